Context: an optimization exercise on an open-source flow, tuned for small area, a short achievable clock period and few clock cycles per item. The choices shown serve that exercise and are no tape-out recipe. In this exercise RTL edits were held to simulation tests only and were not proved equivalent to the original. The runs stand in the order in which they began. Some may have run side by side, so a run need not build on the results above it, and the first need not be the original design. The series may have gaps, and a smaller design here may also do less where the tests do not look.

[flow/design.v]
package mdc_pkg;
    typedef logic signed [11-1:0] elem_t;
    typedef logic signed [23-1:0] det2_t;
    typedef logic signed [51-1:0] det3_t;
    typedef struct packed {
        logic                   strobe;
        logic                   first;
        elem_t                  value;
        logic [5-1:0] mode;
    } dec_word_t;
    typedef struct packed {
        elem_t [16-1:0] elems;
        logic [5-1:0]    mode;
    } matrix_t;
    localparam int DET3_PAD_W = 207 - 4 * 51;
    typedef struct packed {
        logic [DET3_PAD_W-1:0]       pad;
        det3_t [4-1:0]   slot;
    } det3_view_t;
    typedef union packed {
        det2_t [9-1:0] det2_view;
        det3_view_t                det3_view;
    } out_word_t;
endpackage
`timescale 1ns/1ps
import mdc_pkg::*;
module mdc_input_decoder (
    input  logic                        clk,
    input  logic                        rst_n,
    input  logic                        in_valid,
    input  logic [15-1:0]      in_data,
    input  logic [9-1:0] in_mode,
    output mdc_pkg::dec_word_t          word
);
    logic                   in_run;
    logic                   first_q;
    logic [11-1:0] data_fix;
    logic [11-1:0] mode_fix;
    mdc_pkg::elem_t                  value_q;
    logic [5-1:0] mode_q;
    function automatic logic [11-1:0] ham_correct(
        input logic [15-1:0] code
    );
        logic [3:0]             syn;
        logic [15-1:0] fixed;
        logic [11-1:0] data;
        syn = '0;
        for (int p = 1; p <= 15; p++) begin
            if (code[15 - p]) begin
                syn = syn ^ 4'(p);
            end
        end
        for (int p = 1; p <= 15; p++) begin
            fixed[15 - p] = code[15 - p] ^ (syn == 4'(p));
        end
        data = {fixed[15 - 3], fixed[15 - 5 -: 3],
                fixed[15 - 9 -: 7]};
        ham_correct = data;
    endfunction
    assign data_fix = ham_correct(in_data);
    assign mode_fix = ham_correct(
        {in_mode, {(15 - 9){1'b0}}}
    );
    always_ff @(posedge clk or negedge rst_n) begin
        if (!rst_n) begin
            in_run  <= 1'b0;
            first_q <= 1'b0;
        end else begin
            in_run  <= in_valid;
            first_q <= in_valid && !in_run;
        end
    end
    always_ff @(posedge clk) begin
        if (in_valid) begin
            value_q <= data_fix;
            if (!in_run) begin
                mode_q <= mode_fix[11-1 -: 5];
            end
        end
    end
    assign word = {in_run, first_q, value_q, mode_q};
endmodule
`timescale 1ns/1ps
import mdc_pkg::*;
module mdc_matrix_buffer (
    input  logic               clk,
    input  logic               rst_n,
    input  mdc_pkg::dec_word_t word,
    output mdc_pkg::matrix_t   matrix,
    output logic               start
);
    mdc_pkg::elem_t [16-1:0] elems_q;
    logic [5-1:0]    mode_q;
    logic [3:0]                fill_q;
    logic [3:0]                fill_base;
    logic                      last_elem;
    assign fill_base = word.first ? 4'd0 : fill_q;
    assign last_elem = word.strobe && (fill_base == 4'(16 - 1));
    always_ff @(posedge clk or negedge rst_n) begin
        if (!rst_n) begin
            fill_q <= 4'd0;
            start  <= 1'b0;
        end else begin
            start <= last_elem;
            if (word.strobe) begin
                fill_q <= fill_base + 4'd1;
            end
        end
    end
    always_ff @(posedge clk) begin
        if (word.strobe) begin
            elems_q <= {word.value, elems_q[16-1:1]};
            if (word.first) begin
                mode_q <= word.mode;
            end
        end
    end
    assign matrix = {elems_q, mode_q};
endmodule
`timescale 1ns/1ps
import mdc_pkg::*;
module mdc_det_engine (
    input  logic               clk,
    input  logic               rst_n,
    input  logic               start,
    input  mdc_pkg::matrix_t   matrix,
    output logic               out_valid,
    output logic [207-1:0] out_data
);
    logic       busy_q;
    logic       is_det3_q;
    logic [3:0] step_q;
    logic       last_step;
    logic [1:0] grp;
    logic [1:0] pos;
    logic [1:0] sub_row;
    logic [1:0] sub_col;
    logic [1:0] top_row;
    logic [1:0] col_l;
    logic [1:0] col_r;
    mdc_pkg::elem_t      e_tl;
    mdc_pkg::elem_t      e_tr;
    mdc_pkg::elem_t      e_bl;
    mdc_pkg::elem_t      e_br;
    logic signed [2*11-1:0] prod_a;
    logic signed [2*11-1:0] prod_b;
    mdc_pkg::det2_t      minor;
    mdc_pkg::elem_t      pivot;
    logic signed [36-1:0] term;
    logic signed [36-1:0] acc_base;
    logic signed [36-1:0] acc_sum;
    logic signed [36-1:0] acc_q;
    logic [207-1:0] res_q;
    function automatic logic [3:0] elem_idx(input logic [1:0] row, input logic [1:0] col);
        elem_idx = 4'(row * 4 + col);
    endfunction
    assign grp     = 2'(step_q / 4'd3);
    assign pos     = 2'(step_q % 4'd3);
    assign sub_row = {1'b0, grp[1]};
    assign sub_col = {1'b0, grp[0]};
    assign last_step = busy_q && (step_q == (is_det3_q ? 4'(3 * 4 - 1)
                                                       : 4'(9 - 1)));
    always_ff @(posedge clk or negedge rst_n) begin
        if (!rst_n) begin
            busy_q    <= 1'b0;
            is_det3_q <= 1'b0;
            step_q    <= 4'd0;
            out_valid <= 1'b0;
        end else begin
            out_valid <= last_step;
            if (start) begin
                busy_q    <= 1'b1;
                step_q    <= 4'd0;
                is_det3_q <= matrix.mode[1];
            end else if (busy_q) begin
                if (last_step) begin
                    busy_q <= 1'b0;
                end else begin
                    step_q <= step_q + 4'd1;
                end
            end
        end
    end
    always_comb begin
        top_row = grp;
        col_l   = pos;
        col_r   = pos + 2'd1;
        pivot   = '0;
        if (is_det3_q) begin
            top_row = sub_row + 2'd1;
            pivot   = matrix.elems[elem_idx(sub_row, sub_col + pos)];
            case (pos)
                2'd0: begin
                    col_l = sub_col + 2'd1;
                    col_r = sub_col + 2'd2;
                end
                2'd1: begin
                    col_l = sub_col;
                    col_r = sub_col + 2'd2;
                end
                default: begin
                    col_l = sub_col;
                    col_r = sub_col + 2'd1;
                end
            endcase
        end
    end
    assign e_tl = matrix.elems[elem_idx(top_row, col_l)];
    assign e_tr = matrix.elems[elem_idx(top_row, col_r)];
    assign e_bl = matrix.elems[elem_idx(top_row + 2'd1, col_l)];
    assign e_br = matrix.elems[elem_idx(top_row + 2'd1, col_r)];
    assign prod_a = e_tl * e_br;
    assign prod_b = e_tr * e_bl;
    assign minor  = prod_a - prod_b;
    assign term = pivot * minor;
    always_comb begin
        acc_base = (pos == 2'd0) ? '0 : acc_q;
        if (pos == 2'd1) begin
            acc_sum = acc_base - term;
        end else begin
            acc_sum = acc_base + term;
        end
    end
    always_ff @(posedge clk) begin
        if (busy_q && is_det3_q) begin
            acc_q <= acc_sum;
        end
    end
    always_ff @(posedge clk or negedge rst_n) begin
        if (!rst_n) begin
            res_q <= '0;
        end else if (start) begin
            res_q <= '0;
        end else if (busy_q) begin
            if (!is_det3_q) begin
                res_q[(4'(9 - 1) - step_q) * 23 +: 23] <= minor;
            end else if (pos == 2'd2) begin
                res_q[(2'd3 - grp) * 51 +: 51] <= {
                    {(51 - 36){acc_sum[36-1]}}, acc_sum
                };
            end
        end
    end
    assign out_data = out_valid ? res_q : '0;
endmodule
`timescale 1ns/1ps
import mdc_pkg::*;
module mdc_top (
    input  logic                        clk,
    input  logic                        rst_n,
    input  logic                        in_valid,
    input  logic [15-1:0]      in_data,
    input  logic [9-1:0] in_mode,
    output logic                        out_valid,
    output logic [207-1:0]      out_data
);
    mdc_pkg::dec_word_t dec_word;
    mdc_pkg::matrix_t   matrix;
    logic      start;
    mdc_input_decoder u_decoder (
        .clk      (clk),
        .rst_n    (rst_n),
        .in_valid (in_valid),
        .in_data  (in_data),
        .in_mode  (in_mode),
        .word     (dec_word)
    );
    mdc_matrix_buffer u_buffer (
        .clk    (clk),
        .rst_n  (rst_n),
        .word   (dec_word),
        .matrix (matrix),
        .start  (start)
    );
    mdc_det_engine u_engine (
        .clk       (clk),
        .rst_n     (rst_n),
        .start     (start),
        .matrix    (matrix),
        .out_valid (out_valid),
        .out_data  (out_data)
    );
endmodule
[flow/run.sh]
#!/bin/bash
# synth_recipe.tcl (not shown) runs the flow's synth.tcl, then flattens the netlist and writes it again
# the make line also repeats each setting of config.mk as NAME=value (left out here)
make -C /OpenROAD-flow-scripts/flow DESIGN_CONFIG=/design/flow/config.mk WORK_HOME=/design/flow/orfs CLKGATE_MAP_FILE= SYNTH_SCRIPT=/design/flow/synth_recipe.tcl finish
[flow/config.mk]
export PLATFORM = sky130hd
export DESIGN_NAME = mdc_top
export DESIGN_NICKNAME = mdc_top
export VERILOG_FILES = /design/flow/design.v
export SDC_FILE = /design/flow/constraint.sdc
export NUM_CORES = 4
export LEC_CHECK = 0
export CAP_MARGIN = 20
export CORE_MARGIN = 2
export CORE_UTILIZATION = 40
export SLEW_MARGIN = 20
[flow/constraint.sdc]
create_clock -name core_clock -period 20.0 [get_ports {clk}]
set_input_delay 4.0000 -clock core_clock [delete_from_list [all_inputs] [get_ports {clk}]]
set_output_delay 4.0000 -clock core_clock [all_outputs]
set_load 0.01 [all_outputs]
==> results of run 1 <==
-- sequential cells by signal, summed over array words and instances, names as in the netlist, 4 cells and up --
signal / flops
u_buffer.fill_q: 4
u_engine.res_q: 207
u_engine.step_q: 4
u_buffer.elems_q: 176
u_decoder.value_q: 11
u_engine.acc_q: 36
-- area by class of cell --
cell class                 count  area share, %
antenna                       13         0.0449
clock buffer                  72           2.20
clock inverter                38          0.720
inverter                     625           3.25
multi-input combinational   5971           61.5
sequential                   446           17.0
tap                         2016           3.48
timing repair buffer        1022           11.8
-- cells in the mapped netlist (all sizes together) (56+ instances only) --
library cell,number
a22oi,57
mux2i,60
o21ai,441
o211ai,81
fa,503
nand3,200
xnor2,122
a221oi,87
edfxtp,225
buf,82
nand2,1005
inv,618
nor3,152
clkbuf,441
a21oi,503
o31ai,64
xor2,70
o22ai,106
or3,56
a21o,67
and2,361
ha,232
a31oi,143
nor2,610
a211oi,121
dfrtp,221
nand2b,79
nor2b,83
o221ai,57
-- layer usage --
layer / global-route usage (%) / part of all wire [%] / wire length, µm
met4: 31.9 / 8.8 / 31400
met5: 0 / 0.11 / 382
met1: 57.0 / 38 / 136000
met2: 64.6 / 41 / 145000
met3: 15.1 / 12 / 43100
-- per-stage QoR --
step | util, % | hold slack, ns | cells | cell area, µm² | TNS, ns
finish | 48.4 | 0.418 | 10200 | 72500 | 0
global route | 48.4 | 0.431 | 10200 | 72500 | -1.67
CTS | 48.0 | 0.418 | 10200 | 71900 | 0
detailed placement | 46.5 | 0.405 | 10100 | 69700 | -0.397
global placement | 46.5 | 0.405 | 10100 | 69700 | -0.131
floorplan | - | 0.400 | 7563 | 60500 | 0
-- cell families after synthesis --
| group | synth area share (%) |
|---|---|
| simple gates | 21.5 |
| xor+xnor | 2.83 |
| flops | 20.4 |
| fa+ha+maj | 21.5 |
| mux | 2.76 |
| compound gates | 23.8 |
| buf+inv | 7.23 |
-- worst max path at each step --
| stage | from | end | slack (ns) | cells after the start |
|---|---|---|---|---|
| 2_1_floorplan | u_engine.step_q[0] | u_engine.res_q[133] | 0.02 | 86 |
| 3_3_place_gp | u_engine.step_q[2] | u_engine.res_q[189] | -0.13 | 75 |
| 3_5_place_dp | u_engine.step_q[1] | u_engine.res_q[189] | -0.27 | 72 |
| 4_1_cts | u_engine.step_q[1] | u_engine.res_q[136] | 0.09 | 73 |
| 5_1_grt | u_engine.step_q[2] | u_engine.res_q[54] | -0.14 | 86 |
| 6_report | u_engine.step_q[1] | u_engine.res_q[147] | 0.73 | 77 |
-- what timing repair did --
action | CTS | global route
resized for setup | 1 | 80
setup buffers | 3 | 18
setup endpoints to repair | 4 | 187
gates cloned | 0 | 2
pin swaps | 1 | 13
-- worst max-delay path: cells and delay by family (launching register included) --
family,cells,cell delay [ns]
buffers and inverters,18,2.04
AO/OA/AOI/OAI,23,4.94
multiplexers,1,0.34
AND/OR/NAND/NOR,14,3.12
adder cells (fa/ha/maj),19,7.98
flip-flops,1,0.38
XOR/XNOR,2,0.34
==> impl_metrics.json, run 1 <==
{
  "yosysTopAreaCell": "fa_1",
  "hold_violations": 0,
  "via_count": 67100,
  "setup_viol": 0,
  "start_util_pct": 40.3,
  "holdPathStages": 0,
  "outcome": "no timing/DRC/antenna violations",
  "io_pins": 235,
  "preCtsSetupSlack_ns": -0.273,
  "row_count": 142,
  "drtIter0Drc": 9398,
  "yosysWarnings": 3,
  "start_kind": "register",
  "slowest_stage": "fa_1",
  "synth_edf_count": 225,
  "yosysSeqAreaShare_pct": 20.4,
  "ff2ff_path_depth": 77,
  "wl_um": 356000,
  "clk_latency_ns": 0.76,
  "period_minus_slack_ns": 19.27,
  "die_h_um": 392,
  "synthesis.area_um2": 60300,
  "synth_ff_type": "edfxtp_1",
  "multi_input_area_um2": 44600,
  "max_cap_viol_count": 0,
  "clk_path_buf_depth": 3,
  "dr.pass1.iters": 7,
  "synth.avg_cell_area_um2": 7.98,
  "grt_pass1_wl_um": 495000,
  "track_usage_pct": 45.2,
  "cts_hold_buffers": 0,
  "synth_top_area_share_pct": 16.7,
  "arrival_ns": 19.86,
  "r2r_start": "u_engine.step_q[1]",
  "worst-slew-pin-transition_ns": 1.31,
  "slew_headroom_pct": 11.8,
  "min_to": "u_buffer.elems_q[169]",
  "clk_pin_slew_worst_paths_ns": 0.07,
  "critical-path-max-stage-delay_ns": 0.62,
  "worstSetupEndpointType": "register",
  "layout-drive-gt1-share_pct": 14.7,
  "syn_inst": 7563,
  "io_buffer_count": 234,
  "die_area_um2": 154000,
  "crit_type": "reg -> reg",
  "async_reset_ff_share_pct": 49.6,
  "layout_setup_ws_ns": 0.728,
  "nFillCells": 14600,
  "hp-start": "u_decoder.value_q[4]",
  "cts_tree": "built",
  "ys_ff_latch": 446,
  "fin_nets": 8888,
  "r2r-end": "u_engine.res_q[147]",
  "r2r_slack_ns": 0.73,
  "viasPerCell": 6.57,
  "root_buffer": "clkbuf_16",
  "max_freq_mhz": 51.9,
  "cts_buffers": 60,
  "path_max_fanout": 12,
  "synth_cell_type_count": 100,
  "drc": 0,
  "final_cell_mix": "nand2_1, buf_4, inv_1, nor2_1, fa_1",
  "fin_skew_ns": 0.106,
  "layout_commonest_cell": "nand2_1",
  "regArea_um2": 12300,
  "fp.dieW_um": 392,
  "grt_overflow": 0,
  "core_um2": 150000,
  "wl_per_cell_um": 34.9,
  "path_common_cell": "fa_1",
  "finalCritPeriodShare_pct": 96.4,
  "required_ns": 20.59,
  "cts_num_sinks": 446,
  "hold_class": "reg -> reg",
  "ant_nets": 0,
  "synthToLayoutAreaGrowth_pct": 20.2,
  "grt_pass1_vias": 64300,
  "place_hpwl_um": 268000,
  "grt_max_degree": 126,
  "antenna_found_initial": 29,
  "finalWeightedCongestion": 1.11,
  "slew_viol_final": 0,
  "ctsHtreeMaxLevel": 2,
  "ys_top_cells_by_area": "fa_1, edfxtp_1, dfrtp_1"
}
Testbench counts, summed over its fixed seeds: cycles 68,390, matrices 2,400.
Power of run 1 is left out: the tool's default activity adds up to more than one toggle a clock period on the data nets, which glitch-free logic cannot reach.
==> run 2: changes to the inputs <==
==> flow/design.v (replaced) <==
package mdc_pkg;
    typedef logic signed [11-1:0] elem_t;
endpackage
`timescale 1ns/1ps
module mdc_input_decoder (
    input  logic [15-1:0] code,
    output logic [11-1:0] data
);
    logic [3:0]             syn;
    logic [15-1:0] fixed;
    always_comb begin
        syn = '0;
        for (int p = 1; p <= 15; p++) begin
            if (code[15 - p]) begin
                syn = syn ^ 4'(p);
            end
        end
        for (int p = 1; p <= 15; p++) begin
            fixed[15 - p] = code[15 - p] ^ (syn == 4'(p));
        end
    end
    assign data = {fixed[15 - 3], fixed[15 - 5 -: 3],
                   fixed[15 - 9 -: 7]};
endmodule
`timescale 1ns/1ps
module mdc_top (
    input  logic                        clk,
    input  logic                        rst_n,
    input  logic                        in_valid,
    input  logic [15-1:0]      in_data,
    input  logic [9-1:0] in_mode,
    output logic                        out_valid,
    output logic [207-1:0]       out_data
);
    localparam int EW = 11;    
    localparam int MW = 22;             
    localparam int AW = 34;             
    logic [4:0] t_q;
    logic       det3_q;
    logic       start;
    logic       mode_det3;
    assign start = in_valid && (t_q == 5'd0 || t_q >= 5'd16);
    always_ff @(posedge clk or negedge rst_n) begin
        if (!rst_n) begin
            t_q       <= 5'd0;
            out_valid <= 1'b0;
        end else begin
            if (start) begin
                t_q <= 5'd1;
            end else if (t_q != 5'd0 && t_q < 5'd16) begin
                if (in_valid) t_q <= t_q + 5'd1;
            end else if (t_q >= 5'd16 && t_q != 5'd20) begin
                t_q <= t_q + 5'd1;
            end
            out_valid <= det3_q ? (t_q == 5'd17) : (t_q == 5'd16);
        end
    end
    always_ff @(posedge clk) begin
        if (start) det3_q <= mode_det3;
    end
    logic [EW-1:0] elem;
    logic [EW-1:0] mode_fix;
    mdc_input_decoder u_dec_data (.code(in_data), .data(elem));
    mdc_input_decoder u_dec_mode (
        .code ({in_mode, {(15 - 9){1'b0}}}),
        .data (mode_fix)
    );
    assign mode_det3 = mode_fix[EW - 5 + 1];
    logic signed [EW-1:0] d_q  [0:8];
    logic signed [EW-1:0] r0_q [0:3];
    always_ff @(posedge clk) begin
        if (in_valid) begin
            d_q[0] <= elem;
            for (int i = 1; i <= 8; i++) d_q[i] <= d_q[i-1];
        end
        if (start)                        r0_q[0] <= elem;
        if (in_valid && t_q == 5'd1)      r0_q[1] <= elem;
        if (in_valid && t_q == 5'd2)      r0_q[2] <= elem;
        if (in_valid && t_q == 5'd3)      r0_q[3] <= elem;
    end
    logic                 gap;
    logic signed [EW-1:0] mx1, my1, mx2, my2;
    logic signed [MW-1:0] minor;
    assign gap = det3_q && (t_q == 5'd13 || t_q == 5'd14);
    assign mx1 = gap ? d_q[6] : d_q[5];
    assign my1 = gap ? d_q[4] : d_q[0];
    assign mx2 = gap ? d_q[8] : d_q[4];
    assign my2 = gap ? d_q[2] : d_q[1];
    assign minor = MW'(mx1 * my1) - MW'(mx2 * my2);
    logic signed [MW-1:0] m01_q, m12_q, m23_q, n02_q, n13_q;
    always_ff @(posedge clk) begin
        if (t_q == 5'd10) m01_q <= minor;
        if (t_q == 5'd11) m12_q <= minor;
        if (t_q == 5'd12) m23_q <= minor;
        if (t_q == 5'd13) n02_q <= minor;
        if (t_q == 5'd14) n13_q <= minor;
    end
    logic [207-1:0] res_q;
    logic signed [AW-1:0] slot [0:3];
    always_comb begin
        for (int s = 0; s < 4; s++) begin
            slot[s] = res_q[s * 51 +: AW];
        end
    end
    logic signed [EW-1:0] x0;
    logic signed [MW-1:0] y0;
    logic signed [AW-1:0] z0, acc0;
    logic                 we0_s3, we0_s1;
    always_comb begin
        x0 = d_q[0];
        y0 = m01_q;
        z0 = '0;
        we0_s3 = 1'b0;
        we0_s1 = 1'b0;
        case (t_q)
            5'd11: begin x0 = r0_q[2]; y0 = m01_q;                we0_s3 = 1'b1; end
            5'd12: begin x0 = r0_q[0]; y0 = m12_q; z0 = slot[3];  we0_s3 = 1'b1; end
            5'd13: begin               y0 = m12_q;                we0_s1 = 1'b1; end
            5'd14: begin               y0 = n02_q; z0 = slot[1];  we0_s1 = 1'b1; end
            5'd15: begin               y0 = m01_q; z0 = slot[1];  we0_s1 = 1'b1; end
            5'd16: begin x0 = r0_q[1]; y0 = n02_q; z0 = slot[3];  we0_s3 = 1'b1; end
            default: ;
        endcase
        we0_s3 = we0_s3 && det3_q;
        we0_s1 = we0_s1 && det3_q;
    end
    assign acc0 = z0 + AW'(x0 * y0);
    logic signed [EW-1:0] x1;
    logic signed [MW-1:0] y1;
    logic signed [AW-1:0] z1, acc1;
    logic                 we1_s2, we1_s0;
    always_comb begin
        x1 = d_q[0];
        y1 = m12_q;
        z1 = '0;
        we1_s2 = 1'b0;
        we1_s0 = 1'b0;
        case (t_q)
            5'd12: begin x1 = r0_q[3]; y1 = m12_q;                we1_s2 = 1'b1; end
            5'd13: begin x1 = r0_q[1]; y1 = m23_q; z1 = slot[2];  we1_s2 = 1'b1; end
            5'd14: begin               y1 = m23_q;                we1_s0 = 1'b1; end
            5'd15: begin               y1 = n13_q; z1 = slot[0];  we1_s0 = 1'b1; end
            5'd16: begin               y1 = m12_q; z1 = slot[0];  we1_s0 = 1'b1; end
            5'd17: begin x1 = r0_q[2]; y1 = n13_q; z1 = slot[2];  we1_s2 = 1'b1; end
            default: ;
        endcase
        we1_s2 = we1_s2 && det3_q;
        we1_s0 = we1_s0 && det3_q;
    end
    assign acc1 = z1 + AW'(x1 * y1);
    logic sh_en;
    always_comb begin
        case (t_q)
            5'd6, 5'd7, 5'd8, 5'd10, 5'd11, 5'd12, 5'd14, 5'd15, 5'd16:
                sh_en = !det3_q;
            default:
                sh_en = 1'b0;
        endcase
    end
    localparam int W3 = 51;
    localparam int W2 = 23;
    always_ff @(posedge clk) begin
        if (sh_en) begin
            res_q <= {res_q[207-W2-1:0], {(W2 - MW){minor[MW-1]}}, minor};
        end
        if (we1_s0) res_q[0*W3 +: W3] <= {{(W3 - AW){acc1[AW-1]}}, acc1};
        if (we0_s1) res_q[1*W3 +: W3] <= {{(W3 - AW){acc0[AW-1]}}, acc0};
        if (we1_s2) res_q[2*W3 +: W3] <= {{(W3 - AW){acc1[AW-1]}}, acc1};
        if (we0_s3) res_q[3*W3 +: W3] <= {{(W3 - AW){acc0[AW-1]}}, acc0};
    end
    assign out_data = out_valid ? {det3_q ? 3'b000 : res_q[207-1 -: 3],
                                   res_q[207-4:0]}
                                : '0;
endmodule
==> impl_metrics.json, run 2 <==
{
  "worst-slew-pin-transition_ns": 1.08,
  "start_util_pct": 40.4,
  "fin_skew_ns": 0.0374,
  "grt_max_degree": 142,
  "synth_most_common_cell": "inv_1",
  "nFillCells": 11900,
  "io_buffer_count": 234,
  "yosysSeqAreaShare_pct": 28.0,
  "drc": 0,
  "synth.avg_cell_area_um2": 9.99,
  "hold_violations": 0,
  "post_cts_buffers": 0,
  "layout_commonest_cell": "inv_1",
  "hold_class": "reg -> reg",
  "synth_cell_type_count": 81,
  "async_reset_ff_share_pct": 1.28,
  "required_ns": 20.50,
  "max_freq_mhz": 102,
  "ctsHtreeMaxLevel": 2,
  "synthToLayoutAreaGrowth_pct": 11.7,
  "rsz0062_at_grt": "false",
  "core_um2": 124000,
  "max_cap_viol_count": 0,
  "ys_top_cells_by_area": "fa_1, edfxtp_1, inv_1",
  "synth_ff_type": "edfxtp_1",
  "final_cell_mix": "inv_1, fa_1, nand2_1, edfxtp_1, nor2_1",
  "cts_num_sinks": 467,
  "grt_pass1_wl_um": 235000,
  "top_regs": "res_q x207, d_q x99, r0_q x44",
  "outcome": "no timing/DRC/antenna violations",
  "slew_viol_final": 0,
  "holdPathStages": 0,
  "ys_ff_latch": 467,
  "antenna_found_initial": 7,
  "setup_viol": 0,
  "cts_tree": "built",
  "cts.repair.resized": 0,
  "cts_buffers": 52,
  "viasPerCell": 5.27,
  "fin_cells": 6848,
  "die_h_um": 358,
  "largest_register_ff_count": 207,
  "cts_hold_buffers": 0,
  "via_count": 36100,
  "layout-drive-gt1-share_pct": 4.97,
  "ant_nets": 0,
  "wl_per_cell_um": 23.0,
  "die_area_um2": 128000,
  "drtIter0Drc": 3380,
  "start_kind": "register",
  "place_hpwl_um": 126000,
  "slew_headroom_pct": 25.6,
  "dr.pass1.iters": 5,
  "period_minus_slack_ns": 9.80,
  "clk_pin_slew_worst_paths_ns": 0.08,
  "root_buffer": "clkbuf_16",
  "clk_latency_ns": 0.65,
  "yosysWarnings": 5,
  "crit_type": "reg -> reg",
  "synthesis.area_um2": 50100,
  "synth_common_cells": "inv_1, fa_1, nand2_1, edfxtp_1, nor2_1",
  "clk_path_buf_depth": 3,
  "wl_um": 157000,
  "fin_nets": 6221,
  "grt_overflow": 0,
  "syn_inst": 5012,
  "track_usage_pct": 24.9,
  "worstSetupEndpointType": "register",
  "arrival_ns": 10.30,
  "row_count": 129,
  "synth_edf_count": 461,
  "dp_cells": 6751,
  "finalCritPeriodShare_pct": 49.0,
  "timing.setup.tns_ns": 0,
  "largest_register": "res_q",
  "grt_pass1_vias": 37100,
  "ff2ff_path_depth": 27,
  "yosysTopAreaCell": "fa_1",
  "fp.dieW_um": 358,
  "io_pins": 235,
  "synth_top_area_share_pct": 30.9,
  "finalWeightedCongestion": 0.916,
  "path_max_fanout": 65
}
run 2: cell count changes after synthesis, moves of 173 or more:
cell	delta
a21oi_1	-349
clkbuf_1	-297
dfrtp_1	-215
edfxtp_1	+236
fa_1	+271
inv_1	+359
nand2_1	-262
nand3_1	-173
nor2_1	-274
o21ai_0	-284
run 2: cell families (layout without fill, tap and decap cells):
| logic type | after synthesis | in the layout | share of synthesized area (%) |
|---|---|---|---|
| XOR/XNOR | 138 | 138 | 2.43 |
| adder cells (fa/ha/maj) | 1025 | 1025 | 37.2 |
| multiplexers | 91 | 91 | 2.00 |
| flip-flops | 467 | 467 | 28.0 |
| buffers and inverters | 1171 | 1367 | 8.95 |
| AO/OA/AOI/OAI | 579 | 579 | 7.44 |
| AND/OR/NAND/NOR | 1541 | 1541 | 14.0 |
| other | 0 | 3 | 0 |
run 2: per-layer routing:
layer	global-route usage (%)	vias up	share of wire (%)
li1	-	16100	-
met1	33.9	18300	41
met2	38.2	1491	45
met3	6.03	251	9.6
met4	9.96	4	4.5
met5	0	-	0.017
run 2: metrics by stage:
stage / worst slack, ns / hold WS [ns] / instance area (µm²) / utilization (%)
2_1_floorplan: 11.90 / 0.400 / 50100 / -
3_3_place_gp: 10.34 / 0.402 / 54200 / 43.7
3_5_place_dp: 10.23 / 0.405 / 54200 / 43.7
4_1_cts: 10.16 / 0.417 / 55800 / 45.0
5_1_grt: 9.68 / 0.429 / 55900 / 45.1
6_report: 10.20 / 0.412 / 55900 / 45.1
run 2: cell type report:
cell class	instances	area (µm²)	area share (%)
Antenna cell	3	7.51	0.0134
Clock buffer	62	1340	2.39
Clock inverter	31	289	0.517
Inverter	972	3650	6.53
Multi-Input combinational cell	3374	31700	56.7
Sequential cell	467	14000	25.0
Tap cell	1637	2050	3.66
Timing Repair Buffer	302	2870	5.13
run 2: worst paths after layout:
check / from / endpoint / slack [ns]
max in group asynchronous: rst_n / out_valid / 16.00
setup / recovery: t_q[2] / res_q[18] / 10.20
min in group asynchronous: rst_n / t_q[2] / 3.67
hold / removal: d_q[3][6] / d_q[4][6] / 0.41
hold reg to reg: d_q[3][6] / d_q[4][6] / 0.41
setup reg to reg: t_q[2] / res_q[18] / 10.20
run 2: worst max-delay path: stages, from the launching register on:
cell,delay [ns]
dfrtp_1,0.53
and3b_1,0.29
and2_1,0.17
nand2b_1,0.14
buf_4,0.26
nand2_4,0.12
buf_4,0.79
mux2i_1,0.97
or2_2,0.27
inv_1,0.09
fa_1,0.48
inv_1,0.21
fa_1,0.48
fa_1,0.56
fa_1,0.43
fa_1,0.46
fa_1,0.49
inv_1,0.05
fa_1,0.51
inv_1,0.08
ha_1,0.33
a21o_1,0.17
nand2_1,0.10
nand2_1,0.06
o311ai_0,0.61
nand2b_1,0.14
xor2_1,0.47
mux2_2,0.26
Testbench counts for the RTL of run 2, summed over its fixed seeds: cycles 42,002, matrices 2,400.
Power of run 2 is left out for the same reason.
==> run 3: changes to the inputs <==
==> flow/design.v (replaced) <==
package mdc_pkg;
    typedef logic signed [11-1:0] elem_t;
endpackage
`timescale 1ns/1ps
module mdc_input_decoder (
    input  logic [15-1:0] code,
    output logic [11-1:0] data
);
    logic [3:0]             syn;
    logic [15-1:0] fixed;
    always_comb begin
        syn = '0;
        for (int p = 1; p <= 15; p++) begin
            if (code[15 - p]) begin
                syn = syn ^ 4'(p);
            end
        end
        for (int p = 1; p <= 15; p++) begin
            fixed[15 - p] = code[15 - p] ^ (syn == 4'(p));
        end
    end
    assign data = {fixed[15 - 3], fixed[15 - 5 -: 3],
                   fixed[15 - 9 -: 7]};
endmodule
`timescale 1ns/1ps
module mdc_minor_unit (
    input  logic [10:0] x1,
    input  logic [10:0] y1,
    input  logic [10:0] x2,
    input  logic [10:0] y2,
    output logic [21:0] minor
);
    wire n_1 = ~(x1[0] & y1[10]);
    wire n_2 = ~(x1[1] & y1[10]);
    wire n_3 = ~(x1[2] & y1[10]);
    wire n_4 = ~(x1[3] & y1[10]);
    wire n_5 = ~(x1[4] & y1[10]);
    wire n_6 = ~(x1[5] & y1[10]);
    wire n_7 = ~(x1[6] & y1[10]);
    wire n_8 = ~(x1[7] & y1[10]);
    wire n_9 = ~(x1[8] & y1[10]);
    wire n_10 = ~(x1[9] & y1[10]);
    wire n_11 = ~(x1[10] & y1[0]);
    wire n_12 = ~(x1[10] & y1[1]);
    wire n_13 = ~(x1[10] & y1[2]);
    wire n_14 = ~(x1[10] & y1[3]);
    wire n_15 = ~(x1[10] & y1[4]);
    wire n_16 = ~(x1[10] & y1[5]);
    wire n_17 = ~(x1[10] & y1[6]);
    wire n_18 = ~(x1[10] & y1[7]);
    wire n_19 = ~(x1[10] & y1[8]);
    wire n_20 = ~(x1[10] & y1[9]);
    wire n_21 = ~(x2[0] & y2[0]);
    wire n_22 = ~(x2[0] & y2[1]);
    wire n_23 = ~(x2[0] & y2[2]);
    wire n_24 = ~(x2[0] & y2[3]);
    wire n_25 = ~(x2[0] & y2[4]);
    wire n_26 = ~(x2[0] & y2[5]);
    wire n_27 = ~(x2[0] & y2[6]);
    wire n_28 = ~(x2[0] & y2[7]);
    wire n_29 = ~(x2[0] & y2[8]);
    wire n_30 = ~(x2[0] & y2[9]);
    wire n_31 = ~(x2[1] & y2[0]);
    wire n_32 = ~(x2[1] & y2[1]);
    wire n_33 = ~(x2[1] & y2[2]);
    wire n_34 = ~(x2[1] & y2[3]);
    wire n_35 = ~(x2[1] & y2[4]);
    wire n_36 = ~(x2[1] & y2[5]);
    wire n_37 = ~(x2[1] & y2[6]);
    wire n_38 = ~(x2[1] & y2[7]);
    wire n_39 = ~(x2[1] & y2[8]);
    wire n_40 = ~(x2[1] & y2[9]);
    wire n_41 = ~(x2[2] & y2[0]);
    wire n_42 = ~(x2[2] & y2[1]);
    wire n_43 = ~(x2[2] & y2[2]);
    wire n_44 = ~(x2[2] & y2[3]);
    wire n_45 = ~(x2[2] & y2[4]);
    wire n_46 = ~(x2[2] & y2[5]);
    wire n_47 = ~(x2[2] & y2[6]);
    wire n_48 = ~(x2[2] & y2[7]);
    wire n_49 = ~(x2[2] & y2[8]);
    wire n_50 = ~(x2[2] & y2[9]);
    wire n_51 = ~(x2[3] & y2[0]);
    wire n_52 = ~(x2[3] & y2[1]);
    wire n_53 = ~(x2[3] & y2[2]);
    wire n_54 = ~(x2[3] & y2[3]);
    wire n_55 = ~(x2[3] & y2[4]);
    wire n_56 = ~(x2[3] & y2[5]);
    wire n_57 = ~(x2[3] & y2[6]);
    wire n_58 = ~(x2[3] & y2[7]);
    wire n_59 = ~(x2[3] & y2[8]);
    wire n_60 = ~(x2[3] & y2[9]);
    wire n_61 = ~(x2[4] & y2[0]);
    wire n_62 = ~(x2[4] & y2[1]);
    wire n_63 = ~(x2[4] & y2[2]);
    wire n_64 = ~(x2[4] & y2[3]);
    wire n_65 = ~(x2[4] & y2[4]);
    wire n_66 = ~(x2[4] & y2[5]);
    wire n_67 = ~(x2[4] & y2[6]);
    wire n_68 = ~(x2[4] & y2[7]);
    wire n_69 = ~(x2[4] & y2[8]);
    wire n_70 = ~(x2[4] & y2[9]);
    wire n_71 = ~(x2[5] & y2[0]);
    wire n_72 = ~(x2[5] & y2[1]);
    wire n_73 = ~(x2[5] & y2[2]);
    wire n_74 = ~(x2[5] & y2[3]);
    wire n_75 = ~(x2[5] & y2[4]);
    wire n_76 = ~(x2[5] & y2[5]);
    wire n_77 = ~(x2[5] & y2[6]);
    wire n_78 = ~(x2[5] & y2[7]);
    wire n_79 = ~(x2[5] & y2[8]);
    wire n_80 = ~(x2[5] & y2[9]);
    wire n_81 = ~(x2[6] & y2[0]);
    wire n_82 = ~(x2[6] & y2[1]);
    wire n_83 = ~(x2[6] & y2[2]);
    wire n_84 = ~(x2[6] & y2[3]);
    wire n_85 = ~(x2[6] & y2[4]);
    wire n_86 = ~(x2[6] & y2[5]);
    wire n_87 = ~(x2[6] & y2[6]);
    wire n_88 = ~(x2[6] & y2[7]);
    wire n_89 = ~(x2[6] & y2[8]);
    wire n_90 = ~(x2[6] & y2[9]);
    wire n_91 = ~(x2[7] & y2[0]);
    wire n_92 = ~(x2[7] & y2[1]);
    wire n_93 = ~(x2[7] & y2[2]);
    wire n_94 = ~(x2[7] & y2[3]);
    wire n_95 = ~(x2[7] & y2[4]);
    wire n_96 = ~(x2[7] & y2[5]);
    wire n_97 = ~(x2[7] & y2[6]);
    wire n_98 = ~(x2[7] & y2[7]);
    wire n_99 = ~(x2[7] & y2[8]);
    wire n_100 = ~(x2[7] & y2[9]);
    wire n_101 = ~(x2[8] & y2[0]);
    wire n_102 = ~(x2[8] & y2[1]);
    wire n_103 = ~(x2[8] & y2[2]);
    wire n_104 = ~(x2[8] & y2[3]);
    wire n_105 = ~(x2[8] & y2[4]);
    wire n_106 = ~(x2[8] & y2[5]);
    wire n_107 = ~(x2[8] & y2[6]);
    wire n_108 = ~(x2[8] & y2[7]);
    wire n_109 = ~(x2[8] & y2[8]);
    wire n_110 = ~(x2[8] & y2[9]);
    wire n_111 = ~(x2[9] & y2[0]);
    wire n_112 = ~(x2[9] & y2[1]);
    wire n_113 = ~(x2[9] & y2[2]);
    wire n_114 = ~(x2[9] & y2[3]);
    wire n_115 = ~(x2[9] & y2[4]);
    wire n_116 = ~(x2[9] & y2[5]);
    wire n_117 = ~(x2[9] & y2[6]);
    wire n_118 = ~(x2[9] & y2[7]);
    wire n_119 = ~(x2[9] & y2[8]);
    wire n_120 = ~(x2[9] & y2[9]);
    wire n_121 = ~(x2[10] & y2[10]);
    wire n_122 = 1'b1 ^ x1[0] & y1[0] ^ n_21;
    wire n_123 = (1'b1 & x1[0] & y1[0]) | (1'b1 & n_21) | (x1[0] & y1[0] & n_21);
    wire n_124 = 1'b1 ^ x1[0] & y1[1] ^ x1[1] & y1[0];
    wire n_125 = (1'b1 & x1[0] & y1[1]) | (1'b1 & x1[1] & y1[0]) | (x1[0] & y1[1] & x1[1] & y1[0]);
    wire n_126 = n_22 ^ n_31;
    wire n_127 = n_22 & n_31;
    wire n_128 = 1'b1 ^ x1[0] & y1[2] ^ x1[1] & y1[1];
    wire n_129 = (1'b1 & x1[0] & y1[2]) | (1'b1 & x1[1] & y1[1]) | (x1[0] & y1[2] & x1[1] & y1[1]);
    wire n_130 = x1[2] & y1[0] ^ n_23 ^ n_32;
    wire n_131 = (x1[2] & y1[0] & n_23) | (x1[2] & y1[0] & n_32) | (n_23 & n_32);
    wire n_132 = 1'b1 ^ x1[0] & y1[3] ^ x1[1] & y1[2];
    wire n_133 = (1'b1 & x1[0] & y1[3]) | (1'b1 & x1[1] & y1[2]) | (x1[0] & y1[3] & x1[1] & y1[2]);
    wire n_134 = x1[2] & y1[1] ^ x1[3] & y1[0] ^ n_24;
    wire n_135 = (x1[2] & y1[1] & x1[3] & y1[0]) | (x1[2] & y1[1] & n_24) | (x1[3] & y1[0] & n_24);
    wire n_136 = n_33 ^ n_42 ^ n_51;
    wire n_137 = (n_33 & n_42) | (n_33 & n_51) | (n_42 & n_51);
    wire n_138 = 1'b1 ^ x1[0] & y1[4] ^ x1[1] & y1[3];
    wire n_139 = (1'b1 & x1[0] & y1[4]) | (1'b1 & x1[1] & y1[3]) | (x1[0] & y1[4] & x1[1] & y1[3]);
    wire n_140 = x1[2] & y1[2] ^ x1[3] & y1[1] ^ x1[4] & y1[0];
    wire n_141 = (x1[2] & y1[2] & x1[3] & y1[1]) | (x1[2] & y1[2] & x1[4] & y1[0]) | (x1[3] & y1[1] & x1[4] & y1[0]);
    wire n_142 = n_25 ^ n_34 ^ n_43;
    wire n_143 = (n_25 & n_34) | (n_25 & n_43) | (n_34 & n_43);
    wire n_144 = n_52 ^ n_61;
    wire n_145 = n_52 & n_61;
    wire n_146 = 1'b1 ^ x1[0] & y1[5] ^ x1[1] & y1[4];
    wire n_147 = (1'b1 & x1[0] & y1[5]) | (1'b1 & x1[1] & y1[4]) | (x1[0] & y1[5] & x1[1] & y1[4]);
    wire n_148 = x1[2] & y1[3] ^ x1[3] & y1[2] ^ x1[4] & y1[1];
    wire n_149 = (x1[2] & y1[3] & x1[3] & y1[2]) | (x1[2] & y1[3] & x1[4] & y1[1]) | (x1[3] & y1[2] & x1[4] & y1[1]);
    wire n_150 = x1[5] & y1[0] ^ n_26 ^ n_35;
    wire n_151 = (x1[5] & y1[0] & n_26) | (x1[5] & y1[0] & n_35) | (n_26 & n_35);
    wire n_152 = n_44 ^ n_53 ^ n_62;
    wire n_153 = (n_44 & n_53) | (n_44 & n_62) | (n_53 & n_62);
    wire n_154 = 1'b1 ^ x1[0] & y1[6] ^ x1[1] & y1[5];
    wire n_155 = (1'b1 & x1[0] & y1[6]) | (1'b1 & x1[1] & y1[5]) | (x1[0] & y1[6] & x1[1] & y1[5]);
    wire n_156 = x1[2] & y1[4] ^ x1[3] & y1[3] ^ x1[4] & y1[2];
    wire n_157 = (x1[2] & y1[4] & x1[3] & y1[3]) | (x1[2] & y1[4] & x1[4] & y1[2]) | (x1[3] & y1[3] & x1[4] & y1[2]);
    wire n_158 = x1[5] & y1[1] ^ x1[6] & y1[0] ^ n_27;
    wire n_159 = (x1[5] & y1[1] & x1[6] & y1[0]) | (x1[5] & y1[1] & n_27) | (x1[6] & y1[0] & n_27);
    wire n_160 = n_36 ^ n_45 ^ n_54;
    wire n_161 = (n_36 & n_45) | (n_36 & n_54) | (n_45 & n_54);
    wire n_162 = n_63 ^ n_72 ^ n_81;
    wire n_163 = (n_63 & n_72) | (n_63 & n_81) | (n_72 & n_81);
    wire n_164 = 1'b1 ^ x1[0] & y1[7] ^ x1[1] & y1[6];
    wire n_165 = (1'b1 & x1[0] & y1[7]) | (1'b1 & x1[1] & y1[6]) | (x1[0] & y1[7] & x1[1] & y1[6]);
    wire n_166 = x1[2] & y1[5] ^ x1[3] & y1[4] ^ x1[4] & y1[3];
    wire n_167 = (x1[2] & y1[5] & x1[3] & y1[4]) | (x1[2] & y1[5] & x1[4] & y1[3]) | (x1[3] & y1[4] & x1[4] & y1[3]);
    wire n_168 = x1[5] & y1[2] ^ x1[6] & y1[1] ^ x1[7] & y1[0];
    wire n_169 = (x1[5] & y1[2] & x1[6] & y1[1]) | (x1[5] & y1[2] & x1[7] & y1[0]) | (x1[6] & y1[1] & x1[7] & y1[0]);
    wire n_170 = n_28 ^ n_37 ^ n_46;
    wire n_171 = (n_28 & n_37) | (n_28 & n_46) | (n_37 & n_46);
    wire n_172 = n_55 ^ n_64 ^ n_73;
    wire n_173 = (n_55 & n_64) | (n_55 & n_73) | (n_64 & n_73);
    wire n_174 = n_82 ^ n_91;
    wire n_175 = n_82 & n_91;
    wire n_176 = 1'b1 ^ x1[0] & y1[8] ^ x1[1] & y1[7];
    wire n_177 = (1'b1 & x1[0] & y1[8]) | (1'b1 & x1[1] & y1[7]) | (x1[0] & y1[8] & x1[1] & y1[7]);
    wire n_178 = x1[2] & y1[6] ^ x1[3] & y1[5] ^ x1[4] & y1[4];
    wire n_179 = (x1[2] & y1[6] & x1[3] & y1[5]) | (x1[2] & y1[6] & x1[4] & y1[4]) | (x1[3] & y1[5] & x1[4] & y1[4]);
    wire n_180 = x1[5] & y1[3] ^ x1[6] & y1[2] ^ x1[7] & y1[1];
    wire n_181 = (x1[5] & y1[3] & x1[6] & y1[2]) | (x1[5] & y1[3] & x1[7] & y1[1]) | (x1[6] & y1[2] & x1[7] & y1[1]);
    wire n_182 = x1[8] & y1[0] ^ n_29 ^ n_38;
    wire n_183 = (x1[8] & y1[0] & n_29) | (x1[8] & y1[0] & n_38) | (n_29 & n_38);
    wire n_184 = n_47 ^ n_56 ^ n_65;
    wire n_185 = (n_47 & n_56) | (n_47 & n_65) | (n_56 & n_65);
    wire n_186 = n_74 ^ n_83 ^ n_92;
    wire n_187 = (n_74 & n_83) | (n_74 & n_92) | (n_83 & n_92);
    wire n_188 = 1'b1 ^ x1[0] & y1[9] ^ x1[1] & y1[8];
    wire n_189 = (1'b1 & x1[0] & y1[9]) | (1'b1 & x1[1] & y1[8]) | (x1[0] & y1[9] & x1[1] & y1[8]);
    wire n_190 = x1[2] & y1[7] ^ x1[3] & y1[6] ^ x1[4] & y1[5];
    wire n_191 = (x1[2] & y1[7] & x1[3] & y1[6]) | (x1[2] & y1[7] & x1[4] & y1[5]) | (x1[3] & y1[6] & x1[4] & y1[5]);
    wire n_192 = x1[5] & y1[4] ^ x1[6] & y1[3] ^ x1[7] & y1[2];
    wire n_193 = (x1[5] & y1[4] & x1[6] & y1[3]) | (x1[5] & y1[4] & x1[7] & y1[2]) | (x1[6] & y1[3] & x1[7] & y1[2]);
    wire n_194 = x1[8] & y1[1] ^ x1[9] & y1[0] ^ n_30;
    wire n_195 = (x1[8] & y1[1] & x1[9] & y1[0]) | (x1[8] & y1[1] & n_30) | (x1[9] & y1[0] & n_30);
    wire n_196 = n_39 ^ n_48 ^ n_57;
    wire n_197 = (n_39 & n_48) | (n_39 & n_57) | (n_48 & n_57);
    wire n_198 = n_66 ^ n_75 ^ n_84;
    wire n_199 = (n_66 & n_75) | (n_66 & n_84) | (n_75 & n_84);
    wire n_200 = n_93 ^ n_102 ^ n_111;
    wire n_201 = (n_93 & n_102) | (n_93 & n_111) | (n_102 & n_111);
    wire n_202 = 1'b1 ^ x1[1] & y1[9] ^ x1[2] & y1[8];
    wire n_203 = (1'b1 & x1[1] & y1[9]) | (1'b1 & x1[2] & y1[8]) | (x1[1] & y1[9] & x1[2] & y1[8]);
    wire n_204 = x1[3] & y1[7] ^ x1[4] & y1[6] ^ x1[5] & y1[5];
    wire n_205 = (x1[3] & y1[7] & x1[4] & y1[6]) | (x1[3] & y1[7] & x1[5] & y1[5]) | (x1[4] & y1[6] & x1[5] & y1[5]);
    wire n_206 = x1[6] & y1[4] ^ x1[7] & y1[3] ^ x1[8] & y1[2];
    wire n_207 = (x1[6] & y1[4] & x1[7] & y1[3]) | (x1[6] & y1[4] & x1[8] & y1[2]) | (x1[7] & y1[3] & x1[8] & y1[2]);
    wire n_208 = x1[9] & y1[1] ^ x2[0] & y2[10] ^ x2[10] & y2[0];
    wire n_209 = (x1[9] & y1[1] & x2[0] & y2[10]) | (x1[9] & y1[1] & x2[10] & y2[0]) | (x2[0] & y2[10] & x2[10] & y2[0]);
    wire n_210 = n_1 ^ n_11 ^ n_40;
    wire n_211 = (n_1 & n_11) | (n_1 & n_40) | (n_11 & n_40);
    wire n_212 = n_49 ^ n_58 ^ n_67;
    wire n_213 = (n_49 & n_58) | (n_49 & n_67) | (n_58 & n_67);
    wire n_214 = n_76 ^ n_85 ^ n_94;
    wire n_215 = (n_76 & n_85) | (n_76 & n_94) | (n_85 & n_94);
    wire n_216 = n_103 ^ n_112;
    wire n_217 = n_103 & n_112;
    wire n_218 = 1'b1 ^ x1[2] & y1[9] ^ x1[3] & y1[8];
    wire n_219 = (1'b1 & x1[2] & y1[9]) | (1'b1 & x1[3] & y1[8]) | (x1[2] & y1[9] & x1[3] & y1[8]);
    wire n_220 = x1[4] & y1[7] ^ x1[5] & y1[6] ^ x1[6] & y1[5];
    wire n_221 = (x1[4] & y1[7] & x1[5] & y1[6]) | (x1[4] & y1[7] & x1[6] & y1[5]) | (x1[5] & y1[6] & x1[6] & y1[5]);
    wire n_222 = x1[7] & y1[4] ^ x1[8] & y1[3] ^ x1[9] & y1[2];
    wire n_223 = (x1[7] & y1[4] & x1[8] & y1[3]) | (x1[7] & y1[4] & x1[9] & y1[2]) | (x1[8] & y1[3] & x1[9] & y1[2]);
    wire n_224 = x2[1] & y2[10] ^ x2[10] & y2[1] ^ n_2;
    wire n_225 = (x2[1] & y2[10] & x2[10] & y2[1]) | (x2[1] & y2[10] & n_2) | (x2[10] & y2[1] & n_2);
    wire n_226 = n_12 ^ n_50 ^ n_59;
    wire n_227 = (n_12 & n_50) | (n_12 & n_59) | (n_50 & n_59);
    wire n_228 = n_68 ^ n_77 ^ n_86;
    wire n_229 = (n_68 & n_77) | (n_68 & n_86) | (n_77 & n_86);
    wire n_230 = n_95 ^ n_104 ^ n_113;
    wire n_231 = (n_95 & n_104) | (n_95 & n_113) | (n_104 & n_113);
    wire n_232 = x1[3] & y1[9] ^ x1[4] & y1[8] ^ x1[5] & y1[7];
    wire n_233 = (x1[3] & y1[9] & x1[4] & y1[8]) | (x1[3] & y1[9] & x1[5] & y1[7]) | (x1[4] & y1[8] & x1[5] & y1[7]);
    wire n_234 = x1[6] & y1[6] ^ x1[7] & y1[5] ^ x1[8] & y1[4];
    wire n_235 = (x1[6] & y1[6] & x1[7] & y1[5]) | (x1[6] & y1[6] & x1[8] & y1[4]) | (x1[7] & y1[5] & x1[8] & y1[4]);
    wire n_236 = x1[9] & y1[3] ^ x2[2] & y2[10] ^ x2[10] & y2[2];
    wire n_237 = (x1[9] & y1[3] & x2[2] & y2[10]) | (x1[9] & y1[3] & x2[10] & y2[2]) | (x2[2] & y2[10] & x2[10] & y2[2]);
    wire n_238 = n_3 ^ n_13 ^ n_60;
    wire n_239 = (n_3 & n_13) | (n_3 & n_60) | (n_13 & n_60);
    wire n_240 = n_69 ^ n_78 ^ n_87;
    wire n_241 = (n_69 & n_78) | (n_69 & n_87) | (n_78 & n_87);
    wire n_242 = n_96 ^ n_105 ^ n_114;
    wire n_243 = (n_96 & n_105) | (n_96 & n_114) | (n_105 & n_114);
    wire n_244 = x1[4] & y1[9] ^ x1[5] & y1[8] ^ x1[6] & y1[7];
    wire n_245 = (x1[4] & y1[9] & x1[5] & y1[8]) | (x1[4] & y1[9] & x1[6] & y1[7]) | (x1[5] & y1[8] & x1[6] & y1[7]);
    wire n_246 = x1[7] & y1[6] ^ x1[8] & y1[5] ^ x1[9] & y1[4];
    wire n_247 = (x1[7] & y1[6] & x1[8] & y1[5]) | (x1[7] & y1[6] & x1[9] & y1[4]) | (x1[8] & y1[5] & x1[9] & y1[4]);
    wire n_248 = x2[3] & y2[10] ^ x2[10] & y2[3] ^ n_4;
    wire n_249 = (x2[3] & y2[10] & x2[10] & y2[3]) | (x2[3] & y2[10] & n_4) | (x2[10] & y2[3] & n_4);
    wire n_250 = n_14 ^ n_70 ^ n_79;
    wire n_251 = (n_14 & n_70) | (n_14 & n_79) | (n_70 & n_79);
    wire n_252 = n_88 ^ n_97 ^ n_106;
    wire n_253 = (n_88 & n_97) | (n_88 & n_106) | (n_97 & n_106);
    wire n_254 = x1[5] & y1[9] ^ x1[6] & y1[8] ^ x1[7] & y1[7];
    wire n_255 = (x1[5] & y1[9] & x1[6] & y1[8]) | (x1[5] & y1[9] & x1[7] & y1[7]) | (x1[6] & y1[8] & x1[7] & y1[7]);
    wire n_256 = x1[8] & y1[6] ^ x1[9] & y1[5] ^ x2[4] & y2[10];
    wire n_257 = (x1[8] & y1[6] & x1[9] & y1[5]) | (x1[8] & y1[6] & x2[4] & y2[10]) | (x1[9] & y1[5] & x2[4] & y2[10]);
    wire n_258 = x2[10] & y2[4] ^ n_5 ^ n_15;
    wire n_259 = (x2[10] & y2[4] & n_5) | (x2[10] & y2[4] & n_15) | (n_5 & n_15);
    wire n_260 = n_80 ^ n_89 ^ n_98;
    wire n_261 = (n_80 & n_89) | (n_80 & n_98) | (n_89 & n_98);
    wire n_262 = n_107 ^ n_116;
    wire n_263 = n_107 & n_116;
    wire n_264 = x1[6] & y1[9] ^ x1[7] & y1[8] ^ x1[8] & y1[7];
    wire n_265 = (x1[6] & y1[9] & x1[7] & y1[8]) | (x1[6] & y1[9] & x1[8] & y1[7]) | (x1[7] & y1[8] & x1[8] & y1[7]);
    wire n_266 = x1[9] & y1[6] ^ x2[5] & y2[10] ^ x2[10] & y2[5];
    wire n_267 = (x1[9] & y1[6] & x2[5] & y2[10]) | (x1[9] & y1[6] & x2[10] & y2[5]) | (x2[5] & y2[10] & x2[10] & y2[5]);
    wire n_268 = n_6 ^ n_16 ^ n_90;
    wire n_269 = (n_6 & n_16) | (n_6 & n_90) | (n_16 & n_90);
    wire n_270 = n_99 ^ n_108 ^ n_117;
    wire n_271 = (n_99 & n_108) | (n_99 & n_117) | (n_108 & n_117);
    wire n_272 = x1[7] & y1[9] ^ x1[8] & y1[8] ^ x1[9] & y1[7];
    wire n_273 = (x1[7] & y1[9] & x1[8] & y1[8]) | (x1[7] & y1[9] & x1[9] & y1[7]) | (x1[8] & y1[8] & x1[9] & y1[7]);
    wire n_274 = x2[6] & y2[10] ^ x2[10] & y2[6] ^ n_7;
    wire n_275 = (x2[6] & y2[10] & x2[10] & y2[6]) | (x2[6] & y2[10] & n_7) | (x2[10] & y2[6] & n_7);
    wire n_276 = n_17 ^ n_100 ^ n_109;
    wire n_277 = (n_17 & n_100) | (n_17 & n_109) | (n_100 & n_109);
    wire n_278 = x1[8] & y1[9] ^ x1[9] & y1[8] ^ x2[7] & y2[10];
    wire n_279 = (x1[8] & y1[9] & x1[9] & y1[8]) | (x1[8] & y1[9] & x2[7] & y2[10]) | (x1[9] & y1[8] & x2[7] & y2[10]);
    wire n_280 = x2[10] & y2[7] ^ n_8 ^ n_18;
    wire n_281 = (x2[10] & y2[7] & n_8) | (x2[10] & y2[7] & n_18) | (n_8 & n_18);
    wire n_282 = n_110 ^ n_119;
    wire n_283 = n_110 & n_119;
    wire n_284 = x1[9] & y1[9] ^ x2[8] & y2[10] ^ x2[10] & y2[8];
    wire n_285 = (x1[9] & y1[9] & x2[8] & y2[10]) | (x1[9] & y1[9] & x2[10] & y2[8]) | (x2[8] & y2[10] & x2[10] & y2[8]);
    wire n_286 = n_9 ^ n_19 ^ n_120;
    wire n_287 = (n_9 & n_19) | (n_9 & n_120) | (n_19 & n_120);
    wire n_288 = x2[9] & y2[10] ^ x2[10] & y2[9] ^ n_10;
    wire n_289 = (x2[9] & y2[10] & x2[10] & y2[9]) | (x2[9] & y2[10] & n_10) | (x2[10] & y2[9] & n_10);
    wire n_290 = x1[10] & y1[10] ^ n_121;
    wire n_291 = x1[10] & y1[10] & n_121;
    wire n_292 = n_124 ^ n_126 ^ n_123;
    wire n_293 = (n_124 & n_126) | (n_124 & n_123) | (n_126 & n_123);
    wire n_294 = n_41 ^ n_125 ^ n_128;
    wire n_295 = (n_41 & n_125) | (n_41 & n_128) | (n_125 & n_128);
    wire n_296 = n_127 ^ n_130;
    wire n_297 = n_127 & n_130;
    wire n_298 = n_129 ^ n_132 ^ n_131;
    wire n_299 = (n_129 & n_132) | (n_129 & n_131) | (n_132 & n_131);
    wire n_300 = n_134 ^ n_136;
    wire n_301 = n_134 & n_136;
    wire n_302 = n_133 ^ n_138 ^ n_140;
    wire n_303 = (n_133 & n_138) | (n_133 & n_140) | (n_138 & n_140);
    wire n_304 = n_144 ^ n_135 ^ n_137;
    wire n_305 = (n_144 & n_135) | (n_144 & n_137) | (n_135 & n_137);
    wire n_306 = n_71 ^ n_139 ^ n_141;
    wire n_307 = (n_71 & n_139) | (n_71 & n_141) | (n_139 & n_141);
    wire n_308 = n_146 ^ n_148 ^ n_145;
    wire n_309 = (n_146 & n_148) | (n_146 & n_145) | (n_148 & n_145);
    wire n_310 = n_143 ^ n_150 ^ n_152;
    wire n_311 = (n_143 & n_150) | (n_143 & n_152) | (n_150 & n_152);
    wire n_312 = n_147 ^ n_149 ^ n_154;
    wire n_313 = (n_147 & n_149) | (n_147 & n_154) | (n_149 & n_154);
    wire n_314 = n_156 ^ n_151 ^ n_153;
    wire n_315 = (n_156 & n_151) | (n_156 & n_153) | (n_151 & n_153);
    wire n_316 = n_158 ^ n_160 ^ n_162;
    wire n_317 = (n_158 & n_160) | (n_158 & n_162) | (n_160 & n_162);
    wire n_318 = n_155 ^ n_157 ^ n_164;
    wire n_319 = (n_155 & n_157) | (n_155 & n_164) | (n_157 & n_164);
    wire n_320 = n_166 ^ n_168 ^ n_174;
    wire n_321 = (n_166 & n_168) | (n_166 & n_174) | (n_168 & n_174);
    wire n_322 = n_159 ^ n_161 ^ n_163;
    wire n_323 = (n_159 & n_161) | (n_159 & n_163) | (n_161 & n_163);
    wire n_324 = n_170 ^ n_172;
    wire n_325 = n_170 & n_172;
    wire n_326 = n_101 ^ n_165 ^ n_167;
    wire n_327 = (n_101 & n_165) | (n_101 & n_167) | (n_165 & n_167);
    wire n_328 = n_169 ^ n_176 ^ n_178;
    wire n_329 = (n_169 & n_176) | (n_169 & n_178) | (n_176 & n_178);
    wire n_330 = n_180 ^ n_175 ^ n_171;
    wire n_331 = (n_180 & n_175) | (n_180 & n_171) | (n_175 & n_171);
    wire n_332 = n_173 ^ n_182 ^ n_184;
    wire n_333 = (n_173 & n_182) | (n_173 & n_184) | (n_182 & n_184);
    wire n_334 = n_177 ^ n_179 ^ n_181;
    wire n_335 = (n_177 & n_179) | (n_177 & n_181) | (n_179 & n_181);
    wire n_336 = n_188 ^ n_190 ^ n_192;
    wire n_337 = (n_188 & n_190) | (n_188 & n_192) | (n_190 & n_192);
    wire n_338 = n_183 ^ n_185 ^ n_187;
    wire n_339 = (n_183 & n_185) | (n_183 & n_187) | (n_185 & n_187);
    wire n_340 = n_194 ^ n_196 ^ n_198;
    wire n_341 = (n_194 & n_196) | (n_194 & n_198) | (n_196 & n_198);
    wire n_342 = n_189 ^ n_191 ^ n_193;
    wire n_343 = (n_189 & n_191) | (n_189 & n_193) | (n_191 & n_193);
    wire n_344 = n_202 ^ n_204 ^ n_206;
    wire n_345 = (n_202 & n_204) | (n_202 & n_206) | (n_204 & n_206);
    wire n_346 = n_208 ^ n_216 ^ n_195;
    wire n_347 = (n_208 & n_216) | (n_208 & n_195) | (n_216 & n_195);
    wire n_348 = n_197 ^ n_199 ^ n_201;
    wire n_349 = (n_197 & n_199) | (n_197 & n_201) | (n_199 & n_201);
    wire n_350 = n_210 ^ n_212 ^ n_214;
    wire n_351 = (n_210 & n_212) | (n_210 & n_214) | (n_212 & n_214);
    wire n_352 = n_203 ^ n_205 ^ n_207;
    wire n_353 = (n_203 & n_205) | (n_203 & n_207) | (n_205 & n_207);
    wire n_354 = n_209 ^ n_218 ^ n_220;
    wire n_355 = (n_209 & n_218) | (n_209 & n_220) | (n_218 & n_220);
    wire n_356 = n_222 ^ n_217 ^ n_211;
    wire n_357 = (n_222 & n_217) | (n_222 & n_211) | (n_217 & n_211);
    wire n_358 = n_213 ^ n_215 ^ n_224;
    wire n_359 = (n_213 & n_215) | (n_213 & n_224) | (n_215 & n_224);
    wire n_360 = n_226 ^ n_228 ^ n_230;
    wire n_361 = (n_226 & n_228) | (n_226 & n_230) | (n_228 & n_230);
    wire n_362 = n_219 ^ n_221 ^ n_223;
    wire n_363 = (n_219 & n_221) | (n_219 & n_223) | (n_221 & n_223);
    wire n_364 = n_232 ^ n_234 ^ n_236;
    wire n_365 = (n_232 & n_234) | (n_232 & n_236) | (n_234 & n_236);
    wire n_366 = n_225 ^ n_227 ^ n_229;
    wire n_367 = (n_225 & n_227) | (n_225 & n_229) | (n_227 & n_229);
    wire n_368 = n_231 ^ n_238 ^ n_240;
    wire n_369 = (n_231 & n_238) | (n_231 & n_240) | (n_238 & n_240);
    wire n_370 = n_115 ^ n_233 ^ n_235;
    wire n_371 = (n_115 & n_233) | (n_115 & n_235) | (n_233 & n_235);
    wire n_372 = n_237 ^ n_244 ^ n_246;
    wire n_373 = (n_237 & n_244) | (n_237 & n_246) | (n_244 & n_246);
    wire n_374 = n_239 ^ n_241 ^ n_243;
    wire n_375 = (n_239 & n_241) | (n_239 & n_243) | (n_241 & n_243);
    wire n_376 = n_248 ^ n_250 ^ n_252;
    wire n_377 = (n_248 & n_250) | (n_248 & n_252) | (n_250 & n_252);
    wire n_378 = n_245 ^ n_247 ^ n_254;
    wire n_379 = (n_245 & n_247) | (n_245 & n_254) | (n_247 & n_254);
    wire n_380 = n_256 ^ n_262 ^ n_249;
    wire n_381 = (n_256 & n_262) | (n_256 & n_249) | (n_262 & n_249);
    wire n_382 = n_251 ^ n_253 ^ n_258;
    wire n_383 = (n_251 & n_253) | (n_251 & n_258) | (n_253 & n_258);
    wire n_384 = n_255 ^ n_257 ^ n_264;
    wire n_385 = (n_255 & n_257) | (n_255 & n_264) | (n_257 & n_264);
    wire n_386 = n_266 ^ n_263 ^ n_259;
    wire n_387 = (n_266 & n_263) | (n_266 & n_259) | (n_263 & n_259);
    wire n_388 = n_261 ^ n_268 ^ n_270;
    wire n_389 = (n_261 & n_268) | (n_261 & n_270) | (n_268 & n_270);
    wire n_390 = n_118 ^ n_265 ^ n_267;
    wire n_391 = (n_118 & n_265) | (n_118 & n_267) | (n_265 & n_267);
    wire n_392 = n_272 ^ n_269 ^ n_271;
    wire n_393 = (n_272 & n_269) | (n_272 & n_271) | (n_269 & n_271);
    wire n_394 = n_274 ^ n_276;
    wire n_395 = n_274 & n_276;
    wire n_396 = n_273 ^ n_278 ^ n_282;
    wire n_397 = (n_273 & n_278) | (n_273 & n_282) | (n_278 & n_282);
    wire n_398 = n_275 ^ n_277 ^ n_280;
    wire n_399 = (n_275 & n_277) | (n_275 & n_280) | (n_277 & n_280);
    wire n_400 = n_279 ^ n_284 ^ n_283;
    wire n_401 = (n_279 & n_284) | (n_279 & n_283) | (n_284 & n_283);
    wire n_402 = n_281 ^ n_286;
    wire n_403 = n_281 & n_286;
    wire n_404 = n_20 ^ n_285 ^ n_287;
    wire n_405 = (n_20 & n_285) | (n_20 & n_287) | (n_285 & n_287);
    wire n_406 = n_290 ^ n_289;
    wire n_407 = n_290 & n_289;
    wire n_408 = n_294 ^ n_296 ^ n_293;
    wire n_409 = (n_294 & n_296) | (n_294 & n_293) | (n_296 & n_293);
    wire n_410 = n_295 ^ n_297 ^ n_300;
    wire n_411 = (n_295 & n_297) | (n_295 & n_300) | (n_297 & n_300);
    wire n_412 = n_142 ^ n_302 ^ n_301;
    wire n_413 = (n_142 & n_302) | (n_142 & n_301) | (n_302 & n_301);
    wire n_414 = n_299 ^ n_304;
    wire n_415 = n_299 & n_304;
    wire n_416 = n_303 ^ n_306 ^ n_308;
    wire n_417 = (n_303 & n_306) | (n_303 & n_308) | (n_306 & n_308);
    wire n_418 = n_305 ^ n_310;
    wire n_419 = n_305 & n_310;
    wire n_420 = n_307 ^ n_312 ^ n_309;
    wire n_421 = (n_307 & n_312) | (n_307 & n_309) | (n_312 & n_309);
    wire n_422 = n_311 ^ n_314 ^ n_316;
    wire n_423 = (n_311 & n_314) | (n_311 & n_316) | (n_314 & n_316);
    wire n_424 = n_313 ^ n_318 ^ n_320;
    wire n_425 = (n_313 & n_318) | (n_313 & n_320) | (n_318 & n_320);
    wire n_426 = n_324 ^ n_315 ^ n_317;
    wire n_427 = (n_324 & n_315) | (n_324 & n_317) | (n_315 & n_317);
    wire n_428 = n_186 ^ n_319 ^ n_326;
    wire n_429 = (n_186 & n_319) | (n_186 & n_326) | (n_319 & n_326);
    wire n_430 = n_328 ^ n_321 ^ n_325;
    wire n_431 = (n_328 & n_321) | (n_328 & n_325) | (n_321 & n_325);
    wire n_432 = n_323 ^ n_330 ^ n_332;
    wire n_433 = (n_323 & n_330) | (n_323 & n_332) | (n_330 & n_332);
    wire n_434 = n_200 ^ n_327 ^ n_329;
    wire n_435 = (n_200 & n_327) | (n_200 & n_329) | (n_327 & n_329);
    wire n_436 = n_334 ^ n_336 ^ n_331;
    wire n_437 = (n_334 & n_336) | (n_334 & n_331) | (n_336 & n_331);
    wire n_438 = n_333 ^ n_338 ^ n_340;
    wire n_439 = (n_333 & n_338) | (n_333 & n_340) | (n_338 & n_340);
    wire n_440 = n_335 ^ n_337 ^ n_342;
    wire n_441 = (n_335 & n_337) | (n_335 & n_342) | (n_337 & n_342);
    wire n_442 = n_344 ^ n_339 ^ n_341;
    wire n_443 = (n_344 & n_339) | (n_344 & n_341) | (n_339 & n_341);
    wire n_444 = n_346 ^ n_348 ^ n_350;
    wire n_445 = (n_346 & n_348) | (n_346 & n_350) | (n_348 & n_350);
    wire n_446 = n_343 ^ n_345 ^ n_352;
    wire n_447 = (n_343 & n_345) | (n_343 & n_352) | (n_345 & n_352);
    wire n_448 = n_354 ^ n_347 ^ n_349;
    wire n_449 = (n_354 & n_347) | (n_354 & n_349) | (n_347 & n_349);
    wire n_450 = n_351 ^ n_356 ^ n_358;
    wire n_451 = (n_351 & n_356) | (n_351 & n_358) | (n_356 & n_358);
    wire n_452 = n_242 ^ n_353 ^ n_355;
    wire n_453 = (n_242 & n_353) | (n_242 & n_355) | (n_353 & n_355);
    wire n_454 = n_362 ^ n_364 ^ n_357;
    wire n_455 = (n_362 & n_364) | (n_362 & n_357) | (n_364 & n_357);
    wire n_456 = n_359 ^ n_361 ^ n_366;
    wire n_457 = (n_359 & n_361) | (n_359 & n_366) | (n_361 & n_366);
    wire n_458 = n_363 ^ n_365 ^ n_370;
    wire n_459 = (n_363 & n_365) | (n_363 & n_370) | (n_365 & n_370);
    wire n_460 = n_372 ^ n_367 ^ n_369;
    wire n_461 = (n_372 & n_367) | (n_372 & n_369) | (n_367 & n_369);
    wire n_462 = n_374 ^ n_376;
    wire n_463 = n_374 & n_376;
    wire n_464 = n_260 ^ n_371 ^ n_373;
    wire n_465 = (n_260 & n_371) | (n_260 & n_373) | (n_371 & n_373);
    wire n_466 = n_378 ^ n_375 ^ n_377;
    wire n_467 = (n_378 & n_375) | (n_378 & n_377) | (n_375 & n_377);
    wire n_468 = n_380 ^ n_382;
    wire n_469 = n_380 & n_382;
    wire n_470 = n_379 ^ n_384 ^ n_381;
    wire n_471 = (n_379 & n_384) | (n_379 & n_381) | (n_384 & n_381);
    wire n_472 = n_383 ^ n_386 ^ n_388;
    wire n_473 = (n_383 & n_386) | (n_383 & n_388) | (n_386 & n_388);
    wire n_474 = n_385 ^ n_390 ^ n_394;
    wire n_475 = (n_385 & n_390) | (n_385 & n_394) | (n_390 & n_394);
    wire n_476 = n_387 ^ n_389 ^ n_392;
    wire n_477 = (n_387 & n_389) | (n_387 & n_392) | (n_389 & n_392);
    wire n_478 = n_391 ^ n_395 ^ n_396;
    wire n_479 = (n_391 & n_395) | (n_391 & n_396) | (n_395 & n_396);
    wire n_480 = n_393 ^ n_398;
    wire n_481 = n_393 & n_398;
    wire n_482 = n_397 ^ n_400 ^ n_402;
    wire n_483 = (n_397 & n_400) | (n_397 & n_402) | (n_400 & n_402);
    wire n_484 = n_288 ^ n_401 ^ n_403;
    wire n_485 = (n_288 & n_401) | (n_288 & n_403) | (n_401 & n_403);
    wire n_486 = n_406 ^ n_405;
    wire n_487 = n_406 & n_405;
    wire n_488 = n_291 ^ n_407;
    wire n_489 = n_291 & n_407;
    wire n_490 = n_298 ^ n_410 ^ n_409;
    wire n_491 = (n_298 & n_410) | (n_298 & n_409) | (n_410 & n_409);
    wire n_492 = n_411 ^ n_412 ^ n_414;
    wire n_493 = (n_411 & n_412) | (n_411 & n_414) | (n_412 & n_414);
    wire n_494 = n_413 ^ n_415 ^ n_416;
    wire n_495 = (n_413 & n_415) | (n_413 & n_416) | (n_415 & n_416);
    wire n_496 = n_417 ^ n_419 ^ n_420;
    wire n_497 = (n_417 & n_419) | (n_417 & n_420) | (n_419 & n_420);
    wire n_498 = n_322 ^ n_421 ^ n_424;
    wire n_499 = (n_322 & n_421) | (n_322 & n_424) | (n_421 & n_424);
    wire n_500 = n_423 ^ n_426;
    wire n_501 = n_423 & n_426;
    wire n_502 = n_428 ^ n_425 ^ n_430;
    wire n_503 = (n_428 & n_425) | (n_428 & n_430) | (n_425 & n_430);
    wire n_504 = n_427 ^ n_432;
    wire n_505 = n_427 & n_432;
    wire n_506 = n_429 ^ n_434 ^ n_431;
    wire n_507 = (n_429 & n_434) | (n_429 & n_431) | (n_434 & n_431);
    wire n_508 = n_433 ^ n_436 ^ n_438;
    wire n_509 = (n_433 & n_436) | (n_433 & n_438) | (n_436 & n_438);
    wire n_510 = n_435 ^ n_440 ^ n_437;
    wire n_511 = (n_435 & n_440) | (n_435 & n_437) | (n_440 & n_437);
    wire n_512 = n_439 ^ n_442 ^ n_444;
    wire n_513 = (n_439 & n_442) | (n_439 & n_444) | (n_442 & n_444);
    wire n_514 = n_360 ^ n_441 ^ n_446;
    wire n_515 = (n_360 & n_441) | (n_360 & n_446) | (n_441 & n_446);
    wire n_516 = n_443 ^ n_445 ^ n_448;
    wire n_517 = (n_443 & n_445) | (n_443 & n_448) | (n_445 & n_448);
    wire n_518 = n_368 ^ n_447 ^ n_452;
    wire n_519 = (n_368 & n_447) | (n_368 & n_452) | (n_447 & n_452);
    wire n_520 = n_449 ^ n_451 ^ n_454;
    wire n_521 = (n_449 & n_451) | (n_449 & n_454) | (n_451 & n_454);
    wire n_522 = n_453 ^ n_458 ^ n_462;
    wire n_523 = (n_453 & n_458) | (n_453 & n_462) | (n_458 & n_462);
    wire n_524 = n_455 ^ n_457 ^ n_460;
    wire n_525 = (n_455 & n_457) | (n_455 & n_460) | (n_457 & n_460);
    wire n_526 = n_459 ^ n_464 ^ n_463;
    wire n_527 = (n_459 & n_464) | (n_459 & n_463) | (n_464 & n_463);
    wire n_528 = n_468 ^ n_461 ^ n_466;
    wire n_529 = (n_468 & n_461) | (n_468 & n_466) | (n_461 & n_466);
    wire n_530 = n_465 ^ n_469 ^ n_467;
    wire n_531 = (n_465 & n_469) | (n_465 & n_467) | (n_469 & n_467);
    wire n_532 = n_470 ^ n_472;
    wire n_533 = n_470 & n_472;
    wire n_534 = n_474 ^ n_471 ^ n_473;
    wire n_535 = (n_474 & n_471) | (n_474 & n_473) | (n_471 & n_473);
    wire n_536 = n_475 ^ n_478 ^ n_480;
    wire n_537 = (n_475 & n_478) | (n_475 & n_480) | (n_478 & n_480);
    wire n_538 = n_399 ^ n_479 ^ n_481;
    wire n_539 = (n_399 & n_479) | (n_399 & n_481) | (n_479 & n_481);
    wire n_540 = n_404 ^ n_483 ^ n_484;
    wire n_541 = (n_404 & n_483) | (n_404 & n_484) | (n_483 & n_484);
    wire n_542 = n_485 ^ n_486;
    wire n_543 = n_485 & n_486;
    wire n_544 = n_488 ^ n_487;
    wire n_545 = n_488 & n_487;
    wire n_546 = n_418 ^ n_493 ^ n_494;
    wire n_547 = (n_418 & n_493) | (n_418 & n_494) | (n_493 & n_494);
    wire n_548 = n_422 ^ n_495 ^ n_496;
    wire n_549 = (n_422 & n_495) | (n_422 & n_496) | (n_495 & n_496);
    wire n_550 = n_497 ^ n_498 ^ n_500;
    wire n_551 = (n_497 & n_498) | (n_497 & n_500) | (n_498 & n_500);
    wire n_552 = n_499 ^ n_501 ^ n_502;
    wire n_553 = (n_499 & n_501) | (n_499 & n_502) | (n_501 & n_502);
    wire n_554 = n_503 ^ n_505 ^ n_506;
    wire n_555 = (n_503 & n_505) | (n_503 & n_506) | (n_505 & n_506);
    wire n_556 = n_507 ^ n_509 ^ n_510;
    wire n_557 = (n_507 & n_509) | (n_507 & n_510) | (n_509 & n_510);
    wire n_558 = n_450 ^ n_514 ^ n_511;
    wire n_559 = (n_450 & n_514) | (n_450 & n_511) | (n_514 & n_511);
    wire n_560 = n_513 ^ n_516;
    wire n_561 = n_513 & n_516;
    wire n_562 = n_456 ^ n_515 ^ n_518;
    wire n_563 = (n_456 & n_515) | (n_456 & n_518) | (n_515 & n_518);
    wire n_564 = n_517 ^ n_520;
    wire n_565 = n_517 & n_520;
    wire n_566 = n_519 ^ n_522 ^ n_521;
    wire n_567 = (n_519 & n_522) | (n_519 & n_521) | (n_522 & n_521);
    wire n_568 = n_523 ^ n_526 ^ n_525;
    wire n_569 = (n_523 & n_526) | (n_523 & n_525) | (n_526 & n_525);
    wire n_570 = n_527 ^ n_532 ^ n_529;
    wire n_571 = (n_527 & n_532) | (n_527 & n_529) | (n_532 & n_529);
    wire n_572 = n_476 ^ n_533 ^ n_531;
    wire n_573 = (n_476 & n_533) | (n_476 & n_531) | (n_533 & n_531);
    wire n_574 = n_477 ^ n_536 ^ n_535;
    wire n_575 = (n_477 & n_536) | (n_477 & n_535) | (n_536 & n_535);
    wire n_576 = n_482 ^ n_537 ^ n_538;
    wire n_577 = (n_482 & n_537) | (n_482 & n_538) | (n_537 & n_538);
    wire n_578 = n_539 ^ n_540;
    wire n_579 = n_539 & n_540;
    wire n_580 = n_542 ^ n_541;
    wire n_581 = n_542 & n_541;
    wire n_582 = n_543 ^ n_544;
    wire n_583 = n_543 & n_544;
    wire n_584 = n_504 ^ n_551 ^ n_552;
    wire n_585 = (n_504 & n_551) | (n_504 & n_552) | (n_551 & n_552);
    wire n_586 = n_508 ^ n_553 ^ n_554;
    wire n_587 = (n_508 & n_553) | (n_508 & n_554) | (n_553 & n_554);
    wire n_588 = n_512 ^ n_555 ^ n_556;
    wire n_589 = (n_512 & n_555) | (n_512 & n_556) | (n_555 & n_556);
    wire n_590 = n_560 ^ n_557 ^ n_558;
    wire n_591 = (n_560 & n_557) | (n_560 & n_558) | (n_557 & n_558);
    wire n_592 = n_562 ^ n_561 ^ n_564;
    wire n_593 = (n_562 & n_561) | (n_562 & n_564) | (n_561 & n_564);
    wire n_594 = n_524 ^ n_563 ^ n_565;
    wire n_595 = (n_524 & n_563) | (n_524 & n_565) | (n_563 & n_565);
    wire n_596 = n_528 ^ n_567 ^ n_568;
    wire n_597 = (n_528 & n_567) | (n_528 & n_568) | (n_567 & n_568);
    wire n_598 = n_530 ^ n_569 ^ n_570;
    wire n_599 = (n_530 & n_569) | (n_530 & n_570) | (n_569 & n_570);
    wire n_600 = n_534 ^ n_571 ^ n_572;
    wire n_601 = (n_534 & n_571) | (n_534 & n_572) | (n_571 & n_572);
    wire n_602 = n_573 ^ n_574;
    wire n_603 = n_573 & n_574;
    wire n_604 = n_576 ^ n_575;
    wire n_605 = n_576 & n_575;
    wire n_606 = n_578 ^ n_577;
    wire n_607 = n_578 & n_577;
    wire n_608 = n_579 ^ n_580;
    wire n_609 = n_579 & n_580;
    wire n_610 = n_582 ^ n_581;
    wire n_611 = n_582 & n_581;
    wire n_612 = n_559 ^ n_592 ^ n_591;
    wire n_613 = (n_559 & n_592) | (n_559 & n_591) | (n_592 & n_591);
    wire n_614 = n_566 ^ n_593 ^ n_594;
    wire n_615 = (n_566 & n_593) | (n_566 & n_594) | (n_593 & n_594);
    wire n_616 = n_595 ^ n_596;
    wire n_617 = n_595 & n_596;
    wire n_618 = n_597 ^ n_598;
    wire n_619 = n_597 & n_598;
    wire n_620 = n_599 ^ n_600;
    wire n_621 = n_599 & n_600;
    wire n_622 = n_602 ^ n_601;
    wire n_623 = n_602 & n_601;
    wire n_624 = n_603 ^ n_604;
    wire n_625 = n_603 & n_604;
    wire n_626 = n_606 ^ n_605;
    wire n_627 = n_606 & n_605;
    wire n_628 = n_608 ^ n_607;
    wire n_629 = n_608 & n_607;
    wire n_630 = n_609 ^ n_610;
    wire n_631 = n_609 & n_610;
    wire [21:0] row_a = {n_629, n_627, n_625, n_623, n_621, n_619, n_617, n_615, n_613, n_612, n_589, n_587, n_585, n_584, n_549, n_547, n_546, n_492, n_490, n_408, n_292, n_122};
    wire [21:0] row_b = {n_630, n_628, n_626, n_624, n_622, n_620, n_618, n_616, n_614, 1'b0, n_590, n_588, n_586, 1'b0, n_550, n_548, 1'b0, n_491, 1'b0, 1'b0, 1'b0, 1'b0};
    assign minor = row_a + row_b;
endmodule
module mdc_mac_unit (
    input  logic [10:0] x,
    input  logic [21:0] y,
    input  logic [33:0] z,
    output logic [33:0] acc
);
    wire n_1 = ~(x[0] & y[21]);
    wire n_2 = ~(x[1] & y[21]);
    wire n_3 = ~(x[2] & y[21]);
    wire n_4 = ~(x[3] & y[21]);
    wire n_5 = ~(x[4] & y[21]);
    wire n_6 = ~(x[5] & y[21]);
    wire n_7 = ~(x[6] & y[21]);
    wire n_8 = ~(x[7] & y[21]);
    wire n_9 = ~(x[8] & y[21]);
    wire n_10 = ~(x[9] & y[21]);
    wire n_11 = ~(x[10] & y[0]);
    wire n_12 = ~(x[10] & y[1]);
    wire n_13 = ~(x[10] & y[2]);
    wire n_14 = ~(x[10] & y[3]);
    wire n_15 = ~(x[10] & y[4]);
    wire n_16 = ~(x[10] & y[5]);
    wire n_17 = ~(x[10] & y[6]);
    wire n_18 = ~(x[10] & y[7]);
    wire n_19 = ~(x[10] & y[8]);
    wire n_20 = ~(x[10] & y[9]);
    wire n_21 = ~(x[10] & y[10]);
    wire n_22 = ~(x[10] & y[11]);
    wire n_23 = ~(x[10] & y[12]);
    wire n_24 = ~(x[10] & y[13]);
    wire n_25 = ~(x[10] & y[14]);
    wire n_26 = ~(x[10] & y[15]);
    wire n_27 = ~(x[10] & y[16]);
    wire n_28 = ~(x[10] & y[17]);
    wire n_29 = ~(x[10] & y[18]);
    wire n_30 = ~(x[10] & y[19]);
    wire n_31 = ~(x[10] & y[20]);
    wire n_32 = ~(z[33]);
    wire n_33 = z[1] ^ x[0] & y[1] ^ x[1] & y[0];
    wire n_34 = (z[1] & x[0] & y[1]) | (z[1] & x[1] & y[0]) | (x[0] & y[1] & x[1] & y[0]);
    wire n_35 = z[2] ^ x[0] & y[2] ^ x[1] & y[1];
    wire n_36 = (z[2] & x[0] & y[2]) | (z[2] & x[1] & y[1]) | (x[0] & y[2] & x[1] & y[1]);
    wire n_37 = z[3] ^ x[0] & y[3] ^ x[1] & y[2];
    wire n_38 = (z[3] & x[0] & y[3]) | (z[3] & x[1] & y[2]) | (x[0] & y[3] & x[1] & y[2]);
    wire n_39 = x[2] & y[1] ^ x[3] & y[0];
    wire n_40 = x[2] & y[1] & x[3] & y[0];
    wire n_41 = z[4] ^ x[0] & y[4] ^ x[1] & y[3];
    wire n_42 = (z[4] & x[0] & y[4]) | (z[4] & x[1] & y[3]) | (x[0] & y[4] & x[1] & y[3]);
    wire n_43 = x[2] & y[2] ^ x[3] & y[1] ^ x[4] & y[0];
    wire n_44 = (x[2] & y[2] & x[3] & y[1]) | (x[2] & y[2] & x[4] & y[0]) | (x[3] & y[1] & x[4] & y[0]);
    wire n_45 = z[5] ^ x[0] & y[5] ^ x[1] & y[4];
    wire n_46 = (z[5] & x[0] & y[5]) | (z[5] & x[1] & y[4]) | (x[0] & y[5] & x[1] & y[4]);
    wire n_47 = x[2] & y[3] ^ x[3] & y[2] ^ x[4] & y[1];
    wire n_48 = (x[2] & y[3] & x[3] & y[2]) | (x[2] & y[3] & x[4] & y[1]) | (x[3] & y[2] & x[4] & y[1]);
    wire n_49 = z[6] ^ x[0] & y[6] ^ x[1] & y[5];
    wire n_50 = (z[6] & x[0] & y[6]) | (z[6] & x[1] & y[5]) | (x[0] & y[6] & x[1] & y[5]);
    wire n_51 = x[2] & y[4] ^ x[3] & y[3] ^ x[4] & y[2];
    wire n_52 = (x[2] & y[4] & x[3] & y[3]) | (x[2] & y[4] & x[4] & y[2]) | (x[3] & y[3] & x[4] & y[2]);
    wire n_53 = x[5] & y[1] ^ x[6] & y[0];
    wire n_54 = x[5] & y[1] & x[6] & y[0];
    wire n_55 = z[7] ^ x[0] & y[7] ^ x[1] & y[6];
    wire n_56 = (z[7] & x[0] & y[7]) | (z[7] & x[1] & y[6]) | (x[0] & y[7] & x[1] & y[6]);
    wire n_57 = x[2] & y[5] ^ x[3] & y[4] ^ x[4] & y[3];
    wire n_58 = (x[2] & y[5] & x[3] & y[4]) | (x[2] & y[5] & x[4] & y[3]) | (x[3] & y[4] & x[4] & y[3]);
    wire n_59 = x[5] & y[2] ^ x[6] & y[1] ^ x[7] & y[0];
    wire n_60 = (x[5] & y[2] & x[6] & y[1]) | (x[5] & y[2] & x[7] & y[0]) | (x[6] & y[1] & x[7] & y[0]);
    wire n_61 = z[8] ^ x[0] & y[8] ^ x[1] & y[7];
    wire n_62 = (z[8] & x[0] & y[8]) | (z[8] & x[1] & y[7]) | (x[0] & y[8] & x[1] & y[7]);
    wire n_63 = x[2] & y[6] ^ x[3] & y[5] ^ x[4] & y[4];
    wire n_64 = (x[2] & y[6] & x[3] & y[5]) | (x[2] & y[6] & x[4] & y[4]) | (x[3] & y[5] & x[4] & y[4]);
    wire n_65 = x[5] & y[3] ^ x[6] & y[2] ^ x[7] & y[1];
    wire n_66 = (x[5] & y[3] & x[6] & y[2]) | (x[5] & y[3] & x[7] & y[1]) | (x[6] & y[2] & x[7] & y[1]);
    wire n_67 = z[9] ^ x[0] & y[9] ^ x[1] & y[8];
    wire n_68 = (z[9] & x[0] & y[9]) | (z[9] & x[1] & y[8]) | (x[0] & y[9] & x[1] & y[8]);
    wire n_69 = x[2] & y[7] ^ x[3] & y[6] ^ x[4] & y[5];
    wire n_70 = (x[2] & y[7] & x[3] & y[6]) | (x[2] & y[7] & x[4] & y[5]) | (x[3] & y[6] & x[4] & y[5]);
    wire n_71 = x[5] & y[4] ^ x[6] & y[3] ^ x[7] & y[2];
    wire n_72 = (x[5] & y[4] & x[6] & y[3]) | (x[5] & y[4] & x[7] & y[2]) | (x[6] & y[3] & x[7] & y[2]);
    wire n_73 = x[8] & y[1] ^ x[9] & y[0];
    wire n_74 = x[8] & y[1] & x[9] & y[0];
    wire n_75 = z[10] ^ 1'b1 ^ x[0] & y[10];
    wire n_76 = (z[10] & 1'b1) | (z[10] & x[0] & y[10]) | (1'b1 & x[0] & y[10]);
    wire n_77 = x[1] & y[9] ^ x[2] & y[8] ^ x[3] & y[7];
    wire n_78 = (x[1] & y[9] & x[2] & y[8]) | (x[1] & y[9] & x[3] & y[7]) | (x[2] & y[8] & x[3] & y[7]);
    wire n_79 = x[4] & y[6] ^ x[5] & y[5] ^ x[6] & y[4];
    wire n_80 = (x[4] & y[6] & x[5] & y[5]) | (x[4] & y[6] & x[6] & y[4]) | (x[5] & y[5] & x[6] & y[4]);
    wire n_81 = x[7] & y[3] ^ x[8] & y[2] ^ x[9] & y[1];
    wire n_82 = (x[7] & y[3] & x[8] & y[2]) | (x[7] & y[3] & x[9] & y[1]) | (x[8] & y[2] & x[9] & y[1]);
    wire n_83 = z[11] ^ x[0] & y[11] ^ x[1] & y[10];
    wire n_84 = (z[11] & x[0] & y[11]) | (z[11] & x[1] & y[10]) | (x[0] & y[11] & x[1] & y[10]);
    wire n_85 = x[2] & y[9] ^ x[3] & y[8] ^ x[4] & y[7];
    wire n_86 = (x[2] & y[9] & x[3] & y[8]) | (x[2] & y[9] & x[4] & y[7]) | (x[3] & y[8] & x[4] & y[7]);
    wire n_87 = x[5] & y[6] ^ x[6] & y[5] ^ x[7] & y[4];
    wire n_88 = (x[5] & y[6] & x[6] & y[5]) | (x[5] & y[6] & x[7] & y[4]) | (x[6] & y[5] & x[7] & y[4]);
    wire n_89 = x[8] & y[3] ^ x[9] & y[2] ^ n_12;
    wire n_90 = (x[8] & y[3] & x[9] & y[2]) | (x[8] & y[3] & n_12) | (x[9] & y[2] & n_12);
    wire n_91 = z[12] ^ x[0] & y[12] ^ x[1] & y[11];
    wire n_92 = (z[12] & x[0] & y[12]) | (z[12] & x[1] & y[11]) | (x[0] & y[12] & x[1] & y[11]);
    wire n_93 = x[2] & y[10] ^ x[3] & y[9] ^ x[4] & y[8];
    wire n_94 = (x[2] & y[10] & x[3] & y[9]) | (x[2] & y[10] & x[4] & y[8]) | (x[3] & y[9] & x[4] & y[8]);
    wire n_95 = x[5] & y[7] ^ x[6] & y[6] ^ x[7] & y[5];
    wire n_96 = (x[5] & y[7] & x[6] & y[6]) | (x[5] & y[7] & x[7] & y[5]) | (x[6] & y[6] & x[7] & y[5]);
    wire n_97 = x[8] & y[4] ^ x[9] & y[3] ^ n_13;
    wire n_98 = (x[8] & y[4] & x[9] & y[3]) | (x[8] & y[4] & n_13) | (x[9] & y[3] & n_13);
    wire n_99 = z[13] ^ x[0] & y[13] ^ x[1] & y[12];
    wire n_100 = (z[13] & x[0] & y[13]) | (z[13] & x[1] & y[12]) | (x[0] & y[13] & x[1] & y[12]);
    wire n_101 = x[2] & y[11] ^ x[3] & y[10] ^ x[4] & y[9];
    wire n_102 = (x[2] & y[11] & x[3] & y[10]) | (x[2] & y[11] & x[4] & y[9]) | (x[3] & y[10] & x[4] & y[9]);
    wire n_103 = x[5] & y[8] ^ x[6] & y[7] ^ x[7] & y[6];
    wire n_104 = (x[5] & y[8] & x[6] & y[7]) | (x[5] & y[8] & x[7] & y[6]) | (x[6] & y[7] & x[7] & y[6]);
    wire n_105 = x[8] & y[5] ^ x[9] & y[4] ^ n_14;
    wire n_106 = (x[8] & y[5] & x[9] & y[4]) | (x[8] & y[5] & n_14) | (x[9] & y[4] & n_14);
    wire n_107 = z[14] ^ x[0] & y[14] ^ x[1] & y[13];
    wire n_108 = (z[14] & x[0] & y[14]) | (z[14] & x[1] & y[13]) | (x[0] & y[14] & x[1] & y[13]);
    wire n_109 = x[2] & y[12] ^ x[3] & y[11] ^ x[4] & y[10];
    wire n_110 = (x[2] & y[12] & x[3] & y[11]) | (x[2] & y[12] & x[4] & y[10]) | (x[3] & y[11] & x[4] & y[10]);
    wire n_111 = x[5] & y[9] ^ x[6] & y[8] ^ x[7] & y[7];
    wire n_112 = (x[5] & y[9] & x[6] & y[8]) | (x[5] & y[9] & x[7] & y[7]) | (x[6] & y[8] & x[7] & y[7]);
    wire n_113 = x[8] & y[6] ^ x[9] & y[5] ^ n_15;
    wire n_114 = (x[8] & y[6] & x[9] & y[5]) | (x[8] & y[6] & n_15) | (x[9] & y[5] & n_15);
    wire n_115 = z[15] ^ x[0] & y[15] ^ x[1] & y[14];
    wire n_116 = (z[15] & x[0] & y[15]) | (z[15] & x[1] & y[14]) | (x[0] & y[15] & x[1] & y[14]);
    wire n_117 = x[2] & y[13] ^ x[3] & y[12] ^ x[4] & y[11];
    wire n_118 = (x[2] & y[13] & x[3] & y[12]) | (x[2] & y[13] & x[4] & y[11]) | (x[3] & y[12] & x[4] & y[11]);
    wire n_119 = x[5] & y[10] ^ x[6] & y[9] ^ x[7] & y[8];
    wire n_120 = (x[5] & y[10] & x[6] & y[9]) | (x[5] & y[10] & x[7] & y[8]) | (x[6] & y[9] & x[7] & y[8]);
    wire n_121 = x[8] & y[7] ^ x[9] & y[6] ^ n_16;
    wire n_122 = (x[8] & y[7] & x[9] & y[6]) | (x[8] & y[7] & n_16) | (x[9] & y[6] & n_16);
    wire n_123 = z[16] ^ x[0] & y[16] ^ x[1] & y[15];
    wire n_124 = (z[16] & x[0] & y[16]) | (z[16] & x[1] & y[15]) | (x[0] & y[16] & x[1] & y[15]);
    wire n_125 = x[2] & y[14] ^ x[3] & y[13] ^ x[4] & y[12];
    wire n_126 = (x[2] & y[14] & x[3] & y[13]) | (x[2] & y[14] & x[4] & y[12]) | (x[3] & y[13] & x[4] & y[12]);
    wire n_127 = x[5] & y[11] ^ x[6] & y[10] ^ x[7] & y[9];
    wire n_128 = (x[5] & y[11] & x[6] & y[10]) | (x[5] & y[11] & x[7] & y[9]) | (x[6] & y[10] & x[7] & y[9]);
    wire n_129 = x[8] & y[8] ^ x[9] & y[7] ^ n_17;
    wire n_130 = (x[8] & y[8] & x[9] & y[7]) | (x[8] & y[8] & n_17) | (x[9] & y[7] & n_17);
    wire n_131 = z[17] ^ x[0] & y[17] ^ x[1] & y[16];
    wire n_132 = (z[17] & x[0] & y[17]) | (z[17] & x[1] & y[16]) | (x[0] & y[17] & x[1] & y[16]);
    wire n_133 = x[2] & y[15] ^ x[3] & y[14] ^ x[4] & y[13];
    wire n_134 = (x[2] & y[15] & x[3] & y[14]) | (x[2] & y[15] & x[4] & y[13]) | (x[3] & y[14] & x[4] & y[13]);
    wire n_135 = x[5] & y[12] ^ x[6] & y[11] ^ x[7] & y[10];
    wire n_136 = (x[5] & y[12] & x[6] & y[11]) | (x[5] & y[12] & x[7] & y[10]) | (x[6] & y[11] & x[7] & y[10]);
    wire n_137 = x[8] & y[9] ^ x[9] & y[8] ^ n_18;
    wire n_138 = (x[8] & y[9] & x[9] & y[8]) | (x[8] & y[9] & n_18) | (x[9] & y[8] & n_18);
    wire n_139 = z[18] ^ x[0] & y[18] ^ x[1] & y[17];
    wire n_140 = (z[18] & x[0] & y[18]) | (z[18] & x[1] & y[17]) | (x[0] & y[18] & x[1] & y[17]);
    wire n_141 = x[2] & y[16] ^ x[3] & y[15] ^ x[4] & y[14];
    wire n_142 = (x[2] & y[16] & x[3] & y[15]) | (x[2] & y[16] & x[4] & y[14]) | (x[3] & y[15] & x[4] & y[14]);
    wire n_143 = x[5] & y[13] ^ x[6] & y[12] ^ x[7] & y[11];
    wire n_144 = (x[5] & y[13] & x[6] & y[12]) | (x[5] & y[13] & x[7] & y[11]) | (x[6] & y[12] & x[7] & y[11]);
    wire n_145 = x[8] & y[10] ^ x[9] & y[9] ^ n_19;
    wire n_146 = (x[8] & y[10] & x[9] & y[9]) | (x[8] & y[10] & n_19) | (x[9] & y[9] & n_19);
    wire n_147 = z[19] ^ x[0] & y[19] ^ x[1] & y[18];
    wire n_148 = (z[19] & x[0] & y[19]) | (z[19] & x[1] & y[18]) | (x[0] & y[19] & x[1] & y[18]);
    wire n_149 = x[2] & y[17] ^ x[3] & y[16] ^ x[4] & y[15];
    wire n_150 = (x[2] & y[17] & x[3] & y[16]) | (x[2] & y[17] & x[4] & y[15]) | (x[3] & y[16] & x[4] & y[15]);
    wire n_151 = x[5] & y[14] ^ x[6] & y[13] ^ x[7] & y[12];
    wire n_152 = (x[5] & y[14] & x[6] & y[13]) | (x[5] & y[14] & x[7] & y[12]) | (x[6] & y[13] & x[7] & y[12]);
    wire n_153 = x[8] & y[11] ^ x[9] & y[10] ^ n_20;
    wire n_154 = (x[8] & y[11] & x[9] & y[10]) | (x[8] & y[11] & n_20) | (x[9] & y[10] & n_20);
    wire n_155 = z[20] ^ x[0] & y[20] ^ x[1] & y[19];
    wire n_156 = (z[20] & x[0] & y[20]) | (z[20] & x[1] & y[19]) | (x[0] & y[20] & x[1] & y[19]);
    wire n_157 = x[2] & y[18] ^ x[3] & y[17] ^ x[4] & y[16];
    wire n_158 = (x[2] & y[18] & x[3] & y[17]) | (x[2] & y[18] & x[4] & y[16]) | (x[3] & y[17] & x[4] & y[16]);
    wire n_159 = x[5] & y[15] ^ x[6] & y[14] ^ x[7] & y[13];
    wire n_160 = (x[5] & y[15] & x[6] & y[14]) | (x[5] & y[15] & x[7] & y[13]) | (x[6] & y[14] & x[7] & y[13]);
    wire n_161 = x[8] & y[12] ^ x[9] & y[11] ^ n_21;
    wire n_162 = (x[8] & y[12] & x[9] & y[11]) | (x[8] & y[12] & n_21) | (x[9] & y[11] & n_21);
    wire n_163 = z[21] ^ 1'b1 ^ x[1] & y[20];
    wire n_164 = (z[21] & 1'b1) | (z[21] & x[1] & y[20]) | (1'b1 & x[1] & y[20]);
    wire n_165 = x[2] & y[19] ^ x[3] & y[18] ^ x[4] & y[17];
    wire n_166 = (x[2] & y[19] & x[3] & y[18]) | (x[2] & y[19] & x[4] & y[17]) | (x[3] & y[18] & x[4] & y[17]);
    wire n_167 = x[5] & y[16] ^ x[6] & y[15] ^ x[7] & y[14];
    wire n_168 = (x[5] & y[16] & x[6] & y[15]) | (x[5] & y[16] & x[7] & y[14]) | (x[6] & y[15] & x[7] & y[14]);
    wire n_169 = x[8] & y[13] ^ x[9] & y[12] ^ n_1;
    wire n_170 = (x[8] & y[13] & x[9] & y[12]) | (x[8] & y[13] & n_1) | (x[9] & y[12] & n_1);
    wire n_171 = z[22] ^ x[2] & y[20] ^ x[3] & y[19];
    wire n_172 = (z[22] & x[2] & y[20]) | (z[22] & x[3] & y[19]) | (x[2] & y[20] & x[3] & y[19]);
    wire n_173 = x[4] & y[18] ^ x[5] & y[17] ^ x[6] & y[16];
    wire n_174 = (x[4] & y[18] & x[5] & y[17]) | (x[4] & y[18] & x[6] & y[16]) | (x[5] & y[17] & x[6] & y[16]);
    wire n_175 = x[7] & y[15] ^ x[8] & y[14] ^ x[9] & y[13];
    wire n_176 = (x[7] & y[15] & x[8] & y[14]) | (x[7] & y[15] & x[9] & y[13]) | (x[8] & y[14] & x[9] & y[13]);
    wire n_177 = n_2 ^ n_23;
    wire n_178 = n_2 & n_23;
    wire n_179 = z[23] ^ x[3] & y[20] ^ x[4] & y[19];
    wire n_180 = (z[23] & x[3] & y[20]) | (z[23] & x[4] & y[19]) | (x[3] & y[20] & x[4] & y[19]);
    wire n_181 = x[5] & y[18] ^ x[6] & y[17] ^ x[7] & y[16];
    wire n_182 = (x[5] & y[18] & x[6] & y[17]) | (x[5] & y[18] & x[7] & y[16]) | (x[6] & y[17] & x[7] & y[16]);
    wire n_183 = x[8] & y[15] ^ x[9] & y[14] ^ n_3;
    wire n_184 = (x[8] & y[15] & x[9] & y[14]) | (x[8] & y[15] & n_3) | (x[9] & y[14] & n_3);
    wire n_185 = z[24] ^ x[4] & y[20] ^ x[5] & y[19];
    wire n_186 = (z[24] & x[4] & y[20]) | (z[24] & x[5] & y[19]) | (x[4] & y[20] & x[5] & y[19]);
    wire n_187 = x[6] & y[18] ^ x[7] & y[17] ^ x[8] & y[16];
    wire n_188 = (x[6] & y[18] & x[7] & y[17]) | (x[6] & y[18] & x[8] & y[16]) | (x[7] & y[17] & x[8] & y[16]);
    wire n_189 = x[9] & y[15] ^ n_4 ^ n_25;
    wire n_190 = (x[9] & y[15] & n_4) | (x[9] & y[15] & n_25) | (n_4 & n_25);
    wire n_191 = z[25] ^ x[5] & y[20] ^ x[6] & y[19];
    wire n_192 = (z[25] & x[5] & y[20]) | (z[25] & x[6] & y[19]) | (x[5] & y[20] & x[6] & y[19]);
    wire n_193 = x[7] & y[18] ^ x[8] & y[17] ^ x[9] & y[16];
    wire n_194 = (x[7] & y[18] & x[8] & y[17]) | (x[7] & y[18] & x[9] & y[16]) | (x[8] & y[17] & x[9] & y[16]);
    wire n_195 = n_5 ^ n_26;
    wire n_196 = n_5 & n_26;
    wire n_197 = z[26] ^ x[6] & y[20] ^ x[7] & y[19];
    wire n_198 = (z[26] & x[6] & y[20]) | (z[26] & x[7] & y[19]) | (x[6] & y[20] & x[7] & y[19]);
    wire n_199 = x[8] & y[18] ^ x[9] & y[17] ^ n_6;
    wire n_200 = (x[8] & y[18] & x[9] & y[17]) | (x[8] & y[18] & n_6) | (x[9] & y[17] & n_6);
    wire n_201 = z[27] ^ x[7] & y[20] ^ x[8] & y[19];
    wire n_202 = (z[27] & x[7] & y[20]) | (z[27] & x[8] & y[19]) | (x[7] & y[20] & x[8] & y[19]);
    wire n_203 = x[9] & y[18] ^ n_7 ^ n_28;
    wire n_204 = (x[9] & y[18] & n_7) | (x[9] & y[18] & n_28) | (n_7 & n_28);
    wire n_205 = z[28] ^ x[8] & y[20] ^ x[9] & y[19];
    wire n_206 = (z[28] & x[8] & y[20]) | (z[28] & x[9] & y[19]) | (x[8] & y[20] & x[9] & y[19]);
    wire n_207 = n_8 ^ n_29;
    wire n_208 = n_8 & n_29;
    wire n_209 = z[29] ^ x[9] & y[20] ^ n_9;
    wire n_210 = (z[29] & x[9] & y[20]) | (z[29] & n_9) | (x[9] & y[20] & n_9);
    wire n_211 = z[30] ^ n_10 ^ n_31;
    wire n_212 = (z[30] & n_10) | (z[30] & n_31) | (n_10 & n_31);
    wire n_213 = z[31] ^ x[10] & y[21];
    wire n_214 = z[31] & x[10] & y[21];
    wire n_215 = z[32] ^ 1'b1;
    wire n_216 = z[32] & 1'b1;
    wire n_217 = x[2] & y[0] ^ n_34 ^ n_35;
    wire n_218 = (x[2] & y[0] & n_34) | (x[2] & y[0] & n_35) | (n_34 & n_35);
    wire n_219 = n_39 ^ n_36 ^ n_37;
    wire n_220 = (n_39 & n_36) | (n_39 & n_37) | (n_36 & n_37);
    wire n_221 = n_40 ^ n_38 ^ n_41;
    wire n_222 = (n_40 & n_38) | (n_40 & n_41) | (n_38 & n_41);
    wire n_223 = x[5] & y[0] ^ n_42 ^ n_44;
    wire n_224 = (x[5] & y[0] & n_42) | (x[5] & y[0] & n_44) | (n_42 & n_44);
    wire n_225 = n_45 ^ n_47;
    wire n_226 = n_45 & n_47;
    wire n_227 = n_53 ^ n_46 ^ n_48;
    wire n_228 = (n_53 & n_46) | (n_53 & n_48) | (n_46 & n_48);
    wire n_229 = n_49 ^ n_51;
    wire n_230 = n_49 & n_51;
    wire n_231 = n_54 ^ n_50 ^ n_52;
    wire n_232 = (n_54 & n_50) | (n_54 & n_52) | (n_50 & n_52);
    wire n_233 = n_55 ^ n_57 ^ n_59;
    wire n_234 = (n_55 & n_57) | (n_55 & n_59) | (n_57 & n_59);
    wire n_235 = x[8] & y[0] ^ n_56 ^ n_58;
    wire n_236 = (x[8] & y[0] & n_56) | (x[8] & y[0] & n_58) | (n_56 & n_58);
    wire n_237 = n_60 ^ n_61 ^ n_63;
    wire n_238 = (n_60 & n_61) | (n_60 & n_63) | (n_61 & n_63);
    wire n_239 = n_73 ^ n_62 ^ n_64;
    wire n_240 = (n_73 & n_62) | (n_73 & n_64) | (n_62 & n_64);
    wire n_241 = n_66 ^ n_67 ^ n_69;
    wire n_242 = (n_66 & n_67) | (n_66 & n_69) | (n_67 & n_69);
    wire n_243 = n_11 ^ n_74 ^ n_68;
    wire n_244 = (n_11 & n_74) | (n_11 & n_68) | (n_74 & n_68);
    wire n_245 = n_70 ^ n_72 ^ n_75;
    wire n_246 = (n_70 & n_72) | (n_70 & n_75) | (n_72 & n_75);
    wire n_247 = n_77 ^ n_79 ^ n_81;
    wire n_248 = (n_77 & n_79) | (n_77 & n_81) | (n_79 & n_81);
    wire n_249 = n_76 ^ n_78 ^ n_80;
    wire n_250 = (n_76 & n_78) | (n_76 & n_80) | (n_78 & n_80);
    wire n_251 = n_82 ^ n_83 ^ n_85;
    wire n_252 = (n_82 & n_83) | (n_82 & n_85) | (n_83 & n_85);
    wire n_253 = n_87 ^ n_89;
    wire n_254 = n_87 & n_89;
    wire n_255 = n_84 ^ n_86 ^ n_88;
    wire n_256 = (n_84 & n_86) | (n_84 & n_88) | (n_86 & n_88);
    wire n_257 = n_91 ^ n_93 ^ n_95;
    wire n_258 = (n_91 & n_93) | (n_91 & n_95) | (n_93 & n_95);
    wire n_259 = n_90 ^ n_97;
    wire n_260 = n_90 & n_97;
    wire n_261 = n_92 ^ n_94 ^ n_96;
    wire n_262 = (n_92 & n_94) | (n_92 & n_96) | (n_94 & n_96);
    wire n_263 = n_99 ^ n_101 ^ n_103;
    wire n_264 = (n_99 & n_101) | (n_99 & n_103) | (n_101 & n_103);
    wire n_265 = n_98 ^ n_105;
    wire n_266 = n_98 & n_105;
    wire n_267 = n_100 ^ n_102 ^ n_104;
    wire n_268 = (n_100 & n_102) | (n_100 & n_104) | (n_102 & n_104);
    wire n_269 = n_107 ^ n_109 ^ n_111;
    wire n_270 = (n_107 & n_109) | (n_107 & n_111) | (n_109 & n_111);
    wire n_271 = n_106 ^ n_113;
    wire n_272 = n_106 & n_113;
    wire n_273 = n_108 ^ n_110 ^ n_112;
    wire n_274 = (n_108 & n_110) | (n_108 & n_112) | (n_110 & n_112);
    wire n_275 = n_115 ^ n_117 ^ n_119;
    wire n_276 = (n_115 & n_117) | (n_115 & n_119) | (n_117 & n_119);
    wire n_277 = n_114 ^ n_121;
    wire n_278 = n_114 & n_121;
    wire n_279 = n_116 ^ n_118 ^ n_120;
    wire n_280 = (n_116 & n_118) | (n_116 & n_120) | (n_118 & n_120);
    wire n_281 = n_123 ^ n_125 ^ n_127;
    wire n_282 = (n_123 & n_125) | (n_123 & n_127) | (n_125 & n_127);
    wire n_283 = n_122 ^ n_129;
    wire n_284 = n_122 & n_129;
    wire n_285 = n_124 ^ n_126 ^ n_128;
    wire n_286 = (n_124 & n_126) | (n_124 & n_128) | (n_126 & n_128);
    wire n_287 = n_131 ^ n_133 ^ n_135;
    wire n_288 = (n_131 & n_133) | (n_131 & n_135) | (n_133 & n_135);
    wire n_289 = n_130 ^ n_137;
    wire n_290 = n_130 & n_137;
    wire n_291 = n_132 ^ n_134 ^ n_136;
    wire n_292 = (n_132 & n_134) | (n_132 & n_136) | (n_134 & n_136);
    wire n_293 = n_139 ^ n_141 ^ n_143;
    wire n_294 = (n_139 & n_141) | (n_139 & n_143) | (n_141 & n_143);
    wire n_295 = n_138 ^ n_145;
    wire n_296 = n_138 & n_145;
    wire n_297 = n_140 ^ n_142 ^ n_144;
    wire n_298 = (n_140 & n_142) | (n_140 & n_144) | (n_142 & n_144);
    wire n_299 = n_147 ^ n_149 ^ n_151;
    wire n_300 = (n_147 & n_149) | (n_147 & n_151) | (n_149 & n_151);
    wire n_301 = n_146 ^ n_153;
    wire n_302 = n_146 & n_153;
    wire n_303 = n_148 ^ n_150 ^ n_152;
    wire n_304 = (n_148 & n_150) | (n_148 & n_152) | (n_150 & n_152);
    wire n_305 = n_155 ^ n_157 ^ n_159;
    wire n_306 = (n_155 & n_157) | (n_155 & n_159) | (n_157 & n_159);
    wire n_307 = n_154 ^ n_161;
    wire n_308 = n_154 & n_161;
    wire n_309 = n_22 ^ n_156 ^ n_158;
    wire n_310 = (n_22 & n_156) | (n_22 & n_158) | (n_156 & n_158);
    wire n_311 = n_160 ^ n_163 ^ n_165;
    wire n_312 = (n_160 & n_163) | (n_160 & n_165) | (n_163 & n_165);
    wire n_313 = n_167 ^ n_162 ^ n_169;
    wire n_314 = (n_167 & n_162) | (n_167 & n_169) | (n_162 & n_169);
    wire n_315 = n_164 ^ n_166 ^ n_168;
    wire n_316 = (n_164 & n_166) | (n_164 & n_168) | (n_166 & n_168);
    wire n_317 = n_171 ^ n_173 ^ n_175;
    wire n_318 = (n_171 & n_173) | (n_171 & n_175) | (n_173 & n_175);
    wire n_319 = n_177 ^ n_170;
    wire n_320 = n_177 & n_170;
    wire n_321 = n_24 ^ n_172 ^ n_174;
    wire n_322 = (n_24 & n_172) | (n_24 & n_174) | (n_172 & n_174);
    wire n_323 = n_176 ^ n_179 ^ n_181;
    wire n_324 = (n_176 & n_179) | (n_176 & n_181) | (n_179 & n_181);
    wire n_325 = n_178 ^ n_183;
    wire n_326 = n_178 & n_183;
    wire n_327 = n_180 ^ n_182 ^ n_185;
    wire n_328 = (n_180 & n_182) | (n_180 & n_185) | (n_182 & n_185);
    wire n_329 = n_187 ^ n_184 ^ n_189;
    wire n_330 = (n_187 & n_184) | (n_187 & n_189) | (n_184 & n_189);
    wire n_331 = n_186 ^ n_188 ^ n_191;
    wire n_332 = (n_186 & n_188) | (n_186 & n_191) | (n_188 & n_191);
    wire n_333 = n_193 ^ n_195 ^ n_190;
    wire n_334 = (n_193 & n_195) | (n_193 & n_190) | (n_195 & n_190);
    wire n_335 = n_27 ^ n_192 ^ n_194;
    wire n_336 = (n_27 & n_192) | (n_27 & n_194) | (n_192 & n_194);
    wire n_337 = n_197 ^ n_196 ^ n_199;
    wire n_338 = (n_197 & n_196) | (n_197 & n_199) | (n_196 & n_199);
    wire n_339 = n_198 ^ n_201 ^ n_200;
    wire n_340 = (n_198 & n_201) | (n_198 & n_200) | (n_201 & n_200);
    wire n_341 = n_202 ^ n_205 ^ n_207;
    wire n_342 = (n_202 & n_205) | (n_202 & n_207) | (n_205 & n_207);
    wire n_343 = n_30 ^ n_206 ^ n_208;
    wire n_344 = (n_30 & n_206) | (n_30 & n_208) | (n_206 & n_208);
    wire n_345 = n_210 ^ n_211;
    wire n_346 = n_210 & n_211;
    wire n_347 = n_213 ^ n_212;
    wire n_348 = n_213 & n_212;
    wire n_349 = n_215 ^ n_214;
    wire n_350 = n_215 & n_214;
    wire n_351 = n_32 ^ n_216;
    wire n_352 = n_32 & n_216;
    wire n_353 = n_43 ^ n_220 ^ n_221;
    wire n_354 = (n_43 & n_220) | (n_43 & n_221) | (n_220 & n_221);
    wire n_355 = n_225 ^ n_222 ^ n_223;
    wire n_356 = (n_225 & n_222) | (n_225 & n_223) | (n_222 & n_223);
    wire n_357 = n_226 ^ n_229 ^ n_224;
    wire n_358 = (n_226 & n_229) | (n_226 & n_224) | (n_229 & n_224);
    wire n_359 = n_230 ^ n_228 ^ n_231;
    wire n_360 = (n_230 & n_228) | (n_230 & n_231) | (n_228 & n_231);
    wire n_361 = n_65 ^ n_232 ^ n_234;
    wire n_362 = (n_65 & n_232) | (n_65 & n_234) | (n_232 & n_234);
    wire n_363 = n_235 ^ n_237;
    wire n_364 = n_235 & n_237;
    wire n_365 = n_71 ^ n_236 ^ n_238;
    wire n_366 = (n_71 & n_236) | (n_71 & n_238) | (n_236 & n_238);
    wire n_367 = n_239 ^ n_241;
    wire n_368 = n_239 & n_241;
    wire n_369 = n_240 ^ n_242 ^ n_243;
    wire n_370 = (n_240 & n_242) | (n_240 & n_243) | (n_242 & n_243);
    wire n_371 = n_245 ^ n_247;
    wire n_372 = n_245 & n_247;
    wire n_373 = n_244 ^ n_246 ^ n_248;
    wire n_374 = (n_244 & n_246) | (n_244 & n_248) | (n_246 & n_248);
    wire n_375 = n_249 ^ n_251 ^ n_253;
    wire n_376 = (n_249 & n_251) | (n_249 & n_253) | (n_251 & n_253);
    wire n_377 = n_250 ^ n_252 ^ n_255;
    wire n_378 = (n_250 & n_252) | (n_250 & n_255) | (n_252 & n_255);
    wire n_379 = n_257 ^ n_254 ^ n_259;
    wire n_380 = (n_257 & n_254) | (n_257 & n_259) | (n_254 & n_259);
    wire n_381 = n_256 ^ n_258 ^ n_261;
    wire n_382 = (n_256 & n_258) | (n_256 & n_261) | (n_258 & n_261);
    wire n_383 = n_263 ^ n_260 ^ n_265;
    wire n_384 = (n_263 & n_260) | (n_263 & n_265) | (n_260 & n_265);
    wire n_385 = n_262 ^ n_264 ^ n_267;
    wire n_386 = (n_262 & n_264) | (n_262 & n_267) | (n_264 & n_267);
    wire n_387 = n_269 ^ n_266 ^ n_271;
    wire n_388 = (n_269 & n_266) | (n_269 & n_271) | (n_266 & n_271);
    wire n_389 = n_268 ^ n_270 ^ n_273;
    wire n_390 = (n_268 & n_270) | (n_268 & n_273) | (n_270 & n_273);
    wire n_391 = n_275 ^ n_272 ^ n_277;
    wire n_392 = (n_275 & n_272) | (n_275 & n_277) | (n_272 & n_277);
    wire n_393 = n_274 ^ n_276 ^ n_279;
    wire n_394 = (n_274 & n_276) | (n_274 & n_279) | (n_276 & n_279);
    wire n_395 = n_281 ^ n_278 ^ n_283;
    wire n_396 = (n_281 & n_278) | (n_281 & n_283) | (n_278 & n_283);
    wire n_397 = n_280 ^ n_282 ^ n_285;
    wire n_398 = (n_280 & n_282) | (n_280 & n_285) | (n_282 & n_285);
    wire n_399 = n_287 ^ n_284 ^ n_289;
    wire n_400 = (n_287 & n_284) | (n_287 & n_289) | (n_284 & n_289);
    wire n_401 = n_286 ^ n_288 ^ n_291;
    wire n_402 = (n_286 & n_288) | (n_286 & n_291) | (n_288 & n_291);
    wire n_403 = n_293 ^ n_290 ^ n_295;
    wire n_404 = (n_293 & n_290) | (n_293 & n_295) | (n_290 & n_295);
    wire n_405 = n_292 ^ n_294 ^ n_297;
    wire n_406 = (n_292 & n_294) | (n_292 & n_297) | (n_294 & n_297);
    wire n_407 = n_299 ^ n_296 ^ n_301;
    wire n_408 = (n_299 & n_296) | (n_299 & n_301) | (n_296 & n_301);
    wire n_409 = n_298 ^ n_300 ^ n_303;
    wire n_410 = (n_298 & n_300) | (n_298 & n_303) | (n_300 & n_303);
    wire n_411 = n_305 ^ n_302 ^ n_307;
    wire n_412 = (n_305 & n_302) | (n_305 & n_307) | (n_302 & n_307);
    wire n_413 = n_304 ^ n_306 ^ n_309;
    wire n_414 = (n_304 & n_306) | (n_304 & n_309) | (n_306 & n_309);
    wire n_415 = n_311 ^ n_308 ^ n_313;
    wire n_416 = (n_311 & n_308) | (n_311 & n_313) | (n_308 & n_313);
    wire n_417 = n_310 ^ n_312 ^ n_315;
    wire n_418 = (n_310 & n_312) | (n_310 & n_315) | (n_312 & n_315);
    wire n_419 = n_317 ^ n_319 ^ n_314;
    wire n_420 = (n_317 & n_319) | (n_317 & n_314) | (n_319 & n_314);
    wire n_421 = n_316 ^ n_318 ^ n_321;
    wire n_422 = (n_316 & n_318) | (n_316 & n_321) | (n_318 & n_321);
    wire n_423 = n_323 ^ n_320 ^ n_325;
    wire n_424 = (n_323 & n_320) | (n_323 & n_325) | (n_320 & n_325);
    wire n_425 = n_322 ^ n_324 ^ n_327;
    wire n_426 = (n_322 & n_324) | (n_322 & n_327) | (n_324 & n_327);
    wire n_427 = n_326 ^ n_329;
    wire n_428 = n_326 & n_329;
    wire n_429 = n_328 ^ n_331 ^ n_330;
    wire n_430 = (n_328 & n_331) | (n_328 & n_330) | (n_331 & n_330);
    wire n_431 = n_332 ^ n_335 ^ n_334;
    wire n_432 = (n_332 & n_335) | (n_332 & n_334) | (n_335 & n_334);
    wire n_433 = n_203 ^ n_336 ^ n_338;
    wire n_434 = (n_203 & n_336) | (n_203 & n_338) | (n_336 & n_338);
    wire n_435 = n_204 ^ n_341 ^ n_340;
    wire n_436 = (n_204 & n_341) | (n_204 & n_340) | (n_341 & n_340);
    wire n_437 = n_209 ^ n_342 ^ n_343;
    wire n_438 = (n_209 & n_342) | (n_209 & n_343) | (n_342 & n_343);
    wire n_439 = n_344 ^ n_345;
    wire n_440 = n_344 & n_345;
    wire n_441 = n_346 ^ n_347;
    wire n_442 = n_346 & n_347;
    wire n_443 = n_349 ^ n_348;
    wire n_444 = n_349 & n_348;
    wire n_445 = n_351 ^ n_350;
    wire n_446 = n_351 & n_350;
    wire n_447 = n_227 ^ n_356 ^ n_357;
    wire n_448 = (n_227 & n_356) | (n_227 & n_357) | (n_356 & n_357);
    wire n_449 = n_233 ^ n_358 ^ n_359;
    wire n_450 = (n_233 & n_358) | (n_233 & n_359) | (n_358 & n_359);
    wire n_451 = n_363 ^ n_360 ^ n_361;
    wire n_452 = (n_363 & n_360) | (n_363 & n_361) | (n_360 & n_361);
    wire n_453 = n_364 ^ n_367 ^ n_362;
    wire n_454 = (n_364 & n_367) | (n_364 & n_362) | (n_367 & n_362);
    wire n_455 = n_368 ^ n_371 ^ n_366;
    wire n_456 = (n_368 & n_371) | (n_368 & n_366) | (n_371 & n_366);
    wire n_457 = n_372 ^ n_370 ^ n_373;
    wire n_458 = (n_372 & n_370) | (n_372 & n_373) | (n_370 & n_373);
    wire n_459 = n_374 ^ n_377 ^ n_376;
    wire n_460 = (n_374 & n_377) | (n_374 & n_376) | (n_377 & n_376);
    wire n_461 = n_378 ^ n_381 ^ n_380;
    wire n_462 = (n_378 & n_381) | (n_378 & n_380) | (n_381 & n_380);
    wire n_463 = n_382 ^ n_385 ^ n_384;
    wire n_464 = (n_382 & n_385) | (n_382 & n_384) | (n_385 & n_384);
    wire n_465 = n_386 ^ n_389 ^ n_388;
    wire n_466 = (n_386 & n_389) | (n_386 & n_388) | (n_389 & n_388);
    wire n_467 = n_390 ^ n_393 ^ n_392;
    wire n_468 = (n_390 & n_393) | (n_390 & n_392) | (n_393 & n_392);
    wire n_469 = n_394 ^ n_397 ^ n_396;
    wire n_470 = (n_394 & n_397) | (n_394 & n_396) | (n_397 & n_396);
    wire n_471 = n_398 ^ n_401 ^ n_400;
    wire n_472 = (n_398 & n_401) | (n_398 & n_400) | (n_401 & n_400);
    wire n_473 = n_402 ^ n_405 ^ n_404;
    wire n_474 = (n_402 & n_405) | (n_402 & n_404) | (n_405 & n_404);
    wire n_475 = n_406 ^ n_409 ^ n_408;
    wire n_476 = (n_406 & n_409) | (n_406 & n_408) | (n_409 & n_408);
    wire n_477 = n_410 ^ n_413 ^ n_412;
    wire n_478 = (n_410 & n_413) | (n_410 & n_412) | (n_413 & n_412);
    wire n_479 = n_414 ^ n_417 ^ n_416;
    wire n_480 = (n_414 & n_417) | (n_414 & n_416) | (n_417 & n_416);
    wire n_481 = n_418 ^ n_421 ^ n_423;
    wire n_482 = (n_418 & n_421) | (n_418 & n_423) | (n_421 & n_423);
    wire n_483 = n_422 ^ n_425 ^ n_424;
    wire n_484 = (n_422 & n_425) | (n_422 & n_424) | (n_425 & n_424);
    wire n_485 = n_333 ^ n_426 ^ n_428;
    wire n_486 = (n_333 & n_426) | (n_333 & n_428) | (n_426 & n_428);
    wire n_487 = n_337 ^ n_430 ^ n_431;
    wire n_488 = (n_337 & n_430) | (n_337 & n_431) | (n_430 & n_431);
    wire n_489 = n_339 ^ n_432 ^ n_433;
    wire n_490 = (n_339 & n_432) | (n_339 & n_433) | (n_432 & n_433);
    wire n_491 = n_434 ^ n_435;
    wire n_492 = n_434 & n_435;
    wire n_493 = n_437 ^ n_436;
    wire n_494 = n_437 & n_436;
    wire n_495 = n_439 ^ n_438;
    wire n_496 = n_439 & n_438;
    wire n_497 = n_440 ^ n_441;
    wire n_498 = n_440 & n_441;
    wire n_499 = n_442 ^ n_443;
    wire n_500 = n_442 & n_443;
    wire n_501 = n_445 ^ n_444;
    wire n_502 = n_445 & n_444;
    wire n_503 = n_365 ^ n_452 ^ n_453;
    wire n_504 = (n_365 & n_452) | (n_365 & n_453) | (n_452 & n_453);
    wire n_505 = n_369 ^ n_454 ^ n_455;
    wire n_506 = (n_369 & n_454) | (n_369 & n_455) | (n_454 & n_455);
    wire n_507 = n_375 ^ n_456 ^ n_457;
    wire n_508 = (n_375 & n_456) | (n_375 & n_457) | (n_456 & n_457);
    wire n_509 = n_379 ^ n_458 ^ n_459;
    wire n_510 = (n_379 & n_458) | (n_379 & n_459) | (n_458 & n_459);
    wire n_511 = n_383 ^ n_460 ^ n_461;
    wire n_512 = (n_383 & n_460) | (n_383 & n_461) | (n_460 & n_461);
    wire n_513 = n_387 ^ n_462 ^ n_463;
    wire n_514 = (n_387 & n_462) | (n_387 & n_463) | (n_462 & n_463);
    wire n_515 = n_391 ^ n_464 ^ n_465;
    wire n_516 = (n_391 & n_464) | (n_391 & n_465) | (n_464 & n_465);
    wire n_517 = n_395 ^ n_466 ^ n_467;
    wire n_518 = (n_395 & n_466) | (n_395 & n_467) | (n_466 & n_467);
    wire n_519 = n_399 ^ n_468 ^ n_469;
    wire n_520 = (n_399 & n_468) | (n_399 & n_469) | (n_468 & n_469);
    wire n_521 = n_403 ^ n_470 ^ n_471;
    wire n_522 = (n_403 & n_470) | (n_403 & n_471) | (n_470 & n_471);
    wire n_523 = n_407 ^ n_472 ^ n_473;
    wire n_524 = (n_407 & n_472) | (n_407 & n_473) | (n_472 & n_473);
    wire n_525 = n_411 ^ n_474 ^ n_475;
    wire n_526 = (n_411 & n_474) | (n_411 & n_475) | (n_474 & n_475);
    wire n_527 = n_415 ^ n_476 ^ n_477;
    wire n_528 = (n_415 & n_476) | (n_415 & n_477) | (n_476 & n_477);
    wire n_529 = n_419 ^ n_478 ^ n_479;
    wire n_530 = (n_419 & n_478) | (n_419 & n_479) | (n_478 & n_479);
    wire n_531 = n_420 ^ n_481 ^ n_480;
    wire n_532 = (n_420 & n_481) | (n_420 & n_480) | (n_481 & n_480);
    wire n_533 = n_427 ^ n_482 ^ n_483;
    wire n_534 = (n_427 & n_482) | (n_427 & n_483) | (n_482 & n_483);
    wire n_535 = n_429 ^ n_484 ^ n_485;
    wire n_536 = (n_429 & n_484) | (n_429 & n_485) | (n_484 & n_485);
    wire n_537 = n_486 ^ n_487;
    wire n_538 = n_486 & n_487;
    wire n_539 = n_488 ^ n_489;
    wire n_540 = n_488 & n_489;
    wire n_541 = n_491 ^ n_490;
    wire n_542 = n_491 & n_490;
    wire n_543 = n_492 ^ n_493;
    wire n_544 = n_492 & n_493;
    wire n_545 = n_495 ^ n_494;
    wire n_546 = n_495 & n_494;
    wire n_547 = n_497 ^ n_496;
    wire n_548 = n_497 & n_496;
    wire n_549 = n_498 ^ n_499;
    wire n_550 = n_498 & n_499;
    wire n_551 = n_500 ^ n_501;
    wire n_552 = n_500 & n_501;
    wire [33:0] row_a = {n_550, n_548, n_546, n_544, n_542, n_540, n_538, n_536, n_534, n_532, n_530, n_528, n_526, n_524, n_522, n_520, n_518, n_516, n_514, n_512, n_510, n_508, n_506, n_504, n_503, n_450, n_448, n_447, n_354, n_353, n_218, n_217, n_33, z[0]};
    wire [33:0] row_b = {n_551, n_549, n_547, n_545, n_543, n_541, n_539, n_537, n_535, n_533, n_531, n_529, n_527, n_525, n_523, n_521, n_519, n_517, n_515, n_513, n_511, n_509, n_507, n_505, 1'b0, n_451, n_449, 1'b0, n_355, 1'b0, n_219, 1'b0, 1'b0, x[0] & y[0]};
    assign acc = row_a + row_b;
endmodule
`timescale 1ns/1ps
module mdc_top (
    input  logic                        clk,
    input  logic                        rst_n,
    input  logic                        in_valid,
    input  logic [15-1:0]      in_data,
    input  logic [9-1:0] in_mode,
    output logic                        out_valid,
    output logic [207-1:0]       out_data
);
    localparam int EW = 11;    
    localparam int MW = 22;             
    localparam int AW = 34;             
    logic [4:0] t_q;
    logic [4:0] t_nx;
    logic       det3_q;
    logic       start;
    logic       mode_det3;
    assign start = in_valid && (t_q == 5'd0 || t_q >= 5'd16);
    always_comb begin
        t_nx = t_q;
        if (start) begin
            t_nx = 5'd1;
        end else if (t_q != 5'd0 && t_q < 5'd16) begin
            if (in_valid) t_nx = t_q + 5'd1;
        end else if (t_q >= 5'd16 && t_q != 5'd20) begin
            t_nx = t_q + 5'd1;
        end
    end
    always_ff @(posedge clk or negedge rst_n) begin
        if (!rst_n) begin
            t_q       <= 5'd0;
            out_valid <= 1'b0;
        end else begin
            t_q       <= t_nx;
            out_valid <= det3_q ? (t_q == 5'd17) : (t_q == 5'd16);
        end
    end
    always_ff @(posedge clk) begin
        if (start) det3_q <= mode_det3;
    end
    logic c_gap, c_sh;
    logic c_m01, c_m12, c_m23, c_n02, c_n13;
    logic c0_xr0, c0_xr1, c0_xr2, c0_xd0, c0_ym01, c0_ym12, c0_yn02;
    logic c0_zs3, c0_zs1, c0_ws3, c0_ws1;
    logic c1_xr1, c1_xr2, c1_xr3, c1_xd0, c1_ym12, c1_ym23, c1_yn13;
    logic c1_zs2, c1_zs0, c1_ws2, c1_ws0;
    always_ff @(posedge clk or negedge rst_n) begin
        if (!rst_n) begin
            {c_gap, c_sh, c_m01, c_m12, c_m23, c_n02, c_n13} <= '0;
            {c0_xr0, c0_xr1, c0_xr2, c0_xd0, c0_ym01, c0_ym12, c0_yn02} <= '0;
            {c0_zs3, c0_zs1, c0_ws3, c0_ws1} <= '0;
            {c1_xr1, c1_xr2, c1_xr3, c1_xd0, c1_ym12, c1_ym23, c1_yn13} <= '0;
            {c1_zs2, c1_zs0, c1_ws2, c1_ws0} <= '0;
        end else begin
            c_gap   <= det3_q && (t_nx == 5'd13 || t_nx == 5'd14);
            c_sh    <= !det3_q && (t_nx == 5'd6  || t_nx == 5'd7  || t_nx == 5'd8  ||
                                   t_nx == 5'd10 || t_nx == 5'd11 || t_nx == 5'd12 ||
                                   t_nx == 5'd14 || t_nx == 5'd15 || t_nx == 5'd16);
            c_m01   <= det3_q && t_nx == 5'd10;
            c_m12   <= det3_q && t_nx == 5'd11;
            c_m23   <= det3_q && t_nx == 5'd12;
            c_n02   <= det3_q && t_nx == 5'd13;
            c_n13   <= det3_q && t_nx == 5'd14;
            c0_xr2  <= t_nx == 5'd11;
            c0_xr0  <= t_nx == 5'd12;
            c0_xr1  <= t_nx == 5'd16;
            c0_xd0  <= t_nx == 5'd13 || t_nx == 5'd14 || t_nx == 5'd15;
            c0_ym01 <= t_nx == 5'd11 || t_nx == 5'd15;
            c0_ym12 <= t_nx == 5'd12 || t_nx == 5'd13;
            c0_yn02 <= t_nx == 5'd14 || t_nx == 5'd16;
            c0_zs3  <= t_nx == 5'd12 || t_nx == 5'd16;
            c0_zs1  <= t_nx == 5'd14 || t_nx == 5'd15;
            c0_ws3  <= det3_q && (t_nx == 5'd11 || t_nx == 5'd12 || t_nx == 5'd16);
            c0_ws1  <= det3_q && (t_nx == 5'd13 || t_nx == 5'd14 || t_nx == 5'd15);
            c1_xr3  <= t_nx == 5'd12;
            c1_xr1  <= t_nx == 5'd13;
            c1_xr2  <= t_nx == 5'd17;
            c1_xd0  <= t_nx == 5'd14 || t_nx == 5'd15 || t_nx == 5'd16;
            c1_ym12 <= t_nx == 5'd12 || t_nx == 5'd16;
            c1_ym23 <= t_nx == 5'd13 || t_nx == 5'd14;
            c1_yn13 <= t_nx == 5'd15 || t_nx == 5'd17;
            c1_zs2  <= t_nx == 5'd13 || t_nx == 5'd17;
            c1_zs0  <= t_nx == 5'd15 || t_nx == 5'd16;
            c1_ws2  <= det3_q && (t_nx == 5'd12 || t_nx == 5'd13 || t_nx == 5'd17);
            c1_ws0  <= det3_q && (t_nx == 5'd14 || t_nx == 5'd15 || t_nx == 5'd16);
        end
    end
    logic [EW-1:0] elem;
    logic [EW-1:0] mode_fix;
    mdc_input_decoder u_dec_data (.code(in_data), .data(elem));
    mdc_input_decoder u_dec_mode (
        .code ({in_mode, {(15 - 9){1'b0}}}),
        .data (mode_fix)
    );
    assign mode_det3 = mode_fix[EW - 5 + 1];
    logic signed [EW-1:0] d_q  [0:8];
    logic signed [EW-1:0] r0_q [0:3];
    always_ff @(posedge clk) begin
        d_q[0] <= elem;
        for (int i = 1; i <= 8; i++) d_q[i] <= d_q[i-1];
        if (start)                        r0_q[0] <= elem;
        if (in_valid && t_q == 5'd1)      r0_q[1] <= elem;
        if (in_valid && t_q == 5'd2)      r0_q[2] <= elem;
        if (in_valid && t_q == 5'd3)      r0_q[3] <= elem;
    end
    logic                 gap;
    logic signed [EW-1:0] mx1, my1, mx2, my2;
    logic signed [MW-1:0] minor;
    assign gap = c_gap;
    assign mx1 = gap ? d_q[6] : d_q[5];
    assign my1 = gap ? d_q[4] : d_q[0];
    assign mx2 = gap ? d_q[8] : d_q[4];
    assign my2 = gap ? d_q[2] : d_q[1];
    mdc_minor_unit u_minor (.x1(mx1), .y1(my1), .x2(mx2), .y2(my2), .minor(minor));
    logic signed [MW-1:0] m01_q, m12_q, m23_q, n02_q, n13_q;
    always_ff @(posedge clk) begin
        if (c_m01) m01_q <= minor;
        if (c_m12) m12_q <= minor;
        if (c_m23) m23_q <= minor;
        if (c_n02) n02_q <= minor;
        if (c_n13) n13_q <= minor;
    end
    logic [207-1:0] res_q;
    logic signed [AW-1:0] slot [0:3];
    always_comb begin
        for (int s = 0; s < 4; s++) begin
            slot[s] = res_q[s * 51 +: AW];
        end
    end
    logic signed [EW-1:0] x0;
    logic signed [MW-1:0] y0;
    logic signed [AW-1:0] z0, acc0;
    logic                 we0_s3, we0_s1;
    assign x0 = ({EW{c0_xr0}} & r0_q[0]) | ({EW{c0_xr1}} & r0_q[1]) |
                ({EW{c0_xr2}} & r0_q[2]) | ({EW{c0_xd0}} & d_q[0]);
    assign y0 = ({MW{c0_ym01}} & m01_q) | ({MW{c0_ym12}} & m12_q) |
                ({MW{c0_yn02}} & n02_q);
    assign z0 = ({AW{c0_zs3}} & slot[3]) | ({AW{c0_zs1}} & slot[1]);
    assign we0_s3 = c0_ws3;
    assign we0_s1 = c0_ws1;
    mdc_mac_unit u_mac0 (.x(x0), .y(y0), .z(z0), .acc(acc0));
    logic signed [EW-1:0] x1;
    logic signed [MW-1:0] y1;
    logic signed [AW-1:0] z1, acc1;
    logic                 we1_s2, we1_s0;
    assign x1 = ({EW{c1_xr1}} & r0_q[1]) | ({EW{c1_xr2}} & r0_q[2]) |
                ({EW{c1_xr3}} & r0_q[3]) | ({EW{c1_xd0}} & d_q[0]);
    assign y1 = ({MW{c1_ym12}} & m12_q) | ({MW{c1_ym23}} & m23_q) |
                ({MW{c1_yn13}} & n13_q);
    assign z1 = ({AW{c1_zs2}} & slot[2]) | ({AW{c1_zs0}} & slot[0]);
    assign we1_s2 = c1_ws2;
    assign we1_s0 = c1_ws0;
    mdc_mac_unit u_mac1 (.x(x1), .y(y1), .z(z1), .acc(acc1));
    logic sh_en;
    assign sh_en = c_sh;
    localparam int W3 = 51;
    localparam int W2 = 23;
    always_ff @(posedge clk) begin
        if (sh_en) begin
            res_q <= {res_q[207-W2-1:0], {(W2 - MW){minor[MW-1]}}, minor};
        end
        if (we1_s0) res_q[0*W3 +: W3] <= {{(W3 - AW){acc1[AW-1]}}, acc1};
        if (we0_s1) res_q[1*W3 +: W3] <= {{(W3 - AW){acc0[AW-1]}}, acc0};
        if (we1_s2) res_q[2*W3 +: W3] <= {{(W3 - AW){acc1[AW-1]}}, acc1};
        if (we0_s3) res_q[3*W3 +: W3] <= {{(W3 - AW){acc0[AW-1]}}, acc0};
    end
    assign out_data = out_valid ? {det3_q ? 3'b000 : res_q[207-1 -: 3],
                                   res_q[207-4:0]}
                                : '0;
endmodule
==> impl_metrics.json, run 3 <==
{
  "synthAdderAreaFrac_pct": 26.4,
  "synth.avg_cell_area_um2": 9.65,
  "worstPathCellList": "buf_4, a222oi_1, buf_4, nor2_1, a21o_1, o21ai_0, fa_1, fa_1, inv_1, fa_1, fa_1, ha_1, and4b_1, a221oi_1, nor2_1, o41a_1, o311a_1, o22ai_1, mux2i_2, o21ai_0",
  "cts_hold_buffers": 0,
  "synthMuxAreaShare_pct": 3.30,
  "yosysSeqAreaShare_pct": 29.5,
  "fin_skew_ns": 0.0300,
  "synth_top_area_share_pct": 23.4,
  "post_cts_buffers": 0,
  "required_ns": 20.33,
  "final_cell_mix": "nor2_1, inv_1, fa_1, xnor2_1, edfxtp_1",
  "finalWeightedCongestion": 0.963,
  "timing.setup.tns_ns": 0,
  "drc": 0,
  "critical-path-max-stage-delay_ns": 0.76,
  "synth-xor-area-share_pct": 9.16,
  "cpLargestDelayFamily": "adder cells",
  "syn_inst": 4807,
  "die_h_um": 345,
  "synth_edf_count": 362,
  "worstSetupEndpointType": "register",
  "die_area_um2": 119000,
  "path_max_fanout": 45,
  "synth_most_common_cell": "nor2_1",
  "fp.dieW_um": 345,
  "clk_pin_slew_worst_paths_ns": 0.06,
  "holdWs_ns": 0.325,
  "ant_nets": 0,
  "crit_type": "reg -> reg",
  "synth_comb_area_leader": "adder cells",
  "io_buffer_count": 234,
  "via_count": 36200,
  "cts_num_sinks": 494,
  "ys_top_cells_by_area": "edfxtp_1, fa_1, xnor2_1",
  "yosysWarnings": 5,
  "finalCritPeriodShare_pct": 39.9,
  "grt_overflow": 0,
  "arrival_ns": 8.31,
  "top_regs": "res_q x207, d_q x99, r0_q x44",
  "synth_common_cells": "nor2_1, inv_1, fa_1, xnor2_1, edfxtp_1",
  "period_minus_slack_ns": 7.97,
  "clk_path_buf_depth": 3,
  "antenna_found_initial": 5,
  "wl_per_cell_um": 24.0,
  "use_met1_pct": 34.8,
  "max_freq_mhz": 125,
  "synth_compound_area_share_pct": 10.7,
  "async_reset_ff_share_pct": 6.68,
  "worst-slew-pin-transition_ns": 1.15,
  "max_cap_viol_count": 0,
  "synthSimpleGateAreaFrac_pct": 14.7,
  "grt_use_met3_pct": 3.15,
  "cts_buffers": 55,
  "dr.pass1.iters": 7,
  "slew_headroom_pct": 23.7,
  "synth_cell_type_count": 80,
  "cts.repair.resized": 0,
  "grt_most_used_layer": "met2",
  "wl_um": 156000,
  "layout_commonest_cell": "nor2_1",
  "core_um2": 115000,
  "yosysTopAreaCell": "edfxtp_1",
  "largest_register": "res_q",
  "track_usage_pct": 26.3,
  "slowest_stage": "mux2i_2",
  "path_common_cell": "fa_1",
  "start_kind": "register",
  "setup_viol": 0,
  "hold_class": "reg -> reg",
  "clk_latency_ns": 0.65,
  "largest_register_ff_count": 207,
  "layout-drive-gt1-share_pct": 7.19,
  "cp_num_buf_inv": 3,
  "use_met2_pct": 43.4,
  "io_pins": 235,
  "grt_pass1_vias": 36000,
  "viasPerCell": 5.57,
  "synthToLayoutAreaGrowth_pct": 12.9,
  "synth_ff_type": "edfxtp_1",
  "synthesis.area_um2": 46400,
  "rsz0062_at_grt": "false",
  "r2r_slack_ns": 12.03,
  "place_hpwl_um": 121000,
  "start_util_pct": 40.5,
  "root_buffer": "clkbuf_16",
  "outcome": "no timing/DRC/antenna violations",
  "grt_pass1_wl_um": 233000,
  "grt_max_degree": 106,
  "hold_violations": 0,
  "row_count": 124,
  "ys_ff_latch": 494,
  "slew_viol_final": 0,
  "drtIter0Drc": 3515,
  "ctsHtreeMaxLevel": 2,
  "cts_tree": "built",
  "fin_nets": 5607
}
[run 3: cell count changes after synthesis, sizes merged, moves of 71 or more]
cell	previous run	this run
inv	972	510
edfxtp	461	362
fa	774	430
nand2	745	314
clkbuf	144	215
dfxtp	0	99
maj3	0	112
nor2	337	654
xnor2	105	381
[run 3: area by class of cell]
| type | count | area (µm²) |
|---|---|---|
| fillers | 10900 | 62300 |
| well taps | 1512 | 1890 |
| clock inverters | 32 | 322 |
| clock buffers | 71 | 1510 |
| diodes | 2 | 5.00 |
| flip-flops and latches | 494 | 13700 |
| multi-input cells | 3559 | 30000 |
| repair buffers | 323 | 3010 |
| inverters | 514 | 1930 |
[run 3: layer usage]
metal  wire, µm  vias up
met2      73800     1592
met4       7280        4
li1           -    16300
met1      63400    18000
met5         23        -
met3      11600      298
[run 3: path summary, 6_finish.rpt]
kind,startpoint,endpoint,cells past startpoint
setup / recovery,c0_zs3,res_q[137],20
hold / removal,d_q[3][0],d_q[4][0],0
setup reg to reg,c0_zs3,res_q[137],20
hold reg to reg,d_q[3][0],d_q[4][0],0
max in group asynchronous,rst_n,out_valid,1
min in group asynchronous,rst_n,c_gap,1
[run 3: stage by stage]
| step | worst slack [ns] | utilization [%] | cell area (µm²) | instances |
|---|---|---|---|---|
| after detailed placement | 12.12 | 44.1 | 50600 | 6402 |
| after floorplan | 12.25 | - | 46400 | 4807 |
| after global placement | 11.85 | 44.1 | 50500 | 6402 |
| after global routing | 11.61 | 45.7 | 52400 | 6505 |
| final | 12.03 | 45.7 | 52400 | 6507 |
| after CTS | 12.13 | 45.7 | 52400 | 6505 |
[run 3: cell families (layout without fill, tap and decap cells)]
kind of cell    Yosys count  count (layout)
simple gates           1485            1485
fa+ha+maj               745             745
buf+inv                 754             940
xor+xnor                482             482
mux                     141             141
compound gates          706             706
other cells               0               2
flops                   494             494
Testbench counts for the RTL of run 3, summed over its fixed seeds: cycles 42,002, matrices 2,400.
Power of run 3 is left out for the same reason.
## Run 4: large edit since run 3, in outline
flow/design.v: 1400 -> 1405 lines; modules unchanged: 2
  mdc_fa: new, 5 lines
  mdc_minor_unit: edited, 642 -> 642 lines, shown in part
  mdc_mac_unit: edited, 562 -> 562 lines, not shown
==> module mdc_fa as of run 4 <==
module mdc_fa (input logic a, input logic b, input logic c,
               output logic s, output logic co);
    assign s  = a ^ b ^ c;
    assign co = (a & b) | (a & c) | (b & c);
endmodule
==> module mdc_minor_unit, changes in run 4, first 29 of 922 lines <==
@@ -126,486 +126,486 @@
     wire n_119 = ~(x2[9] & y2[8]);
     wire n_120 = ~(x2[9] & y2[9]);
     wire n_121 = ~(x2[10] & y2[10]);
-    wire n_122 = 1'b1 ^ x1[0] & y1[0] ^ n_21;
-    wire n_123 = (1'b1 & x1[0] & y1[0]) | (1'b1 & n_21) | (x1[0] & y1[0] & n_21);
-    wire n_124 = 1'b1 ^ x1[0] & y1[1] ^ x1[1] & y1[0];
-    wire n_125 = (1'b1 & x1[0] & y1[1]) | (1'b1 & x1[1] & y1[0]) | (x1[0] & y1[1] & x1[1] & y1[0]);
+    wire n_122, n_123;
+    mdc_fa un_122 (.a(1'b1), .b(x1[0] & y1[0]), .c(n_21), .s(n_122), .co(n_123));
+    wire n_124, n_125;
+    mdc_fa un_124 (.a(1'b1), .b(x1[0] & y1[1]), .c(x1[1] & y1[0]), .s(n_124), .co(n_125));
     wire n_126 = n_22 ^ n_31;
     wire n_127 = n_22 & n_31;
-    wire n_128 = 1'b1 ^ x1[0] & y1[2] ^ x1[1] & y1[1];
-    wire n_129 = (1'b1 & x1[0] & y1[2]) | (1'b1 & x1[1] & y1[1]) | (x1[0] & y1[2] & x1[1] & y1[1]);
-    wire n_130 = x1[2] & y1[0] ^ n_23 ^ n_32;
-    wire n_131 = (x1[2] & y1[0] & n_23) | (x1[2] & y1[0] & n_32) | (n_23 & n_32);
-    wire n_132 = 1'b1 ^ x1[0] & y1[3] ^ x1[1] & y1[2];
-    wire n_133 = (1'b1 & x1[0] & y1[3]) | (1'b1 & x1[1] & y1[2]) | (x1[0] & y1[3] & x1[1] & y1[2]);
-    wire n_134 = x1[2] & y1[1] ^ x1[3] & y1[0] ^ n_24;
-    wire n_135 = (x1[2] & y1[1] & x1[3] & y1[0]) | (x1[2] & y1[1] & n_24) | (x1[3] & y1[0] & n_24);
-    wire n_136 = n_33 ^ n_42 ^ n_51;
-    wire n_137 = (n_33 & n_42) | (n_33 & n_51) | (n_42 & n_51);
-    wire n_138 = 1'b1 ^ x1[0] & y1[4] ^ x1[1] & y1[3];
-    wire n_139 = (1'b1 & x1[0] & y1[4]) | (1'b1 & x1[1] & y1[3]) | (x1[0] & y1[4] & x1[1] & y1[3]);
-    wire n_140 = x1[2] & y1[2] ^ x1[3] & y1[1] ^ x1[4] & y1[0];
-    wire n_141 = (x1[2] & y1[2] & x1[3] & y1[1]) | (x1[2] & y1[2] & x1[4] & y1[0]) | (x1[3] & y1[1] & x1[4] & y1[0]);
-    wire n_142 = n_25 ^ n_34 ^ n_43;
--- a/flow/config.mk
+++ b/flow/config.mk
@@ -9,3 +9,5 @@
 export CORE_MARGIN = 2
 export CORE_UTILIZATION = 40
 export SLEW_MARGIN = 20
+export SYNTH_HIERARCHICAL = 1
+export SYNTH_MINIMUM_KEEP_SIZE = 0
==> impl_metrics.json, run 4 <==
{
  "finalWeightedCongestion": 0.947,
  "regArea_um2": 13700,
  "syn_inst": 3828,
  "place_hpwl_um": 108000,
  "slew_viol_final": 0,
  "cts_tree": "built",
  "core_um2": 111000,
  "track_usage_pct": 24.3,
  "slew_headroom_pct": 18.2,
  "clk_latency_ns": 0.63,
  "layout_setup_ws_ns": 12.27,
  "top_regs": "res_q x207, d_q x99, r0_q x44",
  "wl_per_cell_um": 25.6,
  "wl_um": 140000,
  "synth.avg_cell_area_um2": 11.7,
  "period_minus_slack_ns": 7.73,
  "cts_num_sinks": 494,
  "setup_viol": 0,
  "multi_input_area_um2": 29500,
  "arrival_ns": 8.12,
  "clk_path_buf_depth": 3,
  "dr.pass1.iters": 10,
  "timing.setup.tns_ns": 0,
  "synthToLayoutAreaGrowth_pct": 11.7,
  "path_max_fanout": 22,
  "largest_register": "res_q",
  "ant_nets": 0,
  "max_freq_mhz": 129,
  "hold_class": "reg -> reg",
  "root_buffer": "clkbuf_16",
  "largest_register_ff_count": 207,
  "drtIter0Drc": 2726,
  "post_cts_buffers": 0,
  "ctsHtreeMaxLevel": 2,
  "finalCritPeriodShare_pct": 38.7,
  "required_ns": 20.38,
  "cts_buffers": 53,
  "fin_skew_ns": 0.0420,
  "drc": 0,
  "worstSetupEndpointType": "register",
  "layout-drive-gt1-share_pct": 8.78,
  "grt_pass1_vias": 31800,
  "cts_hold_buffers": 0,
  "layout_commonest_cell": "and2_1",
  "fp.dieW_um": 338,
  "max_cap_viol_count": 0,
  "die_area_um2": 114000,
  "grt_max_degree": 124,
  "grt_pass1_wl_um": 210000,
  "grt_overflow": 0,
  "clk_pin_slew_worst_paths_ns": 0.06,
  "start_util_pct": 40.3,
  "highest_layer": "met5",
  "io_pins": 235,
  "die_h_um": 338,
  "cpLargestDelayFamily": "adder cells",
  "dr_wl_met3_um": 9080,
  "nFillCells": 10300,
  "drt-met1-wl_um": 57200,
  "start_kind": "register",
  "yosysWarnings": 11,
  "viasPerCell": 5.58,
  "io_buffer_count": 234,
  "crit_type": "reg -> reg",
  "critical-path-max-stage-delay_ns": 0.90,
  "fin_util_pct": 45.1,
  "outcome": "no timing/DRC/antenna violations",
  "path_common_cell": "fa_1",
  "worstPathCellList": "a22oi_1, nand2_1, and2_1, fa_1, fa_1, fa_1, fa_1, fa_1, ha_1, a21oi_1, nand2_1, o31ai_1, nor3_1, or2_1, a31oi_1, nand2_1, o21ai_0",
  "r2r_slack_ns": 12.27,
  "fin_nets": 4775,
  "wl_met2_um": 67500,
  "row_count": 122,
  "hold_violations": 0,
  "worst-slew-pin-transition_ns": 1.22,
  "via_count": 30500,
  "antenna_found_initial": 4,
  "preCtsSetupSlack_ns": 12.28,
  "synthesis.area_um2": 44700,
  "final_cell_mix": "and2_1, fa_1, edfxtp_1, nand2_1, clkdlybuf4s50_1",
  "rsz0062_at_grt": "false",
  "cp_num_buf_inv": 0,
  "slowest_stage": "dfrtp_1",
  "cts.repair.resized": 0
}
## run 4: area by class of cell
cell class	instances	share of cell area [%]
Multi-Input combinational cell	2958	59.1
Sequential cell	494	27.4
Timing Repair Buffer	265	5.15
Tap cell	1488	3.73
Clock buffer	62	2.81
Inverter	148	1.12
Clock inverter	36	0.669
Antenna cell	3	0.0150
## run 4: metrics by stage
stage	instance area [µm²]	hold slack (ns)	std cells
6_report	49900	0.327	5454
3_3_place_gp	48200	0.310	5353
4_1_cts	49900	0.324	5451
5_1_grt	49900	0.330	5451
2_1_floorplan	44800	0.310	3851
3_5_place_dp	48200	0.312	5353
## run 4: path summary, 6_finish.rpt
kind	startpoint	endpoint	cells after the start
min reg2reg	d_q[7][9]	d_q[8][9]	0
min	d_q[7][9]	d_q[8][9]	0
max reg2reg	c0_xr0	res_q[46]	17
max	c0_xr0	res_q[46]	17
min in group asynchronous	rst_n	c1_xr1	1
max in group asynchronous	rst_n	out_valid	1
## run 4: worst register-to-register path, cell delays in order, from the launching register on
cell	delay [ns]
dfrtp_1	0.90
a22oi_1	0.20
nand2_1	0.86
and2_1	0.30
fa_1	0.43
fa_1	0.40
fa_1	0.50
fa_1	0.54
fa_1	0.42
ha_1	0.43
a21oi_1	0.28
nand2_1	0.15
o31ai_1	0.38
nor3_1	0.17
or2_1	0.28
a31oi_1	0.34
nand2_1	0.54
o21ai_0	0.40
## run 4: routing by layer
| metal | vias up | global-route usage (%) |
|---|---|---|
| met5 | - | 0 |
| met2 | 1142 | 40.7 |
| li1 | 13200 | - |
| met3 | 221 | 3.68 |
| met4 | 4 | 9.46 |
| met1 | 15900 | 31.8 |
Testbench counts for the RTL of run 4, summed over its fixed seeds: cycles 42,002, matrices 2,400.
Power of run 4 is left out for the same reason.
## Run 5: large edit since run 4, in outline
flow/design.v: 1405 -> 1354 lines; modules unchanged: 1
  mdc_mul: new, 261 lines, not shown
  mdc_mul_sub: new, 321 lines, not shown
  mdc_mac_unit: edited, 562 -> 562 lines, shown in part
  mdc_top: edited, 170 -> 184 lines
  removed: mdc_fa, mdc_minor_unit
==> module mdc_mac_unit, changes in run 5, first 32 of 928 lines <==
@@ -36,318 +36,318 @@
     wire n_30 = ~(x[10] & y[19]);
     wire n_31 = ~(x[10] & y[20]);
     wire n_32 = ~(z[33]);
-    wire n_33, n_34;
-    mdc_fa un_33 (.a(z[1]), .b(x[0] & y[1]), .c(x[1] & y[0]), .s(n_33), .co(n_34));
-    wire n_35, n_36;
-    mdc_fa un_35 (.a(z[2]), .b(x[0] & y[2]), .c(x[1] & y[1]), .s(n_35), .co(n_36));
-    wire n_37, n_38;
-    mdc_fa un_37 (.a(z[3]), .b(x[0] & y[3]), .c(x[1] & y[2]), .s(n_37), .co(n_38));
+    wire n_33 = z[1] ^ x[0] & y[1] ^ x[1] & y[0];
+    wire n_34 = (z[1] & x[0] & y[1]) | (z[1] & x[1] & y[0]) | (x[0] & y[1] & x[1] & y[0]);
+    wire n_35 = z[2] ^ x[0] & y[2] ^ x[1] & y[1];
+    wire n_36 = (z[2] & x[0] & y[2]) | (z[2] & x[1] & y[1]) | (x[0] & y[2] & x[1] & y[1]);
+    wire n_37 = z[3] ^ x[0] & y[3] ^ x[1] & y[2];
+    wire n_38 = (z[3] & x[0] & y[3]) | (z[3] & x[1] & y[2]) | (x[0] & y[3] & x[1] & y[2]);
     wire n_39 = x[2] & y[1] ^ x[3] & y[0];
     wire n_40 = x[2] & y[1] & x[3] & y[0];
-    wire n_41, n_42;
-    mdc_fa un_41 (.a(z[4]), .b(x[0] & y[4]), .c(x[1] & y[3]), .s(n_41), .co(n_42));
-    wire n_43, n_44;
-    mdc_fa un_43 (.a(x[2] & y[2]), .b(x[3] & y[1]), .c(x[4] & y[0]), .s(n_43), .co(n_44));
-    wire n_45, n_46;
-    mdc_fa un_45 (.a(z[5]), .b(x[0] & y[5]), .c(x[1] & y[4]), .s(n_45), .co(n_46));
-    wire n_47, n_48;
-    mdc_fa un_47 (.a(x[2] & y[3]), .b(x[3] & y[2]), .c(x[4] & y[1]), .s(n_47), .co(n_48));
-    wire n_49, n_50;
-    mdc_fa un_49 (.a(z[6]), .b(x[0] & y[6]), .c(x[1] & y[5]), .s(n_49), .co(n_50));
-    wire n_51, n_52;
-    mdc_fa un_51 (.a(x[2] & y[4]), .b(x[3] & y[3]), .c(x[4] & y[2]), .s(n_51), .co(n_52));
+    wire n_41 = z[4] ^ x[0] & y[4] ^ x[1] & y[3];
+    wire n_42 = (z[4] & x[0] & y[4]) | (z[4] & x[1] & y[3]) | (x[0] & y[4] & x[1] & y[3]);
==> module mdc_top, changes in run 5 <==
@@ -16,6 +16,10 @@
     logic       start;
     logic       mode_det3;
     assign start = in_valid && (t_q == 5'd0 || t_q >= 5'd16);
+    localparam int NOV = 16;
+    logic [NOV-1:0] ov_q;
+    logic           fin;
+    assign fin = det3_q ? (t_q == 5'd17) : (t_q == 5'd16);
     always_comb begin
         t_nx = t_q;
         if (start) begin
@@ -30,15 +34,17 @@
         if (!rst_n) begin
             t_q       <= 5'd0;
             out_valid <= 1'b0;
+            ov_q      <= '0;
         end else begin
             t_q       <= t_nx;
-            out_valid <= det3_q ? (t_q == 5'd17) : (t_q == 5'd16);
+            out_valid <= fin;
+            ov_q      <= {NOV{fin}};
         end
     end
     always_ff @(posedge clk) begin
         if (start) det3_q <= mode_det3;
     end
-    logic c_gap, c_sh;
+    logic c_ma, c_mb, c_sh;
     logic c_m01, c_m12, c_m23, c_n02, c_n13;
     logic c0_xr0, c0_xr1, c0_xr2, c0_xd0, c0_ym01, c0_ym12, c0_yn02;
     logic c0_zs3, c0_zs1, c0_ws3, c0_ws1;
@@ -46,13 +52,14 @@
     logic c1_zs2, c1_zs0, c1_ws2, c1_ws0;
     always_ff @(posedge clk or negedge rst_n) begin
         if (!rst_n) begin
-            {c_gap, c_sh, c_m01, c_m12, c_m23, c_n02, c_n13} <= '0;
+            {c_ma, c_mb, c_sh, c_m01, c_m12, c_m23, c_n02, c_n13} <= '0;
             {c0_xr0, c0_xr1, c0_xr2, c0_xd0, c0_ym01, c0_ym12, c0_yn02} <= '0;
             {c0_zs3, c0_zs1, c0_ws3, c0_ws1} <= '0;
             {c1_xr1, c1_xr2, c1_xr3, c1_xd0, c1_ym12, c1_ym23, c1_yn13} <= '0;
             {c1_zs2, c1_zs0, c1_ws2, c1_ws0} <= '0;
         end else begin
-            c_gap   <= det3_q && (t_nx == 5'd13 || t_nx == 5'd14);
+            c_mb    <= det3_q && (t_nx == 5'd12 || t_nx == 5'd13);
+            c_ma    <= det3_q && (t_nx == 5'd13 || t_nx == 5'd14);
             c_sh    <= !det3_q && (t_nx == 5'd6  || t_nx == 5'd7  || t_nx == 5'd8  ||
                                    t_nx == 5'd10 || t_nx == 5'd11 || t_nx == 5'd12 ||
                                    t_nx == 5'd14 || t_nx == 5'd15 || t_nx == 5'd16);
@@ -93,25 +100,28 @@
         .data (mode_fix)
     );
     assign mode_det3 = mode_fix[EW - 5 + 1];
-    logic signed [EW-1:0] d_q  [0:8];
+    logic signed [EW-1:0] d_q  [0:7];
     logic signed [EW-1:0] r0_q [0:3];
     always_ff @(posedge clk) begin
         d_q[0] <= elem;
-        for (int i = 1; i <= 8; i++) d_q[i] <= d_q[i-1];
+        for (int i = 1; i <= 7; i++) d_q[i] <= d_q[i-1];
         if (start)                        r0_q[0] <= elem;
         if (in_valid && t_q == 5'd1)      r0_q[1] <= elem;
         if (in_valid && t_q == 5'd2)      r0_q[2] <= elem;
         if (in_valid && t_q == 5'd3)      r0_q[3] <= elem;
     end
-    logic                 gap;
-    logic signed [EW-1:0] mx1, my1, mx2, my2;
+    logic signed [EW-1:0] xa, ya, xb, yb;
+    logic signed [MW-1:0] pb, pb_q;
     logic signed [MW-1:0] minor;
-    assign gap = c_gap;
-    assign mx1 = gap ? d_q[6] : d_q[5];
-    assign my1 = gap ? d_q[4] : d_q[0];
-    assign mx2 = gap ? d_q[8] : d_q[4];
-    assign my2 = gap ? d_q[2] : d_q[1];
-    mdc_minor_unit u_minor (.x1(mx1), .y1(my1), .x2(mx2), .y2(my2), .minor(minor));
+    assign xb = c_mb ? d_q[7] : d_q[3];
+    assign yb = c_mb ? d_q[1] : d_q[0];
+    assign xa = c_ma ? d_q[6] : d_q[5];
+    assign ya = c_ma ? d_q[4] : d_q[0];
+    mdc_mul     u_mul_b (.x(xb), .y(yb), .p(pb));
+    mdc_mul_sub u_mul_a (.x(xa), .y(ya), .s(pb_q), .d(minor));
+    always_ff @(posedge clk) begin
+        pb_q <= pb;
+    end
     logic signed [MW-1:0] m01_q, m12_q, m23_q, n02_q, n13_q;
     always_ff @(posedge clk) begin
         if (c_m01) m01_q <= minor;
@@ -164,7 +174,11 @@
         if (we1_s2) res_q[2*W3 +: W3] <= {{(W3 - AW){acc1[AW-1]}}, acc1};
         if (we0_s3) res_q[3*W3 +: W3] <= {{(W3 - AW){acc0[AW-1]}}, acc0};
     end
-    assign out_data = out_valid ? {det3_q ? 3'b000 : res_q[207-1 -: 3],
-                                   res_q[207-4:0]}
-                                : '0;
+    logic [207-1:0] res_g;
+    assign res_g = {det3_q ? 3'b000 : res_q[207-1 -: 3], res_q[207-4:0]};
+    always_comb begin
+        for (int b = 0; b < 207; b++) begin
+            out_data[b] = ov_q[b % NOV] & res_g[b];
+        end
+    end
 endmodule
--- a/flow/config.mk
+++ b/flow/config.mk
@@ -9,5 +9,3 @@
 export CORE_MARGIN = 2
 export CORE_UTILIZATION = 40
 export SLEW_MARGIN = 20
-export SYNTH_HIERARCHICAL = 1
-export SYNTH_MINIMUM_KEEP_SIZE = 0
==> impl_metrics.json, run 5 <==
{
  "rsz0062_at_grt": "false",
  "synth_common_cells": "nor2_1, inv_1, xnor2_1, fa_1, edfxtp_1",
  "antenna_found_initial": 2,
  "synth_top_area_share_pct": 23.6,
  "fin_nets": 5611,
  "largest_register_ff_count": 207,
  "dp_cells": 6431,
  "grt_overflow": 0,
  "layout_commonest_cell": "nor2_1",
  "wl_um": 143000,
  "die_area_um2": 118000,
  "fin_util_pct": 45.8,
  "grt_pass1_wl_um": 216000,
  "max_freq_mhz": 128,
  "cts_hold_buffers": 0,
  "yosysSeqAreaShare_pct": 30.2,
  "synth-xor-area-share_pct": 10.8,
  "fin_skew_ns": 0.0374,
  "drc": 0,
  "final_cell_mix": "nor2_1, inv_1, xnor2_1, fa_1, edfxtp_1",
  "row_count": 124,
  "start_util_pct": 40.3,
  "antennaDiodeCount": 0,
  "preCtsSetupSlack_ns": 11.95,
  "core_um2": 114000,
  "ctsHtreeMaxLevel": 2,
  "fp.dieW_um": 344,
  "slew_viol_final": 0,
  "post_cts_buffers": 0,
  "ys_top_cells_by_area": "edfxtp_1, fa_1, xnor2_1",
  "nFillCells": 10800,
  "r2r_slack_ns": 12.22,
  "start_kind": "register",
  "synth_most_common_cell": "nor2_1",
  "synthAdderAreaFrac_pct": 25.2,
  "yosysTopAreaCell": "edfxtp_1",
  "track_usage_pct": 24.0,
  "root_buffer": "clkbuf_16",
  "hold_class": "reg -> reg",
  "slew_headroom_pct": 22.9,
  "via_count": 35800,
  "synth_compound_area_share_pct": 10.7,
  "clk_latency_ns": 0.63,
  "io_pins": 235,
  "cts_num_sinks": 506,
  "required_ns": 20.31,
  "finalCritPeriodShare_pct": 38.9,
  "synth_ff_type": "edfxtp_1",
  "layout_setup_ws_ns": 12.22,
  "synthSimpleGateAreaFrac_pct": 14.2,
  "fin_cells": 6535,
  "path_max_fanout": 31,
  "place_hpwl_um": 110000,
  "yosysWarnings": 5,
  "timing.setup.tns_ns": 0,
  "clk_path_buf_depth": 3,
  "wl_per_cell_um": 21.8,
  "outcome": "no timing/DRC/antenna violations",
  "crit_type": "reg -> reg",
  "clk_pin_slew_worst_paths_ns": 0.06,
  "setup_viol": 0,
  "cts_tree": "built",
  "synthesis.area_um2": 46100,
  "viasPerCell": 5.47,
  "grt_pass1_vias": 35500,
  "io_buffer_count": 234,
  "arrival_ns": 8.10,
  "ant_nets": 0,
  "period_minus_slack_ns": 7.78,
  "synth_edf_count": 362,
  "grt_max_degree": 88,
  "worst-slew-pin-transition_ns": 1.15,
  "max_cap_viol_count": 0,
  "synth_cell_type_count": 73,
  "dr.pass1.iters": 9,
  "cts.repair.resized": 0,
  "cts_buffers": 55,
  "finalWeightedCongestion": 0.913,
  "layout-drive-gt1-share_pct": 7.31,
  "drtIter0Drc": 3174,
  "largest_register": "res_q",
  "synth.avg_cell_area_um2": 9.60,
  "synthMuxAreaShare_pct": 2.97,
  "top_regs": "res_q x207, d_q x88, r0_q x44",
  "worstSetupEndpointType": "register",
  "ys_ff_latch": 506,
  "die_h_um": 344,
  "async_reset_ff_share_pct": 6.72,
  "hold_violations": 0,
  "synthToLayoutAreaGrowth_pct": 13.5,
  "synth_comb_area_leader": "adder cells",
  "syn_inst": 4805
}
run 5: metal layers:
layer	global-route usage, %	wire length [µm]
met2	41.5	70000
met1	31.3	57800
met4	8.07	5160
met5	0	0
met3	2.72	9860
run 5: worst paths after layout:
check / cells past startpoint / end / from
setup / recovery: 22 / res_q[139] / c1_xr3
hold / removal: 0 / d_q[3][7] / d_q[2][7]
setup reg to reg: 22 / res_q[139] / c1_xr3
hold reg to reg: 0 / d_q[3][7] / d_q[2][7]
max in group asynchronous: 1 / ov_q[0] / rst_n
min in group asynchronous: 1 / c_mb / rst_n
run 5: metrics by stage:
stage	cell area, µm²	hold WS [ns]
2_1_floorplan	46100	0.310
3_3_place_gp	50500	0.312
3_5_place_dp	50500	0.312
4_1_cts	52400	0.317
5_1_grt	52400	0.334
6_report	52400	0.316
run 5: layout make-up:
type,instances,area (µm²),share of cell area [%]
multi-input cells,3567,29600,56.5
flip-flops and latches,506,13900,26.6
repair buffers,354,3240,6.18
well taps,1512,1890,3.61
inverters,492,1850,3.53
clock buffers,72,1530,2.92
clock inverters,32,323,0.616
run 5: logic make-up after synthesis:
family | Yosys count
AO/OA/AOI/OAI | 737
XOR/XNOR | 563
adder cells (fa/ha/maj) | 725
buffers and inverters | 732
flip-flops | 506
multiplexers | 127
AND/OR/NAND/NOR | 1415
run 5: worst max-delay path, cell delays in order, from the launching register on:
cell and delay (ns):
dfrtp_1 1.04, a22oi_1 0.25, and2_1 0.27, buf_4 0.26, o21ai_0 0.28, nor2b_1 0.19, xnor2_1 0.10, fa_1 0.42
fa_1 0.51, inv_1 0.05, fa_1 0.53, fa_1 0.42, ha_1 0.38, a21o_1 0.20, a21o_1 0.17, a21oi_1 0.35
a21oi_1 0.12, a211o_1 0.31, o211ai_2 0.23, a31o_2 0.29, mux2i_1 0.14, a311oi_4 0.67, o21ai_0 0.28
Testbench counts for the RTL of run 5, summed over its fixed seeds: cycles 42,002, matrices 2,400.
Power of run 5 is left out for the same reason.
==> run 6: too many edits to list; what changed since run 5 <==
flow/design.v: 1354 -> 1359 lines; modules unchanged: 2
  mdc_fa: new, 5 lines
  mdc_mul: edited, 261 -> 261 lines, not shown
  mdc_mul_sub: edited, 321 -> 321 lines, not shown
  mdc_mac_unit: edited, 562 -> 562 lines, shown in part
==> module mdc_fa as of run 6 <==
module mdc_fa (input logic a, input logic b, input logic c,
               output logic s, output logic co);
    assign s  = a ^ b ^ c;
    assign co = (a & b) | (a & c) | (b & c);
endmodule
==> module mdc_mac_unit, changes in run 6, first 29 of 928 lines <==
@@ -36,318 +36,318 @@
     wire n_30 = ~(x[10] & y[19]);
     wire n_31 = ~(x[10] & y[20]);
     wire n_32 = ~(z[33]);
-    wire n_33 = z[1] ^ x[0] & y[1] ^ x[1] & y[0];
-    wire n_34 = (z[1] & x[0] & y[1]) | (z[1] & x[1] & y[0]) | (x[0] & y[1] & x[1] & y[0]);
-    wire n_35 = z[2] ^ x[0] & y[2] ^ x[1] & y[1];
-    wire n_36 = (z[2] & x[0] & y[2]) | (z[2] & x[1] & y[1]) | (x[0] & y[2] & x[1] & y[1]);
-    wire n_37 = z[3] ^ x[0] & y[3] ^ x[1] & y[2];
-    wire n_38 = (z[3] & x[0] & y[3]) | (z[3] & x[1] & y[2]) | (x[0] & y[3] & x[1] & y[2]);
+    wire n_33, n_34;
+    mdc_fa un_33 (.a(z[1]), .b(x[0] & y[1]), .c(x[1] & y[0]), .s(n_33), .co(n_34));
+    wire n_35, n_36;
+    mdc_fa un_35 (.a(z[2]), .b(x[0] & y[2]), .c(x[1] & y[1]), .s(n_35), .co(n_36));
+    wire n_37, n_38;
+    mdc_fa un_37 (.a(z[3]), .b(x[0] & y[3]), .c(x[1] & y[2]), .s(n_37), .co(n_38));
     wire n_39 = x[2] & y[1] ^ x[3] & y[0];
     wire n_40 = x[2] & y[1] & x[3] & y[0];
-    wire n_41 = z[4] ^ x[0] & y[4] ^ x[1] & y[3];
-    wire n_42 = (z[4] & x[0] & y[4]) | (z[4] & x[1] & y[3]) | (x[0] & y[4] & x[1] & y[3]);
-    wire n_43 = x[2] & y[2] ^ x[3] & y[1] ^ x[4] & y[0];
-    wire n_44 = (x[2] & y[2] & x[3] & y[1]) | (x[2] & y[2] & x[4] & y[0]) | (x[3] & y[1] & x[4] & y[0]);
-    wire n_45 = z[5] ^ x[0] & y[5] ^ x[1] & y[4];
-    wire n_46 = (z[5] & x[0] & y[5]) | (z[5] & x[1] & y[4]) | (x[0] & y[5] & x[1] & y[4]);
-    wire n_47 = x[2] & y[3] ^ x[3] & y[2] ^ x[4] & y[1];
-    wire n_48 = (x[2] & y[3] & x[3] & y[2]) | (x[2] & y[3] & x[4] & y[1]) | (x[3] & y[2] & x[4] & y[1]);
-    wire n_49 = z[6] ^ x[0] & y[6] ^ x[1] & y[5];
-    wire n_50 = (z[6] & x[0] & y[6]) | (z[6] & x[1] & y[5]) | (x[0] & y[6] & x[1] & y[5]);
-    wire n_51 = x[2] & y[4] ^ x[3] & y[3] ^ x[4] & y[2];
--- a/flow/config.mk
+++ b/flow/config.mk
@@ -9,3 +9,5 @@
 export CORE_MARGIN = 2
 export CORE_UTILIZATION = 40
 export SLEW_MARGIN = 20
+export SYNTH_HIERARCHICAL = 1
+export SYNTH_MINIMUM_KEEP_SIZE = 0
==> impl_metrics.json, run 6 <==
{
  "worstSetupEndpointType": "register",
  "slowest_stage": "nand2_1",
  "rsz0062_at_grt": "false",
  "final_cell_mix": "and2_1, fa_1, edfxtp_1, clkdlybuf4s50_1, nand2_1",
  "slew_viol_final": 0,
  "use_met2_pct": 40.6,
  "place_hpwl_um": 110000,
  "grt_max_degree": 104,
  "drc": 0,
  "via_count": 31400,
  "viasPerCell": 5.57,
  "grt_pass1_wl_um": 215000,
  "worst-slew-pin-transition_ns": 1.13,
  "syn_inst": 3981,
  "largest_register_ff_count": 207,
  "cp_num_buf_inv": 0,
  "slew_headroom_pct": 24.4,
  "hold_violations": 0,
  "required_ns": 20.45,
  "core_um2": 114000,
  "fin_nets": 4927,
  "final_area_um2": 51300,
  "crit_type": "reg -> reg",
  "finalWeightedCongestion": 0.929,
  "track_usage_pct": 24.4,
  "grt_most_used_layer": "met2",
  "root_buffer": "clkbuf_16",
  "grt_use_met3_pct": 3.81,
  "wl_um": 142000,
  "cts_num_sinks": 506,
  "fp.dieW_um": 343,
  "clk_path_buf_depth": 3,
  "grt_pass1_vias": 33400,
  "start_kind": "register",
  "ctsHtreeMaxLevel": 2,
  "r2r-end": "res_q[141]",
  "cpLargestDelayFamily": "adder cells",
  "clk_latency_ns": 0.64,
  "layout-drive-gt1-share_pct": 9.05,
  "outcome": "no timing/DRC/antenna violations",
  "synthesis.area_um2": 45900,
  "worstPathCellList": "a22oi_1, nand2_1, and2_1, fa_1, fa_1, fa_1, fa_1, fa_1, ha_1, a21oi_1, nand2_1, a2111oi_4, nor3_1, or2_1, a31oi_1, nand2_1, o21ai_0",
  "postPlaceCellArea_um2": 49400,
  "ff2ff_path_depth": 17,
  "drtIter0Drc": 3015,
  "io_buffer_count": 234,
  "cts_tree": "built",
  "r2r_start": "c0_xr0",
  "cts_hold_buffers": 0,
  "grt_overflow": 0,
  "synth.avg_cell_area_um2": 11.5,
  "ant_nets": 0,
  "cts.repair.resized": 0,
  "die_area_um2": 117000,
  "holdPathStages": 0,
  "fin_util_pct": 45.0,
  "dr.pass1.iters": 9,
  "antenna_found_initial": 6,
  "setup_viol": 0,
  "layout_commonest_cell": "and2_1",
  "post_cts_buffers": 0,
  "max_freq_mhz": 132,
  "nFillCells": 10600,
  "synthToLayoutAreaGrowth_pct": 11.8,
  "min_to": "d_q[3][3]",
  "timing.setup.tns_ns": 0,
  "clk_pin_slew_worst_paths_ns": 0.06,
  "path_max_fanout": 23,
  "r2r_slack_ns": 12.42,
  "hp-start": "d_q[2][3]",
  "largest_register": "res_q",
  "path_common_cell": "fa_1",
  "die_h_um": 343,
  "yosysWarnings": 11,
  "max_cap_viol_count": 0,
  "period_minus_slack_ns": 7.58,
  "cts_buffers": 55,
  "fin_skew_ns": 0.0442,
  "finalCritPeriodShare_pct": 37.9,
  "io_pins": 235,
  "arrival_ns": 8.03,
  "critical-path-max-stage-delay_ns": 0.86,
  "hold_class": "reg -> reg",
  "row_count": 124,
  "use_met1_pct": 32.2,
  "start_util_pct": 40.2,
  "top_regs": "res_q x207, d_q x88, r0_q x44",
  "wl_per_cell_um": 25.2
}
run 6: how the worst max path moves through the flow:
stage                     startpoint         end  cells after the start
after floorplan               c0_zs3   res_q[40]                     22
after global placement        c0_xr0   res_q[99]                     17
after detailed placement      c0_xr0   res_q[98]                     17
after CTS                     c0_xr0   res_q[98]                     17
after global routing          c0_xr0  res_q[141]                     17
final                         c0_xr0  res_q[141]                     17
run 6: metal layers:
layer | vias to the layer above | routed length, µm
li1 | 13800 | -
met1 | 16200 | 57800
met2 | 1104 | 68200
met3 | 244 | 9980
met4 | 0 | 5830
met5 | - | 0
run 6: area by class of cell:
cell class	instances	area, µm²	area share (%)
Clock buffer	65	1440	2.80
Tap cell	1512	1890	3.69
Antenna cell	6	15.0	0.0293
Clock inverter	37	433	0.844
Inverter	165	624	1.22
Timing Repair Buffer	263	2560	5.00
Sequential cell	506	13900	27.2
Multi-Input combinational cell	3075	30400	59.3
run 6: stage by stage:
stage / worst slack (ns) / hold WS [ns] / instances
after floorplan: 14.04 / 0.310 / 3994
after global placement: 12.64 / 0.311 / 5520
after detailed placement: 12.49 / 0.312 / 5521
after CTS: 12.52 / 0.327 / 5623
after global routing: 12.15 / 0.329 / 5623
final: 12.42 / 0.326 / 5629
Testbench counts for the RTL of run 6, summed over its fixed seeds: cycles 42,002, matrices 2,400.
Power of run 6 is left out for the same reason.
==> run 7: changes to the inputs <==
==> flow/flow/run.sh (new file) <==
#!/bin/bash
# Standard synthesis and layout, with the resizer's setup repair aimed at
# a tighter slack than the clock period alone asks for. Each tool's full
# output goes to a log file in this folder (ORFS keeps its per-step logs
# under orfs/logs as well).
set -euo pipefail
MARGIN=$(cat flow/margin.txt)
bash standard.sh SETUP_SLACK_MARGIN="$MARGIN" finish > flow_make.log 2>&1
==> flow/flow/margin.txt (new file) <==
13
==> flow/standard.sh (new file) <==
#!/bin/bash
# synth_recipe.tcl (not shown) runs the flow's synth.tcl, then flattens the netlist and writes it again
# the make line also repeats each setting of config.mk as NAME=value (left out here)
make -C /OpenROAD-flow-scripts/flow DESIGN_CONFIG=/design/flow/config.mk WORK_HOME=/design/flow/orfs CLKGATE_MAP_FILE= SYNTH_SCRIPT=/design/flow/synth_recipe.tcl "${@:-finish}"
removed: flow/run.sh
==> impl_metrics.json, run 7 <==
{
  "max_cap_viol_count": 0,
  "grt_pass1_wl_um": 215000,
  "wl_um": 142000,
  "finalWeightedCongestion": 0.929,
  "synth.avg_cell_area_um2": 11.5,
  "max_freq_mhz": 146,
  "clk_path_buf_depth": 3,
  "die_area_um2": 117000,
  "finalCritPeriodShare_pct": 34.2,
  "grt_max_degree": 104,
  "start_util_pct": 40.2,
  "regArea_um2": 13900,
  "row_count": 124,
  "rsz0062_at_grt": "false",
  "ctsHtreeMaxLevel": 2,
  "path_max_fanout": 76,
  "setup_viol": 0,
  "holdWs_ns": 0.326,
  "hold_class": "reg -> reg",
  "track_usage_pct": 24.4,
  "cts_tree": "built",
  "drtIter0Drc": 3063,
  "cts_num_sinks": 506,
  "clk_pin_slew_worst_paths_ns": 0.06,
  "cts_buffers": 55,
  "arrival_ns": 2.83,
  "slew_viol_final": 0,
  "worst-slew-pin-transition_ns": 1.06,
  "synthesis.area_um2": 45900,
  "largest_register": "res_q",
  "nFillCells": 10600,
  "crit_type": "reg -> out",
  "grt_overflow": 0,
  "slew_headroom_pct": 28.5,
  "place_hpwl_um": 110000,
  "clk_latency_ns": 0.64,
  "via_count": 31400,
  "fin_skew_ns": 0.0420,
  "period_minus_slack_ns": 6.83,
  "ant_nets": 0,
  "dr.pass1.iters": 8,
  "layout_commonest_cell": "and2_1",
  "fp.dieW_um": 343,
  "drc": 0,
  "timing.setup.tns_ns": 0,
  "grt_pass1_vias": 33400,
  "syn_inst": 3981,
  "multi_input_area_um2": 30500,
  "required_ns": 16.00,
  "final_cell_mix": "and2_1, fa_1, edfxtp_1, clkdlybuf4s50_1, ha_1",
  "postPlaceCellArea_um2": 49400,
  "start_kind": "register",
  "layout-drive-gt1-share_pct": 10.0,
  "viasPerCell": 5.58,
  "antenna_found_initial": 6,
  "io_pins": 235,
  "io_buffer_count": 234,
  "worstSetupEndpointType": "primary output",
  "synthToLayoutAreaGrowth_pct": 12.0,
  "die_h_um": 343,
  "top_regs": "res_q x207, d_q x88, r0_q x44",
  "final_area_um2": 51400,
  "core_um2": 114000,
  "root_buffer": "clkbuf_16",
  "largest_register_ff_count": 207,
  "fin_nets": 4927,
  "layout_setup_ws_ns": 13.17,
  "hold_violations": 0,
  "wl_per_cell_um": 25.2,
  "outcome": "no timing/DRC/antenna violations",
  "preCtsSetupSlack_ns": 12.49,
  "yosysWarnings": 11
}
## run 7: cell types whose count changed in the layout (fill, tap and decap cells not counted), moves of 2 or more
| cell | delta |
|---|---|
| inv_2 | +9 |
| a221oi_1 | -2 |
| a221oi_2 | +2 |
| nand2_1 | -20 |
| dfrtp_2 | +6 |
| dfrtp_1 | -6 |
| inv_1 | -9 |
| a31oi_1 | -2 |
| nand2_2 | +20 |
| a31oi_2 | +2 |
## run 7: critical path, cell delays in order, from the launching register on
cell             delay (ns)
dfrtp_4                0.62
buf_4                  0.61
and2_1                 0.35
clkdlybuf4s50_1        0.58
## run 7: area by class of cell
| class | count | share of cell area [%] |
|---|---|---|
| inverters | 165 | 1.21 |
| multi-input cells | 3075 | 59.3 |
| diodes | 6 | 0.0292 |
| repair buffers | 263 | 4.99 |
| well taps | 1512 | 3.68 |
| clock buffers | 65 | 2.79 |
| flip-flops and latches | 506 | 27.1 |
| clock inverters | 37 | 0.842 |
## run 7: layer usage
metal | vias up | share of wire, % | track usage, %
li1 | 13800 | - | -
met1 | 16300 | 41 | 32.2
met2 | 1114 | 48 | 40.6
met3 | 246 | 6.6 | 3.76
met4 | 0 | 4.2 | 9.24
met5 | - | 0 | 0
## run 7: final timing paths
path / startpoint / end / slack [ns] / depth (start not counted)
hold / removal: d_q[2][3] / d_q[3][3] / 0.33 / 0
min in group asynchronous: rst_n / t_q[2] / 3.49 / 1
hold reg to reg: d_q[2][3] / d_q[3][3] / 0.33 / 0
setup reg to reg: c0_zs3 / res_q[141] / 13.24 / 18
max in group asynchronous: rst_n / ov_q[0] / 15.89 / 1
setup / recovery: ov_q[0] / out_data[82] / 13.17 / 3
## run 7: repair_timing
action                     in CTS  in global routing
setup endpoints to repair      74                 76
pin swaps                       0                  4
hold buffers                    0                  0
gates resized for setup        20                 21
setup buffers                   0                  0
## run 7: through the flow
stage	util, %	std cells
finish	45.1	5629
global route	45.1	5623
CTS	45.0	5623
detailed placement	43.3	5521
global placement	43.3	5520
floorplan	-	3994
Power of run 7 is left out for the same reason.
==> run 8: changes to the inputs <==
==> flow/flow/margin.txt (replaced) <==
14
==> impl_metrics.json, run 8 <==
{
  "finalWeightedCongestion": 0.929,
  "worst-slew-pin-transition_ns": 1.15,
  "via_count": 34000,
  "grt_max_degree": 57,
  "viasPerCell": 5.72,
  "track_usage_pct": 25.9,
  "period_minus_slack_ns": 6.30,
  "drc": 0,
  "path_common_cell": "fa_1",
  "dr.pass1.iters": 8,
  "crit_type": "reg -> reg",
  "clk_pin_slew_worst_paths_ns": 0.07,
  "fin_cells": 5940,
  "die_area_um2": 117000,
  "hold_class": "reg -> reg",
  "cts_buffers": 55,
  "dp_cells": 5521,
  "start_util_pct": 40.2,
  "cts_num_sinks": 506,
  "largest_register_ff_count": 207,
  "core_um2": 114000,
  "max_cap_viol_count": 0,
  "yosysWarnings": 11,
  "ctsHtreeMaxLevel": 2,
  "outcome": "no timing/DRC/antenna violations",
  "fin_skew_ns": 0.0481,
  "slew_headroom_pct": 23.1,
  "setup_viol": 0,
  "largest_register": "res_q",
  "critical-path-max-stage-delay_ns": 0.58,
  "hold_violations": 0,
  "worstPathCellList": "buf_6, buf_8, a222oi_1, inv_2, buf_6, and2_1, fa_2, fa_1, fa_2, fa_1, fa_1, ha_4, a21o_1, a2111o_1, o22ai_2, nand2_2, or2_4, a31oi_4, buf_12, nand2_8, o21ai_1",
  "die_h_um": 343,
  "grt_overflow": 0,
  "final_cell_mix": "and2_1, fa_1, edfxtp_1, buf_4, nand2_1",
  "ant_nets": 0,
  "wl_um": 159000,
  "slew_viol_final": 0,
  "path_max_fanout": 8,
  "final_area_um2": 58200,
  "grt_most_used_layer": "met2",
  "wl_per_cell_um": 26.7,
  "fin_nets": 5240,
  "cpLargestDelayFamily": "adder cells",
  "synth.avg_cell_area_um2": 11.5,
  "layout_commonest_cell": "and2_1",
  "io_pins": 235,
  "row_count": 124,
  "postPlaceCellArea_um2": 49400,
  "top_regs": "res_q x207, d_q x88, r0_q x44",
  "fp.dieW_um": 343,
  "layout-drive-gt1-share_pct": 30.2,
  "place_hpwl_um": 110000,
  "required_ns": 20.48,
  "clk_path_buf_depth": 3,
  "io_buffer_count": 234,
  "grt_pass1_wl_um": 227000,
  "root_buffer": "clkbuf_16",
  "synthToLayoutAreaGrowth_pct": 26.7,
  "worstSetupEndpointType": "register",
  "drtIter0Drc": 3243,
  "max_freq_mhz": 159,
  "syn_inst": 3981,
  "slowest_stage": "fa_1",
  "rsz0062_at_grt": "true",
  "use_met1_pct": 33.6,
  "synthesis.area_um2": 45900,
  "use_met2_pct": 43.0,
  "grt_use_met3_pct": 4.70,
  "finalCritPeriodShare_pct": 31.5,
  "cts_tree": "built",
  "antenna_found_initial": 8,
  "arrival_ns": 6.78,
  "grt_pass1_vias": 34800,
  "timing.setup.tns_ns": 0,
  "cp_num_buf_inv": 5,
  "clk_latency_ns": 0.65,
  "start_kind": "register"
}
-- run 8: path summary, 6_finish.rpt --
check                      depth (start not counted)   endpoint      start  slack, ns
max                                               21  res_q[90]    c0_ym12      13.70
min                                                0  d_q[3][3]  d_q[2][3]       0.33
max reg2reg                                       21  res_q[90]    c0_ym12      13.70
min reg2reg                                        0  d_q[3][3]  d_q[2][3]       0.33
max in group asynchronous                          1    c0_ym12      rst_n      15.91
min in group asynchronous                          1     t_q[2]      rst_n       3.49
-- run 8: per-stage QoR --
| step | util (%) | hold WS [ns] | worst slack (ns) |
|---|---|---|---|
| after global routing | 51.0 | 0.329 | 13.55 |
| after floorplan | - | 0.310 | 14.04 |
| after CTS | 47.9 | 0.327 | 13.75 |
| after global placement | 43.3 | 0.311 | 12.64 |
| final | 51.0 | 0.327 | 13.70 |
| after detailed placement | 43.3 | 0.312 | 12.49 |
-- run 8: layout make-up --
cell class                 count  area, µm²
clock inverter                37        433
inverter                     165        643
antenna                        4       10.0
clock buffer                  65       1440
sequential                   506      14000
tap                         1512       1890
timing repair inverter        16        110
fill                        9760      55900
multi-input combinational   3091      34000
timing repair buffer         544       5670
-- run 8: what timing repair did --
item / in CTS / in global routing
setup endpoints to repair: 413 / 349
cloned: 30 / 27
pin swaps: 153 / 252
setup buffers: 135 / 121
hold buffers: 0 / 0
gates resized for setup: 713 / 707
-- run 8: metal layers --
layer | vias up | part of all wire [%] | wire (µm)
met5 | - | 0.024 | 38
met4 | 6 | 4.6 | 7260
met3 | 348 | 8.4 | 13300
met2 | 1551 | 48 | 76200
met1 | 17700 | 39 | 61800
li1 | 14400 | - | -
-- run 8: worst register-to-register path: stages (launching register included) --
cell and delay (ns):
dfrtp_4 0.51, buf_6 0.14, buf_8 0.12, a222oi_1 0.45, inv_2 0.14, buf_6 0.17, and2_1 0.15, fa_2 0.35
fa_1 0.58, fa_2 0.45, fa_1 0.48, fa_1 0.54, ha_4 0.22, a21o_1 0.20, a2111o_1 0.44, o22ai_2 0.15
nand2_2 0.14, or2_4 0.28, a31oi_4 0.19, buf_12 0.23, nand2_8 0.11, o21ai_1 0.13
Power of run 8 is left out for the same reason.
==> run 9: changes to the inputs <==
==> flow/flow/margin.txt (replaced) <==
15
==> impl_metrics.json, run 9 <==
{
  "grt_pass1_wl_um": 236000,
  "synthToLayoutAreaGrowth_pct": 35.4,
  "wl_um": 165000,
  "dr.pass1.iters": 7,
  "wl_per_cell_um": 26.9,
  "worst-slew-pin-transition_ns": 1.16,
  "hold_violations": 0,
  "timing.setup.tns_ns": 0,
  "final_cell_mix": "and2_1, fa_1, edfxtp_1, buf_4, buf_6",
  "fin_nets": 5442,
  "slew_headroom_pct": 22.6,
  "clk_path_buf_depth": 3,
  "max_freq_mhz": 156,
  "die_h_um": 343,
  "antenna_found_initial": 8,
  "place_hpwl_um": 109000,
  "top_regs": "res_q x207, d_q x88, r0_q x44",
  "crit_type": "reg -> reg",
  "outcome": "no timing/DRC/antenna violations",
  "max_cap_viol_count": 0,
  "io_pins": 235,
  "clk_latency_ns": 0.65,
  "grt_max_degree": 59,
  "fin_skew_ns": 0.0669,
  "start_util_pct": 40.2,
  "start_kind": "register",
  "period_minus_slack_ns": 6.42,
  "hold_class": "reg -> reg",
  "viasPerCell": 5.71,
  "regArea_um2": 14000,
  "root_buffer": "clkbuf_16",
  "drc": 0,
  "synthesis.area_um2": 45900,
  "arrival_ns": 6.90,
  "finalCritPeriodShare_pct": 32.1,
  "layout-drive-gt1-share_pct": 42.7,
  "slew_viol_final": 0,
  "cts_buffers": 55,
  "via_count": 35100,
  "drtIter0Drc": 3056,
  "nFillCells": 9491,
  "worstSetupEndpointType": "register",
  "clk_pin_slew_worst_paths_ns": 0.06,
  "ctsHtreeMaxLevel": 2,
  "synth.avg_cell_area_um2": 11.5,
  "yosysWarnings": 11,
  "multi_input_area_um2": 36200,
  "cts_num_sinks": 506,
  "grt_overflow": 0,
  "grt_pass1_vias": 36100,
  "track_usage_pct": 26.9,
  "largest_register_ff_count": 207,
  "die_area_um2": 117000,
  "largest_register": "res_q",
  "path_max_fanout": 9,
  "layout_commonest_cell": "and2_1",
  "cts_tree": "built",
  "setup_viol": 0,
  "finalWeightedCongestion": 0.965,
  "required_ns": 20.48,
  "syn_inst": 3981,
  "core_um2": 114000,
  "row_count": 124,
  "rsz0062_at_grt": "true",
  "io_buffer_count": 234,
  "fp.dieW_um": 343,
  "ant_nets": 0
}
==> run 9: cell count changes in the layout (fill, tap and decap cells not counted), sizes merged, moves of 4 or more <==
cell | previous run | this run
mux2 | 178 | 188
dlygate4sd2 | 53 | 2
clkdlybuf4s50 | 26 | 5
buf | 348 | 635
clkinvlp | 21 | 12
clkdlybuf4s15 | 5 | 1
dlymetal6s2s | 84 | 18
clkbuf | 91 | 153
clkinv | 18 | 22
inv | 172 | 165
==> run 9: layer usage <==
metal | GRT usage [%] | vias to the layer above | wire (µm)
met5 | 0 | - | 15
met4 | 10.9 | 2 | 8780
met3 | 3.87 | 351 | 11400
met2 | 45.6 | 1486 | 80400
met1 | 34.5 | 18400 | 64800
li1 | - | 14900 | -
==> run 9: metrics by stage <==
stage | cell area (µm²) | cells | utilization [%] | setup slack [ns] | hold WS [ns]
3_5_place_dp | 50400 | 5521 | 44.2 | 12.80 | 0.314
5_1_grt | 62200 | 6139 | 54.5 | 13.51 | 0.324
3_3_place_gp | 50400 | 5521 | 44.2 | 12.95 | 0.312
4_1_cts | 58600 | 5912 | 51.4 | 13.76 | 0.326
6_report | 62200 | 6141 | 54.5 | 13.58 | 0.323
2_1_floorplan | 47400 | 3994 | - | 14.29 | 0.310
==> run 9: final cells by class <==
class / instances / share of cell area (%)
flip-flops and latches: 506 / 22.5
well taps: 1512 / 3.04
inverters: 165 / 1.04
clock inverters: 32 / 0.610
repair buffers: 745 / 12.1
multi-input cells: 3100 / 58.3
clock buffers: 70 / 2.42
diodes: 3 / 0.0121
repair inverters: 8 / 0.0926
==> run 9: timing repair <==
action / in CTS / in global routing
gates resized for setup: 938 / 1069
endpoints found under the hold margin: 0 / 0
gates cloned: 36 / 30
hold buffers: 0 / 0
endpoints found under the setup margin: 594 / 524
setup buffers: 253 / 196
pin swaps: 237 / 233
==> run 9: final timing paths <==
| check | start | cells after the start | endpoint | slack [ns] |
|---|---|---|---|---|
| worst max register to register | c0_ym12 | 20 | res_q[202] | 13.58 |
| worst max-delay path | c0_ym12 | 20 | res_q[202] | 13.58 |
| min in group asynchronous | rst_n | 1 | t_q[0] | 3.44 |
| worst min-delay path | d_q[2][9] | 0 | d_q[3][9] | 0.32 |
| max in group asynchronous | rst_n | 1 | c1_ym23 | 15.95 |
| worst min register to register | d_q[2][9] | 0 | d_q[3][9] | 0.32 |
==> run 9: critical path, cell delays in order, from the launching register on <==
cell and delay (ns):
dfrtp_4 0.50, buf_12 0.15, a222oi_1 0.82, inv_2 0.07, buf_6 0.17, and2_4 0.16
fa_1 0.52, fa_1 0.43, fa_1 0.55, fa_2 0.46, fa_2 0.57, ha_4 0.21
a21o_1 0.17, a2111o_1 0.31, o22ai_2 0.14, nand2_2 0.12, or2_4 0.28, a31oi_4 0.21
buf_12 0.23, nand2_8 0.10, o21ai_2 0.10
Power of run 9 is left out for the same reason.
==> run 10: changes to the inputs <==
--- a/flow/design.v
+++ b/flow/design.v
@@ -22,6 +22,33 @@
     assign data = {fixed[15 - 3], fixed[15 - 5 -: 3],
                    fixed[15 - 9 -: 7]};
 endmodule
+module mdc_syndrome (
+    input  logic [15-1:0] code,
+    output logic [3:0]             syn
+);
+    always_comb begin
+        syn = '0;
+        for (int p = 1; p <= 15; p++) begin
+            if (code[15 - p]) begin
+                syn = syn ^ 4'(p);
+            end
+        end
+    end
+endmodule
+module mdc_correct (
+    input  logic [15-1:0] code,
+    input  logic [3:0]             syn,
+    output logic [11-1:0] data
+);
+    logic [15-1:0] fixed;
+    always_comb begin
+        for (int p = 1; p <= 15; p++) begin
+            fixed[15 - p] = code[15 - p] ^ (syn == 4'(p));
+        end
+    end
+    assign data = {fixed[15 - 3], fixed[15 - 5 -: 3],
+                   fixed[15 - 9 -: 7]};
+endmodule
 `timescale 1ns/1ps
 module mdc_fa (input logic a, input logic b, input logic c,
                output logic s, output logic co);
@@ -1216,82 +1243,87 @@
             ov_q      <= {NOV{fin}};
         end
     end
+    logic [9-1:0] mraw_q;
     always_ff @(posedge clk) begin
-        if (start) det3_q <= mode_det3;
+        if (start) mraw_q <= in_mode;
+        det3_q <= mode_det3;
     end
+    logic [4:0] t_up;
+    assign t_up = t_q + 5'd1;
     logic c_ma, c_mb, c_sh;
     logic c_m01, c_m12, c_m23, c_n02, c_n13;
     logic c0_xr0, c0_xr1, c0_xr2, c0_xd0, c0_ym01, c0_ym12, c0_yn02;
     logic c0_zs3, c0_zs1, c0_ws3, c0_ws1;
     logic c1_xr1, c1_xr2, c1_xr3, c1_xd0, c1_ym12, c1_ym23, c1_yn13;
     logic c1_zs2, c1_zs0, c1_ws2, c1_ws0;
-    always_ff @(posedge clk or negedge rst_n) begin
-        if (!rst_n) begin
-            {c_ma, c_mb, c_sh, c_m01, c_m12, c_m23, c_n02, c_n13} <= '0;
-            {c0_xr0, c0_xr1, c0_xr2, c0_xd0, c0_ym01, c0_ym12, c0_yn02} <= '0;
-            {c0_zs3, c0_zs1, c0_ws3, c0_ws1} <= '0;
-            {c1_xr1, c1_xr2, c1_xr3, c1_xd0, c1_ym12, c1_ym23, c1_yn13} <= '0;
-            {c1_zs2, c1_zs0, c1_ws2, c1_ws0} <= '0;
-        end else begin
-            c_mb    <= det3_q && (t_nx == 5'd12 || t_nx == 5'd13);
-            c_ma    <= det3_q && (t_nx == 5'd13 || t_nx == 5'd14);
-            c_sh    <= !det3_q && (t_nx == 5'd6  || t_nx == 5'd7  || t_nx == 5'd8  ||
-                                   t_nx == 5'd10 || t_nx == 5'd11 || t_nx == 5'd12 ||
-                                   t_nx == 5'd14 || t_nx == 5'd15 || t_nx == 5'd16);
-            c_m01   <= det3_q && t_nx == 5'd10;
-            c_m12   <= det3_q && t_nx == 5'd11;
-            c_m23   <= det3_q && t_nx == 5'd12;
-            c_n02   <= det3_q && t_nx == 5'd13;
-            c_n13   <= det3_q && t_nx == 5'd14;
-            c0_xr2  <= t_nx == 5'd11;
-            c0_xr0  <= t_nx == 5'd12;
-            c0_xr1  <= t_nx == 5'd16;
-            c0_xd0  <= t_nx == 5'd13 || t_nx == 5'd14 || t_nx == 5'd15;
-            c0_ym01 <= t_nx == 5'd11 || t_nx == 5'd15;
-            c0_ym12 <= t_nx == 5'd12 || t_nx == 5'd13;
-            c0_yn02 <= t_nx == 5'd14 || t_nx == 5'd16;
-            c0_zs3  <= t_nx == 5'd12 || t_nx == 5'd16;
-            c0_zs1  <= t_nx == 5'd14 || t_nx == 5'd15;
-            c0_ws3  <= det3_q && (t_nx == 5'd11 || t_nx == 5'd12 || t_nx == 5'd16);
-            c0_ws1  <= det3_q && (t_nx == 5'd13 || t_nx == 5'd14 || t_nx == 5'd15);
-            c1_xr3  <= t_nx == 5'd12;
-            c1_xr1  <= t_nx == 5'd13;
-            c1_xr2  <= t_nx == 5'd17;
-            c1_xd0  <= t_nx == 5'd14 || t_nx == 5'd15 || t_nx == 5'd16;
-            c1_ym12 <= t_nx == 5'd12 || t_nx == 5'd16;
-            c1_ym23 <= t_nx == 5'd13 || t_nx == 5'd14;
-            c1_yn13 <= t_nx == 5'd15 || t_nx == 5'd17;
-            c1_zs2  <= t_nx == 5'd13 || t_nx == 5'd17;
-            c1_zs0  <= t_nx == 5'd15 || t_nx == 5'd16;
-            c1_ws2  <= det3_q && (t_nx == 5'd12 || t_nx == 5'd13 || t_nx == 5'd17);
-            c1_ws0  <= det3_q && (t_nx == 5'd14 || t_nx == 5'd15 || t_nx == 5'd16);
+    always_ff @(posedge clk) begin
+        begin
+            c_mb    <= det3_q && (t_up == 5'd12 || t_up == 5'd13);
+            c_ma    <= det3_q && (t_up == 5'd13 || t_up == 5'd14);
+            c_sh    <= !det3_q && (t_up == 5'd6  || t_up == 5'd7  || t_up == 5'd8  ||
+                                   t_up == 5'd10 || t_up == 5'd11 || t_up == 5'd12 ||
+                                   t_up == 5'd14 || t_up == 5'd15 || t_up == 5'd16);
+            c_m01   <= det3_q && t_up == 5'd10;
+            c_m12   <= det3_q && t_up == 5'd11;
+            c_m23   <= det3_q && t_up == 5'd12;
+            c_n02   <= det3_q && t_up == 5'd13;
+            c_n13   <= det3_q && t_up == 5'd14;
+            c0_xr2  <= t_up == 5'd11;
+            c0_xr0  <= t_up == 5'd12;
+            c0_xr1  <= t_up == 5'd16;
+            c0_xd0  <= t_up == 5'd13 || t_up == 5'd14 || t_up == 5'd15;
+            c0_ym01 <= t_up == 5'd11 || t_up == 5'd15;
+            c0_ym12 <= t_up == 5'd12 || t_up == 5'd13;
+            c0_yn02 <= t_up == 5'd14 || t_up == 5'd16;
+            c0_zs3  <= t_up == 5'd12 || t_up == 5'd16;
+            c0_zs1  <= t_up == 5'd14 || t_up == 5'd15;
+            c0_ws3  <= det3_q && (t_up == 5'd11 || t_up == 5'd12 || t_up == 5'd16);
+            c0_ws1  <= det3_q && (t_up == 5'd13 || t_up == 5'd14 || t_up == 5'd15);
+            c1_xr3  <= t_up == 5'd12;
+            c1_xr1  <= t_up == 5'd13;
+            c1_xr2  <= t_up == 5'd17;
+            c1_xd0  <= t_up == 5'd14 || t_up == 5'd15 || t_up == 5'd16;
+            c1_ym12 <= t_up == 5'd12 || t_up == 5'd16;
+            c1_ym23 <= t_up == 5'd13 || t_up == 5'd14;
+            c1_yn13 <= t_up == 5'd15 || t_up == 5'd17;
+            c1_zs2  <= t_up == 5'd13 || t_up == 5'd17;
+            c1_zs0  <= t_up == 5'd15 || t_up == 5'd16;
+            c1_ws2  <= det3_q && (t_up == 5'd12 || t_up == 5'd13 || t_up == 5'd17);
+            c1_ws0  <= det3_q && (t_up == 5'd14 || t_up == 5'd15 || t_up == 5'd16);
         end
     end
-    logic [EW-1:0] elem;
-    logic [EW-1:0] mode_fix;
-    mdc_input_decoder u_dec_data (.code(in_data), .data(elem));
+    logic [15-1:0] raw_q;
+    logic [3:0]             syn_d, syn_q;
+    logic [EW-1:0]          elem;
+    logic [EW-1:0]          mode_fix;
+    mdc_syndrome u_syn (.code(in_data), .syn(syn_d));
+    always_ff @(posedge clk) begin
+        raw_q <= in_data;
+        syn_q <= syn_d;
+    end
+    mdc_correct u_cor (.code(raw_q), .syn(syn_q), .data(elem));
     mdc_input_decoder u_dec_mode (
-        .code ({in_mode, {(15 - 9){1'b0}}}),
+        .code ({mraw_q, {(15 - 9){1'b0}}}),
         .data (mode_fix)
     );
     assign mode_det3 = mode_fix[EW - 5 + 1];
-    logic signed [EW-1:0] d_q  [0:7];
+    logic signed [EW-1:0] d_q  [1:7];
     logic signed [EW-1:0] r0_q [0:3];
     always_ff @(posedge clk) begin
-        d_q[0] <= elem;
-        for (int i = 1; i <= 7; i++) d_q[i] <= d_q[i-1];
-        if (start)                        r0_q[0] <= elem;
-        if (in_valid && t_q == 5'd1)      r0_q[1] <= elem;
-        if (in_valid && t_q == 5'd2)      r0_q[2] <= elem;
-        if (in_valid && t_q == 5'd3)      r0_q[3] <= elem;
+        d_q[1] <= elem;
+        for (int i = 2; i <= 7; i++) d_q[i] <= d_q[i-1];
+        if (t_q == 5'd1) r0_q[0] <= elem;
+        if (t_q == 5'd2) r0_q[1] <= elem;
+        if (t_q == 5'd3) r0_q[2] <= elem;
+        if (t_q == 5'd4) r0_q[3] <= elem;
     end
     logic signed [EW-1:0] xa, ya, xb, yb;
     logic signed [MW-1:0] pb, pb_q;
     logic signed [MW-1:0] minor;
     assign xb = c_mb ? d_q[7] : d_q[3];
-    assign yb = c_mb ? d_q[1] : d_q[0];
+    assign yb = c_mb ? d_q[1] : elem;
     assign xa = c_ma ? d_q[6] : d_q[5];
-    assign ya = c_ma ? d_q[4] : d_q[0];
+    assign ya = c_ma ? d_q[4] : elem;
     mdc_mul     u_mul_b (.x(xb), .y(yb), .p(pb));
     mdc_mul_sub u_mul_a (.x(xa), .y(ya), .s(pb_q), .d(minor));
     always_ff @(posedge clk) begin
@@ -1317,7 +1349,7 @@
     logic signed [AW-1:0] z0, acc0;
     logic                 we0_s3, we0_s1;
     assign x0 = ({EW{c0_xr0}} & r0_q[0]) | ({EW{c0_xr1}} & r0_q[1]) |
-                ({EW{c0_xr2}} & r0_q[2]) | ({EW{c0_xd0}} & d_q[0]);
+                ({EW{c0_xr2}} & r0_q[2]) | ({EW{c0_xd0}} & elem);
     assign y0 = ({MW{c0_ym01}} & m01_q) | ({MW{c0_ym12}} & m12_q) |
                 ({MW{c0_yn02}} & n02_q);
     assign z0 = ({AW{c0_zs3}} & slot[3]) | ({AW{c0_zs1}} & slot[1]);
@@ -1329,7 +1361,7 @@
     logic signed [AW-1:0] z1, acc1;
     logic                 we1_s2, we1_s0;
     assign x1 = ({EW{c1_xr1}} & r0_q[1]) | ({EW{c1_xr2}} & r0_q[2]) |
-                ({EW{c1_xr3}} & r0_q[3]) | ({EW{c1_xd0}} & d_q[0]);
+                ({EW{c1_xr3}} & r0_q[3]) | ({EW{c1_xd0}} & elem);
     assign y1 = ({MW{c1_ym12}} & m12_q) | ({MW{c1_ym23}} & m23_q) |
                 ({MW{c1_yn13}} & n13_q);
     assign z1 = ({AW{c1_zs2}} & slot[2]) | ({AW{c1_zs0}} & slot[0]);
==> flow/flow/margin.txt (replaced) <==
13
==> impl_metrics.json, run 10 <==
{
  "die_h_um": 343,
  "largest_register": "res_q",
  "slowest_stage": "dfrtp_4",
  "worstPathCellList": "buf_12, and2_1, clkdlybuf4s50_1",
  "slew_viol_final": 0,
  "ctsHtreeMaxLevel": 2,
  "crit_type": "reg -> out",
  "path_max_fanout": 148,
  "grt_overflow": 0,
  "synthesis.area_um2": 46000,
  "cpLargestDelayFamily": "buffers and inverters",
  "fp.dieW_um": 343,
  "largest_register_ff_count": 207,
  "row_count": 124,
  "fin_nets": 4944,
  "fin_cells": 5643,
  "synthToLayoutAreaGrowth_pct": 13.0,
  "setup_viol": 0,
  "io_pins": 235,
  "final_cell_mix": "and2_1, fa_1, edfxtp_1, clkdlybuf4s50_1, ha_1",
  "grt_pass1_vias": 33000,
  "worstSetupEndpointType": "primary output",
  "nFillCells": 10600,
  "grt_max_degree": 149,
  "hold_violations": 0,
  "layout_setup_ws_ns": 13.22,
  "top_regs": "res_q x207, d_q x77, r0_q x44",
  "drc": 0,
  "wl_um": 141000,
  "antenna_found_initial": 4,
  "clk_path_buf_depth": 3,
  "drtIter0Drc": 2662,
  "finalCritPeriodShare_pct": 33.9,
  "worst-slew-pin-transition_ns": 1.05,
  "ff2ff_path_depth": 16,
  "wl_per_cell_um": 24.9,
  "arrival_ns": 2.78,
  "clk_latency_ns": 0.66,
  "fin_util_pct": 45.5,
  "preCtsSetupSlack_ns": 12.23,
  "dr.pass1.iters": 10,
  "place_hpwl_um": 105000,
  "start_kind": "register",
  "yosysWarnings": 13,
  "holdPathStages": 0,
  "cts_num_sinks": 519,
  "required_ns": 16.00,
  "timing.setup.tns_ns": 0,
  "outcome": "no timing/DRC/antenna violations",
  "grt_pass1_wl_um": 210000,
  "hp-start": "d_q[2][6]",
  "start_util_pct": 40.3,
  "ant_nets": 0,
  "layout_commonest_cell": "and2_1",
  "root_buffer": "clkbuf_16",
  "r2r_slack_ns": 13.22,
  "viasPerCell": 5.56,
  "hold_class": "reg -> reg",
  "track_usage_pct": 23.7,
  "clk_pin_slew_worst_paths_ns": 0.06,
  "max_freq_mhz": 147,
  "r2r_start": "c0_ym01",
  "core_um2": 114000,
  "r2r-end": "res_q[180]",
  "min_to": "d_q[3][6]",
  "cts_buffers": 58,
  "rsz0062_at_grt": "false",
  "cp_num_buf_inv": 2,
  "io_buffer_count": 234,
  "synth.avg_cell_area_um2": 11.6,
  "syn_inst": 3979,
  "dp_cells": 5516,
  "die_area_um2": 118000,
  "via_count": 31400,
  "max_cap_viol_count": 0,
  "finalWeightedCongestion": 0.923,
  "cts_tree": "built",
  "critical-path-max-stage-delay_ns": 0.72,
  "fin_skew_ns": 0.0284,
  "period_minus_slack_ns": 6.78,
  "layout-drive-gt1-share_pct": 10.8,
  "slew_headroom_pct": 29.8
}
[run 10: cell type report]
class / instances / area [µm²] / area share (%)
multi-input combinational: 3063 / 30700 / 59.0
sequential: 519 / 14100 / 27.2
timing repair buffer: 279 / 2720 / 5.24
tap: 1512 / 1890 / 3.64
clock buffer: 77 / 1600 / 3.07
inverter: 160 / 601 / 1.16
clock inverter: 30 / 330 / 0.636
antenna: 3 / 7.51 / 0.0145
[run 10: worst max path at each step]
| stage | end | from | depth (start not counted) | slack (ns) |
|---|---|---|---|---|
| after global routing | res_q[180] | c1_xr3 | 16 | 12.98 |
| after floorplan | res_q[33] | syn_q[2] | 23 | 13.85 |
| after global placement | res_q[149] | syn_q[3] | 19 | 12.41 |
| after CTS | res_q[189] | syn_q[2] | 20 | 12.89 |
| final | out_data[84] | ov_q[0] | 3 | 13.22 |
| after detailed placement | res_q[136] | syn_q[3] | 19 | 12.23 |
[run 10: timing repair]
item	CTS	global route
hold buffers	0	0
setup buffers	0	11
setup endpoints to repair	288	259
pin swaps	4	17
gates resized for setup	32	59
cloned	0	5
[run 10: stage by stage]
step	instance area [µm²]	hold WS [ns]
after floorplan	46000	0.310
after global placement	49500	0.310
after detailed placement	49500	0.314
after CTS	51500	0.316
after global routing	51900	0.321
final	52000	0.319
[run 10: metal layers]
| metal | GRT usage [%] | routed length [µm] |
|---|---|---|
| met4 | 8.21 | 5840 |
| met3 | 3.66 | 9810 |
| met2 | 39.7 | 68000 |
| met1 | 31.2 | 57000 |
| met5 | 0 | 29 |
Testbench counts for the RTL of run 10, summed over its fixed seeds: cycles 42,002, matrices 2,400.
Power of run 10 is left out for the same reason.
==> run 11: changes to the inputs <==
==> flow/flow/margin.txt (replaced) <==
13.5
--- a/flow/config.mk
+++ b/flow/config.mk
@@ -7,7 +7,8 @@
 export LEC_CHECK = 0
 export CAP_MARGIN = 20
 export CORE_MARGIN = 2
-export CORE_UTILIZATION = 40
+export CORE_UTILIZATION = 65
+export GPL_TIMING_DRIVEN = 1
 export SLEW_MARGIN = 20
 export SYNTH_HIERARCHICAL = 1
 export SYNTH_MINIMUM_KEEP_SIZE = 0
==> impl_metrics.json, run 11 <==
{
  "outcome": "no timing/DRC/antenna violations",
  "grt_most_used_layer": "met2",
  "worstSetupEndpointType": "register",
  "die_h_um": 270,
  "grt_pass1_vias": 34900,
  "layout_setup_ws_ns": 13.50,
  "nFillCells": 4503,
  "max_freq_mhz": 154,
  "grt_max_degree": 107,
  "period_minus_slack_ns": 6.50,
  "grt_use_met3_pct": 7.33,
  "syn_inst": 3979,
  "row_count": 97,
  "worst-slew-pin-transition_ns": 1.22,
  "synthesis.area_um2": 46000,
  "track_usage_pct": 39.6,
  "cts_buffers": 55,
  "drtIter0Drc": 3923,
  "multi_input_area_um2": 32200,
  "core_um2": 70000,
  "place_hpwl_um": 104000,
  "drc": 0,
  "viasPerCell": 6.56,
  "clk_path_buf_depth": 3,
  "die_area_um2": 72900,
  "wl_per_cell_um": 29.0,
  "cts_hold_buffers": 0,
  "max_cap_viol_count": 0,
  "via_count": 33800,
  "preCtsSetupSlack_ns": 12.24,
  "holdPathStages": 0,
  "start_kind": "register",
  "largest_register_ff_count": 207,
  "root_buffer": "clkbuf_16",
  "slew_viol_final": 0,
  "io_pins": 235,
  "fp.dieW_um": 270,
  "grt_pass1_wl_um": 216000,
  "top_regs": "res_q x207, d_q x77, r0_q x44",
  "antenna_found_initial": 5,
  "timing.setup.tns_ns": 0,
  "arrival_ns": 6.88,
  "ctsHtreeMaxLevel": 2,
  "cts_num_sinks": 519,
  "slew_headroom_pct": 18.3,
  "layout-drive-gt1-share_pct": 17.5,
  "path_max_fanout": 12,
  "ant_nets": 0,
  "cts_tree": "built",
  "layout_commonest_cell": "and2_1",
  "wl_um": 150000,
  "rsz0062_at_grt": "true",
  "hold_violations": 0,
  "finalWeightedCongestion": 1.00,
  "ff2ff_path_depth": 19,
  "setup_viol": 0,
  "finalCritPeriodShare_pct": 32.5,
  "use_met1_pct": 50.0,
  "hold_class": "reg -> reg",
  "start_util_pct": 65.7,
  "largest_register": "res_q",
  "fin_skew_ns": 0.0289,
  "final_cell_mix": "and2_1, fa_1, edfxtp_1, clkdlybuf4s50_1, ha_1",
  "use_met2_pct": 64.5,
  "fin_nets": 5030,
  "yosysWarnings": 13,
  "synthToLayoutAreaGrowth_pct": 16.2,
  "crit_type": "reg -> reg",
  "clk_pin_slew_worst_paths_ns": 0.07,
  "io_buffer_count": 234,
  "required_ns": 20.38,
  "dr.pass1.iters": 12,
  "clk_latency_ns": 0.64,
  "grt_overflow": 0,
  "synth.avg_cell_area_um2": 11.6,
  "regArea_um2": 14200
}
## run 11: worst paths after layout
kind	slack, ns	to	start
worst max register to register	13.50	res_q[73]	syn_q[1]
min in group asynchronous	3.60	t_q[1]	rst_n
max in group asynchronous	16.16	ov_q[0]	rst_n
worst min register to register	0.31	d_q[3][5]	d_q[2][5]
worst min-delay path	0.31	d_q[3][5]	d_q[2][5]
worst max-delay path	13.50	res_q[73]	syn_q[1]
## run 11: final cells by class
| cell class | count | area share (%) |
|---|---|---|
| diodes | 5 | 0.0234 |
| clock buffers | 70 | 2.88 |
| multi-input cells | 3085 | 60.2 |
| flip-flops and latches | 519 | 26.5 |
| well taps | 940 | 2.20 |
| inverters | 160 | 1.12 |
| clock inverters | 34 | 0.670 |
| repair buffers | 346 | 6.39 |
## run 11: worst max-delay path, stage by stage, from the launching register on
cell	delay, ns
dfxtp_4	0.38
nand4b_1	0.33
xnor2_4	0.29
a22oi_2	0.19
buf_6	0.17
nand2_4	0.13
and2_1	0.21
fa_1	0.43
fa_1	0.46
fa_1	0.58
fa_1	0.45
fa_1	0.58
ha_2	0.33
and4_1	0.22
and3_1	0.18
a21boi_2	0.23
nand2_2	0.18
a311oi_2	0.37
nor2_1	0.21
mux2_2	0.30
## run 11: per-stage QoR
step	utilization, %	std cells	instance area [µm²]	hold slack, ns
6_report	76.3	5159	53400	0.314
5_1_grt	76.3	5154	53400	0.333
3_3_place_gp	69.5	4931	48700	0.313
2_1_floorplan	-	3992	46000	0.310
4_1_cts	73.7	5086	51600	0.328
3_5_place_dp	69.6	4933	48700	0.314
## run 11: what timing repair did
item	4_1_cts	5_1_grt
cloned	12	15
pin swaps	38	69
gates resized for setup	142	281
setup buffers	37	52
setup endpoints to repair	357	165
## run 11: metal layers
metal / up-vias / part of all wire (%) / wire (µm)
met4: 2 / 7.6 / 11400
met1: 17200 / 35 / 52300
met2: 2114 / 47 / 70300
met5: - / 0.012 / 18
li1: 14000 / - / -
met3: 558 / 10 / 15600
Power of run 11 is left out for the same reason.
==> run 12: changes to the inputs <==
==> flow/flow/run.sh (replaced) <==
#!/bin/bash
# Standard synthesis and layout, with two changes to how the layout is
# made: the ports get plain buffers (buf_2) instead of the delay-cell
# buffers buffer_ports picks by default, and the resizer's setup repair
# aims at a tighter slack than the clock period alone asks for. Each
# tool's full output goes to a log file in this folder (ORFS keeps its
# per-step logs under orfs/logs as well).
set -euo pipefail
MARGIN=$(cat flow/margin.txt)
bash standard.sh SETUP_SLACK_MARGIN="$MARGIN" \
    BUFFER_PORTS_ARGS="-buffer_cell sky130_fd_sc_hd__buf_2" finish > flow_make.log 2>&1
--- a/flow/config.mk
+++ b/flow/config.mk
@@ -7,8 +7,7 @@
 export LEC_CHECK = 0
 export CAP_MARGIN = 20
 export CORE_MARGIN = 2
-export CORE_UTILIZATION = 65
-export GPL_TIMING_DRIVEN = 1
+export CORE_UTILIZATION = 40
 export SLEW_MARGIN = 20
 export SYNTH_HIERARCHICAL = 1
 export SYNTH_MINIMUM_KEEP_SIZE = 0
==> impl_metrics.json, run 12 <==
{
  "layout-drive-gt1-share_pct": 22.1,
  "finalWeightedCongestion": 0.927,
  "io_buffer_count": 234,
  "syn_inst": 3979,
  "synthToLayoutAreaGrowth_pct": 14.6,
  "grt_overflow": 0,
  "fin_skew_ns": 0.0401,
  "worstSetupEndpointType": "register",
  "cts_hold_buffers": 0,
  "antenna_found_initial": 5,
  "cp-endpoint": "res_q[82]",
  "wl_um": 149000,
  "setup_viol": 0,
  "place_hpwl_um": 104000,
  "finalCritPeriodShare_pct": 32.2,
  "slew_viol_final": 0,
  "track_usage_pct": 24.2,
  "worst-slew-pin-transition_ns": 1.07,
  "row_count": 124,
  "r2r_slack_ns": 13.55,
  "grt_max_degree": 136,
  "viasPerCell": 5.67,
  "path_max_fanout": 22,
  "timing.setup.tns_ns": 0,
  "fp.dieW_um": 343,
  "core_um2": 114000,
  "io_pins": 235,
  "crit_type": "reg -> reg",
  "top_regs": "res_q x207, d_q x77, r0_q x44",
  "synthesis.area_um2": 46000,
  "slew_headroom_pct": 28.3,
  "path_common_cell": "fa_1",
  "max_cap_viol_count": 0,
  "clk_pin_slew_worst_paths_ns": 0.06,
  "slowest_stage": "a222oi_1",
  "r2r-end": "res_q[82]",
  "largest_register_ff_count": 207,
  "critical_path.startpoint": "c0_ym12",
  "start_kind": "register",
  "drtIter0Drc": 2981,
  "dr_wl_met3_um": 10200,
  "ctsHtreeMaxLevel": 2,
  "ant_nets": 0,
  "dr.pass1.iters": 8,
  "outcome": "no timing/DRC/antenna violations",
  "drt-met1-wl_um": 59800,
  "ff2ff_path_depth": 18,
  "via_count": 32400,
  "r2r_start": "c0_ym12",
  "grt_pass1_wl_um": 213000,
  "highest_layer": "met5",
  "die_h_um": 343,
  "cp_num_buf_inv": 3,
  "critical-path-max-stage-delay_ns": 0.86,
  "hold_class": "reg -> reg",
  "arrival_ns": 6.86,
  "grt_pass1_vias": 33000,
  "required_ns": 20.41,
  "wl_met2_um": 71300,
  "layout_setup_ws_ns": 13.55,
  "worstPathCellList": "buf_6, a222oi_1, inv_2, buf_4, and2_1, fa_1, fa_1, fa_1, fa_2, fa_2, ha_4, a21o_1, a21o_1, a22o_1, o31a_1, mux2i_1, nand4_1, mux2_2",
  "root_buffer": "clkbuf_16",
  "nFillCells": 10500,
  "clk_latency_ns": 0.66,
  "yosysWarnings": 13,
  "path_depth": 18,
  "rsz0062_at_grt": "true",
  "cts_tree": "built",
  "drc": 0,
  "largest_register": "res_q",
  "postPlaceCellArea_um2": 48300,
  "final_area_um2": 52700,
  "fin_nets": 5020,
  "cts_buffers": 56,
  "die_area_um2": 118000,
  "hold_violations": 0,
  "period_minus_slack_ns": 6.45,
  "preCtsSetupSlack_ns": 12.35,
  "final_cell_mix": "and2_1, fa_1, edfxtp_1, buf_2, nand2_1",
  "wl_per_cell_um": 26.1,
  "layout_commonest_cell": "and2_1",
  "synth.avg_cell_area_um2": 11.6,
  "cpLargestDelayFamily": "adder cells",
  "start_util_pct": 40.3,
  "clk_path_buf_depth": 3,
  "cts_num_sinks": 519,
  "max_freq_mhz": 155
}
==> run 12: how the worst min path moves through the flow <==
stage	slack, ns	depth (start not counted)	end	start
after floorplan	0.31	0	d_q[3][0]	d_q[2][0]
after global placement	0.31	0	d_q[3][8]	d_q[2][8]
after detailed placement	0.31	0	d_q[3][5]	d_q[2][5]
after CTS	0.32	0	d_q[3][0]	d_q[2][0]
after global routing	0.33	0	d_q[7][8]	d_q[6][8]
final	0.33	0	d_q[3][6]	d_q[2][6]
==> run 12: cell type report <==
class	count	area [µm²]	area share, %
Timing Repair Buffer	339	2210	4.20
Tap cell	1512	1890	3.59
Clock inverter	21	178	0.337
Inverter	160	601	1.14
Clock buffer	81	1610	3.06
Antenna cell	1	2.50	0.00475
Multi-Input combinational cell	3081	32000	60.8
Sequential cell	519	14200	26.9
==> run 12: what timing repair did <==
action	4_1_cts	5_1_grt
pin swaps	26	80
gates cloned	9	16
endpoints found under the setup margin	307	287
setup buffers	17	52
gates resized for setup	123	286
==> run 12: metrics by stage <==
step | utilization (%) | hold slack, ns | cells
2_1_floorplan | - | 0.310 | 3992
3_3_place_gp | 42.3 | 0.313 | 5516
3_5_place_dp | 42.3 | 0.312 | 5517
4_1_cts | 44.5 | 0.322 | 5645
5_1_grt | 46.2 | 0.335 | 5713
6_report | 46.2 | 0.326 | 5714
==> run 12: layer usage <==
layer	vias up	GRT usage [%]
li1	13900	-
met1	16900	32.3
met2	1263	40.6
met3	291	3.00
met4	4	8.77
met5	-	0
Power of run 12 is left out for the same reason.
==> run 13: changes to the inputs <==
==> flow/flow/margin.txt (replaced) <==
13
==> impl_metrics.json, run 13 <==
{
  "slowest_stage": "a222oi_1",
  "crit_type": "reg -> reg",
  "finalCritPeriodShare_pct": 34.4,
  "fin_nets": 4940,
  "place_hpwl_um": 104000,
  "cts_num_sinks": 519,
  "path_common_cell": "fa_1",
  "period_minus_slack_ns": 6.88,
  "slew_viol_final": 0,
  "max_freq_mhz": 145,
  "io_buffer_count": 234,
  "start_kind": "register",
  "setup_viol": 0,
  "core_um2": 114000,
  "cts_buffers": 56,
  "cts_hold_buffers": 0,
  "outcome": "no timing/DRC/antenna violations",
  "root_buffer": "clkbuf_16",
  "finalWeightedCongestion": 0.927,
  "row_count": 124,
  "die_h_um": 343,
  "cp_num_buf_inv": 2,
  "ctsHtreeMaxLevel": 2,
  "worst-slew-pin-transition_ns": 1.04,
  "slew_headroom_pct": 30.2,
  "grt_max_degree": 136,
  "clk_pin_slew_worst_paths_ns": 0.06,
  "worstPathCellList": "buf_4, a222oi_1, inv_2, and2_1, fa_1, fa_1, fa_1, fa_1, fa_1, ha_1, or2_1, a21oi_1, a21oi_1, or3_1, a211oi_1, mux2_2",
  "clk_path_buf_depth": 3,
  "yosysWarnings": 13,
  "hold_violations": 0,
  "viasPerCell": 5.60,
  "top_regs": "res_q x207, d_q x77, r0_q x44",
  "timing.setup.tns_ns": 0,
  "multi_input_area_um2": 30700,
  "largest_register_ff_count": 207,
  "syn_inst": 3979,
  "grt_overflow": 0,
  "cts_tree": "built",
  "track_usage_pct": 23.4,
  "ant_nets": 0,
  "rsz0062_at_grt": "true",
  "fin_skew_ns": 0.0424,
  "dr.pass1.iters": 6,
  "cpLargestDelayFamily": "adder cells",
  "worstSetupEndpointType": "register",
  "antenna_found_initial": 4,
  "critical-path-max-stage-delay_ns": 0.89,
  "synthesis.area_um2": 46000,
  "path_max_fanout": 22,
  "layout-drive-gt1-share_pct": 16.1,
  "die_area_um2": 118000,
  "start_util_pct": 40.3,
  "via_count": 31500,
  "drtIter0Drc": 2686,
  "layout_commonest_cell": "and2_1",
  "io_pins": 235,
  "grt_pass1_vias": 32700,
  "required_ns": 20.53,
  "max_cap_viol_count": 0,
  "drc": 0,
  "wl_um": 139000,
  "fp.dieW_um": 343,
  "wl_per_cell_um": 24.6,
  "arrival_ns": 7.41,
  "regArea_um2": 14100,
  "largest_register": "res_q",
  "clk_latency_ns": 0.66,
  "final_cell_mix": "and2_1, fa_1, edfxtp_1, buf_2, ha_1",
  "synth.avg_cell_area_um2": 11.6,
  "grt_pass1_wl_um": 208000,
  "synthToLayoutAreaGrowth_pct": 10.1,
  "hold_class": "reg -> reg",
  "antennaDiodeCount": 0,
  "nFillCells": 10700
}
[run 13: layout make-up]
cell class,instances,area share (%)
tap,1512,3.74
multi-input combinational,3062,60.6
clock inverter,21,0.351
sequential,519,27.9
inverter,160,1.19
timing repair buffer,278,3.03
clock buffer,81,3.18
[run 13: worst paths after layout]
| check | from | to | slack, ns | cells after the start |
|---|---|---|---|---|
| max in group asynchronous | rst_n | ov_q[0] | 16.66 | 1 |
| max | c0_ym12 | res_q[180] | 13.12 | 16 |
| min in group asynchronous | rst_n | t_q[1] | 3.17 | 1 |
| min reg2reg | d_q[2][6] | d_q[3][6] | 0.33 | 0 |
| min | d_q[2][6] | d_q[3][6] | 0.33 | 0 |
| max reg2reg | c0_ym12 | res_q[180] | 13.12 | 16 |
[run 13: per-layer routing]
layer  wire (µm)  global-route usage [%]
met1       57700                    31.6
met2       67000                    39.6
met3        8460                    2.59
met4        5490                    7.49
met5          28                       0
[run 13: timing repair]
action                                  CTS  global route
resized for setup                        34            47
cloned                                    0             4
endpoints found under the setup margin  135           115
hold endpoints to repair                  0             0
pin swaps                                 3            15
setup buffers                             2             8
[run 13: through the flow]
step	util, %	setup slack [ns]	hold slack, ns	instances	instance area [µm²]
CTS	44.0	13.00	0.322	5621	50300
global placement	42.3	12.53	0.313	5516	48300
finish	44.3	13.12	0.326	5633	50600
detailed placement	42.3	12.35	0.312	5517	48300
floorplan	-	13.85	0.310	3992	46000
global route	44.3	12.97	0.335	5633	50600
Power of run 13 is left out for the same reason.
==> run 14: changes to the inputs <==
==> flow/flow/margin.txt (replaced) <==
14
==> impl_metrics.json, run 14 <==
{
  "worstPathCellList": "buf_12, a222oi_1, inv_2, buf_6, clkbuf_16, and2_4, fa_2, fa_2, fa_2, fa_2, fa_2, ha_4, a21o_1, a2111o_1, o22ai_2, nand2_2, or2_4, a31oi_4, buf_12, nand2_8, o21ai_1",
  "synthesis.area_um2": 46000,
  "viasPerCell": 5.73,
  "drc": 0,
  "slew_viol_final": 0,
  "arrival_ns": 6.84,
  "cp-endpoint": "res_q[47]",
  "ctsHtreeMaxLevel": 2,
  "layout_commonest_cell": "and2_1",
  "root_buffer": "clkbuf_16",
  "multi_input_area_um2": 34500,
  "worstSetupEndpointType": "register",
  "grt_overflow": 0,
  "r2r_start": "c1_ym23",
  "finalCritPeriodShare_pct": 31.8,
  "start_kind": "register",
  "yosysWarnings": 13,
  "finalWeightedCongestion": 0.927,
  "hold_class": "reg -> reg",
  "hold_violations": 0,
  "critical-path-max-stage-delay_ns": 0.80,
  "drtIter0Drc": 3157,
  "io_buffer_count": 234,
  "rsz0062_at_grt": "true",
  "grt_pass1_wl_um": 229000,
  "clk_pin_slew_worst_paths_ns": 0.07,
  "wl_per_cell_um": 27.0,
  "wl_um": 159000,
  "start_util_pct": 40.3,
  "die_area_um2": 118000,
  "row_count": 124,
  "max_cap_viol_count": 0,
  "path_max_fanout": 8,
  "die_h_um": 343,
  "critical_path.startpoint": "c1_ym23",
  "grt_pass1_vias": 34900,
  "outcome": "no timing/DRC/antenna violations",
  "timing.setup.tns_ns": 0,
  "cts_num_sinks": 519,
  "synth.avg_cell_area_um2": 11.6,
  "crit_type": "reg -> reg",
  "r2r-end": "res_q[47]",
  "grt_max_degree": 153,
  "clk_path_buf_depth": 3,
  "slew_headroom_pct": 28.6,
  "max_freq_mhz": 157,
  "synthToLayoutAreaGrowth_pct": 23.8,
  "ant_nets": 0,
  "slowest_stage": "a222oi_1",
  "clk_latency_ns": 0.64,
  "setup_viol": 0,
  "fp.dieW_um": 343,
  "required_ns": 20.47,
  "io_pins": 235,
  "path_common_cell": "fa_2",
  "top_regs": "res_q x207, d_q x77, r0_q x44",
  "fin_nets": 5190,
  "antenna_found_initial": 9,
  "ff2ff_path_depth": 21,
  "regArea_um2": 14200,
  "final_cell_mix": "and2_1, fa_1, edfxtp_1, buf_2, nand2_1",
  "nFillCells": 9889,
  "core_um2": 114000,
  "cts_buffers": 57,
  "place_hpwl_um": 105000,
  "r2r_slack_ns": 13.63,
  "period_minus_slack_ns": 6.37,
  "via_count": 33800,
  "fin_skew_ns": 0.0282,
  "layout-drive-gt1-share_pct": 32.7,
  "syn_inst": 3979,
  "track_usage_pct": 26.3,
  "largest_register_ff_count": 207,
  "worst-slew-pin-transition_ns": 1.07,
  "dr.pass1.iters": 8,
  "cts_tree": "built",
  "largest_register": "res_q"
}
## run 14: final cells by class
type,instances,share of cell area [%]
Multi-Input combinational cell,3099,60.5
Timing Repair Buffer,490,6.87
Antenna cell,2,0.00879
Inverter,160,1.05
Sequential cell,519,24.9
Clock buffer,81,3.01
Tap cell,1512,3.32
Clock inverter,23,0.352
## run 14: critical path: cells and delay by family (launching register included)
kind | cells | cell delay [ns]
fa+ha+maj | 6 | 2.54
buf+inv | 5 | 0.82
compound gates | 6 | 1.77
simple gates | 4 | 0.67
flops | 1 | 0.36
## run 14: timing repair
item	in CTS	in global routing
pin swaps	166	137
hold buffers	0	0
endpoints found under the setup margin	374	197
setup buffers	136	79
cloned	38	10
gates resized for setup	677	296
## run 14: worst min-delay path by stage
stage	start	to	depth (start not counted)
detailed placement	d_q[2][8]	d_q[3][8]	0
CTS	d_q[2][8]	d_q[3][8]	0
global route	d_q[2][7]	d_q[3][7]	0
finish	d_q[2][8]	d_q[3][8]	0
global placement	d_q[2][7]	d_q[3][7]	0
floorplan	d_q[2][0]	d_q[3][0]	0
## run 14: routing by layer
metal / up-vias / share of wire, % / GRT usage, %
met4: 8 / 6.3 / 13.0
li1: 14300 / - / -
met5: - / 0.030 / 0
met2: 1557 / 48 / 43.7
met1: 17400 / 38 / 33.1
met3: 413 / 7.9 / 4.45
## run 14: stage by stage
| step | utilization (%) | setup WS (ns) | instances | hold WS (ns) | cell area, µm² |
|---|---|---|---|---|---|
| 6_report | 49.9 | 13.63 | 5886 | 0.323 | 57000 |
| 2_1_floorplan | - | 14.01 | 3992 | 0.310 | 46100 |
| 5_1_grt | 49.9 | 13.48 | 5885 | 0.326 | 56900 |
| 3_3_place_gp | 42.4 | 12.42 | 5517 | 0.312 | 48400 |
| 3_5_place_dp | 42.4 | 12.21 | 5517 | 0.312 | 48400 |
| 4_1_cts | 48.0 | 13.71 | 5795 | 0.324 | 54800 |
Power of run 14 is left out for the same reason.
==> run 15: changes to the inputs <==
==> flow/flow/run.sh (replaced) <==
#!/bin/bash
# Standard synthesis and layout, with two changes to how the layout is
# made: the ports get plain buffers (buf_2) instead of the delay-cell
# buffers buffer_ports picks by default, and after floorplanning the
# resizer's setup repair aims at a tighter slack than the clock period
# alone asks for. Each tool's full output goes to a log file in this
# folder (ORFS keeps its per-step logs under orfs/logs as well).
set -euo pipefail
MARGIN=$(cat flow/margin.txt)
bash standard.sh synth floorplan > flow_make_floorplan.log 2>&1
bash standard.sh SETUP_SLACK_MARGIN="$MARGIN" \
    BUFFER_PORTS_ARGS="-buffer_cell sky130_fd_sc_hd__buf_2" finish > flow_make.log 2>&1
==> impl_metrics.json, run 15 <==
{
  "outcome": "no timing/DRC/antenna violations",
  "layout_commonest_cell": "and2_1",
  "path_max_fanout": 8,
  "r2r_start": "c0_ym12",
  "worst-slew-pin-transition_ns": 1.10,
  "required_ns": 20.38,
  "dr.pass1.iters": 7,
  "wl_per_cell_um": 26.7,
  "syn_inst": 3979,
  "arrival_ns": 6.84,
  "fp.dieW_um": 343,
  "nFillCells": 10100,
  "cts_tree": "built",
  "grt_pass1_wl_um": 232000,
  "hold_class": "reg -> reg",
  "critical_path.startpoint": "c0_ym12",
  "layout-drive-gt1-share_pct": 30.7,
  "setup_viol": 0,
  "rsz0062_at_grt": "true",
  "synthToLayoutAreaGrowth_pct": 21.8,
  "io_pins": 235,
  "fin_nets": 5181,
  "cts_buffers": 56,
  "yosysWarnings": 13,
  "largest_register_ff_count": 207,
  "die_h_um": 343,
  "start_kind": "register",
  "slew_headroom_pct": 26.6,
  "worstSetupEndpointType": "register",
  "row_count": 124,
  "finalWeightedCongestion": 0.927,
  "critical-path-max-stage-delay_ns": 0.91,
  "drtIter0Drc": 3181,
  "crit_type": "reg -> reg",
  "synth.avg_cell_area_um2": 11.6,
  "via_count": 33600,
  "clk_pin_slew_worst_paths_ns": 0.06,
  "r2r_slack_ns": 13.54,
  "period_minus_slack_ns": 6.46,
  "core_um2": 114000,
  "die_area_um2": 118000,
  "clk_path_buf_depth": 3,
  "finalCritPeriodShare_pct": 32.3,
  "slowest_stage": "a222oi_1",
  "max_freq_mhz": 155,
  "largest_register": "res_q",
  "viasPerCell": 5.72,
  "grt_max_degree": 136,
  "top_regs": "res_q x207, d_q x77, r0_q x44",
  "cts_hold_buffers": 0,
  "final_cell_mix": "and2_1, fa_1, edfxtp_1, buf_2, nand2_1",
  "place_hpwl_um": 104000,
  "hold_violations": 0,
  "grt_pass1_vias": 34900,
  "path_common_cell": "fa_2",
  "antenna_found_initial": 6,
  "grt_overflow": 0,
  "cp_num_buf_inv": 5,
  "r2r-end": "res_q[192]",
  "ff2ff_path_depth": 21,
  "fin_skew_ns": 0.0402,
  "root_buffer": "clkbuf_16",
  "max_cap_viol_count": 0,
  "track_usage_pct": 26.6,
  "synthesis.area_um2": 46000,
  "ant_nets": 0,
  "ctsHtreeMaxLevel": 2,
  "slew_viol_final": 0,
  "wl_um": 157000,
  "io_buffer_count": 234,
  "cp-endpoint": "res_q[192]",
  "timing.setup.tns_ns": 0,
  "worstPathCellList": "buf_12, a222oi_1, inv_2, buf_8, and2_1, fa_2, fa_2, fa_2, fa_2, fa_2, ha_4, nand4_1, buf_6, nor3_4, nand2_2, nor3_4, or2_4, a31oi_4, buf_12, nand2_8, o21ai_1",
  "drc": 0,
  "clk_latency_ns": 0.67,
  "cts_num_sinks": 519,
  "path_depth": 21,
  "start_util_pct": 40.3,
  "cpLargestDelayFamily": "adder cells"
}
-- run 15: cell types whose count changed in the layout (fill, tap and decap cells not counted), sizes merged --
cell      before  now
buf          483  488
bufbuf         1    2
clkbuf        87   82
clkinvlp       3    2
diode          2    1
inv          166  165
nand2        273  264
-- run 15: per-stage QoR --
step | area, µm² | instances | hold WS, ns | utilization (%) | worst slack (ns)
after floorplan | 46000 | 3992 | 0.310 | - | 13.85
after global placement | 48300 | 5516 | 0.313 | 42.3 | 12.53
after detailed placement | 48300 | 5517 | 0.312 | 42.3 | 12.35
after CTS | 54900 | 5830 | 0.322 | 48.1 | 13.71
after global routing | 56000 | 5874 | 0.334 | 49.0 | 13.47
final | 56000 | 5875 | 0.326 | 49.0 | 13.54
-- run 15: cell type report --
cell class	count	area [µm²]	share of cell area (%)
well taps	1512	1890	3.38
flip-flops and latches	519	14200	25.3
repair buffers	491	3800	6.78
clock buffers	81	1610	2.88
clock inverters	21	178	0.317
diodes	1	2.50	0.00447
multi-input cells	3090	33700	60.3
inverters	160	604	1.08
-- run 15: timing repair --
action / 4_1_cts / 5_1_grt
endpoints found under the hold margin: 0 / 0
setup buffers: 176 / 42
pin swaps: 212 / 85
resized for setup: 646 / 185
cloned: 35 / 2
endpoints found under the setup margin: 380 / 322
-- run 15: how the worst min path moves through the flow --
stage,start,to,slack [ns],depth (start not counted)
floorplan,d_q[2][0],d_q[3][0],0.31,0
global placement,d_q[2][8],d_q[3][8],0.31,0
detailed placement,d_q[2][5],d_q[3][5],0.31,0
CTS,d_q[2][0],d_q[3][0],0.32,0
global route,d_q[6][8],d_q[7][8],0.33,0
finish,d_q[2][6],d_q[3][6],0.33,0
-- run 15: worst register-to-register path: stages, from the launching register on --
cell and delay [ns]:
dfxtp_4 0.38, buf_12 0.15, a222oi_1 0.91, inv_2 0.08
buf_8 0.18, and2_1 0.18, fa_2 0.37, fa_2 0.58
fa_2 0.44, fa_2 0.55, fa_2 0.46, ha_4 0.34
nand4_1 0.12, buf_6 0.15, nor3_4 0.20, nand2_2 0.11
nor3_4 0.27, or2_4 0.20, a31oi_4 0.10, buf_12 0.19
nand2_8 0.13, o21ai_1 0.08
-- run 15: per-layer routing --
metal / GRT usage (%) / routed length (µm) / up-vias / part of all wire [%]
met5: 0 / 23 / - / 0.015
met4: 13.0 / 9120 / 4 / 5.8
met3: 4.24 / 11100 / 368 / 7.1
met2: 44.1 / 75300 / 1425 / 48
met1: 33.9 / 61300 / 17500 / 39
li1: - / - / 14300 / -
Power of run 15 is left out for the same reason.
==> run 16: changes to the inputs <==
--- a/flow/design.v
+++ b/flow/design.v
@@ -22,33 +22,6 @@
     assign data = {fixed[15 - 3], fixed[15 - 5 -: 3],
                    fixed[15 - 9 -: 7]};
 endmodule
-module mdc_syndrome (
-    input  logic [15-1:0] code,
-    output logic [3:0]             syn
-);
-    always_comb begin
-        syn = '0;
-        for (int p = 1; p <= 15; p++) begin
-            if (code[15 - p]) begin
-                syn = syn ^ 4'(p);
-            end
-        end
-    end
-endmodule
-module mdc_correct (
-    input  logic [15-1:0] code,
-    input  logic [3:0]             syn,
-    output logic [11-1:0] data
-);
-    logic [15-1:0] fixed;
-    always_comb begin
-        for (int p = 1; p <= 15; p++) begin
-            fixed[15 - p] = code[15 - p] ^ (syn == 4'(p));
-        end
-    end
-    assign data = {fixed[15 - 3], fixed[15 - 5 -: 3],
-                   fixed[15 - 9 -: 7]};
-endmodule
 `timescale 1ns/1ps
 module mdc_fa (input logic a, input logic b, input logic c,
                output logic s, output logic co);
@@ -1252,12 +1225,9 @@
     assign t_up = t_q + 5'd1;
     logic c_ma, c_mb, c_sh;
     logic c_m01, c_m12, c_m23, c_n02, c_n13;
-    logic c0_xr0, c0_xr1, c0_xr2, c0_xd0, c0_ym01, c0_ym12, c0_yn02;
     logic c0_zs3, c0_zs1, c0_ws3, c0_ws1;
-    logic c1_xr1, c1_xr2, c1_xr3, c1_xd0, c1_ym12, c1_ym23, c1_yn13;
     logic c1_zs2, c1_zs0, c1_ws2, c1_ws0;
     always_ff @(posedge clk) begin
-        begin
             c_mb    <= det3_q && (t_up == 5'd12 || t_up == 5'd13);
             c_ma    <= det3_q && (t_up == 5'd13 || t_up == 5'd14);
             c_sh    <= !det3_q && (t_up == 5'd6  || t_up == 5'd7  || t_up == 5'd8  ||
@@ -1268,62 +1238,40 @@
             c_m23   <= det3_q && t_up == 5'd12;
             c_n02   <= det3_q && t_up == 5'd13;
             c_n13   <= det3_q && t_up == 5'd14;
-            c0_xr2  <= t_up == 5'd11;
-            c0_xr0  <= t_up == 5'd12;
-            c0_xr1  <= t_up == 5'd16;
-            c0_xd0  <= t_up == 5'd13 || t_up == 5'd14 || t_up == 5'd15;
-            c0_ym01 <= t_up == 5'd11 || t_up == 5'd15;
-            c0_ym12 <= t_up == 5'd12 || t_up == 5'd13;
-            c0_yn02 <= t_up == 5'd14 || t_up == 5'd16;
             c0_zs3  <= t_up == 5'd12 || t_up == 5'd16;
             c0_zs1  <= t_up == 5'd14 || t_up == 5'd15;
             c0_ws3  <= det3_q && (t_up == 5'd11 || t_up == 5'd12 || t_up == 5'd16);
             c0_ws1  <= det3_q && (t_up == 5'd13 || t_up == 5'd14 || t_up == 5'd15);
-            c1_xr3  <= t_up == 5'd12;
-            c1_xr1  <= t_up == 5'd13;
-            c1_xr2  <= t_up == 5'd17;
-            c1_xd0  <= t_up == 5'd14 || t_up == 5'd15 || t_up == 5'd16;
-            c1_ym12 <= t_up == 5'd12 || t_up == 5'd16;
-            c1_ym23 <= t_up == 5'd13 || t_up == 5'd14;
-            c1_yn13 <= t_up == 5'd15 || t_up == 5'd17;
             c1_zs2  <= t_up == 5'd13 || t_up == 5'd17;
             c1_zs0  <= t_up == 5'd15 || t_up == 5'd16;
             c1_ws2  <= det3_q && (t_up == 5'd12 || t_up == 5'd13 || t_up == 5'd17);
             c1_ws0  <= det3_q && (t_up == 5'd14 || t_up == 5'd15 || t_up == 5'd16);
-        end
-    end
-    logic [15-1:0] raw_q;
-    logic [3:0]             syn_d, syn_q;
-    logic [EW-1:0]          elem;
-    logic [EW-1:0]          mode_fix;
-    mdc_syndrome u_syn (.code(in_data), .syn(syn_d));
-    always_ff @(posedge clk) begin
-        raw_q <= in_data;
-        syn_q <= syn_d;
     end
-    mdc_correct u_cor (.code(raw_q), .syn(syn_q), .data(elem));
+    logic [EW-1:0] elem;
+    logic [EW-1:0] mode_fix;
+    mdc_input_decoder u_dec_data (.code(in_data), .data(elem));
     mdc_input_decoder u_dec_mode (
         .code ({mraw_q, {(15 - 9){1'b0}}}),
         .data (mode_fix)
     );
     assign mode_det3 = mode_fix[EW - 5 + 1];
-    logic signed [EW-1:0] d_q  [1:7];
+    logic signed [EW-1:0] d_q  [0:7];
     logic signed [EW-1:0] r0_q [0:3];
     always_ff @(posedge clk) begin
-        d_q[1] <= elem;
-        for (int i = 2; i <= 7; i++) d_q[i] <= d_q[i-1];
-        if (t_q == 5'd1) r0_q[0] <= elem;
-        if (t_q == 5'd2) r0_q[1] <= elem;
-        if (t_q == 5'd3) r0_q[2] <= elem;
-        if (t_q == 5'd4) r0_q[3] <= elem;
+        d_q[0] <= elem;
+        for (int i = 1; i <= 7; i++) d_q[i] <= d_q[i-1];
+        if (start)                   r0_q[0] <= elem;
+        if (in_valid && t_q == 5'd1) r0_q[1] <= elem;
+        if (in_valid && t_q == 5'd2) r0_q[2] <= elem;
+        if (in_valid && t_q == 5'd3) r0_q[3] <= elem;
     end
     logic signed [EW-1:0] xa, ya, xb, yb;
     logic signed [MW-1:0] pb, pb_q;
     logic signed [MW-1:0] minor;
     assign xb = c_mb ? d_q[7] : d_q[3];
-    assign yb = c_mb ? d_q[1] : elem;
+    assign yb = c_mb ? d_q[1] : d_q[0];
     assign xa = c_ma ? d_q[6] : d_q[5];
-    assign ya = c_ma ? d_q[4] : elem;
+    assign ya = c_ma ? d_q[4] : d_q[0];
     mdc_mul     u_mul_b (.x(xb), .y(yb), .p(pb));
     mdc_mul_sub u_mul_a (.x(xa), .y(ya), .s(pb_q), .d(minor));
     always_ff @(posedge clk) begin
@@ -1344,30 +1292,52 @@
             slot[s] = res_q[s * 51 +: AW];
         end
     end
-    logic signed [EW-1:0] x0;
-    logic signed [MW-1:0] y0;
+    logic n_x_d0_0, n_x_r0_0, n_x_r1_0, n_x_r2_0;
+    logic n_y_mn_0, n_y_m01_0, n_y_m12_0, n_y_n02_0;
+    logic n_x_d0_1, n_x_r1_1, n_x_r2_1, n_x_r3_1;
+    logic n_y_mn_1, n_y_m12_1, n_y_m23_1, n_y_n13_1;
+    always_comb begin
+        n_x_r2_0  = t_up == 5'd11;
+        n_x_r0_0  = t_up == 5'd12;
+        n_x_r1_0  = t_up == 5'd16;
+        n_x_d0_0  = t_up == 5'd13 || t_up == 5'd14 || t_up == 5'd15;
+        n_y_mn_0  = t_up == 5'd11 || t_up == 5'd12 || t_up == 5'd14;
+        n_y_m12_0 = t_up == 5'd13;
+        n_y_m01_0 = t_up == 5'd15;
+        n_y_n02_0 = t_up == 5'd16;
+        n_x_r3_1  = t_up == 5'd12;
+        n_x_r1_1  = t_up == 5'd13;
+        n_x_r2_1  = t_up == 5'd17;
+        n_x_d0_1  = t_up == 5'd14 || t_up == 5'd15 || t_up == 5'd16;
+        n_y_mn_1  = t_up == 5'd12 || t_up == 5'd13 || t_up == 5'd15;
+        n_y_m23_1 = t_up == 5'd14;
+        n_y_m12_1 = t_up == 5'd16;
+        n_y_n13_1 = t_up == 5'd17;
+    end
+    logic signed [EW-1:0] x0_q, x1_q;
+    logic signed [MW-1:0] y0_q, y1_q;
+    always_ff @(posedge clk) begin
+        x0_q <= ({EW{n_x_r0_0}} & r0_q[0]) | ({EW{n_x_r1_0}} & r0_q[1]) |
+                ({EW{n_x_r2_0}} & r0_q[2]) | ({EW{n_x_d0_0}} & elem);
+        y0_q <= ({MW{n_y_mn_0}} & minor) | ({MW{n_y_m01_0}} & m01_q) |
+                ({MW{n_y_m12_0}} & m12_q) | ({MW{n_y_n02_0}} & n02_q);
+        x1_q <= ({EW{n_x_r1_1}} & r0_q[1]) | ({EW{n_x_r2_1}} & r0_q[2]) |
+                ({EW{n_x_r3_1}} & r0_q[3]) | ({EW{n_x_d0_1}} & elem);
+        y1_q <= ({MW{n_y_mn_1}} & minor) | ({MW{n_y_m12_1}} & m12_q) |
+                ({MW{n_y_m23_1}} & m23_q) | ({MW{n_y_n13_1}} & n13_q);
+    end
     logic signed [AW-1:0] z0, acc0;
     logic                 we0_s3, we0_s1;
-    assign x0 = ({EW{c0_xr0}} & r0_q[0]) | ({EW{c0_xr1}} & r0_q[1]) |
-                ({EW{c0_xr2}} & r0_q[2]) | ({EW{c0_xd0}} & elem);
-    assign y0 = ({MW{c0_ym01}} & m01_q) | ({MW{c0_ym12}} & m12_q) |
-                ({MW{c0_yn02}} & n02_q);
     assign z0 = ({AW{c0_zs3}} & slot[3]) | ({AW{c0_zs1}} & slot[1]);
     assign we0_s3 = c0_ws3;
     assign we0_s1 = c0_ws1;
-    mdc_mac_unit u_mac0 (.x(x0), .y(y0), .z(z0), .acc(acc0));
-    logic signed [EW-1:0] x1;
-    logic signed [MW-1:0] y1;
+    mdc_mac_unit u_mac0 (.x(x0_q), .y(y0_q), .z(z0), .acc(acc0));
     logic signed [AW-1:0] z1, acc1;
     logic                 we1_s2, we1_s0;
-    assign x1 = ({EW{c1_xr1}} & r0_q[1]) | ({EW{c1_xr2}} & r0_q[2]) |
-                ({EW{c1_xr3}} & r0_q[3]) | ({EW{c1_xd0}} & elem);
-    assign y1 = ({MW{c1_ym12}} & m12_q) | ({MW{c1_ym23}} & m23_q) |
-                ({MW{c1_yn13}} & n13_q);
     assign z1 = ({AW{c1_zs2}} & slot[2]) | ({AW{c1_zs0}} & slot[0]);
     assign we1_s2 = c1_ws2;
     assign we1_s0 = c1_ws0;
-    mdc_mac_unit u_mac1 (.x(x1), .y(y1), .z(z1), .acc(acc1));
+    mdc_mac_unit u_mac1 (.x(x1_q), .y(y1_q), .z(z1), .acc(acc1));
     logic sh_en;
     assign sh_en = c_sh;
     localparam int W3 = 51;
==> flow/flow/run.sh (replaced) <==
#!/bin/bash
# Standard synthesis and layout, with two changes to how the layout is
# made: the ports get plain buffers (buf_2) instead of the delay-cell
# buffers buffer_ports picks by default, and the resizer's setup repair
# aims at a tighter slack than the clock period alone asks for. Each
# tool's full output goes to a log file in this folder (ORFS keeps its
# per-step logs under orfs/logs as well).
set -euo pipefail
MARGIN=$(cat flow/margin.txt)
bash standard.sh SETUP_SLACK_MARGIN="$MARGIN" \
    BUFFER_PORTS_ARGS="-buffer_cell sky130_fd_sc_hd__buf_2" finish > flow_make.log 2>&1
==> flow/flow/margin.txt (replaced) <==
13
==> impl_metrics.json, run 16 <==
{
  "cts_buffers": 68,
  "synth.avg_cell_area_um2": 11.5,
  "syn_inst": 4131,
  "cpLargestDelayFamily": "flip-flops",
  "antenna_found_initial": 7,
  "r2r_start": "c1_zs2",
  "synthesis.area_um2": 47500,
  "period_minus_slack_ns": 6.71,
  "drc": 0,
  "arrival_ns": 2.71,
  "hold_class": "reg -> reg",
  "die_h_um": 349,
  "cts_hold_buffers": 0,
  "fin_skew_ns": 0.0493,
  "grt_pass1_vias": 33900,
  "finalWeightedCongestion": 0.947,
  "ant_nets": 0,
  "grt_max_degree": 114,
  "clk_pin_slew_worst_paths_ns": 0.06,
  "io_buffer_count": 234,
  "slew_viol_final": 0,
  "viasPerCell": 5.59,
  "setup_viol": 0,
  "required_ns": 16.00,
  "timing.setup.tns_ns": 0,
  "slowest_stage": "dfrtp_4",
  "worstSetupEndpointType": "primary output",
  "place_hpwl_um": 112000,
  "start_kind": "register",
  "cp_num_buf_inv": 1,
  "layout_commonest_cell": "and2_1",
  "hp-start": "d_q[2][0]",
  "core_um2": 118000,
  "dr.pass1.iters": 9,
  "worst-slew-pin-transition_ns": 1.15,
  "wl_per_cell_um": 25.2,
  "final_cell_mix": "and2_1, fa_1, edfxtp_1, buf_2, ha_1",
  "start_util_pct": 40.3,
  "ctsHtreeMaxLevel": 3,
  "path_max_fanout": 94,
  "max_cap_viol_count": 0,
  "clk_path_buf_depth": 3,
  "root_buffer": "clkbuf_16",
  "largest_register_ff_count": 207,
  "grt_pass1_wl_um": 222000,
  "fp.dieW_um": 349,
  "cts_tree": "built",
  "cts.repair.resized": 0,
  "wl_um": 146000,
  "clk_latency_ns": 0.65,
  "drtIter0Drc": 2769,
  "row_count": 126,
  "fin_nets": 5087,
  "max_freq_mhz": 149,
  "largest_register": "res_q",
  "io_pins": 235,
  "worstPathCellList": "nor2b_1, and2_1, buf_2",
  "critical-path-max-stage-delay_ns": 0.98,
  "cts_num_sinks": 569,
  "hold_violations": 0,
  "slew_headroom_pct": 23.4,
  "crit_type": "reg -> out",
  "top_regs": "res_q x207, d_q x88, r0_q x44",
  "critical_path.startpoint": "ov_q[0]",
  "yosysWarnings": 11,
  "die_area_um2": 122000,
  "outcome": "no timing/DRC/antenna violations",
  "track_usage_pct": 24.2,
  "layout-drive-gt1-share_pct": 14.4,
  "rsz0062_at_grt": "false",
  "synthToLayoutAreaGrowth_pct": 9.89,
  "via_count": 32500,
  "post_cts_buffers": 0,
  "grt_overflow": 0,
  "finalCritPeriodShare_pct": 33.6
}
[run 16: worst reg2reg max path, stage by stage (launching register included)]
cell and delay, ns:
dfxtp_1 0.31, buf_4 0.43, a22o_1 0.47, fa_1 0.49, fa_1 0.46, fa_1 0.49
fa_1 0.55, fa_1 0.42, ha_1 0.42, a21oi_1 0.25, nand2_1 0.14, o31ai_1 0.52
nor3_1 0.23, o31ai_1 0.29, a31oi_1 0.09, nand2_1 0.51, o21ai_0 0.23
[run 16: final cells by class]
class | instances | area [µm²]
well taps | 1536 | 1920
multi-input cells | 3167 | 30900
diodes | 2 | 5.00
inverters | 142 | 533
fillers | 11100 | 65700
clock buffers | 89 | 1920
flip-flops and latches | 569 | 15100
clock inverters | 36 | 367
repair buffers | 277 | 1500
[run 16: layer usage]
| metal | wire length (µm) | vias up | GRT usage, % |
|---|---|---|---|
| met5 | 48 | - | 0 |
| met2 | 69000 | 1305 | 39.9 |
| met1 | 60800 | 16600 | 31.8 |
| met3 | 10100 | 249 | 4.05 |
| met4 | 6470 | 8 | 9.63 |
| li1 | - | 14300 | - |
[run 16: path summary, 6_finish.rpt]
path                                  to  slack, ns  cells after the start
min in group asynchronous         t_q[4]       3.18                      1
max                        out_data[206]      13.29                      3
min                            d_q[3][0]       0.30                      0
min reg2reg                    d_q[3][0]       0.30                      0
max in group asynchronous         t_q[2]      16.64                      1
max reg2reg                    res_q[34]      13.41                     16
[run 16: per-stage QoR]
step	utilization [%]	worst slack (ns)	cell area (µm²)	hold WS (ns)	std cells
2_1_floorplan	-	14.07	47600	0.310	4144
3_3_place_gp	42.3	13.29	49900	0.310	5691
3_5_place_dp	42.3	13.29	49900	0.312	5691
4_1_cts	44.3	13.11	52200	0.321	5816
5_1_grt	44.3	13.09	52200	0.323	5816
6_report	44.3	13.29	52200	0.304	5818
Testbench counts for the RTL of run 16, summed over its fixed seeds: cycles 42,002, matrices 2,400.
Power of run 16 is left out for the same reason.
==> run 17: changes to the inputs <==
==> flow/flow/margin.txt (replaced) <==
13.5
==> impl_metrics.json, run 17 <==
{
  "outcome": "no timing/DRC/antenna violations",
  "max_freq_mhz": 157,
  "core_um2": 118000,
  "grt_pass1_vias": 33800,
  "final_cell_mix": "and2_1, fa_1, edfxtp_1, buf_2, ha_1",
  "layout-drive-gt1-share_pct": 14.8,
  "postPlaceCellArea_um2": 49900,
  "clk_path_buf_depth": 3,
  "yosysWarnings": 11,
  "path_max_fanout": 113,
  "fin_nets": 5088,
  "ant_nets": 0,
  "start_kind": "register",
  "finalCritPeriodShare_pct": 31.8,
  "clk_latency_ns": 0.65,
  "io_pins": 235,
  "largest_register": "res_q",
  "fp.dieW_um": 349,
  "start_util_pct": 40.3,
  "required_ns": 16.00,
  "hold_violations": 0,
  "ctsHtreeMaxLevel": 3,
  "worst-slew-pin-transition_ns": 1.16,
  "crit_type": "reg -> out",
  "rsz0062_at_grt": "true",
  "synthToLayoutAreaGrowth_pct": 10.1,
  "place_hpwl_um": 112000,
  "layout_commonest_cell": "and2_1",
  "grt_max_degree": 114,
  "worstSetupEndpointType": "primary output",
  "synth.avg_cell_area_um2": 11.5,
  "io_buffer_count": 234,
  "synthesis.area_um2": 47500,
  "hold_class": "reg -> reg",
  "wl_per_cell_um": 25.3,
  "viasPerCell": 5.60,
  "dr.pass1.iters": 6,
  "syn_inst": 4131,
  "drtIter0Drc": 2503,
  "setup_viol": 0,
  "die_area_um2": 122000,
  "wl_um": 147000,
  "top_regs": "res_q x207, d_q x88, r0_q x44",
  "antenna_found_initial": 7,
  "max_cap_viol_count": 0,
  "root_buffer": "clkbuf_16",
  "fin_skew_ns": 0.0455,
  "via_count": 32600,
  "cts_tree": "built",
  "die_h_um": 349,
  "nFillCells": 11100,
  "final_area_um2": 52300,
  "period_minus_slack_ns": 6.36,
  "cts_num_sinks": 569,
  "grt_overflow": 0,
  "finalWeightedCongestion": 0.947,
  "cts_buffers": 68,
  "slew_headroom_pct": 22.8,
  "slew_viol_final": 0,
  "grt_pass1_wl_um": 222000,
  "track_usage_pct": 24.3,
  "clk_pin_slew_worst_paths_ns": 0.06,
  "timing.setup.tns_ns": 0,
  "largest_register_ff_count": 207,
  "drc": 0,
  "row_count": 126,
  "arrival_ns": 2.36
}
-- run 17: cell types whose count changed in the layout (fill, tap and decap cells not counted), sizes merged --
| cell | before | now |
|---|---|---|
| diode | 2 | 3 |
| buf | 277 | 278 |
-- run 17: repair_timing --
action                                 4_1_cts  5_1_grt
endpoints found under the hold margin        0        0
setup endpoints to repair                  135      192
hold buffers                                 0        0
gates resized for setup                      2       21
setup buffers                                1        0
gates cloned                                 0        0
-- run 17: per-layer routing --
metal	part of all wire (%)	GRT usage, %	vias to the layer above
li1	-	-	14300
met1	41	32.0	16700
met2	47	39.8	1303
met3	7.1	3.99	244
met4	4.7	9.92	8
met5	0.033	0	-
-- run 17: per-stage QoR --
| step | worst slack, ns | hold slack (ns) | std cells | utilization, % |
|---|---|---|---|---|
| after CTS | 13.55 | 0.321 | 5817 | 44.3 |
| after floorplan | 14.07 | 0.310 | 4144 | - |
| final | 13.64 | 0.304 | 5820 | 44.4 |
| after global placement | 13.29 | 0.310 | 5691 | 42.3 |
| after global routing | 13.49 | 0.323 | 5817 | 44.4 |
| after detailed placement | 13.29 | 0.312 | 5691 | 42.3 |
-- run 17: area by class of cell --
type | count | area, µm² | area share (%)
tap | 1536 | 1920 | 3.67
sequential | 569 | 15100 | 29.0
timing repair buffer | 278 | 1530 | 2.92
clock inverter | 36 | 367 | 0.701
antenna | 3 | 7.51 | 0.0143
inverter | 142 | 533 | 1.02
clock buffer | 89 | 1920 | 3.67
multi-input combinational | 3167 | 30900 | 59.1
-- run 17: critical path, cell delays in order, from the launching register on --
cell and delay, ns:
dfrtp_4 0.81, buf_8 0.46, and2_1 0.22, buf_2 0.14
-- run 17: final timing paths --
| path | cells past startpoint | slack (ns) | to | startpoint |
|---|---|---|---|---|
| setup / recovery | 3 | 13.64 | out_data[65] | ov_q[0] |
| hold / removal | 0 | 0.30 | d_q[3][0] | d_q[2][0] |
| setup reg to reg | 16 | 13.77 | res_q[190] | c0_zs3 |
| hold reg to reg | 0 | 0.30 | d_q[3][0] | d_q[2][0] |
| max in group asynchronous | 1 | 16.64 | t_q[2] | rst_n |
| min in group asynchronous | 1 | 3.18 | t_q[4] | rst_n |
Power of run 17 is left out for the same reason.
==> run 18: too many edits to list; what changed since run 17 <==
flow/design.v: 1361 -> 1811 lines; modules unchanged: 2
  mdc_mul: edited, 261 -> 362 lines, not shown
  mdc_mul_sub: edited, 321 -> 423 lines, not shown
  mdc_mac_unit: edited, 562 -> 806 lines, shown in part
  mdc_top: edited, 186 -> 189 lines
==> module mdc_mac_unit as of run 18, first 54 of 806 lines <==
module mdc_mac_unit (
    input  logic [10:0] xn,
    input  logic [21:0] yn,
    input  logic [33:0] z,
    output logic [33:0] acc
);
    wire n_1 = ~(xn[0] | yn[0]);
    wire n_2 = ~(xn[0] | yn[1]);
    wire n_3 = ~(xn[0] | yn[2]);
    wire n_4 = ~(xn[0] | yn[3]);
    wire n_5 = ~(xn[0] | yn[4]);
    wire n_6 = ~(xn[0] | yn[5]);
    wire n_7 = ~(xn[0] | yn[6]);
    wire n_8 = ~(xn[0] | yn[7]);
    wire n_9 = ~(xn[0] | yn[8]);
    wire n_10 = ~(xn[0] | yn[9]);
    wire n_11 = ~(xn[0] | yn[10]);
    wire n_12 = ~(xn[0] | yn[11]);
    wire n_13 = ~(xn[0] | yn[12]);
    wire n_14 = ~(xn[0] | yn[13]);
    wire n_15 = ~(xn[0] | yn[14]);
    wire n_16 = ~(xn[0] | yn[15]);
    wire n_17 = ~(xn[0] | yn[16]);
    wire n_18 = ~(xn[0] | yn[17]);
    wire n_19 = ~(xn[0] | yn[18]);
    wire n_20 = ~(xn[0] | yn[19]);
    wire n_21 = ~(xn[0] | yn[20]);
    wire n_22 = xn[0] | yn[21];
    wire n_23 = ~(xn[1] | yn[0]);
    wire n_24 = ~(xn[1] | yn[1]);
    wire n_25 = ~(xn[1] | yn[2]);
    wire n_26 = ~(xn[1] | yn[3]);
    wire n_27 = ~(xn[1] | yn[4]);
    wire n_28 = ~(xn[1] | yn[5]);
    wire n_29 = ~(xn[1] | yn[6]);
    wire n_30 = ~(xn[1] | yn[7]);
    wire n_31 = ~(xn[1] | yn[8]);
    wire n_32 = ~(xn[1] | yn[9]);
    wire n_33 = ~(xn[1] | yn[10]);
    wire n_34 = ~(xn[1] | yn[11]);
    wire n_35 = ~(xn[1] | yn[12]);
    wire n_36 = ~(xn[1] | yn[13]);
    wire n_37 = ~(xn[1] | yn[14]);
    wire n_38 = ~(xn[1] | yn[15]);
    wire n_39 = ~(xn[1] | yn[16]);
    wire n_40 = ~(xn[1] | yn[17]);
    wire n_41 = ~(xn[1] | yn[18]);
    wire n_42 = ~(xn[1] | yn[19]);
    wire n_43 = ~(xn[1] | yn[20]);
    wire n_44 = xn[1] | yn[21];
    wire n_45 = ~(xn[2] | yn[0]);
    wire n_46 = ~(xn[2] | yn[1]);
    wire n_47 = ~(xn[2] | yn[2]);
    wire n_48 = ~(xn[2] | yn[3]);
==> module mdc_top, changes in run 18 <==
@@ -80,25 +80,25 @@
         .data (mode_fix)
     );
     assign mode_det3 = mode_fix[EW - 5 + 1];
-    logic signed [EW-1:0] d_q  [0:7];
+    logic [EW-1:0] dn_q [0:7];
     logic signed [EW-1:0] r0_q [0:3];
     always_ff @(posedge clk) begin
-        d_q[0] <= elem;
-        for (int i = 1; i <= 7; i++) d_q[i] <= d_q[i-1];
+        dn_q[0] <= ~elem;
+        for (int i = 1; i <= 7; i++) dn_q[i] <= dn_q[i-1];
         if (start)                   r0_q[0] <= elem;
         if (in_valid && t_q == 5'd1) r0_q[1] <= elem;
         if (in_valid && t_q == 5'd2) r0_q[2] <= elem;
         if (in_valid && t_q == 5'd3) r0_q[3] <= elem;
     end
-    logic signed [EW-1:0] xa, ya, xb, yb;
+    logic [EW-1:0]        xan, yan, xbn, ybn;
     logic signed [MW-1:0] pb, pb_q;
     logic signed [MW-1:0] minor;
-    assign xb = c_mb ? d_q[7] : d_q[3];
-    assign yb = c_mb ? d_q[1] : d_q[0];
-    assign xa = c_ma ? d_q[6] : d_q[5];
-    assign ya = c_ma ? d_q[4] : d_q[0];
-    mdc_mul     u_mul_b (.x(xb), .y(yb), .p(pb));
-    mdc_mul_sub u_mul_a (.x(xa), .y(ya), .s(pb_q), .d(minor));
+    assign xbn = c_mb ? dn_q[7] : dn_q[3];
+    assign ybn = c_mb ? dn_q[1] : dn_q[0];
+    assign xan = c_ma ? dn_q[6] : dn_q[5];
+    assign yan = c_ma ? dn_q[4] : dn_q[0];
+    mdc_mul     u_mul_b (.xn(xbn), .yn(ybn), .p(pb));
+    mdc_mul_sub u_mul_a (.xn(xan), .yn(yan), .s(pb_q), .d(minor));
     always_ff @(posedge clk) begin
         pb_q <= pb;
     end
@@ -139,42 +139,45 @@
         n_y_m12_1 = t_up == 5'd16;
         n_y_n13_1 = t_up == 5'd17;
     end
-    logic signed [EW-1:0] x0_q, x1_q;
-    logic signed [MW-1:0] y0_q, y1_q;
+    logic [EW-1:0] x0n_q, x1n_q;
+    logic [MW-1:0] y0n_q, y1n_q;
     always_ff @(posedge clk) begin
-        x0_q <= ({EW{n_x_r0_0}} & r0_q[0]) | ({EW{n_x_r1_0}} & r0_q[1]) |
-                ({EW{n_x_r2_0}} & r0_q[2]) | ({EW{n_x_d0_0}} & elem);
-        y0_q <= ({MW{n_y_mn_0}} & minor) | ({MW{n_y_m01_0}} & m01_q) |
-                ({MW{n_y_m12_0}} & m12_q) | ({MW{n_y_n02_0}} & n02_q);
-        x1_q <= ({EW{n_x_r1_1}} & r0_q[1]) | ({EW{n_x_r2_1}} & r0_q[2]) |
-                ({EW{n_x_r3_1}} & r0_q[3]) | ({EW{n_x_d0_1}} & elem);
-        y1_q <= ({MW{n_y_mn_1}} & minor) | ({MW{n_y_m12_1}} & m12_q) |
-                ({MW{n_y_m23_1}} & m23_q) | ({MW{n_y_n13_1}} & n13_q);
+        x0n_q <= ~(({EW{n_x_r0_0}} & r0_q[0]) | ({EW{n_x_r1_0}} & r0_q[1]) |
+                   ({EW{n_x_r2_0}} & r0_q[2]) | ({EW{n_x_d0_0}} & elem));
+        y0n_q <= ~(({MW{n_y_mn_0}} & minor) | ({MW{n_y_m01_0}} & m01_q) |
+                   ({MW{n_y_m12_0}} & m12_q) | ({MW{n_y_n02_0}} & n02_q));
+        x1n_q <= ~(({EW{n_x_r1_1}} & r0_q[1]) | ({EW{n_x_r2_1}} & r0_q[2]) |
+                   ({EW{n_x_r3_1}} & r0_q[3]) | ({EW{n_x_d0_1}} & elem));
+        y1n_q <= ~(({MW{n_y_mn_1}} & minor) | ({MW{n_y_m12_1}} & m12_q) |
+                   ({MW{n_y_m23_1}} & m23_q) | ({MW{n_y_n13_1}} & n13_q));
     end
     logic signed [AW-1:0] z0, acc0;
     logic                 we0_s3, we0_s1;
     assign z0 = ({AW{c0_zs3}} & slot[3]) | ({AW{c0_zs1}} & slot[1]);
     assign we0_s3 = c0_ws3;
     assign we0_s1 = c0_ws1;
-    mdc_mac_unit u_mac0 (.x(x0_q), .y(y0_q), .z(z0), .acc(acc0));
+    mdc_mac_unit u_mac0 (.xn(x0n_q), .yn(y0n_q), .z(z0), .acc(acc0));
     logic signed [AW-1:0] z1, acc1;
     logic                 we1_s2, we1_s0;
     assign z1 = ({AW{c1_zs2}} & slot[2]) | ({AW{c1_zs0}} & slot[0]);
     assign we1_s2 = c1_ws2;
     assign we1_s0 = c1_ws0;
-    mdc_mac_unit u_mac1 (.x(x1_q), .y(y1_q), .z(z1), .acc(acc1));
+    mdc_mac_unit u_mac1 (.xn(x1n_q), .yn(y1n_q), .z(z1), .acc(acc1));
     logic sh_en;
     assign sh_en = c_sh;
     localparam int W3 = 51;
     localparam int W2 = 23;
+    logic [207-1:0] sh_d, ac_d, we_b, res_d;
+    assign sh_d = {res_q[207-W2-1:0], {(W2 - MW){minor[MW-1]}}, minor};
+    assign ac_d = {3'b000,
+                   {(W3 - AW){acc0[AW-1]}}, acc0, {(W3 - AW){acc1[AW-1]}}, acc1,
+                   {(W3 - AW){acc0[AW-1]}}, acc0, {(W3 - AW){acc1[AW-1]}}, acc1};
+    assign we_b = {3'b000, {W3{we0_s3}}, {W3{we1_s2}}, {W3{we0_s1}}, {W3{we1_s0}}};
+    assign res_d = ({207{sh_en}} & sh_d) | (we_b & ac_d);
     always_ff @(posedge clk) begin
-        if (sh_en) begin
-            res_q <= {res_q[207-W2-1:0], {(W2 - MW){minor[MW-1]}}, minor};
+        for (int b = 0; b < 207; b++) begin
+            if (sh_en || we_b[b]) res_q[b] <= res_d[b];
         end
-        if (we1_s0) res_q[0*W3 +: W3] <= {{(W3 - AW){acc1[AW-1]}}, acc1};
-        if (we0_s1) res_q[1*W3 +: W3] <= {{(W3 - AW){acc0[AW-1]}}, acc0};
-        if (we1_s2) res_q[2*W3 +: W3] <= {{(W3 - AW){acc1[AW-1]}}, acc1};
-        if (we0_s3) res_q[3*W3 +: W3] <= {{(W3 - AW){acc0[AW-1]}}, acc0};
     end
     logic [207-1:0] res_g;
     assign res_g = {det3_q ? 3'b000 : res_q[207-1 -: 3], res_q[207-4:0]};
==> impl_metrics.json, run 18 <==
{
  "layout-drive-gt1-share_pct": 14.7,
  "yosysWarnings": 11,
  "die_h_um": 340,
  "hold_class": "reg -> reg",
  "die_area_um2": 116000,
  "synth.avg_cell_area_um2": 11.4,
  "dr.pass1.iters": 6,
  "largest_register": "res_q",
  "hold_violations": 0,
  "viasPerCell": 5.72,
  "fp.dieW_um": 340,
  "finalWeightedCongestion": 0.937,
  "track_usage_pct": 23.8,
  "start_kind": "register",
  "cts_tree": "built",
  "grt_max_degree": 120,
  "cts_hold_buffers": 0,
  "wl_per_cell_um": 24.5,
  "synthesis.area_um2": 45300,
  "setup_viol": 0,
  "row_count": 123,
  "path_max_fanout": 119,
  "period_minus_slack_ns": 6.37,
  "finalCritPeriodShare_pct": 31.8,
  "antenna_found_initial": 2,
  "syn_inst": 3981,
  "fin_skew_ns": 0.0599,
  "slew_viol_final": 0,
  "grt_pass1_vias": 33200,
  "root_buffer": "clkbuf_16",
  "worstSetupEndpointType": "primary output",
  "start_util_pct": 40.3,
  "cts_num_sinks": 569,
  "max_cap_viol_count": 0,
  "drtIter0Drc": 3069,
  "drc": 0,
  "grt_pass1_wl_um": 211000,
  "fin_nets": 4929,
  "layout_commonest_cell": "nor2_1",
  "worst-slew-pin-transition_ns": 1.19,
  "core_um2": 112000,
  "clk_latency_ns": 0.71,
  "outcome": "no timing/DRC/antenna violations",
  "rsz0062_at_grt": "false",
  "cts_buffers": 61,
  "required_ns": 16.00,
  "synthToLayoutAreaGrowth_pct": 10.1,
  "place_hpwl_um": 105000,
  "final_cell_mix": "nor2_1, fa_1, edfxtp_1, a22o_1, ha_1",
  "timing.setup.tns_ns": 0,
  "crit_type": "reg -> out",
  "ctsHtreeMaxLevel": 2,
  "clk_pin_slew_worst_paths_ns": 0.06,
  "largest_register_ff_count": 207,
  "top_regs": "res_q x207, dn_q x88, r0_q x44",
  "max_freq_mhz": 157,
  "via_count": 32100,
  "io_pins": 235,
  "wl_um": 137000,
  "clk_path_buf_depth": 3,
  "antennaDiodeCount": 0,
  "io_buffer_count": 234,
  "arrival_ns": 2.37,
  "slew_headroom_pct": 20.2,
  "ant_nets": 0,
  "grt_overflow": 0
}
==> run 18: cell count changes in the layout (fill, tap and decap cells not counted), moves of 19 or more <==
| cell | previous run | this run |
|---|---|---|
| or2_2 | 7 | 114 |
| mux2_2 | 153 | 45 |
| o21ai_0 | 139 | 40 |
| a22o_1 | 71 | 266 |
| and2_1 | 821 | 222 |
| and3_1 | 31 | 12 |
| nor2_1 | 98 | 683 |
| a22oi_1 | 44 | 1 |
| a222oi_1 | 22 | 66 |
| o21ai_1 | 28 | 2 |
| a221o_1 | 33 | 2 |
| inv_1 | 141 | 55 |
==> run 18: final cells by class <==
class / instances / area [µm²]
timing repair buffer: 278 / 1520
inverter: 55 / 206
clock inverter: 36 / 425
clock buffer: 80 / 1730
multi-input combinational: 3088 / 28900
tap: 1500 / 1880
sequential: 569 / 15100
fill: 10500 / 62500
==> run 18: worst max-delay path, stage by stage, from the launching register on <==
cell and delay, ns:
dfrtp_4 0.71, buf_8 0.43, and2_1 0.28, buf_2 0.16
==> run 18: worst paths after layout <==
kind / start / end / slack (ns) / cells after the start
max: ov_q[0] / out_data[14] / 13.63 / 3
min: dn_q[1][0] / dn_q[2][0] / 0.32 / 0
max reg2reg: c0_zs3 / res_q[96] / 13.77 / 16
min reg2reg: dn_q[1][0] / dn_q[2][0] / 0.32 / 0
max in group asynchronous: rst_n / ov_q[0] / 16.59 / 1
min in group asynchronous: rst_n / t_q[2] / 3.19 / 1
==> run 18: through the flow <==
step | worst slack (ns) | instance area [µm²] | hold WS (ns) | std cells | utilization [%]
floorplan | 14.21 | 45300 | 0.310 | 3994 | -
global placement | 13.04 | 47600 | 0.311 | 5489 | 42.4
detailed placement | 13.13 | 47600 | 0.312 | 5489 | 42.4
CTS | 13.58 | 49800 | 0.325 | 5606 | 44.3
global route | 13.53 | 49800 | 0.325 | 5606 | 44.4
finish | 13.63 | 49800 | 0.324 | 5606 | 44.4
==> run 18: timing repair <==
action                     4_1_cts  5_1_grt
gates cloned                     0        0
resized for setup                4       12
setup endpoints to repair      128       36
setup buffers                    1        0
==> run 18: per-layer routing <==
metal	wire length (µm)	vias up	GRT usage [%]
met2	64900	1325	39.1
met3	9790	246	3.87
met5	13	-	0
met4	5990	2	9.04
met1	56600	16600	31.6
li1	-	13900	-
Testbench counts for the RTL of run 18, summed over its fixed seeds: cycles 42,002, matrices 2,400.
Power of run 18 is left out for the same reason.
==> run 19: changes to the inputs <==
==> flow/flow/margin.txt (replaced) <==
14
==> impl_metrics.json, run 19 <==
{
  "synth.avg_cell_area_um2": 11.4,
  "hold_violations": 0,
  "wl_um": 138000,
  "start_util_pct": 40.3,
  "core_um2": 112000,
  "outcome": "no timing/DRC/antenna violations",
  "timing.setup.tns_ns": 0,
  "grt_pass1_wl_um": 212000,
  "clk_pin_slew_worst_paths_ns": 0.07,
  "wl_per_cell_um": 24.6,
  "yosysWarnings": 11,
  "viasPerCell": 5.71,
  "largest_register_ff_count": 207,
  "dr.pass1.iters": 7,
  "layout-drive-gt1-share_pct": 16.1,
  "die_area_um2": 116000,
  "clk_path_buf_depth": 3,
  "final_cell_mix": "nor2_1, fa_1, edfxtp_1, a22o_1, ha_1",
  "synthesis.area_um2": 45300,
  "clk_latency_ns": 0.71,
  "finalWeightedCongestion": 0.937,
  "fin_skew_ns": 0.0636,
  "grt_max_degree": 82,
  "ctsHtreeMaxLevel": 2,
  "worstSetupEndpointType": "register",
  "drtIter0Drc": 3173,
  "r2r_start": "c_ma",
  "drc": 0,
  "fp.dieW_um": 340,
  "place_hpwl_um": 105000,
  "top_regs": "res_q x207, dn_q x88, r0_q x44",
  "grt_pass1_vias": 33300,
  "arrival_ns": 6.39,
  "start_kind": "primary input",
  "antenna_found_initial": 2,
  "root_buffer": "clkbuf_16",
  "track_usage_pct": 24.0,
  "fin_nets": 4942,
  "hold_class": "reg -> reg",
  "io_pins": 235,
  "largest_register": "res_q",
  "synthToLayoutAreaGrowth_pct": 11.2,
  "via_count": 32100,
  "worst-slew-pin-transition_ns": 1.17,
  "max_freq_mhz": 168,
  "cts_num_sinks": 569,
  "crit_type": "in -> reg",
  "syn_inst": 3981,
  "cts_tree": "built",
  "setup_viol": 0,
  "slew_headroom_pct": 21.3,
  "layout_commonest_cell": "nor2_1",
  "row_count": 123,
  "path_max_fanout": 7,
  "finalCritPeriodShare_pct": 29.7,
  "slew_viol_final": 0,
  "io_buffer_count": 234,
  "die_h_um": 340,
  "rsz0062_at_grt": "true",
  "critical_path.startpoint": "in_data[9]",
  "required_ns": 20.45,
  "max_cap_viol_count": 0,
  "period_minus_slack_ns": 5.94,
  "cts_buffers": 61,
  "nFillCells": 10500,
  "cts_hold_buffers": 0,
  "ant_nets": 0,
  "hp-start": "dn_q[2][10]",
  "grt_overflow": 0
}
run 19: critical path: stages:
cell and delay [ns]:
buf_2 0.12, xor3_2 0.55, xnor2_4 0.32, nor3_4 0.08
o22ai_2 0.22, xnor2_2 0.15, a222oi_1 0.94
run 19: worst paths after layout:
path / slack (ns) / cells past startpoint / endpoint
max: 14.06 / 7 / x0n_q[9]
min: 0.32 / 0 / dn_q[3][10]
max reg2reg: 14.20 / 14 / y1n_q[21]
min reg2reg: 0.32 / 0 / dn_q[3][10]
max in group asynchronous: 16.60 / 1 / ov_q[0]
min in group asynchronous: 3.19 / 1 / t_q[2]
run 19: cell type report:
type	count	area [µm²]	share of cell area (%)
Multi-Input combinational cell	3088	29200	58.1
Clock buffer	80	1730	3.44
Timing Repair Buffer	291	1720	3.41
Antenna cell	1	2.50	0.00497
Clock inverter	36	425	0.845
Tap cell	1500	1880	3.73
Inverter	55	206	0.410
Sequential cell	569	15200	30.1
run 19: timing repair:
action,4_1_cts,5_1_grt
gates cloned,1,0
resized for setup,30,69
pin swaps,1,11
setup endpoints to repair,248,158
setup buffers,6,7
run 19: metal layers:
| metal | vias up | global-route usage, % | wire, µm |
|---|---|---|---|
| met5 | - | 0 | 8 |
| met2 | 1394 | 39.3 | 65000 |
| met1 | 16500 | 31.7 | 56400 |
| met3 | 277 | 4.02 | 10600 |
| met4 | 2 | 9.39 | 6420 |
| li1 | 13900 | - | - |
run 19: stage by stage:
step	hold slack [ns]	std cells	worst slack, ns	area, µm²	utilization [%]
detailed placement	0.312	5489	13.13	47600	42.4
global placement	0.311	5489	13.04	47600	42.4
floorplan	0.310	3994	14.21	45300	-
finish	0.324	5620	14.06	50400	44.8
CTS	0.325	5612	13.95	50000	44.5
global route	0.325	5619	13.93	50400	44.8
Power of run 19 is left out for the same reason.
==> run 20: changes to the inputs <==
--- a/flow/design.v
+++ b/flow/design.v
@@ -1638,10 +1638,19 @@
     logic       start;
     logic       mode_det3;
     assign start = in_valid && (t_q == 5'd0 || t_q >= 5'd16);
-    localparam int NOV = 16;
+    localparam int NOV = 4;
     logic [NOV-1:0] ov_q;
     logic           fin;
-    assign fin = det3_q ? (t_q == 5'd17) : (t_q == 5'd16);
+    logic [4:0]     t_p1, t_p2, t_p3;
+    logic           fin1, fin2, fin3;
+    logic           f1_q, f2_q, f2b_q, f3_q, f3b_q, f3c_q;
+    assign t_p1 = t_q + 5'd1;
+    assign t_p2 = t_q + 5'd2;
+    assign t_p3 = t_q + 5'd3;
+    assign fin  = det3_q ? (t_q  == 5'd17) : (t_q  == 5'd16);
+    assign fin1 = det3_q ? (t_p1 == 5'd17) : (t_p1 == 5'd16);
+    assign fin2 = det3_q ? (t_p2 == 5'd17) : (t_p2 == 5'd16);
+    assign fin3 = det3_q ? (t_p3 == 5'd17) : (t_p3 == 5'd16);
     always_comb begin
         t_nx = t_q;
         if (start) begin
@@ -1657,10 +1666,20 @@
             t_q       <= 5'd0;
             out_valid <= 1'b0;
             ov_q      <= '0;
+            {f1_q, f2_q, f2b_q, f3_q, f3b_q, f3c_q} <= '0;
         end else begin
             t_q       <= t_nx;
             out_valid <= fin;
-            ov_q      <= {NOV{fin}};
+            f1_q      <= fin1;
+            f2_q      <= fin2;
+            f2b_q     <= f2_q;
+            f3_q      <= fin3;
+            f3b_q     <= f3_q;
+            f3c_q     <= f3b_q;
+            ov_q[0]   <= fin;
+            ov_q[1]   <= f1_q;
+            ov_q[2]   <= f2b_q;
+            ov_q[3]   <= f3c_q;
         end
     end
     logic [9-1:0] mraw_q;
@@ -1671,7 +1690,7 @@
     logic [4:0] t_up;
     assign t_up = t_q + 5'd1;
     logic c_ma, c_mb, c_sh;
-    logic c_m01, c_m12, c_m23, c_n02, c_n13;
+    logic c_m01, c_m12, c_n02, c_n13;
     logic c0_zs3, c0_zs1, c0_ws3, c0_ws1;
     logic c1_zs2, c1_zs0, c1_ws2, c1_ws0;
     always_ff @(posedge clk) begin
@@ -1682,7 +1701,6 @@
                                    t_up == 5'd14 || t_up == 5'd15 || t_up == 5'd16);
             c_m01   <= det3_q && t_up == 5'd10;
             c_m12   <= det3_q && t_up == 5'd11;
-            c_m23   <= det3_q && t_up == 5'd12;
             c_n02   <= det3_q && t_up == 5'd13;
             c_n13   <= det3_q && t_up == 5'd14;
             c0_zs3  <= t_up == 5'd12 || t_up == 5'd16;
@@ -1724,11 +1742,10 @@
     always_ff @(posedge clk) begin
         pb_q <= pb;
     end
-    logic signed [MW-1:0] m01_q, m12_q, m23_q, n02_q, n13_q;
+    logic signed [MW-1:0] m01_q, m12_q, n02_q, n13_q;
     always_ff @(posedge clk) begin
         if (c_m01) m01_q <= minor;
         if (c_m12) m12_q <= minor;
-        if (c_m23) m23_q <= minor;
         if (c_n02) n02_q <= minor;
         if (c_n13) n13_q <= minor;
     end
@@ -1770,8 +1787,10 @@
                    ({MW{n_y_m12_0}} & m12_q) | ({MW{n_y_n02_0}} & n02_q));
         x1n_q <= ~(({EW{n_x_r1_1}} & r0_q[1]) | ({EW{n_x_r2_1}} & r0_q[2]) |
                    ({EW{n_x_r3_1}} & r0_q[3]) | ({EW{n_x_d0_1}} & elem));
-        y1n_q <= ~(({MW{n_y_mn_1}} & minor) | ({MW{n_y_m12_1}} & m12_q) |
-                   ({MW{n_y_m23_1}} & m23_q) | ({MW{n_y_n13_1}} & n13_q));
+        if (!n_y_m23_1) begin
+            y1n_q <= ~(({MW{n_y_mn_1}} & minor) | ({MW{n_y_m12_1}} & m12_q) |
+                       ({MW{n_y_n13_1}} & n13_q));
+        end
     end
     logic signed [AW-1:0] z0, acc0;
     logic                 we0_s3, we0_s1;
@@ -1805,7 +1824,7 @@
     assign res_g = {det3_q ? 3'b000 : res_q[207-1 -: 3], res_q[207-4:0]};
     always_comb begin
         for (int b = 0; b < 207; b++) begin
-            out_data[b] = ov_q[b % NOV] & res_g[b];
+            out_data[b] = ov_q[b * NOV / 207] & res_g[b];
         end
     end
 endmodule
==> impl_metrics.json, run 20 <==
{
  "outcome": "no timing/DRC/antenna violations",
  "grt_pass1_vias": 33300,
  "max_cap_viol_count": 0,
  "hold_violations": 0,
  "fin_nets": 4970,
  "die_h_um": 340,
  "worstPathCellList": "buf_4, and2_1, buf_2",
  "slew_viol_final": 0,
  "slew_headroom_pct": 26.3,
  "root_buffer": "clkbuf_16",
  "io_buffer_count": 234,
  "core_um2": 112000,
  "antennaDiodeCount": 0,
  "clk_path_buf_depth": 3,
  "rsz0062_at_grt": "false",
  "final_cell_mix": "nor2_1, fa_1, edfxtp_1, a22o_1, ha_1",
  "setup_viol": 0,
  "viasPerCell": 5.72,
  "cts_buffers": 59,
  "required_ns": 16.00,
  "io_pins": 235,
  "synthesis.area_um2": 45000,
  "nFillCells": 10500,
  "layout-drive-gt1-share_pct": 15.7,
  "cts_num_sinks": 555,
  "period_minus_slack_ns": 5.92,
  "path_max_fanout": 53,
  "top_regs": "res_q x207, dn_q x88, r0_q x44",
  "fin_skew_ns": 0.0265,
  "timing.setup.tns_ns": 0,
  "largest_register_ff_count": 207,
  "cts_hold_buffers": 0,
  "wl_um": 142000,
  "via_count": 32300,
  "clk_pin_slew_worst_paths_ns": 0.06,
  "grt_pass1_wl_um": 216000,
  "finalWeightedCongestion": 0.988,
  "drtIter0Drc": 3108,
  "largest_register": "res_q",
  "layout_commonest_cell": "nor2_1",
  "finalCritPeriodShare_pct": 29.6,
  "antenna_found_initial": 5,
  "wl_per_cell_um": 25.2,
  "critical-path-max-stage-delay_ns": 0.43,
  "row_count": 123,
  "synthToLayoutAreaGrowth_pct": 11.2,
  "slowest_stage": "buf_4",
  "dr.pass1.iters": 10,
  "worstSetupEndpointType": "primary output",
  "yosysWarnings": 11,
  "ant_nets": 0,
  "fp.dieW_um": 340,
  "worst-slew-pin-transition_ns": 1.10,
  "regArea_um2": 14900,
  "track_usage_pct": 24.7,
  "grt_max_degree": 177,
  "syn_inst": 3983,
  "drc": 0,
  "crit_type": "reg -> out",
  "hold_class": "reg -> reg",
  "start_util_pct": 40.2,
  "ctsHtreeMaxLevel": 2,
  "cts_tree": "built",
  "max_freq_mhz": 169,
  "start_kind": "register",
  "synth.avg_cell_area_um2": 11.3,
  "place_hpwl_um": 109000,
  "die_area_um2": 115000,
  "multi_input_area_um2": 29100,
  "arrival_ns": 1.92,
  "grt_overflow": 0,
  "clk_latency_ns": 0.67
}
run 20: worst max-delay path, delay by kind of cell (launching register included):
family / cells / cell delay [ns]
simple gates: 1 / 0.29
flops: 1 / 0.32
buf+inv: 2 / 0.59
run 20: repair_timing:
| action | 4_1_cts | 5_1_grt |
|---|---|---|
| resized for setup | 12 | 41 |
| hold endpoints to repair | 0 | 0 |
| setup buffers | 3 | 17 |
| endpoints found under the setup margin | 135 | 111 |
| pin swaps | 1 | 3 |
run 20: layer usage:
metal / track usage (%) / routed length (µm)
met5: 0 / 34
met4: 11.0 / 7360
met3: 4.40 / 11100
met2: 40.1 / 66600
met1: 32.3 / 57000
run 20: stage by stage:
step                std cells  instance area (µm²)  hold slack [ns]  utilization, %  setup slack (ns)
detailed placement       5510                47500            0.313            42.4             13.27
floorplan                3996                45100            0.310               -             14.25
finish                   5641                50100            0.321            44.7             14.08
global placement         5510                47500            0.311            42.4             13.35
global route             5641                50100            0.331            44.7             13.98
CTS                      5624                49700            0.324            44.4             13.88
run 20: worst paths after layout:
kind | start | end | slack, ns | cells after the start
setup / recovery | ov_q[0] | out_data[47] | 14.08 | 3
hold / removal | dn_q[2][9] | dn_q[3][9] | 0.32 | 0
setup reg to reg | c_ma | y0n_q[21] | 14.11 | 15
hold reg to reg | dn_q[2][9] | dn_q[3][9] | 0.32 | 0
max in group asynchronous | rst_n | f3_q | 16.49 | 1
min in group asynchronous | rst_n | t_q[2] | 3.25 | 1
run 20: final cells by class:
class                      count  share of cell area (%)
multi-input combinational   3112                    58.1
sequential                   555                    29.8
tap                         1500                    3.75
timing repair buffer         308                    3.64
clock buffer                  73                    3.28
clock inverter                38                    1.05
inverter                      55                   0.412
Testbench counts for the RTL of run 20, summed over its fixed seeds: cycles 42,002, matrices 2,400.
Power of run 20 is left out for the same reason.
==> run 21: changes to the inputs <==
==> flow/flow/margin.txt (replaced) <==
14.5
==> impl_metrics.json, run 21 <==
{
  "outcome": "no timing/DRC/antenna violations",
  "antenna_found_initial": 8,
  "crit_type": "reg -> out",
  "finalWeightedCongestion": 0.926,
  "cts_num_sinks": 555,
  "synthToLayoutAreaGrowth_pct": 22.0,
  "clk_pin_slew_worst_paths_ns": 0.06,
  "cts_hold_buffers": 0,
  "wl_per_cell_um": 25.6,
  "largest_register_ff_count": 207,
  "slew_headroom_pct": 25.5,
  "drc": 0,
  "start_util_pct": 40.2,
  "top_regs": "res_q x207, dn_q x88, r0_q x44",
  "cts_tree": "built",
  "yosysWarnings": 11,
  "r2r_start": "c_ma",
  "timing.setup.tns_ns": 0,
  "die_area_um2": 115000,
  "grt_pass1_vias": 34100,
  "io_buffer_count": 234,
  "fin_skew_ns": 0.0614,
  "slowest_stage": "dfrtp_1",
  "cp_num_buf_inv": 2,
  "core_um2": 112000,
  "r2r_slack_ns": 14.44,
  "min_to": "dn_q[3][2]",
  "syn_inst": 3983,
  "critical-path-max-stage-delay_ns": 0.37,
  "regArea_um2": 15000,
  "rsz0062_at_grt": "true",
  "die_h_um": 340,
  "path_max_fanout": 52,
  "grt_overflow": 0,
  "cts_buffers": 58,
  "via_count": 33500,
  "track_usage_pct": 24.9,
  "start_kind": "register",
  "finalCritPeriodShare_pct": 28.4,
  "ff2ff_path_depth": 16,
  "place_hpwl_um": 106000,
  "drtIter0Drc": 3132,
  "hold_class": "reg -> reg",
  "root_buffer": "clkbuf_16",
  "final_cell_mix": "nor2_1, fa_1, edfxtp_1, a22o_1, nand2_1",
  "clk_latency_ns": 0.69,
  "worstSetupEndpointType": "primary output",
  "setup_viol": 0,
  "fp.dieW_um": 340,
  "viasPerCell": 5.76,
  "clk_path_buf_depth": 3,
  "hp-start": "dn_q[2][2]",
  "largest_register": "res_q",
  "ant_nets": 0,
  "multi_input_area_um2": 31600,
  "cpLargestDelayFamily": "flip-flops",
  "r2r-end": "res_q[20]",
  "layout-drive-gt1-share_pct": 27.4,
  "grt_max_degree": 101,
  "worstPathCellList": "buf_12, and2_1, buf_2",
  "fin_nets": 5144,
  "nFillCells": 9962,
  "required_ns": 16.00,
  "max_freq_mhz": 176,
  "period_minus_slack_ns": 5.69,
  "holdPathStages": 0,
  "synth.avg_cell_area_um2": 11.3,
  "hold_violations": 0,
  "layout_commonest_cell": "nor2_1",
  "max_cap_viol_count": 0,
  "io_pins": 235,
  "fin_util_pct": 49.0,
  "row_count": 123,
  "arrival_ns": 1.69,
  "grt_pass1_wl_um": 219000,
  "ctsHtreeMaxLevel": 2,
  "dr.pass1.iters": 7,
  "slew_viol_final": 0,
  "synthesis.area_um2": 45000,
  "wl_um": 149000,
  "worst-slew-pin-transition_ns": 1.12
}
==> run 21: area by class of cell <==
class / instances / share of cell area, %
Sequential cell: 555 / 27.2
Inverter: 55 / 0.376
Clock inverter: 37 / 0.909
Clock buffer: 73 / 2.84
Antenna cell: 1 / 0.00455
Multi-Input combinational cell: 3124 / 57.6
Tap cell: 1500 / 3.42
Timing Repair Buffer: 471 / 7.64
==> run 21: stage by stage <==
step	area, µm²	worst slack [ns]	std cells	hold WS (ns)
floorplan	45300	14.30	3996	0.310
global route	54900	14.27	5816	0.333
detailed placement	47600	13.35	5505	0.312
global placement	47600	13.34	5505	0.311
finish	54900	14.31	5816	0.321
CTS	52000	14.28	5709	0.321
==> run 21: worst max-delay path by stage <==
stage                     from            end  slack, ns  cells past startpoint
finish                 ov_q[2]  out_data[125]      14.31                      3
global route           ov_q[2]  out_data[125]      14.27                      3
CTS                    ov_q[1]  out_data[102]      14.28                      3
detailed placement        c_ma      y1n_q[19]      13.35                     14
global placement      x0n_q[2]      res_q[90]      13.34                     16
floorplan           in_data[1]       x0n_q[0]      14.30                      6
==> run 21: what timing repair did <==
item,CTS,global route
endpoints found under the setup margin,435,396
cloned,7,18
pin swaps,54,128
resized for setup,288,407
hold endpoints to repair,0,0
setup buffers,87,88
==> run 21: layer usage <==
metal  GRT usage [%]  share of wire (%)  up-vias
li1                -                  -    14300
met1            33.1                 40    17200
met2            40.1                 47     1636
met3            4.83                8.5      332
met4            10.3                5.2        8
met5               0              0.038        -
Power of run 21 is left out for the same reason.
==> run 22: changes to the inputs <==
==> flow/flow/margin.txt (replaced) <==
14
--- a/flow/config.mk
+++ b/flow/config.mk
@@ -7,7 +7,8 @@
 export LEC_CHECK = 0
 export CAP_MARGIN = 20
 export CORE_MARGIN = 2
-export CORE_UTILIZATION = 40
+export CORE_UTILIZATION = 55
+export GPL_TIMING_DRIVEN = 1
 export SLEW_MARGIN = 20
 export SYNTH_HIERARCHICAL = 1
 export SYNTH_MINIMUM_KEEP_SIZE = 0
==> impl_metrics.json, run 22 <==
{
  "arrival_ns": 6.38,
  "clk_latency_ns": 0.64,
  "synth.avg_cell_area_um2": 11.3,
  "dr_wl_met3_um": 13900,
  "worstSetupEndpointType": "register",
  "hold_class": "reg -> reg",
  "drtIter0Drc": 3437,
  "r2r-end": "pb_q[20]",
  "grt_pass1_wl_um": 215000,
  "core_um2": 80800,
  "holdPathStages": 0,
  "r2r_slack_ns": 14.17,
  "nFillCells": 6600,
  "grt_max_degree": 157,
  "top_regs": "res_q x207, dn_q x88, r0_q x44",
  "layout_commonest_cell": "nor2_1",
  "highest_layer": "met5",
  "dp_cells": 5066,
  "root_buffer": "clkbuf_16",
  "layout-drive-gt1-share_pct": 15.5,
  "io_buffer_count": 234,
  "drt-met1-wl_um": 55900,
  "finalCritPeriodShare_pct": 29.6,
  "clk_path_buf_depth": 3,
  "via_count": 32900,
  "required_ns": 20.46,
  "slew_viol_final": 0,
  "slew_headroom_pct": 29.3,
  "viasPerCell": 6.35,
  "grt_overflow": 0,
  "place_hpwl_um": 110000,
  "max_freq_mhz": 169,
  "antennaDiodeCount": 0,
  "syn_inst": 3983,
  "wl_per_cell_um": 27.7,
  "synthToLayoutAreaGrowth_pct": 9.30,
  "outcome": "no timing/DRC/antenna violations",
  "r2r_start": "c_mb",
  "min_to": "dn_q[3][5]",
  "die_h_um": 290,
  "row_count": 104,
  "fin_nets": 4961,
  "fp.dieW_um": 290,
  "cts_buffers": 59,
  "setup_viol": 0,
  "finalWeightedCongestion": 1.00,
  "dr.pass1.iters": 9,
  "yosysWarnings": 11,
  "wl_um": 144000,
  "path_max_fanout": 7,
  "ctsHtreeMaxLevel": 2,
  "final_cell_mix": "nor2_1, fa_1, edfxtp_1, a22o_1, ha_1",
  "largest_register": "res_q",
  "hp-start": "dn_q[2][5]",
  "start_util_pct": 55.7,
  "antenna_found_initial": 7,
  "die_area_um2": 84200,
  "crit_type": "in -> reg",
  "period_minus_slack_ns": 5.92,
  "multi_input_area_um2": 29100,
  "wl_met2_um": 65700,
  "clk_pin_slew_worst_paths_ns": 0.06,
  "drc": 0,
  "worst-slew-pin-transition_ns": 1.06,
  "fin_cells": 5189,
  "cts_tree": "built",
  "fin_skew_ns": 0.0156,
  "hold_violations": 0,
  "timing.setup.tns_ns": 0,
  "track_usage_pct": 34.0,
  "start_kind": "primary input",
  "max_cap_viol_count": 0,
  "regArea_um2": 14900,
  "cts_num_sinks": 555,
  "rsz0062_at_grt": "true",
  "io_pins": 235,
  "largest_register_ff_count": 207,
  "synthesis.area_um2": 45000,
  "ff2ff_path_depth": 15,
  "ant_nets": 0,
  "grt_pass1_vias": 33700
}
-- run 22: worst max-delay path, cell delays in order --
cell      delay (ns)
buf_2           0.13
xnor3_2         0.52
xnor2_4         0.19
nor3_1          0.40
o22ai_1         0.17
xnor2_1         0.26
a222oi_1        0.70
-- run 22: what timing repair did --
item | 4_1_cts | 5_1_grt
setup endpoints to repair | 135 | 119
pin swaps | 0 | 4
resized for setup | 20 | 45
hold buffers | 0 | 0
setup buffers | 0 | 15
-- run 22: area by class of cell --
type	instances	share of cell area, %
multi-input combinational	3112	59.1
sequential	555	30.3
timing repair buffer	299	3.59
clock buffer	73	3.19
tap	1060	2.69
clock inverter	35	0.709
inverter	55	0.419
-- run 22: how the worst max path moves through the flow --
stage | start | slack (ns) | to | depth (start not counted)
after floorplan | in_data[6] | 14.25 | x0n_q[0] | 6
after global placement | c_ma | 13.36 | y1n_q[17] | 14
after detailed placement | c_ma | 13.33 | y1n_q[17] | 14
after CTS | c0_zs1 | 13.80 | res_q[199] | 17
after global routing | c_ma | 13.92 | res_q[20] | 15
final | in_data[4] | 14.08 | x0n_q[1] | 7
-- run 22: per-stage QoR --
| stage | utilization [%] | setup WS, ns | cell area [µm²] | hold slack [ns] |
|---|---|---|---|---|
| 2_1_floorplan | - | 14.25 | 45100 | 0.310 |
| 3_3_place_gp | 58.0 | 13.36 | 46900 | 0.310 |
| 3_5_place_dp | 58.0 | 13.33 | 46900 | 0.315 |
| 4_1_cts | 60.5 | 13.80 | 48900 | 0.329 |
| 5_1_grt | 60.9 | 13.92 | 49200 | 0.331 |
| 6_report | 60.9 | 14.08 | 49200 | 0.328 |
-- run 22: metal layers --
layer / GRT usage (%) / vias up
met5: 0 / -
met4: 16.0 / 4
met3: 7.03 / 354
met2: 53.8 / 1954
met1: 45.0 / 16700
li1: - / 13900
Power of run 22 is left out for the same reason.
==> run 23: changes to the inputs <==
--- a/flow/config.mk
+++ b/flow/config.mk
@@ -8,7 +8,6 @@
 export CAP_MARGIN = 20
 export CORE_MARGIN = 2
 export CORE_UTILIZATION = 55
-export GPL_TIMING_DRIVEN = 1
 export SLEW_MARGIN = 20
 export SYNTH_HIERARCHICAL = 1
 export SYNTH_MINIMUM_KEEP_SIZE = 0
==> impl_metrics.json, run 23 <==
{
  "max_cap_viol_count": 0,
  "outcome": "no timing/DRC/antenna violations",
  "top_regs": "res_q x207, dn_q x88, r0_q x44",
  "crit_type": "in -> reg",
  "viasPerCell": 6.35,
  "ant_nets": 0,
  "layout-drive-gt1-share_pct": 15.5,
  "clk_pin_slew_worst_paths_ns": 0.06,
  "start_util_pct": 55.7,
  "path_max_fanout": 7,
  "finalCritPeriodShare_pct": 29.6,
  "period_minus_slack_ns": 5.92,
  "core_um2": 80800,
  "drc": 0,
  "ctsHtreeMaxLevel": 2,
  "required_ns": 20.46,
  "dp_cells": 5066,
  "final_cell_mix": "nor2_1, fa_1, edfxtp_1, a22o_1, ha_1",
  "worstSetupEndpointType": "register",
  "timing.setup.tns_ns": 0,
  "cts_tree": "built",
  "cts_hold_buffers": 0,
  "worst-slew-pin-transition_ns": 1.06,
  "slew_headroom_pct": 29.3,
  "die_h_um": 290,
  "cts_num_sinks": 555,
  "cp_num_buf_inv": 1,
  "cts_buffers": 59,
  "synthToLayoutAreaGrowth_pct": 9.30,
  "hold_violations": 0,
  "rsz0062_at_grt": "true",
  "wl_um": 144000,
  "via_count": 32900,
  "synthesis.area_um2": 45000,
  "row_count": 104,
  "fin_cells": 5189,
  "finalWeightedCongestion": 1.00,
  "cpLargestDelayFamily": "XOR/XNOR gates",
  "slowest_stage": "a222oi_1",
  "layout_setup_ws_ns": 14.08,
  "clk_path_buf_depth": 3,
  "yosysWarnings": 11,
  "preCtsSetupSlack_ns": 13.33,
  "grt_max_degree": 157,
  "slew_viol_final": 0,
  "setup_viol": 0,
  "antennaDiodeCount": 0,
  "grt_pass1_wl_um": 215000,
  "antenna_found_initial": 7,
  "io_pins": 235,
  "track_usage_pct": 34.0,
  "fin_nets": 4961,
  "die_area_um2": 84200,
  "syn_inst": 3983,
  "synth.avg_cell_area_um2": 11.3,
  "critical-path-max-stage-delay_ns": 0.70,
  "fin_skew_ns": 0.0156,
  "grt_overflow": 0,
  "largest_register": "res_q",
  "worstPathCellList": "buf_2, xnor3_2, xnor2_4, nor3_1, o22ai_1, xnor2_1, a222oi_1",
  "max_freq_mhz": 169,
  "start_kind": "primary input",
  "root_buffer": "clkbuf_16",
  "arrival_ns": 6.38,
  "layout_commonest_cell": "nor2_1",
  "clk_latency_ns": 0.64,
  "drtIter0Drc": 3437,
  "fp.dieW_um": 290,
  "wl_per_cell_um": 27.7,
  "place_hpwl_um": 110000,
  "grt_pass1_vias": 33700,
  "dr.pass1.iters": 9,
  "io_buffer_count": 234,
  "largest_register_ff_count": 207,
  "hold_class": "reg -> reg"
}
-- run 23: worst paths after layout --
check                      slack (ns)  cells past startpoint       start          to
min                              0.33                      0  dn_q[2][5]  dn_q[3][5]
max reg2reg                     14.17                     15        c_mb    pb_q[20]
max                             14.08                      7  in_data[4]    x0n_q[1]
min reg2reg                      0.33                      0  dn_q[2][5]  dn_q[3][5]
max in group asynchronous       16.47                      1       rst_n     ov_q[1]
min in group asynchronous        3.26                      1       rst_n      t_q[1]
-- run 23: routing by layer --
layer | vias to the layer above | part of all wire (%) | GRT usage [%]
li1 | 13900 | - | -
met1 | 16700 | 39 | 45.0
met2 | 1954 | 46 | 53.8
met3 | 354 | 9.6 | 7.03
met4 | 4 | 5.7 | 16.0
met5 | - | 0.021 | 0
-- run 23: final cells by class --
cell class	instances	area, µm²
clock inverter	35	349
timing repair buffer	299	1770
multi-input combinational	3112	29100
fill	6600	31600
tap	1060	1330
sequential	555	14900
clock buffer	73	1570
inverter	55	206
-- run 23: stage by stage --
stage / util (%) / hold slack (ns) / cell area (µm²)
2_1_floorplan: - / 0.310 / 45100
3_3_place_gp: 58.0 / 0.310 / 46900
3_5_place_dp: 58.0 / 0.315 / 46900
4_1_cts: 60.5 / 0.329 / 48900
5_1_grt: 60.9 / 0.331 / 49200
6_report: 60.9 / 0.328 / 49200
-- run 23: worst reg2reg max path, stage by stage (launching register included) --
cell	delay (ns)
dfxtp_1	0.30
buf_4	0.31
mux2_2	0.53
or2_2	0.35
fa_1	0.58
fa_1	0.42
ha_1	0.31
fa_1	0.44
fa_1	0.47
ha_1	0.34
and2_1	0.21
and4_1	0.22
a41o_1	0.23
or4b_4	0.54
nand4_1	0.10
or3b_1	0.34
-- run 23: timing repair --
item	4_1_cts	5_1_grt
setup endpoints to repair	135	119
pin swaps	0	4
gates resized for setup	20	45
setup buffers	0	15
Power of run 23 is left out for the same reason.
==> run 24: changes to the inputs <==
--- a/flow/design.v
+++ b/flow/design.v
@@ -1690,7 +1690,7 @@
     logic [4:0] t_up;
     assign t_up = t_q + 5'd1;
     logic c_ma, c_mb, c_sh;
-    logic c_m01, c_m12, c_n02, c_n13;
+    logic c_m01, c_m12;
     logic c0_zs3, c0_zs1, c0_ws3, c0_ws1;
     logic c1_zs2, c1_zs0, c1_ws2, c1_ws0;
     always_ff @(posedge clk) begin
@@ -1701,16 +1701,14 @@
                                    t_up == 5'd14 || t_up == 5'd15 || t_up == 5'd16);
             c_m01   <= det3_q && t_up == 5'd10;
             c_m12   <= det3_q && t_up == 5'd11;
-            c_n02   <= det3_q && t_up == 5'd13;
-            c_n13   <= det3_q && t_up == 5'd14;
-            c0_zs3  <= t_up == 5'd12 || t_up == 5'd16;
-            c0_zs1  <= t_up == 5'd14 || t_up == 5'd15;
-            c0_ws3  <= det3_q && (t_up == 5'd11 || t_up == 5'd12 || t_up == 5'd16);
-            c0_ws1  <= det3_q && (t_up == 5'd13 || t_up == 5'd14 || t_up == 5'd15);
-            c1_zs2  <= t_up == 5'd13 || t_up == 5'd17;
-            c1_zs0  <= t_up == 5'd15 || t_up == 5'd16;
-            c1_ws2  <= det3_q && (t_up == 5'd12 || t_up == 5'd13 || t_up == 5'd17);
-            c1_ws0  <= det3_q && (t_up == 5'd14 || t_up == 5'd15 || t_up == 5'd16);
+            c0_zs3  <= t_up == 5'd12 || t_up == 5'd15;
+            c0_zs1  <= t_up == 5'd14 || t_up == 5'd16;
+            c0_ws3  <= det3_q && (t_up == 5'd11 || t_up == 5'd12 || t_up == 5'd15);
+            c0_ws1  <= det3_q && (t_up == 5'd13 || t_up == 5'd14 || t_up == 5'd16);
+            c1_zs2  <= t_up == 5'd13 || t_up == 5'd16;
+            c1_zs0  <= t_up == 5'd15 || t_up == 5'd17;
+            c1_ws2  <= det3_q && (t_up == 5'd12 || t_up == 5'd13 || t_up == 5'd16);
+            c1_ws0  <= det3_q && (t_up == 5'd14 || t_up == 5'd15 || t_up == 5'd17);
     end
     logic [EW-1:0] elem;
     logic [EW-1:0] mode_fix;
@@ -1742,12 +1740,10 @@
     always_ff @(posedge clk) begin
         pb_q <= pb;
     end
-    logic signed [MW-1:0] m01_q, m12_q, n02_q, n13_q;
+    logic signed [MW-1:0] m01_q, m12_q;
     always_ff @(posedge clk) begin
         if (c_m01) m01_q <= minor;
         if (c_m12) m12_q <= minor;
-        if (c_n02) n02_q <= minor;
-        if (c_n13) n13_q <= minor;
     end
     logic [207-1:0] res_q;
     logic signed [AW-1:0] slot [0:3];
@@ -1756,40 +1752,42 @@
             slot[s] = res_q[s * 51 +: AW];
         end
     end
-    logic n_x_d0_0, n_x_r0_0, n_x_r1_0, n_x_r2_0;
-    logic n_y_mn_0, n_y_m01_0, n_y_m12_0, n_y_n02_0;
-    logic n_x_d0_1, n_x_r1_1, n_x_r2_1, n_x_r3_1;
-    logic n_y_mn_1, n_y_m12_1, n_y_m23_1, n_y_n13_1;
+    logic n_x_el_0, n_x_dq_0, n_x_r0_0, n_x_r1_0, n_x_r2_0;
+    logic n_y_mn_0, n_y_m01_0, n_y_hd_0;
+    logic n_x_el_1, n_x_dq_1, n_x_r1_1, n_x_r2_1, n_x_r3_1;
+    logic n_y_mn_1, n_y_m12_1, n_y_hd_1;
     always_comb begin
         n_x_r2_0  = t_up == 5'd11;
         n_x_r0_0  = t_up == 5'd12;
-        n_x_r1_0  = t_up == 5'd16;
-        n_x_d0_0  = t_up == 5'd13 || t_up == 5'd14 || t_up == 5'd15;
+        n_x_r1_0  = t_up == 5'd15;
+        n_x_el_0  = t_up == 5'd13 || t_up == 5'd14;
+        n_x_dq_0  = t_up == 5'd16;
         n_y_mn_0  = t_up == 5'd11 || t_up == 5'd12 || t_up == 5'd14;
-        n_y_m12_0 = t_up == 5'd13;
-        n_y_m01_0 = t_up == 5'd15;
-        n_y_n02_0 = t_up == 5'd16;
+        n_y_hd_0  = t_up == 5'd13 || t_up == 5'd15;
+        n_y_m01_0 = t_up == 5'd16;
         n_x_r3_1  = t_up == 5'd12;
         n_x_r1_1  = t_up == 5'd13;
-        n_x_r2_1  = t_up == 5'd17;
-        n_x_d0_1  = t_up == 5'd14 || t_up == 5'd15 || t_up == 5'd16;
+        n_x_r2_1  = t_up == 5'd16;
+        n_x_el_1  = t_up == 5'd14 || t_up == 5'd15;
+        n_x_dq_1  = t_up == 5'd17;
         n_y_mn_1  = t_up == 5'd12 || t_up == 5'd13 || t_up == 5'd15;
-        n_y_m23_1 = t_up == 5'd14;
-        n_y_m12_1 = t_up == 5'd16;
-        n_y_n13_1 = t_up == 5'd17;
+        n_y_hd_1  = t_up == 5'd14 || t_up == 5'd16;
+        n_y_m12_1 = t_up == 5'd17;
     end
     logic [EW-1:0] x0n_q, x1n_q;
     logic [MW-1:0] y0n_q, y1n_q;
     always_ff @(posedge clk) begin
-        x0n_q <= ~(({EW{n_x_r0_0}} & r0_q[0]) | ({EW{n_x_r1_0}} & r0_q[1]) |
-                   ({EW{n_x_r2_0}} & r0_q[2]) | ({EW{n_x_d0_0}} & elem));
-        y0n_q <= ~(({MW{n_y_mn_0}} & minor) | ({MW{n_y_m01_0}} & m01_q) |
-                   ({MW{n_y_m12_0}} & m12_q) | ({MW{n_y_n02_0}} & n02_q));
-        x1n_q <= ~(({EW{n_x_r1_1}} & r0_q[1]) | ({EW{n_x_r2_1}} & r0_q[2]) |
-                   ({EW{n_x_r3_1}} & r0_q[3]) | ({EW{n_x_d0_1}} & elem));
-        if (!n_y_m23_1) begin
-            y1n_q <= ~(({MW{n_y_mn_1}} & minor) | ({MW{n_y_m12_1}} & m12_q) |
-                       ({MW{n_y_n13_1}} & n13_q));
+        x0n_q <= n_x_dq_0 ? dn_q[0] :
+                 ~(({EW{n_x_r0_0}} & r0_q[0]) | ({EW{n_x_r1_0}} & r0_q[1]) |
+                   ({EW{n_x_r2_0}} & r0_q[2]) | ({EW{n_x_el_0}} & elem));
+        x1n_q <= n_x_dq_1 ? dn_q[0] :
+                 ~(({EW{n_x_r1_1}} & r0_q[1]) | ({EW{n_x_r2_1}} & r0_q[2]) |
+                   ({EW{n_x_r3_1}} & r0_q[3]) | ({EW{n_x_el_1}} & elem));
+        if (!n_y_hd_0) begin
+            y0n_q <= ~(({MW{n_y_mn_0}} & minor) | ({MW{n_y_m01_0}} & m01_q));
+        end
+        if (!n_y_hd_1) begin
+            y1n_q <= ~(({MW{n_y_mn_1}} & minor) | ({MW{n_y_m12_1}} & m12_q));
         end
     end
     logic signed [AW-1:0] z0, acc0;
--- a/flow/config.mk
+++ b/flow/config.mk
@@ -7,7 +7,7 @@
 export LEC_CHECK = 0
 export CAP_MARGIN = 20
 export CORE_MARGIN = 2
-export CORE_UTILIZATION = 55
+export CORE_UTILIZATION = 40
 export SLEW_MARGIN = 20
 export SYNTH_HIERARCHICAL = 1
 export SYNTH_MINIMUM_KEEP_SIZE = 0
==> impl_metrics.json, run 24 <==
{
  "cts_hold_buffers": 0,
  "cts_tree": "built",
  "top_regs": "res_q x207, dn_q x88, r0_q x44",
  "slowest_stage": "fa_1",
  "slew_headroom_pct": 23.9,
  "layout_commonest_cell": "nor2_1",
  "hp-start": "dn_q[2][2]",
  "synthesis.area_um2": 43900,
  "worstSetupEndpointType": "register",
  "max_freq_mhz": 171,
  "largest_register_ff_count": 207,
  "via_count": 31500,
  "place_hpwl_um": 104000,
  "grt_pass1_vias": 32400,
  "syn_inst": 3946,
  "ant_nets": 0,
  "setup_viol": 0,
  "max_cap_viol_count": 0,
  "path_max_fanout": 34,
  "wl_um": 136000,
  "r2r-end": "res_q[73]",
  "final_cell_mix": "nor2_1, fa_1, edfxtp_1, nand2_1, ha_1",
  "row_count": 121,
  "cts_num_sinks": 509,
  "synth.avg_cell_area_um2": 11.1,
  "worstPathCellList": "clkbuf_8, a22o_1, fa_1, fa_1, fa_1, fa_1, fa_1, ha_1, o211ai_1, o21ai_0, a41oi_2, o211a_4, o31ai_1, xor2_1, a22o_1",
  "start_util_pct": 40.3,
  "clk_pin_slew_worst_paths_ns": 0.06,
  "required_ns": 20.51,
  "finalWeightedCongestion": 0.911,
  "min_to": "dn_q[3][2]",
  "arrival_ns": 6.38,
  "rsz0062_at_grt": "true",
  "root_buffer": "clkbuf_16",
  "path_common_cell": "fa_1",
  "crit_type": "reg -> reg",
  "hold_violations": 0,
  "holdPathStages": 0,
  "drc": 0,
  "r2r_slack_ns": 14.14,
  "yosysWarnings": 11,
  "slew_viol_final": 0,
  "dr.pass1.iters": 7,
  "fp.dieW_um": 335,
  "start_kind": "register",
  "finalCritPeriodShare_pct": 29.3,
  "fin_nets": 4934,
  "drtIter0Drc": 2862,
  "largest_register": "res_q",
  "fin_skew_ns": 0.0338,
  "critical-path-max-stage-delay_ns": 0.53,
  "grt_pass1_wl_um": 206000,
  "ff2ff_path_depth": 15,
  "layout-drive-gt1-share_pct": 16.7,
  "period_minus_slack_ns": 5.86,
  "die_area_um2": 112000,
  "io_pins": 235,
  "clk_latency_ns": 0.66,
  "ctsHtreeMaxLevel": 2,
  "outcome": "no timing/DRC/antenna violations",
  "r2r_start": "c0_zs3",
  "wl_per_cell_um": 24.6,
  "cts_buffers": 56,
  "worst-slew-pin-transition_ns": 1.13,
  "die_h_um": 335,
  "io_buffer_count": 234,
  "viasPerCell": 5.71,
  "clk_path_buf_depth": 3,
  "antenna_found_initial": 7,
  "grt_max_degree": 90,
  "core_um2": 109000,
  "hold_class": "reg -> reg",
  "track_usage_pct": 24.3,
  "grt_overflow": 0,
  "timing.setup.tns_ns": 0,
  "synthToLayoutAreaGrowth_pct": 10.9
}
run 24: changes by cell type in the layout (fill, tap and decap cells not counted), sizes merged, moves of 6 or more:
cell / previous run / this run
and3: 12 / 5
nand2: 234 / 254
nand4: 11 / 18
nor2: 686 / 710
edfxtp: 370 / 348
buf: 299 / 310
clkinv: 18 / 24
a222oi: 44 / 21
dfxtp: 170 / 146
a21oi: 93 / 86
a211oi: 7 / 26
a22o: 266 / 202
o2bb2ai: 0 / 6
a22oi: 1 / 47
run 24: worst max-delay path by stage:
stage / startpoint / to / slack [ns] / cells past startpoint
finish: c0_zs3 / res_q[73] / 14.14 / 15
global placement: in_data[9] / x0n_q[9] / 13.22 / 9
detailed placement: in_data[6] / x0n_q[0] / 13.25 / 9
floorplan: in_data[6] / x0n_q[0] / 14.07 / 8
global route: y1n_q[21] / res_q[35] / 13.92 / 16
CTS: in_data[9] / x0n_q[9] / 14.00 / 9
run 24: area by class of cell:
cell class              instances  area (µm²)
flip-flops and latches        509       13800
clock inverters                34         352
clock buffers                  71        1550
multi-input cells            3122       29200
inverters                      55         206
repair buffers                311        1790
diodes                          2        5.00
fillers                     10100       60200
well taps                    1414        1770
run 24: timing repair:
action	CTS	global route
setup endpoints to repair	121	124
gates resized for setup	28	52
pin swaps	1	3
setup buffers	2	27
cloned	0	0
run 24: metal layers:
layer | track usage, % | vias to the layer above | wire length [µm]
met4 | 9.82 | 6 | 5850
met3 | 3.81 | 252 | 10200
li1 | - | 13700 | -
met5 | 0 | - | 38
met1 | 31.9 | 16200 | 54900
met2 | 40.1 | 1377 | 64700
run 24: worst max-delay path: cells and delay by family (launching register included):
family                   cells  cell delay [ns]
adder cells (fa/ha/maj)      6             2.80
flip-flops                   1             0.33
XOR/XNOR                     1             0.53
AO/OA/AOI/OAI                7             1.72
buffers and inverters        1             0.30
run 24: per-stage QoR:
stage	cells	util (%)	setup WS (ns)	hold slack, ns	cell area [µm²]
after floorplan	3959	-	14.07	0.310	43900
after global placement	5381	42.4	13.22	0.310	46100
after detailed placement	5382	42.4	13.25	0.314	46100
after CTS	5489	44.3	14.00	0.324	48200
after global routing	5517	44.7	13.92	0.333	48600
final	5518	44.7	14.14	0.320	48600
Testbench counts for the RTL of run 24, summed over its fixed seeds: cycles 42,002, matrices 2,400.
Power of run 24 is left out for the same reason.
==> run 25: changes to the inputs <==
==> flow/flow/margin.txt (replaced) <==
14.25
==> impl_metrics.json, run 25 <==
{
  "r2r-end": "res_q[93]",
  "cts_num_sinks": 509,
  "min_to": "dn_q[3][10]",
  "worstSetupEndpointType": "primary output",
  "start_util_pct": 40.3,
  "dr_wl_met3_um": 9940,
  "required_ns": 16.00,
  "ff2ff_path_depth": 17,
  "path_max_fanout": 24,
  "row_count": 121,
  "worst-slew-pin-transition_ns": 1.11,
  "largest_register_ff_count": 207,
  "track_usage_pct": 24.3,
  "grt_max_degree": 79,
  "worstPathCellList": "buf_12, clkbuf_16, and2_1, buf_2",
  "io_buffer_count": 234,
  "start_kind": "register",
  "fin_nets": 4999,
  "clk_pin_slew_worst_paths_ns": 0.06,
  "ant_nets": 0,
  "crit_type": "reg -> out",
  "wl_per_cell_um": 24.9,
  "outcome": "no timing/DRC/antenna violations",
  "cpLargestDelayFamily": "flip-flops",
  "place_hpwl_um": 104000,
  "antenna_found_initial": 2,
  "holdPathStages": 0,
  "finalCritPeriodShare_pct": 28.8,
  "hp-start": "dn_q[2][10]",
  "arrival_ns": 1.76,
  "fin_skew_ns": 0.0391,
  "cts_hold_buffers": 0,
  "via_count": 32200,
  "drt-met1-wl_um": 56000,
  "synthToLayoutAreaGrowth_pct": 14.0,
  "core_um2": 109000,
  "period_minus_slack_ns": 5.76,
  "drtIter0Drc": 2861,
  "slew_headroom_pct": 25.6,
  "synthesis.area_um2": 43900,
  "max_cap_viol_count": 0,
  "grt_pass1_wl_um": 206000,
  "setup_viol": 0,
  "timing.setup.tns_ns": 0,
  "max_freq_mhz": 174,
  "synth.avg_cell_area_um2": 11.1,
  "cts_buffers": 57,
  "largest_register": "res_q",
  "ctsHtreeMaxLevel": 2,
  "grt_pass1_vias": 32700,
  "die_area_um2": 112000,
  "highest_layer": "met5",
  "cp_num_buf_inv": 3,
  "clk_latency_ns": 0.67,
  "finalWeightedCongestion": 0.913,
  "layout-drive-gt1-share_pct": 20.0,
  "viasPerCell": 5.76,
  "io_pins": 235,
  "top_regs": "res_q x207, dn_q x88, r0_q x44",
  "slew_viol_final": 0,
  "syn_inst": 3946,
  "nFillCells": 9943,
  "grt_overflow": 0,
  "final_cell_mix": "nor2_1, fa_1, edfxtp_1, nand2_1, buf_2",
  "r2r_start": "c0_zs1",
  "r2r_slack_ns": 14.32,
  "wl_met2_um": 66900,
  "slowest_stage": "dfrtp_2",
  "die_h_um": 335,
  "hold_violations": 0,
  "wl_um": 139000,
  "fp.dieW_um": 335,
  "critical-path-max-stage-delay_ns": 0.49,
  "layout_commonest_cell": "nor2_1",
  "yosysWarnings": 11,
  "drc": 0,
  "rsz0062_at_grt": "true",
  "cts_tree": "built",
  "dr.pass1.iters": 7,
  "root_buffer": "clkbuf_16",
  "hold_class": "reg -> reg",
  "clk_path_buf_depth": 3
}
run 25: repair_timing:
item                                    in CTS  in global routing
resized for setup                           81                148
cloned                                       0                  5
endpoints found under the setup margin     327                159
pin swaps                                    5                 25
setup buffers                               31                 57
run 25: final cells by class:
type / count / area (µm²) / area share, %
Antenna cell: 2 / 5.00 / 0.0100
Clock buffer: 66 / 1530 / 3.07
Clock inverter: 41 / 362 / 0.723
Inverter: 55 / 206 / 0.413
Multi-Input combinational cell: 3124 / 29900 / 59.8
Sequential cell: 509 / 13800 / 27.5
Tap cell: 1414 / 1770 / 3.54
Timing Repair Buffer: 373 / 2480 / 4.95
run 25: routing by layer:
| metal | up-vias | global-route usage (%) |
|---|---|---|
| met3 | 267 | 3.93 |
| met5 | - | 0 |
| met2 | 1440 | 40.5 |
| li1 | 13800 | - |
| met4 | 2 | 9.83 |
| met1 | 16600 | 31.5 |
run 25: through the flow:
stage | instances | area (µm²) | util [%] | hold slack (ns) | setup WS, ns
2_1_floorplan | 3959 | 44000 | - | 0.310 | 14.12
3_3_place_gp | 5382 | 46200 | 42.5 | 0.311 | 13.31
3_5_place_dp | 5382 | 46200 | 42.5 | 0.313 | 13.31
4_1_cts | 5520 | 48700 | 44.8 | 0.327 | 14.25
5_1_grt | 5582 | 50000 | 46.0 | 0.332 | 14.15
6_report | 5584 | 50000 | 46.0 | 0.326 | 14.24
run 25: worst max path at each step:
stage / to / cells past startpoint / from
finish: out_data[169] / 4 / ov_q[3]
global route: x0n_q[1] / 9 / in_data[1]
floorplan: x0n_q[0] / 8 / in_data[1]
detailed placement: y0n_q[21] / 15 / c_ma
CTS: x0n_q[7] / 9 / in_data[1]
global placement: x0n_q[5] / 9 / in_data[1]
run 25: worst reg2reg max path: stages (launching register included):
cell and delay, ns:
dfxtp_1 0.30, clkbuf_8 0.23, a22o_1 0.34, fa_1 0.53, fa_1 0.46, fa_1 0.51
fa_1 0.42, ha_1 0.46, nand3_1 0.14, nor3_1 0.54, o211ai_1 0.17, a31o_2 0.30
a21oi_4 0.18, a41oi_2 0.17, xor2_2 0.20, buf_4 0.21, nand2_8 0.15, nand2_1 0.10
Power of run 25 is left out for the same reason.
==> run 26: changes to the inputs <==
--- a/flow/design.v
+++ b/flow/design.v
@@ -394,7 +394,7 @@
     input  logic [10:0] xn,
     input  logic [10:0] yn,
     input  logic [21:0] s,
-    output logic [21:0] d
+    output logic [21:0] dn
 );
     wire n_1 = ~(xn[0] | yn[0]);
     wire n_2 = ~(xn[0] | yn[1]);
@@ -811,13 +811,13 @@
     wire n_413 = n_386 & n_385;
     wire [21:0] row_a = {n_411, n_409, n_407, n_405, n_403, n_401, n_399, n_397, n_395, n_393, n_391, n_389, n_388, n_359, n_357, n_356, n_309, n_308, n_241, n_240, n_145, n_144};
     wire [21:0] row_b = {n_412, n_410, n_408, n_406, n_404, n_402, n_400, n_398, n_396, n_394, n_392, n_390, 1'b0, n_360, n_358, 1'b0, n_310, 1'b0, n_242, 1'b0, n_146, 1'b0};
-    assign d = row_a + row_b;
+    assign dn = ~(row_a + row_b);
 endmodule
 module mdc_mac_unit (
     input  logic [10:0] xn,
     input  logic [21:0] yn,
     input  logic [33:0] z,
-    output logic [33:0] acc
+    output logic [33:0] accn
 );
     wire n_1 = ~(xn[0] | yn[0]);
     wire n_2 = ~(xn[0] | yn[1]);
@@ -1617,7 +1617,7 @@
     wire n_796 = n_744 & n_745;
     wire [33:0] row_a = {n_794, n_792, n_790, n_788, n_786, n_784, n_782, n_780, n_778, n_776, n_774, n_772, n_770, n_768, n_766, n_764, n_762, n_760, n_758, n_756, n_754, n_752, n_750, n_748, n_747, n_694, n_692, n_691, n_598, n_597, n_462, n_461, n_277, n_243};
     wire [33:0] row_b = {n_795, n_793, n_791, n_789, n_787, n_785, n_783, n_781, n_779, n_777, n_775, n_773, n_771, n_769, n_767, n_765, n_763, n_761, n_759, n_757, n_755, n_753, n_751, n_749, 1'b0, n_695, n_693, 1'b0, n_599, 1'b0, n_463, 1'b0, 1'b0, n_1};
-    assign acc = row_a + row_b;
+    assign accn = ~(row_a + row_b);
 endmodule
 `timescale 1ns/1ps
 module mdc_top (
@@ -1639,7 +1639,7 @@
     logic       mode_det3;
     assign start = in_valid && (t_q == 5'd0 || t_q >= 5'd16);
     localparam int NOV = 4;
-    logic [NOV-1:0] ov_q;
+    logic [NOV-1:0] ovn_q;
     logic           fin;
     logic [4:0]     t_p1, t_p2, t_p3;
     logic           fin1, fin2, fin3;
@@ -1665,7 +1665,7 @@
         if (!rst_n) begin
             t_q       <= 5'd0;
             out_valid <= 1'b0;
-            ov_q      <= '0;
+            ovn_q     <= '1;
             {f1_q, f2_q, f2b_q, f3_q, f3b_q, f3c_q} <= '0;
         end else begin
             t_q       <= t_nx;
@@ -1676,10 +1676,10 @@
             f3_q      <= fin3;
             f3b_q     <= f3_q;
             f3c_q     <= f3b_q;
-            ov_q[0]   <= fin;
-            ov_q[1]   <= f1_q;
-            ov_q[2]   <= f2b_q;
-            ov_q[3]   <= f3c_q;
+            ovn_q[0]  <= ~fin;
+            ovn_q[1]  <= ~f1_q;
+            ovn_q[2]  <= ~f2b_q;
+            ovn_q[3]  <= ~f3c_q;
         end
     end
     logic [9-1:0] mraw_q;
@@ -1730,26 +1730,26 @@
     end
     logic [EW-1:0]        xan, yan, xbn, ybn;
     logic signed [MW-1:0] pb, pb_q;
-    logic signed [MW-1:0] minor;
+    logic [MW-1:0]        minor_n;    
     assign xbn = c_mb ? dn_q[7] : dn_q[3];
     assign ybn = c_mb ? dn_q[1] : dn_q[0];
     assign xan = c_ma ? dn_q[6] : dn_q[5];
     assign yan = c_ma ? dn_q[4] : dn_q[0];
     mdc_mul     u_mul_b (.xn(xbn), .yn(ybn), .p(pb));
-    mdc_mul_sub u_mul_a (.xn(xan), .yn(yan), .s(pb_q), .d(minor));
+    mdc_mul_sub u_mul_a (.xn(xan), .yn(yan), .s(pb_q), .dn(minor_n));
     always_ff @(posedge clk) begin
         pb_q <= pb;
     end
-    logic signed [MW-1:0] m01_q, m12_q;
+    logic [MW-1:0]        m01n_q, m12n_q;
     always_ff @(posedge clk) begin
-        if (c_m01) m01_q <= minor;
-        if (c_m12) m12_q <= minor;
+        if (c_m01) m01n_q <= minor_n;
+        if (c_m12) m12n_q <= minor_n;
     end
-    logic [207-1:0] res_q;
+    logic [207-1:0] resn_q;
     logic signed [AW-1:0] slot [0:3];
     always_comb begin
         for (int s = 0; s < 4; s++) begin
-            slot[s] = res_q[s * 51 +: AW];
+            slot[s] = ~resn_q[s * 51 +: AW];
         end
     end
     logic n_x_el_0, n_x_dq_0, n_x_r0_0, n_x_r1_0, n_x_r2_0;
@@ -1784,45 +1784,46 @@
                  ~(({EW{n_x_r1_1}} & r0_q[1]) | ({EW{n_x_r2_1}} & r0_q[2]) |
                    ({EW{n_x_r3_1}} & r0_q[3]) | ({EW{n_x_el_1}} & elem));
         if (!n_y_hd_0) begin
-            y0n_q <= ~(({MW{n_y_mn_0}} & minor) | ({MW{n_y_m01_0}} & m01_q));
+            y0n_q <= ({MW{n_y_mn_0}} & minor_n) | ({MW{n_y_m01_0}} & m01n_q);
         end
         if (!n_y_hd_1) begin
-            y1n_q <= ~(({MW{n_y_mn_1}} & minor) | ({MW{n_y_m12_1}} & m12_q));
+            y1n_q <= ({MW{n_y_mn_1}} & minor_n) | ({MW{n_y_m12_1}} & m12n_q);
         end
     end
-    logic signed [AW-1:0] z0, acc0;
+    logic [AW-1:0]        z0, acc0_n;
     logic                 we0_s3, we0_s1;
     assign z0 = ({AW{c0_zs3}} & slot[3]) | ({AW{c0_zs1}} & slot[1]);
     assign we0_s3 = c0_ws3;
     assign we0_s1 = c0_ws1;
-    mdc_mac_unit u_mac0 (.xn(x0n_q), .yn(y0n_q), .z(z0), .acc(acc0));
-    logic signed [AW-1:0] z1, acc1;
+    mdc_mac_unit u_mac0 (.xn(x0n_q), .yn(y0n_q), .z(z0), .accn(acc0_n));
+    logic [AW-1:0]        z1, acc1_n;
     logic                 we1_s2, we1_s0;
     assign z1 = ({AW{c1_zs2}} & slot[2]) | ({AW{c1_zs0}} & slot[0]);
     assign we1_s2 = c1_ws2;
     assign we1_s0 = c1_ws0;
-    mdc_mac_unit u_mac1 (.xn(x1n_q), .yn(y1n_q), .z(z1), .acc(acc1));
+    mdc_mac_unit u_mac1 (.xn(x1n_q), .yn(y1n_q), .z(z1), .accn(acc1_n));
     logic sh_en;
     assign sh_en = c_sh;
     localparam int W3 = 51;
     localparam int W2 = 23;
     logic [207-1:0] sh_d, ac_d, we_b, res_d;
-    assign sh_d = {res_q[207-W2-1:0], {(W2 - MW){minor[MW-1]}}, minor};
-    assign ac_d = {3'b000,
-                   {(W3 - AW){acc0[AW-1]}}, acc0, {(W3 - AW){acc1[AW-1]}}, acc1,
-                   {(W3 - AW){acc0[AW-1]}}, acc0, {(W3 - AW){acc1[AW-1]}}, acc1};
+    assign sh_d = {resn_q[207-W2-1:0], {(W2 - MW){minor_n[MW-1]}}, minor_n};
+    assign ac_d = {3'b111,
+                   {(W3 - AW){acc0_n[AW-1]}}, acc0_n, {(W3 - AW){acc1_n[AW-1]}}, acc1_n,
+                   {(W3 - AW){acc0_n[AW-1]}}, acc0_n, {(W3 - AW){acc1_n[AW-1]}}, acc1_n};
     assign we_b = {3'b000, {W3{we0_s3}}, {W3{we1_s2}}, {W3{we0_s1}}, {W3{we1_s0}}};
     assign res_d = ({207{sh_en}} & sh_d) | (we_b & ac_d);
     always_ff @(posedge clk) begin
         for (int b = 0; b < 207; b++) begin
-            if (sh_en || we_b[b]) res_q[b] <= res_d[b];
+            if (sh_en || we_b[b]) resn_q[b] <= res_d[b];
         end
     end
-    logic [207-1:0] res_g;
-    assign res_g = {det3_q ? 3'b000 : res_q[207-1 -: 3], res_q[207-4:0]};
     always_comb begin
-        for (int b = 0; b < 207; b++) begin
-            out_data[b] = ov_q[b * NOV / 207] & res_g[b];
+        for (int b = 0; b < 207 - 3; b++) begin
+            out_data[b] = ~(resn_q[b] | ovn_q[b * NOV / 207]);
+        end
+        for (int b = 207 - 3; b < 207; b++) begin
+            out_data[b] = ~(resn_q[b] | ovn_q[NOV - 1] | det3_q);
         end
     end
 endmodule
==> flow/flow/margin.txt (replaced) <==
14
==> impl_metrics.json, run 26 <==
{
  "wl_per_cell_um": 25.4,
  "clk_latency_ns": 0.64,
  "worstPathCellList": "buf_6, nor2_1, buf_2",
  "setup_viol": 0,
  "period_minus_slack_ns": 5.95,
  "synth.avg_cell_area_um2": 10.8,
  "antennaDiodeCount": 0,
  "antenna_found_initial": 7,
  "slew_viol_final": 0,
  "synthToLayoutAreaGrowth_pct": 11.5,
  "slowest_stage": "dfstp_2",
  "arrival_ns": 1.95,
  "outcome": "no timing/DRC/antenna violations",
  "io_buffer_count": 234,
  "cts_buffers": 53,
  "hp-start": "dn_q[2][1]",
  "critical-path-max-stage-delay_ns": 0.52,
  "synthesis.area_um2": 43900,
  "cts_num_sinks": 510,
  "layout-drive-gt1-share_pct": 16.6,
  "worst-slew-pin-transition_ns": 1.14,
  "crit_type": "reg -> out",
  "ctsHtreeMaxLevel": 2,
  "clk_pin_slew_worst_paths_ns": 0.06,
  "max_freq_mhz": 168,
  "grt_pass1_wl_um": 212000,
  "nFillCells": 10200,
  "largest_register_ff_count": 207,
  "cts_hold_buffers": 0,
  "grt_max_degree": 85,
  "max_cap_viol_count": 0,
  "hold_violations": 0,
  "fin_skew_ns": 0.0428,
  "io_pins": 235,
  "fp.dieW_um": 335,
  "layout_commonest_cell": "nor2_1",
  "viasPerCell": 5.87,
  "slew_headroom_pct": 23.6,
  "yosysWarnings": 11,
  "core_um2": 109000,
  "via_count": 32800,
  "die_area_um2": 112000,
  "rsz0062_at_grt": "true",
  "final_cell_mix": "nor2_1, fa_1, edfxtp_1, ha_1, nand2_1",
  "top_regs": "resn_q x207, dn_q x88, r0_q x44",
  "regArea_um2": 13800,
  "drtIter0Drc": 3366,
  "finalWeightedCongestion": 0.960,
  "cts_tree": "built",
  "drc": 0,
  "timing.setup.tns_ns": 0,
  "die_h_um": 335,
  "root_buffer": "clkbuf_16",
  "worstSetupEndpointType": "primary output",
  "start_util_pct": 40.3,
  "ant_nets": 0,
  "track_usage_pct": 25.0,
  "finalCritPeriodShare_pct": 29.8,
  "syn_inst": 4052,
  "r2r_start": "c_ma",
  "start_kind": "register",
  "grt_overflow": 0,
  "hold_class": "reg -> reg",
  "grt_pass1_vias": 33000,
  "clk_path_buf_depth": 3,
  "fin_nets": 5014,
  "row_count": 121,
  "critical_path.startpoint": "ovn_q[0]",
  "wl_um": 142000,
  "multi_input_area_um2": 29500,
  "largest_register": "resn_q",
  "dr.pass1.iters": 6,
  "required_ns": 16.00,
  "place_hpwl_um": 108000,
  "path_max_fanout": 52
}
## run 26: cell types whose count changed in the layout (fill, tap and decap cells not counted), sizes merged, moves of 17 or more
cell and change:
o31ai +21, o21ai +17, xor2 +18, xnor2 -19, buf -72, o22ai +61
a22oi -44, and2 -210, nor2 +201
## run 26: critical path, delay by kind of cell, from the launching register on
| family | cells | cell delay [ns] |
|---|---|---|
| buffers and inverters | 2 | 0.53 |
| DFF | 1 | 0.52 |
| and+or+nand+nor | 1 | 0.17 |
## run 26: worst paths after layout
path	endpoint	slack [ns]	cells after the start
hold reg to reg	dn_q[3][1]	0.33	0
hold / removal	dn_q[3][1]	0.33	0
setup / recovery	out_data[20]	14.05	3
max in group asynchronous	ovn_q[2]	16.35	1
min in group asynchronous	out_valid	3.30	1
setup reg to reg	resn_q[20]	14.14	15
## run 26: area by class of cell
| cell class | count | share of cell area, % |
|---|---|---|
| Multi-Input combinational cell | 3198 | 60.3 |
| Tap cell | 1414 | 3.62 |
| Sequential cell | 510 | 28.2 |
| Inverter | 73 | 0.560 |
| Timing Repair Buffer | 299 | 3.63 |
| Clock inverter | 28 | 0.622 |
| Clock buffer | 71 | 3.03 |
## run 26: layer usage
metal	routed length (µm)	track usage [%]	vias up
met2	64500	39.5	1717
met3	13800	5.68	274
met4	5790	9.04	10
met5	71	0	-
met1	58000	33.9	16700
li1	-	-	14100
## run 26: repair_timing
item	in CTS	in global routing
resized for setup	55	95
pin swaps	2	6
setup buffers	3	10
setup endpoints to repair	198	158
gates cloned	0	2
## run 26: through the flow
step	std cells	util [%]	cell area [µm²]	setup slack [ns]	hold WS, ns
floorplan	4065	-	43900	14.04	0.310
global placement	5479	42.4	46100	13.27	0.310
global route	5593	44.9	48900	13.93	0.333
finish	5593	44.9	48900	14.05	0.326
CTS	5581	44.3	48200	13.93	0.327
detailed placement	5479	42.4	46100	13.13	0.312
Testbench counts for the RTL of run 26, summed over its fixed seeds: cycles 42,002, matrices 2,400.
Power of run 26 is left out for the same reason.
==> run 27: changes to the inputs <==
==> flow/flow/margin.txt (replaced) <==
14.25
==> impl_metrics.json, run 27 <==
{
  "path_max_fanout": 13,
  "r2r_start": "c_ma",
  "grt_pass1_wl_um": 214000,
  "fin_skew_ns": 0.0640,
  "final_cell_mix": "nor2_1, fa_1, edfxtp_1, nand2_1, ha_1",
  "timing.setup.tns_ns": 0,
  "slew_viol_final": 0,
  "regArea_um2": 13800,
  "top_regs": "resn_q x207, dn_q x88, r0_q x44",
  "largest_register": "resn_q",
  "drtIter0Drc": 3395,
  "slew_headroom_pct": 26.3,
  "worstSetupEndpointType": "primary output",
  "wl_per_cell_um": 25.7,
  "core_um2": 109000,
  "clk_pin_slew_worst_paths_ns": 0.06,
  "grt_pass1_vias": 32900,
  "worst-slew-pin-transition_ns": 1.10,
  "antenna_found_initial": 4,
  "dr.pass1.iters": 6,
  "clk_path_buf_depth": 3,
  "synthToLayoutAreaGrowth_pct": 17.6,
  "start_kind": "register",
  "syn_inst": 4052,
  "cts_num_sinks": 510,
  "via_count": 33800,
  "required_ns": 16.00,
  "ant_nets": 0,
  "layout_commonest_cell": "nor2_1",
  "finalWeightedCongestion": 0.943,
  "synth.avg_cell_area_um2": 10.8,
  "hold_violations": 0,
  "grt_overflow": 0,
  "ctsHtreeMaxLevel": 2,
  "crit_type": "reg -> out",
  "setup_viol": 0,
  "start_util_pct": 40.3,
  "root_buffer": "clkbuf_16",
  "largest_register_ff_count": 207,
  "finalCritPeriodShare_pct": 29.2,
  "hold_class": "reg -> reg",
  "grt_max_degree": 93,
  "place_hpwl_um": 109000,
  "clk_latency_ns": 0.66,
  "drc": 0,
  "fin_nets": 5162,
  "die_h_um": 335,
  "arrival_ns": 1.85,
  "track_usage_pct": 25.3,
  "fp.dieW_um": 335,
  "cts_tree": "built",
  "antennaDiodeCount": 0,
  "wl_um": 148000,
  "outcome": "no timing/DRC/antenna violations",
  "r2r-end": "resn_q[20]",
  "row_count": 121,
  "period_minus_slack_ns": 5.85,
  "io_pins": 235,
  "critical_path.startpoint": "ovn_q[0]",
  "cp-endpoint": "out_data[36]",
  "max_freq_mhz": 171,
  "multi_input_area_um2": 30600,
  "layout-drive-gt1-share_pct": 22.7,
  "max_cap_viol_count": 0,
  "cts_buffers": 51,
  "ff2ff_path_depth": 15,
  "cts_hold_buffers": 0,
  "io_buffer_count": 234,
  "yosysWarnings": 11,
  "rsz0062_at_grt": "true",
  "r2r_slack_ns": 14.23,
  "nFillCells": 9932,
  "die_area_um2": 112000,
  "viasPerCell": 5.88,
  "synthesis.area_um2": 43900
}
run 27: final cells by class:
class                      instances  area share (%)
inverter                          73           0.568
tap                             1414            3.43
timing repair inverter             1          0.0170
multi-input combinational       3203            59.2
clock inverter                    25           0.439
timing repair buffer             443            6.64
sequential                       510            26.8
clock buffer                      70            2.83
run 27: metal layers:
metal | vias up | wire (µm) | track usage [%]
li1 | 14400 | - | -
met1 | 17200 | 59100 | 34.5
met2 | 1819 | 66600 | 39.5
met3 | 345 | 13600 | 4.69
met4 | 2 | 8200 | 11.1
met5 | - | 14 | 0
run 27: timing repair:
item                                    4_1_cts  5_1_grt
setup buffers                                42      107
cloned                                        2       14
endpoints found under the setup margin      385      224
gates resized for setup                     134      312
pin swaps                                    14       67
run 27: worst min-delay path by stage:
stage	startpoint	end	slack, ns	depth (start not counted)
6_report	dn_q[2][4]	dn_q[3][4]	0.33	0
5_1_grt	dn_q[2][3]	dn_q[3][3]	0.33	0
4_1_cts	dn_q[2][1]	dn_q[3][1]	0.33	0
3_5_place_dp	dn_q[2][1]	dn_q[3][1]	0.31	0
3_3_place_gp	dn_q[2][8]	dn_q[3][8]	0.31	0
2_1_floorplan	dn_q[2][0]	dn_q[3][0]	0.31	0
run 27: through the flow:
step           util, %  setup slack [ns]  cells  hold slack, ns  instance area (µm²)
3_5_place_dp      42.5             12.76   5479           0.312                46200
5_1_grt           47.4             14.09   5739           0.332                51600
3_3_place_gp      42.5             12.84   5479           0.310                46200
4_1_cts           45.1             14.14   5618           0.327                49000
6_report          47.4             14.15   5739           0.326                51600
2_1_floorplan        -             14.13   4065           0.310                44000
run 27: worst max-delay path, stage by stage, from the launching register on:
cell and delay [ns]:
dfstp_4 0.66, buf_12 0.16, buf_16 0.18, nor2_1 0.07, buf_2 0.15
Power of run 27 is left out for the same reason.
==> run 28: changes to the inputs <==
--- a/flow/design.v
+++ b/flow/design.v
@@ -394,7 +394,7 @@
     input  logic [10:0] xn,
     input  logic [10:0] yn,
     input  logic [21:0] s,
-    output logic [21:0] dn
+    output logic [21:0] d
 );
     wire n_1 = ~(xn[0] | yn[0]);
     wire n_2 = ~(xn[0] | yn[1]);
@@ -811,13 +811,13 @@
     wire n_413 = n_386 & n_385;
     wire [21:0] row_a = {n_411, n_409, n_407, n_405, n_403, n_401, n_399, n_397, n_395, n_393, n_391, n_389, n_388, n_359, n_357, n_356, n_309, n_308, n_241, n_240, n_145, n_144};
     wire [21:0] row_b = {n_412, n_410, n_408, n_406, n_404, n_402, n_400, n_398, n_396, n_394, n_392, n_390, 1'b0, n_360, n_358, 1'b0, n_310, 1'b0, n_242, 1'b0, n_146, 1'b0};
-    assign dn = ~(row_a + row_b);
+    assign d = row_a + row_b;
 endmodule
 module mdc_mac_unit (
     input  logic [10:0] xn,
     input  logic [21:0] yn,
     input  logic [33:0] z,
-    output logic [33:0] accn
+    output logic [33:0] acc
 );
     wire n_1 = ~(xn[0] | yn[0]);
     wire n_2 = ~(xn[0] | yn[1]);
@@ -1617,7 +1617,7 @@
     wire n_796 = n_744 & n_745;
     wire [33:0] row_a = {n_794, n_792, n_790, n_788, n_786, n_784, n_782, n_780, n_778, n_776, n_774, n_772, n_770, n_768, n_766, n_764, n_762, n_760, n_758, n_756, n_754, n_752, n_750, n_748, n_747, n_694, n_692, n_691, n_598, n_597, n_462, n_461, n_277, n_243};
     wire [33:0] row_b = {n_795, n_793, n_791, n_789, n_787, n_785, n_783, n_781, n_779, n_777, n_775, n_773, n_771, n_769, n_767, n_765, n_763, n_761, n_759, n_757, n_755, n_753, n_751, n_749, 1'b0, n_695, n_693, 1'b0, n_599, 1'b0, n_463, 1'b0, 1'b0, n_1};
-    assign accn = ~(row_a + row_b);
+    assign acc = row_a + row_b;
 endmodule
 `timescale 1ns/1ps
 module mdc_top (
@@ -1639,7 +1639,7 @@
     logic       mode_det3;
     assign start = in_valid && (t_q == 5'd0 || t_q >= 5'd16);
     localparam int NOV = 4;
-    logic [NOV-1:0] ovn_q;
+    logic [NOV-1:0] ov_q;
     logic           fin;
     logic [4:0]     t_p1, t_p2, t_p3;
     logic           fin1, fin2, fin3;
@@ -1665,7 +1665,7 @@
         if (!rst_n) begin
             t_q       <= 5'd0;
             out_valid <= 1'b0;
-            ovn_q     <= '1;
+            ov_q      <= '0;
             {f1_q, f2_q, f2b_q, f3_q, f3b_q, f3c_q} <= '0;
         end else begin
             t_q       <= t_nx;
@@ -1676,10 +1676,10 @@
             f3_q      <= fin3;
             f3b_q     <= f3_q;
             f3c_q     <= f3b_q;
-            ovn_q[0]  <= ~fin;
-            ovn_q[1]  <= ~f1_q;
-            ovn_q[2]  <= ~f2b_q;
-            ovn_q[3]  <= ~f3c_q;
+            ov_q[0]   <= fin;
+            ov_q[1]   <= f1_q;
+            ov_q[2]   <= f2b_q;
+            ov_q[3]   <= f3c_q;
         end
     end
     logic [9-1:0] mraw_q;
@@ -1719,37 +1719,36 @@
     );
     assign mode_det3 = mode_fix[EW - 5 + 1];
     logic [EW-1:0] dn_q [0:7];
-    logic signed [EW-1:0] r0_q [0:3];
+    logic signed [EW-1:0] r0_q [0:2];
     always_ff @(posedge clk) begin
         dn_q[0] <= ~elem;
         for (int i = 1; i <= 7; i++) dn_q[i] <= dn_q[i-1];
         if (start)                   r0_q[0] <= elem;
         if (in_valid && t_q == 5'd1) r0_q[1] <= elem;
         if (in_valid && t_q == 5'd2) r0_q[2] <= elem;
-        if (in_valid && t_q == 5'd3) r0_q[3] <= elem;
     end
     logic [EW-1:0]        xan, yan, xbn, ybn;
     logic signed [MW-1:0] pb, pb_q;
-    logic [MW-1:0]        minor_n;    
+    logic signed [MW-1:0] minor;
     assign xbn = c_mb ? dn_q[7] : dn_q[3];
     assign ybn = c_mb ? dn_q[1] : dn_q[0];
     assign xan = c_ma ? dn_q[6] : dn_q[5];
     assign yan = c_ma ? dn_q[4] : dn_q[0];
     mdc_mul     u_mul_b (.xn(xbn), .yn(ybn), .p(pb));
-    mdc_mul_sub u_mul_a (.xn(xan), .yn(yan), .s(pb_q), .dn(minor_n));
+    mdc_mul_sub u_mul_a (.xn(xan), .yn(yan), .s(pb_q), .d(minor));
     always_ff @(posedge clk) begin
         pb_q <= pb;
     end
-    logic [MW-1:0]        m01n_q, m12n_q;
+    logic signed [MW-1:0] m01_q, m12_q;
     always_ff @(posedge clk) begin
-        if (c_m01) m01n_q <= minor_n;
-        if (c_m12) m12n_q <= minor_n;
+        if (c_m01) m01_q <= minor;
+        if (c_m12) m12_q <= minor;
     end
-    logic [207-1:0] resn_q;
+    logic [207-1:0] res_q;
     logic signed [AW-1:0] slot [0:3];
     always_comb begin
         for (int s = 0; s < 4; s++) begin
-            slot[s] = ~resn_q[s * 51 +: AW];
+            slot[s] = res_q[s * 51 +: AW];
         end
     end
     logic n_x_el_0, n_x_dq_0, n_x_r0_0, n_x_r1_0, n_x_r2_0;
@@ -1780,50 +1779,49 @@
         x0n_q <= n_x_dq_0 ? dn_q[0] :
                  ~(({EW{n_x_r0_0}} & r0_q[0]) | ({EW{n_x_r1_0}} & r0_q[1]) |
                    ({EW{n_x_r2_0}} & r0_q[2]) | ({EW{n_x_el_0}} & elem));
-        x1n_q <= n_x_dq_1 ? dn_q[0] :
+        x1n_q <= (n_x_dq_1 ? dn_q[0] : '0) | (n_x_r3_1 ? dn_q[7] : '0) |
                  ~(({EW{n_x_r1_1}} & r0_q[1]) | ({EW{n_x_r2_1}} & r0_q[2]) |
-                   ({EW{n_x_r3_1}} & r0_q[3]) | ({EW{n_x_el_1}} & elem));
+                   ({EW{n_x_el_1}} & elem) | {EW{n_x_dq_1 | n_x_r3_1}});
         if (!n_y_hd_0) begin
-            y0n_q <= ({MW{n_y_mn_0}} & minor_n) | ({MW{n_y_m01_0}} & m01n_q);
+            y0n_q <= ~(({MW{n_y_mn_0}} & minor) | ({MW{n_y_m01_0}} & m01_q));
         end
         if (!n_y_hd_1) begin
-            y1n_q <= ({MW{n_y_mn_1}} & minor_n) | ({MW{n_y_m12_1}} & m12n_q);
+            y1n_q <= ~(({MW{n_y_mn_1}} & minor) | ({MW{n_y_m12_1}} & m12_q));
         end
     end
-    logic [AW-1:0]        z0, acc0_n;
+    logic signed [AW-1:0] z0, acc0;
     logic                 we0_s3, we0_s1;
     assign z0 = ({AW{c0_zs3}} & slot[3]) | ({AW{c0_zs1}} & slot[1]);
     assign we0_s3 = c0_ws3;
     assign we0_s1 = c0_ws1;
-    mdc_mac_unit u_mac0 (.xn(x0n_q), .yn(y0n_q), .z(z0), .accn(acc0_n));
-    logic [AW-1:0]        z1, acc1_n;
+    mdc_mac_unit u_mac0 (.xn(x0n_q), .yn(y0n_q), .z(z0), .acc(acc0));
+    logic signed [AW-1:0] z1, acc1;
     logic                 we1_s2, we1_s0;
     assign z1 = ({AW{c1_zs2}} & slot[2]) | ({AW{c1_zs0}} & slot[0]);
     assign we1_s2 = c1_ws2;
     assign we1_s0 = c1_ws0;
-    mdc_mac_unit u_mac1 (.xn(x1n_q), .yn(y1n_q), .z(z1), .accn(acc1_n));
+    mdc_mac_unit u_mac1 (.xn(x1n_q), .yn(y1n_q), .z(z1), .acc(acc1));
     logic sh_en;
     assign sh_en = c_sh;
     localparam int W3 = 51;
     localparam int W2 = 23;
     logic [207-1:0] sh_d, ac_d, we_b, res_d;
-    assign sh_d = {resn_q[207-W2-1:0], {(W2 - MW){minor_n[MW-1]}}, minor_n};
-    assign ac_d = {3'b111,
-                   {(W3 - AW){acc0_n[AW-1]}}, acc0_n, {(W3 - AW){acc1_n[AW-1]}}, acc1_n,
-                   {(W3 - AW){acc0_n[AW-1]}}, acc0_n, {(W3 - AW){acc1_n[AW-1]}}, acc1_n};
+    assign sh_d = {res_q[207-W2-1:0], {(W2 - MW){minor[MW-1]}}, minor};
+    assign ac_d = {3'b000,
+                   {(W3 - AW){acc0[AW-1]}}, acc0, {(W3 - AW){acc1[AW-1]}}, acc1,
+                   {(W3 - AW){acc0[AW-1]}}, acc0, {(W3 - AW){acc1[AW-1]}}, acc1};
     assign we_b = {3'b000, {W3{we0_s3}}, {W3{we1_s2}}, {W3{we0_s1}}, {W3{we1_s0}}};
     assign res_d = ({207{sh_en}} & sh_d) | (we_b & ac_d);
     always_ff @(posedge clk) begin
         for (int b = 0; b < 207; b++) begin
-            if (sh_en || we_b[b]) resn_q[b] <= res_d[b];
+            if (sh_en || we_b[b]) res_q[b] <= res_d[b];
         end
     end
+    logic [207-1:0] res_g;
+    assign res_g = {det3_q ? 3'b000 : res_q[207-1 -: 3], res_q[207-4:0]};
     always_comb begin
-        for (int b = 0; b < 207 - 3; b++) begin
-            out_data[b] = ~(resn_q[b] | ovn_q[b * NOV / 207]);
-        end
-        for (int b = 207 - 3; b < 207; b++) begin
-            out_data[b] = ~(resn_q[b] | ovn_q[NOV - 1] | det3_q);
+        for (int b = 0; b < 207; b++) begin
+            out_data[b] = ov_q[b * NOV / 207] & res_g[b];
         end
     end
 endmodule
==> flow/flow/margin.txt (replaced) <==
14
==> impl_metrics.json, run 28 <==
{
  "ctsHtreeMaxLevel": 2,
  "critical-path-max-stage-delay_ns": 0.42,
  "root_buffer": "clkbuf_16",
  "final_cell_mix": "nor2_1, fa_1, edfxtp_1, ha_1, nand2_1",
  "grt_max_degree": 93,
  "required_ns": 16.00,
  "yosysWarnings": 11,
  "fin_cells": 5636,
  "max_cap_viol_count": 0,
  "drc": 0,
  "clk_path_buf_depth": 3,
  "dr.pass1.iters": 6,
  "clk_pin_slew_worst_paths_ns": 0.06,
  "wl_um": 143000,
  "worst-slew-pin-transition_ns": 1.14,
  "cp_num_buf_inv": 2,
  "ff2ff_path_depth": 16,
  "antenna_found_initial": 2,
  "io_buffer_count": 234,
  "top_regs": "res_q x207, dn_q x88, r0_q x33",
  "nFillCells": 10200,
  "dp_cells": 5488,
  "grt_pass1_wl_um": 216000,
  "hold_class": "reg -> reg",
  "largest_register": "res_q",
  "setup_viol": 0,
  "cpLargestDelayFamily": "buffers and inverters",
  "track_usage_pct": 25.2,
  "critical_path.startpoint": "ov_q[2]",
  "path_max_fanout": 52,
  "wl_per_cell_um": 25.4,
  "layout_commonest_cell": "nor2_1",
  "largest_register_ff_count": 207,
  "clk_latency_ns": 0.67,
  "slew_viol_final": 0,
  "place_hpwl_um": 107000,
  "start_util_pct": 40.5,
  "r2r-end": "y1n_q[18]",
  "cts_tree": "built",
  "start_kind": "register",
  "synthesis.area_um2": 44200,
  "cts_buffers": 54,
  "rsz0062_at_grt": "true",
  "die_area_um2": 113000,
  "finalWeightedCongestion": 0.924,
  "core_um2": 109000,
  "path_depth": 3,
  "cts_num_sinks": 498,
  "arrival_ns": 1.99,
  "outcome": "no timing/DRC/antenna violations",
  "max_freq_mhz": 167,
  "hold_violations": 0,
  "synth.avg_cell_area_um2": 11.0,
  "multi_input_area_um2": 30000,
  "r2r_slack_ns": 14.20,
  "fin_nets": 4994,
  "slowest_stage": "buf_4",
  "crit_type": "reg -> out",
  "fin_skew_ns": 0.0536,
  "finalCritPeriodShare_pct": 30.0,
  "grt_overflow": 0,
  "period_minus_slack_ns": 5.99,
  "timing.setup.tns_ns": 0,
  "via_count": 32600,
  "cts_hold_buffers": 0,
  "fp.dieW_um": 337,
  "worstSetupEndpointType": "primary output",
  "r2r_start": "c_ma",
  "layout-drive-gt1-share_pct": 17.8,
  "slew_headroom_pct": 23.6,
  "worstPathCellList": "buf_4, and2_1, buf_2",
  "row_count": 121,
  "cp-endpoint": "out_data[107]",
  "hp-start": "dn_q[2][8]",
  "viasPerCell": 5.78,
  "drtIter0Drc": 3121,
  "syn_inst": 4012,
  "grt_pass1_vias": 33800,
  "io_pins": 235,
  "die_h_um": 337,
  "ant_nets": 0,
  "regArea_um2": 13400,
  "synthToLayoutAreaGrowth_pct": 11.8
}
==> run 28: cell count changes in the layout (fill, tap and decap cells not counted), moves of 33 or more <==
cell,before,now
and2_1,13,215
nor2_4,38,0
nor2_1,855,679
buf_2,198,233
buf_6,38,5
buf_4,173,82
a22oi_1,2,46
==> run 28: per-layer routing <==
| metal | track usage (%) | routed length [µm] | part of all wire (%) |
|---|---|---|---|
| met2 | 41.3 | 67500 | 47 |
| met5 | 0 | 13 | 0.0091 |
| met4 | 9.25 | 5970 | 4.2 |
| met1 | 33.6 | 58300 | 41 |
| met3 | 4.50 | 11300 | 7.9 |
==> run 28: area by class of cell <==
cell class                 instances  area share, %
clock buffer                      67           2.85
antenna                            1        0.00506
clock inverter                    33          0.924
timing repair buffer             331           4.11
multi-input combinational       3165           60.7
inverter                          65          0.494
tap                             1476           3.74
sequential                       498           27.2
==> run 28: how the worst min path moves through the flow <==
stage          slack, ns     endpoint  depth (start not counted)
2_1_floorplan       0.31   dn_q[3][0]                          0
3_3_place_gp        0.31  dn_q[3][10]                          0
3_5_place_dp        0.31  dn_q[3][10]                          0
4_1_cts             0.32   dn_q[3][8]                          0
5_1_grt             0.33   dn_q[3][1]                          0
6_report            0.33   dn_q[3][8]                          0
==> run 28: per-stage QoR <==
| step | util [%] | hold WS, ns | setup WS (ns) | instance area (µm²) |
|---|---|---|---|---|
| 5_1_grt | 45.2 | 0.330 | 13.89 | 49400 |
| 3_5_place_dp | 42.7 | 0.312 | 13.23 | 46600 |
| 3_3_place_gp | 42.7 | 0.310 | 13.22 | 46600 |
| 4_1_cts | 44.5 | 0.325 | 14.00 | 48700 |
| 2_1_floorplan | - | 0.310 | 13.83 | 44500 |
| 6_report | 45.2 | 0.325 | 14.01 | 49400 |
==> run 28: repair_timing <==
action,in CTS,in global routing
gates resized for setup,33,65
endpoints found under the setup margin,228,124
pin swaps,1,13
setup buffers,3,44
Testbench counts for the RTL of run 28, summed over its fixed seeds: cycles 42,002, matrices 2,400.
Power of run 28 is left out for the same reason.
==> run 29: changes to the inputs <==
--- a/flow/design.v
+++ b/flow/design.v
@@ -1719,13 +1719,14 @@
     );
     assign mode_det3 = mode_fix[EW - 5 + 1];
     logic [EW-1:0] dn_q [0:7];
-    logic signed [EW-1:0] r0_q [0:2];
+    logic signed [EW-1:0] r0_q [0:3];
     always_ff @(posedge clk) begin
         dn_q[0] <= ~elem;
         for (int i = 1; i <= 7; i++) dn_q[i] <= dn_q[i-1];
         if (start)                   r0_q[0] <= elem;
         if (in_valid && t_q == 5'd1) r0_q[1] <= elem;
         if (in_valid && t_q == 5'd2) r0_q[2] <= elem;
+        if (in_valid && t_q == 5'd3) r0_q[3] <= elem;
     end
     logic [EW-1:0]        xan, yan, xbn, ybn;
     logic signed [MW-1:0] pb, pb_q;
@@ -1779,9 +1780,9 @@
         x0n_q <= n_x_dq_0 ? dn_q[0] :
                  ~(({EW{n_x_r0_0}} & r0_q[0]) | ({EW{n_x_r1_0}} & r0_q[1]) |
                    ({EW{n_x_r2_0}} & r0_q[2]) | ({EW{n_x_el_0}} & elem));
-        x1n_q <= (n_x_dq_1 ? dn_q[0] : '0) | (n_x_r3_1 ? dn_q[7] : '0) |
+        x1n_q <= n_x_dq_1 ? dn_q[0] :
                  ~(({EW{n_x_r1_1}} & r0_q[1]) | ({EW{n_x_r2_1}} & r0_q[2]) |
-                   ({EW{n_x_el_1}} & elem) | {EW{n_x_dq_1 | n_x_r3_1}});
+                   ({EW{n_x_r3_1}} & r0_q[3]) | ({EW{n_x_el_1}} & elem));
         if (!n_y_hd_0) begin
             y0n_q <= ~(({MW{n_y_mn_0}} & minor) | ({MW{n_y_m01_0}} & m01_q));
         end
==> flow/flow/margin.txt (replaced) <==
13.75
==> impl_metrics.json, run 29 <==
{
  "syn_inst": 3946,
  "slew_viol_final": 0,
  "yosysWarnings": 11,
  "period_minus_slack_ns": 6.10,
  "synthesis.area_um2": 43900,
  "cts_num_sinks": 509,
  "min_to": "dn_q[3][2]",
  "layout_setup_ws_ns": 13.90,
  "die_area_um2": 112000,
  "ff2ff_path_depth": 17,
  "via_count": 31400,
  "setup_viol": 0,
  "fin_nets": 4907,
  "cts_tree": "built",
  "place_hpwl_um": 104000,
  "largest_register_ff_count": 207,
  "hold_violations": 0,
  "required_ns": 20.38,
  "timing.setup.tns_ns": 0,
  "rsz0062_at_grt": "true",
  "ctsHtreeMaxLevel": 2,
  "drt-met1-wl_um": 54400,
  "r2r_slack_ns": 13.90,
  "synthToLayoutAreaGrowth_pct": 9.78,
  "worstSetupEndpointType": "register",
  "ant_nets": 0,
  "clk_path_buf_depth": 3,
  "top_regs": "res_q x207, dn_q x88, r0_q x44",
  "drc": 0,
  "viasPerCell": 5.72,
  "outcome": "no timing/DRC/antenna violations",
  "row_count": 121,
  "critical_path.startpoint": "c1_zs2",
  "largest_register": "res_q",
  "io_buffer_count": 234,
  "final_cell_mix": "nor2_1, fa_1, edfxtp_1, nand2_1, ha_1",
  "r2r_start": "c1_zs2",
  "drtIter0Drc": 3001,
  "die_h_um": 335,
  "track_usage_pct": 24.2,
  "wl_met2_um": 64100,
  "start_util_pct": 40.3,
  "grt_max_degree": 90,
  "antenna_found_initial": 8,
  "wl_um": 135000,
  "io_pins": 235,
  "hp-start": "dn_q[2][2]",
  "dr.pass1.iters": 6,
  "slew_headroom_pct": 26.9,
  "core_um2": 109000,
  "grt_overflow": 0,
  "wl_per_cell_um": 24.6,
  "highest_layer": "met5",
  "layout-drive-gt1-share_pct": 15.4,
  "root_buffer": "clkbuf_16",
  "cts_buffers": 56,
  "arrival_ns": 6.47,
  "layout_commonest_cell": "nor2_1",
  "path_max_fanout": 34,
  "holdWs_ns": 0.320,
  "finalWeightedCongestion": 0.911,
  "hold_class": "reg -> reg",
  "crit_type": "reg -> reg",
  "max_freq_mhz": 164,
  "fp.dieW_um": 335,
  "fin_skew_ns": 0.0373,
  "finalCritPeriodShare_pct": 30.5,
  "synth.avg_cell_area_um2": 11.1,
  "preCtsSetupSlack_ns": 13.25,
  "holdPathStages": 0,
  "max_cap_viol_count": 0,
  "r2r-end": "res_q[150]",
  "grt_pass1_wl_um": 206000,
  "clk_pin_slew_worst_paths_ns": 0.06,
  "dr_wl_met3_um": 10400,
  "grt_pass1_vias": 32500,
  "start_kind": "register",
  "clk_latency_ns": 0.66,
  "worst-slew-pin-transition_ns": 1.09
}
-- run 29: metal layers --
layer | vias to the layer above | global-route usage [%]
met4 | 6 | 9.79
met1 | 16100 | 31.8
met3 | 281 | 3.90
met5 | - | 0
met2 | 1400 | 40.0
li1 | 13700 | -
-- run 29: worst max-delay path, stage by stage, from the launching register on --
cell and delay, ns:
dfxtp_1 0.31, buf_4 0.35, a22o_1 0.42, fa_1 0.48
fa_1 0.49, fa_1 0.40, fa_1 0.55, fa_1 0.42
ha_1 0.35, and2_1 0.22, and3_1 0.17, o211ai_1 0.11
a31o_2 0.28, a21oi_1 0.31, a41oi_1 0.25, xor2_2 0.24
nand2_2 0.33, nand2_1 0.13
-- run 29: what timing repair did --
item / in CTS / in global routing
setup buffers: 0 / 2
hold buffers: 0 / 0
pin swaps: 0 / 1
setup endpoints to repair: 66 / 80
resized for setup: 9 / 21
-- run 29: how the worst max path moves through the flow --
stage	end	slack, ns	cells past startpoint
floorplan	x0n_q[0]	14.07	8
global placement	x0n_q[9]	13.22	9
detailed placement	x0n_q[0]	13.25	9
CTS	res_q[150]	13.74	15
global route	y1n_q[19]	13.68	15
finish	res_q[150]	13.90	17
-- run 29: layout make-up --
cell class	count	area (µm²)
clock inverters	34	352
multi-input cells	3122	29000
diodes	2	5.00
flip-flops and latches	509	13800
clock buffers	71	1550
inverters	55	206
fillers	10200	60700
repair buffers	284	1550
well taps	1414	1770
-- run 29: stage by stage --
step | instances | instance area (µm²) | utilization, %
floorplan | 3959 | 43900 | -
global placement | 5381 | 46100 | 42.4
detailed placement | 5382 | 46100 | 42.4
CTS | 5487 | 48100 | 44.1
global route | 5490 | 48200 | 44.2
finish | 5491 | 48200 | 44.2
Testbench counts for the RTL of run 29, summed over its fixed seeds: cycles 42,002, matrices 2,400.
Power of run 29 is left out for the same reason.
==> run 30: changes to the inputs <==
==> flow/flow/margin.txt (replaced) <==
14.1
==> impl_metrics.json, run 30 <==
{
  "cts_buffers": 58,
  "layout_commonest_cell": "nor2_1",
  "io_pins": 235,
  "ctsHtreeMaxLevel": 2,
  "required_ns": 20.55,
  "largest_register": "res_q",
  "setup_viol": 0,
  "wl_um": 135000,
  "yosysWarnings": 11,
  "place_hpwl_um": 103000,
  "worstSetupEndpointType": "register",
  "layout-drive-gt1-share_pct": 17.4,
  "drc": 0,
  "hold_violations": 0,
  "clk_pin_slew_worst_paths_ns": 0.07,
  "start_util_pct": 40.3,
  "fp.dieW_um": 335,
  "r2r_slack_ns": 14.26,
  "multi_input_area_um2": 29300,
  "outcome": "no timing/DRC/antenna violations",
  "rsz0062_at_grt": "true",
  "cts_hold_buffers": 0,
  "max_freq_mhz": 172,
  "die_h_um": 335,
  "dr.pass1.iters": 6,
  "critical_path.startpoint": "in_data[4]",
  "slew_headroom_pct": 27.4,
  "core_um2": 109000,
  "largest_register_ff_count": 207,
  "cts_tree": "built",
  "antenna_found_initial": 1,
  "period_minus_slack_ns": 5.83,
  "path_max_fanout": 7,
  "timing.setup.tns_ns": 0,
  "syn_inst": 3946,
  "row_count": 121,
  "ant_nets": 0,
  "hold_class": "reg -> reg",
  "max_cap_viol_count": 0,
  "grt_pass1_vias": 32700,
  "cts_num_sinks": 509,
  "grt_max_degree": 101,
  "wl_per_cell_um": 24.3,
  "start_kind": "primary input",
  "drtIter0Drc": 2748,
  "io_buffer_count": 234,
  "grt_overflow": 0,
  "preCtsSetupSlack_ns": 13.28,
  "synthesis.area_um2": 43900,
  "via_count": 31600,
  "holdWs_ns": 0.306,
  "regArea_um2": 13800,
  "die_area_um2": 112000,
  "clk_path_buf_depth": 3,
  "viasPerCell": 5.70,
  "slew_viol_final": 0,
  "synthToLayoutAreaGrowth_pct": 11.5,
  "top_regs": "res_q x207, dn_q x88, r0_q x44",
  "nFillCells": 10100,
  "layout_setup_ws_ns": 14.17,
  "r2r_start": "res_q[116]",
  "finalWeightedCongestion": 0.914,
  "clk_latency_ns": 0.66,
  "fin_skew_ns": 0.0430,
  "track_usage_pct": 23.9,
  "final_cell_mix": "nor2_1, fa_1, edfxtp_1, nand2_1, ha_1",
  "worst-slew-pin-transition_ns": 1.09,
  "fin_nets": 4953,
  "crit_type": "in -> reg",
  "arrival_ns": 6.38,
  "finalCritPeriodShare_pct": 29.1,
  "root_buffer": "clkbuf_16",
  "hp-start": "dn_q[1][0]",
  "synth.avg_cell_area_um2": 11.1,
  "grt_pass1_wl_um": 204000
}
-- run 30: changes by cell type in the layout (fill, tap and decap cells not counted), sizes merged --
cell | previous run | this run
clkinv | 24 | 20
diode | 2 | 3
clkbuf | 71 | 73
bufinv | 5 | 2
clkinvlp | 0 | 2
inv | 60 | 64
buf | 284 | 327
-- run 30: timing repair --
item | in CTS | in global routing
pin swaps | 1 | 2
setup endpoints to repair | 144 | 133
setup buffers | 6 | 43
gates resized for setup | 41 | 67
-- run 30: routing by layer --
layer	up-vias	routed length, µm	global-route usage [%]
li1	13800	-	-
met1	16200	54800	31.2
met2	1379	64000	39.5
met3	280	9870	3.94
met4	0	5970	10.0
met5	-	0	0
-- run 30: final cells by class --
type	instances	share of cell area (%)
clock buffers	72	3.31
repair buffers	328	4.00
multi-input cells	3122	59.9
flip-flops and latches	509	28.2
clock inverters	33	0.601
inverters	55	0.422
well taps	1414	3.62
diodes	3	0.0153
-- run 30: stage by stage --
stage	std cells	utilization (%)	cell area [µm²]
final	5536	44.9	48900
after global routing	5533	44.9	48900
after CTS	5490	44.3	48300
after detailed placement	5379	42.4	46100
after global placement	5379	42.4	46100
after floorplan	3959	-	43900
-- run 30: worst max-delay path: stages --
cell,delay (ns)
buf_2,0.15
xnor3_2,0.53
xnor2_4,0.24
xnor2_1,0.12
o41ai_2,0.38
nand3_2,0.25
a222oi_1,0.33
nor2_1,0.07
a211oi_1,0.30
-- run 30: worst paths after layout --
kind	endpoint	cells past startpoint
max in group asynchronous	ov_q[2]	1
min in group asynchronous	ov_q[0]	1
worst max-delay path	x0n_q[0]	9
worst max register to register	res_q[152]	17
worst min-delay path	dn_q[2][0]	0
worst min register to register	dn_q[2][0]	0
Power of run 30 is left out for the same reason.
==> run 31: changes to the inputs <==
==> flow/flow/margin.txt (replaced) <==
14
--- a/flow/config.mk
+++ b/flow/config.mk
@@ -7,7 +7,7 @@
 export LEC_CHECK = 0
 export CAP_MARGIN = 20
 export CORE_MARGIN = 2
-export CORE_UTILIZATION = 40
+export CORE_UTILIZATION = 50
 export SLEW_MARGIN = 20
 export SYNTH_HIERARCHICAL = 1
 export SYNTH_MINIMUM_KEEP_SIZE = 0
==> impl_metrics.json, run 31 <==
{
  "rsz0062_at_grt": "true",
  "ant_nets": 0,
  "worstSetupEndpointType": "register",
  "io_pins": 235,
  "slew_viol_final": 0,
  "io_buffer_count": 234,
  "nFillCells": 7524,
  "start_util_pct": 50.5,
  "final_cell_mix": "nor2_1, fa_1, edfxtp_1, nand2_1, ha_1",
  "worstPathCellList": "buf_2, xnor3_2, xor2_2, nor3_1, o22ai_1, xnor2_1, a222oi_1, nor2_1, a211oi_2",
  "layout-drive-gt1-share_pct": 16.6,
  "core_um2": 86900,
  "largest_register": "res_q",
  "finalWeightedCongestion": 0.949,
  "ff2ff_path_depth": 18,
  "grt_max_degree": 87,
  "layout_commonest_cell": "nor2_1",
  "die_area_um2": 90100,
  "antenna_found_initial": 0,
  "slowest_stage": "xnor3_2",
  "cts_buffers": 54,
  "r2r_start": "c0_zs3",
  "arrival_ns": 6.44,
  "regArea_um2": 13800,
  "drtIter0Drc": 2926,
  "cp_num_buf_inv": 1,
  "slew_headroom_pct": 30.0,
  "hp-start": "dn_q[2][1]",
  "fp.dieW_um": 300,
  "synth.avg_cell_area_um2": 11.1,
  "required_ns": 20.48,
  "max_freq_mhz": 168,
  "fin_nets": 4920,
  "grt_pass1_vias": 33000,
  "outcome": "no timing/DRC/antenna violations",
  "max_cap_viol_count": 0,
  "clk_path_buf_depth": 3,
  "drc": 0,
  "row_count": 108,
  "timing.setup.tns_ns": 0,
  "wl_um": 137000,
  "r2r_slack_ns": 14.20,
  "synthesis.area_um2": 43900,
  "place_hpwl_um": 105000,
  "via_count": 31500,
  "cts_hold_buffers": 0,
  "largest_register_ff_count": 207,
  "synthToLayoutAreaGrowth_pct": 10.1,
  "cts_num_sinks": 509,
  "clk_latency_ns": 0.65,
  "ctsHtreeMaxLevel": 2,
  "dr.pass1.iters": 8,
  "critical-path-max-stage-delay_ns": 0.53,
  "finalCritPeriodShare_pct": 29.8,
  "grt_pass1_wl_um": 209000,
  "period_minus_slack_ns": 5.96,
  "cpLargestDelayFamily": "XOR/XNOR gates",
  "crit_type": "in -> reg",
  "yosysWarnings": 11,
  "top_regs": "res_q x207, dn_q x88, r0_q x44",
  "r2r-end": "res_q[186]",
  "track_usage_pct": 31.0,
  "cts_tree": "built",
  "setup_viol": 0,
  "min_to": "dn_q[3][1]",
  "wl_per_cell_um": 26.1,
  "multi_input_area_um2": 29200,
  "grt_overflow": 0,
  "syn_inst": 3946,
  "start_kind": "primary input",
  "holdPathStages": 0,
  "clk_pin_slew_worst_paths_ns": 0.06,
  "viasPerCell": 6.02,
  "fin_skew_ns": 0.0520,
  "holdWs_ns": 0.326,
  "hold_violations": 0,
  "worst-slew-pin-transition_ns": 1.05,
  "path_max_fanout": 7,
  "die_h_um": 300,
  "root_buffer": "clkbuf_16",
  "hold_class": "reg -> reg"
}
[run 31: timing repair]
action / in CTS / in global routing
gates resized for setup: 29 / 60
pin swaps: 0 / 2
endpoints found under the setup margin: 117 / 137
setup buffers: 0 / 19
[run 31: final cells by class]
| class | count | area share [%] |
|---|---|---|
| Antenna cell | 1 | 0.00518 |
| Clock buffer | 73 | 3.12 |
| Clock inverter | 29 | 0.852 |
| Inverter | 55 | 0.427 |
| Multi-Input combinational cell | 3122 | 60.5 |
| Sequential cell | 509 | 28.5 |
| Tap cell | 1155 | 2.99 |
| Timing Repair Buffer | 299 | 3.65 |
[run 31: worst max-delay path by stage]
stage / from / to / slack, ns / cells past startpoint
after floorplan: in_data[6] / x0n_q[0] / 14.07 / 8
after global placement: in_data[6] / x0n_q[8] / 13.30 / 9
after detailed placement: in_data[4] / x0n_q[8] / 13.28 / 9
after CTS: y0n_q[21] / res_q[186] / 14.01 / 16
after global routing: in_data[4] / x0n_q[6] / 13.89 / 9
final: in_data[4] / x0n_q[8] / 14.04 / 9
[run 31: metrics by stage]
stage / util [%] / instances / setup WS, ns / cell area, µm²
2_1_floorplan: - / 3959 / 14.07 / 43900
3_3_place_gp: 52.7 / 5121 / 13.30 / 45800
3_5_place_dp: 52.7 / 5121 / 13.28 / 45800
4_1_cts: 55.0 / 5223 / 14.01 / 47800
5_1_grt: 55.6 / 5242 / 13.89 / 48300
6_report: 55.6 / 5243 / 14.04 / 48300
[run 31: layer usage]
| layer | part of all wire [%] | global-route usage, % | vias to the layer above |
|---|---|---|---|
| met5 | 0 | 0 | - |
| met4 | 5.1 | 12.6 | 0 |
| met3 | 8.7 | 5.95 | 285 |
| met2 | 46 | 49.8 | 1439 |
| met1 | 40 | 41.4 | 16100 |
| li1 | - | - | 13700 |
Power of run 31 is left out for the same reason.

re-timing with driven ports:
How much do the figures lean on ideal ports? The routed layouts below were timed once more, with nothing changed but the port constraints. Step 1: set_driving_cell puts a clkbuf_16 on clk and a buf_2 on each other input, an assumption about the parent block. Step 2 adds t to the input delays and takes it off the output delays; t is the mean of the earliest and latest rising clock arrival at the registers after step 1. Input paths then give back, and output paths get back, about the clock's delay inside the block. a / b / c = ideal / step 1 / step 2; a / b = the first two.
| run | t (ns) | setup WS [ns] | hold slack, ns | slew at the worst register clock pin (ns) |
|---|---|---|---|---|
| run 1 | 0.784 | 0.728 / 0.728 / 0.728 | 0.418 / 0.418 / 0.418 | 0.07 / 0.07 |
| run 2 | 0.702 | 10.197 / 10.197 / 10.197 | 0.412 / 0.412 / 0.412 | 0.08 / 0.08 |
| run 3 | 0.706 | 12.025 / 12.025 / 12.025 | 0.325 / 0.325 / 0.325 | 0.07 / 0.07 |
| run 4 | 0.677 | 12.268 / 12.268 / 12.268 | 0.327 / 0.327 / 0.327 | 0.07 / 0.07 |
| run 5 | 0.688 | 12.216 / 12.216 / 12.216 | 0.316 / 0.316 / 0.316 | 0.07 / 0.07 |
| run 6 | 0.691 | 12.421 / 12.421 / 12.421 | 0.326 / 0.326 / 0.326 | 0.07 / 0.07 |
| run 7 | 0.691 | 13.165 / 13.091 / 13.239 | 0.326 / 0.326 / 0.326 | 0.07 / 0.07 |
| run 8 | 0.696 | 13.696 / 13.696 / 13.428 | 0.327 / 0.327 / 0.327 | 0.07 / 0.07 |
| run 9 | 0.687 | 13.576 / 13.576 / 13.576 | 0.323 / 0.323 / 0.323 | 0.07 / 0.07 |
| run 10 | 0.720 | 13.218 / 13.145 / 13.223 | 0.319 / 0.319 / 0.319 | 0.07 / 0.07 |
| run 11 | 0.693 | 13.502 / 13.470 / 13.502 | 0.314 / 0.314 / 0.314 | 0.07 / 0.07 |
| run 12 | 0.716 | 13.552 / 13.552 / 13.552 | 0.326 / 0.326 / 0.326 | 0.07 / 0.07 |
| run 13 | 0.718 | 13.119 / 13.119 / 13.119 | 0.326 / 0.326 / 0.326 | 0.07 / 0.07 |
| run 14 | 0.693 | 13.633 / 13.633 / 13.633 | 0.323 / 0.323 / 0.323 | 0.09 / 0.09 |
| run 15 | 0.722 | 13.541 / 13.541 / 13.541 | 0.326 / 0.326 / 0.326 | 0.07 / 0.07 |
| run 16 | 0.693 | 13.287 / 13.222 / 13.413 | 0.304 / 0.304 / 0.304 | 0.06 / 0.06 |
| run 17 | 0.693 | 13.638 / 13.573 / 13.419 | 0.304 / 0.304 / 0.304 | 0.06 / 0.06 |
| run 18 | 0.744 | 13.630 / 13.564 / 13.075 | 0.324 / 0.324 / 0.324 | 0.07 / 0.07 |
| run 19 | 0.748 | 14.062 / 14.000 / 13.324 | 0.324 / 0.324 / 0.324 | 0.07 / 0.07 |
| run 20 | 0.718 | 14.085 / 14.019 / 13.549 | 0.321 / 0.321 / 0.321 | 0.07 / 0.07 |
| run 21 | 0.728 | 14.311 / 14.244 / 13.716 | 0.321 / 0.321 / 0.321 | 0.08 / 0.08 |
| run 22 | 0.708 | 14.077 / 14.018 / 13.416 | 0.328 / 0.328 / 0.328 | 0.06 / 0.06 |
| run 23 | 0.708 | 14.077 / 14.018 / 13.416 | 0.328 / 0.328 / 0.328 | 0.06 / 0.06 |
| run 24 | 0.714 | 14.138 / 14.082 / 13.489 | 0.320 / 0.320 / 0.320 | 0.07 / 0.07 |
| run 25 | 0.720 | 14.242 / 14.169 / 13.597 | 0.326 / 0.326 / 0.326 | 0.08 / 0.08 |
| run 26 | 0.689 | 14.049 / 13.977 / 13.356 | 0.326 / 0.326 / 0.326 | 0.07 / 0.07 |
| run 27 | 0.706 | 14.151 / 14.075 / 13.519 | 0.326 / 0.326 / 0.326 | 0.07 / 0.07 |
| run 28 | 0.708 | 14.009 / 13.946 / 13.362 | 0.325 / 0.325 / 0.325 | 0.08 / 0.08 |
| run 29 | 0.715 | 13.903 / 13.903 / 13.311 | 0.320 / 0.320 / 0.320 | 0.07 / 0.07 |
| run 30 | 0.703 | 14.174 / 14.129 / 13.514 | 0.306 / 0.306 / 0.306 | 0.07 / 0.07 |
| run 31 | 0.689 | 14.041 / 14.023 / 13.396 | 0.326 / 0.326 / 0.326 | 0.07 / 0.07 |
After both steps setup and hold are still met in every run listed. The setup slack of run 19, which loses most, moves by -0.062 ns with the drivers and by -0.738 ns with both steps.
